What follows belongs to an exercise in optimizing a design on an open flow for small area, a short achievable clock period and few clock cycles per item; a production flow would make more cautious choices.
Where RTL was checked, it was by simulation tests only, not by an equivalence proof against the original.
The runs stand in the order in which they began. Some may have run side by side, so a run need not build on the results above it, and the first need not be the original design.
Some runs may be left out. An edit can pass the tests and still lose a function that they never use.
No functional check of the RTL was part of runs 11 to 14, 16 and 21.
Power figures rest on the tool's default switching activity, not on a simulated workload.

$ cat flow/config.mk
export PLATFORM = sky130hd
export DESIGN_NAME = quantized_matvec_accumulator
export DESIGN_NICKNAME = quantized_matvec_accumulator
export VERILOG_FILES = /design/flow/design.v
export SDC_FILE = /design/flow/constraint.sdc
export NUM_CORES = 4
export LEC_CHECK = 0
export CAP_MARGIN = 20
export CORE_MARGIN = 2
export CORE_UTILIZATION = 40
export SLEW_MARGIN = 20
$ cat flow/constraint.sdc
create_clock -name core_clock -period 11.5 [get_ports {clock}]
set_input_delay 2.3000 -clock core_clock [delete_from_list [all_inputs] [get_ports {clock}]]
set_output_delay 2.3000 -clock core_clock [all_outputs]
set_load 0.01 [all_outputs]
$ cat flow/design.v
package qmva_pkg;
   localparam int MAX_IN_LEN   = 4096;
   localparam int MAX_BATCH    = 256;
   localparam int MAX_OUT_ROWS = 4096;
   localparam int ELEM_W  = $clog2(MAX_IN_LEN);
   localparam int LEN_W   = ELEM_W + 1;
   localparam int BATCH_W = $clog2(MAX_BATCH);
   localparam int NB_W    = BATCH_W + 1;
   localparam int ROW_W   = $clog2(MAX_OUT_ROWS);
   localparam int NR_W    = ROW_W + 1;
   localparam int IN_LEN_W     = 13;
   localparam int BATCH_ROWS_W = 9;
   localparam int OUT_START_W  = 12;
   localparam int OUT_COUNT_W  = 13;
   localparam int OUT_STRIDE_W = 13;
   localparam int CSR_IDX_W  = 3;
   localparam int CSR_DATA_W = 13;
   localparam int ACC_W   = 48;
   localparam int PROD_W  = 64;
   localparam int MAG_W   = 40;
   localparam int INDEX_W = 20;
   localparam int WROW_W  = 13;
   localparam logic [CSR_IDX_W-1:0] CSR_WEIGHT_FORMAT  = 3'd0;
   localparam logic [CSR_IDX_W-1:0] CSR_IN_LEN         = 3'd1;
   localparam logic [CSR_IDX_W-1:0] CSR_BATCH_ROWS     = 3'd2;
   localparam logic [CSR_IDX_W-1:0] CSR_OUT_START      = 3'd3;
   localparam logic [CSR_IDX_W-1:0] CSR_OUT_COUNT      = 3'd4;
   localparam logic [CSR_IDX_W-1:0] CSR_OUT_STRIDE     = 3'd5;
   localparam logic [CSR_IDX_W-1:0] CSR_SCALES_PRESENT = 3'd6;
   localparam logic signed [15:0] ONE_Q12 = 16'sd4096;
   typedef enum logic [1:0] {
      FMT_Q412   = 2'd0,
      FMT_INT8   = 2'd1,
      FMT_NIB4   = 2'd2,
      FMT_CRUMB2 = 2'd3
   } fmt_type;
   typedef enum logic [1:0] {
      ST_ACCEPT,
      ST_MUL,
      ST_RND,
      ST_SAT
   } state_type;
   typedef struct packed {
      logic signed [15:0] activation;
      logic [15:0]        weight_word;
      logic signed [15:0] weight_scale;
   } req_type;
   typedef struct packed {
      logic signed [31:0] dot_result;
      logic [INDEX_W-1:0] result_index;
      logic [WROW_W-1:0]  weight_row;
      logic               saturated;
      logic               job_done;
   } rsp_type;
   typedef struct packed {
      fmt_type                 fmt;
      logic [LEN_W-1:0]        len;
      logic [NB_W-1:0]         nb;
      logic [NR_W-1:0]         nr;
      logic [OUT_START_W-1:0]  out_start;
      logic [OUT_STRIDE_W-1:0] out_stride;
      logic                    scales_present;
   } cfg_type;
   typedef struct packed {
      logic mac;
      logic finish;
      logic mul;
      logic rnd;
      logic load;
   } cmd_type;
   typedef struct packed {
      logic last_element;
      logic out_free;
   } status_type;
endpackage
module qmva_csr (
   input  logic                             clock,
   input  logic                             reset,
   input  logic                             csr_we,
   input  logic [qmva_pkg::CSR_IDX_W-1:0]   csr_index,
   input  logic [qmva_pkg::CSR_DATA_W-1:0]  csr_wdata,
   output qmva_pkg::cfg_type                cfg
);
   qmva_pkg::fmt_type                       fmt_ff, fmt_in;
   logic [qmva_pkg::IN_LEN_W-1:0]           in_len_ff, in_len_in;
   logic [qmva_pkg::BATCH_ROWS_W-1:0]       batch_rows_ff, batch_rows_in;
   logic [qmva_pkg::OUT_START_W-1:0]        out_start_ff, out_start_in;
   logic [qmva_pkg::OUT_COUNT_W-1:0]        out_count_ff, out_count_in;
   logic [qmva_pkg::OUT_STRIDE_W-1:0]       out_stride_ff, out_stride_in;
   logic                                    scales_ff, scales_in;
   always_comb begin
      fmt_in        = fmt_ff;
      in_len_in     = in_len_ff;
      batch_rows_in = batch_rows_ff;
      out_start_in  = out_start_ff;
      out_count_in  = out_count_ff;
      out_stride_in = out_stride_ff;
      scales_in     = scales_ff;
      if (csr_we) begin
         case (csr_index)
            qmva_pkg::CSR_WEIGHT_FORMAT:
               fmt_in = qmva_pkg::fmt_type'(csr_wdata[1:0]);
            qmva_pkg::CSR_IN_LEN:
               in_len_in = csr_wdata[qmva_pkg::IN_LEN_W-1:0];
            qmva_pkg::CSR_BATCH_ROWS:
               batch_rows_in = csr_wdata[qmva_pkg::BATCH_ROWS_W-1:0];
            qmva_pkg::CSR_OUT_START:
               out_start_in = csr_wdata[qmva_pkg::OUT_START_W-1:0];
            qmva_pkg::CSR_OUT_COUNT:
               out_count_in = csr_wdata[qmva_pkg::OUT_COUNT_W-1:0];
            qmva_pkg::CSR_OUT_STRIDE:
               out_stride_in = csr_wdata[qmva_pkg::OUT_STRIDE_W-1:0];
            qmva_pkg::CSR_SCALES_PRESENT:
               scales_in = csr_wdata[0];
            default: ;
         endcase
      end
   end
   always_ff @(posedge clock) begin
      if (reset) begin
         fmt_ff        <= qmva_pkg::FMT_Q412;
         in_len_ff     <= qmva_pkg::IN_LEN_W'(1);
         batch_rows_ff <= qmva_pkg::BATCH_ROWS_W'(1);
         out_start_ff  <= '0;
         out_count_ff  <= qmva_pkg::OUT_COUNT_W'(1);
         out_stride_ff <= qmva_pkg::OUT_STRIDE_W'(1);
         scales_ff     <= 1'b1;
      end else begin
         fmt_ff        <= fmt_in;
         in_len_ff     <= in_len_in;
         batch_rows_ff <= batch_rows_in;
         out_start_ff  <= out_start_in;
         out_count_ff  <= out_count_in;
         out_stride_ff <= out_stride_in;
         scales_ff     <= scales_in;
      end
   end
   always_comb begin
      cfg.fmt            = fmt_ff;
      cfg.out_start      = out_start_ff;
      cfg.out_stride     = out_stride_ff;
      cfg.scales_present = scales_ff;
      if (in_len_ff == '0)
         cfg.len = qmva_pkg::LEN_W'(1);
      else if (in_len_ff > qmva_pkg::IN_LEN_W'(qmva_pkg::MAX_IN_LEN))
         cfg.len = qmva_pkg::LEN_W'(qmva_pkg::MAX_IN_LEN);
      else
         cfg.len = qmva_pkg::LEN_W'(in_len_ff);
      if (batch_rows_ff == '0)
         cfg.nb = qmva_pkg::NB_W'(1);
      else if (batch_rows_ff > qmva_pkg::BATCH_ROWS_W'(qmva_pkg::MAX_BATCH))
         cfg.nb = qmva_pkg::NB_W'(qmva_pkg::MAX_BATCH);
      else
         cfg.nb = qmva_pkg::NB_W'(batch_rows_ff);
      if (out_count_ff == '0)
         cfg.nr = qmva_pkg::NR_W'(1);
      else if (out_count_ff > qmva_pkg::OUT_COUNT_W'(qmva_pkg::MAX_OUT_ROWS))
         cfg.nr = qmva_pkg::NR_W'(qmva_pkg::MAX_OUT_ROWS);
      else
         cfg.nr = qmva_pkg::NR_W'(out_count_ff);
   end
endmodule
module qmva_ctrl (
   input  logic                 clock,
   input  logic                 reset,
   input  logic                 req_valid,
   output logic                 req_ready,
   input  qmva_pkg::status_type status,
   output qmva_pkg::cmd_type    cmd
);
   qmva_pkg::state_type state_ff, state_in;
   always_ff @(posedge clock) begin
      if (reset) begin
         state_ff <= qmva_pkg::ST_ACCEPT;
      end else begin
         state_ff <= state_in;
      end
   end
   always_comb begin
      state_in   = state_ff;
      req_ready  = 1'b0;
      cmd        = '0;
      case (state_ff)
         qmva_pkg::ST_ACCEPT: begin
            req_ready  = 1'b1;
            cmd.mac    = req_valid;
            cmd.finish = req_valid && status.last_element;
            if (req_valid && status.last_element) begin
               state_in = qmva_pkg::ST_MUL;
            end
         end
         qmva_pkg::ST_MUL: begin
            cmd.mul  = 1'b1;
            state_in = qmva_pkg::ST_RND;
         end
         qmva_pkg::ST_RND: begin
            cmd.rnd  = 1'b1;
            state_in = qmva_pkg::ST_SAT;
         end
         qmva_pkg::ST_SAT: begin
            if (status.out_free) begin
               cmd.load = 1'b1;
               state_in = qmva_pkg::ST_ACCEPT;
            end
         end
         default: begin
            state_in = qmva_pkg::ST_ACCEPT;
         end
      endcase
   end
endmodule
module qmva_dp (
   input  logic                 clock,
   input  logic                 reset,
   input  qmva_pkg::cfg_type    cfg,
   input  qmva_pkg::cmd_type    cmd,
   output qmva_pkg::status_type status,
   input  qmva_pkg::req_type    req_data,
   output logic                 rsp_valid,
   input  logic                 rsp_ready,
   output qmva_pkg::rsp_type    rsp_data
);
   logic signed [qmva_pkg::ACC_W-1:0]   acc_ff, acc_in;
   logic [qmva_pkg::ELEM_W-1:0]         elem_ff, elem_in;
   logic [qmva_pkg::BATCH_W-1:0]        batch_ff, batch_in;
   logic [qmva_pkg::ROW_W-1:0]          row_ff, row_in;
   logic signed [qmva_pkg::ACC_W-1:0]   sum_ff, sum_in;
   logic signed [15:0]                  scale_ff, scale_in;
   logic [qmva_pkg::BATCH_W-1:0]        pend_batch_ff, pend_batch_in;
   logic [qmva_pkg::ROW_W-1:0]          pend_row_ff, pend_row_in;
   logic                                pend_done_ff, pend_done_in;
   logic signed [qmva_pkg::PROD_W-1:0]  prod_ff, prod_in;
   logic [qmva_pkg::INDEX_W-1:0]        index_ff, index_in;
   logic [qmva_pkg::WROW_W-1:0]         wrow_ff, wrow_in;
   logic                                neg_ff, neg_in;
   logic [qmva_pkg::MAG_W-1:0]          mag_ff, mag_in;
   logic                                rsp_valid_ff, rsp_valid_in;
   qmva_pkg::rsp_type                   rsp_ff, rsp_in;
   logic signed [15:0]                  wval;
   logic [3:0]                          nib;
   logic [1:0]                          crumb;
   logic signed [31:0]                  elem_prod;
   logic signed [qmva_pkg::ACC_W-1:0]   term;
   logic                                batch_last;
   logic                                row_last;
   logic [qmva_pkg::PROD_W-1:0]         abs_prod;
   logic [qmva_pkg::PROD_W-1:0]         rnd_sum;
   logic [20:0]                         index_full;
   logic                                sat;
   logic signed [31:0]                  q;
   always_comb begin
      nib   = elem_ff[0] ? req_data.weight_word[7:4] : req_data.weight_word[3:0];
      case (elem_ff[1:0])
         2'd0:    crumb = req_data.weight_word[1:0];
         2'd1:    crumb = req_data.weight_word[3:2];
         2'd2:    crumb = req_data.weight_word[5:4];
         default: crumb = req_data.weight_word[7:6];
      endcase
      case (cfg.fmt)
         qmva_pkg::FMT_Q412:
            wval = $signed(req_data.weight_word);
         qmva_pkg::FMT_INT8:
            wval = $signed({{8{req_data.weight_word[7]}}, req_data.weight_word[7:0]});
         qmva_pkg::FMT_NIB4:
            wval = $signed({12'b0, nib}) - 16'sd8;
         default:
            wval = $signed({14'b0, crumb}) - 16'sd2;
      endcase
      elem_prod = req_data.activation * wval;
      if (cfg.fmt == qmva_pkg::FMT_Q412)
         term = {{16{elem_prod[31]}}, elem_prod};
      else
         term = {{4{elem_prod[31]}}, elem_prod, 12'b0};
   end
   assign status.last_element =
      ({1'b0, elem_ff} + qmva_pkg::LEN_W'(1)) >= cfg.len;
   assign batch_last = ({1'b0, batch_ff} + qmva_pkg::NB_W'(1)) >= cfg.nb;
   assign row_last   = ({1'b0, row_ff} + qmva_pkg::NR_W'(1)) >= cfg.nr;
   assign status.out_free = !rsp_valid_ff || rsp_ready;
   assign abs_prod   = prod_ff[qmva_pkg::PROD_W-1] ? -prod_ff : prod_ff;
   assign rnd_sum    = abs_prod + qmva_pkg::PROD_W'(64'h80_0000);
   assign index_full = {13'b0, pend_batch_ff} * {8'b0, cfg.out_stride}
                       + {9'b0, pend_row_ff};
   always_comb begin
      if (neg_ff) begin
         sat = mag_ff > qmva_pkg::MAG_W'(40'h80000000);
         q   = sat ? 32'sh80000000 : -$signed(mag_ff[31:0]);
      end else begin
         sat = mag_ff > qmva_pkg::MAG_W'(40'h7fffffff);
         q   = sat ? 32'sh7fffffff : $signed(mag_ff[31:0]);
      end
   end
   always_comb begin
      acc_in        = acc_ff;
      elem_in       = elem_ff;
      batch_in      = batch_ff;
      row_in        = row_ff;
      sum_in        = sum_ff;
      scale_in      = scale_ff;
      pend_batch_in = pend_batch_ff;
      pend_row_in   = pend_row_ff;
      pend_done_in  = pend_done_ff;
      prod_in       = prod_ff;
      index_in      = index_ff;
      wrow_in       = wrow_ff;
      neg_in        = neg_ff;
      mag_in        = mag_ff;
      rsp_in        = rsp_ff;
      rsp_valid_in  = rsp_valid_ff;
      if (cmd.mac) begin
         if (cmd.finish) begin
            acc_in        = '0;
            elem_in       = '0;
            sum_in        = acc_ff + term;
            scale_in      = (cfg.fmt != qmva_pkg::FMT_Q412 && cfg.scales_present)
                            ? req_data.weight_scale : qmva_pkg::ONE_Q12;
            pend_batch_in = batch_ff;
            pend_row_in   = row_ff;
            pend_done_in  = batch_last && row_last;
            if (batch_last) begin
               batch_in = '0;
               row_in   = row_last ? '0 : row_ff + qmva_pkg::ROW_W'(1);
            end else begin
               batch_in = batch_ff + qmva_pkg::BATCH_W'(1);
            end
         end else begin
            acc_in  = acc_ff + term;
            elem_in = elem_ff + qmva_pkg::ELEM_W'(1);
         end
      end
      if (cmd.mul) begin
         prod_in  = sum_ff * scale_ff;
         index_in = index_full[qmva_pkg::INDEX_W-1:0];
         wrow_in  = {1'b0, cfg.out_start} + {1'b0, pend_row_ff};
      end
      if (cmd.rnd) begin
         neg_in = prod_ff[qmva_pkg::PROD_W-1];
         mag_in = rnd_sum[qmva_pkg::PROD_W-1:24];
      end
      if (cmd.load) begin
         rsp_in.dot_result   = q;
         rsp_in.result_index = index_ff;
         rsp_in.weight_row   = wrow_ff;
         rsp_in.saturated    = sat;
         rsp_in.job_done     = pend_done_ff;
         rsp_valid_in        = 1'b1;
      end else if (rsp_ready) begin
         rsp_valid_in = 1'b0;
      end
   end
   always_ff @(posedge clock) begin
      if (reset) begin
         acc_ff       <= '0;
         elem_ff      <= '0;
         batch_ff     <= '0;
         row_ff       <= '0;
         rsp_valid_ff <= 1'b0;
      end else begin
         acc_ff       <= acc_in;
         elem_ff      <= elem_in;
         batch_ff     <= batch_in;
         row_ff       <= row_in;
         rsp_valid_ff <= rsp_valid_in;
      end
   end
   always_ff @(posedge clock) begin
      sum_ff        <= sum_in;
      scale_ff      <= scale_in;
      pend_batch_ff <= pend_batch_in;
      pend_row_ff   <= pend_row_in;
      pend_done_ff  <= pend_done_in;
      prod_ff       <= prod_in;
      index_ff      <= index_in;
      wrow_ff       <= wrow_in;
      neg_ff        <= neg_in;
      mag_ff        <= mag_in;
      rsp_ff        <= rsp_in;
   end
   assign rsp_valid = rsp_valid_ff;
   assign rsp_data  = rsp_ff;
endmodule
module quantized_matvec_accumulator (
   input  logic                             clock,
   input  logic                             reset,
   input  logic                             req_valid,
   output logic                             req_ready,
   input  logic signed [15:0]               req_activation,
   input  logic [15:0]                      req_weight_word,
   input  logic signed [15:0]               req_weight_scale,
   output logic                             rsp_valid,
   input  logic                             rsp_ready,
   output logic signed [31:0]               rsp_dot_result,
   output logic [19:0]                      rsp_result_index,
   output logic [12:0]                      rsp_weight_row,
   output logic                             rsp_saturated,
   output logic                             rsp_job_done,
   input  logic                             csr_we,
   input  logic [2:0]                       csr_index,
   input  logic [12:0]                      csr_wdata
);
   qmva_pkg::cfg_type    cfg;
   qmva_pkg::cmd_type    cmd;
   qmva_pkg::status_type status;
   qmva_pkg::req_type    req_data;
   qmva_pkg::rsp_type    rsp_data;
   assign req_data.activation   = req_activation;
   assign req_data.weight_word  = req_weight_word;
   assign req_data.weight_scale = req_weight_scale;
   assign rsp_dot_result   = rsp_data.dot_result;
   assign rsp_result_index = rsp_data.result_index;
   assign rsp_weight_row   = rsp_data.weight_row;
   assign rsp_saturated    = rsp_data.saturated;
   assign rsp_job_done     = rsp_data.job_done;
   qmva_csr u_csr (
      .clock     (clock),
      .reset     (reset),
      .csr_we    (csr_we),
      .csr_index (csr_index),
      .csr_wdata (csr_wdata),
      .cfg       (cfg)
   );
   qmva_ctrl u_ctrl (
      .clock     (clock),
      .reset     (reset),
      .req_valid (req_valid),
      .req_ready (req_ready),
      .status    (status),
      .cmd       (cmd)
   );
   qmva_dp u_dp (
      .clock     (clock),
      .reset     (reset),
      .cfg       (cfg),
      .cmd       (cmd),
      .status    (status),
      .req_data  (req_data),
      .rsp_valid (rsp_valid),
      .rsp_ready (rsp_ready),
      .rsp_data  (rsp_data)
   );
endmodule
$ cat flow/run.sh
#!/bin/bash
# synth_recipe.tcl (not shown) runs the flow's synth.tcl, then flattens the netlist and writes it again
# the make line also repeats each setting of config.mk as NAME=value (left out here)
make -C /OpenROAD-flow-scripts/flow DESIGN_CONFIG=/design/flow/config.mk WORK_HOME=/design/flow/orfs CLKGATE_MAP_FILE= SYNTH_SCRIPT=/design/flow/synth_recipe.tcl finish
==> flow_summary.ini, run 1 <==
[drt]
initialDrtViolationCount = 2976
drt-total-wl_um = 162200
wl_per_cell_um = 18.05
vias_per_cell = 5.123
num_vias = 46050
drtPass1Iterations = 7
drc = 0
ant_nets = 0

[worst_setup_path]
crit_top_cell = fa_1
cp_max_fo = 5
slowest_delay_ns = 0.57
critPathKind = in2reg
end_kind = register
worst_setup_path_start_kind = primary input
crit_buf_inv = 9
cp.arrival_ns = 11.56
required_ns = 11.89
cp_slowest_cell = fa_1
crit_family = adder cells
rrSetupSlack_ns = 1.36

[clock_network]
cts_made_buffers = 47
insertion_delay_ns = 0.65
cts_tree = done
root_buffer = clkbuf_16
h-tree-depth = 2
cts_hold_buf = 0
clk_pin_slew_worst_paths_ns = 0.06
ctsLongestPathBuffers = 3
clock-sinks = 436

[timing]
rsz0062_at_grt = true
slew_violations = 0
hold_ws_ns = 0.4147
slew_headroom_pct = 22.07
min_period_ns = 11.17
setup_viol = 0
fmax_mhz = 89.49
worst_pin_slew_ns = 1.169
skew_ns = 0.04023
min_period_over_period_pct = 97.17
final_hold_viol_count = 0

[placed_design]
io_buffers = 137
dp.cells = 8882
gp_congestion = 0.8763
place_hpwl_um = 127000

[logic_synthesis]
ys_types = 85
synth_top_flop_cell = edfxtp_1
ys_top_cells_by_count = 1209 x inv_1, 1051 x fa_1, 1030 x nand2_1
seq_area_frac_synth_pct = 19.00
synth_edf_count = 290
async_flop_share_pct = 0
synth_top_cell_by_area = fa_1
syn_area_per_cell_um2 = 9.187
synth_area_um2 = 61230
ys_warn_count = 3
syn_nets = 8163
yosysMostFrequentCell = inv_1
yosys-top-cells-area = fa_1 34%, edfxtp_1 14%, ha_1 7.7%
synth_top_area_share_pct = 34.36
synth_cells = 6665
ys_ff_latch = 436

[floorplanning]
die-area_um2 = 156200
pin_count = 138
start_util_pct = 40.31
placement_rows = 143
die_x_um = 395.3
die_y_um = 395.3
core_um2 = 151900

[min_path]
hold_path_class = reg2reg

[global_routing]
grt_pass1_vias = 48230
grt_overflow_total = 0
grt_pass1_wl_um = 262600
grtUsageTotal_pct = 20.92
antenna_found_initial = 4
grt_max_degree = 79

[layout]
syn2layout_area_growth_pct = 12.48
multiInputGateArea_um2 = 44370
drive_above_1_share_pct = 7.949
fill_cells = 14530
regArea_um2 = 11630
utilization_pct = 45.34
fin_nets = 8417
finalNonFillerCells = 8988

[run_status]
outcome = timing/DRC/antenna clean

[flow_run]
cap_violations = 0
## final timing paths
check / start / depth (start not counted) / end
worst max-delay path: req_weight_word[5] / 41 / u_dp.sum_ff[45]
worst max register to register: u_dp.elem_ff[0] / 42 / u_dp.sum_ff[45]
worst min-delay path: u_dp.wrow_ff[7] / 0 / u_dp.rsp_ff[9]
worst min register to register: u_dp.wrow_ff[7] / 0 / u_dp.rsp_ff[9]
## layer usage
metal	share of wire, %	GRT usage, %
met1	44	28.12
met2	48	35.66
met3	5.3	2.706
met4	2.6	5.282
met5	0.0080	0
## logic make-up (layout without fill, tap and decap cells)
logic type / after synthesis / after routing / share of synthesized area (%)
AND/OR/NAND/NOR: 2196 / 2196 / 17.27
XOR/XNOR: 253 / 253 / 3.619
AO/OA/AOI/OAI: 834 / 834 / 8.594
buffers and inverters: 1504 / 1796 / 9.222
multiplexers: 13 / 13 / 0.2146
other: 0 / 1 / 0
adder cells (fa/ha/maj): 1429 / 1429 / 42.09
flip-flops: 436 / 436 / 19.00
## metrics by stage
stage,cell area (um^2),TNS [ns],setup slack [ns]
5_1_grt,68870,-0.2528,-0.05932
3_5_place_dp,66740,-11.54,-0.6634
6_report,68870,0,0.3254
2_1_floorplan,61250,0,0.02083
4_1_cts,68340,0,0.05872
3_3_place_gp,66740,-6.080,-0.5559
## repair_timing
item / 4_1_cts / 5_1_grt
setup buffers: 0 / 16
gates resized for setup: 1 / 100
endpoints found under the setup margin: 1 / 31
pin swaps: 0 / 67
## cells in the final DEF (no fill, tap or decap), types with 165 or more instances in the layout
cell / instances
and2_1: 440
fa_1: 1046
xnor2_1: 165
nor2_1: 211
inv_1: 1200
edfxtp_1: 290
ha_1: 370
a21oi_1: 276
buf_4: 351
nand2_1: 1027
## sequential cells by signal (all words and copies together) (netlist names), 16 cells and up
signal	count
u_dp.sum_ff	48
u_dp.scale_ff	16
u_dp.prod_ff	64
u_dp.index_ff	20
u_dp.acc_ff	48
u_dp.mag_ff	40
u_dp.rsp_ff	67
## area by class of cell
class / instances / share of cell area, %
diodes: 1 / 0.003633
clock inverters: 34 / 0.5650
flip-flops and latches: 436 / 16.89
well taps: 2030 / 3.688
multi-input cells: 4725 / 64.42
repair buffers: 499 / 6.086
clock buffers: 53 / 1.755
inverters: 1210 / 6.596
## worst reg2reg max path, delay by kind of cell (launching register included)
kind | cells | cell delay [ns]
buffers and inverters | 9 | 0.93
DFF | 1 | 0.64
AOI/OAI and AO/OA | 15 | 2.72
adders and majority gates | 9 | 3.81
xor gates and xnor gates | 1 | 0.24
and+or+nand+nor | 8 | 1.51
Testbench counts, summed over its fixed seeds: cycles 28,337, elements 25,630.
Power of run 1 is left out: the tool's default activity adds up to more than one toggle a clock period on the data nets, which glitch-free logic cannot reach.
==> run 2, diff against run 1 <==
==> flow/design.v (replaced) <==
package qmva_pkg;
   localparam int LEN_W    = 12;    
   localparam int NB_W     = 8;     
   localparam int NR_W     = 12;    
   localparam int START_W  = 12;
   localparam int STRIDE_W = 13;
   localparam int ACC_W   = 44;     
   localparam int HI_W    = 43;     
   localparam int INDEX_W = 20;
   localparam int WROW_W  = 13;
   typedef struct packed {
      logic [1:0]          fmt;
      logic [LEN_W-1:0]    lenm1;
      logic [NB_W-1:0]     nbm1;
      logic [NR_W-1:0]     nrm1;
      logic [START_W-1:0]  out_start;
      logic [STRIDE_W-1:0] out_stride;
      logic                scales_present;
   } cfg_type;
endpackage
module qmva_csr (
   input  logic                clock,
   input  logic                reset,
   input  logic                csr_we,
   input  logic [2:0]          csr_index,
   input  logic [12:0]         csr_wdata,
   output qmva_pkg::cfg_type   cfg,
   output logic                stride_we
);
   qmva_pkg::cfg_type cfg_ff;
   function automatic logic [11:0] clamp12(input logic [12:0] v);
      if (v[12])
         clamp12 = 12'hfff;
      else if (v[11:0] == 12'd0)
         clamp12 = 12'd0;
      else
         clamp12 = v[11:0] - 12'd1;
   endfunction
   function automatic logic [7:0] clamp8(input logic [8:0] v);
      if (v[8])
         clamp8 = 8'hff;
      else if (v[7:0] == 8'd0)
         clamp8 = 8'd0;
      else
         clamp8 = v[7:0] - 8'd1;
   endfunction
   always_ff @(posedge clock) begin
      if (reset) begin
         cfg_ff.fmt            <= 2'd0;
         cfg_ff.lenm1          <= '0;
         cfg_ff.nbm1           <= '0;
         cfg_ff.nrm1           <= '0;
         cfg_ff.out_start      <= '0;
         cfg_ff.out_stride     <= 13'd1;
         cfg_ff.scales_present <= 1'b1;
      end else if (csr_we) begin
         case (csr_index)
            3'd0: cfg_ff.fmt            <= csr_wdata[1:0];
            3'd1: cfg_ff.lenm1          <= clamp12(csr_wdata);
            3'd2: cfg_ff.nbm1           <= clamp8(csr_wdata[8:0]);
            3'd3: cfg_ff.out_start      <= csr_wdata[11:0];
            3'd4: cfg_ff.nrm1           <= clamp12(csr_wdata);
            3'd5: cfg_ff.out_stride     <= csr_wdata;
            3'd6: cfg_ff.scales_present <= csr_wdata[0];
            default: ;
         endcase
      end
   end
   assign cfg       = cfg_ff;
   assign stride_we = csr_we && (csr_index == 3'd5);
endmodule
module qmva_ctrl (
   input  logic                           clock,
   input  logic                           reset,
   input  qmva_pkg::cfg_type              cfg,
   input  logic                           stride_we,
   input  logic                           req_valid,
   output logic                           req_ready,
   input  logic                           slot_busy,
   output logic                           fire,
   output logic                           last,
   output logic [1:0]                     elem_lo,
   output logic [qmva_pkg::INDEX_W-1:0]   idx_out,
   output logic [qmva_pkg::WROW_W-1:0]    wrow_out,
   output logic                           done_out
);
   logic [qmva_pkg::LEN_W-1:0]    elem_ff;
   logic [qmva_pkg::NB_W-1:0]     batch_ff;
   logic [qmva_pkg::NR_W-1:0]     row_ff;
   logic [qmva_pkg::INDEX_W-1:0]  idx_ff;
   logic                          recomp_ff;
   logic batch_last, row_last, recomp_done;
   assign last        = (elem_ff == cfg.lenm1);
   assign batch_last  = (batch_ff >= cfg.nbm1);
   assign row_last    = (row_ff >= cfg.nrm1);
   assign recomp_done = (elem_ff[qmva_pkg::NB_W-1:0] == batch_ff);
   assign req_ready = !recomp_ff && !(last && slot_busy);
   assign fire      = req_valid && req_ready;
   assign elem_lo   = elem_ff[1:0];
   assign idx_out  = idx_ff;
   assign wrow_out = qmva_pkg::WROW_W'({1'b0, cfg.out_start} + {1'b0, row_ff});
   assign done_out = batch_last && row_last;
   always_ff @(posedge clock) begin
      if (reset) begin
         elem_ff   <= '0;
         batch_ff  <= '0;
         row_ff    <= '0;
         idx_ff    <= '0;
         recomp_ff <= 1'b0;
      end else if (stride_we) begin
         elem_ff   <= '0;
         idx_ff    <= qmva_pkg::INDEX_W'(row_ff);
         recomp_ff <= 1'b1;
      end else if (recomp_ff) begin
         if (recomp_done) begin
            elem_ff   <= '0;
            recomp_ff <= 1'b0;
         end else begin
            elem_ff <= elem_ff + 1'b1;
            idx_ff  <= idx_ff + qmva_pkg::INDEX_W'(cfg.out_stride);
         end
      end else if (fire) begin
         if (last) begin
            elem_ff <= '0;
            if (batch_last) begin
               batch_ff <= '0;
               if (row_last) begin
                  row_ff <= '0;
                  idx_ff <= '0;
               end else begin
                  row_ff <= row_ff + 1'b1;
                  idx_ff <= qmva_pkg::INDEX_W'(row_ff + 1'b1);
               end
            end else begin
               batch_ff <= batch_ff + 1'b1;
               idx_ff   <= idx_ff + qmva_pkg::INDEX_W'(cfg.out_stride);
            end
         end else begin
            elem_ff <= elem_ff + 1'b1;
         end
      end
   end
endmodule
module qmva_dp (
   input  logic                           clock,
   input  logic                           reset,
   input  qmva_pkg::cfg_type              cfg,
   input  logic                           fire,
   input  logic                           last,
   input  logic [1:0]                     elem_lo,
   input  logic signed [15:0]             activation,
   input  logic [15:0]                    weight_word,
   input  logic signed [15:0]             weight_scale,
   input  logic [qmva_pkg::INDEX_W-1:0]   idx_in,
   input  logic [qmva_pkg::WROW_W-1:0]    wrow_in,
   input  logic                           done_in,
   output logic                           slot_busy,
   output logic                           rsp_valid,
   input  logic                           rsp_ready,
   output logic signed [31:0]             rsp_dot_result,
   output logic [qmva_pkg::INDEX_W-1:0]   rsp_result_index,
   output logic [qmva_pkg::WROW_W-1:0]    rsp_weight_row,
   output logic                           rsp_saturated,
   output logic                           rsp_job_done
);
   localparam int AW = qmva_pkg::ACC_W;
   localparam int HW = qmva_pkg::HI_W;
   logic signed [15:0]   act_ff;
   logic signed [15:0]   w_ff;
   logic                 v1_ff, first1_ff, last1_ff;
   logic signed [31:0]   prod_ff;
   logic                 v2_ff, first2_ff, last2_ff;
   logic signed [AW-1:0] acc_ff;
   logic signed [AW-1:0] x_ff;
   logic [16:0]          c_ff;
   logic signed [HW-1:0] h_ff;
   logic [3:0]           lo_ff;
   logic [2:0]           cnt_ff;
   logic                 run_ff, busy_ff, valid_ff;
   logic [qmva_pkg::INDEX_W-1:0] idx_ff;
   logic [qmva_pkg::WROW_W-1:0]  wrow_ff;
   logic                 done_ff;
   logic                 first_elem_ff;
   logic signed [15:0] wval;
   logic [3:0]         nib;
   logic [1:0]         crumb;
   always_comb begin
      nib = elem_lo[0] ? weight_word[7:4] : weight_word[3:0];
      case (elem_lo)
         2'd0:    crumb = weight_word[1:0];
         2'd1:    crumb = weight_word[3:2];
         2'd2:    crumb = weight_word[5:4];
         default: crumb = weight_word[7:6];
      endcase
      case (cfg.fmt)
         2'd0:    wval = $signed(weight_word);
         2'd1:    wval = $signed({{8{weight_word[7]}}, weight_word[7:0]});
         2'd2:    wval = $signed({12'b0, nib}) - 16'sd8;
         default: wval = $signed({14'b0, crumb}) - 16'sd2;
      endcase
   end
   logic signed [15:0] m_in;
   always_comb begin
      if (cfg.fmt == 2'd0)
         m_in = 16'sd1;
      else if (cfg.scales_present)
         m_in = weight_scale;
      else
         m_in = 16'sd4096;
   end
   logic signed [AW-1:0] sum;
   assign sum = (first2_ff ? AW'(0) : acc_ff) + {{(AW-32){prod_ff[31]}}, prod_ff};
   logic                 bneg, bone, btwo;
   logic signed [AW:0]   bsel;
   logic signed [HW-1:0] hop;
   logic                 rneg;
   logic [HW+2:0]        tsum;       
   logic signed [HW+1:0] t;
   assign bneg = c_ff[2];
   assign bone = c_ff[1] ^ c_ff[0];
   assign btwo = (c_ff[2] & ~c_ff[1] & ~c_ff[0]) | (~c_ff[2] & c_ff[1] & c_ff[0]);
   assign bsel = btwo ? {x_ff, 1'b0} : (bone ? {x_ff[AW-1], x_ff} : '0);
   assign rneg = x_ff[AW-1] ^ c_ff[16];
   assign hop  = (cnt_ff == 3'd0) ? HW'({~rneg, {11{rneg}}}) : h_ff;
   assign tsum = {hop[HW-1], hop[HW-1], hop, 1'b1}
               + ({bsel, 1'b0} ^ {(HW+3){bneg}});
   assign t    = tsum[HW+2:1];
   always_ff @(posedge clock) begin
      if (reset) begin
         v1_ff         <= 1'b0;
         v2_ff         <= 1'b0;
         first_elem_ff <= 1'b1;
         run_ff        <= 1'b0;
         busy_ff       <= 1'b0;
         valid_ff      <= 1'b0;
         cnt_ff        <= '0;
      end else begin
         v1_ff <= fire;
         v2_ff <= v1_ff;
         if (fire)
            first_elem_ff <= last;
         if (fire && last)
            busy_ff <= 1'b1;
         else if (valid_ff && rsp_ready)
            busy_ff <= 1'b0;
         if (v2_ff && last2_ff) begin
            run_ff <= 1'b1;
            cnt_ff <= '0;
         end else if (run_ff) begin
            cnt_ff <= cnt_ff + 1'b1;
            if (cnt_ff == 3'd7)
               run_ff <= 1'b0;
         end
         if (run_ff && cnt_ff == 3'd7)
            valid_ff <= 1'b1;
         else if (rsp_ready)
            valid_ff <= 1'b0;
      end
   end
   always_ff @(posedge clock) begin
      if (fire) begin
         act_ff    <= activation;
         w_ff      <= wval;
         first1_ff <= first_elem_ff;
         last1_ff  <= last;
      end
      if (v1_ff) begin
         prod_ff   <= act_ff * w_ff;
         first2_ff <= first1_ff;
         last2_ff  <= last1_ff;
      end
      if (v2_ff)
         acc_ff <= sum;
      if (v2_ff && last2_ff)
         x_ff <= sum;
      if (fire && last) begin
         c_ff    <= {m_in, 1'b0};
         idx_ff  <= idx_in;
         wrow_ff <= wrow_in;
         done_ff <= done_in;
      end else if (run_ff) begin
         c_ff <= {2'b00, c_ff[16:2]};
      end
      if (run_ff) begin
         h_ff  <= t[HW+1:2];
         lo_ff <= {t[1:0], lo_ff[3:2]};
      end
   end
   logic inrange;
   assign inrange = (h_ff[HW-1:27] == '0) || (h_ff[HW-1:27] == '1);
   assign slot_busy        = busy_ff;
   assign rsp_valid        = valid_ff;
   assign rsp_dot_result   = inrange ? {h_ff[27:0], lo_ff}
                                     : (h_ff[HW-1] ? 32'sh80000000 : 32'sh7fffffff);
   assign rsp_saturated    = !inrange;
   assign rsp_result_index = idx_ff;
   assign rsp_weight_row   = wrow_ff;
   assign rsp_job_done     = done_ff;
endmodule
module quantized_matvec_accumulator (
   input  logic                             clock,
   input  logic                             reset,
   input  logic                             req_valid,
   output logic                             req_ready,
   input  logic signed [15:0]               req_activation,
   input  logic [15:0]                      req_weight_word,
   input  logic signed [15:0]               req_weight_scale,
   output logic                             rsp_valid,
   input  logic                             rsp_ready,
   output logic signed [31:0]               rsp_dot_result,
   output logic [19:0]                      rsp_result_index,
   output logic [12:0]                      rsp_weight_row,
   output logic                             rsp_saturated,
   output logic                             rsp_job_done,
   input  logic                             csr_we,
   input  logic [2:0]                       csr_index,
   input  logic [12:0]                      csr_wdata
);
   qmva_pkg::cfg_type             cfg;
   logic                          stride_we;
   logic                          slot_busy, fire, last;
   logic [1:0]                    elem_lo;
   logic [qmva_pkg::INDEX_W-1:0]  idx;
   logic [qmva_pkg::WROW_W-1:0]   wrow;
   logic                          done;
   qmva_csr u_csr (
      .clock     (clock),
      .reset     (reset),
      .csr_we    (csr_we),
      .csr_index (csr_index),
      .csr_wdata (csr_wdata),
      .cfg       (cfg),
      .stride_we (stride_we)
   );
   qmva_ctrl u_ctrl (
      .clock     (clock),
      .reset     (reset),
      .cfg       (cfg),
      .stride_we (stride_we),
      .req_valid (req_valid),
      .req_ready (req_ready),
      .slot_busy (slot_busy),
      .fire      (fire),
      .last      (last),
      .elem_lo   (elem_lo),
      .idx_out   (idx),
      .wrow_out  (wrow),
      .done_out  (done)
   );
   qmva_dp u_dp (
      .clock            (clock),
      .reset            (reset),
      .cfg              (cfg),
      .fire             (fire),
      .last             (last),
      .elem_lo          (elem_lo),
      .activation       (req_activation),
      .weight_word      (req_weight_word),
      .weight_scale     (req_weight_scale),
      .idx_in           (idx),
      .wrow_in          (wrow),
      .done_in          (done),
      .slot_busy        (slot_busy),
      .rsp_valid        (rsp_valid),
      .rsp_ready        (rsp_ready),
      .rsp_dot_result   (rsp_dot_result),
      .rsp_result_index (rsp_result_index),
      .rsp_weight_row   (rsp_weight_row),
      .rsp_saturated    (rsp_saturated),
      .rsp_job_done     (rsp_job_done)
   );
endmodule
==> flow_summary.ini, run 2 <==
[run_status]
outcome = timing/DRC/antenna clean

[drt]
vias_per_cell = 5.340
drtPass1Iterations = 7
drt-total-wl_um = 81610
wl_per_cell_um = 17.44
num_vias = 24990
ant_nets = 0
initialDrtViolationCount = 1432
drc = 0

[logic_synthesis]
synthSimpleGateAreaFrac_pct = 16.18
syn_area_per_cell_um2 = 9.304
syn_nets = 4104
synth_mux_area_share_pct = 0.2466
ys_top_cells_by_count = 380 x inv_1, 347 x nand2_1, 286 x a21oi_1
synth_edf_count = 253
yosysMostFrequentCell = inv_1
synth-compound-area-share_pct = 15.38
ys_warn_count = 3
synth_fa_ha_area_share_pct = 25.92
synth_top_cell_by_area = edfxtp_1
synth_top_flop_cell = edfxtp_1
ys_types = 87
yosys-top-cells-area = edfxtp_1 23%, fa_1 16%, ha_1 8.5%
synth_area_um2 = 32980
seq_area_frac_synth_pct = 30.50
ys_ff_latch = 376
synth-xor-area-share_pct = 5.231
synth_top_area_share_pct = 23.03
synth_comb_area_leader = adder cells
async_flop_share_pct = 0
synth_cells = 3545

[min_path]
holdPathStages = 0
min_to = u_dp.last2_ff
hold_start = u_dp.last1_ff
hold_path_class = reg2reg

[global_routing]
grt_pass1_wl_um = 134300
grt_max_degree = 74
grt_pass1_vias = 25210
grtUsageTotal_pct = 19.48
grt_overflow_total = 0
antenna_found_initial = 1

[timing]
setup_viol = 0
fmax_mhz = 148.6
hold_ws_ns = 0.4143
skew_ns = 0.04011
final_hold_viol_count = 0
slew_headroom_pct = 23.51
worst_pin_slew_ns = 1.145
rsz0062_at_grt = false
slew_violations = 0
tns_ns = 0
min_period_over_period_pct = 58.50
min_period_ns = 6.727

[floorplanning]
die_y_um = 291.2
start_util_pct = 40.30
die-area_um2 = 84770
placement_rows = 105
die_x_um = 291.2
pin_count = 138
core_um2 = 81850

[worst_setup_path]
end_kind = register
worst_setup_path_start_kind = register
cp_max_fo = 16
r2r-start = u_dp.act_ff[5]
rrSetupSlack_ns = 4.77
rr_worst_depth = 21
cp.arrival_ns = 7.06
critPathKind = reg2reg
required_ns = 11.83
timing.rr.end = u_dp.prod_ff[30]

[clock_network]
h-tree-depth = 2
clk_pin_slew_worst_paths_ns = 0.07
root_buffer = clkbuf_16
clock-sinks = 376
cts_setup_buffers = 0
ctsLongestPathBuffers = 3
cts_tree = done
cts_resized = 0
insertion_delay_ns = 0.61
cts_hold_buf = 0
cts_made_buffers = 45

[layout]
largest_register_ffs = 60
fin_nets = 4133
syn2layout_area_growth_pct = 11.31
regMostFlops = u_csr.cfg_ff
drive_above_1_share_pct = 4.017
finalNonFillerCells = 4680
final_cell_mix = 380 x inv_1, 347 x nand2_1, 285 x a21oi_1
utilization_pct = 44.86
diodes = 0
largestRegisters = u_csr.cfg_ff: 60 flops, u_dp.acc_ff: 44 flops, u_dp.x_ff: 44 flops
mostFrequentLayoutCell = inv_1

[placed_design]
place_hpwl_um = 61330
dp.cells = 4597
gp_congestion = 0.8770
io_buffers = 137

[flow_run]
cap_violations = 0
[run 2: changes by cell type after synthesis, moves of 37 or more]
cell / previous run / this run
fa_1: 1051 / 265
o21ai_0: 172 / 117
clkbuf_1: 280 / 155
xnor2_1: 166 / 117
and2_1: 449 / 165
inv_1: 1209 / 380
maj3_1: 0 / 43
nor2b_1: 29 / 108
ha_1: 378 / 225
nand3_1: 96 / 46
nand2b_1: 77 / 21
nand2_1: 1030 / 347
and3_1: 65 / 28
edfxtp_1: 290 / 253
[run 2: how the worst max path moves through the flow]
stage                          from                to  cells after the start
floorplan           u_dp.act_ff[15]  u_dp.prod_ff[30]                     21
global placement       u_dp.w_ff[6]  u_dp.prod_ff[25]                     21
detailed placement     u_dp.w_ff[6]  u_dp.prod_ff[25]                     21
CTS                  u_dp.act_ff[5]  u_dp.prod_ff[30]                     21
global route           u_dp.w_ff[1]  u_dp.prod_ff[30]                     19
finish               u_dp.act_ff[5]  u_dp.prod_ff[30]                     21
[run 2: area by class of cell]
cell class | count | area [um^2]
fill | 7953 | 45130
multi-input combinational | 2611 | 20810
sequential | 376 | 10070
timing repair buffer | 158 | 1526
inverter | 382 | 1434
tap | 1070 | 1339
clock buffer | 53 | 1186
clock inverter | 30 | 352.8
[run 2: metrics by stage]
stage | area [um^2] | setup slack (ns)
floorplan | 32980 | 5.339
global route | 36720 | 4.414
CTS | 36710 | 4.800
finish | 36720 | 4.773
detailed placement | 35170 | 4.817
global placement | 35170 | 4.928
[run 2: critical path, cell delays in order, from the launching register on]
cell and delay, ns:
edfxtp_1 0.64, and2_1 0.29, fa_1 0.54, inv_1 0.06, fa_1 0.58, fa_1 0.45, fa_1 0.50, inv_1 0.06
fa_1 0.54, inv_1 0.06, fa_1 0.53, inv_1 0.04, ha_1 0.36, a21o_1 0.21, a21o_1 0.18, a211oi_1 0.23
o21ai_0 0.16, a2bb2oi_2 0.34, nor3_1 0.09, or3_1 0.38, a21oi_2 0.16, xnor2_1 0.07
[run 2: metal layers]
metal	routed length, um	track usage, %	vias to the layer above
met3	2885	2.214	133
li1	-	-	12220
met4	2635	6.192	0
met1	35660	24.88	12140
met5	0	0	-
met2	40430	34.35	502
[run 2: cell families after synthesis]
| group | after synthesis |
|---|---|
| buffers and inverters | 558 |
| AO/OA/AOI/OAI | 796 |
| flip-flops | 376 |
| adder cells (fa/ha/maj) | 533 |
| AND/OR/NAND/NOR | 1077 |
| multiplexers | 8 |
| XOR/XNOR | 197 |
Testbench counts for the RTL of run 2, summed over its fixed seeds: cycles 27,144, elements 25,630.
Power of run 2 is not shown: the default activity estimate is doubtful for this run.
==> run 3, diff against run 2 <==
--- a/flow/design.v
+++ b/flow/design.v
@@ -73,10 +73,13 @@
    input  logic                           clock,
    input  logic                           reset,
    input  qmva_pkg::cfg_type              cfg,
+   input  logic                           csr_we,
+   input  logic [2:0]                     csr_index,
+   input  logic [12:0]                    csr_wdata,
    input  logic                           stride_we,
    input  logic                           req_valid,
    output logic                           req_ready,
-   input  logic                           slot_busy,
+   input  logic                           rsp_xfer,
    output logic                           fire,
    output logic                           last,
    output logic [1:0]                     elem_lo,
@@ -88,39 +91,73 @@
    logic [qmva_pkg::NB_W-1:0]     batch_ff;
    logic [qmva_pkg::NR_W-1:0]     row_ff;
    logic [qmva_pkg::INDEX_W-1:0]  idx_ff;
-   logic                          recomp_ff;
-   logic batch_last, row_last, recomp_done;
-   assign last        = (elem_ff == cfg.lenm1);
-   assign batch_last  = (batch_ff >= cfg.nbm1);
-   assign row_last    = (row_ff >= cfg.nrm1);
-   assign recomp_done = (elem_ff[qmva_pkg::NB_W-1:0] == batch_ff);
-   assign req_ready = !recomp_ff && !(last && slot_busy);
-   assign fire      = req_valid && req_ready;
+   logic                          recomp_ff, last_ff, busy_ff, ready_ff;
+   logic batch_last, row_last, recomp_done, len1, next_is_last;
+   logic recomp_n, last_n, busy_n;
+   assign batch_last   = (batch_ff >= cfg.nbm1);
+   assign row_last     = (row_ff >= cfg.nrm1);
+   assign recomp_done  = (elem_ff[qmva_pkg::NB_W-1:0] == batch_ff);
+   assign len1         = (cfg.lenm1 == '0);
+   assign next_is_last = (qmva_pkg::LEN_W'(elem_ff + 1'b1) == cfg.lenm1);
+   assign req_ready = ready_ff;
+   assign fire      = req_valid && ready_ff;
+   assign last      = last_ff;
    assign elem_lo   = elem_ff[1:0];
    assign idx_out  = idx_ff;
    assign wrow_out = qmva_pkg::WROW_W'({1'b0, cfg.out_start} + {1'b0, row_ff});
    assign done_out = batch_last && row_last;
+   always_comb begin
+      recomp_n = recomp_ff;
+      if (stride_we)
+         recomp_n = 1'b1;
+      else if (recomp_ff && recomp_done)
+         recomp_n = 1'b0;
+      last_n = last_ff;
+      if (csr_we && csr_index == 3'd1)
+         last_n = (csr_wdata <= 13'd1);
+      else if (stride_we)
+         last_n = len1;
+      else if (recomp_ff)
+         last_n = recomp_done ? len1 : last_ff;
+      else if (fire)
+         last_n = last_ff ? len1 : next_is_last;
+      busy_n = busy_ff;
+      if (fire && last_ff)
+         busy_n = 1'b1;
+      else if (rsp_xfer)
+         busy_n = 1'b0;
+   end
    always_ff @(posedge clock) begin
       if (reset) begin
-         elem_ff   <= '0;
-         batch_ff  <= '0;
-         row_ff    <= '0;
-         idx_ff    <= '0;
          recomp_ff <= 1'b0;
+         last_ff   <= 1'b1;
+         busy_ff   <= 1'b0;
+         ready_ff  <= 1'b1;
+      end else begin
+         recomp_ff <= recomp_n;
+         last_ff   <= last_n;
+         busy_ff   <= busy_n;
+         ready_ff  <= !recomp_n && !(last_n && busy_n);
+      end
+   end
+   always_ff @(posedge clock) begin
+      if (reset) begin
+         elem_ff  <= '0;
+         batch_ff <= '0;
+         row_ff   <= '0;
+         idx_ff   <= '0;
       end else if (stride_we) begin
-         elem_ff   <= '0;
-         idx_ff    <= qmva_pkg::INDEX_W'(row_ff);
-         recomp_ff <= 1'b1;
+         elem_ff <= '0;
+         idx_ff  <= qmva_pkg::INDEX_W'(row_ff);
       end else if (recomp_ff) begin
          if (recomp_done) begin
-            elem_ff   <= '0;
-            recomp_ff <= 1'b0;
+            elem_ff <= '0;
          end else begin
             elem_ff <= elem_ff + 1'b1;
             idx_ff  <= idx_ff + qmva_pkg::INDEX_W'(cfg.out_stride);
          end
       end else if (fire) begin
-         if (last) begin
+         if (last_ff) begin
             elem_ff <= '0;
             if (batch_last) begin
                batch_ff <= '0;
@@ -154,7 +191,7 @@
    input  logic [qmva_pkg::INDEX_W-1:0]   idx_in,
    input  logic [qmva_pkg::WROW_W-1:0]    wrow_in,
    input  logic                           done_in,
-   output logic                           slot_busy,
+   output logic                           rsp_xfer,
    output logic                           rsp_valid,
    input  logic                           rsp_ready,
    output logic signed [31:0]             rsp_dot_result,
@@ -165,22 +202,20 @@
 );
    localparam int AW = qmva_pkg::ACC_W;
    localparam int HW = qmva_pkg::HI_W;
-   logic signed [15:0]   act_ff;
-   logic signed [15:0]   w_ff;
-   logic                 v1_ff, first1_ff, last1_ff;
-   logic signed [31:0]   prod_ff;
-   logic                 v2_ff, first2_ff, last2_ff;
-   logic signed [AW-1:0] acc_ff;
+   logic [15:0]          act_ff;
+   logic [7:0]           one_ff, two_ff, neg_ff;
+   logic                 clr1_ff, last1_ff, first_ff;
+   logic [AW-1:0]        s_ff, c_ff;
+   logic                 last2_ff;
    logic signed [AW-1:0] x_ff;
-   logic [16:0]          c_ff;
+   logic [16:0]          m_ff;
    logic signed [HW-1:0] h_ff;
    logic [3:0]           lo_ff;
    logic [2:0]           cnt_ff;
-   logic                 run_ff, busy_ff, valid_ff;
+   logic                 run_ff, fin_ff, valid_ff, sat_ff;
    logic [qmva_pkg::INDEX_W-1:0] idx_ff;
    logic [qmva_pkg::WROW_W-1:0]  wrow_ff;
    logic                 done_ff;
-   logic                 first_elem_ff;
    logic signed [15:0] wval;
    logic [3:0]         nib;
    logic [1:0]         crumb;
@@ -199,6 +234,17 @@
          default: wval = $signed({14'b0, crumb}) - 16'sd2;
       endcase
    end
+   logic [7:0] one_in, two_in, neg_in;
+   logic [16:0] wext;
+   assign wext = {wval, 1'b0};
+   always_comb begin
+      for (int i = 0; i < 8; i++) begin
+         one_in[i] = wext[2*i+1] ^ wext[2*i];
+         two_in[i] = (wext[2*i+2] & ~wext[2*i+1] & ~wext[2*i])
+                   | (~wext[2*i+2] & wext[2*i+1] & wext[2*i]);
+         neg_in[i] = wext[2*i+2] & ~(wext[2*i+1] & wext[2*i]);
+      end
+   end
    logic signed [15:0] m_in;
    always_comb begin
       if (cfg.fmt == 2'd0)
@@ -208,42 +254,50 @@
       else
          m_in = 16'sd4096;
    end
-   logic signed [AW-1:0] sum;
-   assign sum = (first2_ff ? AW'(0) : acc_ff) + {{(AW-32){prod_ff[31]}}, prod_ff};
+   logic [AW-1:0] s_sum, c_sum;
+   qmva_csa u_csa (
+      .a     (act_ff),
+      .one   (one_ff),
+      .two   (two_ff),
+      .neg   (neg_ff),
+      .s_in  (clr1_ff ? AW'(0) : s_ff),
+      .c_in  (clr1_ff ? AW'(0) : c_ff),
+      .s_out (s_sum),
+      .c_out (c_sum)
+   );
    logic                 bneg, bone, btwo;
    logic signed [AW:0]   bsel;
    logic signed [HW-1:0] hop;
    logic                 rneg;
    logic [HW+2:0]        tsum;       
    logic signed [HW+1:0] t;
-   assign bneg = c_ff[2];
-   assign bone = c_ff[1] ^ c_ff[0];
-   assign btwo = (c_ff[2] & ~c_ff[1] & ~c_ff[0]) | (~c_ff[2] & c_ff[1] & c_ff[0]);
+   assign bneg = m_ff[2];
+   assign bone = m_ff[1] ^ m_ff[0];
+   assign btwo = (m_ff[2] & ~m_ff[1] & ~m_ff[0]) | (~m_ff[2] & m_ff[1] & m_ff[0]);
    assign bsel = btwo ? {x_ff, 1'b0} : (bone ? {x_ff[AW-1], x_ff} : '0);
-   assign rneg = x_ff[AW-1] ^ c_ff[16];
+   assign rneg = x_ff[AW-1] ^ m_ff[16];
    assign hop  = (cnt_ff == 3'd0) ? HW'({~rneg, {11{rneg}}}) : h_ff;
-   assign tsum = {hop[HW-1], hop[HW-1], hop, 1'b1}
-               + ({bsel, 1'b0} ^ {(HW+3){bneg}});
+   assign tsum = {hop[HW-1], hop[HW-1], hop, 1'b1} + ({bsel, 1'b0} ^ {(HW+3){bneg}});
    assign t    = tsum[HW+2:1];
+   logic inrange;
+   assign inrange = (h_ff[HW-1:27] == '0) || (h_ff[HW-1:27] == '1);
    always_ff @(posedge clock) begin
       if (reset) begin
-         v1_ff         <= 1'b0;
-         v2_ff         <= 1'b0;
-         first_elem_ff <= 1'b1;
-         run_ff        <= 1'b0;
-         busy_ff       <= 1'b0;
-         valid_ff      <= 1'b0;
-         cnt_ff        <= '0;
+         first_ff <= 1'b1;
+         clr1_ff  <= 1'b0;
+         last1_ff <= 1'b0;
+         last2_ff <= 1'b0;
+         run_ff   <= 1'b0;
+         fin_ff   <= 1'b0;
+         valid_ff <= 1'b0;
+         cnt_ff   <= '0;
       end else begin
-         v1_ff <= fire;
-         v2_ff <= v1_ff;
          if (fire)
-            first_elem_ff <= last;
-         if (fire && last)
-            busy_ff <= 1'b1;
-         else if (valid_ff && rsp_ready)
-            busy_ff <= 1'b0;
-         if (v2_ff && last2_ff) begin
+            first_ff <= last;
+         clr1_ff  <= fire && first_ff;
+         last1_ff <= fire && last;
+         last2_ff <= last1_ff;
+         if (last2_ff) begin
             run_ff <= 1'b1;
             cnt_ff <= '0;
          end else if (run_ff) begin
@@ -251,52 +305,684 @@
             if (cnt_ff == 3'd7)
                run_ff <= 1'b0;
          end
-         if (run_ff && cnt_ff == 3'd7)
+         fin_ff <= run_ff && (cnt_ff == 3'd7);
+         if (fin_ff)
             valid_ff <= 1'b1;
          else if (rsp_ready)
             valid_ff <= 1'b0;
       end
    end
    always_ff @(posedge clock) begin
-      if (fire) begin
-         act_ff    <= activation;
-         w_ff      <= wval;
-         first1_ff <= first_elem_ff;
-         last1_ff  <= last;
-      end
-      if (v1_ff) begin
-         prod_ff   <= act_ff * w_ff;
-         first2_ff <= first1_ff;
-         last2_ff  <= last1_ff;
-      end
-      if (v2_ff)
-         acc_ff <= sum;
-      if (v2_ff && last2_ff)
-         x_ff <= sum;
+      act_ff <= activation;
+      one_ff <= fire ? one_in : 8'd0;
+      two_ff <= fire ? two_in : 8'd0;
+      neg_ff <= fire ? neg_in : 8'd0;
+      s_ff   <= s_sum;
+      c_ff   <= c_sum;
+      if (last2_ff)
+         x_ff <= s_ff + c_ff;
       if (fire && last) begin
-         c_ff    <= {m_in, 1'b0};
+         m_ff    <= {m_in, 1'b0};
          idx_ff  <= idx_in;
          wrow_ff <= wrow_in;
          done_ff <= done_in;
       end else if (run_ff) begin
-         c_ff <= {2'b00, c_ff[16:2]};
+         m_ff <= {2'b00, m_ff[16:2]};
       end
       if (run_ff) begin
          h_ff  <= t[HW+1:2];
          lo_ff <= {t[1:0], lo_ff[3:2]};
+      end else if (fin_ff) begin
+         sat_ff <= !inrange;
+         if (!inrange) begin
+            h_ff[27:0] <= h_ff[HW-1] ? 28'h8000000 : 28'h7ffffff;
+            lo_ff      <= h_ff[HW-1] ? 4'h0 : 4'hf;
+         end
       end
    end
-   logic inrange;
-   assign inrange = (h_ff[HW-1:27] == '0) || (h_ff[HW-1:27] == '1);
-   assign slot_busy        = busy_ff;
+   assign rsp_xfer         = valid_ff && rsp_ready;
    assign rsp_valid        = valid_ff;
-   assign rsp_dot_result   = inrange ? {h_ff[27:0], lo_ff}
-                                     : (h_ff[HW-1] ? 32'sh80000000 : 32'sh7fffffff);
-   assign rsp_saturated    = !inrange;
+   assign rsp_dot_result   = {h_ff[27:0], lo_ff};
+   assign rsp_saturated    = sat_ff;
    assign rsp_result_index = idx_ff;
    assign rsp_weight_row   = wrow_ff;
    assign rsp_job_done     = done_ff;
 endmodule
+module qmva_csa (
+   input  logic [15:0] a,
+   input  logic [7:0]  one,
+   input  logic [7:0]  two,
+   input  logic [7:0]  neg,
+   input  logic [43:0] s_in,
+   input  logic [43:0] c_in,
+   output logic [43:0] s_out,
+   output logic [43:0] c_out
+);
+   wire pp0_0 = (one[0] & a[0]) ^ neg[0];
+   wire pp0_1 = ((one[0] & a[1]) | (two[0] & a[0])) ^ neg[0];
+   wire pp0_2 = ((one[0] & a[2]) | (two[0] & a[1])) ^ neg[0];
+   wire pp0_3 = ((one[0] & a[3]) | (two[0] & a[2])) ^ neg[0];
+   wire pp0_4 = ((one[0] & a[4]) | (two[0] & a[3])) ^ neg[0];
+   wire pp0_5 = ((one[0] & a[5]) | (two[0] & a[4])) ^ neg[0];
+   wire pp0_6 = ((one[0] & a[6]) | (two[0] & a[5])) ^ neg[0];
+   wire pp0_7 = ((one[0] & a[7]) | (two[0] & a[6])) ^ neg[0];
+   wire pp0_8 = ((one[0] & a[8]) | (two[0] & a[7])) ^ neg[0];
+   wire pp0_9 = ((one[0] & a[9]) | (two[0] & a[8])) ^ neg[0];
+   wire pp0_10 = ((one[0] & a[10]) | (two[0] & a[9])) ^ neg[0];
+   wire pp0_11 = ((one[0] & a[11]) | (two[0] & a[10])) ^ neg[0];
+   wire pp0_12 = ((one[0] & a[12]) | (two[0] & a[11])) ^ neg[0];
+   wire pp0_13 = ((one[0] & a[13]) | (two[0] & a[12])) ^ neg[0];
+   wire pp0_14 = ((one[0] & a[14]) | (two[0] & a[13])) ^ neg[0];
+   wire pp0_15 = ((one[0] & a[15]) | (two[0] & a[14])) ^ neg[0];
+   wire pp0_16 = ~(((one[0] & a[15]) | (two[0] & a[15])) ^ neg[0]);
+   wire pp1_0 = (one[1] & a[0]) ^ neg[1];
+   wire pp1_1 = ((one[1] & a[1]) | (two[1] & a[0])) ^ neg[1];
+   wire pp1_2 = ((one[1] & a[2]) | (two[1] & a[1])) ^ neg[1];
+   wire pp1_3 = ((one[1] & a[3]) | (two[1] & a[2])) ^ neg[1];
+   wire pp1_4 = ((one[1] & a[4]) | (two[1] & a[3])) ^ neg[1];
+   wire pp1_5 = ((one[1] & a[5]) | (two[1] & a[4])) ^ neg[1];
+   wire pp1_6 = ((one[1] & a[6]) | (two[1] & a[5])) ^ neg[1];
+   wire pp1_7 = ((one[1] & a[7]) | (two[1] & a[6])) ^ neg[1];
+   wire pp1_8 = ((one[1] & a[8]) | (two[1] & a[7])) ^ neg[1];
+   wire pp1_9 = ((one[1] & a[9]) | (two[1] & a[8])) ^ neg[1];
+   wire pp1_10 = ((one[1] & a[10]) | (two[1] & a[9])) ^ neg[1];
+   wire pp1_11 = ((one[1] & a[11]) | (two[1] & a[10])) ^ neg[1];
+   wire pp1_12 = ((one[1] & a[12]) | (two[1] & a[11])) ^ neg[1];
+   wire pp1_13 = ((one[1] & a[13]) | (two[1] & a[12])) ^ neg[1];
+   wire pp1_14 = ((one[1] & a[14]) | (two[1] & a[13])) ^ neg[1];
+   wire pp1_15 = ((one[1] & a[15]) | (two[1] & a[14])) ^ neg[1];
+   wire pp1_16 = ~(((one[1] & a[15]) | (two[1] & a[15])) ^ neg[1]);
+   wire pp2_0 = (one[2] & a[0]) ^ neg[2];
+   wire pp2_1 = ((one[2] & a[1]) | (two[2] & a[0])) ^ neg[2];
+   wire pp2_2 = ((one[2] & a[2]) | (two[2] & a[1])) ^ neg[2];
+   wire pp2_3 = ((one[2] & a[3]) | (two[2] & a[2])) ^ neg[2];
+   wire pp2_4 = ((one[2] & a[4]) | (two[2] & a[3])) ^ neg[2];
+   wire pp2_5 = ((one[2] & a[5]) | (two[2] & a[4])) ^ neg[2];
+   wire pp2_6 = ((one[2] & a[6]) | (two[2] & a[5])) ^ neg[2];
+   wire pp2_7 = ((one[2] & a[7]) | (two[2] & a[6])) ^ neg[2];
+   wire pp2_8 = ((one[2] & a[8]) | (two[2] & a[7])) ^ neg[2];
+   wire pp2_9 = ((one[2] & a[9]) | (two[2] & a[8])) ^ neg[2];
+   wire pp2_10 = ((one[2] & a[10]) | (two[2] & a[9])) ^ neg[2];
+   wire pp2_11 = ((one[2] & a[11]) | (two[2] & a[10])) ^ neg[2];
+   wire pp2_12 = ((one[2] & a[12]) | (two[2] & a[11])) ^ neg[2];
+   wire pp2_13 = ((one[2] & a[13]) | (two[2] & a[12])) ^ neg[2];
+   wire pp2_14 = ((one[2] & a[14]) | (two[2] & a[13])) ^ neg[2];
+   wire pp2_15 = ((one[2] & a[15]) | (two[2] & a[14])) ^ neg[2];
+   wire pp2_16 = ~(((one[2] & a[15]) | (two[2] & a[15])) ^ neg[2]);
+   wire pp3_0 = (one[3] & a[0]) ^ neg[3];
+   wire pp3_1 = ((one[3] & a[1]) | (two[3] & a[0])) ^ neg[3];
+   wire pp3_2 = ((one[3] & a[2]) | (two[3] & a[1])) ^ neg[3];
+   wire pp3_3 = ((one[3] & a[3]) | (two[3] & a[2])) ^ neg[3];
+   wire pp3_4 = ((one[3] & a[4]) | (two[3] & a[3])) ^ neg[3];
+   wire pp3_5 = ((one[3] & a[5]) | (two[3] & a[4])) ^ neg[3];
+   wire pp3_6 = ((one[3] & a[6]) | (two[3] & a[5])) ^ neg[3];
+   wire pp3_7 = ((one[3] & a[7]) | (two[3] & a[6])) ^ neg[3];
+   wire pp3_8 = ((one[3] & a[8]) | (two[3] & a[7])) ^ neg[3];
+   wire pp3_9 = ((one[3] & a[9]) | (two[3] & a[8])) ^ neg[3];
+   wire pp3_10 = ((one[3] & a[10]) | (two[3] & a[9])) ^ neg[3];
+   wire pp3_11 = ((one[3] & a[11]) | (two[3] & a[10])) ^ neg[3];
+   wire pp3_12 = ((one[3] & a[12]) | (two[3] & a[11])) ^ neg[3];
+   wire pp3_13 = ((one[3] & a[13]) | (two[3] & a[12])) ^ neg[3];
+   wire pp3_14 = ((one[3] & a[14]) | (two[3] & a[13])) ^ neg[3];
+   wire pp3_15 = ((one[3] & a[15]) | (two[3] & a[14])) ^ neg[3];
+   wire pp3_16 = ~(((one[3] & a[15]) | (two[3] & a[15])) ^ neg[3]);
+   wire pp4_0 = (one[4] & a[0]) ^ neg[4];
+   wire pp4_1 = ((one[4] & a[1]) | (two[4] & a[0])) ^ neg[4];
+   wire pp4_2 = ((one[4] & a[2]) | (two[4] & a[1])) ^ neg[4];
+   wire pp4_3 = ((one[4] & a[3]) | (two[4] & a[2])) ^ neg[4];
+   wire pp4_4 = ((one[4] & a[4]) | (two[4] & a[3])) ^ neg[4];
+   wire pp4_5 = ((one[4] & a[5]) | (two[4] & a[4])) ^ neg[4];
+   wire pp4_6 = ((one[4] & a[6]) | (two[4] & a[5])) ^ neg[4];
+   wire pp4_7 = ((one[4] & a[7]) | (two[4] & a[6])) ^ neg[4];
+   wire pp4_8 = ((one[4] & a[8]) | (two[4] & a[7])) ^ neg[4];
+   wire pp4_9 = ((one[4] & a[9]) | (two[4] & a[8])) ^ neg[4];
+   wire pp4_10 = ((one[4] & a[10]) | (two[4] & a[9])) ^ neg[4];
+   wire pp4_11 = ((one[4] & a[11]) | (two[4] & a[10])) ^ neg[4];
+   wire pp4_12 = ((one[4] & a[12]) | (two[4] & a[11])) ^ neg[4];
+   wire pp4_13 = ((one[4] & a[13]) | (two[4] & a[12])) ^ neg[4];
+   wire pp4_14 = ((one[4] & a[14]) | (two[4] & a[13])) ^ neg[4];
+   wire pp4_15 = ((one[4] & a[15]) | (two[4] & a[14])) ^ neg[4];
+   wire pp4_16 = ~(((one[4] & a[15]) | (two[4] & a[15])) ^ neg[4]);
+   wire pp5_0 = (one[5] & a[0]) ^ neg[5];
+   wire pp5_1 = ((one[5] & a[1]) | (two[5] & a[0])) ^ neg[5];
+   wire pp5_2 = ((one[5] & a[2]) | (two[5] & a[1])) ^ neg[5];
+   wire pp5_3 = ((one[5] & a[3]) | (two[5] & a[2])) ^ neg[5];
+   wire pp5_4 = ((one[5] & a[4]) | (two[5] & a[3])) ^ neg[5];
+   wire pp5_5 = ((one[5] & a[5]) | (two[5] & a[4])) ^ neg[5];
+   wire pp5_6 = ((one[5] & a[6]) | (two[5] & a[5])) ^ neg[5];
+   wire pp5_7 = ((one[5] & a[7]) | (two[5] & a[6])) ^ neg[5];
+   wire pp5_8 = ((one[5] & a[8]) | (two[5] & a[7])) ^ neg[5];
+   wire pp5_9 = ((one[5] & a[9]) | (two[5] & a[8])) ^ neg[5];
+   wire pp5_10 = ((one[5] & a[10]) | (two[5] & a[9])) ^ neg[5];
+   wire pp5_11 = ((one[5] & a[11]) | (two[5] & a[10])) ^ neg[5];
+   wire pp5_12 = ((one[5] & a[12]) | (two[5] & a[11])) ^ neg[5];
+   wire pp5_13 = ((one[5] & a[13]) | (two[5] & a[12])) ^ neg[5];
+   wire pp5_14 = ((one[5] & a[14]) | (two[5] & a[13])) ^ neg[5];
+   wire pp5_15 = ((one[5] & a[15]) | (two[5] & a[14])) ^ neg[5];
+   wire pp5_16 = ~(((one[5] & a[15]) | (two[5] & a[15])) ^ neg[5]);
+   wire pp6_0 = (one[6] & a[0]) ^ neg[6];
+   wire pp6_1 = ((one[6] & a[1]) | (two[6] & a[0])) ^ neg[6];
+   wire pp6_2 = ((one[6] & a[2]) | (two[6] & a[1])) ^ neg[6];
+   wire pp6_3 = ((one[6] & a[3]) | (two[6] & a[2])) ^ neg[6];
+   wire pp6_4 = ((one[6] & a[4]) | (two[6] & a[3])) ^ neg[6];
+   wire pp6_5 = ((one[6] & a[5]) | (two[6] & a[4])) ^ neg[6];
+   wire pp6_6 = ((one[6] & a[6]) | (two[6] & a[5])) ^ neg[6];
+   wire pp6_7 = ((one[6] & a[7]) | (two[6] & a[6])) ^ neg[6];
+   wire pp6_8 = ((one[6] & a[8]) | (two[6] & a[7])) ^ neg[6];
+   wire pp6_9 = ((one[6] & a[9]) | (two[6] & a[8])) ^ neg[6];
+   wire pp6_10 = ((one[6] & a[10]) | (two[6] & a[9])) ^ neg[6];
+   wire pp6_11 = ((one[6] & a[11]) | (two[6] & a[10])) ^ neg[6];
+   wire pp6_12 = ((one[6] & a[12]) | (two[6] & a[11])) ^ neg[6];
+   wire pp6_13 = ((one[6] & a[13]) | (two[6] & a[12])) ^ neg[6];
+   wire pp6_14 = ((one[6] & a[14]) | (two[6] & a[13])) ^ neg[6];
+   wire pp6_15 = ((one[6] & a[15]) | (two[6] & a[14])) ^ neg[6];
+   wire pp6_16 = ~(((one[6] & a[15]) | (two[6] & a[15])) ^ neg[6]);
+   wire pp7_0 = (one[7] & a[0]) ^ neg[7];
+   wire pp7_1 = ((one[7] & a[1]) | (two[7] & a[0])) ^ neg[7];
+   wire pp7_2 = ((one[7] & a[2]) | (two[7] & a[1])) ^ neg[7];
+   wire pp7_3 = ((one[7] & a[3]) | (two[7] & a[2])) ^ neg[7];
+   wire pp7_4 = ((one[7] & a[4]) | (two[7] & a[3])) ^ neg[7];
+   wire pp7_5 = ((one[7] & a[5]) | (two[7] & a[4])) ^ neg[7];
+   wire pp7_6 = ((one[7] & a[6]) | (two[7] & a[5])) ^ neg[7];
+   wire pp7_7 = ((one[7] & a[7]) | (two[7] & a[6])) ^ neg[7];
+   wire pp7_8 = ((one[7] & a[8]) | (two[7] & a[7])) ^ neg[7];
+   wire pp7_9 = ((one[7] & a[9]) | (two[7] & a[8])) ^ neg[7];
+   wire pp7_10 = ((one[7] & a[10]) | (two[7] & a[9])) ^ neg[7];
+   wire pp7_11 = ((one[7] & a[11]) | (two[7] & a[10])) ^ neg[7];
+   wire pp7_12 = ((one[7] & a[12]) | (two[7] & a[11])) ^ neg[7];
+   wire pp7_13 = ((one[7] & a[13]) | (two[7] & a[12])) ^ neg[7];
+   wire pp7_14 = ((one[7] & a[14]) | (two[7] & a[13])) ^ neg[7];
+   wire pp7_15 = ((one[7] & a[15]) | (two[7] & a[14])) ^ neg[7];
+   wire pp7_16 = ~(((one[7] & a[15]) | (two[7] & a[15])) ^ neg[7]);
+   wire hs0 = pp0_12 ^ pp1_10;
+   wire hc0 = pp0_12 & pp1_10;
+   wire hs1 = pp0_13 ^ pp1_11;
+   wire hc1 = pp0_13 & pp1_11;
+   wire fs2 = pp0_14 ^ pp1_12 ^ pp2_10;
+   wire fc2 = (pp0_14 & pp1_12) | (pp0_14 & pp2_10) | (pp1_12 & pp2_10);
+   wire hs3 = pp3_8 ^ pp4_6;
+   wire hc3 = pp3_8 & pp4_6;
+   wire fs4 = pp0_15 ^ pp1_13 ^ pp2_11;
+   wire fc4 = (pp0_15 & pp1_13) | (pp0_15 & pp2_11) | (pp1_13 & pp2_11);
+   wire hs5 = pp3_9 ^ pp4_7;
+   wire hc5 = pp3_9 & pp4_7;
+   wire fs6 = pp0_16 ^ pp1_14 ^ pp2_12;
+   wire fc6 = (pp0_16 & pp1_14) | (pp0_16 & pp2_12) | (pp1_14 & pp2_12);
+   wire fs7 = pp3_10 ^ pp4_8 ^ pp5_6;
+   wire fc7 = (pp3_10 & pp4_8) | (pp3_10 & pp5_6) | (pp4_8 & pp5_6);
+   wire fs8 = pp1_15 ^ pp2_13 ^ pp3_11;
+   wire fc8 = (pp1_15 & pp2_13) | (pp1_15 & pp3_11) | (pp2_13 & pp3_11);
+   wire hs9 = pp4_9 ^ pp5_7;
+   wire hc9 = pp4_9 & pp5_7;
+   wire fs10 = pp1_16 ^ pp2_14 ^ pp3_12;
+   wire fc10 = (pp1_16 & pp2_14) | (pp1_16 & pp3_12) | (pp2_14 & pp3_12);
+   wire hs11 = pp2_15 ^ pp3_13;
+   wire hc11 = pp2_15 & pp3_13;
+   wire hs12 = pp0_6 ^ pp1_4;
+   wire hc12 = pp0_6 & pp1_4;
+   wire hs13 = pp0_7 ^ pp1_5;
+   wire hc13 = pp0_7 & pp1_5;
+   wire fs14 = pp0_8 ^ pp1_6 ^ pp2_4;
+   wire fc14 = (pp0_8 & pp1_6) | (pp0_8 & pp2_4) | (pp1_6 & pp2_4);
+   wire hs15 = pp3_2 ^ pp4_0;
+   wire hc15 = pp3_2 & pp4_0;
+   wire fs16 = pp0_9 ^ pp1_7 ^ pp2_5;
+   wire fc16 = (pp0_9 & pp1_7) | (pp0_9 & pp2_5) | (pp1_7 & pp2_5);
+   wire hs17 = pp3_3 ^ pp4_1;
+   wire hc17 = pp3_3 & pp4_1;
+   wire fs18 = pp0_10 ^ pp1_8 ^ pp2_6;
+   wire fc18 = (pp0_10 & pp1_8) | (pp0_10 & pp2_6) | (pp1_8 & pp2_6);
+   wire fs19 = pp3_4 ^ pp4_2 ^ pp5_0;
+   wire fc19 = (pp3_4 & pp4_2) | (pp3_4 & pp5_0) | (pp4_2 & pp5_0);
+   wire hs20 = neg[5] ^ s_in[10];
+   wire hc20 = neg[5] & s_in[10];
+   wire fs21 = pp0_11 ^ pp1_9 ^ pp2_7;
+   wire fc21 = (pp0_11 & pp1_9) | (pp0_11 & pp2_7) | (pp1_9 & pp2_7);
+   wire fs22 = pp3_5 ^ pp4_3 ^ pp5_1;
+   wire fc22 = (pp3_5 & pp4_3) | (pp3_5 & pp5_1) | (pp4_3 & pp5_1);
+   wire hs23 = s_in[11] ^ c_in[11];
+   wire hc23 = s_in[11] & c_in[11];
+   wire fs24 = pp2_8 ^ pp3_6 ^ pp4_4;
+   wire fc24 = (pp2_8 & pp3_6) | (pp2_8 & pp4_4) | (pp3_6 & pp4_4);
+   wire fs25 = pp5_2 ^ pp6_0 ^ neg[6];
+   wire fc25 = (pp5_2 & pp6_0) | (pp5_2 & neg[6]) | (pp6_0 & neg[6]);
+   wire fs26 = s_in[12] ^ c_in[12] ^ hs0;
+   wire fc26 = (s_in[12] & c_in[12]) | (s_in[12] & hs0) | (c_in[12] & hs0);
+   wire fs27 = pp2_9 ^ pp3_7 ^ pp4_5;
+   wire fc27 = (pp2_9 & pp3_7) | (pp2_9 & pp4_5) | (pp3_7 & pp4_5);
+   wire fs28 = pp5_3 ^ pp6_1 ^ s_in[13];
+   wire fc28 = (pp5_3 & pp6_1) | (pp5_3 & s_in[13]) | (pp6_1 & s_in[13]);
+   wire fs29 = c_in[13] ^ hs1 ^ hc0;
+   wire fc29 = (c_in[13] & hs1) | (c_in[13] & hc0) | (hs1 & hc0);
+   wire fs30 = pp5_4 ^ pp6_2 ^ pp7_0;
+   wire fc30 = (pp5_4 & pp6_2) | (pp5_4 & pp7_0) | (pp6_2 & pp7_0);
+   wire fs31 = neg[7] ^ s_in[14] ^ c_in[14];
+   wire fc31 = (neg[7] & s_in[14]) | (neg[7] & c_in[14]) | (s_in[14] & c_in[14]);
+   wire fs32 = fs2 ^ hs3 ^ hc1;
+   wire fc32 = (fs2 & hs3) | (fs2 & hc1) | (hs3 & hc1);
+   wire fs33 = pp5_5 ^ pp6_3 ^ pp7_1;
+   wire fc33 = (pp5_5 & pp6_3) | (pp5_5 & pp7_1) | (pp6_3 & pp7_1);
+   wire fs34 = s_in[15] ^ c_in[15] ^ fs4;
+   wire fc34 = (s_in[15] & c_in[15]) | (s_in[15] & fs4) | (c_in[15] & fs4);
+   wire fs35 = hs5 ^ fc2 ^ hc3;
+   wire fc35 = (hs5 & fc2) | (hs5 & hc3) | (fc2 & hc3);
+   wire fs36 = pp6_4 ^ pp7_2 ^ 1'b1;
+   wire fc36 = (pp6_4 & pp7_2) | (pp6_4 & 1'b1) | (pp7_2 & 1'b1);
+   wire fs37 = s_in[16] ^ c_in[16] ^ fs6;
+   wire fc37 = (s_in[16] & c_in[16]) | (s_in[16] & fs6) | (c_in[16] & fs6);
+   wire fs38 = fs7 ^ fc4 ^ hc5;
+   wire fc38 = (fs7 & fc4) | (fs7 & hc5) | (fc4 & hc5);
+   wire fs39 = pp6_5 ^ pp7_3 ^ 1'b1;
+   wire fc39 = (pp6_5 & pp7_3) | (pp6_5 & 1'b1) | (pp7_3 & 1'b1);
+   wire fs40 = s_in[17] ^ c_in[17] ^ fs8;
+   wire fc40 = (s_in[17] & c_in[17]) | (s_in[17] & fs8) | (c_in[17] & fs8);
+   wire fs41 = hs9 ^ fc6 ^ fc7;
+   wire fc41 = (hs9 & fc6) | (hs9 & fc7) | (fc6 & fc7);
+   wire fs42 = pp4_10 ^ pp5_8 ^ pp6_6;
+   wire fc42 = (pp4_10 & pp5_8) | (pp4_10 & pp6_6) | (pp5_8 & pp6_6);
+   wire fs43 = pp7_4 ^ s_in[18] ^ c_in[18];
+   wire fc43 = (pp7_4 & s_in[18]) | (pp7_4 & c_in[18]) | (s_in[18] & c_in[18]);
+   wire fs44 = fs10 ^ fc8 ^ hc9;
+   wire fc44 = (fs10 & fc8) | (fs10 & hc9) | (fc8 & hc9);
+   wire fs45 = pp4_11 ^ pp5_9 ^ pp6_7;
+   wire fc45 = (pp4_11 & pp5_9) | (pp4_11 & pp6_7) | (pp5_9 & pp6_7);
+   wire fs46 = pp7_5 ^ 1'b1 ^ s_in[19];
+   wire fc46 = (pp7_5 & 1'b1) | (pp7_5 & s_in[19]) | (1'b1 & s_in[19]);
+   wire fs47 = c_in[19] ^ hs11 ^ fc10;
+   wire fc47 = (c_in[19] & hs11) | (c_in[19] & fc10) | (hs11 & fc10);
+   wire fs48 = pp2_16 ^ pp3_14 ^ pp4_12;
+   wire fc48 = (pp2_16 & pp3_14) | (pp2_16 & pp4_12) | (pp3_14 & pp4_12);
+   wire fs49 = pp5_10 ^ pp6_8 ^ pp7_6;
+   wire fc49 = (pp5_10 & pp6_8) | (pp5_10 & pp7_6) | (pp6_8 & pp7_6);
+   wire fs50 = s_in[20] ^ c_in[20] ^ hc11;
+   wire fc50 = (s_in[20] & c_in[20]) | (s_in[20] & hc11) | (c_in[20] & hc11);
+   wire fs51 = pp3_15 ^ pp4_13 ^ pp5_11;
+   wire fc51 = (pp3_15 & pp4_13) | (pp3_15 & pp5_11) | (pp4_13 & pp5_11);
+   wire fs52 = pp6_9 ^ pp7_7 ^ 1'b1;
+   wire fc52 = (pp6_9 & pp7_7) | (pp6_9 & 1'b1) | (pp7_7 & 1'b1);
+   wire hs53 = s_in[21] ^ c_in[21];
+   wire hc53 = s_in[21] & c_in[21];
+   wire fs54 = pp3_16 ^ pp4_14 ^ pp5_12;
+   wire fc54 = (pp3_16 & pp4_14) | (pp3_16 & pp5_12) | (pp4_14 & pp5_12);
+   wire fs55 = pp6_10 ^ pp7_8 ^ s_in[22];
+   wire fc55 = (pp6_10 & pp7_8) | (pp6_10 & s_in[22]) | (pp7_8 & s_in[22]);
+   wire fs56 = pp4_15 ^ pp5_13 ^ pp6_11;
+   wire fc56 = (pp4_15 & pp5_13) | (pp4_15 & pp6_11) | (pp5_13 & pp6_11);
+   wire hs57 = pp7_9 ^ 1'b1;
+   wire hc57 = pp7_9 & 1'b1;
+   wire fs58 = pp4_16 ^ pp5_14 ^ pp6_12;
+   wire fc58 = (pp4_16 & pp5_14) | (pp4_16 & pp6_12) | (pp5_14 & pp6_12);
+   wire hs59 = pp5_15 ^ pp6_13;
+   wire hc59 = pp5_15 & pp6_13;
+   wire hs60 = pp0_2 ^ pp1_0;
+   wire hc60 = pp0_2 & pp1_0;
+   wire hs61 = pp0_3 ^ pp1_1;
+   wire hc61 = pp0_3 & pp1_1;
+   wire fs62 = pp0_4 ^ pp1_2 ^ pp2_0;
+   wire fc62 = (pp0_4 & pp1_2) | (pp0_4 & pp2_0) | (pp1_2 & pp2_0);
+   wire hs63 = neg[2] ^ s_in[4];
+   wire hc63 = neg[2] & s_in[4];
+   wire fs64 = pp0_5 ^ pp1_3 ^ pp2_1;
+   wire fc64 = (pp0_5 & pp1_3) | (pp0_5 & pp2_1) | (pp1_3 & pp2_1);
+   wire hs65 = s_in[5] ^ c_in[5];
+   wire hc65 = s_in[5] & c_in[5];
+   wire fs66 = pp2_2 ^ pp3_0 ^ neg[3];
+   wire fc66 = (pp2_2 & pp3_0) | (pp2_2 & neg[3]) | (pp3_0 & neg[3]);
+   wire fs67 = s_in[6] ^ c_in[6] ^ hs12;
+   wire fc67 = (s_in[6] & c_in[6]) | (s_in[6] & hs12) | (c_in[6] & hs12);
+   wire fs68 = pp2_3 ^ pp3_1 ^ s_in[7];
+   wire fc68 = (pp2_3 & pp3_1) | (pp2_3 & s_in[7]) | (pp3_1 & s_in[7]);
+   wire fs69 = c_in[7] ^ hs13 ^ hc12;
+   wire fc69 = (c_in[7] & hs13) | (c_in[7] & hc12) | (hs13 & hc12);
+   wire fs70 = neg[4] ^ s_in[8] ^ c_in[8];
+   wire fc70 = (neg[4] & s_in[8]) | (neg[4] & c_in[8]) | (s_in[8] & c_in[8]);
+   wire fs71 = fs14 ^ hs15 ^ hc13;
+   wire fc71 = (fs14 & hs15) | (fs14 & hc13) | (hs15 & hc13);
+   wire fs72 = s_in[9] ^ c_in[9] ^ fs16;
+   wire fc72 = (s_in[9] & c_in[9]) | (s_in[9] & fs16) | (c_in[9] & fs16);
+   wire fs73 = hs17 ^ fc14 ^ hc15;
+   wire fc73 = (hs17 & fc14) | (hs17 & hc15) | (fc14 & hc15);
+   wire fs74 = c_in[10] ^ fs18 ^ fs19;
+   wire fc74 = (c_in[10] & fs18) | (c_in[10] & fs19) | (fs18 & fs19);
+   wire fs75 = hs20 ^ fc16 ^ hc17;
+   wire fc75 = (hs20 & fc16) | (hs20 & hc17) | (fc16 & hc17);
+   wire fs76 = fs21 ^ fs22 ^ hs23;
+   wire fc76 = (fs21 & fs22) | (fs21 & hs23) | (fs22 & hs23);
+   wire fs77 = fc18 ^ fc19 ^ hc20;
+   wire fc77 = (fc18 & fc19) | (fc18 & hc20) | (fc19 & hc20);
+   wire fs78 = fs24 ^ fs25 ^ fs26;
+   wire fc78 = (fs24 & fs25) | (fs24 & fs26) | (fs25 & fs26);
+   wire fs79 = fc21 ^ fc22 ^ hc23;
+   wire fc79 = (fc21 & fc22) | (fc21 & hc23) | (fc22 & hc23);
+   wire fs80 = fs27 ^ fs28 ^ fs29;
+   wire fc80 = (fs27 & fs28) | (fs27 & fs29) | (fs28 & fs29);
+   wire fs81 = fc24 ^ fc25 ^ fc26;
+   wire fc81 = (fc24 & fc25) | (fc24 & fc26) | (fc25 & fc26);
+   wire fs82 = fs30 ^ fs31 ^ fs32;
+   wire fc82 = (fs30 & fs31) | (fs30 & fs32) | (fs31 & fs32);
+   wire fs83 = fc27 ^ fc28 ^ fc29;
+   wire fc83 = (fc27 & fc28) | (fc27 & fc29) | (fc28 & fc29);
+   wire fs84 = fs33 ^ fs34 ^ fs35;
+   wire fc84 = (fs33 & fs34) | (fs33 & fs35) | (fs34 & fs35);
+   wire fs85 = fc30 ^ fc31 ^ fc32;
+   wire fc85 = (fc30 & fc31) | (fc30 & fc32) | (fc31 & fc32);
+   wire fs86 = fs36 ^ fs37 ^ fs38;
+   wire fc86 = (fs36 & fs37) | (fs36 & fs38) | (fs37 & fs38);
+   wire fs87 = fc33 ^ fc34 ^ fc35;
+   wire fc87 = (fc33 & fc34) | (fc33 & fc35) | (fc34 & fc35);
+   wire fs88 = fs39 ^ fs40 ^ fs41;
+   wire fc88 = (fs39 & fs40) | (fs39 & fs41) | (fs40 & fs41);
+   wire fs89 = fc36 ^ fc37 ^ fc38;
+   wire fc89 = (fc36 & fc37) | (fc36 & fc38) | (fc37 & fc38);
+   wire fs90 = fs42 ^ fs43 ^ fs44;
+   wire fc90 = (fs42 & fs43) | (fs42 & fs44) | (fs43 & fs44);
+   wire fs91 = fc39 ^ fc40 ^ fc41;
+   wire fc91 = (fc39 & fc40) | (fc39 & fc41) | (fc40 & fc41);
+   wire fs92 = fs45 ^ fs46 ^ fs47;
+   wire fc92 = (fs45 & fs46) | (fs45 & fs47) | (fs46 & fs47);
+   wire fs93 = fc42 ^ fc43 ^ fc44;
+   wire fc93 = (fc42 & fc43) | (fc42 & fc44) | (fc43 & fc44);
+   wire fs94 = fs48 ^ fs49 ^ fs50;
+   wire fc94 = (fs48 & fs49) | (fs48 & fs50) | (fs49 & fs50);
+   wire fs95 = fc45 ^ fc46 ^ fc47;
+   wire fc95 = (fc45 & fc46) | (fc45 & fc47) | (fc46 & fc47);
+   wire fs96 = fs51 ^ fs52 ^ hs53;
+   wire fc96 = (fs51 & fs52) | (fs51 & hs53) | (fs52 & hs53);
+   wire fs97 = fc48 ^ fc49 ^ fc50;
+   wire fc97 = (fc48 & fc49) | (fc48 & fc50) | (fc49 & fc50);
+   wire fs98 = c_in[22] ^ fs54 ^ fs55;
+   wire fc98 = (c_in[22] & fs54) | (c_in[22] & fs55) | (fs54 & fs55);
+   wire fs99 = fc51 ^ fc52 ^ hc53;
+   wire fc99 = (fc51 & fc52) | (fc51 & hc53) | (fc52 & hc53);
+   wire fs100 = s_in[23] ^ c_in[23] ^ fs56;
+   wire fc100 = (s_in[23] & c_in[23]) | (s_in[23] & fs56) | (c_in[23] & fs56);
+   wire fs101 = hs57 ^ fc54 ^ fc55;
+   wire fc101 = (hs57 & fc54) | (hs57 & fc55) | (fc54 & fc55);
+   wire fs102 = pp7_10 ^ s_in[24] ^ c_in[24];
+   wire fc102 = (pp7_10 & s_in[24]) | (pp7_10 & c_in[24]) | (s_in[24] & c_in[24]);
+   wire fs103 = fs58 ^ fc56 ^ hc57;
+   wire fc103 = (fs58 & fc56) | (fs58 & hc57) | (fc56 & hc57);
+   wire fs104 = pp7_11 ^ 1'b1 ^ s_in[25];
+   wire fc104 = (pp7_11 & 1'b1) | (pp7_11 & s_in[25]) | (1'b1 & s_in[25]);
+   wire fs105 = c_in[25] ^ hs59 ^ fc58;
+   wire fc105 = (c_in[25] & hs59) | (c_in[25] & fc58) | (hs59 & fc58);
+   wire fs106 = pp5_16 ^ pp6_14 ^ pp7_12;
+   wire fc106 = (pp5_16 & pp6_14) | (pp5_16 & pp7_12) | (pp6_14 & pp7_12);
+   wire fs107 = s_in[26] ^ c_in[26] ^ hc59;
+   wire fc107 = (s_in[26] & c_in[26]) | (s_in[26] & hc59) | (c_in[26] & hc59);
+   wire fs108 = pp6_15 ^ pp7_13 ^ 1'b1;
+   wire fc108 = (pp6_15 & pp7_13) | (pp6_15 & 1'b1) | (pp7_13 & 1'b1);
+   wire hs109 = s_in[27] ^ c_in[27];
+   wire hc109 = s_in[27] & c_in[27];
+   wire fs110 = pp6_16 ^ pp7_14 ^ s_in[28];
+   wire fc110 = (pp6_16 & pp7_14) | (pp6_16 & s_in[28]) | (pp7_14 & s_in[28]);
+   wire hs111 = pp7_15 ^ 1'b1;
+   wire hc111 = pp7_15 & 1'b1;
+   wire hs112 = pp0_0 ^ neg[0];
+   wire hc112 = pp0_0 & neg[0];
+   wire hs113 = pp0_1 ^ s_in[1];
+   wire hc113 = pp0_1 & s_in[1];
+   wire fs114 = neg[1] ^ s_in[2] ^ c_in[2];
+   wire fc114 = (neg[1] & s_in[2]) | (neg[1] & c_in[2]) | (s_in[2] & c_in[2]);
+   wire fs115 = s_in[3] ^ c_in[3] ^ hs61;
+   wire fc115 = (s_in[3] & c_in[3]) | (s_in[3] & hs61) | (c_in[3] & hs61);
+   wire fs116 = c_in[4] ^ fs62 ^ hs63;
+   wire fc116 = (c_in[4] & fs62) | (c_in[4] & hs63) | (fs62 & hs63);
+   wire fs117 = fs64 ^ hs65 ^ fc62;
+   wire fc117 = (fs64 & hs65) | (fs64 & fc62) | (hs65 & fc62);
+   wire fs118 = fs66 ^ fs67 ^ fc64;
+   wire fc118 = (fs66 & fs67) | (fs66 & fc64) | (fs67 & fc64);
+   wire fs119 = fs68 ^ fs69 ^ fc66;
+   wire fc119 = (fs68 & fs69) | (fs68 & fc66) | (fs69 & fc66);
+   wire fs120 = fs70 ^ fs71 ^ fc68;
+   wire fc120 = (fs70 & fs71) | (fs70 & fc68) | (fs71 & fc68);
+   wire fs121 = fs72 ^ fs73 ^ fc70;
+   wire fc121 = (fs72 & fs73) | (fs72 & fc70) | (fs73 & fc70);
+   wire fs122 = fs74 ^ fs75 ^ fc72;
+   wire fc122 = (fs74 & fs75) | (fs74 & fc72) | (fs75 & fc72);
+   wire fs123 = fs76 ^ fs77 ^ fc74;
+   wire fc123 = (fs76 & fs77) | (fs76 & fc74) | (fs77 & fc74);
+   wire fs124 = fs78 ^ fs79 ^ fc76;
+   wire fc124 = (fs78 & fs79) | (fs78 & fc76) | (fs79 & fc76);
+   wire fs125 = fs80 ^ fs81 ^ fc78;
+   wire fc125 = (fs80 & fs81) | (fs80 & fc78) | (fs81 & fc78);
+   wire fs126 = fs82 ^ fs83 ^ fc80;
+   wire fc126 = (fs82 & fs83) | (fs82 & fc80) | (fs83 & fc80);
+   wire fs127 = fs84 ^ fs85 ^ fc82;
+   wire fc127 = (fs84 & fs85) | (fs84 & fc82) | (fs85 & fc82);
+   wire fs128 = fs86 ^ fs87 ^ fc84;
+   wire fc128 = (fs86 & fs87) | (fs86 & fc84) | (fs87 & fc84);
+   wire fs129 = fs88 ^ fs89 ^ fc86;
+   wire fc129 = (fs88 & fs89) | (fs88 & fc86) | (fs89 & fc86);
+   wire fs130 = fs90 ^ fs91 ^ fc88;
+   wire fc130 = (fs90 & fs91) | (fs90 & fc88) | (fs91 & fc88);
+   wire fs131 = fs92 ^ fs93 ^ fc90;
+   wire fc131 = (fs92 & fs93) | (fs92 & fc90) | (fs93 & fc90);
+   wire fs132 = fs94 ^ fs95 ^ fc92;
+   wire fc132 = (fs94 & fs95) | (fs94 & fc92) | (fs95 & fc92);
+   wire fs133 = fs96 ^ fs97 ^ fc94;
+   wire fc133 = (fs96 & fs97) | (fs96 & fc94) | (fs97 & fc94);
+   wire fs134 = fs98 ^ fs99 ^ fc96;
+   wire fc134 = (fs98 & fs99) | (fs98 & fc96) | (fs99 & fc96);
+   wire fs135 = fs100 ^ fs101 ^ fc98;
+   wire fc135 = (fs100 & fs101) | (fs100 & fc98) | (fs101 & fc98);
+   wire fs136 = fs102 ^ fs103 ^ fc100;
+   wire fc136 = (fs102 & fs103) | (fs102 & fc100) | (fs103 & fc100);
+   wire fs137 = fs104 ^ fs105 ^ fc102;
+   wire fc137 = (fs104 & fs105) | (fs104 & fc102) | (fs105 & fc102);
+   wire fs138 = fs106 ^ fs107 ^ fc104;
+   wire fc138 = (fs106 & fs107) | (fs106 & fc104) | (fs107 & fc104);
+   wire fs139 = fs108 ^ hs109 ^ fc106;
+   wire fc139 = (fs108 & hs109) | (fs108 & fc106) | (hs109 & fc106);
+   wire fs140 = c_in[28] ^ fs110 ^ fc108;
+   wire fc140 = (c_in[28] & fs110) | (c_in[28] & fc108) | (fs110 & fc108);
+   wire fs141 = s_in[29] ^ c_in[29] ^ hs111;
+   wire fc141 = (s_in[29] & c_in[29]) | (s_in[29] & hs111) | (c_in[29] & hs111);
+   wire fs142 = pp7_16 ^ s_in[30] ^ c_in[30];
+   wire fc142 = (pp7_16 & s_in[30]) | (pp7_16 & c_in[30]) | (s_in[30] & c_in[30]);
+   wire hs143 = 1'b1 ^ s_in[31];
+   wire hc143 = 1'b1 & s_in[31];
+   wire hs144 = 1'b1 ^ s_in[32];
+   wire hc144 = 1'b1 & s_in[32];
+   wire hs145 = 1'b1 ^ s_in[33];
+   wire hc145 = 1'b1 & s_in[33];
+   wire hs146 = 1'b1 ^ s_in[34];
+   wire hc146 = 1'b1 & s_in[34];
+   wire hs147 = 1'b1 ^ s_in[35];
+   wire hc147 = 1'b1 & s_in[35];
+   wire hs148 = 1'b1 ^ s_in[36];
+   wire hc148 = 1'b1 & s_in[36];
+   wire hs149 = 1'b1 ^ s_in[37];
+   wire hc149 = 1'b1 & s_in[37];
+   wire hs150 = 1'b1 ^ s_in[38];
+   wire hc150 = 1'b1 & s_in[38];
+   wire hs151 = 1'b1 ^ s_in[39];
+   wire hc151 = 1'b1 & s_in[39];
+   wire hs152 = 1'b1 ^ s_in[40];
+   wire hc152 = 1'b1 & s_in[40];
+   wire hs153 = 1'b1 ^ s_in[41];
+   wire hc153 = 1'b1 & s_in[41];
+   wire hs154 = 1'b1 ^ s_in[42];
+   wire hc154 = 1'b1 & s_in[42];
+   wire hs155 = 1'b1 ^ s_in[43];
+   wire hc155 = 1'b1 & s_in[43];
+   wire hs156 = s_in[0] ^ c_in[0];
+   wire hc156 = s_in[0] & c_in[0];
+   wire fs157 = c_in[1] ^ hs113 ^ hc112;
+   wire fc157 = (c_in[1] & hs113) | (c_in[1] & hc112) | (hs113 & hc112);
+   wire fs158 = hs60 ^ fs114 ^ hc113;
+   wire fc158 = (hs60 & fs114) | (hs60 & hc113) | (fs114 & hc113);
+   wire fs159 = hc60 ^ fs115 ^ fc114;
+   wire fc159 = (hc60 & fs115) | (hc60 & fc114) | (fs115 & fc114);
+   wire fs160 = hc61 ^ fs116 ^ fc115;
+   wire fc160 = (hc61 & fs116) | (hc61 & fc115) | (fs116 & fc115);
+   wire fs161 = hc63 ^ fs117 ^ fc116;
+   wire fc161 = (hc63 & fs117) | (hc63 & fc116) | (fs117 & fc116);
+   wire fs162 = hc65 ^ fs118 ^ fc117;
+   wire fc162 = (hc65 & fs118) | (hc65 & fc117) | (fs118 & fc117);
+   wire fs163 = fc67 ^ fs119 ^ fc118;
+   wire fc163 = (fc67 & fs119) | (fc67 & fc118) | (fs119 & fc118);
+   wire fs164 = fc69 ^ fs120 ^ fc119;
+   wire fc164 = (fc69 & fs120) | (fc69 & fc119) | (fs120 & fc119);
+   wire fs165 = fc71 ^ fs121 ^ fc120;
+   wire fc165 = (fc71 & fs121) | (fc71 & fc120) | (fs121 & fc120);
+   wire fs166 = fc73 ^ fs122 ^ fc121;
+   wire fc166 = (fc73 & fs122) | (fc73 & fc121) | (fs122 & fc121);
+   wire fs167 = fc75 ^ fs123 ^ fc122;
+   wire fc167 = (fc75 & fs123) | (fc75 & fc122) | (fs123 & fc122);
+   wire fs168 = fc77 ^ fs124 ^ fc123;
+   wire fc168 = (fc77 & fs124) | (fc77 & fc123) | (fs124 & fc123);
+   wire fs169 = fc79 ^ fs125 ^ fc124;
+   wire fc169 = (fc79 & fs125) | (fc79 & fc124) | (fs125 & fc124);
+   wire fs170 = fc81 ^ fs126 ^ fc125;
+   wire fc170 = (fc81 & fs126) | (fc81 & fc125) | (fs126 & fc125);
+   wire fs171 = fc83 ^ fs127 ^ fc126;
+   wire fc171 = (fc83 & fs127) | (fc83 & fc126) | (fs127 & fc126);
+   wire fs172 = fc85 ^ fs128 ^ fc127;
+   wire fc172 = (fc85 & fs128) | (fc85 & fc127) | (fs128 & fc127);
+   wire fs173 = fc87 ^ fs129 ^ fc128;
+   wire fc173 = (fc87 & fs129) | (fc87 & fc128) | (fs129 & fc128);
+   wire fs174 = fc89 ^ fs130 ^ fc129;
+   wire fc174 = (fc89 & fs130) | (fc89 & fc129) | (fs130 & fc129);
+   wire fs175 = fc91 ^ fs131 ^ fc130;
+   wire fc175 = (fc91 & fs131) | (fc91 & fc130) | (fs131 & fc130);
+   wire fs176 = fc93 ^ fs132 ^ fc131;
+   wire fc176 = (fc93 & fs132) | (fc93 & fc131) | (fs132 & fc131);
+   wire fs177 = fc95 ^ fs133 ^ fc132;
+   wire fc177 = (fc95 & fs133) | (fc95 & fc132) | (fs133 & fc132);
+   wire fs178 = fc97 ^ fs134 ^ fc133;
+   wire fc178 = (fc97 & fs134) | (fc97 & fc133) | (fs134 & fc133);
+   wire fs179 = fc99 ^ fs135 ^ fc134;
+   wire fc179 = (fc99 & fs135) | (fc99 & fc134) | (fs135 & fc134);
+   wire fs180 = fc101 ^ fs136 ^ fc135;
+   wire fc180 = (fc101 & fs136) | (fc101 & fc135) | (fs136 & fc135);
+   wire fs181 = fc103 ^ fs137 ^ fc136;
+   wire fc181 = (fc103 & fs137) | (fc103 & fc136) | (fs137 & fc136);
+   wire fs182 = fc105 ^ fs138 ^ fc137;
+   wire fc182 = (fc105 & fs138) | (fc105 & fc137) | (fs138 & fc137);
+   wire fs183 = fc107 ^ fs139 ^ fc138;
+   wire fc183 = (fc107 & fs139) | (fc107 & fc138) | (fs139 & fc138);
+   wire fs184 = hc109 ^ fs140 ^ fc139;
+   wire fc184 = (hc109 & fs140) | (hc109 & fc139) | (fs140 & fc139);
+   wire fs185 = fc110 ^ fs141 ^ fc140;
+   wire fc185 = (fc110 & fs141) | (fc110 & fc140) | (fs141 & fc140);
+   wire fs186 = hc111 ^ fs142 ^ fc141;
+   wire fc186 = (hc111 & fs142) | (hc111 & fc141) | (fs142 & fc141);
+   wire fs187 = c_in[31] ^ hs143 ^ fc142;
+   wire fc187 = (c_in[31] & hs143) | (c_in[31] & fc142) | (hs143 & fc142);
+   wire fs188 = c_in[32] ^ hs144 ^ hc143;
+   wire fc188 = (c_in[32] & hs144) | (c_in[32] & hc143) | (hs144 & hc143);
+   wire fs189 = c_in[33] ^ hs145 ^ hc144;
+   wire fc189 = (c_in[33] & hs145) | (c_in[33] & hc144) | (hs145 & hc144);
+   wire fs190 = c_in[34] ^ hs146 ^ hc145;
+   wire fc190 = (c_in[34] & hs146) | (c_in[34] & hc145) | (hs146 & hc145);
+   wire fs191 = c_in[35] ^ hs147 ^ hc146;
+   wire fc191 = (c_in[35] & hs147) | (c_in[35] & hc146) | (hs147 & hc146);
+   wire fs192 = c_in[36] ^ hs148 ^ hc147;
+   wire fc192 = (c_in[36] & hs148) | (c_in[36] & hc147) | (hs148 & hc147);
+   wire fs193 = c_in[37] ^ hs149 ^ hc148;
+   wire fc193 = (c_in[37] & hs149) | (c_in[37] & hc148) | (hs149 & hc148);
+   wire fs194 = c_in[38] ^ hs150 ^ hc149;
+   wire fc194 = (c_in[38] & hs150) | (c_in[38] & hc149) | (hs150 & hc149);
+   wire fs195 = c_in[39] ^ hs151 ^ hc150;
+   wire fc195 = (c_in[39] & hs151) | (c_in[39] & hc150) | (hs151 & hc150);
+   wire fs196 = c_in[40] ^ hs152 ^ hc151;
+   wire fc196 = (c_in[40] & hs152) | (c_in[40] & hc151) | (hs152 & hc151);
+   wire fs197 = c_in[41] ^ hs153 ^ hc152;
+   wire fc197 = (c_in[41] & hs153) | (c_in[41] & hc152) | (hs153 & hc152);
+   wire fs198 = c_in[42] ^ hs154 ^ hc153;
+   wire fc198 = (c_in[42] & hs154) | (c_in[42] & hc153) | (hs154 & hc153);
+   wire fs199 = c_in[43] ^ hs155 ^ hc154;
+   wire fc199 = (c_in[43] & hs155) | (c_in[43] & hc154) | (hs155 & hc154);
+   assign s_out[0] = hs112;
+   assign c_out[0] = hs156;
+   assign s_out[1] = fs157;
+   assign c_out[1] = hc156;
+   assign s_out[2] = fs158;
+   assign c_out[2] = fc157;
+   assign s_out[3] = fs159;
+   assign c_out[3] = fc158;
+   assign s_out[4] = fs160;
+   assign c_out[4] = fc159;
+   assign s_out[5] = fs161;
+   assign c_out[5] = fc160;
+   assign s_out[6] = fs162;
+   assign c_out[6] = fc161;
+   assign s_out[7] = fs163;
+   assign c_out[7] = fc162;
+   assign s_out[8] = fs164;
+   assign c_out[8] = fc163;
+   assign s_out[9] = fs165;
+   assign c_out[9] = fc164;
+   assign s_out[10] = fs166;
+   assign c_out[10] = fc165;
+   assign s_out[11] = fs167;
+   assign c_out[11] = fc166;
+   assign s_out[12] = fs168;
+   assign c_out[12] = fc167;
+   assign s_out[13] = fs169;
+   assign c_out[13] = fc168;
+   assign s_out[14] = fs170;
+   assign c_out[14] = fc169;
+   assign s_out[15] = fs171;
+   assign c_out[15] = fc170;
+   assign s_out[16] = fs172;
+   assign c_out[16] = fc171;
+   assign s_out[17] = fs173;
+   assign c_out[17] = fc172;
+   assign s_out[18] = fs174;
+   assign c_out[18] = fc173;
+   assign s_out[19] = fs175;
+   assign c_out[19] = fc174;
+   assign s_out[20] = fs176;
+   assign c_out[20] = fc175;
+   assign s_out[21] = fs177;
+   assign c_out[21] = fc176;
+   assign s_out[22] = fs178;
+   assign c_out[22] = fc177;
+   assign s_out[23] = fs179;
+   assign c_out[23] = fc178;
+   assign s_out[24] = fs180;
+   assign c_out[24] = fc179;
+   assign s_out[25] = fs181;
+   assign c_out[25] = fc180;
+   assign s_out[26] = fs182;
+   assign c_out[26] = fc181;
+   assign s_out[27] = fs183;
+   assign c_out[27] = fc182;
+   assign s_out[28] = fs184;
+   assign c_out[28] = fc183;
+   assign s_out[29] = fs185;
+   assign c_out[29] = fc184;
+   assign s_out[30] = fs186;
+   assign c_out[30] = fc185;
+   assign s_out[31] = fs187;
+   assign c_out[31] = fc186;
+   assign s_out[32] = fs188;
+   assign c_out[32] = fc187;
+   assign s_out[33] = fs189;
+   assign c_out[33] = fc188;
+   assign s_out[34] = fs190;
+   assign c_out[34] = fc189;
+   assign s_out[35] = fs191;
+   assign c_out[35] = fc190;
+   assign s_out[36] = fs192;
+   assign c_out[36] = fc191;
+   assign s_out[37] = fs193;
+   assign c_out[37] = fc192;
+   assign s_out[38] = fs194;
+   assign c_out[38] = fc193;
+   assign s_out[39] = fs195;
+   assign c_out[39] = fc194;
+   assign s_out[40] = fs196;
+   assign c_out[40] = fc195;
+   assign s_out[41] = fs197;
+   assign c_out[41] = fc196;
+   assign s_out[42] = fs198;
+   assign c_out[42] = fc197;
+   assign s_out[43] = fs199;
+   assign c_out[43] = fc198;
+endmodule
 module quantized_matvec_accumulator (
    input  logic                             clock,
    input  logic                             reset,
@@ -318,7 +1004,7 @@
 );
    qmva_pkg::cfg_type             cfg;
    logic                          stride_we;
-   logic                          slot_busy, fire, last;
+   logic                          rsp_xfer, fire, last;
    logic [1:0]                    elem_lo;
    logic [qmva_pkg::INDEX_W-1:0]  idx;
    logic [qmva_pkg::WROW_W-1:0]   wrow;
@@ -336,10 +1022,13 @@
       .clock     (clock),
       .reset     (reset),
       .cfg       (cfg),
+      .csr_we    (csr_we),
+      .csr_index (csr_index),
+      .csr_wdata (csr_wdata),
       .stride_we (stride_we),
       .req_valid (req_valid),
       .req_ready (req_ready),
-      .slot_busy (slot_busy),
+      .rsp_xfer  (rsp_xfer),
       .fire      (fire),
       .last      (last),
       .elem_lo   (elem_lo),
@@ -360,7 +1049,7 @@
       .idx_in           (idx),
       .wrow_in          (wrow),
       .done_in          (done),
-      .slot_busy        (slot_busy),
+      .rsp_xfer         (rsp_xfer),
       .rsp_valid        (rsp_valid),
       .rsp_ready        (rsp_ready),
       .rsp_dot_result   (rsp_dot_result),
==> flow_summary.ini, run 3 <==
[drt]
ant_nets = 0
drc = 0
initialDrtViolationCount = 1832
vias_per_cell = 5.365
wl_per_cell_um = 17.36
drtPass1Iterations = 8
drt-total-wl_um = 74550
num_vias = 23040

[clock_network]
cts_made_buffers = 47
cts_hold_buf = 0
root_buffer = clkbuf_16
h-tree-depth = 2
cts_setup_buffers = 0
ctsLongestPathBuffers = 3
clock-sinks = 397
insertion_delay_ns = 0.61
cts_resized = 0
cts_tree = done
clk_pin_slew_worst_paths_ns = 0.06

[global_routing]
grt_overflow_total = 0
grt_max_degree = 131
grt_pass1_vias = 21550
antenna_found_initial = 2
grtUsageTotal_pct = 18.98
grt_pass1_wl_um = 120100

[logic_synthesis]
syn_nets = 3722
synth_top_flop_cell = dfxtp_1
synth_edf_count = 142
synth_area_um2 = 29970
yosys-top-cells-area = dfxtp_1 17%, edfxtp_1 14%, fa_1 10%
async_flop_share_pct = 0
ys_warn_count = 3
yosysMostFrequentCell = a21oi_1
synth_top_area_share_pct = 17.03
ys_types = 90
synth_cells = 3318
ys_ff_latch = 397
seq_area_frac_synth_pct = 31.26
synth_top_cell_by_area = dfxtp_1
ys_top_cells_by_count = 288 x a21oi_1, 255 x dfxtp_1, 252 x inv_1
syn_area_per_cell_um2 = 9.032

[placed_design]
gp_congestion = 0.8477
dp_worst_setup_slack_ns = 6.021
place_hpwl_um = 54160
io_buffers = 137

[worst_setup_path]
crit_path_start = u_dp.m_ff[1]
worst_setup_path_start_kind = register
cp.arrival_ns = 5.44
required_ns = 11.85
cp_max_fo = 88
rr_worst_depth = 15
end_kind = register
r2r-start = u_dp.m_ff[1]
critPathKind = reg2reg

[layout]
fin_nets = 3688
regMostFlops = u_csr.cfg_ff
utilization_pct = 44.92
final_cell_mix = 288 x a21oi_1, 251 x inv_1, 251 x dfxtp_1
drive_above_1_share_pct = 4.153
syn2layout_area_growth_pct = 11.41
mostFrequentLayoutCell = a21oi_1
largest_register_ffs = 60

[flow_run]
cap_violations = 0

[floorplanning]
die_y_um = 277.7
placement_rows = 100
start_util_pct = 40.32
die_x_um = 277.7
core_um2 = 74320
pin_count = 138
die-area_um2 = 77130

[power_and_ir_drop]
p_sw_mw = 3.079
powerDensity_nw_per_um2 = 225.9
vdd_drop_max_v = 0.0001161
swShare_pct = 40.82
p_comb_share_pct = 51.0
intPower_mw = 4.464
p_seq_share_pct = 27.8
p_clk_share_pct = 21.2
cellLeakagePower_nw = 13.56

[timing]
fmax_mhz = 196.4
min_period_ns = 5.091
min_period_over_period_pct = 44.27
skew_ns = 0.04685
tns_ns = 0
final_hold_viol_count = 0
fin_ws_ns = 6.409
setup_viol = 0
rsz0062_at_grt = false
worst_pin_slew_ns = 1.059
slew_violations = 0
slew_headroom_pct = 29.28

[min_path]
holdPathStages = 1
hold_start = u_dp.last1_ff
hold_path_class = reg2reg

[run_status]
outcome = timing/DRC/antenna clean
run 3: cell count changes after synthesis, moves of 45 or more:
cell	before	now
a22oi_1	3	124
and2_1	165	47
dfxtp_1	123	255
edfxtp_1	253	142
fa_1	265	157
ha_1	225	178
inv_1	380	252
nand2_1	347	212
nand2b_1	21	66
xor2_1	80	136
run 3: area by class of cell:
cell class	instances	area, um^2
Fill cell	7260	40930
Timing Repair Buffer	159	1538
Clock buffer	64	1331
Clock inverter	24	326.6
Multi-Input combinational cell	2426	18650
Sequential cell	397	9376
Tap cell	969	1212
Antenna cell	2	5.005
Inverter	253	949.7
run 3: kinds of logic after synthesis:
family	Yosys count	share of synthesized area, %
simple gates	873	14.73
xor+xnor	288	8.417
mux	14	0.4718
flops	397	31.26
compound gates	873	19.18
fa+ha+maj	378	19.36
buf+inv	495	6.584
run 3: layer usage:
layer | wire length [um] | global-route usage, % | vias to the layer above
met5 | 0 | 0 | -
met4 | 1291 | 4.241 | 0
met3 | 4386 | 3.217 | 78
met2 | 30420 | 26.96 | 518
met1 | 38450 | 29.61 | 10940
li1 | - | - | 11500
run 3: power by group through the flow:
| stage | logic, mW | registers, mW | clock network, mW |
|---|---|---|---|
| final | 3.85 | 2.10 | 1.60 |
| after global routing | 4.47 | 2.12 | 1.69 |
| after floorplan | 3.04 | 2.00 | 0 |
| after global placement | 3.77 | 2.12 | 0 |
| after CTS | 3.88 | 2.09 | 1.63 |
| after detailed placement | 3.87 | 2.12 | 0 |
run 3: worst max-delay path: stages, from the launching register on:
cell and delay [ns]:
edfxtp_1 0.32, buf_4 0.68, inv_2 0.58, o31ai_1 0.38, a21oi_1 0.11, ha_1 0.40, and4_4 0.21, a21oi_1 0.13
o21ai_1 0.11, a221oi_2 0.34, a21oi_2 0.13, o41ai_4 0.49, o31ai_4 0.17, a221oi_2 0.39, a41oi_1 0.18, xor2_1 0.17
run 3: final timing paths:
check / endpoint / slack (ns)
worst max-delay path: u_dp.h_ff[41] / 6.41
worst min-delay path: u_dp.last2_ff / 0.44
worst max register to register: u_dp.h_ff[41] / 6.41
worst min register to register: u_dp.last2_ff / 0.44
run 3: stage by stage:
| stage | hold WS [ns] | cell area (um^2) | std cells | power (mW) |
|---|---|---|---|---|
| floorplan | 0.4138 | 29970 | 3318 | 5.041 |
| global placement | 0.4178 | 31720 | 4204 | 5.882 |
| detailed placement | 0.4276 | 31720 | 4204 | 5.984 |
| CTS | 0.4403 | 33380 | 4292 | 7.608 |
| global route | 0.4537 | 33390 | 4294 | 8.278 |
| finish | 0.4381 | 33390 | 4294 | 7.542 |
Testbench counts for the RTL of run 3, summed over its fixed seeds: cycles 27,235, elements 25,630.
## Run 4: large edit since run 3, in outline
flow/design.v: 1061 -> 1223 lines; modules unchanged: 3
  qmva_dp: edited, 170 -> 180 lines
  qmva_csa: edited, 635 -> 635 lines, shown in part
  qmva_step: new, 152 lines, not shown
  code outside the modules changed too, not shown
==> module qmva_dp, changes in run 4 <==
@@ -28,10 +28,9 @@
    logic [AW-1:0]        s_ff, c_ff;
    logic                 last2_ff;
    logic signed [AW-1:0] x_ff;
-   logic [16:0]          m_ff;
+   logic signed [15:0]   m_ff;
    logic signed [HW-1:0] h_ff;
-   logic [3:0]           lo_ff;
-   logic [2:0]           cnt_ff;
+   logic [3:0]           cnt_ff;
    logic                 run_ff, fin_ff, valid_ff, sat_ff;
    logic [qmva_pkg::INDEX_W-1:0] idx_ff;
    logic [qmva_pkg::WROW_W-1:0]  wrow_ff;
@@ -85,22 +84,32 @@
       .s_out (s_sum),
       .c_out (c_sum)
    );
-   logic                 bneg, bone, btwo;
-   logic signed [AW:0]   bsel;
+   function automatic logic [2:0] bdec(input logic [2:0] d);    
+      bdec[0] = d[1] ^ d[0];
+      bdec[1] = (d[2] & ~d[1] & ~d[0]) | (~d[2] & d[1] & d[0]);
+      bdec[2] = d[2] & ~(d[1] & d[0]);
+   endfunction
+   logic [AW-1:0]        xsum;
+   logic [2:0]           bca_ff, bcb_ff;
    logic signed [HW-1:0] hop;
    logic                 rneg;
-   logic [HW+2:0]        tsum;       
-   logic signed [HW+1:0] t;
-   assign bneg = m_ff[2];
-   assign bone = m_ff[1] ^ m_ff[0];
-   assign btwo = (m_ff[2] & ~m_ff[1] & ~m_ff[0]) | (~m_ff[2] & m_ff[1] & m_ff[0]);
-   assign bsel = btwo ? {x_ff, 1'b0} : (bone ? {x_ff[AW-1], x_ff} : '0);
-   assign rneg = x_ff[AW-1] ^ m_ff[16];
-   assign hop  = (cnt_ff == 3'd0) ? HW'({~rneg, {11{rneg}}}) : h_ff;
-   assign tsum = {hop[HW-1], hop[HW-1], hop, 1'b1} + ({bsel, 1'b0} ^ {(HW+3){bneg}});
-   assign t    = tsum[HW+2:1];
+   logic [HW+3:0]        ts, tc;
+   logic signed [HW+3:0] t;
+   assign xsum = s_ff + c_ff;
+   assign rneg = x_ff[AW-1] ^ m_ff[15];
+   assign hop  = (cnt_ff == 4'd0) ? HW'({~rneg, {11{rneg}}}) : h_ff;
+   qmva_step u_step (
+      .h     (hop),
+      .m     (m_ff),
+      .one   ({bcb_ff[0], bca_ff[0]}),
+      .two   ({bcb_ff[1], bca_ff[1]}),
+      .neg   ({bcb_ff[2], bca_ff[2]}),
+      .s_out (ts),
+      .c_out (tc)
+   );
+   assign t = ts + tc;
    logic inrange;
-   assign inrange = (h_ff[HW-1:27] == '0) || (h_ff[HW-1:27] == '1);
+   assign inrange = ({h_ff, x_ff[AW-1]} == '0) || ({h_ff, x_ff[AW-1]} == '1);
    always_ff @(posedge clock) begin
       if (reset) begin
          first_ff <= 1'b1;
@@ -122,10 +131,10 @@
             cnt_ff <= '0;
          end else if (run_ff) begin
             cnt_ff <= cnt_ff + 1'b1;
-            if (cnt_ff == 3'd7)
+            if (cnt_ff == 4'd10)
                run_ff <= 1'b0;
          end
-         fin_ff <= run_ff && (cnt_ff == 3'd7);
+         fin_ff <= run_ff && (cnt_ff == 4'd10);
          if (fin_ff)
             valid_ff <= 1'b1;
          else if (rsp_ready)
@@ -139,30 +148,31 @@
       neg_ff <= fire ? neg_in : 8'd0;
       s_ff   <= s_sum;
       c_ff   <= c_sum;
-      if (last2_ff)
-         x_ff <= s_ff + c_ff;
+      if (last2_ff) begin
+         x_ff   <= xsum;
+         bca_ff <= bdec({xsum[1:0], 1'b0});
+         bcb_ff <= bdec(xsum[3:1]);
+      end else if (run_ff) begin
+         x_ff   <= {t[3:0], x_ff[AW-1:4]};
+         bca_ff <= bdec(x_ff[5:3]);
+         bcb_ff <= bdec(x_ff[7:5]);
+      end else if (fin_ff && !inrange) begin
+         x_ff[AW-1:12] <= h_ff[HW-1] ? 32'h80000000 : 32'h7fffffff;
+      end
+      if (run_ff)
+         h_ff <= t[HW+3:4];
+      if (fin_ff)
+         sat_ff <= !inrange;
       if (fire && last) begin
-         m_ff    <= {m_in, 1'b0};
+         m_ff    <= m_in;
          idx_ff  <= idx_in;
          wrow_ff <= wrow_in;
          done_ff <= done_in;
-      end else if (run_ff) begin
-         m_ff <= {2'b00, m_ff[16:2]};
-      end
-      if (run_ff) begin
-         h_ff  <= t[HW+1:2];
-         lo_ff <= {t[1:0], lo_ff[3:2]};
-      end else if (fin_ff) begin
-         sat_ff <= !inrange;
-         if (!inrange) begin
-            h_ff[27:0] <= h_ff[HW-1] ? 28'h8000000 : 28'h7ffffff;
-            lo_ff      <= h_ff[HW-1] ? 4'h0 : 4'hf;
-         end
       end
    end
    assign rsp_xfer         = valid_ff && rsp_ready;
    assign rsp_valid        = valid_ff;
-   assign rsp_dot_result   = {h_ff[27:0], lo_ff};
+   assign rsp_dot_result   = x_ff[AW-1:12];
    assign rsp_saturated    = sat_ff;
    assign rsp_result_index = idx_ff;
    assign rsp_weight_row   = wrow_ff;
==> module qmva_csa as of run 4, first 35 of 635 lines <==
module qmva_csa (
   input  logic [15:0] a,
   input  logic [7:0]  one,
   input  logic [7:0]  two,
   input  logic [7:0]  neg,
   input  logic [43:0] s_in,
   input  logic [43:0] c_in,
   output logic [43:0] s_out,
   output logic [43:0] c_out
);
   wire pp0_0 = (one[0] & a[0]) ^ neg[0];
   wire pp0_1 = ((one[0] & a[1]) | (two[0] & a[0])) ^ neg[0];
   wire pp0_2 = ((one[0] & a[2]) | (two[0] & a[1])) ^ neg[0];
   wire pp0_3 = ((one[0] & a[3]) | (two[0] & a[2])) ^ neg[0];
   wire pp0_4 = ((one[0] & a[4]) | (two[0] & a[3])) ^ neg[0];
   wire pp0_5 = ((one[0] & a[5]) | (two[0] & a[4])) ^ neg[0];
   wire pp0_6 = ((one[0] & a[6]) | (two[0] & a[5])) ^ neg[0];
   wire pp0_7 = ((one[0] & a[7]) | (two[0] & a[6])) ^ neg[0];
   wire pp0_8 = ((one[0] & a[8]) | (two[0] & a[7])) ^ neg[0];
   wire pp0_9 = ((one[0] & a[9]) | (two[0] & a[8])) ^ neg[0];
   wire pp0_10 = ((one[0] & a[10]) | (two[0] & a[9])) ^ neg[0];
   wire pp0_11 = ((one[0] & a[11]) | (two[0] & a[10])) ^ neg[0];
   wire pp0_12 = ((one[0] & a[12]) | (two[0] & a[11])) ^ neg[0];
   wire pp0_13 = ((one[0] & a[13]) | (two[0] & a[12])) ^ neg[0];
   wire pp0_14 = ((one[0] & a[14]) | (two[0] & a[13])) ^ neg[0];
   wire pp0_15 = ((one[0] & a[15]) | (two[0] & a[14])) ^ neg[0];
   wire pp0_16 = ~(((one[0] | two[0]) & a[15]) ^ neg[0]);
   wire pp1_0 = (one[1] & a[0]) ^ neg[1];
   wire pp1_1 = ((one[1] & a[1]) | (two[1] & a[0])) ^ neg[1];
   wire pp1_2 = ((one[1] & a[2]) | (two[1] & a[1])) ^ neg[1];
   wire pp1_3 = ((one[1] & a[3]) | (two[1] & a[2])) ^ neg[1];
   wire pp1_4 = ((one[1] & a[4]) | (two[1] & a[3])) ^ neg[1];
   wire pp1_5 = ((one[1] & a[5]) | (two[1] & a[4])) ^ neg[1];
   wire pp1_6 = ((one[1] & a[6]) | (two[1] & a[5])) ^ neg[1];
   wire pp1_7 = ((one[1] & a[7]) | (two[1] & a[6])) ^ neg[1];
==> flow_summary.ini, run 4 <==
[run_status]
outcome = timing/DRC/antenna clean

[floorplanning]
die_x_um = 264.0
start_util_pct = 40.35
core_um2 = 67040
die_y_um = 264.0
die-area_um2 = 69720
pin_count = 138
placement_rows = 95

[drt]
num_vias = 20930
ant_nets = 0
drc = 0
initialDrtViolationCount = 1478
drtPass1Iterations = 7
wl_per_cell_um = 18.76
drt-total-wl_um = 72040
vias_per_cell = 5.451

[logic_synthesis]
syn_nets = 3347
synth-compound-area-share_pct = 15.82
synth-xor-area-share_pct = 9.584
synthSimpleGateAreaFrac_pct = 13.69
yosys-top-cells-area = dfxtp_1 19%, edfxtp_1 13%, fa_1 13%
synth_area_um2 = 27050
synth_top_area_share_pct = 18.87
ys_types = 76
syn_area_per_cell_um2 = 9.226
synth_top_flop_cell = dfxtp_1
ys_top_cells_by_count = 304 x inv_1, 255 x dfxtp_1, 185 x a21oi_1
async_flop_share_pct = 0
yosysMostFrequentCell = inv_1
ys_warn_count = 3
synth_top_cell_by_area = dfxtp_1
synth_fa_ha_area_share_pct = 20.78
seq_area_frac_synth_pct = 31.64
synth_mux_area_share_pct = 0.8742
synth_edf_count = 115
ys_ff_latch = 370
synth_cells = 2932
synth_comb_area_leader = adder cells

[timing]
rsz0062_at_grt = false
worst_pin_slew_ns = 1.055
setup_viol = 0
skew_ns = 0.04542
slew_headroom_pct = 29.54
min_period_ns = 4.707
fmax_mhz = 212.4
final_hold_viol_count = 0
slew_violations = 0
tns_ns = 0
min_period_over_period_pct = 40.93

[power_and_ir_drop]
cellLeakagePower_nw = 12.43
vdd_drop_max_v = 0.0001382
p_comb_share_pct = 53.4
intPower_mw = 4.178
swShare_pct = 42.25
powerDensity_nw_per_um2 = 239.2
p_sw_mw = 3.057
p_total_mw = 7.236
p_clk_share_pct = 19.8
p_seq_share_pct = 26.8

[clock_network]
insertion_delay_ns = 0.61
cts_made_buffers = 45
h-tree-depth = 2
cts_tree = done
cts_setup_buffers = 0
root_buffer = clkbuf_16
clock-sinks = 370
cts_resized = 0
cts_hold_buf = 0
ctsLongestPathBuffers = 3
clk_pin_slew_worst_paths_ns = 0.06

[global_routing]
antenna_found_initial = 0
grt_pass1_wl_um = 115700
grt_max_degree = 88
grtUsageTotal_pct = 20.59
grt_pass1_vias = 21250
grt_overflow_total = 0

[layout]
final_cell_mix = 303 x inv_1, 249 x dfxtp_1, 185 x a21oi_1
diodes = 0
drive_above_1_share_pct = 5.022
largestRegisters = u_csr.cfg_ff: 60 flops, u_dp.c_ff: 44 flops, u_dp.s_ff: 44 flops
finalNonFillerCells = 3840
syn2layout_area_growth_pct = 11.82
fill_cells = 6475
largest_register_ffs = 60
fin_nets = 3346
mostFrequentLayoutCell = inv_1
regMostFlops = u_csr.cfg_ff

[worst_setup_path]
end_kind = register
slowest_delay_ns = 0.73
path_cells = clkdlybuf4s50_1 -> nand3_1 -> inv_2 -> nor2_1 -> a31oi_2 -> and3_1 -> and3_1 -> and2_1 -> nand3_1 -> xor2_1 -> nor2_1
rrSetupSlack_ns = 6.99
r2r-start = u_dp.cnt_ff[0]
required_ns = 11.97
worst_setup_path_start_kind = primary input
timing.rr.end = u_dp.h_ff[15]
critPathKind = in2reg
cp_slowest_cell = clkdlybuf4s50_1
cp.arrival_ns = 5.18
cp_max_fo = 17
rr_worst_depth = 19

[min_path]
min_to = u_dp.last2_ff
hold_path_class = reg2reg
hold_start = u_dp.last1_ff
holdPathStages = 1

[placed_design]
place_hpwl_um = 53990
gp_congestion = 0.9080
io_buffers = 137
dp.cells = 3757

[flow_run]
cap_violations = 0
[run 4: critical path, delay by kind of cell]
kind,cells,cell delay (ns)
simple gates,7,1.21
buf+inv,2,0.87
compound gates,1,0.64
xor+xnor,1,0.15
[run 4: metal layers]
layer  part of all wire [%]  GRT usage [%]
met1                     43          26.67
met2                     49          35.71
met3                    5.2          2.974
met4                    2.6          5.774
met5                      0              0
[run 4: logic make-up (layout without fill, tap and decap cells)]
kind of cell | after synthesis | count (layout)
AO/OA/AOI/OAI | 660 | 660
XOR/XNOR | 296 | 296
adder cells (fa/ha/maj) | 346 | 346
buffers and inverters | 507 | 542
flip-flops | 370 | 370
multiplexers | 22 | 22
AND/OR/NAND/NOR | 731 | 731
[run 4: layout make-up]
class | instances | area (um^2) | share of cell area [%]
clock inverters | 26 | 265.3 | 0.8769
flip-flops and latches | 370 | 8566 | 28.32
clock buffers | 57 | 1231 | 4.070
repair buffers | 155 | 1501 | 4.964
inverters | 304 | 1141 | 3.772
well taps | 873 | 1092 | 3.611
multi-input cells | 2055 | 16450 | 54.39
[run 4: through the flow]
step,setup WS [ns],util (%),cell area [um^2],hold WS (ns)
final,6.793,45.12,30250,0.4415
after global routing,6.501,45.12,30250,0.4549
after CTS,6.869,45.12,30250,0.4461
after detailed placement,6.218,42.88,28750,0.4346
after global placement,6.269,42.88,28750,0.4250
after floorplan,6.609,-,27050,0.4138
[run 4: worst max path at each step]
stage                          from                 to  slack [ns]
after detailed placement  req_valid  u_ctrl.idx_ff[19]        6.22
after floorplan           req_valid  u_ctrl.idx_ff[19]        6.61
after CTS                 req_valid  u_ctrl.idx_ff[19]        6.87
final                     req_valid  u_ctrl.idx_ff[19]        6.79
after global placement    req_valid  u_ctrl.idx_ff[19]        6.27
after global routing      req_valid  u_ctrl.idx_ff[19]        6.50
[run 4: power groups by stage]
stage               clock network (mW)  logic, mW  registers (mW)
global placement                     0       3.74            1.96
floorplan                            0       3.00            1.83
global route                      1.52       4.52            1.96
detailed placement                   0       3.89            1.96
CTS                               1.47       3.92            1.94
finish                            1.43       3.86            1.94
Testbench counts for the RTL of run 4, summed over its fixed seeds: cycles 27,508, elements 25,630.
==> run 5, diff against run 4 <==
--- a/flow/design.v
+++ b/flow/design.v
@@ -83,17 +83,22 @@
    output logic                           fire,
    output logic                           last,
    output logic [1:0]                     elem_lo,
-   output logic [qmva_pkg::INDEX_W-1:0]   idx_out,
-   output logic [qmva_pkg::WROW_W-1:0]    wrow_out,
-   output logic                           done_out
+   output logic [qmva_pkg::INDEX_W-1:0]   rsp_result_index,
+   output logic [qmva_pkg::WROW_W-1:0]    rsp_weight_row,
+   output logic                           rsp_job_done
 );
    logic [qmva_pkg::LEN_W-1:0]    elem_ff;
    logic [qmva_pkg::NB_W-1:0]     batch_ff;
    logic [qmva_pkg::NR_W-1:0]     row_ff;
    logic [qmva_pkg::INDEX_W-1:0]  idx_ff;
-   logic                          recomp_ff, last_ff, busy_ff, ready_ff;
+   logic [qmva_pkg::WROW_W-1:0]   wrow_ff;
+   logic                          done_ff;
+   logic                          recomp_ff, last_ff, busy_ff, ready_ff, adv_ff;
    logic batch_last, row_last, recomp_done, len1, next_is_last;
    logic recomp_n, last_n, busy_n;
+   logic [qmva_pkg::NB_W-1:0]     batch_n;
+   logic [qmva_pkg::NR_W-1:0]     row_n;
+   logic [qmva_pkg::INDEX_W-1:0]  idx_adv;
    assign batch_last   = (batch_ff >= cfg.nbm1);
    assign row_last     = (row_ff >= cfg.nrm1);
    assign recomp_done  = (elem_ff[qmva_pkg::NB_W-1:0] == batch_ff);
@@ -103,9 +108,9 @@
    assign fire      = req_valid && ready_ff;
    assign last      = last_ff;
    assign elem_lo   = elem_ff[1:0];
-   assign idx_out  = idx_ff;
-   assign wrow_out = qmva_pkg::WROW_W'({1'b0, cfg.out_start} + {1'b0, row_ff});
-   assign done_out = batch_last && row_last;
+   assign rsp_result_index = idx_ff;
+   assign rsp_weight_row   = wrow_ff;
+   assign rsp_job_done     = done_ff;
    always_comb begin
       recomp_n = recomp_ff;
       if (stride_we)
@@ -126,6 +131,24 @@
          busy_n = 1'b1;
       else if (rsp_xfer)
          busy_n = 1'b0;
+      batch_n = batch_ff;
+      row_n   = row_ff;
+      idx_adv = idx_ff;
+      if (adv_ff) begin
+         if (batch_last) begin
+            batch_n = '0;
+            if (row_last) begin
+               row_n   = '0;
+               idx_adv = '0;
+            end else begin
+               row_n   = row_ff + 1'b1;
+               idx_adv = qmva_pkg::INDEX_W'(row_ff + 1'b1);
+            end
+         end else begin
+            batch_n = batch_ff + 1'b1;
+            idx_adv = idx_ff + qmva_pkg::INDEX_W'(cfg.out_stride);
+         end
+      end
    end
    always_ff @(posedge clock) begin
       if (reset) begin
@@ -133,11 +156,13 @@
          last_ff   <= 1'b1;
          busy_ff   <= 1'b0;
          ready_ff  <= 1'b1;
+         adv_ff    <= 1'b0;
       end else begin
          recomp_ff <= recomp_n;
          last_ff   <= last_n;
          busy_ff   <= busy_n;
          ready_ff  <= !recomp_n && !(last_n && busy_n);
+         adv_ff    <= rsp_xfer;
       end
    end
    always_ff @(posedge clock) begin
@@ -146,37 +171,30 @@
          batch_ff <= '0;
          row_ff   <= '0;
          idx_ff   <= '0;
-      end else if (stride_we) begin
-         elem_ff <= '0;
-         idx_ff  <= qmva_pkg::INDEX_W'(row_ff);
-      end else if (recomp_ff) begin
-         if (recomp_done) begin
-            elem_ff <= '0;
-         end else begin
-            elem_ff <= elem_ff + 1'b1;
-            idx_ff  <= idx_ff + qmva_pkg::INDEX_W'(cfg.out_stride);
-         end
-      end else if (fire) begin
-         if (last_ff) begin
+      end else begin
+         batch_ff <= batch_n;
+         row_ff   <= row_n;
+         if (stride_we) begin
             elem_ff <= '0;
-            if (batch_last) begin
-               batch_ff <= '0;
-               if (row_last) begin
-                  row_ff <= '0;
-                  idx_ff <= '0;
-               end else begin
-                  row_ff <= row_ff + 1'b1;
-                  idx_ff <= qmva_pkg::INDEX_W'(row_ff + 1'b1);
-               end
+            idx_ff  <= qmva_pkg::INDEX_W'(row_n);
+         end else if (recomp_ff) begin
+            if (recomp_done) begin
+               elem_ff <= '0;
             end else begin
-               batch_ff <= batch_ff + 1'b1;
-               idx_ff   <= idx_ff + qmva_pkg::INDEX_W'(cfg.out_stride);
+               elem_ff <= elem_ff + 1'b1;
+               idx_ff  <= idx_ff + qmva_pkg::INDEX_W'(cfg.out_stride);
             end
          end else begin
-            elem_ff <= elem_ff + 1'b1;
+            idx_ff <= idx_adv;
+            if (fire)
+               elem_ff <= last_ff ? '0 : elem_ff + 1'b1;
          end
       end
    end
+   always_ff @(posedge clock) begin
+      wrow_ff <= qmva_pkg::WROW_W'({1'b0, cfg.out_start} + {1'b0, row_ff});
+      done_ff <= batch_last && row_last;
+   end
 endmodule
 module qmva_dp (
    input  logic                           clock,
@@ -188,17 +206,11 @@
    input  logic signed [15:0]             activation,
    input  logic [15:0]                    weight_word,
    input  logic signed [15:0]             weight_scale,
-   input  logic [qmva_pkg::INDEX_W-1:0]   idx_in,
-   input  logic [qmva_pkg::WROW_W-1:0]    wrow_in,
-   input  logic                           done_in,
    output logic                           rsp_xfer,
    output logic                           rsp_valid,
    input  logic                           rsp_ready,
    output logic signed [31:0]             rsp_dot_result,
-   output logic [qmva_pkg::INDEX_W-1:0]   rsp_result_index,
-   output logic [qmva_pkg::WROW_W-1:0]    rsp_weight_row,
-   output logic                           rsp_saturated,
-   output logic                           rsp_job_done
+   output logic                           rsp_saturated
 );
    localparam int AW = qmva_pkg::ACC_W;
    localparam int HW = qmva_pkg::HI_W;
@@ -212,9 +224,6 @@
    logic signed [HW-1:0] h_ff;
    logic [3:0]           cnt_ff;
    logic                 run_ff, fin_ff, valid_ff, sat_ff;
-   logic [qmva_pkg::INDEX_W-1:0] idx_ff;
-   logic [qmva_pkg::WROW_W-1:0]  wrow_ff;
-   logic                 done_ff;
    logic signed [15:0] wval;
    logic [3:0]         nib;
    logic [1:0]         crumb;
@@ -343,20 +352,13 @@
          h_ff <= t[HW+3:4];
       if (fin_ff)
          sat_ff <= !inrange;
-      if (fire && last) begin
-         m_ff    <= m_in;
-         idx_ff  <= idx_in;
-         wrow_ff <= wrow_in;
-         done_ff <= done_in;
-      end
+      if (fire && last)
+         m_ff <= m_in;
    end
    assign rsp_xfer         = valid_ff && rsp_ready;
    assign rsp_valid        = valid_ff;
    assign rsp_dot_result   = x_ff[AW-1:12];
    assign rsp_saturated    = sat_ff;
-   assign rsp_result_index = idx_ff;
-   assign rsp_weight_row   = wrow_ff;
-   assign rsp_job_done     = done_ff;
 endmodule
 module qmva_csa (
    input  logic [15:0] a,
@@ -1168,9 +1170,6 @@
    logic                          stride_we;
    logic                          rsp_xfer, fire, last;
    logic [1:0]                    elem_lo;
-   logic [qmva_pkg::INDEX_W-1:0]  idx;
-   logic [qmva_pkg::WROW_W-1:0]   wrow;
-   logic                          done;
    qmva_csr u_csr (
       .clock     (clock),
       .reset     (reset),
@@ -1194,9 +1193,9 @@
       .fire      (fire),
       .last      (last),
       .elem_lo   (elem_lo),
-      .idx_out   (idx),
-      .wrow_out  (wrow),
-      .done_out  (done)
+      .rsp_result_index (rsp_result_index),
+      .rsp_weight_row   (rsp_weight_row),
+      .rsp_job_done     (rsp_job_done)
    );
    qmva_dp u_dp (
       .clock            (clock),
@@ -1208,16 +1207,10 @@
       .activation       (req_activation),
       .weight_word      (req_weight_word),
       .weight_scale     (req_weight_scale),
-      .idx_in           (idx),
-      .wrow_in          (wrow),
-      .done_in          (done),
       .rsp_xfer         (rsp_xfer),
       .rsp_valid        (rsp_valid),
       .rsp_ready        (rsp_ready),
       .rsp_dot_result   (rsp_dot_result),
-      .rsp_result_index (rsp_result_index),
-      .rsp_weight_row   (rsp_weight_row),
-      .rsp_saturated    (rsp_saturated),
-      .rsp_job_done     (rsp_job_done)
+      .rsp_saturated    (rsp_saturated)
    );
 endmodule
==> flow_summary.ini, run 5 <==
[power_and_ir_drop]
p_total_mw = 6.908
powerDensity_nw_per_um2 = 233.9
cellLeakagePower_nw = 12.21
vdd_drop_max_v = 0.0001055

[drt]
num_vias = 20590
wl_per_cell_um = 18.34
drc = 0
initialDrtViolationCount = 1575
drt-total-wl_um = 69980
ant_nets = 0
drtPass1Iterations = 5
vias_per_cell = 5.398

[logic_synthesis]
synth-xor-area-share_pct = 9.242
synth_cells = 2931
synth_fa_ha_area_share_pct = 21.18
ys_top_cells_by_count = 306 x inv_1, 270 x dfxtp_1, 189 x a21oi_1
ys_ff_latch = 351
synth_comb_area_leader = adder cells
syn_nets = 3346
ys_warn_count = 3
async_flop_share_pct = 0
yosys-top-cells-area = dfxtp_1 20%, fa_1 13%, edfxtp_1 9.2%
synth_top_flop_cell = dfxtp_1
yosysMostFrequentCell = inv_1
ys_types = 87
seq_area_frac_synth_pct = 29.54
synth_top_area_share_pct = 20.37
synth-compound-area-share_pct = 17.20
synth_mux_area_share_pct = 0.7262
synth_top_cell_by_area = dfxtp_1
synth_edf_count = 81
synthSimpleGateAreaFrac_pct = 13.96
synth_area_um2 = 26530
syn_area_per_cell_um2 = 9.053

[global_routing]
grt_overflow_total = 0
grtUsageTotal_pct = 20.53
antenna_found_initial = 0
grt_pass1_wl_um = 112500
grt_pass1_vias = 20550
grt_max_degree = 93

[layout]
drive_above_1_share_pct = 4.575
largestRegisters = u_csr.cfg_ff: 60 flops, u_dp.c_ff: 44 flops, u_dp.s_ff: 44 flops
multiInputGateArea_um2 = 16550
mostFrequentLayoutCell = inv_1
syn2layout_area_growth_pct = 11.30
diodes = 0
regArea_um2 = 7844
fill_cells = 6234
fin_nets = 3333
finalNonFillerCells = 3815
largest_register_ffs = 60
final_cell_mix = 306 x inv_1, 265 x dfxtp_1, 189 x a21oi_1
utilization_pct = 44.92
regMostFlops = u_csr.cfg_ff

[placed_design]
place_hpwl_um = 53270
gp_congestion = 0.9079
dp.cells = 3738
io_buffers = 137
dp_worst_setup_slack_ns = 6.305

[timing]
rsz0062_at_grt = false
slew_violations = 0
tns_ns = 0
min_period_ns = 4.648
slew_headroom_pct = 19.51
skew_ns = 0.03571
setup_viol = 0
min_period_over_period_pct = 40.42
final_hold_viol_count = 0
fin_ws_ns = 6.852
fmax_mhz = 215.1
worst_pin_slew_ns = 1.203

[floorplanning]
die-area_um2 = 68410
die_y_um = 261.6
placement_rows = 94
pin_count = 138
die_x_um = 261.6
core_um2 = 65750
start_util_pct = 40.36

[worst_setup_path]
end_kind = register
required_ns = 11.83
cp.arrival_ns = 4.98
rr_worst_depth = 19
critPathKind = reg2reg
worst_setup_path_start_kind = register
cp_max_fo = 18

[min_path]
holdPathStages = 1
hold_path_class = reg2reg

[clock_network]
insertion_delay_ns = 0.60
root_buffer = clkbuf_16
clock-sinks = 351
cts_made_buffers = 42
cts_resized = 0
ctsLongestPathBuffers = 3
clk_pin_slew_worst_paths_ns = 0.06
cts_tree = done
cts_hold_buf = 0
h-tree-depth = 2
cts_setup_buffers = 0

[run_status]
outcome = timing/DRC/antenna clean

[flow_run]
cap_violations = 0
-- run 5: worst paths after layout --
check                                     from            end  slack, ns
worst max-delay path            u_dp.cnt_ff[0]  u_dp.h_ff[13]       6.85
worst min-delay path             u_dp.last1_ff  u_dp.last2_ff       0.44
worst max register to register  u_dp.cnt_ff[0]  u_dp.h_ff[13]       6.85
worst min register to register   u_dp.last1_ff  u_dp.last2_ff       0.44
-- run 5: cells by family (layout without fill, tap and decap cells) --
family	after synthesis	after routing
buffers and inverters	519	539
muxes	18	18
xor gates and xnor gates	280	280
AOI/OAI and AO/OA	694	694
DFF	351	351
adders and majority gates	346	346
and+or+nand+nor	723	723
-- run 5: area by class of cell --
class / instances / share of cell area (%)
timing repair buffer: 156 / 5.110
clock inverter: 27 / 0.9745
sequential: 351 / 26.56
multi-input combinational: 2061 / 56.04
tap: 864 / 3.661
inverter: 306 / 3.889
clock buffer: 50 / 3.762
-- run 5: per-layer routing --
layer	vias to the layer above	global-route usage, %	wire [um]
li1	9947	-	-
met1	9855	29.23	32520
met2	685	31.71	30580
met3	105	4.249	5385
met4	0	5.177	1498
met5	-	0	0
-- run 5: through the flow --
stage / hold WS (ns) / cell area [um^2]
2_1_floorplan: 0.4138 / 26530
3_3_place_gp: 0.4390 / 28130
3_5_place_dp: 0.4471 / 28130
4_1_cts: 0.4534 / 29530
5_1_grt: 0.4699 / 29530
6_report: 0.4426 / 29530
-- run 5: power breakdown --
| group | leakage (nW) | switching [mW] | total (mW) | internal (mW) |
|---|---|---|---|---|
| clock network | 0.681 | 0.584 | 1.36 | 0.772 |
| logic | 8.56 | 2.12 | 3.75 | 1.63 |
| registers | 2.97 | 0.210 | 1.80 | 1.59 |
| total | 12.2 | 2.92 | 6.91 | 3.99 |
-- run 5: critical path: stages (launching register included) --
cell       delay, ns
dfxtp_1         0.35
inv_1           0.10
ha_1            0.13
nor3b_2         0.14
buf_4           0.25
nand2_1         0.32
o21a_1          0.21
ha_1            0.27
inv_1           0.05
fa_1            0.49
inv_1           0.04
ha_1            0.31
a21oi_1         0.08
o21bai_1        0.19
a21oi_1         0.13
o21ai_0         0.28
o21ai_1         0.21
a2111oi_0       0.59
nor3_1          0.12
xnor2_1         0.14
Testbench counts for the RTL of run 5, summed over its fixed seeds: cycles 27,508, elements 25,630.
==> run 6, diff against run 5 <==
--- a/flow/design.v
+++ b/flow/design.v
@@ -236,10 +236,10 @@
          default: crumb = weight_word[7:6];
       endcase
       case (cfg.fmt)
-         2'd0:    wval = $signed(weight_word);
-         2'd1:    wval = $signed({{8{weight_word[7]}}, weight_word[7:0]});
-         2'd2:    wval = $signed({12'b0, nib}) - 16'sd8;
-         default: wval = $signed({14'b0, crumb}) - 16'sd2;
+         2'd0:    wval = weight_word;
+         2'd1:    wval = {{8{weight_word[7]}}, weight_word[7:0]};
+         2'd2:    wval = {{13{~nib[3]}}, nib[2:0]};
+         default: wval = {{15{~crumb[1]}}, crumb[0]};
       endcase
    end
    logic [7:0] one_in, two_in, neg_in;
@@ -280,15 +280,14 @@
    endfunction
    logic [AW-1:0]        xsum;
    logic [2:0]           bca_ff, bcb_ff;
-   logic signed [HW-1:0] hop;
-   logic                 rneg;
+   logic                 rneg, step0_ff;
    logic [HW+3:0]        ts, tc;
    logic signed [HW+3:0] t;
    assign xsum = s_ff + c_ff;
    assign rneg = x_ff[AW-1] ^ m_ff[15];
-   assign hop  = (cnt_ff == 4'd0) ? HW'({~rneg, {11{rneg}}}) : h_ff;
    qmva_step u_step (
-      .h     (hop),
+      .h     (h_ff),
+      .k0    (step0_ff && !rneg),
       .m     (m_ff),
       .one   ({bcb_ff[0], bca_ff[0]}),
       .two   ({bcb_ff[1], bca_ff[1]}),
@@ -348,7 +347,10 @@
       end else if (fin_ff && !inrange) begin
          x_ff[AW-1:12] <= h_ff[HW-1] ? 32'h80000000 : 32'h7fffffff;
       end
-      if (run_ff)
+      step0_ff <= last2_ff;
+      if (last2_ff)
+         h_ff <= HW'(12'h7ff);
+      else if (run_ff)
          h_ff <= t[HW+3:4];
       if (fin_ff)
          sat_ff <= !inrange;
@@ -506,156 +508,156 @@
    wire pp7_14 = ((one[7] & a[14]) | (two[7] & a[13])) ^ neg[7];
    wire pp7_15 = ((one[7] & a[15]) | (two[7] & a[14])) ^ neg[7];
    wire pp7_16 = ~(((one[7] | two[7]) & a[15]) ^ neg[7]);
-   wire ts0 = pp0_12 ^ pp1_10;
-   wire tc0 = pp0_12 & pp1_10;
-   wire ts1 = pp0_13 ^ pp1_11;
-   wire tc1 = pp0_13 & pp1_11;
-   wire ts2 = pp0_14 ^ pp1_12 ^ pp2_10;
-   wire tc2 = (pp0_14 & pp1_12) | (pp0_14 & pp2_10) | (pp1_12 & pp2_10);
-   wire ts3 = pp3_8 ^ pp4_6;
-   wire tc3 = pp3_8 & pp4_6;
-   wire ts4 = pp0_15 ^ pp1_13 ^ pp2_11;
-   wire tc4 = (pp0_15 & pp1_13) | (pp0_15 & pp2_11) | (pp1_13 & pp2_11);
-   wire ts5 = pp3_9 ^ pp4_7;
-   wire tc5 = pp3_9 & pp4_7;
-   wire ts6 = pp0_16 ^ pp1_14 ^ pp2_12;
-   wire tc6 = (pp0_16 & pp1_14) | (pp0_16 & pp2_12) | (pp1_14 & pp2_12);
-   wire ts7 = pp3_10 ^ pp4_8 ^ pp5_6;
-   wire tc7 = (pp3_10 & pp4_8) | (pp3_10 & pp5_6) | (pp4_8 & pp5_6);
-   wire ts8 = pp1_15 ^ pp2_13 ^ pp3_11;
-   wire tc8 = (pp1_15 & pp2_13) | (pp1_15 & pp3_11) | (pp2_13 & pp3_11);
-   wire ts9 = pp4_9 ^ pp5_7;
-   wire tc9 = pp4_9 & pp5_7;
-   wire ts10 = pp1_16 ^ pp2_14 ^ pp3_12;
-   wire tc10 = (pp1_16 & pp2_14) | (pp1_16 & pp3_12) | (pp2_14 & pp3_12);
-   wire ts11 = pp2_15 ^ pp3_13;
-   wire tc11 = pp2_15 & pp3_13;
-   wire ts12 = pp0_6 ^ pp1_4;
-   wire tc12 = pp0_6 & pp1_4;
-   wire ts13 = pp0_7 ^ pp1_5;
-   wire tc13 = pp0_7 & pp1_5;
-   wire ts14 = pp0_8 ^ pp1_6 ^ pp2_4;
-   wire tc14 = (pp0_8 & pp1_6) | (pp0_8 & pp2_4) | (pp1_6 & pp2_4);
-   wire ts15 = pp3_2 ^ pp4_0;
-   wire tc15 = pp3_2 & pp4_0;
-   wire ts16 = pp0_9 ^ pp1_7 ^ pp2_5;
-   wire tc16 = (pp0_9 & pp1_7) | (pp0_9 & pp2_5) | (pp1_7 & pp2_5);
-   wire ts17 = pp3_3 ^ pp4_1;
-   wire tc17 = pp3_3 & pp4_1;
-   wire ts18 = pp0_10 ^ pp1_8 ^ pp2_6;
-   wire tc18 = (pp0_10 & pp1_8) | (pp0_10 & pp2_6) | (pp1_8 & pp2_6);
-   wire ts19 = pp3_4 ^ pp4_2 ^ pp5_0;
-   wire tc19 = (pp3_4 & pp4_2) | (pp3_4 & pp5_0) | (pp4_2 & pp5_0);
-   wire ts20 = neg[5] ^ s_in[10];
-   wire tc20 = neg[5] & s_in[10];
-   wire ts21 = pp0_11 ^ pp1_9 ^ pp2_7;
-   wire tc21 = (pp0_11 & pp1_9) | (pp0_11 & pp2_7) | (pp1_9 & pp2_7);
-   wire ts22 = pp3_5 ^ pp4_3 ^ pp5_1;
-   wire tc22 = (pp3_5 & pp4_3) | (pp3_5 & pp5_1) | (pp4_3 & pp5_1);
-   wire ts23 = s_in[11] ^ c_in[11];
-   wire tc23 = s_in[11] & c_in[11];
-   wire ts24 = pp2_8 ^ pp3_6 ^ pp4_4;
-   wire tc24 = (pp2_8 & pp3_6) | (pp2_8 & pp4_4) | (pp3_6 & pp4_4);
-   wire ts25 = pp5_2 ^ pp6_0 ^ neg[6];
-   wire tc25 = (pp5_2 & pp6_0) | (pp5_2 & neg[6]) | (pp6_0 & neg[6]);
-   wire ts26 = s_in[12] ^ c_in[12] ^ ts0;
-   wire tc26 = (s_in[12] & c_in[12]) | (s_in[12] & ts0) | (c_in[12] & ts0);
-   wire ts27 = pp2_9 ^ pp3_7 ^ pp4_5;
-   wire tc27 = (pp2_9 & pp3_7) | (pp2_9 & pp4_5) | (pp3_7 & pp4_5);
-   wire ts28 = pp5_3 ^ pp6_1 ^ s_in[13];
-   wire tc28 = (pp5_3 & pp6_1) | (pp5_3 & s_in[13]) | (pp6_1 & s_in[13]);
-   wire ts29 = c_in[13] ^ ts1 ^ tc0;
-   wire tc29 = (c_in[13] & ts1) | (c_in[13] & tc0) | (ts1 & tc0);
-   wire ts30 = pp5_4 ^ pp6_2 ^ pp7_0;
-   wire tc30 = (pp5_4 & pp6_2) | (pp5_4 & pp7_0) | (pp6_2 & pp7_0);
-   wire ts31 = neg[7] ^ s_in[14] ^ c_in[14];
-   wire tc31 = (neg[7] & s_in[14]) | (neg[7] & c_in[14]) | (s_in[14] & c_in[14]);
+   wire ts0 = s_in[12] ^ c_in[12];
+   wire tc0 = s_in[12] & c_in[12];
+   wire ts1 = s_in[13] ^ c_in[13];
+   wire tc1 = s_in[13] & c_in[13];
+   wire ts2 = s_in[14] ^ c_in[14] ^ neg[7];
+   wire tc2 = (s_in[14] & c_in[14]) | (s_in[14] & neg[7]) | (c_in[14] & neg[7]);
+   wire ts3 = pp0_14 ^ pp1_12;
+   wire tc3 = pp0_14 & pp1_12;
+   wire ts4 = s_in[15] ^ c_in[15] ^ pp0_15;
+   wire tc4 = (s_in[15] & c_in[15]) | (s_in[15] & pp0_15) | (c_in[15] & pp0_15);
+   wire ts5 = pp1_13 ^ pp2_11;
+   wire tc5 = pp1_13 & pp2_11;
+   wire ts6 = s_in[16] ^ c_in[16] ^ 1'b1;
+   wire tc6 = (s_in[16] & c_in[16]) | (s_in[16] & 1'b1) | (c_in[16] & 1'b1);
+   wire ts7 = pp0_16 ^ pp1_14 ^ pp2_12;
+   wire tc7 = (pp0_16 & pp1_14) | (pp0_16 & pp2_12) | (pp1_14 & pp2_12);
+   wire ts8 = s_in[17] ^ c_in[17] ^ 1'b1;
+   wire tc8 = (s_in[17] & c_in[17]) | (s_in[17] & 1'b1) | (c_in[17] & 1'b1);
+   wire ts9 = pp1_15 ^ pp2_13;
+   wire tc9 = pp1_15 & pp2_13;
+   wire ts10 = s_in[18] ^ c_in[18] ^ pp1_16;
+   wire tc10 = (s_in[18] & c_in[18]) | (s_in[18] & pp1_16) | (c_in[18] & pp1_16);
+   wire ts11 = s_in[19] ^ c_in[19];
+   wire tc11 = s_in[19] & c_in[19];
+   wire ts12 = s_in[6] ^ c_in[6];
+   wire tc12 = s_in[6] & c_in[6];
+   wire ts13 = s_in[7] ^ c_in[7];
+   wire tc13 = s_in[7] & c_in[7];
+   wire ts14 = s_in[8] ^ c_in[8] ^ neg[4];
+   wire tc14 = (s_in[8] & c_in[8]) | (s_in[8] & neg[4]) | (c_in[8] & neg[4]);
+   wire ts15 = pp0_8 ^ pp1_6;
+   wire tc15 = pp0_8 & pp1_6;
+   wire ts16 = s_in[9] ^ c_in[9] ^ pp0_9;
+   wire tc16 = (s_in[9] & c_in[9]) | (s_in[9] & pp0_9) | (c_in[9] & pp0_9);
+   wire ts17 = pp1_7 ^ pp2_5;
+   wire tc17 = pp1_7 & pp2_5;
+   wire ts18 = s_in[10] ^ c_in[10] ^ neg[5];
+   wire tc18 = (s_in[10] & c_in[10]) | (s_in[10] & neg[5]) | (c_in[10] & neg[5]);
+   wire ts19 = pp0_10 ^ pp1_8 ^ pp2_6;
+   wire tc19 = (pp0_10 & pp1_8) | (pp0_10 & pp2_6) | (pp1_8 & pp2_6);
+   wire ts20 = pp3_4 ^ pp4_2;
+   wire tc20 = pp3_4 & pp4_2;
+   wire ts21 = s_in[11] ^ c_in[11] ^ pp0_11;
+   wire tc21 = (s_in[11] & c_in[11]) | (s_in[11] & pp0_11) | (c_in[11] & pp0_11);
+   wire ts22 = pp1_9 ^ pp2_7 ^ pp3_5;
+   wire tc22 = (pp1_9 & pp2_7) | (pp1_9 & pp3_5) | (pp2_7 & pp3_5);
+   wire ts23 = pp4_3 ^ pp5_1;
+   wire tc23 = pp4_3 & pp5_1;
+   wire ts24 = neg[6] ^ pp0_12 ^ pp1_10;
+   wire tc24 = (neg[6] & pp0_12) | (neg[6] & pp1_10) | (pp0_12 & pp1_10);
+   wire ts25 = pp2_8 ^ pp3_6 ^ pp4_4;
+   wire tc25 = (pp2_8 & pp3_6) | (pp2_8 & pp4_4) | (pp3_6 & pp4_4);
+   wire ts26 = pp5_2 ^ pp6_0 ^ ts0;
+   wire tc26 = (pp5_2 & pp6_0) | (pp5_2 & ts0) | (pp6_0 & ts0);
+   wire ts27 = pp0_13 ^ pp1_11 ^ pp2_9;
+   wire tc27 = (pp0_13 & pp1_11) | (pp0_13 & pp2_9) | (pp1_11 & pp2_9);
+   wire ts28 = pp3_7 ^ pp4_5 ^ pp5_3;
+   wire tc28 = (pp3_7 & pp4_5) | (pp3_7 & pp5_3) | (pp4_5 & pp5_3);
+   wire ts29 = pp6_1 ^ ts1 ^ tc0;
+   wire tc29 = (pp6_1 & ts1) | (pp6_1 & tc0) | (ts1 & tc0);
+   wire ts30 = pp2_10 ^ pp3_8 ^ pp4_6;
+   wire tc30 = (pp2_10 & pp3_8) | (pp2_10 & pp4_6) | (pp3_8 & pp4_6);
+   wire ts31 = pp5_4 ^ pp6_2 ^ pp7_0;
+   wire tc31 = (pp5_4 & pp6_2) | (pp5_4 & pp7_0) | (pp6_2 & pp7_0);
    wire ts32 = ts2 ^ ts3 ^ tc1;
    wire tc32 = (ts2 & ts3) | (ts2 & tc1) | (ts3 & tc1);
-   wire ts33 = pp5_5 ^ pp6_3 ^ pp7_1;
-   wire tc33 = (pp5_5 & pp6_3) | (pp5_5 & pp7_1) | (pp6_3 & pp7_1);
-   wire ts34 = s_in[15] ^ c_in[15] ^ ts4;
-   wire tc34 = (s_in[15] & c_in[15]) | (s_in[15] & ts4) | (c_in[15] & ts4);
+   wire ts33 = pp3_9 ^ pp4_7 ^ pp5_5;
+   wire tc33 = (pp3_9 & pp4_7) | (pp3_9 & pp5_5) | (pp4_7 & pp5_5);
+   wire ts34 = pp6_3 ^ pp7_1 ^ ts4;
+   wire tc34 = (pp6_3 & pp7_1) | (pp6_3 & ts4) | (pp7_1 & ts4);
    wire ts35 = ts5 ^ tc2 ^ tc3;
    wire tc35 = (ts5 & tc2) | (ts5 & tc3) | (tc2 & tc3);
-   wire ts36 = pp6_4 ^ pp7_2 ^ 1'b1;
-   wire tc36 = (pp6_4 & pp7_2) | (pp6_4 & 1'b1) | (pp7_2 & 1'b1);
-   wire ts37 = s_in[16] ^ c_in[16] ^ ts6;
-   wire tc37 = (s_in[16] & c_in[16]) | (s_in[16] & ts6) | (c_in[16] & ts6);
+   wire ts36 = pp3_10 ^ pp4_8 ^ pp5_6;
+   wire tc36 = (pp3_10 & pp4_8) | (pp3_10 & pp5_6) | (pp4_8 & pp5_6);
+   wire ts37 = pp6_4 ^ pp7_2 ^ ts6;
+   wire tc37 = (pp6_4 & pp7_2) | (pp6_4 & ts6) | (pp7_2 & ts6);
    wire ts38 = ts7 ^ tc4 ^ tc5;
    wire tc38 = (ts7 & tc4) | (ts7 & tc5) | (tc4 & tc5);
-   wire ts39 = pp6_5 ^ pp7_3 ^ 1'b1;
-   wire tc39 = (pp6_5 & pp7_3) | (pp6_5 & 1'b1) | (pp7_3 & 1'b1);
-   wire ts40 = s_in[17] ^ c_in[17] ^ ts8;
-   wire tc40 = (s_in[17] & c_in[17]) | (s_in[17] & ts8) | (c_in[17] & ts8);
+   wire ts39 = pp3_11 ^ pp4_9 ^ pp5_7;
+   wire tc39 = (pp3_11 & pp4_9) | (pp3_11 & pp5_7) | (pp4_9 & pp5_7);
+   wire ts40 = pp6_5 ^ pp7_3 ^ ts8;
+   wire tc40 = (pp6_5 & pp7_3) | (pp6_5 & ts8) | (pp7_3 & ts8);
    wire ts41 = ts9 ^ tc6 ^ tc7;
    wire tc41 = (ts9 & tc6) | (ts9 & tc7) | (tc6 & tc7);
-   wire ts42 = pp4_10 ^ pp5_8 ^ pp6_6;
-   wire tc42 = (pp4_10 & pp5_8) | (pp4_10 & pp6_6) | (pp5_8 & pp6_6);
-   wire ts43 = pp7_4 ^ s_in[18] ^ c_in[18];
-   wire tc43 = (pp7_4 & s_in[18]) | (pp7_4 & c_in[18]) | (s_in[18] & c_in[18]);
+   wire ts42 = pp2_14 ^ pp3_12 ^ pp4_10;
+   wire tc42 = (pp2_14 & pp3_12) | (pp2_14 & pp4_10) | (pp3_12 & pp4_10);
+   wire ts43 = pp5_8 ^ pp6_6 ^ pp7_4;
+   wire tc43 = (pp5_8 & pp6_6) | (pp5_8 & pp7_4) | (pp6_6 & pp7_4);
    wire ts44 = ts10 ^ tc8 ^ tc9;
    wire tc44 = (ts10 & tc8) | (ts10 & tc9) | (tc8 & tc9);
-   wire ts45 = pp4_11 ^ pp5_9 ^ pp6_7;
-   wire tc45 = (pp4_11 & pp5_9) | (pp4_11 & pp6_7) | (pp5_9 & pp6_7);
-   wire ts46 = pp7_5 ^ 1'b1 ^ s_in[19];
-   wire tc46 = (pp7_5 & 1'b1) | (pp7_5 & s_in[19]) | (1'b1 & s_in[19]);
-   wire ts47 = c_in[19] ^ ts11 ^ tc10;
-   wire tc47 = (c_in[19] & ts11) | (c_in[19] & tc10) | (ts11 & tc10);
-   wire ts48 = pp2_16 ^ pp3_14 ^ pp4_12;
-   wire tc48 = (pp2_16 & pp3_14) | (pp2_16 & pp4_12) | (pp3_14 & pp4_12);
-   wire ts49 = pp5_10 ^ pp6_8 ^ pp7_6;
-   wire tc49 = (pp5_10 & pp6_8) | (pp5_10 & pp7_6) | (pp6_8 & pp7_6);
-   wire ts50 = s_in[20] ^ c_in[20] ^ tc11;
-   wire tc50 = (s_in[20] & c_in[20]) | (s_in[20] & tc11) | (c_in[20] & tc11);
-   wire ts51 = pp3_15 ^ pp4_13 ^ pp5_11;
-   wire tc51 = (pp3_15 & pp4_13) | (pp3_15 & pp5_11) | (pp4_13 & pp5_11);
-   wire ts52 = pp6_9 ^ pp7_7 ^ 1'b1;
-   wire tc52 = (pp6_9 & pp7_7) | (pp6_9 & 1'b1) | (pp7_7 & 1'b1);
-   wire ts53 = s_in[21] ^ c_in[21];
-   wire tc53 = s_in[21] & c_in[21];
-   wire ts54 = pp3_16 ^ pp4_14 ^ pp5_12;
-   wire tc54 = (pp3_16 & pp4_14) | (pp3_16 & pp5_12) | (pp4_14 & pp5_12);
-   wire ts55 = pp6_10 ^ pp7_8 ^ s_in[22];
-   wire tc55 = (pp6_10 & pp7_8) | (pp6_10 & s_in[22]) | (pp7_8 & s_in[22]);
-   wire ts56 = pp4_15 ^ pp5_13 ^ pp6_11;
-   wire tc56 = (pp4_15 & pp5_13) | (pp4_15 & pp6_11) | (pp5_13 & pp6_11);
-   wire ts57 = pp7_9 ^ 1'b1;
-   wire tc57 = pp7_9 & 1'b1;
-   wire ts58 = pp4_16 ^ pp5_14 ^ pp6_12;
-   wire tc58 = (pp4_16 & pp5_14) | (pp4_16 & pp6_12) | (pp5_14 & pp6_12);
-   wire ts59 = pp5_15 ^ pp6_13;
-   wire tc59 = pp5_15 & pp6_13;
-   wire ts60 = pp0_2 ^ pp1_0;
-   wire tc60 = pp0_2 & pp1_0;
-   wire ts61 = pp0_3 ^ pp1_1;
-   wire tc61 = pp0_3 & pp1_1;
-   wire ts62 = pp0_4 ^ pp1_2 ^ pp2_0;
-   wire tc62 = (pp0_4 & pp1_2) | (pp0_4 & pp2_0) | (pp1_2 & pp2_0);
-   wire ts63 = neg[2] ^ s_in[4];
-   wire tc63 = neg[2] & s_in[4];
-   wire ts64 = pp0_5 ^ pp1_3 ^ pp2_1;
-   wire tc64 = (pp0_5 & pp1_3) | (pp0_5 & pp2_1) | (pp1_3 & pp2_1);
-   wire ts65 = s_in[5] ^ c_in[5];
-   wire tc65 = s_in[5] & c_in[5];
-   wire ts66 = pp2_2 ^ pp3_0 ^ neg[3];
-   wire tc66 = (pp2_2 & pp3_0) | (pp2_2 & neg[3]) | (pp3_0 & neg[3]);
-   wire ts67 = s_in[6] ^ c_in[6] ^ ts12;
-   wire tc67 = (s_in[6] & c_in[6]) | (s_in[6] & ts12) | (c_in[6] & ts12);
-   wire ts68 = pp2_3 ^ pp3_1 ^ s_in[7];
-   wire tc68 = (pp2_3 & pp3_1) | (pp2_3 & s_in[7]) | (pp3_1 & s_in[7]);
-   wire ts69 = c_in[7] ^ ts13 ^ tc12;
-   wire tc69 = (c_in[7] & ts13) | (c_in[7] & tc12) | (ts13 & tc12);
-   wire ts70 = neg[4] ^ s_in[8] ^ c_in[8];
-   wire tc70 = (neg[4] & s_in[8]) | (neg[4] & c_in[8]) | (s_in[8] & c_in[8]);
+   wire ts45 = 1'b1 ^ pp2_15 ^ pp3_13;
+   wire tc45 = (1'b1 & pp2_15) | (1'b1 & pp3_13) | (pp2_15 & pp3_13);
+   wire ts46 = pp4_11 ^ pp5_9 ^ pp6_7;
+   wire tc46 = (pp4_11 & pp5_9) | (pp4_11 & pp6_7) | (pp5_9 & pp6_7);
+   wire ts47 = pp7_5 ^ ts11 ^ tc10;
+   wire tc47 = (pp7_5 & ts11) | (pp7_5 & tc10) | (ts11 & tc10);
+   wire ts48 = s_in[20] ^ c_in[20] ^ pp2_16;
+   wire tc48 = (s_in[20] & c_in[20]) | (s_in[20] & pp2_16) | (c_in[20] & pp2_16);
+   wire ts49 = pp3_14 ^ pp4_12 ^ pp5_10;
+   wire tc49 = (pp3_14 & pp4_12) | (pp3_14 & pp5_10) | (pp4_12 & pp5_10);
+   wire ts50 = pp6_8 ^ pp7_6 ^ tc11;
+   wire tc50 = (pp6_8 & pp7_6) | (pp6_8 & tc11) | (pp7_6 & tc11);
+   wire ts51 = s_in[21] ^ c_in[21] ^ 1'b1;
+   wire tc51 = (s_in[21] & c_in[21]) | (s_in[21] & 1'b1) | (c_in[21] & 1'b1);
+   wire ts52 = pp3_15 ^ pp4_13 ^ pp5_11;
+   wire tc52 = (pp3_15 & pp4_13) | (pp3_15 & pp5_11) | (pp4_13 & pp5_11);
+   wire ts53 = pp6_9 ^ pp7_7;
+   wire tc53 = pp6_9 & pp7_7;
+   wire ts54 = s_in[22] ^ c_in[22] ^ pp3_16;
+   wire tc54 = (s_in[22] & c_in[22]) | (s_in[22] & pp3_16) | (c_in[22] & pp3_16);
+   wire ts55 = pp4_14 ^ pp5_12 ^ pp6_10;
+   wire tc55 = (pp4_14 & pp5_12) | (pp4_14 & pp6_10) | (pp5_12 & pp6_10);
+   wire ts56 = s_in[23] ^ c_in[23] ^ 1'b1;
+   wire tc56 = (s_in[23] & c_in[23]) | (s_in[23] & 1'b1) | (c_in[23] & 1'b1);
+   wire ts57 = pp4_15 ^ pp5_13;
+   wire tc57 = pp4_15 & pp5_13;
+   wire ts58 = s_in[24] ^ c_in[24] ^ pp4_16;
+   wire tc58 = (s_in[24] & c_in[24]) | (s_in[24] & pp4_16) | (c_in[24] & pp4_16);
+   wire ts59 = s_in[25] ^ c_in[25];
+   wire tc59 = s_in[25] & c_in[25];
+   wire ts60 = s_in[2] ^ c_in[2];
+   wire tc60 = s_in[2] & c_in[2];
+   wire ts61 = s_in[3] ^ c_in[3];
+   wire tc61 = s_in[3] & c_in[3];
+   wire ts62 = s_in[4] ^ c_in[4] ^ neg[2];
+   wire tc62 = (s_in[4] & c_in[4]) | (s_in[4] & neg[2]) | (c_in[4] & neg[2]);
+   wire ts63 = pp0_4 ^ pp1_2;
+   wire tc63 = pp0_4 & pp1_2;
+   wire ts64 = s_in[5] ^ c_in[5] ^ pp0_5;
+   wire tc64 = (s_in[5] & c_in[5]) | (s_in[5] & pp0_5) | (c_in[5] & pp0_5);
+   wire ts65 = pp1_3 ^ pp2_1;
+   wire tc65 = pp1_3 & pp2_1;
+   wire ts66 = neg[3] ^ pp0_6 ^ pp1_4;
+   wire tc66 = (neg[3] & pp0_6) | (neg[3] & pp1_4) | (pp0_6 & pp1_4);
+   wire ts67 = pp2_2 ^ pp3_0 ^ ts12;
+   wire tc67 = (pp2_2 & pp3_0) | (pp2_2 & ts12) | (pp3_0 & ts12);
+   wire ts68 = pp0_7 ^ pp1_5 ^ pp2_3;
+   wire tc68 = (pp0_7 & pp1_5) | (pp0_7 & pp2_3) | (pp1_5 & pp2_3);
+   wire ts69 = pp3_1 ^ ts13 ^ tc12;
+   wire tc69 = (pp3_1 & ts13) | (pp3_1 & tc12) | (ts13 & tc12);
+   wire ts70 = pp2_4 ^ pp3_2 ^ pp4_0;
+   wire tc70 = (pp2_4 & pp3_2) | (pp2_4 & pp4_0) | (pp3_2 & pp4_0);
    wire ts71 = ts14 ^ ts15 ^ tc13;
    wire tc71 = (ts14 & ts15) | (ts14 & tc13) | (ts15 & tc13);
-   wire ts72 = s_in[9] ^ c_in[9] ^ ts16;
-   wire tc72 = (s_in[9] & c_in[9]) | (s_in[9] & ts16) | (c_in[9] & ts16);
+   wire ts72 = pp3_3 ^ pp4_1 ^ ts16;
+   wire tc72 = (pp3_3 & pp4_1) | (pp3_3 & ts16) | (pp4_1 & ts16);
    wire ts73 = ts17 ^ tc14 ^ tc15;
    wire tc73 = (ts17 & tc14) | (ts17 & tc15) | (tc14 & tc15);
-   wire ts74 = c_in[10] ^ ts18 ^ ts19;
-   wire tc74 = (c_in[10] & ts18) | (c_in[10] & ts19) | (ts18 & ts19);
+   wire ts74 = pp5_0 ^ ts18 ^ ts19;
+   wire tc74 = (pp5_0 & ts18) | (pp5_0 & ts19) | (ts18 & ts19);
    wire ts75 = ts20 ^ tc16 ^ tc17;
    wire tc75 = (ts20 & tc16) | (ts20 & tc17) | (tc16 & tc17);
    wire ts76 = ts21 ^ ts22 ^ ts23;
@@ -702,44 +704,44 @@
    wire tc96 = (ts51 & ts52) | (ts51 & ts53) | (ts52 & ts53);
    wire ts97 = tc48 ^ tc49 ^ tc50;
    wire tc97 = (tc48 & tc49) | (tc48 & tc50) | (tc49 & tc50);
-   wire ts98 = c_in[22] ^ ts54 ^ ts55;
-   wire tc98 = (c_in[22] & ts54) | (c_in[22] & ts55) | (ts54 & ts55);
+   wire ts98 = pp7_8 ^ ts54 ^ ts55;
+   wire tc98 = (pp7_8 & ts54) | (pp7_8 & ts55) | (ts54 & ts55);
    wire ts99 = tc51 ^ tc52 ^ tc53;
    wire tc99 = (tc51 & tc52) | (tc51 & tc53) | (tc52 & tc53);
-   wire ts100 = s_in[23] ^ c_in[23] ^ ts56;
-   wire tc100 = (s_in[23] & c_in[23]) | (s_in[23] & ts56) | (c_in[23] & ts56);
+   wire ts100 = pp6_11 ^ pp7_9 ^ ts56;
+   wire tc100 = (pp6_11 & pp7_9) | (pp6_11 & ts56) | (pp7_9 & ts56);
    wire ts101 = ts57 ^ tc54 ^ tc55;
    wire tc101 = (ts57 & tc54) | (ts57 & tc55) | (tc54 & tc55);
-   wire ts102 = pp7_10 ^ s_in[24] ^ c_in[24];
-   wire tc102 = (pp7_10 & s_in[24]) | (pp7_10 & c_in[24]) | (s_in[24] & c_in[24]);
+   wire ts102 = pp5_14 ^ pp6_12 ^ pp7_10;
+   wire tc102 = (pp5_14 & pp6_12) | (pp5_14 & pp7_10) | (pp6_12 & pp7_10);
    wire ts103 = ts58 ^ tc56 ^ tc57;
    wire tc103 = (ts58 & tc56) | (ts58 & tc57) | (tc56 & tc57);
-   wire ts104 = pp7_11 ^ 1'b1 ^ s_in[25];
-   wire tc104 = (pp7_11 & 1'b1) | (pp7_11 & s_in[25]) | (1'b1 & s_in[25]);
-   wire ts105 = c_in[25] ^ ts59 ^ tc58;
-   wire tc105 = (c_in[25] & ts59) | (c_in[25] & tc58) | (ts59 & tc58);
-   wire ts106 = pp5_16 ^ pp6_14 ^ pp7_12;
-   wire tc106 = (pp5_16 & pp6_14) | (pp5_16 & pp7_12) | (pp6_14 & pp7_12);
-   wire ts107 = s_in[26] ^ c_in[26] ^ tc59;
-   wire tc107 = (s_in[26] & c_in[26]) | (s_in[26] & tc59) | (c_in[26] & tc59);
-   wire ts108 = pp6_15 ^ pp7_13 ^ 1'b1;
-   wire tc108 = (pp6_15 & pp7_13) | (pp6_15 & 1'b1) | (pp7_13 & 1'b1);
-   wire ts109 = s_in[27] ^ c_in[27];
-   wire tc109 = s_in[27] & c_in[27];
-   wire ts110 = pp6_16 ^ pp7_14 ^ s_in[28];
-   wire tc110 = (pp6_16 & pp7_14) | (pp6_16 & s_in[28]) | (pp7_14 & s_in[28]);
-   wire ts111 = pp7_15 ^ 1'b1;
-   wire tc111 = pp7_15 & 1'b1;
-   wire ts112 = pp0_0 ^ neg[0];
-   wire tc112 = pp0_0 & neg[0];
-   wire ts113 = pp0_1 ^ s_in[1];
-   wire tc113 = pp0_1 & s_in[1];
-   wire ts114 = neg[1] ^ s_in[2] ^ c_in[2];
-   wire tc114 = (neg[1] & s_in[2]) | (neg[1] & c_in[2]) | (s_in[2] & c_in[2]);
-   wire ts115 = s_in[3] ^ c_in[3] ^ ts61;
-   wire tc115 = (s_in[3] & c_in[3]) | (s_in[3] & ts61) | (c_in[3] & ts61);
-   wire ts116 = c_in[4] ^ ts62 ^ ts63;
-   wire tc116 = (c_in[4] & ts62) | (c_in[4] & ts63) | (ts62 & ts63);
+   wire ts104 = 1'b1 ^ pp5_15 ^ pp6_13;
+   wire tc104 = (1'b1 & pp5_15) | (1'b1 & pp6_13) | (pp5_15 & pp6_13);
+   wire ts105 = pp7_11 ^ ts59 ^ tc58;
+   wire tc105 = (pp7_11 & ts59) | (pp7_11 & tc58) | (ts59 & tc58);
+   wire ts106 = s_in[26] ^ c_in[26] ^ pp5_16;
+   wire tc106 = (s_in[26] & c_in[26]) | (s_in[26] & pp5_16) | (c_in[26] & pp5_16);
+   wire ts107 = pp6_14 ^ pp7_12 ^ tc59;
+   wire tc107 = (pp6_14 & pp7_12) | (pp6_14 & tc59) | (pp7_12 & tc59);
+   wire ts108 = s_in[27] ^ c_in[27] ^ 1'b1;
+   wire tc108 = (s_in[27] & c_in[27]) | (s_in[27] & 1'b1) | (c_in[27] & 1'b1);
+   wire ts109 = pp6_15 ^ pp7_13;
+   wire tc109 = pp6_15 & pp7_13;
+   wire ts110 = s_in[28] ^ c_in[28] ^ pp6_16;
+   wire tc110 = (s_in[28] & c_in[28]) | (s_in[28] & pp6_16) | (c_in[28] & pp6_16);
+   wire ts111 = s_in[29] ^ c_in[29];
+   wire tc111 = s_in[29] & c_in[29];
+   wire ts112 = s_in[0] ^ c_in[0];
+   wire tc112 = s_in[0] & c_in[0];
+   wire ts113 = s_in[1] ^ c_in[1];
+   wire tc113 = s_in[1] & c_in[1];
+   wire ts114 = neg[1] ^ pp0_2 ^ pp1_0;
+   wire tc114 = (neg[1] & pp0_2) | (neg[1] & pp1_0) | (pp0_2 & pp1_0);
+   wire ts115 = pp0_3 ^ pp1_1 ^ ts61;
+   wire tc115 = (pp0_3 & pp1_1) | (pp0_3 & ts61) | (pp1_1 & ts61);
+   wire ts116 = pp2_0 ^ ts62 ^ ts63;
+   wire tc116 = (pp2_0 & ts62) | (pp2_0 & ts63) | (ts62 & ts63);
    wire ts117 = ts64 ^ ts65 ^ tc62;
    wire tc117 = (ts64 & ts65) | (ts64 & tc62) | (ts65 & tc62);
    wire ts118 = ts66 ^ ts67 ^ tc64;
@@ -786,42 +788,42 @@
    wire tc138 = (ts106 & ts107) | (ts106 & tc104) | (ts107 & tc104);
    wire ts139 = ts108 ^ ts109 ^ tc106;
    wire tc139 = (ts108 & ts109) | (ts108 & tc106) | (ts109 & tc106);
-   wire ts140 = c_in[28] ^ ts110 ^ tc108;
-   wire tc140 = (c_in[28] & ts110) | (c_in[28] & tc108) | (ts110 & tc108);
-   wire ts141 = s_in[29] ^ c_in[29] ^ ts111;
-   wire tc141 = (s_in[29] & c_in[29]) | (s_in[29] & ts111) | (c_in[29] & ts111);
-   wire ts142 = pp7_16 ^ s_in[30] ^ c_in[30];
-   wire tc142 = (pp7_16 & s_in[30]) | (pp7_16 & c_in[30]) | (s_in[30] & c_in[30]);
-   wire ts143 = 1'b1 ^ s_in[31];
-   wire tc143 = 1'b1 & s_in[31];
-   wire ts144 = 1'b1 ^ s_in[32];
-   wire tc144 = 1'b1 & s_in[32];
-   wire ts145 = 1'b1 ^ s_in[33];
-   wire tc145 = 1'b1 & s_in[33];
-   wire ts146 = 1'b1 ^ s_in[34];
-   wire tc146 = 1'b1 & s_in[34];
-   wire ts147 = 1'b1 ^ s_in[35];
-   wire tc147 = 1'b1 & s_in[35];
-   wire ts148 = 1'b1 ^ s_in[36];
-   wire tc148 = 1'b1 & s_in[36];
-   wire ts149 = 1'b1 ^ s_in[37];
-   wire tc149 = 1'b1 & s_in[37];
-   wire ts150 = 1'b1 ^ s_in[38];
-   wire tc150 = 1'b1 & s_in[38];
-   wire ts151 = 1'b1 ^ s_in[39];
-   wire tc151 = 1'b1 & s_in[39];
-   wire ts152 = 1'b1 ^ s_in[40];
-   wire tc152 = 1'b1 & s_in[40];
-   wire ts153 = 1'b1 ^ s_in[41];
-   wire tc153 = 1'b1 & s_in[41];
-   wire ts154 = 1'b1 ^ s_in[42];
-   wire tc154 = 1'b1 & s_in[42];
-   wire ts155 = 1'b1 ^ s_in[43];
-   wire tc155 = 1'b1 & s_in[43];
-   wire ts156 = s_in[0] ^ c_in[0];
-   wire tc156 = s_in[0] & c_in[0];
-   wire ts157 = c_in[1] ^ ts113 ^ tc112;
-   wire tc157 = (c_in[1] & ts113) | (c_in[1] & tc112) | (ts113 & tc112);
+   wire ts140 = pp7_14 ^ ts110 ^ tc108;
+   wire tc140 = (pp7_14 & ts110) | (pp7_14 & tc108) | (ts110 & tc108);
+   wire ts141 = 1'b1 ^ pp7_15 ^ ts111;
+   wire tc141 = (1'b1 & pp7_15) | (1'b1 & ts111) | (pp7_15 & ts111);
+   wire ts142 = s_in[30] ^ c_in[30] ^ pp7_16;
+   wire tc142 = (s_in[30] & c_in[30]) | (s_in[30] & pp7_16) | (c_in[30] & pp7_16);
+   wire ts143 = s_in[31] ^ c_in[31];
+   wire tc143 = s_in[31] & c_in[31];
+   wire ts144 = s_in[32] ^ c_in[32];
+   wire tc144 = s_in[32] & c_in[32];
+   wire ts145 = s_in[33] ^ c_in[33];
+   wire tc145 = s_in[33] & c_in[33];
+   wire ts146 = s_in[34] ^ c_in[34];
+   wire tc146 = s_in[34] & c_in[34];
+   wire ts147 = s_in[35] ^ c_in[35];
+   wire tc147 = s_in[35] & c_in[35];
+   wire ts148 = s_in[36] ^ c_in[36];
+   wire tc148 = s_in[36] & c_in[36];
+   wire ts149 = s_in[37] ^ c_in[37];
+   wire tc149 = s_in[37] & c_in[37];
+   wire ts150 = s_in[38] ^ c_in[38];
+   wire tc150 = s_in[38] & c_in[38];
+   wire ts151 = s_in[39] ^ c_in[39];
+   wire tc151 = s_in[39] & c_in[39];
+   wire ts152 = s_in[40] ^ c_in[40];
+   wire tc152 = s_in[40] & c_in[40];
+   wire ts153 = s_in[41] ^ c_in[41];
+   wire tc153 = s_in[41] & c_in[41];
+   wire ts154 = s_in[42] ^ c_in[42];
+   wire tc154 = s_in[42] & c_in[42];
+   wire ts155 = s_in[43] ^ c_in[43];
+   wire tc155 = s_in[43] & c_in[43];
+   wire ts156 = neg[0] ^ pp0_0;
+   wire tc156 = neg[0] & pp0_0;
+   wire ts157 = pp0_1 ^ ts113 ^ tc112;
+   wire tc157 = (pp0_1 & ts113) | (pp0_1 & tc112) | (ts113 & tc112);
    wire ts158 = ts60 ^ ts114 ^ tc113;
    wire tc158 = (ts60 & ts114) | (ts60 & tc113) | (ts114 & tc113);
    wire ts159 = tc60 ^ ts115 ^ tc114;
@@ -880,32 +882,32 @@
    wire tc185 = (tc110 & ts141) | (tc110 & tc140) | (ts141 & tc140);
    wire ts186 = tc111 ^ ts142 ^ tc141;
    wire tc186 = (tc111 & ts142) | (tc111 & tc141) | (ts142 & tc141);
-   wire ts187 = c_in[31] ^ ts143 ^ tc142;
-   wire tc187 = (c_in[31] & ts143) | (c_in[31] & tc142) | (ts143 & tc142);
-   wire ts188 = c_in[32] ^ ts144 ^ tc143;
-   wire tc188 = (c_in[32] & ts144) | (c_in[32] & tc143) | (ts144 & tc143);
-   wire ts189 = c_in[33] ^ ts145 ^ tc144;
-   wire tc189 = (c_in[33] & ts145) | (c_in[33] & tc144) | (ts145 & tc144);
-   wire ts190 = c_in[34] ^ ts146 ^ tc145;
-   wire tc190 = (c_in[34] & ts146) | (c_in[34] & tc145) | (ts146 & tc145);
-   wire ts191 = c_in[35] ^ ts147 ^ tc146;
-   wire tc191 = (c_in[35] & ts147) | (c_in[35] & tc146) | (ts147 & tc146);
-   wire ts192 = c_in[36] ^ ts148 ^ tc147;
-   wire tc192 = (c_in[36] & ts148) | (c_in[36] & tc147) | (ts148 & tc147);
-   wire ts193 = c_in[37] ^ ts149 ^ tc148;
-   wire tc193 = (c_in[37] & ts149) | (c_in[37] & tc148) | (ts149 & tc148);
-   wire ts194 = c_in[38] ^ ts150 ^ tc149;
-   wire tc194 = (c_in[38] & ts150) | (c_in[38] & tc149) | (ts150 & tc149);
-   wire ts195 = c_in[39] ^ ts151 ^ tc150;
-   wire tc195 = (c_in[39] & ts151) | (c_in[39] & tc150) | (ts151 & tc150);
-   wire ts196 = c_in[40] ^ ts152 ^ tc151;
-   wire tc196 = (c_in[40] & ts152) | (c_in[40] & tc151) | (ts152 & tc151);
-   wire ts197 = c_in[41] ^ ts153 ^ tc152;
-   wire tc197 = (c_in[41] & ts153) | (c_in[41] & tc152) | (ts153 & tc152);
-   wire ts198 = c_in[42] ^ ts154 ^ tc153;
-   wire tc198 = (c_in[42] & ts154) | (c_in[42] & tc153) | (ts154 & tc153);
-   wire ts199 = c_in[43] ^ ts155 ^ tc154;
-   wire tc199 = (c_in[43] & ts155) | (c_in[43] & tc154) | (ts155 & tc154);
+   wire ts187 = 1'b1 ^ ts143 ^ tc142;
+   wire tc187 = (1'b1 & ts143) | (1'b1 & tc142) | (ts143 & tc142);
+   wire ts188 = 1'b1 ^ ts144 ^ tc143;
+   wire tc188 = (1'b1 & ts144) | (1'b1 & tc143) | (ts144 & tc143);
+   wire ts189 = 1'b1 ^ ts145 ^ tc144;
+   wire tc189 = (1'b1 & ts145) | (1'b1 & tc144) | (ts145 & tc144);
+   wire ts190 = 1'b1 ^ ts146 ^ tc145;
+   wire tc190 = (1'b1 & ts146) | (1'b1 & tc145) | (ts146 & tc145);
+   wire ts191 = 1'b1 ^ ts147 ^ tc146;
+   wire tc191 = (1'b1 & ts147) | (1'b1 & tc146) | (ts147 & tc146);
+   wire ts192 = 1'b1 ^ ts148 ^ tc147;
+   wire tc192 = (1'b1 & ts148) | (1'b1 & tc147) | (ts148 & tc147);
+   wire ts193 = 1'b1 ^ ts149 ^ tc148;
+   wire tc193 = (1'b1 & ts149) | (1'b1 & tc148) | (ts149 & tc148);
+   wire ts194 = 1'b1 ^ ts150 ^ tc149;
+   wire tc194 = (1'b1 & ts150) | (1'b1 & tc149) | (ts150 & tc149);
+   wire ts195 = 1'b1 ^ ts151 ^ tc150;
+   wire tc195 = (1'b1 & ts151) | (1'b1 & tc150) | (ts151 & tc150);
+   wire ts196 = 1'b1 ^ ts152 ^ tc151;
+   wire tc196 = (1'b1 & ts152) | (1'b1 & tc151) | (ts152 & tc151);
+   wire ts197 = 1'b1 ^ ts153 ^ tc152;
+   wire tc197 = (1'b1 & ts153) | (1'b1 & tc152) | (ts153 & tc152);
+   wire ts198 = 1'b1 ^ ts154 ^ tc153;
+   wire tc198 = (1'b1 & ts154) | (1'b1 & tc153) | (ts154 & tc153);
+   wire ts199 = 1'b1 ^ ts155 ^ tc154;
+   wire tc199 = (1'b1 & ts155) | (1'b1 & tc154) | (ts155 & tc154);
    assign s_out[0] = ts112;
    assign c_out[0] = ts156;
    assign s_out[1] = ts157;
@@ -997,6 +999,7 @@
 endmodule
 module qmva_step (
    input  logic [16:0] h,
+   input  logic        k0,
    input  logic [15:0] m,
    input  logic [1:0]  one,
    input  logic [1:0]  two,
@@ -1038,110 +1041,112 @@
    wire pb_14 = ((one[1] & m[14]) | (two[1] & m[13])) ^ neg[1];
    wire pb_15 = ((one[1] & m[15]) | (two[1] & m[14])) ^ neg[1];
    wire pb_16 = ~(((one[1] | two[1]) & m[15]) ^ neg[1]);
-   wire us0 = h[2] ^ pa_2;
-   wire uc0 = h[2] & pa_2;
-   wire us1 = h[3] ^ pa_3;
-   wire uc1 = h[3] & pa_3;
-   wire us2 = h[4] ^ pa_4;
-   wire uc2 = h[4] & pa_4;
-   wire us3 = h[5] ^ pa_5;
-   wire uc3 = h[5] & pa_5;
-   wire us4 = h[6] ^ pa_6;
-   wire uc4 = h[6] & pa_6;
-   wire us5 = h[7] ^ pa_7;
-   wire uc5 = h[7] & pa_7;
-   wire us6 = h[8] ^ pa_8;
-   wire uc6 = h[8] & pa_8;
-   wire us7 = h[9] ^ pa_9;
-   wire uc7 = h[9] & pa_9;
-   wire us8 = h[10] ^ pa_10;
-   wire uc8 = h[10] & pa_10;
-   wire us9 = h[11] ^ pa_11;
-   wire uc9 = h[11] & pa_11;
-   wire us10 = h[12] ^ pa_12;
-   wire uc10 = h[12] & pa_12;
-   wire us11 = h[13] ^ pa_13;
-   wire uc11 = h[13] & pa_13;
-   wire us12 = h[14] ^ pa_14;
-   wire uc12 = h[14] & pa_14;
-   wire us13 = h[15] ^ pa_15;
-   wire uc13 = h[15] & pa_15;
-   wire us14 = ~h[16] ^ pa_16;
-   wire uc14 = ~h[16] & pa_16;
-   wire us15 = h[0] ^ pa_0;
-   wire uc15 = h[0] & pa_0;
-   wire us16 = h[1] ^ pa_1;
-   wire uc16 = h[1] & pa_1;
-   wire us17 = pb_0 ^ neg[1] ^ us0;
-   wire uc17 = (pb_0 & neg[1]) | (pb_0 & us0) | (neg[1] & us0);
-   wire us18 = pb_1 ^ us1 ^ uc0;
-   wire uc18 = (pb_1 & us1) | (pb_1 & uc0) | (us1 & uc0);
-   wire us19 = pb_2 ^ us2 ^ uc1;
-   wire uc19 = (pb_2 & us2) | (pb_2 & uc1) | (us2 & uc1);
-   wire us20 = pb_3 ^ us3 ^ uc2;
-   wire uc20 = (pb_3 & us3) | (pb_3 & uc2) | (us3 & uc2);
-   wire us21 = pb_4 ^ us4 ^ uc3;
-   wire uc21 = (pb_4 & us4) | (pb_4 & uc3) | (us4 & uc3);
-   wire us22 = pb_5 ^ us5 ^ uc4;
-   wire uc22 = (pb_5 & us5) | (pb_5 & uc4) | (us5 & uc4);
-   wire us23 = pb_6 ^ us6 ^ uc5;
-   wire uc23 = (pb_6 & us6) | (pb_6 & uc5) | (us6 & uc5);
-   wire us24 = pb_7 ^ us7 ^ uc6;
-   wire uc24 = (pb_7 & us7) | (pb_7 & uc6) | (us7 & uc6);
-   wire us25 = pb_8 ^ us8 ^ uc7;
-   wire uc25 = (pb_8 & us8) | (pb_8 & uc7) | (us8 & uc7);
-   wire us26 = pb_9 ^ us9 ^ uc8;
-   wire uc26 = (pb_9 & us9) | (pb_9 & uc8) | (us9 & uc8);
-   wire us27 = pb_10 ^ us10 ^ uc9;
-   wire uc27 = (pb_10 & us10) | (pb_10 & uc9) | (us10 & uc9);
-   wire us28 = pb_11 ^ us11 ^ uc10;
-   wire uc28 = (pb_11 & us11) | (pb_11 & uc10) | (us11 & uc10);
-   wire us29 = pb_12 ^ us12 ^ uc11;
-   wire uc29 = (pb_12 & us12) | (pb_12 & uc11) | (us12 & uc11);
-   wire us30 = pb_13 ^ us13 ^ uc12;
-   wire uc30 = (pb_13 & us13) | (pb_13 & uc12) | (us13 & uc12);
-   wire us31 = pb_14 ^ us14 ^ uc13;
-   wire uc31 = (pb_14 & us14) | (pb_14 & uc13) | (us14 & uc13);
-   wire us32 = pb_15 ^ 1'b1 ^ uc14;
-   wire uc32 = (pb_15 & 1'b1) | (pb_15 & uc14) | (1'b1 & uc14);
-   assign s_out[0] = neg[0];
-   assign c_out[0] = us15;
-   assign s_out[1] = us16;
-   assign c_out[1] = uc15;
-   assign s_out[2] = us17;
-   assign c_out[2] = uc16;
-   assign s_out[3] = us18;
-   assign c_out[3] = uc17;
-   assign s_out[4] = us19;
-   assign c_out[4] = uc18;
-   assign s_out[5] = us20;
-   assign c_out[5] = uc19;
-   assign s_out[6] = us21;
-   assign c_out[6] = uc20;
-   assign s_out[7] = us22;
-   assign c_out[7] = uc21;
-   assign s_out[8] = us23;
-   assign c_out[8] = uc22;
-   assign s_out[9] = us24;
-   assign c_out[9] = uc23;
-   assign s_out[10] = us25;
-   assign c_out[10] = uc24;
-   assign s_out[11] = us26;
-   assign c_out[11] = uc25;
-   assign s_out[12] = us27;
-   assign c_out[12] = uc26;
-   assign s_out[13] = us28;
-   assign c_out[13] = uc27;
-   assign s_out[14] = us29;
-   assign c_out[14] = uc28;
-   assign s_out[15] = us30;
-   assign c_out[15] = uc29;
-   assign s_out[16] = us31;
-   assign c_out[16] = uc30;
-   assign s_out[17] = us32;
-   assign c_out[17] = uc31;
+   wire us0 = h[0] ^ k0;
+   wire uc0 = h[0] & k0;
+   wire us1 = h[2] ^ neg[1];
+   wire uc1 = h[2] & neg[1];
+   wire us2 = h[3] ^ pa_3;
+   wire uc2 = h[3] & pa_3;
+   wire us3 = h[4] ^ pa_4;
+   wire uc3 = h[4] & pa_4;
+   wire us4 = h[5] ^ pa_5;
+   wire uc4 = h[5] & pa_5;
+   wire us5 = h[6] ^ pa_6;
+   wire uc5 = h[6] & pa_6;
+   wire us6 = h[7] ^ pa_7;
+   wire uc6 = h[7] & pa_7;
+   wire us7 = h[8] ^ pa_8;
+   wire uc7 = h[8] & pa_8;
+   wire us8 = h[9] ^ pa_9;
+   wire uc8 = h[9] & pa_9;
+   wire us9 = h[10] ^ pa_10;
+   wire uc9 = h[10] & pa_10;
+   wire us10 = h[11] ^ pa_11;
+   wire uc10 = h[11] & pa_11;
+   wire us11 = h[12] ^ pa_12;
+   wire uc11 = h[12] & pa_12;
+   wire us12 = h[13] ^ pa_13;
+   wire uc12 = h[13] & pa_13;
+   wire us13 = h[14] ^ pa_14;
+   wire uc13 = h[14] & pa_14;
+   wire us14 = h[15] ^ pa_15;
+   wire uc14 = h[15] & pa_15;
+   wire us15 = ~h[16] ^ pa_16;
+   wire uc15 = ~h[16] & pa_16;
+   wire us16 = neg[0] ^ pa_0;
+   wire uc16 = neg[0] & pa_0;
+   wire us17 = h[1] ^ pa_1 ^ uc0;
+   wire uc17 = (h[1] & pa_1) | (h[1] & uc0) | (pa_1 & uc0);
+   wire us18 = pa_2 ^ pb_0 ^ us1;
+   wire uc18 = (pa_2 & pb_0) | (pa_2 & us1) | (pb_0 & us1);
+   wire us19 = pb_1 ^ us2 ^ uc1;
+   wire uc19 = (pb_1 & us2) | (pb_1 & uc1) | (us2 & uc1);
+   wire us20 = pb_2 ^ us3 ^ uc2;
+   wire uc20 = (pb_2 & us3) | (pb_2 & uc2) | (us3 & uc2);
+   wire us21 = pb_3 ^ us4 ^ uc3;
+   wire uc21 = (pb_3 & us4) | (pb_3 & uc3) | (us4 & uc3);
+   wire us22 = pb_4 ^ us5 ^ uc4;
+   wire uc22 = (pb_4 & us5) | (pb_4 & uc4) | (us5 & uc4);
+   wire us23 = pb_5 ^ us6 ^ uc5;
+   wire uc23 = (pb_5 & us6) | (pb_5 & uc5) | (us6 & uc5);
+   wire us24 = pb_6 ^ us7 ^ uc6;
+   wire uc24 = (pb_6 & us7) | (pb_6 & uc6) | (us7 & uc6);
+   wire us25 = pb_7 ^ us8 ^ uc7;
+   wire uc25 = (pb_7 & us8) | (pb_7 & uc7) | (us8 & uc7);
+   wire us26 = pb_8 ^ us9 ^ uc8;
+   wire uc26 = (pb_8 & us9) | (pb_8 & uc8) | (us9 & uc8);
+   wire us27 = pb_9 ^ us10 ^ uc9;
+   wire uc27 = (pb_9 & us10) | (pb_9 & uc9) | (us10 & uc9);
+   wire us28 = pb_10 ^ us11 ^ uc10;
+   wire uc28 = (pb_10 & us11) | (pb_10 & uc10) | (us11 & uc10);
+   wire us29 = pb_11 ^ us12 ^ uc11;
+   wire uc29 = (pb_11 & us12) | (pb_11 & uc11) | (us12 & uc11);
+   wire us30 = pb_12 ^ us13 ^ uc12;
+   wire uc30 = (pb_12 & us13) | (pb_12 & uc12) | (us13 & uc12);
+   wire us31 = pb_13 ^ us14 ^ uc13;
+   wire uc31 = (pb_13 & us14) | (pb_13 & uc13) | (us14 & uc13);
+   wire us32 = pb_14 ^ us15 ^ uc14;
+   wire uc32 = (pb_14 & us15) | (pb_14 & uc14) | (us15 & uc14);
+   wire us33 = 1'b1 ^ pb_15 ^ uc15;
+   wire uc33 = (1'b1 & pb_15) | (1'b1 & uc15) | (pb_15 & uc15);
+   assign s_out[0] = us0;
+   assign c_out[0] = us16;
+   assign s_out[1] = us17;
+   assign c_out[1] = uc16;
+   assign s_out[2] = us18;
+   assign c_out[2] = uc17;
+   assign s_out[3] = us19;
+   assign c_out[3] = uc18;
+   assign s_out[4] = us20;
+   assign c_out[4] = uc19;
+   assign s_out[5] = us21;
+   assign c_out[5] = uc20;
+   assign s_out[6] = us22;
+   assign c_out[6] = uc21;
+   assign s_out[7] = us23;
+   assign c_out[7] = uc22;
+   assign s_out[8] = us24;
+   assign c_out[8] = uc23;
+   assign s_out[9] = us25;
+   assign c_out[9] = uc24;
+   assign s_out[10] = us26;
+   assign c_out[10] = uc25;
+   assign s_out[11] = us27;
+   assign c_out[11] = uc26;
+   assign s_out[12] = us28;
+   assign c_out[12] = uc27;
+   assign s_out[13] = us29;
+   assign c_out[13] = uc28;
+   assign s_out[14] = us30;
+   assign c_out[14] = uc29;
+   assign s_out[15] = us31;
+   assign c_out[15] = uc30;
+   assign s_out[16] = us32;
+   assign c_out[16] = uc31;
+   assign s_out[17] = us33;
+   assign c_out[17] = uc32;
    assign s_out[18] = pb_16;
-   assign c_out[18] = uc32;
+   assign c_out[18] = uc33;
    assign s_out[19] = 1'b1;
    assign c_out[19] = 1'b0;
    assign s_out[20] = 1'b1;
==> flow_summary.ini, run 6 <==
[run_status]
outcome = timing/DRC/antenna clean

[timing]
fmax_mhz = 215.5
worst_pin_slew_ns = 1.064
min_period_ns = 4.640
setup_viol = 0
min_period_over_period_pct = 40.35
skew_ns = 0.03036
slew_violations = 0
rsz0062_at_grt = false
slew_headroom_pct = 28.81
final_hold_viol_count = 0
tns_ns = 0

[drt]
drt-total-wl_um = 71750
wl_per_cell_um = 18.68
vias_per_cell = 5.487
drc = 0
ant_nets = 0
drtPass1Iterations = 6
num_vias = 21080
initialDrtViolationCount = 1384

[floorplanning]
start_util_pct = 40.28
placement_rows = 94
pin_count = 138
die_y_um = 261.1
die_x_um = 261.1
core_um2 = 65630
die-area_um2 = 68160

[layout]
final_cell_mix = 325 x inv_1, 283 x dfxtp_1, 200 x ha_1
drive_above_1_share_pct = 4.803
diodes = 0
fin_nets = 3373
largestRegisters = u_csr.cfg_ff: 60 flops, u_dp.c_ff: 44 flops, u_dp.s_ff: 44 flops
mostFrequentLayoutCell = inv_1
utilization_pct = 45.04
fill_cells = 6292
largest_register_ffs = 60
syn2layout_area_growth_pct = 11.82
regMostFlops = u_csr.cfg_ff

[flow_run]
cap_violations = 0

[clock_network]
insertion_delay_ns = 0.60
cts_setup_buffers = 0
clk_pin_slew_worst_paths_ns = 0.06
h-tree-depth = 2
root_buffer = clkbuf_16
cts_tree = done
cts_resized = 0
clock-sinks = 352
ctsLongestPathBuffers = 3
cts_made_buffers = 43
cts_hold_buf = 0

[worst_setup_path]
cp_slowest_cell = edfxtp_1
path_cells = a22oi_1 -> xnor2_1 -> ha_1 -> inv_1 -> fa_1 -> inv_1 -> ha_1 -> o21a_1 -> a2111oi_0 -> o31ai_1 -> o21a_1 -> nor4_1 -> o41ai_1 -> xor2_1 -> mux2i_1 -> nor2_1
required_ns = 11.93
cp.arrival_ns = 5.07
worst_setup_path_start_kind = register
end_kind = register
critPathKind = reg2reg
slowest_delay_ns = 0.71
cp_max_fo = 16

[logic_synthesis]
synth_area_um2 = 26430
syn_area_per_cell_um2 = 8.961
synth_top_area_share_pct = 21.81
synth_edf_count = 64
synth_top_cell_by_area = dfxtp_1
async_flop_share_pct = 0
synth_top_flop_cell = dfxtp_1
yosysMostFrequentCell = inv_1
ys_warn_count = 3
ys_top_cells_by_count = 325 x inv_1, 288 x dfxtp_1, 200 x ha_1
synth_cells = 2950
yosys-top-cells-area = dfxtp_1 22%, fa_1 12%, ha_1 9.5%
seq_area_frac_synth_pct = 29.08
ys_types = 78
ys_ff_latch = 352
syn_nets = 3380

[power_and_ir_drop]
cellLeakagePower_nw = 12.22
powerDensity_nw_per_um2 = 261.7
p_total_mw = 7.735
vdd_drop_max_v = 0.0001175

[placed_design]
io_buffers = 137
place_hpwl_um = 52890
gp_congestion = 0.9057

[global_routing]
grt_pass1_wl_um = 114800
grt_pass1_vias = 21230
grt_overflow_total = 0
grtUsageTotal_pct = 20.98
grt_max_degree = 70
antenna_found_initial = 3

[min_path]
hold_path_class = reg2reg
==> run 6: stage by stage <==
step / setup slack (ns) / cells / hold slack, ns / area, um^2
final: 6.860 / 3841 / 0.4355 / 29560
after global routing: 6.372 / 3841 / 0.4545 / 29560
after CTS: 6.862 / 3841 / 0.4410 / 29550
after detailed placement: 6.516 / 3762 / 0.4290 / 28090
after global placement: 6.580 / 3762 / 0.4130 / 28090
after floorplan: 7.169 / 2950 / 0.3290 / 26430
==> run 6: power breakdown <==
group          leakage, nW  switching (mW)  internal [mW]
clock                0.723           0.580          0.833
combinational         8.53            2.56           1.93
sequential            2.96           0.246           1.59
total                 12.2            3.38           4.35
==> run 6: final cells by class <==
cell class | instances | area [um^2] | share of cell area (%)
Clock buffer | 56 | 1196 | 4.047
Clock inverter | 23 | 265.3 | 0.8974
Inverter | 328 | 1231 | 4.165
Multi-Input combinational cell | 2064 | 16590 | 56.14
Sequential cell | 352 | 7696 | 26.04
Tap cell | 864 | 1081 | 3.657
Timing Repair Buffer | 154 | 1494 | 5.054
==> run 6: worst max-delay path: cells and delay by family (launching register included) <==
family	cells	cell delay (ns)
buffers and inverters	2	0.10
flip-flops	1	0.71
XOR/XNOR	2	0.34
multiplexers	1	0.16
AND/OR/NAND/NOR	2	0.36
adder cells (fa/ha/maj)	3	1.14
AO/OA/AOI/OAI	6	1.69
==> run 6: logic make-up (layout without fill, tap and decap cells) <==
family | count (synthesis) | in the layout | share of synthesized area (%)
buf+inv | 534 | 561 | 8.189
mux | 24 | 24 | 0.9703
fa+ha+maj | 361 | 361 | 21.66
xor+xnor | 295 | 295 | 9.774
flops | 352 | 352 | 29.08
simple gates | 713 | 713 | 13.59
compound gates | 671 | 671 | 16.74
==> run 6: worst paths after layout <==
| check | start | end | slack [ns] | depth (start not counted) |
|---|---|---|---|---|
| setup / recovery | u_dp.bca_ff[1] | u_dp.h_ff[14] | 6.86 | 16 |
| hold / removal | u_dp.last1_ff | u_dp.last2_ff | 0.44 | 1 |
| setup reg to reg | u_dp.bca_ff[1] | u_dp.h_ff[14] | 6.86 | 16 |
| hold reg to reg | u_dp.last1_ff | u_dp.last2_ff | 0.44 | 1 |
==> run 6: routing by layer <==
| metal | vias up | GRT usage, % | share of wire [%] |
|---|---|---|---|
| li1 | 10010 | - | - |
| met5 | - | 0 | 0.057 |
| met1 | 10270 | 28.58 | 45 |
| met3 | 126 | 4.491 | 7.0 |
| met4 | 6 | 6.329 | 2.5 |
| met2 | 662 | 33.43 | 45 |
Testbench counts for the RTL of run 6, summed over its fixed seeds: cycles 27,508, elements 25,630.
==> run 7, diff against run 6 <==
--- a/flow/design.v
+++ b/flow/design.v
@@ -25,9 +25,17 @@
    input  logic [2:0]          csr_index,
    input  logic [12:0]         csr_wdata,
    output qmva_pkg::cfg_type   cfg,
-   output logic                stride_we
+   output logic                stride_we,
+   output logic                len_written
 );
-   qmva_pkg::cfg_type cfg_ff;
+   logic [1:0]  fmt_ff;
+   logic [12:0] in_len_ff;
+   logic [8:0]  batch_rows_ff;
+   logic [11:0] out_start_ff;
+   logic [12:0] out_count_ff;
+   logic [12:0] out_stride_ff;
+   logic        scales_ff;
+   logic        len_we_ff;
    function automatic logic [11:0] clamp12(input logic [12:0] v);
       if (v[12])
          clamp12 = 12'hfff;
@@ -46,37 +54,46 @@
    endfunction
    always_ff @(posedge clock) begin
       if (reset) begin
-         cfg_ff.fmt            <= 2'd0;
-         cfg_ff.lenm1          <= '0;
-         cfg_ff.nbm1           <= '0;
-         cfg_ff.nrm1           <= '0;
-         cfg_ff.out_start      <= '0;
-         cfg_ff.out_stride     <= 13'd1;
-         cfg_ff.scales_present <= 1'b1;
-      end else if (csr_we) begin
-         case (csr_index)
-            3'd0: cfg_ff.fmt            <= csr_wdata[1:0];
-            3'd1: cfg_ff.lenm1          <= clamp12(csr_wdata);
-            3'd2: cfg_ff.nbm1           <= clamp8(csr_wdata[8:0]);
-            3'd3: cfg_ff.out_start      <= csr_wdata[11:0];
-            3'd4: cfg_ff.nrm1           <= clamp12(csr_wdata);
-            3'd5: cfg_ff.out_stride     <= csr_wdata;
-            3'd6: cfg_ff.scales_present <= csr_wdata[0];
-            default: ;
-         endcase
+         fmt_ff        <= 2'd0;
+         in_len_ff     <= 13'd1;
+         batch_rows_ff <= 9'd1;
+         out_start_ff  <= '0;
+         out_count_ff  <= 13'd1;
+         out_stride_ff <= 13'd1;
+         scales_ff     <= 1'b1;
+         len_we_ff     <= 1'b0;
+      end else begin
+         len_we_ff <= csr_we && (csr_index == 3'd1);
+         if (csr_we) begin
+            case (csr_index)
+               3'd0: fmt_ff        <= csr_wdata[1:0];
+               3'd1: in_len_ff     <= csr_wdata;
+               3'd2: batch_rows_ff <= csr_wdata[8:0];
+               3'd3: out_start_ff  <= csr_wdata[11:0];
+               3'd4: out_count_ff  <= csr_wdata;
+               3'd5: out_stride_ff <= csr_wdata;
+               3'd6: scales_ff     <= csr_wdata[0];
+               default: ;
+            endcase
+         end
       end
    end
-   assign cfg       = cfg_ff;
-   assign stride_we = csr_we && (csr_index == 3'd5);
+   assign cfg.fmt            = fmt_ff;
+   assign cfg.lenm1          = clamp12(in_len_ff);
+   assign cfg.nbm1           = clamp8(batch_rows_ff);
+   assign cfg.nrm1           = clamp12(out_count_ff);
+   assign cfg.out_start      = out_start_ff;
+   assign cfg.out_stride     = out_stride_ff;
+   assign cfg.scales_present = scales_ff;
+   assign stride_we   = csr_we && (csr_index == 3'd5);
+   assign len_written = len_we_ff;
 endmodule
 module qmva_ctrl (
    input  logic                           clock,
    input  logic                           reset,
    input  qmva_pkg::cfg_type              cfg,
-   input  logic                           csr_we,
-   input  logic [2:0]                     csr_index,
-   input  logic [12:0]                    csr_wdata,
    input  logic                           stride_we,
+   input  logic                           len_written,
    input  logic                           req_valid,
    output logic                           req_ready,
    input  logic                           rsp_xfer,
@@ -106,7 +123,7 @@
    assign next_is_last = (qmva_pkg::LEN_W'(elem_ff + 1'b1) == cfg.lenm1);
    assign req_ready = ready_ff;
    assign fire      = req_valid && ready_ff;
-   assign last      = last_ff;
+   assign last      = len_written ? len1 : last_ff;
    assign elem_lo   = elem_ff[1:0];
    assign rsp_result_index = idx_ff;
    assign rsp_weight_row   = wrow_ff;
@@ -117,17 +134,13 @@
          recomp_n = 1'b1;
       else if (recomp_ff && recomp_done)
          recomp_n = 1'b0;
-      last_n = last_ff;
-      if (csr_we && csr_index == 3'd1)
-         last_n = (csr_wdata <= 13'd1);
-      else if (stride_we)
-         last_n = len1;
-      else if (recomp_ff)
-         last_n = recomp_done ? len1 : last_ff;
+      last_n = last;
+      if (recomp_ff)
+         last_n = recomp_done ? len1 : last;
       else if (fire)
-         last_n = last_ff ? len1 : next_is_last;
+         last_n = last ? len1 : next_is_last;
       busy_n = busy_ff;
-      if (fire && last_ff)
+      if (fire && last)
          busy_n = 1'b1;
       else if (rsp_xfer)
          busy_n = 1'b0;
@@ -187,7 +200,7 @@
          end else begin
             idx_ff <= idx_adv;
             if (fire)
-               elem_ff <= last_ff ? '0 : elem_ff + 1'b1;
+               elem_ff <= last ? '0 : elem_ff + 1'b1;
          end
       end
    end
@@ -215,7 +228,7 @@
    localparam int AW = qmva_pkg::ACC_W;
    localparam int HW = qmva_pkg::HI_W;
    logic [15:0]          act_ff;
-   logic [7:0]           one_ff, two_ff, neg_ff;
+   logic [7:0]           one_ff, two_ff, neg_ff, onex_ff, twox_ff, negx_ff;
    logic                 clr1_ff, last1_ff, first_ff;
    logic [AW-1:0]        s_ff, c_ff;
    logic                 last2_ff;
@@ -268,6 +281,9 @@
       .one   (one_ff),
       .two   (two_ff),
       .neg   (neg_ff),
+      .onex  (onex_ff),
+      .twox  (twox_ff),
+      .negx  (negx_ff),
       .s_in  (clr1_ff ? AW'(0) : s_ff),
       .c_in  (clr1_ff ? AW'(0) : c_ff),
       .s_out (s_sum),
@@ -279,7 +295,7 @@
       bdec[2] = d[2] & ~(d[1] & d[0]);
    endfunction
    logic [AW-1:0]        xsum;
-   logic [2:0]           bca_ff, bcb_ff;
+   logic [2:0]           bca_ff, bcb_ff, bcax_ff, bcbx_ff;
    logic                 rneg, step0_ff;
    logic [HW+3:0]        ts, tc;
    logic signed [HW+3:0] t;
@@ -292,6 +308,9 @@
       .one   ({bcb_ff[0], bca_ff[0]}),
       .two   ({bcb_ff[1], bca_ff[1]}),
       .neg   ({bcb_ff[2], bca_ff[2]}),
+      .onex  ({bcbx_ff[0], bcax_ff[0]}),
+      .twox  ({bcbx_ff[1], bcax_ff[1]}),
+      .negx  ({bcbx_ff[2], bcax_ff[2]}),
       .s_out (ts),
       .c_out (tc)
    );
@@ -330,20 +349,27 @@
       end
    end
    always_ff @(posedge clock) begin
-      act_ff <= activation;
-      one_ff <= fire ? one_in : 8'd0;
-      two_ff <= fire ? two_in : 8'd0;
-      neg_ff <= fire ? neg_in : 8'd0;
+      act_ff  <= fire ? activation : 16'd0;
+      one_ff  <= one_in;
+      two_ff  <= two_in;
+      neg_ff  <= neg_in;
+      onex_ff <= ~one_in;
+      twox_ff <= ~two_in;
+      negx_ff <= ~neg_in;
       s_ff   <= s_sum;
       c_ff   <= c_sum;
       if (last2_ff) begin
          x_ff   <= xsum;
-         bca_ff <= bdec({xsum[1:0], 1'b0});
-         bcb_ff <= bdec(xsum[3:1]);
+         bca_ff  <= bdec({xsum[1:0], 1'b0});
+         bcb_ff  <= bdec(xsum[3:1]);
+         bcax_ff <= ~bdec({xsum[1:0], 1'b0});
+         bcbx_ff <= ~bdec(xsum[3:1]);
       end else if (run_ff) begin
          x_ff   <= {t[3:0], x_ff[AW-1:4]};
-         bca_ff <= bdec(x_ff[5:3]);
-         bcb_ff <= bdec(x_ff[7:5]);
+         bca_ff  <= bdec(x_ff[5:3]);
+         bcb_ff  <= bdec(x_ff[7:5]);
+         bcax_ff <= ~bdec(x_ff[5:3]);
+         bcbx_ff <= ~bdec(x_ff[7:5]);
       end else if (fin_ff && !inrange) begin
          x_ff[AW-1:12] <= h_ff[HW-1] ? 32'h80000000 : 32'h7fffffff;
       end
@@ -367,6 +393,9 @@
    input  logic [7:0]  one,
    input  logic [7:0]  two,
    input  logic [7:0]  neg,
+   input  logic [7:0]  onex,
+   input  logic [7:0]  twox,
+   input  logic [7:0]  negx,
    input  logic [43:0] s_in,
    input  logic [43:0] c_in,
    output logic [43:0] s_out,
@@ -380,15 +409,15 @@
    wire pp0_5 = ((one[0] & a[5]) | (two[0] & a[4])) ^ neg[0];
    wire pp0_6 = ((one[0] & a[6]) | (two[0] & a[5])) ^ neg[0];
    wire pp0_7 = ((one[0] & a[7]) | (two[0] & a[6])) ^ neg[0];
-   wire pp0_8 = ((one[0] & a[8]) | (two[0] & a[7])) ^ neg[0];
-   wire pp0_9 = ((one[0] & a[9]) | (two[0] & a[8])) ^ neg[0];
-   wire pp0_10 = ((one[0] & a[10]) | (two[0] & a[9])) ^ neg[0];
-   wire pp0_11 = ((one[0] & a[11]) | (two[0] & a[10])) ^ neg[0];
-   wire pp0_12 = ((one[0] & a[12]) | (two[0] & a[11])) ^ neg[0];
-   wire pp0_13 = ((one[0] & a[13]) | (two[0] & a[12])) ^ neg[0];
-   wire pp0_14 = ((one[0] & a[14]) | (two[0] & a[13])) ^ neg[0];
-   wire pp0_15 = ((one[0] & a[15]) | (two[0] & a[14])) ^ neg[0];
-   wire pp0_16 = ~(((one[0] | two[0]) & a[15]) ^ neg[0]);
+   wire pp0_8 = ((~onex[0] & a[8]) | (~twox[0] & a[7])) ^ ~negx[0];
+   wire pp0_9 = ((~onex[0] & a[9]) | (~twox[0] & a[8])) ^ ~negx[0];
+   wire pp0_10 = ((~onex[0] & a[10]) | (~twox[0] & a[9])) ^ ~negx[0];
+   wire pp0_11 = ((~onex[0] & a[11]) | (~twox[0] & a[10])) ^ ~negx[0];
+   wire pp0_12 = ((~onex[0] & a[12]) | (~twox[0] & a[11])) ^ ~negx[0];
+   wire pp0_13 = ((~onex[0] & a[13]) | (~twox[0] & a[12])) ^ ~negx[0];
+   wire pp0_14 = ((~onex[0] & a[14]) | (~twox[0] & a[13])) ^ ~negx[0];
+   wire pp0_15 = ((~onex[0] & a[15]) | (~twox[0] & a[14])) ^ ~negx[0];
+   wire pp0_16 = ~(((~onex[0] | ~twox[0]) & a[15]) ^ ~negx[0]);
    wire pp1_0 = (one[1] & a[0]) ^ neg[1];
    wire pp1_1 = ((one[1] & a[1]) | (two[1] & a[0])) ^ neg[1];
    wire pp1_2 = ((one[1] & a[2]) | (two[1] & a[1])) ^ neg[1];
@@ -397,15 +426,15 @@
    wire pp1_5 = ((one[1] & a[5]) | (two[1] & a[4])) ^ neg[1];
    wire pp1_6 = ((one[1] & a[6]) | (two[1] & a[5])) ^ neg[1];
    wire pp1_7 = ((one[1] & a[7]) | (two[1] & a[6])) ^ neg[1];
-   wire pp1_8 = ((one[1] & a[8]) | (two[1] & a[7])) ^ neg[1];
-   wire pp1_9 = ((one[1] & a[9]) | (two[1] & a[8])) ^ neg[1];
-   wire pp1_10 = ((one[1] & a[10]) | (two[1] & a[9])) ^ neg[1];
-   wire pp1_11 = ((one[1] & a[11]) | (two[1] & a[10])) ^ neg[1];
-   wire pp1_12 = ((one[1] & a[12]) | (two[1] & a[11])) ^ neg[1];
-   wire pp1_13 = ((one[1] & a[13]) | (two[1] & a[12])) ^ neg[1];
-   wire pp1_14 = ((one[1] & a[14]) | (two[1] & a[13])) ^ neg[1];
-   wire pp1_15 = ((one[1] & a[15]) | (two[1] & a[14])) ^ neg[1];
-   wire pp1_16 = ~(((one[1] | two[1]) & a[15]) ^ neg[1]);
+   wire pp1_8 = ((~onex[1] & a[8]) | (~twox[1] & a[7])) ^ ~negx[1];
+   wire pp1_9 = ((~onex[1] & a[9]) | (~twox[1] & a[8])) ^ ~negx[1];
+   wire pp1_10 = ((~onex[1] & a[10]) | (~twox[1] & a[9])) ^ ~negx[1];
+   wire pp1_11 = ((~onex[1] & a[11]) | (~twox[1] & a[10])) ^ ~negx[1];
+   wire pp1_12 = ((~onex[1] & a[12]) | (~twox[1] & a[11])) ^ ~negx[1];
+   wire pp1_13 = ((~onex[1] & a[13]) | (~twox[1] & a[12])) ^ ~negx[1];
+   wire pp1_14 = ((~onex[1] & a[14]) | (~twox[1] & a[13])) ^ ~negx[1];
+   wire pp1_15 = ((~onex[1] & a[15]) | (~twox[1] & a[14])) ^ ~negx[1];
+   wire pp1_16 = ~(((~onex[1] | ~twox[1]) & a[15]) ^ ~negx[1]);
    wire pp2_0 = (one[2] & a[0]) ^ neg[2];
    wire pp2_1 = ((one[2] & a[1]) | (two[2] & a[0])) ^ neg[2];
    wire pp2_2 = ((one[2] & a[2]) | (two[2] & a[1])) ^ neg[2];
@@ -414,15 +443,15 @@
    wire pp2_5 = ((one[2] & a[5]) | (two[2] & a[4])) ^ neg[2];
    wire pp2_6 = ((one[2] & a[6]) | (two[2] & a[5])) ^ neg[2];
    wire pp2_7 = ((one[2] & a[7]) | (two[2] & a[6])) ^ neg[2];
-   wire pp2_8 = ((one[2] & a[8]) | (two[2] & a[7])) ^ neg[2];
-   wire pp2_9 = ((one[2] & a[9]) | (two[2] & a[8])) ^ neg[2];
-   wire pp2_10 = ((one[2] & a[10]) | (two[2] & a[9])) ^ neg[2];
-   wire pp2_11 = ((one[2] & a[11]) | (two[2] & a[10])) ^ neg[2];
-   wire pp2_12 = ((one[2] & a[12]) | (two[2] & a[11])) ^ neg[2];
-   wire pp2_13 = ((one[2] & a[13]) | (two[2] & a[12])) ^ neg[2];
-   wire pp2_14 = ((one[2] & a[14]) | (two[2] & a[13])) ^ neg[2];
-   wire pp2_15 = ((one[2] & a[15]) | (two[2] & a[14])) ^ neg[2];
-   wire pp2_16 = ~(((one[2] | two[2]) & a[15]) ^ neg[2]);
+   wire pp2_8 = ((~onex[2] & a[8]) | (~twox[2] & a[7])) ^ ~negx[2];
+   wire pp2_9 = ((~onex[2] & a[9]) | (~twox[2] & a[8])) ^ ~negx[2];
+   wire pp2_10 = ((~onex[2] & a[10]) | (~twox[2] & a[9])) ^ ~negx[2];
+   wire pp2_11 = ((~onex[2] & a[11]) | (~twox[2] & a[10])) ^ ~negx[2];
+   wire pp2_12 = ((~onex[2] & a[12]) | (~twox[2] & a[11])) ^ ~negx[2];
+   wire pp2_13 = ((~onex[2] & a[13]) | (~twox[2] & a[12])) ^ ~negx[2];
+   wire pp2_14 = ((~onex[2] & a[14]) | (~twox[2] & a[13])) ^ ~negx[2];
+   wire pp2_15 = ((~onex[2] & a[15]) | (~twox[2] & a[14])) ^ ~negx[2];
+   wire pp2_16 = ~(((~onex[2] | ~twox[2]) & a[15]) ^ ~negx[2]);
    wire pp3_0 = (one[3] & a[0]) ^ neg[3];
    wire pp3_1 = ((one[3] & a[1]) | (two[3] & a[0])) ^ neg[3];
    wire pp3_2 = ((one[3] & a[2]) | (two[3] & a[1])) ^ neg[3];
@@ -431,15 +460,15 @@
    wire pp3_5 = ((one[3] & a[5]) | (two[3] & a[4])) ^ neg[3];
    wire pp3_6 = ((one[3] & a[6]) | (two[3] & a[5])) ^ neg[3];
    wire pp3_7 = ((one[3] & a[7]) | (two[3] & a[6])) ^ neg[3];
-   wire pp3_8 = ((one[3] & a[8]) | (two[3] & a[7])) ^ neg[3];
-   wire pp3_9 = ((one[3] & a[9]) | (two[3] & a[8])) ^ neg[3];
-   wire pp3_10 = ((one[3] & a[10]) | (two[3] & a[9])) ^ neg[3];
-   wire pp3_11 = ((one[3] & a[11]) | (two[3] & a[10])) ^ neg[3];
-   wire pp3_12 = ((one[3] & a[12]) | (two[3] & a[11])) ^ neg[3];
-   wire pp3_13 = ((one[3] & a[13]) | (two[3] & a[12])) ^ neg[3];
-   wire pp3_14 = ((one[3] & a[14]) | (two[3] & a[13])) ^ neg[3];
-   wire pp3_15 = ((one[3] & a[15]) | (two[3] & a[14])) ^ neg[3];
-   wire pp3_16 = ~(((one[3] | two[3]) & a[15]) ^ neg[3]);
+   wire pp3_8 = ((~onex[3] & a[8]) | (~twox[3] & a[7])) ^ ~negx[3];
+   wire pp3_9 = ((~onex[3] & a[9]) | (~twox[3] & a[8])) ^ ~negx[3];
+   wire pp3_10 = ((~onex[3] & a[10]) | (~twox[3] & a[9])) ^ ~negx[3];
+   wire pp3_11 = ((~onex[3] & a[11]) | (~twox[3] & a[10])) ^ ~negx[3];
+   wire pp3_12 = ((~onex[3] & a[12]) | (~twox[3] & a[11])) ^ ~negx[3];
+   wire pp3_13 = ((~onex[3] & a[13]) | (~twox[3] & a[12])) ^ ~negx[3];
+   wire pp3_14 = ((~onex[3] & a[14]) | (~twox[3] & a[13])) ^ ~negx[3];
+   wire pp3_15 = ((~onex[3] & a[15]) | (~twox[3] & a[14])) ^ ~negx[3];
+   wire pp3_16 = ~(((~onex[3] | ~twox[3]) & a[15]) ^ ~negx[3]);
    wire pp4_0 = (one[4] & a[0]) ^ neg[4];
    wire pp4_1 = ((one[4] & a[1]) | (two[4] & a[0])) ^ neg[4];
    wire pp4_2 = ((one[4] & a[2]) | (two[4] & a[1])) ^ neg[4];
@@ -448,15 +477,15 @@
    wire pp4_5 = ((one[4] & a[5]) | (two[4] & a[4])) ^ neg[4];
    wire pp4_6 = ((one[4] & a[6]) | (two[4] & a[5])) ^ neg[4];
    wire pp4_7 = ((one[4] & a[7]) | (two[4] & a[6])) ^ neg[4];
-   wire pp4_8 = ((one[4] & a[8]) | (two[4] & a[7])) ^ neg[4];
-   wire pp4_9 = ((one[4] & a[9]) | (two[4] & a[8])) ^ neg[4];
-   wire pp4_10 = ((one[4] & a[10]) | (two[4] & a[9])) ^ neg[4];
-   wire pp4_11 = ((one[4] & a[11]) | (two[4] & a[10])) ^ neg[4];
-   wire pp4_12 = ((one[4] & a[12]) | (two[4] & a[11])) ^ neg[4];
-   wire pp4_13 = ((one[4] & a[13]) | (two[4] & a[12])) ^ neg[4];
-   wire pp4_14 = ((one[4] & a[14]) | (two[4] & a[13])) ^ neg[4];
-   wire pp4_15 = ((one[4] & a[15]) | (two[4] & a[14])) ^ neg[4];
-   wire pp4_16 = ~(((one[4] | two[4]) & a[15]) ^ neg[4]);
+   wire pp4_8 = ((~onex[4] & a[8]) | (~twox[4] & a[7])) ^ ~negx[4];
+   wire pp4_9 = ((~onex[4] & a[9]) | (~twox[4] & a[8])) ^ ~negx[4];
+   wire pp4_10 = ((~onex[4] & a[10]) | (~twox[4] & a[9])) ^ ~negx[4];
+   wire pp4_11 = ((~onex[4] & a[11]) | (~twox[4] & a[10])) ^ ~negx[4];
+   wire pp4_12 = ((~onex[4] & a[12]) | (~twox[4] & a[11])) ^ ~negx[4];
+   wire pp4_13 = ((~onex[4] & a[13]) | (~twox[4] & a[12])) ^ ~negx[4];
+   wire pp4_14 = ((~onex[4] & a[14]) | (~twox[4] & a[13])) ^ ~negx[4];
+   wire pp4_15 = ((~onex[4] & a[15]) | (~twox[4] & a[14])) ^ ~negx[4];
+   wire pp4_16 = ~(((~onex[4] | ~twox[4]) & a[15]) ^ ~negx[4]);
    wire pp5_0 = (one[5] & a[0]) ^ neg[5];
    wire pp5_1 = ((one[5] & a[1]) | (two[5] & a[0])) ^ neg[5];
    wire pp5_2 = ((one[5] & a[2]) | (two[5] & a[1])) ^ neg[5];
@@ -465,15 +494,15 @@
    wire pp5_5 = ((one[5] & a[5]) | (two[5] & a[4])) ^ neg[5];
    wire pp5_6 = ((one[5] & a[6]) | (two[5] & a[5])) ^ neg[5];
    wire pp5_7 = ((one[5] & a[7]) | (two[5] & a[6])) ^ neg[5];
-   wire pp5_8 = ((one[5] & a[8]) | (two[5] & a[7])) ^ neg[5];
-   wire pp5_9 = ((one[5] & a[9]) | (two[5] & a[8])) ^ neg[5];
-   wire pp5_10 = ((one[5] & a[10]) | (two[5] & a[9])) ^ neg[5];
-   wire pp5_11 = ((one[5] & a[11]) | (two[5] & a[10])) ^ neg[5];
-   wire pp5_12 = ((one[5] & a[12]) | (two[5] & a[11])) ^ neg[5];
-   wire pp5_13 = ((one[5] & a[13]) | (two[5] & a[12])) ^ neg[5];
-   wire pp5_14 = ((one[5] & a[14]) | (two[5] & a[13])) ^ neg[5];
-   wire pp5_15 = ((one[5] & a[15]) | (two[5] & a[14])) ^ neg[5];
-   wire pp5_16 = ~(((one[5] | two[5]) & a[15]) ^ neg[5]);
+   wire pp5_8 = ((~onex[5] & a[8]) | (~twox[5] & a[7])) ^ ~negx[5];
+   wire pp5_9 = ((~onex[5] & a[9]) | (~twox[5] & a[8])) ^ ~negx[5];
+   wire pp5_10 = ((~onex[5] & a[10]) | (~twox[5] & a[9])) ^ ~negx[5];
+   wire pp5_11 = ((~onex[5] & a[11]) | (~twox[5] & a[10])) ^ ~negx[5];
+   wire pp5_12 = ((~onex[5] & a[12]) | (~twox[5] & a[11])) ^ ~negx[5];
+   wire pp5_13 = ((~onex[5] & a[13]) | (~twox[5] & a[12])) ^ ~negx[5];
+   wire pp5_14 = ((~onex[5] & a[14]) | (~twox[5] & a[13])) ^ ~negx[5];
+   wire pp5_15 = ((~onex[5] & a[15]) | (~twox[5] & a[14])) ^ ~negx[5];
+   wire pp5_16 = ~(((~onex[5] | ~twox[5]) & a[15]) ^ ~negx[5]);
    wire pp6_0 = (one[6] & a[0]) ^ neg[6];
    wire pp6_1 = ((one[6] & a[1]) | (two[6] & a[0])) ^ neg[6];
    wire pp6_2 = ((one[6] & a[2]) | (two[6] & a[1])) ^ neg[6];
@@ -482,15 +511,15 @@
    wire pp6_5 = ((one[6] & a[5]) | (two[6] & a[4])) ^ neg[6];
    wire pp6_6 = ((one[6] & a[6]) | (two[6] & a[5])) ^ neg[6];
    wire pp6_7 = ((one[6] & a[7]) | (two[6] & a[6])) ^ neg[6];
-   wire pp6_8 = ((one[6] & a[8]) | (two[6] & a[7])) ^ neg[6];
-   wire pp6_9 = ((one[6] & a[9]) | (two[6] & a[8])) ^ neg[6];
-   wire pp6_10 = ((one[6] & a[10]) | (two[6] & a[9])) ^ neg[6];
-   wire pp6_11 = ((one[6] & a[11]) | (two[6] & a[10])) ^ neg[6];
-   wire pp6_12 = ((one[6] & a[12]) | (two[6] & a[11])) ^ neg[6];
-   wire pp6_13 = ((one[6] & a[13]) | (two[6] & a[12])) ^ neg[6];
-   wire pp6_14 = ((one[6] & a[14]) | (two[6] & a[13])) ^ neg[6];
-   wire pp6_15 = ((one[6] & a[15]) | (two[6] & a[14])) ^ neg[6];
-   wire pp6_16 = ~(((one[6] | two[6]) & a[15]) ^ neg[6]);
+   wire pp6_8 = ((~onex[6] & a[8]) | (~twox[6] & a[7])) ^ ~negx[6];
+   wire pp6_9 = ((~onex[6] & a[9]) | (~twox[6] & a[8])) ^ ~negx[6];
+   wire pp6_10 = ((~onex[6] & a[10]) | (~twox[6] & a[9])) ^ ~negx[6];
+   wire pp6_11 = ((~onex[6] & a[11]) | (~twox[6] & a[10])) ^ ~negx[6];
+   wire pp6_12 = ((~onex[6] & a[12]) | (~twox[6] & a[11])) ^ ~negx[6];
+   wire pp6_13 = ((~onex[6] & a[13]) | (~twox[6] & a[12])) ^ ~negx[6];
+   wire pp6_14 = ((~onex[6] & a[14]) | (~twox[6] & a[13])) ^ ~negx[6];
+   wire pp6_15 = ((~onex[6] & a[15]) | (~twox[6] & a[14])) ^ ~negx[6];
+   wire pp6_16 = ~(((~onex[6] | ~twox[6]) & a[15]) ^ ~negx[6]);
    wire pp7_0 = (one[7] & a[0]) ^ neg[7];
    wire pp7_1 = ((one[7] & a[1]) | (two[7] & a[0])) ^ neg[7];
    wire pp7_2 = ((one[7] & a[2]) | (two[7] & a[1])) ^ neg[7];
@@ -499,15 +528,15 @@
    wire pp7_5 = ((one[7] & a[5]) | (two[7] & a[4])) ^ neg[7];
    wire pp7_6 = ((one[7] & a[6]) | (two[7] & a[5])) ^ neg[7];
    wire pp7_7 = ((one[7] & a[7]) | (two[7] & a[6])) ^ neg[7];
-   wire pp7_8 = ((one[7] & a[8]) | (two[7] & a[7])) ^ neg[7];
-   wire pp7_9 = ((one[7] & a[9]) | (two[7] & a[8])) ^ neg[7];
-   wire pp7_10 = ((one[7] & a[10]) | (two[7] & a[9])) ^ neg[7];
-   wire pp7_11 = ((one[7] & a[11]) | (two[7] & a[10])) ^ neg[7];
-   wire pp7_12 = ((one[7] & a[12]) | (two[7] & a[11])) ^ neg[7];
-   wire pp7_13 = ((one[7] & a[13]) | (two[7] & a[12])) ^ neg[7];
-   wire pp7_14 = ((one[7] & a[14]) | (two[7] & a[13])) ^ neg[7];
-   wire pp7_15 = ((one[7] & a[15]) | (two[7] & a[14])) ^ neg[7];
-   wire pp7_16 = ~(((one[7] | two[7]) & a[15]) ^ neg[7]);
+   wire pp7_8 = ((~onex[7] & a[8]) | (~twox[7] & a[7])) ^ ~negx[7];
+   wire pp7_9 = ((~onex[7] & a[9]) | (~twox[7] & a[8])) ^ ~negx[7];
+   wire pp7_10 = ((~onex[7] & a[10]) | (~twox[7] & a[9])) ^ ~negx[7];
+   wire pp7_11 = ((~onex[7] & a[11]) | (~twox[7] & a[10])) ^ ~negx[7];
+   wire pp7_12 = ((~onex[7] & a[12]) | (~twox[7] & a[11])) ^ ~negx[7];
+   wire pp7_13 = ((~onex[7] & a[13]) | (~twox[7] & a[12])) ^ ~negx[7];
+   wire pp7_14 = ((~onex[7] & a[14]) | (~twox[7] & a[13])) ^ ~negx[7];
+   wire pp7_15 = ((~onex[7] & a[15]) | (~twox[7] & a[14])) ^ ~negx[7];
+   wire pp7_16 = ~(((~onex[7] | ~twox[7]) & a[15]) ^ ~negx[7]);
    wire ts0 = s_in[12] ^ c_in[12];
    wire tc0 = s_in[12] & c_in[12];
    wire ts1 = s_in[13] ^ c_in[13];
@@ -1004,6 +1033,9 @@
    input  logic [1:0]  one,
    input  logic [1:0]  two,
    input  logic [1:0]  neg,
+   input  logic [1:0]  onex,
+   input  logic [1:0]  twox,
+   input  logic [1:0]  negx,
    output logic [20:0] s_out,
    output logic [20:0] c_out
 );
@@ -1015,15 +1047,15 @@
    wire pa_5 = ((one[0] & m[5]) | (two[0] & m[4])) ^ neg[0];
    wire pa_6 = ((one[0] & m[6]) | (two[0] & m[5])) ^ neg[0];
    wire pa_7 = ((one[0] & m[7]) | (two[0] & m[6])) ^ neg[0];
-   wire pa_8 = ((one[0] & m[8]) | (two[0] & m[7])) ^ neg[0];
-   wire pa_9 = ((one[0] & m[9]) | (two[0] & m[8])) ^ neg[0];
-   wire pa_10 = ((one[0] & m[10]) | (two[0] & m[9])) ^ neg[0];
-   wire pa_11 = ((one[0] & m[11]) | (two[0] & m[10])) ^ neg[0];
-   wire pa_12 = ((one[0] & m[12]) | (two[0] & m[11])) ^ neg[0];
-   wire pa_13 = ((one[0] & m[13]) | (two[0] & m[12])) ^ neg[0];
-   wire pa_14 = ((one[0] & m[14]) | (two[0] & m[13])) ^ neg[0];
-   wire pa_15 = ((one[0] & m[15]) | (two[0] & m[14])) ^ neg[0];
-   wire pa_16 = ~(((one[0] | two[0]) & m[15]) ^ neg[0]);
+   wire pa_8 = ((~onex[0] & m[8]) | (~twox[0] & m[7])) ^ ~negx[0];
+   wire pa_9 = ((~onex[0] & m[9]) | (~twox[0] & m[8])) ^ ~negx[0];
+   wire pa_10 = ((~onex[0] & m[10]) | (~twox[0] & m[9])) ^ ~negx[0];
+   wire pa_11 = ((~onex[0] & m[11]) | (~twox[0] & m[10])) ^ ~negx[0];
+   wire pa_12 = ((~onex[0] & m[12]) | (~twox[0] & m[11])) ^ ~negx[0];
+   wire pa_13 = ((~onex[0] & m[13]) | (~twox[0] & m[12])) ^ ~negx[0];
+   wire pa_14 = ((~onex[0] & m[14]) | (~twox[0] & m[13])) ^ ~negx[0];
+   wire pa_15 = ((~onex[0] & m[15]) | (~twox[0] & m[14])) ^ ~negx[0];
+   wire pa_16 = ~(((~onex[0] | ~twox[0]) & m[15]) ^ ~negx[0]);
    wire pb_0 = (one[1] & m[0]) ^ neg[1];
    wire pb_1 = ((one[1] & m[1]) | (two[1] & m[0])) ^ neg[1];
    wire pb_2 = ((one[1] & m[2]) | (two[1] & m[1])) ^ neg[1];
@@ -1032,15 +1064,15 @@
    wire pb_5 = ((one[1] & m[5]) | (two[1] & m[4])) ^ neg[1];
    wire pb_6 = ((one[1] & m[6]) | (two[1] & m[5])) ^ neg[1];
    wire pb_7 = ((one[1] & m[7]) | (two[1] & m[6])) ^ neg[1];
-   wire pb_8 = ((one[1] & m[8]) | (two[1] & m[7])) ^ neg[1];
-   wire pb_9 = ((one[1] & m[9]) | (two[1] & m[8])) ^ neg[1];
-   wire pb_10 = ((one[1] & m[10]) | (two[1] & m[9])) ^ neg[1];
-   wire pb_11 = ((one[1] & m[11]) | (two[1] & m[10])) ^ neg[1];
-   wire pb_12 = ((one[1] & m[12]) | (two[1] & m[11])) ^ neg[1];
-   wire pb_13 = ((one[1] & m[13]) | (two[1] & m[12])) ^ neg[1];
-   wire pb_14 = ((one[1] & m[14]) | (two[1] & m[13])) ^ neg[1];
-   wire pb_15 = ((one[1] & m[15]) | (two[1] & m[14])) ^ neg[1];
-   wire pb_16 = ~(((one[1] | two[1]) & m[15]) ^ neg[1]);
+   wire pb_8 = ((~onex[1] & m[8]) | (~twox[1] & m[7])) ^ ~negx[1];
+   wire pb_9 = ((~onex[1] & m[9]) | (~twox[1] & m[8])) ^ ~negx[1];
+   wire pb_10 = ((~onex[1] & m[10]) | (~twox[1] & m[9])) ^ ~negx[1];
+   wire pb_11 = ((~onex[1] & m[11]) | (~twox[1] & m[10])) ^ ~negx[1];
+   wire pb_12 = ((~onex[1] & m[12]) | (~twox[1] & m[11])) ^ ~negx[1];
+   wire pb_13 = ((~onex[1] & m[13]) | (~twox[1] & m[12])) ^ ~negx[1];
+   wire pb_14 = ((~onex[1] & m[14]) | (~twox[1] & m[13])) ^ ~negx[1];
+   wire pb_15 = ((~onex[1] & m[15]) | (~twox[1] & m[14])) ^ ~negx[1];
+   wire pb_16 = ~(((~onex[1] | ~twox[1]) & m[15]) ^ ~negx[1]);
    wire us0 = h[0] ^ k0;
    wire uc0 = h[0] & k0;
    wire us1 = h[2] ^ neg[1];
@@ -1172,7 +1204,7 @@
    input  logic [12:0]                      csr_wdata
 );
    qmva_pkg::cfg_type             cfg;
-   logic                          stride_we;
+   logic                          stride_we, len_written;
    logic                          rsp_xfer, fire, last;
    logic [1:0]                    elem_lo;
    qmva_csr u_csr (
@@ -1181,17 +1213,16 @@
       .csr_we    (csr_we),
       .csr_index (csr_index),
       .csr_wdata (csr_wdata),
-      .cfg       (cfg),
-      .stride_we (stride_we)
+      .cfg         (cfg),
+      .stride_we   (stride_we),
+      .len_written (len_written)
    );
    qmva_ctrl u_ctrl (
       .clock     (clock),
       .reset     (reset),
       .cfg       (cfg),
-      .csr_we    (csr_we),
-      .csr_index (csr_index),
-      .csr_wdata (csr_wdata),
-      .stride_we (stride_we),
+      .stride_we   (stride_we),
+      .len_written (len_written),
       .req_valid (req_valid),
       .req_ready (req_ready),
       .rsp_xfer  (rsp_xfer),
==> flow_summary.ini, run 7 <==
[run_status]
outcome = timing/DRC/antenna clean

[global_routing]
grt_pass1_vias = 20870
antenna_found_initial = 0
grtUsageTotal_pct = 19.79
grt_max_degree = 88
grt_pass1_wl_um = 114200
grt_overflow_total = 0

[worst_setup_path]
crit_top_cell = a21o_1
cp_slowest_cell = nor2_1
end_kind = register
cp_max_fo = 13
critPathKind = reg2reg
required_ns = 12.02
path_cells = nor4_1 -> nor2b_1 -> nand4b_1 -> a21oi_1 -> ha_1 -> a21o_1 -> a21o_1 -> a21o_1 -> a221oi_1 -> o221ai_1 -> nor2_1 -> a22oi_1 -> nand2b_1 -> a21oi_1
cp.arrival_ns = 5.04
slowest_delay_ns = 0.61
worst_setup_path_start_kind = register

[power_and_ir_drop]
cellLeakagePower_nw = 13.13
vdd_drop_max_v = 0.0001604
powerDensity_nw_per_um2 = 267.7
p_total_mw = 8.346

[logic_synthesis]
async_flop_share_pct = 0
syn_area_per_cell_um2 = 8.833
synth_top_cell_by_area = dfxtp_1
seq_area_frac_synth_pct = 30.15
yosysMostFrequentCell = inv_1
synth_top_area_share_pct = 22.63
ys_types = 90
ys_top_cells_by_count = 337 x inv_1, 316 x dfxtp_1, 289 x nand2_1
ys_ff_latch = 386
synth_edf_count = 70
ys_warn_count = 3
synth_top_flop_cell = dfxtp_1
synth_area_um2 = 27960
synth_cells = 3165
syn_nets = 3597
yosys-top-cells-area = dfxtp_1 23%, fa_1 12%, ha_1 9.0%

[timing]
hold_ws_ns = 0.4584
fmax_mhz = 221.2
rsz0062_at_grt = false
final_hold_viol_count = 0
slew_violations = 0
skew_ns = 0.04082
slew_headroom_pct = 31.63
worst_pin_slew_ns = 1.022
min_period_over_period_pct = 39.31
setup_viol = 0
min_period_ns = 4.520
tns_ns = 0

[drt]
highest_layer = met4
wl_met1_um = 34010
wl_met2_um = 31990
drtPass1Iterations = 5
wl_met3_um = 3645
drc = 0
ant_nets = 0
num_vias = 21640
initialDrtViolationCount = 1228
vias_per_cell = 5.247
wl_per_cell_um = 17.26
drt-total-wl_um = 71170

[min_path]
hold_path_class = reg2reg

[layout]
syn2layout_area_growth_pct = 11.52
fin_nets = 3592
diodes = 0
largestRegisters = u_dp.c_ff: 44 flops, u_dp.s_ff: 44 flops, u_dp.x_ff: 41 flops
final_cell_area_um2 = 31180
final_cell_mix = 337 x inv_1, 313 x dfxtp_1, 289 x nand2_1
finalNonFillerCells = 4124
drive_above_1_share_pct = 3.946
mostFrequentLayoutCell = inv_1

[floorplanning]
pin_count = 138
core_um2 = 68950
start_util_pct = 40.55
placement_rows = 96
die_y_um = 268.4
die_x_um = 268.4
die-area_um2 = 72020

[placed_design]
place_hpwl_um = 54420
dp.cells = 4044
post_dp_cell_area_um2 = 29710
io_buffers = 137
gp_congestion = 0.8479

[clock_network]
cts_made_buffers = 45
root_buffer = clkbuf_16
cts_resized = 0
clk_pin_slew_worst_paths_ns = 0.06
cts_setup_buffers = 0
ctsLongestPathBuffers = 3
h-tree-depth = 2
clock-sinks = 386
insertion_delay_ns = 0.60
cts_hold_buf = 0
cts_tree = done

[flow_run]
cap_violations = 0
[run 7: cell count changes after synthesis, moves of 11 or more]
cell	previous run	this run
a211oi_1	58	47
a21o_1	30	50
a21oi_1	186	206
a22oi_1	157	76
a31oi_1	9	28
dfxtp_1	288	316
inv_1	325	337
nand2_1	148	289
nand3_1	42	53
nor2_1	187	137
nor3_1	43	59
o21ai_0	101	69
o21ai_1	4	28
o22ai_1	9	90
[run 7: report_power, final]
part | internal (mW) | switching (mW)
Sequential | 1.75 | 0.244
Combinational | 2.10 | 2.81
Clock | 0.824 | 0.609
Total | 4.68 | 3.66
[run 7: cell families after synthesis]
kind of cell | share of synthesized area (%)
buf+inv | 7.814
compound gates | 16.76
flops | 30.15
fa+ha+maj | 20.57
xor+xnor | 9.117
mux | 0.9354
simple gates | 14.66
[run 7: per-layer routing]
layer  GRT usage [%]  vias up
met5               0        -
met3           3.070       89
li1                -    10790
met2           31.66      469
met1           27.92    10300
met4           4.955        0
[run 7: worst max-delay path, delay by kind of cell, from the launching register on]
family	cells	cell delay (ns)
AO/OA/AOI/OAI	8	1.95
adder cells (fa/ha/maj)	1	0.26
flip-flops	1	0.35
AND/OR/NAND/NOR	5	1.88
[run 7: final timing paths]
path | from | end | slack [ns] | cells past startpoint
max reg2reg | u_csr.out_count_ff[2] | u_ctrl.idx_ff[9] | 6.98 | 14
max | u_csr.out_count_ff[2] | u_ctrl.idx_ff[9] | 6.98 | 14
min reg2reg | u_csr.out_stride_ff[2] | u_csr.out_stride_ff[2] | 0.46 | 2
min | u_csr.out_stride_ff[2] | u_csr.out_stride_ff[2] | 0.46 | 2
[run 7: layout make-up]
class / instances / area, um^2
clock inverter: 22 / 249.0
fill: 6810 / 37770
timing repair buffer: 151 / 1471
inverter: 341 / 1280
multi-input combinational: 2235 / 17360
clock buffer: 58 / 1220
tap: 931 / 1165
sequential: 386 / 8434
[run 7: through the flow]
stage	utilization, %	setup slack [ns]
detailed placement	43.09	6.593
CTS	45.22	7.004
global placement	43.09	6.620
floorplan	-	7.711
finish	45.22	6.980
global route	45.22	6.538
Testbench counts for the RTL of run 7, summed over its fixed seeds: cycles 27,508, elements 25,630.
==> run 8, diff against run 7 <==
--- a/flow/design.v
+++ b/flow/design.v
@@ -52,31 +52,26 @@
       else
          clamp8 = v[7:0] - 8'd1;
    endfunction
+   logic [6:0] we;
+   always_comb
+      for (int i = 0; i < 7; i++)
+         we[i] = csr_we && (csr_index == 3'(i));
    always_ff @(posedge clock) begin
-      if (reset) begin
-         fmt_ff        <= 2'd0;
-         in_len_ff     <= 13'd1;
-         batch_rows_ff <= 9'd1;
-         out_start_ff  <= '0;
-         out_count_ff  <= 13'd1;
-         out_stride_ff <= 13'd1;
-         scales_ff     <= 1'b1;
-         len_we_ff     <= 1'b0;
-      end else begin
-         len_we_ff <= csr_we && (csr_index == 3'd1);
-         if (csr_we) begin
-            case (csr_index)
-               3'd0: fmt_ff        <= csr_wdata[1:0];
-               3'd1: in_len_ff     <= csr_wdata;
-               3'd2: batch_rows_ff <= csr_wdata[8:0];
-               3'd3: out_start_ff  <= csr_wdata[11:0];
-               3'd4: out_count_ff  <= csr_wdata;
-               3'd5: out_stride_ff <= csr_wdata;
-               3'd6: scales_ff     <= csr_wdata[0];
-               default: ;
-            endcase
-         end
-      end
+      len_we_ff <= we[1];
+      if (we[0])      fmt_ff <= csr_wdata[1:0];
+      else if (reset) fmt_ff <= 2'd0;
+      if (we[1])      in_len_ff <= csr_wdata;
+      else if (reset) in_len_ff <= 13'd1;
+      if (we[2])      batch_rows_ff <= csr_wdata[8:0];
+      else if (reset) batch_rows_ff <= 9'd1;
+      if (we[3])      out_start_ff <= csr_wdata[11:0];
+      else if (reset) out_start_ff <= '0;
+      if (we[4])      out_count_ff <= csr_wdata;
+      else if (reset) out_count_ff <= 13'd1;
+      if (we[5])      out_stride_ff <= csr_wdata;
+      else if (reset) out_stride_ff <= 13'd1;
+      if (we[6])      scales_ff <= csr_wdata[0];
+      else if (reset) scales_ff <= 1'b1;
    end
    assign cfg.fmt            = fmt_ff;
    assign cfg.lenm1          = clamp12(in_len_ff);
@@ -85,7 +80,7 @@
    assign cfg.out_start      = out_start_ff;
    assign cfg.out_stride     = out_stride_ff;
    assign cfg.scales_present = scales_ff;
-   assign stride_we   = csr_we && (csr_index == 3'd5);
+   assign stride_we   = we[5];
    assign len_written = len_we_ff;
 endmodule
 module qmva_ctrl (
@@ -96,7 +91,8 @@
    input  logic                           len_written,
    input  logic                           req_valid,
    output logic                           req_ready,
-   input  logic                           rsp_xfer,
+   input  logic                           rsp_ready,
+   input  logic                           rsp_valid,
    output logic                           fire,
    output logic                           last,
    output logic [1:0]                     elem_lo,
@@ -110,40 +106,40 @@
    logic [qmva_pkg::INDEX_W-1:0]  idx_ff;
    logic [qmva_pkg::WROW_W-1:0]   wrow_ff;
    logic                          done_ff;
-   logic                          recomp_ff, last_ff, busy_ff, ready_ff, adv_ff;
-   logic batch_last, row_last, recomp_done, len1, next_is_last;
-   logic recomp_n, last_n, busy_n;
+   logic                          recomp_ff, rinit_ff, last_ff, busy_ff, ready_ff, adv_ff;
+   logic batch_last, row_last, recomp_done, len1, next_is_last, rstart;
+   logic recomp_n, last_n, busy_n, ready_n, rsp_xfer;
+   logic last_f, last_nf, busy_nx;
    logic [qmva_pkg::NB_W-1:0]     batch_n;
    logic [qmva_pkg::NR_W-1:0]     row_n;
    logic [qmva_pkg::INDEX_W-1:0]  idx_adv;
    assign batch_last   = (batch_ff >= cfg.nbm1);
    assign row_last     = (row_ff >= cfg.nrm1);
-   assign recomp_done  = (elem_ff[qmva_pkg::NB_W-1:0] == batch_ff);
+   assign recomp_done  = !rinit_ff && (elem_ff[qmva_pkg::NB_W-1:0] == batch_ff);
+   assign rstart       = stride_we && (batch_n != '0);
    assign len1         = (cfg.lenm1 == '0);
    assign next_is_last = (qmva_pkg::LEN_W'(elem_ff + 1'b1) == cfg.lenm1);
    assign req_ready = ready_ff;
-   assign fire      = req_valid && ready_ff;
+   assign fire      = req_valid && ready_ff && !reset;
+   assign rsp_xfer  = rsp_valid && rsp_ready;
    assign last      = len_written ? len1 : last_ff;
    assign elem_lo   = elem_ff[1:0];
    assign rsp_result_index = idx_ff;
    assign rsp_weight_row   = wrow_ff;
    assign rsp_job_done     = done_ff;
    always_comb begin
-      recomp_n = recomp_ff;
-      if (stride_we)
-         recomp_n = 1'b1;
-      else if (recomp_ff && recomp_done)
-         recomp_n = 1'b0;
-      last_n = last;
-      if (recomp_ff)
-         last_n = recomp_done ? len1 : last;
-      else if (fire)
-         last_n = last ? len1 : next_is_last;
-      busy_n = busy_ff;
-      if (fire && last)
-         busy_n = 1'b1;
-      else if (rsp_xfer)
-         busy_n = 1'b0;
+      recomp_n = rstart || (recomp_ff && !recomp_done);
+      last_f  = last ? len1 : next_is_last;
+      last_nf = recomp_ff ? (recomp_done ? len1 : last) : last;
+      last_n  = fire ? last_f : last_nf;
+      busy_nx = busy_ff && !rsp_xfer;
+      busy_n  = (fire && last) || busy_nx;
+      if (fire)
+         ready_n = !(last_f && (last || busy_nx));
+      else
+         ready_n = !rstart && !(recomp_ff && !recomp_done) && !(last_nf && busy_nx);
+   end
+   always_comb begin
       batch_n = batch_ff;
       row_n   = row_ff;
       idx_adv = idx_ff;
@@ -166,15 +162,17 @@
    always_ff @(posedge clock) begin
       if (reset) begin
          recomp_ff <= 1'b0;
+         rinit_ff  <= 1'b0;
          last_ff   <= 1'b1;
          busy_ff   <= 1'b0;
          ready_ff  <= 1'b1;
          adv_ff    <= 1'b0;
       end else begin
          recomp_ff <= recomp_n;
+         rinit_ff  <= rstart;
          last_ff   <= last_n;
          busy_ff   <= busy_n;
-         ready_ff  <= !recomp_n && !(last_n && busy_n);
+         ready_ff  <= ready_n;
          adv_ff    <= rsp_xfer;
       end
    end
@@ -187,11 +185,10 @@
       end else begin
          batch_ff <= batch_n;
          row_ff   <= row_n;
-         if (stride_we) begin
-            elem_ff <= '0;
-            idx_ff  <= qmva_pkg::INDEX_W'(row_n);
-         end else if (recomp_ff) begin
-            if (recomp_done) begin
+         if (recomp_ff) begin
+            if (rinit_ff) begin
+               idx_ff <= qmva_pkg::INDEX_W'(row_ff);
+            end else if (recomp_done) begin
                elem_ff <= '0;
             end else begin
                elem_ff <= elem_ff + 1'b1;
@@ -219,7 +216,6 @@
    input  logic signed [15:0]             activation,
    input  logic [15:0]                    weight_word,
    input  logic signed [15:0]             weight_scale,
-   output logic                           rsp_xfer,
    output logic                           rsp_valid,
    input  logic                           rsp_ready,
    output logic signed [31:0]             rsp_dot_result,
@@ -383,7 +379,6 @@
       if (fire && last)
          m_ff <= m_in;
    end
-   assign rsp_xfer         = valid_ff && rsp_ready;
    assign rsp_valid        = valid_ff;
    assign rsp_dot_result   = x_ff[AW-1:12];
    assign rsp_saturated    = sat_ff;
@@ -1203,13 +1198,19 @@
    input  logic [2:0]                       csr_index,
    input  logic [12:0]                      csr_wdata
 );
+   logic                          rst_q;
+   logic                          ready_int, valid_int;
+   always_ff @(posedge clock)
+      rst_q <= reset;
+   assign req_ready = ready_int && !rst_q;
+   assign rsp_valid = valid_int && !rst_q;
    qmva_pkg::cfg_type             cfg;
    logic                          stride_we, len_written;
-   logic                          rsp_xfer, fire, last;
+   logic                          fire, last;
    logic [1:0]                    elem_lo;
    qmva_csr u_csr (
       .clock     (clock),
-      .reset     (reset),
+      .reset     (rst_q),
       .csr_we    (csr_we),
       .csr_index (csr_index),
       .csr_wdata (csr_wdata),
@@ -1219,13 +1220,14 @@
    );
    qmva_ctrl u_ctrl (
       .clock     (clock),
-      .reset     (reset),
+      .reset     (rst_q),
       .cfg       (cfg),
       .stride_we   (stride_we),
       .len_written (len_written),
       .req_valid (req_valid),
-      .req_ready (req_ready),
-      .rsp_xfer  (rsp_xfer),
+      .req_ready (ready_int),
+      .rsp_ready (rsp_ready),
+      .rsp_valid (valid_int),
       .fire      (fire),
       .last      (last),
       .elem_lo   (elem_lo),
@@ -1235,7 +1237,7 @@
    );
    qmva_dp u_dp (
       .clock            (clock),
-      .reset            (reset),
+      .reset            (rst_q),
       .cfg              (cfg),
       .fire             (fire),
       .last             (last),
@@ -1243,8 +1245,7 @@
       .activation       (req_activation),
       .weight_word      (req_weight_word),
       .weight_scale     (req_weight_scale),
-      .rsp_xfer         (rsp_xfer),
-      .rsp_valid        (rsp_valid),
+      .rsp_valid        (valid_int),
       .rsp_ready        (rsp_ready),
       .rsp_dot_result   (rsp_dot_result),
       .rsp_saturated    (rsp_saturated)
==> flow_summary.ini, run 8 <==
[min_path]
hold_start = u_dp.last1_ff
hold_path_class = reg2reg

[drt]
vias_per_cell = 5.268
drt-total-wl_um = 70040
drtPass1Iterations = 5
num_vias = 20980
drc = 0
ant_nets = 0
wl_per_cell_um = 17.59
initialDrtViolationCount = 1068

[timing]
setup_viol = 0
skew_ns = 0.02634
fmax_mhz = 217.2
min_period_ns = 4.605
slew_violations = 0
slew_headroom_pct = 40.88
tns_ns = 0
final_hold_viol_count = 0
min_period_over_period_pct = 40.04
rsz0062_at_grt = false
worst_pin_slew_ns = 0.8814

[worst_setup_path]
required_ns = 9.20
worst_setup_path_start_kind = register
cp_slowest_cell = buf_4
r2r-start = u_csr.out_count_ff[5]
path_cells = buf_4 -> nor2b_1 -> buf_4 -> clkdlybuf4s50_1
critPathKind = reg2out
crit_path_start = rst_q
crit_top_cell = buf_4
end_kind = primary output
cp_max_fo = 59
slowest_delay_ns = 0.54
cp.arrival_ns = 2.31

[global_routing]
grtUsageMet1_pct = 27.19
met3_usage_pct = 2.621
antenna_found_initial = 6
top_usage_layer = met2
grt_overflow_total = 0
grt_max_degree = 88
grt_pass1_wl_um = 113500
grt_util_met2_pct = 32.45
grt_pass1_vias = 20880
grtUsageTotal_pct = 19.56

[logic_synthesis]
synth_top_area_share_pct = 18.27
seq_area_frac_synth_pct = 32.56
synth_cells = 3006
synth_area_um2 = 27950
synth_top_flop_cell = dfxtp_1
syn_nets = 3436
ys_ff_latch = 388
syn_area_per_cell_um2 = 9.297
ys_warn_count = 4
synth_top_cell_by_area = dfxtp_1
yosysMostFrequentCell = inv_1
ys_types = 88
ys_top_cells_by_count = 326 x inv_1, 255 x dfxtp_1, 200 x ha_1
async_flop_share_pct = 0
yosys-top-cells-area = dfxtp_1 18%, edfxtp_1 14%, fa_1 12%
synth_edf_count = 133

[clock_network]
cts_setup_buffers = 0
clk_pin_slew_worst_paths_ns = 0.06
clock-sinks = 388
h-tree-depth = 2
insertion_delay_ns = 0.59
cts_tree = done
ctsLongestPathBuffers = 3
cts_resized = 0
root_buffer = clkbuf_16
cts_made_buffers = 45
cts_hold_buf = 0

[layout]
drive_above_1_share_pct = 4.490
utilization_pct = 45.30
largestRegisters = u_dp.c_ff: 44 flops, u_dp.s_ff: 44 flops, u_dp.x_ff: 41 flops
final_cell_mix = 326 x inv_1, 251 x dfxtp_1, 200 x ha_1
multiInputGateArea_um2 = 16760
fill_cells = 6574
syn2layout_area_growth_pct = 11.56
mostFrequentLayoutCell = inv_1
fin_nets = 3444
diodes = 0
regArea_um2 = 9106

[flow_run]
cap_violations = 0

[power_and_ir_drop]
powerDensity_nw_per_um2 = 237.5
cellLeakagePower_nw = 12.97
vdd_drop_max_v = 0.0001384
p_total_mw = 7.406

[floorplanning]
die-area_um2 = 72000
placement_rows = 96
core_um2 = 68830
pin_count = 138
die_y_um = 268.3
start_util_pct = 40.61
die_x_um = 268.3

[placed_design]
place_hpwl_um = 54590
gp_congestion = 0.8744
io_buffers = 137

[run_status]
outcome = timing/DRC/antenna clean
-- run 8: worst max-delay path: cells and delay by family (launching register included) --
family        cells  cell delay, ns
simple gates      1            0.11
buf+inv           3            1.26
flops             1            0.31
-- run 8: routing by layer --
metal  up-vias  share of wire (%)
li1      10260                  -
met3        93                4.5
met1     10140                 47
met4         8                1.7
met5         -              0.069
met2       477                 47
-- run 8: metrics by stage --
stage	cell area [um^2]	worst slack (ns)	hold slack (ns)	cells
detailed placement	29720	6.753	0.4258	3898
CTS	31170	6.834	0.4389	3982
global placement	29720	6.852	0.4198	3898
finish	31180	6.895	0.4385	3982
floorplan	27950	7.651	0.3853	3006
global route	31180	6.802	0.4562	3982
-- run 8: kinds of logic (layout without fill, tap and decap cells) --
kind of cell,Yosys count,after routing,synth area share (%)
buffers and inverters,517,562,7.503
muxes,23,23,0.8730
adders and majority gates,361,361,20.49
DFF,388,388,32.56
AOI/OAI and AO/OA,630,630,14.56
xor gates and xnor gates,292,292,9.151
and+or+nand+nor,795,795,14.87
-- run 8: report_power, final --
group / switching [mW] / total (mW) / internal, mW
Clock: 0.601 / 1.41 / 0.807
Combinational: 2.27 / 4.04 / 1.77
Sequential: 0.209 / 1.96 / 1.75
-- run 8: path summary, 6_finish.rpt --
check                                   endpoint  slack [ns]  depth (start not counted)
worst max-delay path                   req_ready        6.89                          4
worst min-delay path               u_dp.last2_ff        0.44                          1
worst max register to register  u_ctrl.idx_ff[6]        7.23                         17
worst min register to register     u_dp.last2_ff        0.44                          1
-- run 8: area by class of cell --
cell class / count / share of cell area, %
Inverter: 329 / 3.961
Sequential cell: 388 / 29.21
Clock buffer: 63 / 4.101
Tap cell: 931 / 3.736
Timing Repair Buffer: 149 / 4.687
Clock inverter: 21 / 0.5538
Multi-Input combinational cell: 2101 / 53.75
Testbench counts for the RTL of run 8, summed over its fixed seeds: cycles 27,508, elements 25,630.
==> run 9, diff against run 8 <==
==> flow/flow/run.sh (new file) <==
#!/bin/bash
# The standard layout (standard.sh: standard synthesis, then ORFS floorplan to
# finish), with timing repair asked to leave 8.3 ns of setup slack at the 11.5 ns clock,
# so that it sizes and buffers the paths above 3.2 ns as well. The clock, constraints and
# everything else are the standard flow's.
set -euo pipefail
export SETUP_SLACK_MARGIN=8.3
bash standard.sh finish > standard_flow.log 2>&1
==> flow/standard.sh (new file) <==
#!/bin/bash
# synth_recipe.tcl (not shown) runs the flow's synth.tcl, then flattens the netlist and writes it again
# the make line also repeats each setting of config.mk as NAME=value (left out here)
make -C /OpenROAD-flow-scripts/flow DESIGN_CONFIG=/design/flow/config.mk WORK_HOME=/design/flow/orfs CLKGATE_MAP_FILE= SYNTH_SCRIPT=/design/flow/synth_recipe.tcl "${@:-finish}"
removed: flow/run.sh
==> flow_summary.ini, run 9 <==
[drt]
wl_met1_um = 33850
wl_per_cell_um = 18.39
drc = 0
num_vias = 22260
ant_nets = 0
wl_met3_um = 4480
initialDrtViolationCount = 1259
vias_per_cell = 5.286
wl_met2_um = 36950
drtPass1Iterations = 5
highest_layer = met5
drt-total-wl_um = 77480

[power_and_ir_drop]
powerDensity_nw_per_um2 = 232.2
cellLeakagePower_nw = 14.76
vdd_drop_max_v = 0.0001671

[placed_design]
post_dp_cell_area_um2 = 30070
io_buffers = 137
dp_worst_setup_slack_ns = 6.872
gp_congestion = 0.8716
dp.cells = 3897
place_hpwl_um = 55360

[logic_synthesis]
async_flop_share_pct = 0
synth_top_cell_by_area = dfxtp_1
yosys-top-cells-area = dfxtp_1 18%, edfxtp_1 14%, fa_1 12%
synth_area_um2 = 27950
syn_area_per_cell_um2 = 9.297
ys_warn_count = 4
ys_top_cells_by_count = 326 x inv_1, 255 x dfxtp_1, 200 x ha_1
synth_edf_count = 133
ys_types = 88
ys_ff_latch = 388
syn_nets = 3436
synth_top_area_share_pct = 18.27
synth_cells = 3006
seq_area_frac_synth_pct = 32.56
synth_top_flop_cell = dfxtp_1
yosysMostFrequentCell = inv_1

[floorplanning]
die-area_um2 = 72000
die_y_um = 268.3
core_um2 = 68830
pin_count = 138
die_x_um = 268.3
start_util_pct = 40.61
placement_rows = 96

[clock_network]
root_buffer = clkbuf_16
cts_hold_buf = 0
insertion_delay_ns = 0.61
cts_made_buffers = 46
clock-sinks = 388
ctsLongestPathBuffers = 3
h-tree-depth = 2
cts_tree = done
clk_pin_slew_worst_paths_ns = 0.06

[timing]
skew_ns = 0.03489
fin_ws_ns = 7.762
worst_pin_slew_ns = 1.165
final_hold_viol_count = 0
slew_headroom_pct = 21.84
min_period_ns = 3.738
slew_violations = 0
rsz0062_at_grt = true
tns_ns = 0
setup_viol = 0
min_period_over_period_pct = 32.51
fmax_mhz = 267.5

[worst_setup_path]
end_kind = primary output
crit_top_cell = buf_6
worst_setup_path_start_kind = register
rr_worst_depth = 18
required_ns = 9.20
cp.arrival_ns = 1.44
cp_slowest_cell = dfxtp_4
slowest_delay_ns = 0.35
path_cells = buf_12 -> nor2b_4 -> buf_6 -> buf_6
crit_cells = 4
crit_family = buffers and inverters
crit_buf_inv = 3
cp_max_fo = 4
critPathKind = reg2out

[layout]
finalNonFillerCells = 4212
final_cell_mix = 290 x inv_1, 196 x dfxtp_1, 190 x buf_4
fin_nets = 3673
final_cell_area_um2 = 35350
diodes = 0
largestRegisters = u_dp.c_ff: 44 flops, u_dp.s_ff: 44 flops, u_dp.x_ff: 41 flops
drive_above_1_share_pct = 24.38
syn2layout_area_growth_pct = 26.47
mostFrequentLayoutCell = inv_1

[min_path]
holdPathStages = 1
hold_path_class = reg2reg

[run_status]
outcome = timing/DRC/antenna clean

[global_routing]
grt_max_degree = 82
grt_pass1_wl_um = 121100
antenna_found_initial = 4
grt_pass1_vias = 22350
grtUsageTotal_pct = 21.19
grt_overflow_total = 0

[flow_run]
cap_violations = 0
[run 9: routing by layer]
| metal | up-vias | global-route usage (%) |
|---|---|---|
| met5 | - | 0 |
| met3 | 124 | 3.858 |
| met2 | 598 | 35.34 |
| met1 | 10810 | 27.87 |
| met4 | 6 | 6.637 |
| li1 | 10730 | - |
[run 9: path summary, 6_finish.rpt]
| kind | slack, ns | end | start |
|---|---|---|---|
| worst max-delay path | 7.76 | req_ready | rst_q |
| worst min-delay path | 0.43 | u_dp.last2_ff | u_dp.last1_ff |
| worst max register to register | 7.81 | u_dp.h_ff[13] | u_dp.x_ff[43] |
| worst min register to register | 0.43 | u_dp.last2_ff | u_dp.last1_ff |
[run 9: cell families (layout without fill, tap and decap cells)]
| logic type | after synthesis | count (layout) | synth area share, % |
|---|---|---|---|
| simple gates | 795 | 798 | 14.87 |
| compound gates | 630 | 630 | 14.56 |
| buf+inv | 517 | 789 | 7.503 |
| flops | 388 | 388 | 32.56 |
| fa+ha+maj | 361 | 361 | 20.49 |
| xor+xnor | 292 | 292 | 9.151 |
| mux | 23 | 23 | 0.8730 |
[run 9: repair_timing]
item	CTS	global route
setup endpoints to repair	316	320
gates cloned	12	1
setup buffers	154	62
pin swaps	123	142
resized for setup	608	201
[run 9: report_power, final]
group,switching (mW),internal [mW],leakage (nW),total (mW)
combinational,2.51,2.17,10.5,4.68
clock,0.635,0.922,0.784,1.56
sequential,0.223,1.75,3.49,1.97
[run 9: metrics by stage]
| stage | power [mW] | hold WS, ns | util [%] |
|---|---|---|---|
| after detailed placement | 6.100 | 0.4213 | 43.69 |
| after global placement | 5.994 | 0.4207 | 43.69 |
| after floorplan | 5.131 | 0.3853 | - |
| after CTS | 8.000 | 0.4382 | 49.38 |
| final | 8.207 | 0.4342 | 51.35 |
| after global routing | 9.030 | 0.4427 | 51.35 |
[run 9: layout make-up]
cell class,count,area [um^2]
Sequential cell,388,9223
Timing Repair inverter,1,7.507
Clock inverter,31,389.1
Clock buffer,55,1246
Timing Repair Buffer,373,3387
Inverter,329,1287
Fill cell,6120,33480
Multi-Input combinational cell,2104,18640
Tap cell,931,1165
==> run 10, diff against run 9 <==
==> flow/flow/run.sh (replaced) <==
#!/bin/bash
# The standard layout (standard.sh: standard synthesis, then ORFS floorplan to
# finish), with timing repair asked to leave 7.5 ns of setup slack at the 11.5 ns clock,
# so that it sizes and buffers the paths above 4 ns as well. The clock, constraints and
# everything else are the standard flow's.
set -euo pipefail
export SETUP_SLACK_MARGIN=7.5
bash standard.sh finish > standard_flow.log 2>&1
==> flow_summary.ini, run 10 <==
[run_status]
outcome = timing/DRC/antenna clean

[drt]
num_vias = 21180
initialDrtViolationCount = 1097
drtPass1Iterations = 5
drt-total-wl_um = 71340
vias_per_cell = 5.286
drc = 0
wl_per_cell_um = 17.80
ant_nets = 0

[floorplanning]
placement_rows = 96
die_y_um = 268.3
pin_count = 138
core_um2 = 68830
start_util_pct = 40.61
die-area_um2 = 72000
die_x_um = 268.3

[layout]
final_cell_mix = 324 x inv_1, 250 x dfxtp_1, 200 x ha_1
mostFrequentLayoutCell = inv_1
syn2layout_area_growth_pct = 12.95
final_cell_area_um2 = 31570
fin_nets = 3468
fill_cells = 6525
largestRegisters = u_dp.c_ff: 44 flops, u_dp.s_ff: 44 flops, u_dp.x_ff: 41 flops
drive_above_1_share_pct = 6.146

[logic_synthesis]
synth_area_um2 = 27950
synth_top_flop_cell = dfxtp_1
ys_warn_count = 4
yosysMostFrequentCell = inv_1
synth_top_cell_by_area = dfxtp_1
seq_area_frac_synth_pct = 32.56
synth_cells = 3006
yosys-top-cells-area = dfxtp_1 18%, edfxtp_1 14%, fa_1 12%
syn_area_per_cell_um2 = 9.297
syn_nets = 3436
synth_top_area_share_pct = 18.27
synth_edf_count = 133
async_flop_share_pct = 0
ys_ff_latch = 388
ys_top_cells_by_count = 326 x inv_1, 255 x dfxtp_1, 200 x ha_1
ys_types = 88

[power_and_ir_drop]
vdd_drop_max_v = 0.0001386
cellLeakagePower_nw = 13.16
p_total_mw = 7.456
powerDensity_nw_per_um2 = 236.2

[placed_design]
gp_congestion = 0.8744
post_dp_cell_area_um2 = 29720
io_buffers = 137
place_hpwl_um = 54590
dp_worst_setup_slack_ns = 6.753

[timing]
min_period_ns = 3.929
min_period_over_period_pct = 34.17
skew_ns = 0.02783
tns_ns = 0
rsz0062_at_grt = false
slew_violations = 0
fin_ws_ns = 7.571
setup_viol = 0
final_hold_viol_count = 0
worst_pin_slew_ns = 0.8873
slew_headroom_pct = 40.49
fmax_mhz = 254.5

[global_routing]
grt_pass1_vias = 20890
grt_pass1_wl_um = 113600
grt_overflow_total = 0
antenna_found_initial = 7
grtUsageTotal_pct = 19.57
grt_max_degree = 88

[worst_setup_path]
cp.arrival_ns = 1.63
crit_path_start = rst_q
critPathKind = reg2out
worst_setup_path_start_kind = register
required_ns = 9.20
end_kind = primary output
r2r-start = u_csr.batch_rows_ff[5]
cp_max_fo = 15

[min_path]
hold_start = u_dp.last1_ff
hold_path_class = reg2reg

[clock_network]
h-tree-depth = 2
clock-sinks = 388
root_buffer = clkbuf_16
insertion_delay_ns = 0.59
cts_hold_buf = 0
cts_made_buffers = 45
clk_pin_slew_worst_paths_ns = 0.06
cts_tree = done
ctsLongestPathBuffers = 3

[flow_run]
cap_violations = 0
==> run 10: cell types whose count changed in the layout (fill, tap and decap cells not counted), moves of 36 or more <==
cell / change
buf_6: -61
dfxtp_2: -36
buf_4: -163
clkdlybuf4s50_1: +76
dfxtp_1: +54
==> run 10: power by group <==
part / total, mW / internal, mW / switching (mW)
Clock: 1.41 / 0.807 / 0.599
Sequential: 1.96 / 1.75 / 0.208
Combinational: 4.09 / 1.80 / 2.29
==> run 10: per-stage QoR <==
step / utilization [%] / hold WS, ns / cells
finish: 45.87 / 0.4376 / 4007
global route: 45.87 / 0.4562 / 4007
CTS: 45.44 / 0.4389 / 3986
detailed placement: 43.18 / 0.4258 / 3898
global placement: 43.18 / 0.4198 / 3898
floorplan: - / 0.3853 / 3006
==> run 10: final timing paths <==
check	end	slack, ns	cells past startpoint
worst min register to register	u_dp.last2_ff	0.44	1
worst max-delay path	req_ready	7.57	4
worst max register to register	u_ctrl.idx_ff[4]	7.65	15
worst min-delay path	u_dp.last2_ff	0.44	1
==> run 10: logic make-up after synthesis <==
logic type | share of synthesized area (%)
buffers and inverters | 7.503
adders and majority gates | 20.49
muxes | 0.8730
and+or+nand+nor | 14.87
xor gates and xnor gates | 9.151
AOI/OAI and AO/OA | 14.56
DFF | 32.56
==> run 10: timing repair <==
| action | 4_1_cts | 5_1_grt |
|---|---|---|
| endpoints found under the setup margin | 60 | 69 |
| pin swaps | 2 | 19 |
| setup buffers | 4 | 15 |
| gates cloned | 0 | 5 |
| resized for setup | 22 | 35 |
==> run 10: cell type report <==
type | instances | area (um^2) | share of cell area [%]
diodes | 1 | 2.502 | 0.007927
clock buffers | 63 | 1279 | 4.051
clock inverters | 21 | 172.7 | 0.5470
inverters | 329 | 1242 | 3.936
multi-input cells | 2101 | 16910 | 53.56
flip-flops and latches | 388 | 9110 | 28.86
well taps | 931 | 1165 | 3.690
repair buffers | 173 | 1690 | 5.355
==> run 10: critical path: stages, from the launching register on <==
cell      delay [ns]
dfxtp_4         0.39
buf_12          0.17
nor2b_4         0.16
buf_6           0.17
clkbuf_2        0.14
==> run 10: layer usage <==
metal | vias to the layer above | global-route usage, % | wire length (um)
met3 | 90 | 2.602 | 3088
li1 | 10310 | - | -
met5 | - | 0 | 46
met1 | 10270 | 27.20 | 33490
met4 | 8 | 4.264 | 1186
met2 | 500 | 32.50 | 33530
==> run 11, diff against run 10 <==
--- a/flow/design.v
+++ b/flow/design.v
@@ -90,6 +90,7 @@
    input  logic                           stride_we,
    input  logic                           len_written,
    input  logic                           req_valid,
+   input  logic                           reset_in,
    output logic                           req_ready,
    input  logic                           rsp_ready,
    input  logic                           rsp_valid,
@@ -107,6 +108,7 @@
    logic [qmva_pkg::WROW_W-1:0]   wrow_ff;
    logic                          done_ff;
    logic                          recomp_ff, rinit_ff, last_ff, busy_ff, ready_ff, adv_ff;
+   logic                          ready_port_ff;
    logic batch_last, row_last, recomp_done, len1, next_is_last, rstart;
    logic recomp_n, last_n, busy_n, ready_n, rsp_xfer;
    logic last_f, last_nf, busy_nx;
@@ -119,7 +121,7 @@
    assign rstart       = stride_we && (batch_n != '0);
    assign len1         = (cfg.lenm1 == '0);
    assign next_is_last = (qmva_pkg::LEN_W'(elem_ff + 1'b1) == cfg.lenm1);
-   assign req_ready = ready_ff;
+   assign req_ready = ready_port_ff;
    assign fire      = req_valid && ready_ff && !reset;
    assign rsp_xfer  = rsp_valid && rsp_ready;
    assign last      = len_written ? len1 : last_ff;
@@ -177,6 +179,14 @@
       end
    end
    always_ff @(posedge clock) begin
+      if (reset_in)
+         ready_port_ff <= 1'b0;
+      else if (reset)
+         ready_port_ff <= 1'b1;
+      else
+         ready_port_ff <= ready_n;
+   end
+   always_ff @(posedge clock) begin
       if (reset) begin
          elem_ff  <= '0;
          batch_ff <= '0;
@@ -218,13 +228,15 @@
    input  logic signed [15:0]             weight_scale,
    output logic                           rsp_valid,
    input  logic                           rsp_ready,
+   input  logic                           reset_in,
+   output logic                           rsp_valid_port,
    output logic signed [31:0]             rsp_dot_result,
    output logic                           rsp_saturated
 );
    localparam int AW = qmva_pkg::ACC_W;
    localparam int HW = qmva_pkg::HI_W;
    logic [15:0]          act_ff;
-   logic [7:0]           one_ff, two_ff, neg_ff, onex_ff, twox_ff, negx_ff;
+   logic [7:0]           one_ff, two_ff, neg_ff;
    logic                 clr1_ff, last1_ff, first_ff;
    logic [AW-1:0]        s_ff, c_ff;
    logic                 last2_ff;
@@ -232,7 +244,7 @@
    logic signed [15:0]   m_ff;
    logic signed [HW-1:0] h_ff;
    logic [3:0]           cnt_ff;
-   logic                 run_ff, fin_ff, valid_ff, sat_ff;
+   logic                 run_ff, fin_ff, valid_ff, sat_ff, valid_port_ff;
    logic signed [15:0] wval;
    logic [3:0]         nib;
    logic [1:0]         crumb;
@@ -277,9 +289,6 @@
       .one   (one_ff),
       .two   (two_ff),
       .neg   (neg_ff),
-      .onex  (onex_ff),
-      .twox  (twox_ff),
-      .negx  (negx_ff),
       .s_in  (clr1_ff ? AW'(0) : s_ff),
       .c_in  (clr1_ff ? AW'(0) : c_ff),
       .s_out (s_sum),
@@ -291,11 +300,15 @@
       bdec[2] = d[2] & ~(d[1] & d[0]);
    endfunction
    logic [AW-1:0]        xsum;
-   logic [2:0]           bca_ff, bcb_ff, bcax_ff, bcbx_ff;
+   logic [2:0]           bca_ff, bcb_ff;
    logic                 rneg, step0_ff;
    logic [HW+3:0]        ts, tc;
    logic signed [HW+3:0] t;
-   assign xsum = s_ff + c_ff;
+   qmva_add44 u_add (
+      .a (s_ff),
+      .b (c_ff),
+      .y (xsum)
+   );
    assign rneg = x_ff[AW-1] ^ m_ff[15];
    qmva_step u_step (
       .h     (h_ff),
@@ -304,9 +317,6 @@
       .one   ({bcb_ff[0], bca_ff[0]}),
       .two   ({bcb_ff[1], bca_ff[1]}),
       .neg   ({bcb_ff[2], bca_ff[2]}),
-      .onex  ({bcbx_ff[0], bcax_ff[0]}),
-      .twox  ({bcbx_ff[1], bcax_ff[1]}),
-      .negx  ({bcbx_ff[2], bcax_ff[2]}),
       .s_out (ts),
       .c_out (tc)
    );
@@ -345,27 +355,31 @@
       end
    end
    always_ff @(posedge clock) begin
+      if (reset_in || reset)
+         valid_port_ff <= 1'b0;
+      else if (fin_ff)
+         valid_port_ff <= 1'b1;
+      else if (rsp_ready)
+         valid_port_ff <= 1'b0;
+      else
+         valid_port_ff <= valid_ff;
+   end
+   assign rsp_valid_port = valid_port_ff;
+   always_ff @(posedge clock) begin
       act_ff  <= fire ? activation : 16'd0;
       one_ff  <= one_in;
       two_ff  <= two_in;
       neg_ff  <= neg_in;
-      onex_ff <= ~one_in;
-      twox_ff <= ~two_in;
-      negx_ff <= ~neg_in;
       s_ff   <= s_sum;
       c_ff   <= c_sum;
       if (last2_ff) begin
          x_ff   <= xsum;
          bca_ff  <= bdec({xsum[1:0], 1'b0});
          bcb_ff  <= bdec(xsum[3:1]);
-         bcax_ff <= ~bdec({xsum[1:0], 1'b0});
-         bcbx_ff <= ~bdec(xsum[3:1]);
       end else if (run_ff) begin
          x_ff   <= {t[3:0], x_ff[AW-1:4]};
          bca_ff  <= bdec(x_ff[5:3]);
          bcb_ff  <= bdec(x_ff[7:5]);
-         bcax_ff <= ~bdec(x_ff[5:3]);
-         bcbx_ff <= ~bdec(x_ff[7:5]);
       end else if (fin_ff && !inrange) begin
          x_ff[AW-1:12] <= h_ff[HW-1] ? 32'h80000000 : 32'h7fffffff;
       end
@@ -388,9 +402,6 @@
    input  logic [7:0]  one,
    input  logic [7:0]  two,
    input  logic [7:0]  neg,
-   input  logic [7:0]  onex,
-   input  logic [7:0]  twox,
-   input  logic [7:0]  negx,
    input  logic [43:0] s_in,
    input  logic [43:0] c_in,
    output logic [43:0] s_out,
@@ -404,15 +415,15 @@
    wire pp0_5 = ((one[0] & a[5]) | (two[0] & a[4])) ^ neg[0];
    wire pp0_6 = ((one[0] & a[6]) | (two[0] & a[5])) ^ neg[0];
    wire pp0_7 = ((one[0] & a[7]) | (two[0] & a[6])) ^ neg[0];
-   wire pp0_8 = ((~onex[0] & a[8]) | (~twox[0] & a[7])) ^ ~negx[0];
-   wire pp0_9 = ((~onex[0] & a[9]) | (~twox[0] & a[8])) ^ ~negx[0];
-   wire pp0_10 = ((~onex[0] & a[10]) | (~twox[0] & a[9])) ^ ~negx[0];
-   wire pp0_11 = ((~onex[0] & a[11]) | (~twox[0] & a[10])) ^ ~negx[0];
-   wire pp0_12 = ((~onex[0] & a[12]) | (~twox[0] & a[11])) ^ ~negx[0];
-   wire pp0_13 = ((~onex[0] & a[13]) | (~twox[0] & a[12])) ^ ~negx[0];
-   wire pp0_14 = ((~onex[0] & a[14]) | (~twox[0] & a[13])) ^ ~negx[0];
-   wire pp0_15 = ((~onex[0] & a[15]) | (~twox[0] & a[14])) ^ ~negx[0];
-   wire pp0_16 = ~(((~onex[0] | ~twox[0]) & a[15]) ^ ~negx[0]);
+   wire pp0_8 = ((one[0] & a[8]) | (two[0] & a[7])) ^ neg[0];
+   wire pp0_9 = ((one[0] & a[9]) | (two[0] & a[8])) ^ neg[0];
+   wire pp0_10 = ((one[0] & a[10]) | (two[0] & a[9])) ^ neg[0];
+   wire pp0_11 = ((one[0] & a[11]) | (two[0] & a[10])) ^ neg[0];
+   wire pp0_12 = ((one[0] & a[12]) | (two[0] & a[11])) ^ neg[0];
+   wire pp0_13 = ((one[0] & a[13]) | (two[0] & a[12])) ^ neg[0];
+   wire pp0_14 = ((one[0] & a[14]) | (two[0] & a[13])) ^ neg[0];
+   wire pp0_15 = ((one[0] & a[15]) | (two[0] & a[14])) ^ neg[0];
+   wire pp0_16 = ~(((one[0] | two[0]) & a[15]) ^ neg[0]);
    wire pp1_0 = (one[1] & a[0]) ^ neg[1];
    wire pp1_1 = ((one[1] & a[1]) | (two[1] & a[0])) ^ neg[1];
    wire pp1_2 = ((one[1] & a[2]) | (two[1] & a[1])) ^ neg[1];
@@ -421,15 +432,15 @@
    wire pp1_5 = ((one[1] & a[5]) | (two[1] & a[4])) ^ neg[1];
    wire pp1_6 = ((one[1] & a[6]) | (two[1] & a[5])) ^ neg[1];
    wire pp1_7 = ((one[1] & a[7]) | (two[1] & a[6])) ^ neg[1];
-   wire pp1_8 = ((~onex[1] & a[8]) | (~twox[1] & a[7])) ^ ~negx[1];
-   wire pp1_9 = ((~onex[1] & a[9]) | (~twox[1] & a[8])) ^ ~negx[1];
-   wire pp1_10 = ((~onex[1] & a[10]) | (~twox[1] & a[9])) ^ ~negx[1];
-   wire pp1_11 = ((~onex[1] & a[11]) | (~twox[1] & a[10])) ^ ~negx[1];
-   wire pp1_12 = ((~onex[1] & a[12]) | (~twox[1] & a[11])) ^ ~negx[1];
-   wire pp1_13 = ((~onex[1] & a[13]) | (~twox[1] & a[12])) ^ ~negx[1];
-   wire pp1_14 = ((~onex[1] & a[14]) | (~twox[1] & a[13])) ^ ~negx[1];
-   wire pp1_15 = ((~onex[1] & a[15]) | (~twox[1] & a[14])) ^ ~negx[1];
-   wire pp1_16 = ~(((~onex[1] | ~twox[1]) & a[15]) ^ ~negx[1]);
+   wire pp1_8 = ((one[1] & a[8]) | (two[1] & a[7])) ^ neg[1];
+   wire pp1_9 = ((one[1] & a[9]) | (two[1] & a[8])) ^ neg[1];
+   wire pp1_10 = ((one[1] & a[10]) | (two[1] & a[9])) ^ neg[1];
+   wire pp1_11 = ((one[1] & a[11]) | (two[1] & a[10])) ^ neg[1];
+   wire pp1_12 = ((one[1] & a[12]) | (two[1] & a[11])) ^ neg[1];
+   wire pp1_13 = ((one[1] & a[13]) | (two[1] & a[12])) ^ neg[1];
+   wire pp1_14 = ((one[1] & a[14]) | (two[1] & a[13])) ^ neg[1];
+   wire pp1_15 = ((one[1] & a[15]) | (two[1] & a[14])) ^ neg[1];
+   wire pp1_16 = ~(((one[1] | two[1]) & a[15]) ^ neg[1]);
    wire pp2_0 = (one[2] & a[0]) ^ neg[2];
    wire pp2_1 = ((one[2] & a[1]) | (two[2] & a[0])) ^ neg[2];
    wire pp2_2 = ((one[2] & a[2]) | (two[2] & a[1])) ^ neg[2];
@@ -438,15 +449,15 @@
    wire pp2_5 = ((one[2] & a[5]) | (two[2] & a[4])) ^ neg[2];
    wire pp2_6 = ((one[2] & a[6]) | (two[2] & a[5])) ^ neg[2];
    wire pp2_7 = ((one[2] & a[7]) | (two[2] & a[6])) ^ neg[2];
-   wire pp2_8 = ((~onex[2] & a[8]) | (~twox[2] & a[7])) ^ ~negx[2];
-   wire pp2_9 = ((~onex[2] & a[9]) | (~twox[2] & a[8])) ^ ~negx[2];
-   wire pp2_10 = ((~onex[2] & a[10]) | (~twox[2] & a[9])) ^ ~negx[2];
-   wire pp2_11 = ((~onex[2] & a[11]) | (~twox[2] & a[10])) ^ ~negx[2];
-   wire pp2_12 = ((~onex[2] & a[12]) | (~twox[2] & a[11])) ^ ~negx[2];
-   wire pp2_13 = ((~onex[2] & a[13]) | (~twox[2] & a[12])) ^ ~negx[2];
-   wire pp2_14 = ((~onex[2] & a[14]) | (~twox[2] & a[13])) ^ ~negx[2];
-   wire pp2_15 = ((~onex[2] & a[15]) | (~twox[2] & a[14])) ^ ~negx[2];
-   wire pp2_16 = ~(((~onex[2] | ~twox[2]) & a[15]) ^ ~negx[2]);
+   wire pp2_8 = ((one[2] & a[8]) | (two[2] & a[7])) ^ neg[2];
+   wire pp2_9 = ((one[2] & a[9]) | (two[2] & a[8])) ^ neg[2];
+   wire pp2_10 = ((one[2] & a[10]) | (two[2] & a[9])) ^ neg[2];
+   wire pp2_11 = ((one[2] & a[11]) | (two[2] & a[10])) ^ neg[2];
+   wire pp2_12 = ((one[2] & a[12]) | (two[2] & a[11])) ^ neg[2];
+   wire pp2_13 = ((one[2] & a[13]) | (two[2] & a[12])) ^ neg[2];
+   wire pp2_14 = ((one[2] & a[14]) | (two[2] & a[13])) ^ neg[2];
+   wire pp2_15 = ((one[2] & a[15]) | (two[2] & a[14])) ^ neg[2];
+   wire pp2_16 = ~(((one[2] | two[2]) & a[15]) ^ neg[2]);
    wire pp3_0 = (one[3] & a[0]) ^ neg[3];
    wire pp3_1 = ((one[3] & a[1]) | (two[3] & a[0])) ^ neg[3];
    wire pp3_2 = ((one[3] & a[2]) | (two[3] & a[1])) ^ neg[3];
@@ -455,15 +466,15 @@
    wire pp3_5 = ((one[3] & a[5]) | (two[3] & a[4])) ^ neg[3];
    wire pp3_6 = ((one[3] & a[6]) | (two[3] & a[5])) ^ neg[3];
    wire pp3_7 = ((one[3] & a[7]) | (two[3] & a[6])) ^ neg[3];
-   wire pp3_8 = ((~onex[3] & a[8]) | (~twox[3] & a[7])) ^ ~negx[3];
-   wire pp3_9 = ((~onex[3] & a[9]) | (~twox[3] & a[8])) ^ ~negx[3];
-   wire pp3_10 = ((~onex[3] & a[10]) | (~twox[3] & a[9])) ^ ~negx[3];
-   wire pp3_11 = ((~onex[3] & a[11]) | (~twox[3] & a[10])) ^ ~negx[3];
-   wire pp3_12 = ((~onex[3] & a[12]) | (~twox[3] & a[11])) ^ ~negx[3];
-   wire pp3_13 = ((~onex[3] & a[13]) | (~twox[3] & a[12])) ^ ~negx[3];
-   wire pp3_14 = ((~onex[3] & a[14]) | (~twox[3] & a[13])) ^ ~negx[3];
-   wire pp3_15 = ((~onex[3] & a[15]) | (~twox[3] & a[14])) ^ ~negx[3];
-   wire pp3_16 = ~(((~onex[3] | ~twox[3]) & a[15]) ^ ~negx[3]);
+   wire pp3_8 = ((one[3] & a[8]) | (two[3] & a[7])) ^ neg[3];
+   wire pp3_9 = ((one[3] & a[9]) | (two[3] & a[8])) ^ neg[3];
+   wire pp3_10 = ((one[3] & a[10]) | (two[3] & a[9])) ^ neg[3];
+   wire pp3_11 = ((one[3] & a[11]) | (two[3] & a[10])) ^ neg[3];
+   wire pp3_12 = ((one[3] & a[12]) | (two[3] & a[11])) ^ neg[3];
+   wire pp3_13 = ((one[3] & a[13]) | (two[3] & a[12])) ^ neg[3];
+   wire pp3_14 = ((one[3] & a[14]) | (two[3] & a[13])) ^ neg[3];
+   wire pp3_15 = ((one[3] & a[15]) | (two[3] & a[14])) ^ neg[3];
+   wire pp3_16 = ~(((one[3] | two[3]) & a[15]) ^ neg[3]);
    wire pp4_0 = (one[4] & a[0]) ^ neg[4];
    wire pp4_1 = ((one[4] & a[1]) | (two[4] & a[0])) ^ neg[4];
    wire pp4_2 = ((one[4] & a[2]) | (two[4] & a[1])) ^ neg[4];
@@ -472,15 +483,15 @@
    wire pp4_5 = ((one[4] & a[5]) | (two[4] & a[4])) ^ neg[4];
    wire pp4_6 = ((one[4] & a[6]) | (two[4] & a[5])) ^ neg[4];
    wire pp4_7 = ((one[4] & a[7]) | (two[4] & a[6])) ^ neg[4];
-   wire pp4_8 = ((~onex[4] & a[8]) | (~twox[4] & a[7])) ^ ~negx[4];
-   wire pp4_9 = ((~onex[4] & a[9]) | (~twox[4] & a[8])) ^ ~negx[4];
-   wire pp4_10 = ((~onex[4] & a[10]) | (~twox[4] & a[9])) ^ ~negx[4];
-   wire pp4_11 = ((~onex[4] & a[11]) | (~twox[4] & a[10])) ^ ~negx[4];
-   wire pp4_12 = ((~onex[4] & a[12]) | (~twox[4] & a[11])) ^ ~negx[4];
-   wire pp4_13 = ((~onex[4] & a[13]) | (~twox[4] & a[12])) ^ ~negx[4];
-   wire pp4_14 = ((~onex[4] & a[14]) | (~twox[4] & a[13])) ^ ~negx[4];
-   wire pp4_15 = ((~onex[4] & a[15]) | (~twox[4] & a[14])) ^ ~negx[4];
-   wire pp4_16 = ~(((~onex[4] | ~twox[4]) & a[15]) ^ ~negx[4]);
+   wire pp4_8 = ((one[4] & a[8]) | (two[4] & a[7])) ^ neg[4];
+   wire pp4_9 = ((one[4] & a[9]) | (two[4] & a[8])) ^ neg[4];
+   wire pp4_10 = ((one[4] & a[10]) | (two[4] & a[9])) ^ neg[4];
+   wire pp4_11 = ((one[4] & a[11]) | (two[4] & a[10])) ^ neg[4];
+   wire pp4_12 = ((one[4] & a[12]) | (two[4] & a[11])) ^ neg[4];
+   wire pp4_13 = ((one[4] & a[13]) | (two[4] & a[12])) ^ neg[4];
+   wire pp4_14 = ((one[4] & a[14]) | (two[4] & a[13])) ^ neg[4];
+   wire pp4_15 = ((one[4] & a[15]) | (two[4] & a[14])) ^ neg[4];
+   wire pp4_16 = ~(((one[4] | two[4]) & a[15]) ^ neg[4]);
    wire pp5_0 = (one[5] & a[0]) ^ neg[5];
    wire pp5_1 = ((one[5] & a[1]) | (two[5] & a[0])) ^ neg[5];
    wire pp5_2 = ((one[5] & a[2]) | (two[5] & a[1])) ^ neg[5];
@@ -489,15 +500,15 @@
    wire pp5_5 = ((one[5] & a[5]) | (two[5] & a[4])) ^ neg[5];
    wire pp5_6 = ((one[5] & a[6]) | (two[5] & a[5])) ^ neg[5];
    wire pp5_7 = ((one[5] & a[7]) | (two[5] & a[6])) ^ neg[5];
-   wire pp5_8 = ((~onex[5] & a[8]) | (~twox[5] & a[7])) ^ ~negx[5];
-   wire pp5_9 = ((~onex[5] & a[9]) | (~twox[5] & a[8])) ^ ~negx[5];
-   wire pp5_10 = ((~onex[5] & a[10]) | (~twox[5] & a[9])) ^ ~negx[5];
-   wire pp5_11 = ((~onex[5] & a[11]) | (~twox[5] & a[10])) ^ ~negx[5];
-   wire pp5_12 = ((~onex[5] & a[12]) | (~twox[5] & a[11])) ^ ~negx[5];
-   wire pp5_13 = ((~onex[5] & a[13]) | (~twox[5] & a[12])) ^ ~negx[5];
-   wire pp5_14 = ((~onex[5] & a[14]) | (~twox[5] & a[13])) ^ ~negx[5];
-   wire pp5_15 = ((~onex[5] & a[15]) | (~twox[5] & a[14])) ^ ~negx[5];
-   wire pp5_16 = ~(((~onex[5] | ~twox[5]) & a[15]) ^ ~negx[5]);
+   wire pp5_8 = ((one[5] & a[8]) | (two[5] & a[7])) ^ neg[5];
+   wire pp5_9 = ((one[5] & a[9]) | (two[5] & a[8])) ^ neg[5];
+   wire pp5_10 = ((one[5] & a[10]) | (two[5] & a[9])) ^ neg[5];
+   wire pp5_11 = ((one[5] & a[11]) | (two[5] & a[10])) ^ neg[5];
+   wire pp5_12 = ((one[5] & a[12]) | (two[5] & a[11])) ^ neg[5];
+   wire pp5_13 = ((one[5] & a[13]) | (two[5] & a[12])) ^ neg[5];
+   wire pp5_14 = ((one[5] & a[14]) | (two[5] & a[13])) ^ neg[5];
+   wire pp5_15 = ((one[5] & a[15]) | (two[5] & a[14])) ^ neg[5];
+   wire pp5_16 = ~(((one[5] | two[5]) & a[15]) ^ neg[5]);
    wire pp6_0 = (one[6] & a[0]) ^ neg[6];
    wire pp6_1 = ((one[6] & a[1]) | (two[6] & a[0])) ^ neg[6];
    wire pp6_2 = ((one[6] & a[2]) | (two[6] & a[1])) ^ neg[6];
@@ -506,15 +517,15 @@
    wire pp6_5 = ((one[6] & a[5]) | (two[6] & a[4])) ^ neg[6];
    wire pp6_6 = ((one[6] & a[6]) | (two[6] & a[5])) ^ neg[6];
    wire pp6_7 = ((one[6] & a[7]) | (two[6] & a[6])) ^ neg[6];
-   wire pp6_8 = ((~onex[6] & a[8]) | (~twox[6] & a[7])) ^ ~negx[6];
-   wire pp6_9 = ((~onex[6] & a[9]) | (~twox[6] & a[8])) ^ ~negx[6];
-   wire pp6_10 = ((~onex[6] & a[10]) | (~twox[6] & a[9])) ^ ~negx[6];
-   wire pp6_11 = ((~onex[6] & a[11]) | (~twox[6] & a[10])) ^ ~negx[6];
-   wire pp6_12 = ((~onex[6] & a[12]) | (~twox[6] & a[11])) ^ ~negx[6];
-   wire pp6_13 = ((~onex[6] & a[13]) | (~twox[6] & a[12])) ^ ~negx[6];
-   wire pp6_14 = ((~onex[6] & a[14]) | (~twox[6] & a[13])) ^ ~negx[6];
-   wire pp6_15 = ((~onex[6] & a[15]) | (~twox[6] & a[14])) ^ ~negx[6];
-   wire pp6_16 = ~(((~onex[6] | ~twox[6]) & a[15]) ^ ~negx[6]);
+   wire pp6_8 = ((one[6] & a[8]) | (two[6] & a[7])) ^ neg[6];
+   wire pp6_9 = ((one[6] & a[9]) | (two[6] & a[8])) ^ neg[6];
+   wire pp6_10 = ((one[6] & a[10]) | (two[6] & a[9])) ^ neg[6];
+   wire pp6_11 = ((one[6] & a[11]) | (two[6] & a[10])) ^ neg[6];
+   wire pp6_12 = ((one[6] & a[12]) | (two[6] & a[11])) ^ neg[6];
+   wire pp6_13 = ((one[6] & a[13]) | (two[6] & a[12])) ^ neg[6];
+   wire pp6_14 = ((one[6] & a[14]) | (two[6] & a[13])) ^ neg[6];
+   wire pp6_15 = ((one[6] & a[15]) | (two[6] & a[14])) ^ neg[6];
+   wire pp6_16 = ~(((one[6] | two[6]) & a[15]) ^ neg[6]);
    wire pp7_0 = (one[7] & a[0]) ^ neg[7];
    wire pp7_1 = ((one[7] & a[1]) | (two[7] & a[0])) ^ neg[7];
    wire pp7_2 = ((one[7] & a[2]) | (two[7] & a[1])) ^ neg[7];
@@ -523,15 +534,15 @@
    wire pp7_5 = ((one[7] & a[5]) | (two[7] & a[4])) ^ neg[7];
    wire pp7_6 = ((one[7] & a[6]) | (two[7] & a[5])) ^ neg[7];
    wire pp7_7 = ((one[7] & a[7]) | (two[7] & a[6])) ^ neg[7];
-   wire pp7_8 = ((~onex[7] & a[8]) | (~twox[7] & a[7])) ^ ~negx[7];
-   wire pp7_9 = ((~onex[7] & a[9]) | (~twox[7] & a[8])) ^ ~negx[7];
-   wire pp7_10 = ((~onex[7] & a[10]) | (~twox[7] & a[9])) ^ ~negx[7];
-   wire pp7_11 = ((~onex[7] & a[11]) | (~twox[7] & a[10])) ^ ~negx[7];
-   wire pp7_12 = ((~onex[7] & a[12]) | (~twox[7] & a[11])) ^ ~negx[7];
-   wire pp7_13 = ((~onex[7] & a[13]) | (~twox[7] & a[12])) ^ ~negx[7];
-   wire pp7_14 = ((~onex[7] & a[14]) | (~twox[7] & a[13])) ^ ~negx[7];
-   wire pp7_15 = ((~onex[7] & a[15]) | (~twox[7] & a[14])) ^ ~negx[7];
-   wire pp7_16 = ~(((~onex[7] | ~twox[7]) & a[15]) ^ ~negx[7]);
+   wire pp7_8 = ((one[7] & a[8]) | (two[7] & a[7])) ^ neg[7];
+   wire pp7_9 = ((one[7] & a[9]) | (two[7] & a[8])) ^ neg[7];
+   wire pp7_10 = ((one[7] & a[10]) | (two[7] & a[9])) ^ neg[7];
+   wire pp7_11 = ((one[7] & a[11]) | (two[7] & a[10])) ^ neg[7];
+   wire pp7_12 = ((one[7] & a[12]) | (two[7] & a[11])) ^ neg[7];
+   wire pp7_13 = ((one[7] & a[13]) | (two[7] & a[12])) ^ neg[7];
+   wire pp7_14 = ((one[7] & a[14]) | (two[7] & a[13])) ^ neg[7];
+   wire pp7_15 = ((one[7] & a[15]) | (two[7] & a[14])) ^ neg[7];
+   wire pp7_16 = ~(((one[7] | two[7]) & a[15]) ^ neg[7]);
    wire ts0 = s_in[12] ^ c_in[12];
    wire tc0 = s_in[12] & c_in[12];
    wire ts1 = s_in[13] ^ c_in[13];
@@ -1028,9 +1039,6 @@
    input  logic [1:0]  one,
    input  logic [1:0]  two,
    input  logic [1:0]  neg,
-   input  logic [1:0]  onex,
-   input  logic [1:0]  twox,
-   input  logic [1:0]  negx,
    output logic [20:0] s_out,
    output logic [20:0] c_out
 );
@@ -1042,15 +1050,15 @@
    wire pa_5 = ((one[0] & m[5]) | (two[0] & m[4])) ^ neg[0];
    wire pa_6 = ((one[0] & m[6]) | (two[0] & m[5])) ^ neg[0];
    wire pa_7 = ((one[0] & m[7]) | (two[0] & m[6])) ^ neg[0];
-   wire pa_8 = ((~onex[0] & m[8]) | (~twox[0] & m[7])) ^ ~negx[0];
-   wire pa_9 = ((~onex[0] & m[9]) | (~twox[0] & m[8])) ^ ~negx[0];
-   wire pa_10 = ((~onex[0] & m[10]) | (~twox[0] & m[9])) ^ ~negx[0];
-   wire pa_11 = ((~onex[0] & m[11]) | (~twox[0] & m[10])) ^ ~negx[0];
-   wire pa_12 = ((~onex[0] & m[12]) | (~twox[0] & m[11])) ^ ~negx[0];
-   wire pa_13 = ((~onex[0] & m[13]) | (~twox[0] & m[12])) ^ ~negx[0];
-   wire pa_14 = ((~onex[0] & m[14]) | (~twox[0] & m[13])) ^ ~negx[0];
-   wire pa_15 = ((~onex[0] & m[15]) | (~twox[0] & m[14])) ^ ~negx[0];
-   wire pa_16 = ~(((~onex[0] | ~twox[0]) & m[15]) ^ ~negx[0]);
+   wire pa_8 = ((one[0] & m[8]) | (two[0] & m[7])) ^ neg[0];
+   wire pa_9 = ((one[0] & m[9]) | (two[0] & m[8])) ^ neg[0];
+   wire pa_10 = ((one[0] & m[10]) | (two[0] & m[9])) ^ neg[0];
+   wire pa_11 = ((one[0] & m[11]) | (two[0] & m[10])) ^ neg[0];
+   wire pa_12 = ((one[0] & m[12]) | (two[0] & m[11])) ^ neg[0];
+   wire pa_13 = ((one[0] & m[13]) | (two[0] & m[12])) ^ neg[0];
+   wire pa_14 = ((one[0] & m[14]) | (two[0] & m[13])) ^ neg[0];
+   wire pa_15 = ((one[0] & m[15]) | (two[0] & m[14])) ^ neg[0];
+   wire pa_16 = ~(((one[0] | two[0]) & m[15]) ^ neg[0]);
    wire pb_0 = (one[1] & m[0]) ^ neg[1];
    wire pb_1 = ((one[1] & m[1]) | (two[1] & m[0])) ^ neg[1];
    wire pb_2 = ((one[1] & m[2]) | (two[1] & m[1])) ^ neg[1];
@@ -1059,15 +1067,15 @@
    wire pb_5 = ((one[1] & m[5]) | (two[1] & m[4])) ^ neg[1];
    wire pb_6 = ((one[1] & m[6]) | (two[1] & m[5])) ^ neg[1];
    wire pb_7 = ((one[1] & m[7]) | (two[1] & m[6])) ^ neg[1];
-   wire pb_8 = ((~onex[1] & m[8]) | (~twox[1] & m[7])) ^ ~negx[1];
-   wire pb_9 = ((~onex[1] & m[9]) | (~twox[1] & m[8])) ^ ~negx[1];
-   wire pb_10 = ((~onex[1] & m[10]) | (~twox[1] & m[9])) ^ ~negx[1];
-   wire pb_11 = ((~onex[1] & m[11]) | (~twox[1] & m[10])) ^ ~negx[1];
-   wire pb_12 = ((~onex[1] & m[12]) | (~twox[1] & m[11])) ^ ~negx[1];
-   wire pb_13 = ((~onex[1] & m[13]) | (~twox[1] & m[12])) ^ ~negx[1];
-   wire pb_14 = ((~onex[1] & m[14]) | (~twox[1] & m[13])) ^ ~negx[1];
-   wire pb_15 = ((~onex[1] & m[15]) | (~twox[1] & m[14])) ^ ~negx[1];
-   wire pb_16 = ~(((~onex[1] | ~twox[1]) & m[15]) ^ ~negx[1]);
+   wire pb_8 = ((one[1] & m[8]) | (two[1] & m[7])) ^ neg[1];
+   wire pb_9 = ((one[1] & m[9]) | (two[1] & m[8])) ^ neg[1];
+   wire pb_10 = ((one[1] & m[10]) | (two[1] & m[9])) ^ neg[1];
+   wire pb_11 = ((one[1] & m[11]) | (two[1] & m[10])) ^ neg[1];
+   wire pb_12 = ((one[1] & m[12]) | (two[1] & m[11])) ^ neg[1];
+   wire pb_13 = ((one[1] & m[13]) | (two[1] & m[12])) ^ neg[1];
+   wire pb_14 = ((one[1] & m[14]) | (two[1] & m[13])) ^ neg[1];
+   wire pb_15 = ((one[1] & m[15]) | (two[1] & m[14])) ^ neg[1];
+   wire pb_16 = ~(((one[1] | two[1]) & m[15]) ^ neg[1]);
    wire us0 = h[0] ^ k0;
    wire uc0 = h[0] & k0;
    wire us1 = h[2] ^ neg[1];
@@ -1179,6 +1187,213 @@
    assign s_out[20] = 1'b1;
    assign c_out[20] = 1'b0;
 endmodule
+module qmva_add44 (input logic [43:0] a, input logic [43:0] b, output logic [43:0] y);
+   logic [43:0] g0, p0;
+   assign g0 = a & b;
+   assign p0 = a ^ b;
+   wire G0 = g0[1] | (p0[1] & g0[0]);
+   wire P0 = p0[1] & p0[0];
+   wire G1 = g0[3] | (p0[3] & g0[2]);
+   wire P1 = p0[3] & p0[2];
+   wire G2 = g0[5] | (p0[5] & g0[4]);
+   wire P2 = p0[5] & p0[4];
+   wire G3 = g0[7] | (p0[7] & g0[6]);
+   wire P3 = p0[7] & p0[6];
+   wire G4 = g0[9] | (p0[9] & g0[8]);
+   wire P4 = p0[9] & p0[8];
+   wire G5 = g0[11] | (p0[11] & g0[10]);
+   wire P5 = p0[11] & p0[10];
+   wire G6 = g0[13] | (p0[13] & g0[12]);
+   wire P6 = p0[13] & p0[12];
+   wire G7 = g0[15] | (p0[15] & g0[14]);
+   wire P7 = p0[15] & p0[14];
+   wire G8 = g0[17] | (p0[17] & g0[16]);
+   wire P8 = p0[17] & p0[16];
+   wire G9 = g0[19] | (p0[19] & g0[18]);
+   wire P9 = p0[19] & p0[18];
+   wire G10 = g0[21] | (p0[21] & g0[20]);
+   wire P10 = p0[21] & p0[20];
+   wire G11 = g0[23] | (p0[23] & g0[22]);
+   wire P11 = p0[23] & p0[22];
+   wire G12 = g0[25] | (p0[25] & g0[24]);
+   wire P12 = p0[25] & p0[24];
+   wire G13 = g0[27] | (p0[27] & g0[26]);
+   wire P13 = p0[27] & p0[26];
+   wire G14 = g0[29] | (p0[29] & g0[28]);
+   wire P14 = p0[29] & p0[28];
+   wire G15 = g0[31] | (p0[31] & g0[30]);
+   wire P15 = p0[31] & p0[30];
+   wire G16 = g0[33] | (p0[33] & g0[32]);
+   wire P16 = p0[33] & p0[32];
+   wire G17 = g0[35] | (p0[35] & g0[34]);
+   wire P17 = p0[35] & p0[34];
+   wire G18 = g0[37] | (p0[37] & g0[36]);
+   wire P18 = p0[37] & p0[36];
+   wire G19 = g0[39] | (p0[39] & g0[38]);
+   wire P19 = p0[39] & p0[38];
+   wire G20 = g0[41] | (p0[41] & g0[40]);
+   wire P20 = p0[41] & p0[40];
+   wire G21 = g0[43] | (p0[43] & g0[42]);
+   wire P21 = p0[43] & p0[42];
+   wire G22 = G1 | (P1 & G0);
+   wire P22 = P1 & P0;
+   wire G23 = G3 | (P3 & G2);
+   wire P23 = P3 & P2;
+   wire G24 = G5 | (P5 & G4);
+   wire P24 = P5 & P4;
+   wire G25 = G7 | (P7 & G6);
+   wire P25 = P7 & P6;
+   wire G26 = G9 | (P9 & G8);
+   wire P26 = P9 & P8;
+   wire G27 = G11 | (P11 & G10);
+   wire P27 = P11 & P10;
+   wire G28 = G13 | (P13 & G12);
+   wire P28 = P13 & P12;
+   wire G29 = G15 | (P15 & G14);
+   wire P29 = P15 & P14;
+   wire G30 = G17 | (P17 & G16);
+   wire P30 = P17 & P16;
+   wire G31 = G19 | (P19 & G18);
+   wire P31 = P19 & P18;
+   wire G32 = G21 | (P21 & G20);
+   wire P32 = P21 & P20;
+   wire G33 = G23 | (P23 & G22);
+   wire P33 = P23 & P22;
+   wire G34 = G25 | (P25 & G24);
+   wire P34 = P25 & P24;
+   wire G35 = G27 | (P27 & G26);
+   wire P35 = P27 & P26;
+   wire G36 = G29 | (P29 & G28);
+   wire P36 = P29 & P28;
+   wire G37 = G31 | (P31 & G30);
+   wire P37 = P31 & P30;
+   wire G38 = G34 | (P34 & G33);
+   wire P38 = P34 & P33;
+   wire G39 = G36 | (P36 & G35);
+   wire P39 = P36 & P35;
+   wire G40 = G39 | (P39 & G38);
+   wire P40 = P39 & P38;
+   wire G41 = G35 | (P35 & G38);
+   wire P41 = P35 & P38;
+   wire G42 = G37 | (P37 & G40);
+   wire P42 = P37 & P40;
+   wire G43 = G24 | (P24 & G33);
+   wire P43 = P24 & P33;
+   wire G44 = G26 | (P26 & G38);
+   wire P44 = P26 & P38;
+   wire G45 = G28 | (P28 & G41);
+   wire P45 = P28 & P41;
+   wire G46 = G30 | (P30 & G40);
+   wire P46 = P30 & P40;
+   wire G47 = G32 | (P32 & G42);
+   wire P47 = P32 & P42;
+   wire G48 = G2 | (P2 & G22);
+   wire P48 = P2 & P22;
+   wire G49 = G4 | (P4 & G33);
+   wire P49 = P4 & P33;
+   wire G50 = G6 | (P6 & G43);
+   wire P50 = P6 & P43;
+   wire G51 = G8 | (P8 & G38);
+   wire P51 = P8 & P38;
+   wire G52 = G10 | (P10 & G44);
+   wire P52 = P10 & P44;
+   wire G53 = G12 | (P12 & G41);
+   wire P53 = P12 & P41;
+   wire G54 = G14 | (P14 & G45);
+   wire P54 = P14 & P45;
+   wire G55 = G16 | (P16 & G40);
+   wire P55 = P16 & P40;
+   wire G56 = G18 | (P18 & G46);
+   wire P56 = P18 & P46;
+   wire G57 = G20 | (P20 & G42);
+   wire P57 = P20 & P42;
+   wire G58 = g0[2] | (p0[2] & G0);
+   wire P58 = p0[2] & P0;
+   wire G59 = g0[4] | (p0[4] & G22);
+   wire P59 = p0[4] & P22;
+   wire G60 = g0[6] | (p0[6] & G48);
+   wire P60 = p0[6] & P48;
+   wire G61 = g0[8] | (p0[8] & G33);
+   wire P61 = p0[8] & P33;
+   wire G62 = g0[10] | (p0[10] & G49);
+   wire P62 = p0[10] & P49;
+   wire G63 = g0[12] | (p0[12] & G43);
+   wire P63 = p0[12] & P43;
+   wire G64 = g0[14] | (p0[14] & G50);
+   wire P64 = p0[14] & P50;
+   wire G65 = g0[16] | (p0[16] & G38);
+   wire P65 = p0[16] & P38;
+   wire G66 = g0[18] | (p0[18] & G51);
+   wire P66 = p0[18] & P51;
+   wire G67 = g0[20] | (p0[20] & G44);
+   wire P67 = p0[20] & P44;
+   wire G68 = g0[22] | (p0[22] & G52);
+   wire P68 = p0[22] & P52;
+   wire G69 = g0[24] | (p0[24] & G41);
+   wire P69 = p0[24] & P41;
+   wire G70 = g0[26] | (p0[26] & G53);
+   wire P70 = p0[26] & P53;
+   wire G71 = g0[28] | (p0[28] & G45);
+   wire P71 = p0[28] & P45;
+   wire G72 = g0[30] | (p0[30] & G54);
+   wire P72 = p0[30] & P54;
+   wire G73 = g0[32] | (p0[32] & G40);
+   wire P73 = p0[32] & P40;
+   wire G74 = g0[34] | (p0[34] & G55);
+   wire P74 = p0[34] & P55;
+   wire G75 = g0[36] | (p0[36] & G46);
+   wire P75 = p0[36] & P46;
+   wire G76 = g0[38] | (p0[38] & G56);
+   wire P76 = p0[38] & P56;
+   wire G77 = g0[40] | (p0[40] & G42);
+   wire P77 = p0[40] & P42;
+   wire G78 = g0[42] | (p0[42] & G57);
+   wire P78 = p0[42] & P57;
+   assign y[0] = p0[0];
+   assign y[1] = p0[1] ^ g0[0];
+   assign y[2] = p0[2] ^ G0;
+   assign y[3] = p0[3] ^ G58;
+   assign y[4] = p0[4] ^ G22;
+   assign y[5] = p0[5] ^ G59;
+   assign y[6] = p0[6] ^ G48;
+   assign y[7] = p0[7] ^ G60;
+   assign y[8] = p0[8] ^ G33;
+   assign y[9] = p0[9] ^ G61;
+   assign y[10] = p0[10] ^ G49;
+   assign y[11] = p0[11] ^ G62;
+   assign y[12] = p0[12] ^ G43;
+   assign y[13] = p0[13] ^ G63;
+   assign y[14] = p0[14] ^ G50;
+   assign y[15] = p0[15] ^ G64;
+   assign y[16] = p0[16] ^ G38;
+   assign y[17] = p0[17] ^ G65;
+   assign y[18] = p0[18] ^ G51;
+   assign y[19] = p0[19] ^ G66;
+   assign y[20] = p0[20] ^ G44;
+   assign y[21] = p0[21] ^ G67;
+   assign y[22] = p0[22] ^ G52;
+   assign y[23] = p0[23] ^ G68;
+   assign y[24] = p0[24] ^ G41;
+   assign y[25] = p0[25] ^ G69;
+   assign y[26] = p0[26] ^ G53;
+   assign y[27] = p0[27] ^ G70;
+   assign y[28] = p0[28] ^ G45;
+   assign y[29] = p0[29] ^ G71;
+   assign y[30] = p0[30] ^ G54;
+   assign y[31] = p0[31] ^ G72;
+   assign y[32] = p0[32] ^ G40;
+   assign y[33] = p0[33] ^ G73;
+   assign y[34] = p0[34] ^ G55;
+   assign y[35] = p0[35] ^ G74;
+   assign y[36] = p0[36] ^ G46;
+   assign y[37] = p0[37] ^ G75;
+   assign y[38] = p0[38] ^ G56;
+   assign y[39] = p0[39] ^ G76;
+   assign y[40] = p0[40] ^ G42;
+   assign y[41] = p0[41] ^ G77;
+   assign y[42] = p0[42] ^ G57;
+   assign y[43] = p0[43] ^ G78;
+endmodule
 module quantized_matvec_accumulator (
    input  logic                             clock,
    input  logic                             reset,
@@ -1199,11 +1414,9 @@
    input  logic [12:0]                      csr_wdata
 );
    logic                          rst_q;
-   logic                          ready_int, valid_int;
+   logic                          valid_int;
    always_ff @(posedge clock)
       rst_q <= reset;
-   assign req_ready = ready_int && !rst_q;
-   assign rsp_valid = valid_int && !rst_q;
    qmva_pkg::cfg_type             cfg;
    logic                          stride_we, len_written;
    logic                          fire, last;
@@ -1225,7 +1438,8 @@
       .stride_we   (stride_we),
       .len_written (len_written),
       .req_valid (req_valid),
-      .req_ready (ready_int),
+      .reset_in  (reset),
+      .req_ready (req_ready),
       .rsp_ready (rsp_ready),
       .rsp_valid (valid_int),
       .fire      (fire),
@@ -1245,6 +1459,8 @@
       .activation       (req_activation),
       .weight_word      (req_weight_word),
       .weight_scale     (req_weight_scale),
+      .reset_in         (reset),
+      .rsp_valid_port   (rsp_valid),
       .rsp_valid        (valid_int),
       .rsp_ready        (rsp_ready),
       .rsp_dot_result   (rsp_dot_result),
==> flow_summary.ini, run 11 <==
[logic_synthesis]
synth-compound-area-share_pct = 14.29
syn_nets = 3250
synth_mux_area_share_pct = 0.5425
synth_edf_count = 127
synth-xor-area-share_pct = 9.133
async_flop_share_pct = 0
synth_fa_ha_area_share_pct = 22.88
yosysMostFrequentCell = inv_1
yosys-top-cells-area = dfxtp_1 17%, edfxtp_1 14%, fa_1 14%
synth_top_cell_by_area = dfxtp_1
synth_cells = 2801
seq_area_frac_synth_pct = 31.69
synth_area_um2 = 26760
ys_types = 79
synth_top_flop_cell = dfxtp_1
ys_ff_latch = 360
synthSimpleGateAreaFrac_pct = 14.48
synth_comb_area_leader = adder cells
syn_area_per_cell_um2 = 9.552
ys_top_cells_by_count = 264 x inv_1, 233 x dfxtp_1, 198 x ha_1
synth_top_area_share_pct = 17.43
ys_warn_count = 4

[drt]
initialDrtViolationCount = 1652
drtPass1Iterations = 6
drc = 0
num_vias = 20280
vias_per_cell = 5.401
ant_nets = 0
drt-total-wl_um = 71540
wl_per_cell_um = 19.06

[power_and_ir_drop]
p_clk_share_pct = 19.9
p_comb_share_pct = 53.7
p_sw_mw = 2.941
intPower_mw = 4.274
p_total_mw = 7.215
vdd_drop_max_v = 0.0001416
cellLeakagePower_nw = 12.56
powerDensity_nw_per_um2 = 235.8
p_seq_share_pct = 26.4
swShare_pct = 40.76

[layout]
final_cell_mix = 264 x inv_1, 221 x dfxtp_1, 194 x ha_1
utilization_pct = 46.38
largestRegisters = u_dp.c_ff: 44 flops, u_dp.s_ff: 44 flops, u_dp.x_ff: 41 flops
fin_nets = 3302
drive_above_1_share_pct = 7.788
multiInputGateArea_um2 = 16650
fill_cells = 6118
finalNonFillerCells = 3754
syn2layout_area_growth_pct = 14.37
regArea_um2 = 8496
mostFrequentLayoutCell = inv_1

[worst_setup_path]
cp_max_fo = 13
end_kind = register
critPathKind = in2reg
cp.arrival_ns = 4.42
worst_setup_path_start_kind = primary input
required_ns = 11.96

[timing]
min_period_ns = 3.969
fmax_mhz = 251.9
tns_ns = 0
worst_pin_slew_ns = 1.009
slew_violations = 0
min_period_over_period_pct = 34.52
setup_viol = 0
fin_ws_ns = 7.531
rsz0062_at_grt = true
skew_ns = 0.03101
slew_headroom_pct = 32.51
final_hold_viol_count = 0

[min_path]
hold_path_class = reg2reg

[flow_run]
cap_violations = 0

[run_status]
outcome = timing/DRC/antenna clean

[global_routing]
grtUsageTotal_pct = 20.55
grt_overflow_total = 0
antenna_found_initial = 3
grt_pass1_wl_um = 113400
grt_pass1_vias = 20550
grt_max_degree = 91

[placed_design]
io_buffers = 137
place_hpwl_um = 51150
gp_congestion = 0.8880
dp.cells = 3630
dp_worst_setup_slack_ns = 6.600

[clock_network]
insertion_delay_ns = 0.60
ctsLongestPathBuffers = 3
cts_made_buffers = 45
clock-sinks = 360
h-tree-depth = 2
clk_pin_slew_worst_paths_ns = 0.06
root_buffer = clkbuf_16
cts_tree = done

[floorplanning]
die_y_um = 262.6
start_util_pct = 40.55
placement_rows = 94
core_um2 = 65980
die_x_um = 262.6
die-area_um2 = 68970
pin_count = 138
run 11: per-layer routing:
layer	global-route usage, %	routed length (um)	vias to the layer above	part of all wire, %
met5	0	0	-	0
met4	6.664	1990	0	2.8
met3	3.280	4478	127	6.3
met2	33.30	32670	626	46
met1	28.06	32410	9858	45
li1	-	-	9664	-
run 11: final timing paths:
kind	from	end	slack, ns	cells after the start
max	csr_index[1]	u_ctrl.ready_port_ff	7.53	8
max reg2reg	u_dp.c_ff[0]	u_dp.x_ff[35]	7.54	16
min	u_dp.last1_ff	u_dp.last2_ff	0.44	1
min reg2reg	u_dp.last1_ff	u_dp.last2_ff	0.44	1
run 11: cell families after synthesis:
| logic type | after synthesis |
|---|---|
| compound gates | 581 |
| xor+xnor | 279 |
| fa+ha+maj | 380 |
| buf+inv | 465 |
| flops | 360 |
| mux | 13 |
| simple gates | 723 |
run 11: cell type report:
cell class              count  share of cell area [%]
multi-input cells        1976                   54.42
flip-flops and latches    360                   27.76
repair buffers            200                   6.133
clock buffers              60                   4.032
well taps                 864                   3.533
inverters                 270                   3.316
clock inverters            23                  0.7933
diodes                      1                0.008178
run 11: worst max-delay path, stage by stage:
cell	delay [ns]
clkdlybuf4s50_1	0.44
nand2b_1	0.33
nor2_4	0.39
o21a_1	0.21
a22o_1	0.19
a211oi_1	0.08
a221o_1	0.36
nor2b_4	0.13
run 11: power by group through the flow:
| stage | logic, mW | clock network (mW) | registers, mW |
|---|---|---|---|
| global placement | 3.55 | 0 | 1.92 |
| global route | 4.50 | 1.52 | 1.93 |
| finish | 3.88 | 1.44 | 1.90 |
| CTS | 3.85 | 1.47 | 1.90 |
| floorplan | 2.85 | 0 | 1.80 |
| detailed placement | 3.70 | 0 | 1.93 |
run 11: timing repair:
item | in CTS | in global routing
pin swaps | 16 | 23
setup buffers | 28 | 11
endpoints found under the hold margin | 0 | 0
resized for setup | 28 | 36
setup endpoints to repair | 57 | 51
hold buffers | 0 | 0
run 11: through the flow:
stage	hold WS [ns]	instance area, um^2
global route	0.4414	30600
detailed placement	0.4267	28570
finish	0.4379	30600
CTS	0.4385	30380
global placement	0.4221	28570
floorplan	0.3938	26800
==> run 12, diff against run 11 <==
--- a/flow/flow/run.sh
+++ b/flow/flow/run.sh
@@ -4,5 +4,5 @@
 # so that it sizes and buffers the paths above 4 ns as well. The clock, constraints and
 # everything else are the standard flow's.
 set -euo pipefail
-export SETUP_SLACK_MARGIN=7.5
+export SETUP_SLACK_MARGIN=7.3
 bash standard.sh finish > standard_flow.log 2>&1
==> flow_summary.ini, run 12 <==
[timing]
min_period_ns = 4.090
worst_pin_slew_ns = 0.9783
skew_ns = 0.04520
slew_violations = 0
setup_viol = 0
min_period_over_period_pct = 35.56
hold_ws_ns = 0.4596
slew_headroom_pct = 34.78
fmax_mhz = 244.5
rsz0062_at_grt = true
tns_ns = 0
fin_ws_ns = 7.410
final_hold_viol_count = 0

[drt]
drtPass1Iterations = 9
drt-total-wl_um = 71530
wl_per_cell_um = 19.13
num_vias = 20450
initialDrtViolationCount = 1496
ant_nets = 0
vias_per_cell = 5.470
drc = 0

[global_routing]
grt_overflow_total = 0
grt_pass1_vias = 20860
grtUsageTotal_pct = 20.57
antenna_found_initial = 3
grt_pass1_wl_um = 114500
grt_max_degree = 96

[placed_design]
dp.cells = 3630
io_buffers = 137
post_dp_cell_area_um2 = 28540
gp_congestion = 0.8821
place_hpwl_um = 51210
dp_worst_setup_slack_ns = 6.651

[worst_setup_path]
rrSetupSlack_ns = 7.41
cp_slowest_cell = fa_1
required_ns = 11.92
timing.rr.end = u_dp.h_ff[13]
path_cells = buf_12 -> a22oi_2 -> xnor2_1 -> ha_1 -> fa_1 -> ha_4 -> and3_4 -> a221o_1 -> o211ai_1 -> a21boi_1 -> o311a_1 -> o211a_1 -> or3_1 -> nand3_1 -> a21oi_1
worst_setup_path_start_kind = register
critPathKind = reg2reg
r2r-start = u_dp.bca_ff[1]
cp_max_fo = 7
slowest_delay_ns = 0.53
end_kind = register
crit_family = compound AO/OA/AOI/OAI gates
crit_buf_inv = 1
cp.arrival_ns = 4.51
rr_worst_depth = 15

[clock_network]
insertion_delay_ns = 0.60
clock-sinks = 360
root_buffer = clkbuf_16
cts_hold_buf = 0
cts_tree = done
clk_pin_slew_worst_paths_ns = 0.06
cts_made_buffers = 45
h-tree-depth = 2
ctsLongestPathBuffers = 3

[min_path]
min_to = u_dp.last2_ff
holdPathStages = 1
hold_start = u_dp.last1_ff
hold_path_class = reg2reg

[layout]
mostFrequentLayoutCell = inv_1
finalNonFillerCells = 3739
multiInputGateArea_um2 = 16590
final_cell_area_um2 = 30330
diodes = 0
fin_nets = 3289
syn2layout_area_growth_pct = 13.34
largestRegisters = u_dp.c_ff: 44 flops, u_dp.s_ff: 44 flops, u_dp.x_ff: 41 flops
regArea_um2 = 8486
drive_above_1_share_pct = 6.643
fill_cells = 6143
final_cell_mix = 264 x inv_1, 229 x dfxtp_1, 195 x ha_1

[floorplanning]
die-area_um2 = 68970
start_util_pct = 40.55
placement_rows = 94
pin_count = 138
die_y_um = 262.6
die_x_um = 262.6
core_um2 = 65980

[logic_synthesis]
ys_ff_latch = 360
synth_top_flop_cell = dfxtp_1
ys_top_cells_by_count = 264 x inv_1, 233 x dfxtp_1, 198 x ha_1
synth_edf_count = 127
seq_area_frac_synth_pct = 31.69
syn_area_per_cell_um2 = 9.552
synth_top_cell_by_area = dfxtp_1
synth_top_area_share_pct = 17.43
syn_nets = 3250
synth_area_um2 = 26760
synth_cells = 2801
yosys-top-cells-area = dfxtp_1 17%, edfxtp_1 14%, fa_1 14%
ys_types = 79
yosysMostFrequentCell = inv_1
ys_warn_count = 4
async_flop_share_pct = 0

[power_and_ir_drop]
powerDensity_nw_per_um2 = 234.1
vdd_drop_max_v = 0.0001163
cellLeakagePower_nw = 12.43

[run_status]
outcome = timing/DRC/antenna clean

[flow_run]
cap_violations = 0
run 12: cell counts after synthesis:
Identical to the previous run, type by type.
run 12: worst register-to-register path, stage by stage (launching register included):
cell and delay [ns]:
edfxtp_1 0.41, buf_12 0.16, a22oi_2 0.20, xnor2_1 0.14, ha_1 0.26, fa_1 0.53
ha_4 0.23, and3_4 0.18, a221o_1 0.34, o211ai_1 0.25, a21boi_1 0.13, o311a_1 0.40
o211a_1 0.25, or3_1 0.32, nand3_1 0.09, a21oi_1 0.07
run 12: cell families (layout without fill, tap and decap cells):
family / Yosys count / count (layout) / synth area share [%]
AND/OR/NAND/NOR: 723 / 723 / 14.48
AO/OA/AOI/OAI: 581 / 581 / 14.29
buffers and inverters: 465 / 539 / 6.996
adder cells (fa/ha/maj): 380 / 380 / 22.88
flip-flops: 360 / 360 / 31.69
XOR/XNOR: 279 / 279 / 9.133
multiplexers: 13 / 13 / 0.5425
run 12: worst max path at each step:
stage	startpoint	to	slack (ns)	depth (start not counted)
final	u_dp.bca_ff[1]	u_dp.h_ff[13]	7.41	15
after global routing	u_csr.batch_rows_ff[5]	u_ctrl.ready_port_ff	7.14	14
after CTS	u_dp.c_ff[0]	u_dp.x_ff[43]	7.24	15
after detailed placement	csr_index[1]	u_ctrl.ready_port_ff	6.65	8
after global placement	csr_index[1]	u_ctrl.ready_port_ff	6.71	8
after floorplan	u_dp.c_ff[0]	u_dp.x_ff[43]	7.34	15
run 12: area by class of cell:
cell class | instances | area share, %
clock inverter | 11 | 0.2929
clock buffer | 71 | 4.266
sequential | 360 | 27.98
tap | 864 | 3.565
inverter | 270 | 3.342
timing repair buffer | 187 | 5.842
multi-input combinational | 1976 | 54.71
run 12: power by group:
| group | switching, mW | internal, mW |
|---|---|---|
| Sequential | 0.262 | 1.65 |
| Combinational | 2.08 | 1.75 |
| Clock | 0.583 | 0.775 |
run 12: what timing repair did:
| action | CTS | global route |
|---|---|---|
| resized for setup | 12 | 25 |
| setup buffers | 17 | 10 |
| hold endpoints to repair | 0 | 0 |
| pin swaps | 2 | 25 |
| endpoints found under the setup margin | 30 | 38 |
run 12: per-layer routing:
metal  track usage [%]  up-vias  share of wire [%]
met5                 0        -                  0
met1             28.45     9984                 45
met4             6.089        0                2.7
met2             33.31      681                 46
li1                  -     9646                  -
met3             3.073      142                6.2
run 12: per-stage QoR:
stage	total power [mW]	util (%)
after floorplan	4.624	-
after global placement	5.456	43.25
after detailed placement	5.597	43.25
after CTS	7.058	45.69
after global routing	7.839	45.96
final	7.098	45.96
==> run 13, diff against run 12 <==
--- a/flow/flow/run.sh
+++ b/flow/flow/run.sh
@@ -4,5 +4,5 @@
 # so that it sizes and buffers the paths above 4 ns as well. The clock, constraints and
 # everything else are the standard flow's.
 set -euo pipefail
-export SETUP_SLACK_MARGIN=7.3
+export SETUP_SLACK_MARGIN=7.8
 bash standard.sh finish > standard_flow.log 2>&1
==> flow_summary.ini, run 13 <==
[worst_setup_path]
end_kind = register
r2r-start = u_dp.bca_ff[0]
crit_buf_inv = 2
rr_worst_depth = 16
cp_max_fo = 7
timing.rr.end = u_dp.h_ff[13]
cp-endpoint = u_dp.h_ff[13]
slowest_delay_ns = 0.54
cp_slowest_cell = fa_1
crit_path_start = u_dp.bca_ff[0]
worst_setup_path_start_kind = register
crit_cells = 16
critPathKind = reg2reg
crit_family = compound AO/OA/AOI/OAI gates
required_ns = 11.99
path_cells = buf_12 -> a22oi_2 -> xnor2_1 -> ha_1 -> fa_1 -> ha_4 -> and3_4 -> a221o_1 -> o211ai_1 -> a21boi_1 -> o311a_1 -> o211a_1 -> buf_4 -> o21ai_2 -> nand3_1 -> a21oi_1
cp.arrival_ns = 4.52
rrSetupSlack_ns = 7.46

[logic_synthesis]
yosysMostFrequentCell = inv_1
synth_top_area_share_pct = 17.43
synth_top_cell_by_area = dfxtp_1
syn_area_per_cell_um2 = 9.552
ys_types = 79
ys_ff_latch = 360
synth_cells = 2801
async_flop_share_pct = 0
yosys-top-cells-area = dfxtp_1 17%, edfxtp_1 14%, fa_1 14%
syn_nets = 3250
synth_area_um2 = 26760
synth_top_flop_cell = dfxtp_1
ys_top_cells_by_count = 264 x inv_1, 233 x dfxtp_1, 198 x ha_1
seq_area_frac_synth_pct = 31.69
synth_edf_count = 127
ys_warn_count = 4

[timing]
slew_violations = 0
tns_ns = 0
slew_headroom_pct = 33.60
rsz0062_at_grt = true
fmax_mhz = 247.8
worst_pin_slew_ns = 0.9924
final_hold_viol_count = 0
hold_ws_ns = 0.4390
min_period_ns = 4.036
setup_viol = 0
skew_ns = 0.03103
fin_ws_ns = 7.464
min_period_over_period_pct = 35.09

[layout]
finalNonFillerCells = 3795
utilization_pct = 47.89
syn2layout_area_growth_pct = 18.09
final_cell_mix = 264 x inv_1, 212 x dfxtp_1, 190 x ha_1
largestRegisters = u_dp.c_ff: 44 flops, u_dp.s_ff: 44 flops, u_dp.x_ff: 41 flops
final_cell_area_um2 = 31600
diodes = 0
fill_cells = 6053
mostFrequentLayoutCell = inv_1
fin_nets = 3343
drive_above_1_share_pct = 12.28

[drt]
initialDrtViolationCount = 1479
drt-total-wl_um = 72690
ant_nets = 0
num_vias = 20680
vias_per_cell = 5.448
wl_per_cell_um = 19.15
drc = 0
drtPass1Iterations = 5

[power_and_ir_drop]
p_comb_share_pct = 55.8
p_sw_mw = 3.078
cellLeakagePower_nw = 13.12
vdd_drop_max_v = 0.0001475
p_seq_share_pct = 24.9
intPower_mw = 4.519
p_clk_share_pct = 19.2
powerDensity_nw_per_um2 = 240.4
p_total_mw = 7.597
swShare_pct = 40.51

[floorplanning]
die_y_um = 262.6
pin_count = 138
start_util_pct = 40.55
die_x_um = 262.6
die-area_um2 = 68970
core_um2 = 65980
placement_rows = 94

[placed_design]
place_hpwl_um = 50480
gp_congestion = 0.8699
post_dp_cell_area_um2 = 28630
io_buffers = 137
dp.cells = 3630
dp_worst_setup_slack_ns = 6.684

[clock_network]
clk_pin_slew_worst_paths_ns = 0.06
cts_tree = done
root_buffer = clkbuf_16
h-tree-depth = 2
insertion_delay_ns = 0.59
clock-sinks = 360
cts_made_buffers = 46
cts_hold_buf = 0
ctsLongestPathBuffers = 3

[run_status]
outcome = timing/DRC/antenna clean

[global_routing]
grt_max_degree = 96
grtUsageTotal_pct = 20.56
grt_pass1_vias = 20840
grt_pass1_wl_um = 113900
grt_overflow_total = 0
antenna_found_initial = 3

[min_path]
hold_start = u_dp.last1_ff
hold_path_class = reg2reg

[flow_run]
cap_violations = 0
-- run 13: cell counts after synthesis --
No cell type changed its count.
-- run 13: worst min path at each step --
stage | to | slack (ns) | cells past startpoint
2_1_floorplan | u_dp.step0_ff | 0.39 | 0
3_3_place_gp | u_dp.last2_ff | 0.44 | 1
3_5_place_dp | u_dp.last2_ff | 0.43 | 1
4_1_cts | u_dp.last2_ff | 0.44 | 1
5_1_grt | u_dp.last2_ff | 0.46 | 1
6_report | u_dp.last2_ff | 0.44 | 1
-- run 13: metal layers --
layer  part of all wire (%)  vias to the layer above  track usage (%)  routed length (um)
li1                       -                     9759                -                   -
met1                     44                    10100            27.66               32230
met2                     46                      679            33.24               33600
met3                    6.5                      137            3.889                4761
met4                    2.9                        0            6.819                2098
met5                      0                        -                0                   0
-- run 13: layout make-up --
type	count	area, um^2	share of cell area (%)
Clock buffer	61	1267	4.011
Inverter	270	1016	3.215
Multi-Input combinational cell	1977	17220	54.50
Sequential cell	360	8527	26.99
Timing Repair Buffer	239	2227	7.049
Tap cell	864	1081	3.421
Clock inverter	24	259.0	0.8197
-- run 13: cells by family (layout without fill, tap and decap cells) --
family	Yosys count	count (layout)	synth area share, %
AOI/OAI and AO/OA	581	581	14.29
xor gates and xnor gates	279	279	9.133
adders and majority gates	380	380	22.88
buffers and inverters	465	594	6.996
DFF	360	360	31.69
muxes	13	13	0.5425
and+or+nand+nor	723	724	14.48
-- run 13: repair_timing --
item,4_1_cts,5_1_grt
pin swaps,48,99
gates resized for setup,156,125
gates cloned,3,1
setup buffers,45,31
endpoints found under the setup margin,211,115
-- run 13: power by group through the flow --
| stage | sequential (mW) | combinational, mW | clock [mW] |
|---|---|---|---|
| final | 1.90 | 4.24 | 1.46 |
| after floorplan | 1.80 | 2.88 | 0 |
| after CTS | 1.89 | 3.96 | 1.50 |
| after global placement | 1.91 | 3.60 | 0 |
| after detailed placement | 1.92 | 3.71 | 0 |
| after global routing | 1.92 | 4.90 | 1.55 |
-- run 13: worst reg2reg max path, cell delays in order (launching register included) --
cell	delay (ns)
edfxtp_1	0.42
buf_12	0.17
a22oi_2	0.16
xnor2_1	0.15
ha_1	0.27
fa_1	0.54
ha_4	0.23
and3_4	0.17
a221o_1	0.32
o211ai_1	0.23
a21boi_1	0.13
o311a_1	0.34
o211a_1	0.24
buf_4	0.14
o21ai_2	0.17
nand3_1	0.10
a21oi_1	0.17
==> run 14, diff against run 13 <==
--- a/flow/flow/run.sh
+++ b/flow/flow/run.sh
@@ -4,5 +4,5 @@
 # so that it sizes and buffers the paths above 4 ns as well. The clock, constraints and
 # everything else are the standard flow's.
 set -euo pipefail
-export SETUP_SLACK_MARGIN=7.8
+export SETUP_SLACK_MARGIN=7.5
 bash standard.sh finish > standard_flow.log 2>&1
--- a/flow/config.mk
+++ b/flow/config.mk
@@ -7,5 +7,6 @@
 export LEC_CHECK = 0
 export CAP_MARGIN = 20
 export CORE_MARGIN = 2
-export CORE_UTILIZATION = 40
+export CORE_UTILIZATION = 55
+export PLACE_DENSITY = 0.72
 export SLEW_MARGIN = 20
==> flow_summary.ini, run 14 <==
[floorplanning]
die_x_um = 224.6
die-area_um2 = 50430
pin_count = 138
core_um2 = 47850
die_y_um = 224.6
start_util_pct = 55.92
placement_rows = 80

[flow_run]
cap_violations = 0

[power_and_ir_drop]
powerDensity_nw_per_um2 = 244.7
vdd_drop_max_v = 0.0001281
p_seq_share_pct = 25.7
p_clk_share_pct = 19.8
p_sw_mw = 3.071
intPower_mw = 4.382
p_comb_share_pct = 54.6
cellLeakagePower_nw = 12.65
swShare_pct = 41.20

[worst_setup_path]
critPathKind = reg2reg
crit_buf_inv = 0
worst_setup_path_start_kind = register
cp_max_fo = 6
cp.arrival_ns = 4.43
path_cells = a22oi_2 -> xnor2_1 -> ha_1 -> fa_1 -> ha_4 -> and3_1 -> a221o_1 -> o211ai_1 -> a21boi_2 -> o311a_1 -> o211a_1 -> or3_1 -> nand3_1 -> a21oi_1
cp_slowest_cell = fa_1
slowest_delay_ns = 0.56
required_ns = 11.95
rrSetupSlack_ns = 7.53
end_kind = register
crit_family = compound AO/OA/AOI/OAI gates

[clock_network]
insertion_delay_ns = 0.61
root_buffer = clkbuf_16
clock-sinks = 360
cts_tree = done
h-tree-depth = 2
ctsLongestPathBuffers = 3
clk_pin_slew_worst_paths_ns = 0.06
cts_hold_buf = 0
cts_made_buffers = 43

[global_routing]
grt_overflow_total = 0
grt_pass1_wl_um = 112000
antenna_found_initial = 3
grtUsageTotal_pct = 28.04
grt_pass1_vias = 21030
grt_max_degree = 96

[logic_synthesis]
synth_edf_count = 127
synth_top_cell_by_area = dfxtp_1
synth_top_flop_cell = dfxtp_1
synth_top_area_share_pct = 17.43
syn_area_per_cell_um2 = 9.552
ys_types = 79
syn_nets = 3250
yosys-top-cells-area = dfxtp_1 17%, edfxtp_1 14%, fa_1 14%
synth_area_um2 = 26760
ys_warn_count = 4
ys_top_cells_by_count = 264 x inv_1, 233 x dfxtp_1, 198 x ha_1
async_flop_share_pct = 0
seq_area_frac_synth_pct = 31.69
yosysMostFrequentCell = inv_1
ys_ff_latch = 360
synth_cells = 2801

[layout]
mostFrequentLayoutCell = inv_1
largestRegisters = u_dp.c_ff: 44 flops, u_dp.s_ff: 44 flops, u_dp.x_ff: 41 flops
final_cell_mix = 263 x inv_1, 216 x dfxtp_1, 193 x ha_1
drive_above_1_share_pct = 8.705
fill_cells = 3869
syn2layout_area_growth_pct = 13.84
diodes = 0
final_cell_area_um2 = 30460
fin_nets = 3309

[timing]
min_period_over_period_pct = 34.52
skew_ns = 0.04366
fmax_mhz = 251.9
final_hold_viol_count = 0
slew_headroom_pct = 34.79
rsz0062_at_grt = true
slew_violations = 0
tns_ns = 0
worst_pin_slew_ns = 0.9768
setup_viol = 0
fin_ws_ns = 7.530
min_period_ns = 3.970

[drt]
wl_per_cell_um = 20.27
drtPass1Iterations = 6
initialDrtViolationCount = 2048
drc = 0
num_vias = 20950
drt-total-wl_um = 71160
vias_per_cell = 5.968
ant_nets = 0

[placed_design]
dp_worst_setup_slack_ns = 6.665
place_hpwl_um = 49460
post_dp_cell_area_um2 = 28240
gp_congestion = 0.9192
io_buffers = 137

[min_path]
hold_path_class = reg2reg

[run_status]
outcome = timing/DRC/antenna clean
-- run 14: cell counts after synthesis --
Identical to the previous run, type by type.
-- run 14: logic make-up after synthesis --
kind of cell / count (synthesis) / share of synthesized area, %
buffers and inverters: 465 / 6.996
muxes: 13 / 0.5425
DFF: 360 / 31.69
xor gates and xnor gates: 279 / 9.133
and+or+nand+nor: 723 / 14.48
adders and majority gates: 380 / 22.88
AOI/OAI and AO/OA: 581 / 14.29
-- run 14: worst paths after layout --
check                       from            end  cells past startpoint
setup / recovery  u_dp.bca_ff[1]  u_dp.h_ff[13]                     14
hold / removal     u_dp.last1_ff  u_dp.last2_ff                      1
setup reg to reg  u_dp.bca_ff[1]  u_dp.h_ff[13]                     14
hold reg to reg    u_dp.last1_ff  u_dp.last2_ff                      1
-- run 14: cell type report --
class                      count  area (um^2)  area share [%]
multi-input combinational   1977        16710           54.85
clock buffer                  57         1211           3.976
timing repair buffer         208         1929           6.334
inverter                     270         1015           3.332
clock inverter                23        324.1           1.064
tap                          615        769.5           2.526
sequential                   360         8502           27.91
-- run 14: stage by stage --
stage / hold slack [ns] / utilization, % / power [mW] / std cells
6_report: 0.4377 / 63.66 / 7.453 / 3510
4_1_cts: 0.4411 / 63.01 / 7.318 / 3488
3_5_place_dp: 0.4313 / 59.02 / 5.656 / 3378
2_1_floorplan: 0.3938 / - / 4.650 / 2801
5_1_grt: 0.4533 / 63.66 / 8.135 / 3510
3_3_place_gp: 0.4218 / 59.01 / 5.429 / 3378
-- run 14: power by group through the flow --
| stage | logic [mW] | registers [mW] | clock network [mW] |
|---|---|---|---|
| after global placement | 3.51 | 1.92 | 0 |
| after floorplan | 2.85 | 1.80 | 0 |
| final | 4.07 | 1.91 | 1.47 |
| after CTS | 3.93 | 1.90 | 1.49 |
| after global routing | 4.66 | 1.94 | 1.54 |
| after detailed placement | 3.73 | 1.93 | 0 |
-- run 14: routing by layer --
layer | vias up | share of wire [%] | GRT usage (%) | wire [um]
li1 | 9666 | - | - | -
met5 | - | 0 | 0 | 0
met2 | 954 | 45 | 44.45 | 32250
met3 | 167 | 8.8 | 5.656 | 6249
met1 | 10160 | 43 | 38.77 | 30660
met4 | 0 | 2.8 | 8.780 | 2007
-- run 14: timing repair --
item / CTS / global route
cloned: 0 / 2
setup buffers: 30 / 20
pin swaps: 13 / 33
endpoints found under the setup margin: 42 / 51
gates resized for setup: 33 / 45
==> run 15, diff against run 14 <==
--- a/flow/design.v
+++ b/flow/design.v
@@ -29,29 +29,18 @@
    output logic                len_written
 );
    logic [1:0]  fmt_ff;
-   logic [12:0] in_len_ff;
-   logic [8:0]  batch_rows_ff;
+   logic [11:0] lenm1_ff;
+   logic [7:0]  nbm1_ff;
    logic [11:0] out_start_ff;
-   logic [12:0] out_count_ff;
+   logic [11:0] nrm1_ff;
    logic [12:0] out_stride_ff;
    logic        scales_ff;
    logic        len_we_ff;
-   function automatic logic [11:0] clamp12(input logic [12:0] v);
-      if (v[12])
-         clamp12 = 12'hfff;
-      else if (v[11:0] == 12'd0)
-         clamp12 = 12'd0;
-      else
-         clamp12 = v[11:0] - 12'd1;
-   endfunction
-   function automatic logic [7:0] clamp8(input logic [8:0] v);
-      if (v[8])
-         clamp8 = 8'hff;
-      else if (v[7:0] == 8'd0)
-         clamp8 = 8'd0;
-      else
-         clamp8 = v[7:0] - 8'd1;
-   endfunction
+   logic [11:0] dec, len12;
+   logic [7:0]  len8;
+   assign dec   = csr_wdata[11:0] - 12'd1;
+   assign len12 = csr_wdata[12] ? 12'hfff : ((csr_wdata[11:0] == 12'd0) ? 12'd0 : dec);
+   assign len8  = (csr_wdata[8:0] == 9'd0) ? 8'd0 : (dec[8] ? 8'hff : dec[7:0]);
    logic [6:0] we;
    always_comb
       for (int i = 0; i < 7; i++)
@@ -60,23 +49,23 @@
       len_we_ff <= we[1];
       if (we[0])      fmt_ff <= csr_wdata[1:0];
       else if (reset) fmt_ff <= 2'd0;
-      if (we[1])      in_len_ff <= csr_wdata;
-      else if (reset) in_len_ff <= 13'd1;
-      if (we[2])      batch_rows_ff <= csr_wdata[8:0];
-      else if (reset) batch_rows_ff <= 9'd1;
+      if (we[1])      lenm1_ff <= len12;
+      else if (reset) lenm1_ff <= '0;
+      if (we[2])      nbm1_ff <= len8;
+      else if (reset) nbm1_ff <= '0;
       if (we[3])      out_start_ff <= csr_wdata[11:0];
       else if (reset) out_start_ff <= '0;
-      if (we[4])      out_count_ff <= csr_wdata;
-      else if (reset) out_count_ff <= 13'd1;
+      if (we[4])      nrm1_ff <= len12;
+      else if (reset) nrm1_ff <= '0;
       if (we[5])      out_stride_ff <= csr_wdata;
       else if (reset) out_stride_ff <= 13'd1;
       if (we[6])      scales_ff <= csr_wdata[0];
       else if (reset) scales_ff <= 1'b1;
    end
    assign cfg.fmt            = fmt_ff;
-   assign cfg.lenm1          = clamp12(in_len_ff);
-   assign cfg.nbm1           = clamp8(batch_rows_ff);
-   assign cfg.nrm1           = clamp12(out_count_ff);
+   assign cfg.lenm1          = lenm1_ff;
+   assign cfg.nbm1           = nbm1_ff;
+   assign cfg.nrm1           = nrm1_ff;
    assign cfg.out_start      = out_start_ff;
    assign cfg.out_stride     = out_stride_ff;
    assign cfg.scales_present = scales_ff;
@@ -114,7 +103,18 @@
    logic last_f, last_nf, busy_nx;
    logic [qmva_pkg::NB_W-1:0]     batch_n;
    logic [qmva_pkg::NR_W-1:0]     row_n;
-   logic [qmva_pkg::INDEX_W-1:0]  idx_adv;
+   logic [qmva_pkg::INDEX_W-1:0]  idx_adv, idx_plus;
+   logic [qmva_pkg::WROW_W-1:0]   wrow_sum;
+   qmva_add20 u_idx_add (
+      .a (idx_ff),
+      .b (qmva_pkg::INDEX_W'(cfg.out_stride)),
+      .y (idx_plus)
+   );
+   qmva_add13 u_wrow_add (
+      .a ({1'b0, cfg.out_start}),
+      .b ({1'b0, row_ff}),
+      .y (wrow_sum)
+   );
    assign batch_last   = (batch_ff >= cfg.nbm1);
    assign row_last     = (row_ff >= cfg.nrm1);
    assign recomp_done  = !rinit_ff && (elem_ff[qmva_pkg::NB_W-1:0] == batch_ff);
@@ -157,7 +157,7 @@
             end
          end else begin
             batch_n = batch_ff + 1'b1;
-            idx_adv = idx_ff + qmva_pkg::INDEX_W'(cfg.out_stride);
+            idx_adv = idx_plus;
          end
       end
    end
@@ -202,7 +202,7 @@
                elem_ff <= '0;
             end else begin
                elem_ff <= elem_ff + 1'b1;
-               idx_ff  <= idx_ff + qmva_pkg::INDEX_W'(cfg.out_stride);
+               idx_ff  <= idx_plus;
             end
          end else begin
             idx_ff <= idx_adv;
@@ -212,7 +212,7 @@
       end
    end
    always_ff @(posedge clock) begin
-      wrow_ff <= qmva_pkg::WROW_W'({1'b0, cfg.out_start} + {1'b0, row_ff});
+      wrow_ff <= wrow_sum;
       done_ff <= batch_last && row_last;
    end
 endmodule
@@ -1394,6 +1394,153 @@
    assign y[42] = p0[42] ^ G57;
    assign y[43] = p0[43] ^ G78;
 endmodule
+module qmva_add20 (input logic [19:0] a, input logic [19:0] b, output logic [19:0] y);
+   logic [19:0] g0, p0;
+   assign g0 = a & b;
+   assign p0 = a ^ b;
+   wire G0 = g0[1] | (p0[1] & g0[0]);
+   wire P0 = p0[1] & p0[0];
+   wire G1 = g0[3] | (p0[3] & g0[2]);
+   wire P1 = p0[3] & p0[2];
+   wire G2 = g0[5] | (p0[5] & g0[4]);
+   wire P2 = p0[5] & p0[4];
+   wire G3 = g0[7] | (p0[7] & g0[6]);
+   wire P3 = p0[7] & p0[6];
+   wire G4 = g0[9] | (p0[9] & g0[8]);
+   wire P4 = p0[9] & p0[8];
+   wire G5 = g0[11] | (p0[11] & g0[10]);
+   wire P5 = p0[11] & p0[10];
+   wire G6 = g0[13] | (p0[13] & g0[12]);
+   wire P6 = p0[13] & p0[12];
+   wire G7 = g0[15] | (p0[15] & g0[14]);
+   wire P7 = p0[15] & p0[14];
+   wire G8 = g0[17] | (p0[17] & g0[16]);
+   wire P8 = p0[17] & p0[16];
+   wire G9 = g0[19] | (p0[19] & g0[18]);
+   wire P9 = p0[19] & p0[18];
+   wire G10 = G1 | (P1 & G0);
+   wire P10 = P1 & P0;
+   wire G11 = G3 | (P3 & G2);
+   wire P11 = P3 & P2;
+   wire G12 = G5 | (P5 & G4);
+   wire P12 = P5 & P4;
+   wire G13 = G7 | (P7 & G6);
+   wire P13 = P7 & P6;
+   wire G14 = G9 | (P9 & G8);
+   wire P14 = P9 & P8;
+   wire G15 = G11 | (P11 & G10);
+   wire P15 = P11 & P10;
+   wire G16 = G13 | (P13 & G12);
+   wire P16 = P13 & P12;
+   wire G17 = G16 | (P16 & G15);
+   wire P17 = P16 & P15;
+   wire G18 = G12 | (P12 & G15);
+   wire P18 = P12 & P15;
+   wire G19 = G14 | (P14 & G17);
+   wire P19 = P14 & P17;
+   wire G20 = G2 | (P2 & G10);
+   wire P20 = P2 & P10;
+   wire G21 = G4 | (P4 & G15);
+   wire P21 = P4 & P15;
+   wire G22 = G6 | (P6 & G18);
+   wire P22 = P6 & P18;
+   wire G23 = G8 | (P8 & G17);
+   wire P23 = P8 & P17;
+   wire G24 = g0[2] | (p0[2] & G0);
+   wire P24 = p0[2] & P0;
+   wire G25 = g0[4] | (p0[4] & G10);
+   wire P25 = p0[4] & P10;
+   wire G26 = g0[6] | (p0[6] & G20);
+   wire P26 = p0[6] & P20;
+   wire G27 = g0[8] | (p0[8] & G15);
+   wire P27 = p0[8] & P15;
+   wire G28 = g0[10] | (p0[10] & G21);
+   wire P28 = p0[10] & P21;
+   wire G29 = g0[12] | (p0[12] & G18);
+   wire P29 = p0[12] & P18;
+   wire G30 = g0[14] | (p0[14] & G22);
+   wire P30 = p0[14] & P22;
+   wire G31 = g0[16] | (p0[16] & G17);
+   wire P31 = p0[16] & P17;
+   wire G32 = g0[18] | (p0[18] & G23);
+   wire P32 = p0[18] & P23;
+   assign y[0] = p0[0];
+   assign y[1] = p0[1] ^ g0[0];
+   assign y[2] = p0[2] ^ G0;
+   assign y[3] = p0[3] ^ G24;
+   assign y[4] = p0[4] ^ G10;
+   assign y[5] = p0[5] ^ G25;
+   assign y[6] = p0[6] ^ G20;
+   assign y[7] = p0[7] ^ G26;
+   assign y[8] = p0[8] ^ G15;
+   assign y[9] = p0[9] ^ G27;
+   assign y[10] = p0[10] ^ G21;
+   assign y[11] = p0[11] ^ G28;
+   assign y[12] = p0[12] ^ G18;
+   assign y[13] = p0[13] ^ G29;
+   assign y[14] = p0[14] ^ G22;
+   assign y[15] = p0[15] ^ G30;
+   assign y[16] = p0[16] ^ G17;
+   assign y[17] = p0[17] ^ G31;
+   assign y[18] = p0[18] ^ G23;
+   assign y[19] = p0[19] ^ G32;
+endmodule
+module qmva_add13 (input logic [12:0] a, input logic [12:0] b, output logic [12:0] y);
+   logic [12:0] g0, p0;
+   assign g0 = a & b;
+   assign p0 = a ^ b;
+   wire G0 = g0[1] | (p0[1] & g0[0]);
+   wire P0 = p0[1] & p0[0];
+   wire G1 = g0[3] | (p0[3] & g0[2]);
+   wire P1 = p0[3] & p0[2];
+   wire G2 = g0[5] | (p0[5] & g0[4]);
+   wire P2 = p0[5] & p0[4];
+   wire G3 = g0[7] | (p0[7] & g0[6]);
+   wire P3 = p0[7] & p0[6];
+   wire G4 = g0[9] | (p0[9] & g0[8]);
+   wire P4 = p0[9] & p0[8];
+   wire G5 = g0[11] | (p0[11] & g0[10]);
+   wire P5 = p0[11] & p0[10];
+   wire G6 = G1 | (P1 & G0);
+   wire P6 = P1 & P0;
+   wire G7 = G3 | (P3 & G2);
+   wire P7 = P3 & P2;
+   wire G8 = G5 | (P5 & G4);
+   wire P8 = P5 & P4;
+   wire G9 = G7 | (P7 & G6);
+   wire P9 = P7 & P6;
+   wire G10 = G8 | (P8 & G9);
+   wire P10 = P8 & P9;
+   wire G11 = G2 | (P2 & G6);
+   wire P11 = P2 & P6;
+   wire G12 = G4 | (P4 & G9);
+   wire P12 = P4 & P9;
+   wire G13 = g0[2] | (p0[2] & G0);
+   wire P13 = p0[2] & P0;
+   wire G14 = g0[4] | (p0[4] & G6);
+   wire P14 = p0[4] & P6;
+   wire G15 = g0[6] | (p0[6] & G11);
+   wire P15 = p0[6] & P11;
+   wire G16 = g0[8] | (p0[8] & G9);
+   wire P16 = p0[8] & P9;
+   wire G17 = g0[10] | (p0[10] & G12);
+   wire P17 = p0[10] & P12;
+   wire G18 = g0[12] | (p0[12] & G10);
+   wire P18 = p0[12] & P10;
+   assign y[0] = p0[0];
+   assign y[1] = p0[1] ^ g0[0];
+   assign y[2] = p0[2] ^ G0;
+   assign y[3] = p0[3] ^ G13;
+   assign y[4] = p0[4] ^ G6;
+   assign y[5] = p0[5] ^ G14;
+   assign y[6] = p0[6] ^ G11;
+   assign y[7] = p0[7] ^ G15;
+   assign y[8] = p0[8] ^ G9;
+   assign y[9] = p0[9] ^ G16;
+   assign y[10] = p0[10] ^ G12;
+   assign y[11] = p0[11] ^ G17;
+   assign y[12] = p0[12] ^ G10;
+endmodule
 module quantized_matvec_accumulator (
    input  logic                             clock,
    input  logic                             reset,
--- a/flow/config.mk
+++ b/flow/config.mk
@@ -7,6 +7,5 @@
 export LEC_CHECK = 0
 export CAP_MARGIN = 20
 export CORE_MARGIN = 2
-export CORE_UTILIZATION = 55
-export PLACE_DENSITY = 0.72
+export CORE_UTILIZATION = 40
 export SLEW_MARGIN = 20
==> flow_summary.ini, run 15 <==
[run_status]
outcome = timing/DRC/antenna clean

[drt]
initialDrtViolationCount = 1442
drtPass1Iterations = 5
num_vias = 19590
drc = 0
drt-total-wl_um = 68220
wl_per_cell_um = 18.53
vias_per_cell = 5.322
ant_nets = 0

[min_path]
hold_path_class = reg2reg
hold_start = u_dp.last1_ff
min_to = u_dp.last2_ff
holdPathStages = 1

[power_and_ir_drop]
cellLeakagePower_nw = 12.50
p_total_mw = 7.723
p_clk_share_pct = 18.4
p_sw_mw = 3.291
intPower_mw = 4.432
swShare_pct = 42.61
vdd_drop_max_v = 0.0001481
powerDensity_nw_per_um2 = 257.2
p_comb_share_pct = 56.7
p_seq_share_pct = 24.9

[placed_design]
dp_worst_setup_slack_ns = 6.377
place_hpwl_um = 50200
gp_congestion = 0.8680
io_buffers = 137

[timing]
hold_ws_ns = 0.4541
skew_ns = 0.03691
final_hold_viol_count = 0
slew_headroom_pct = 28.14
setup_viol = 0
fin_ws_ns = 7.565
worst_pin_slew_ns = 1.076
min_period_ns = 3.935
fmax_mhz = 254.1
min_period_over_period_pct = 34.22
rsz0062_at_grt = true
slew_violations = 0
tns_ns = 0

[layout]
drive_above_1_share_pct = 7.706
fill_cells = 6098
multiInputGateArea_um2 = 16000
regArea_um2 = 8409
fin_nets = 3239
final_cell_mix = 333 x inv_1, 218 x dfxtp_1, 195 x ha_1
syn2layout_area_growth_pct = 14.06
mostFrequentLayoutCell = inv_1
largestRegisters = u_dp.c_ff: 44 flops, u_dp.s_ff: 44 flops, u_dp.x_ff: 41 flops

[clock_network]
h-tree-depth = 2
insertion_delay_ns = 0.61
clk_pin_slew_worst_paths_ns = 0.06
cts_made_buffers = 44
root_buffer = clkbuf_16
clock-sinks = 357
cts_tree = done
cts_hold_buf = 0
ctsLongestPathBuffers = 3

[logic_synthesis]
ys_warn_count = 4
synth-compound-area-share_pct = 13.97
ys_types = 83
syn_nets = 3206
synth_top_cell_by_area = dfxtp_1
seq_area_frac_synth_pct = 31.87
synth_fa_ha_area_share_pct = 24.04
synth_top_flop_cell = dfxtp_1
synth_cells = 2747
synth-xor-area-share_pct = 9.050
synth_edf_count = 124
yosysMostFrequentCell = inv_1
synth_comb_area_leader = adder cells
yosys-top-cells-area = dfxtp_1 18%, fa_1 15%, edfxtp_1 14%
ys_top_cells_by_count = 336 x inv_1, 233 x dfxtp_1, 197 x ha_1
synthSimpleGateAreaFrac_pct = 12.02
syn_area_per_cell_um2 = 9.582
synth_mux_area_share_pct = 0.8651
async_flop_share_pct = 0
ys_ff_latch = 357
synth_top_area_share_pct = 17.72
synth_area_um2 = 26320

[worst_setup_path]
path_cells = clkdlybuf4s50_1
cp_slowest_cell = clkdlybuf4s50_1
cp.arrival_ns = 1.63
critPathKind = reg2out
slowest_delay_ns = 0.58
end_kind = primary output
rrSetupSlack_ns = 7.67
crit_buf_inv = 1
worst_setup_path_start_kind = register
r2r-start = u_dp.clr1_ff
timing.rr.end = u_dp.s_ff[18]
rr_worst_depth = 9
crit_family = buffers and inverters
cp_max_fo = 3
required_ns = 9.20

[flow_run]
cap_violations = 0

[global_routing]
grt_overflow_total = 0
grtUsageTotal_pct = 20.28
grt_pass1_vias = 19920
grt_max_degree = 88
antenna_found_initial = 4
grt_pass1_wl_um = 109800

[floorplanning]
die-area_um2 = 67880
placement_rows = 94
core_um2 = 65510
pin_count = 138
start_util_pct = 40.18
die_x_um = 260.5
die_y_um = 260.5
run 15: changes by cell type after synthesis, moves of 13 or more:
cell     before  now
nand2_1     143  127
nor2b_1      82   59
xnor2_1     186  167
nor3_1       54   32
nor2_1      120  154
a21o_1       42   29
and2_1       86   45
inv_1       264  336
run 15: logic make-up (layout without fill, tap and decap cells):
family | Yosys count | count (layout)
and+or+nand+nor | 611 | 612
AOI/OAI and AO/OA | 559 | 559
buffers and inverters | 537 | 605
adders and majority gates | 390 | 390
DFF | 357 | 357
xor gates and xnor gates | 272 | 272
muxes | 21 | 21
other | 0 | 1
run 15: how the worst max path moves through the flow:
stage,start,end,cells past startpoint
global placement,csr_wdata[0],u_csr.nrm1_ff[3],9
finish,u_ctrl.idx_ff[11],rsp_result_index[11],1
global route,u_dp.clr1_ff,u_dp.s_ff[18],9
detailed placement,csr_wdata[0],u_csr.nrm1_ff[3],9
CTS,u_ctrl.idx_ff[3],rsp_result_index[3],1
floorplan,csr_wdata[0],u_csr.nrm1_ff[3],9
run 15: layout make-up:
cell class                      count  area share, %
Multi-Input combinational cell   1854          53.30
Sequential cell                   357          28.01
Timing Repair Buffer              183          5.867
Inverter                          340          4.276
Clock buffer                       64          4.121
Tap cell                          864          3.600
Clock inverter                     18         0.8168
Antenna cell                        1       0.008334
run 15: per-stage QoR:
stage	cell area, um^2	util [%]	std cells
after global routing	30020	45.83	3680
final	30030	45.83	3681
after floorplan	26400	-	2747
after global placement	28140	42.95	3573
after CTS	29740	45.40	3669
after detailed placement	28150	42.97	3574
run 15: per-layer routing:
metal | up-vias | global-route usage [%] | share of wire [%]
met4 | 6 | 5.206 | 2.1
li1 | 9283 | - | -
met5 | - | 0 | 0.051
met2 | 582 | 33.40 | 47
met3 | 120 | 4.225 | 6.5
met1 | 9601 | 27.15 | 44
run 15: power groups by stage:
| stage | Combinational [mW] | Clock, mW | Sequential (mW) |
|---|---|---|---|
| final | 4.38 | 1.42 | 1.92 |
| after global routing | 5.18 | 1.50 | 1.95 |
| after CTS | 4.35 | 1.46 | 1.92 |
| after detailed placement | 4.31 | 0 | 1.95 |
| after global placement | 4.17 | 0 | 1.94 |
| after floorplan | 3.33 | 0 | 1.80 |
run 15: repair_timing:
item / 4_1_cts / 5_1_grt
pin swaps: 1 / 10
hold endpoints to repair: 0 / 0
resized for setup: 5 / 46
setup buffers: 12 / 10
gates cloned: 1 / 0
endpoints found under the setup margin: 31 / 56
Testbench counts for the RTL of run 15, summed over its fixed seeds: cycles 27,508, elements 25,630.
--- run 16: outline of the changes from run 15 ---
flow/design.v: 1616 -> 1591 lines; modules unchanged: 5
  qmva_ctrl: edited, 144 -> 159 lines
  qmva_csa: edited, 635 -> 649 lines, shown in part
  qmva_step: edited, 155 -> 157 lines
  removed: qmva_add13
==> module qmva_ctrl, changes in run 16 <==
@@ -30,17 +30,31 @@
    logic [qmva_pkg::NB_W-1:0]     batch_n;
    logic [qmva_pkg::NR_W-1:0]     row_n;
    logic [qmva_pkg::INDEX_W-1:0]  idx_adv, idx_plus;
-   logic [qmva_pkg::WROW_W-1:0]   wrow_sum;
+   logic [6:0]                    wrow_lo;
+   logic [5:0]                    wrow_hi;
+   logic                          wrow_c_ff;
+   logic [7:0]                    wc;
+   logic [6:0]                    wc_hi;
    qmva_add20 u_idx_add (
       .a (idx_ff),
       .b (qmva_pkg::INDEX_W'(cfg.out_stride)),
       .y (idx_plus)
    );
-   qmva_add13 u_wrow_add (
-      .a ({1'b0, cfg.out_start}),
-      .b ({1'b0, row_ff}),
-      .y (wrow_sum)
-   );
+   always_comb begin
+      wc[0] = 1'b0;
+      for (int i = 0; i < 7; i++) begin
+         wrow_lo[i] = cfg.out_start[i] ^ row_ff[i] ^ wc[i];
+         wc[i+1]    = (cfg.out_start[i] & row_ff[i]) | (cfg.out_start[i] & wc[i])
+                    | (row_ff[i] & wc[i]);
+      end
+      wc_hi[0] = wrow_c_ff;
+      for (int i = 0; i < 5; i++) begin
+         wrow_hi[i]  = cfg.out_start[7+i] ^ row_ff[7+i] ^ wc_hi[i];
+         wc_hi[i+1]  = (cfg.out_start[7+i] & row_ff[7+i]) | (cfg.out_start[7+i] & wc_hi[i])
+                     | (row_ff[7+i] & wc_hi[i]);
+      end
+      wrow_hi[5] = wc_hi[5];
+   end
    assign batch_last   = (batch_ff >= cfg.nbm1);
    assign row_last     = (row_ff >= cfg.nrm1);
    assign recomp_done  = !rinit_ff && (elem_ff[qmva_pkg::NB_W-1:0] == batch_ff);
@@ -138,7 +152,8 @@
       end
    end
    always_ff @(posedge clock) begin
-      wrow_ff <= wrow_sum;
+      wrow_c_ff <= wc[7];
+      wrow_ff   <= {wrow_hi, wrow_lo};
       done_ff <= batch_last && row_last;
    end
 endmodule
==> module qmva_csa, changes in run 16, first 36 of 969 lines <==
@@ -156,480 +156,494 @@
    wire tc4 = (s_in[15] & c_in[15]) | (s_in[15] & pp0_15) | (c_in[15] & pp0_15);
    wire ts5 = pp1_13 ^ pp2_11;
    wire tc5 = pp1_13 & pp2_11;
-   wire ts6 = s_in[16] ^ c_in[16] ^ 1'b1;
-   wire tc6 = (s_in[16] & c_in[16]) | (s_in[16] & 1'b1) | (c_in[16] & 1'b1);
-   wire ts7 = pp0_16 ^ pp1_14 ^ pp2_12;
-   wire tc7 = (pp0_16 & pp1_14) | (pp0_16 & pp2_12) | (pp1_14 & pp2_12);
-   wire ts8 = s_in[17] ^ c_in[17] ^ 1'b1;
-   wire tc8 = (s_in[17] & c_in[17]) | (s_in[17] & 1'b1) | (c_in[17] & 1'b1);
+   wire ts6 = ~s_in[16] ^ c_in[16] ^ pp0_16;
+   wire tc6 = (~s_in[16] & c_in[16]) | (~s_in[16] & pp0_16) | (c_in[16] & pp0_16);
+   wire ts7 = pp1_14 ^ pp2_12;
+   wire tc7 = pp1_14 & pp2_12;
+   wire ts8 = ~s_in[17] ^ c_in[17] ^ s_in[16];
+   wire tc8 = (~s_in[17] & c_in[17]) | (~s_in[17] & s_in[16]) | (c_in[17] & s_in[16]);
    wire ts9 = pp1_15 ^ pp2_13;
    wire tc9 = pp1_15 & pp2_13;
-   wire ts10 = s_in[18] ^ c_in[18] ^ pp1_16;
-   wire tc10 = (s_in[18] & c_in[18]) | (s_in[18] & pp1_16) | (c_in[18] & pp1_16);
-   wire ts11 = s_in[19] ^ c_in[19];
-   wire tc11 = s_in[19] & c_in[19];
-   wire ts12 = s_in[6] ^ c_in[6];
-   wire tc12 = s_in[6] & c_in[6];
-   wire ts13 = s_in[7] ^ c_in[7];
-   wire tc13 = s_in[7] & c_in[7];
-   wire ts14 = s_in[8] ^ c_in[8] ^ neg[4];
-   wire tc14 = (s_in[8] & c_in[8]) | (s_in[8] & neg[4]) | (c_in[8] & neg[4]);
-   wire ts15 = pp0_8 ^ pp1_6;
-   wire tc15 = pp0_8 & pp1_6;
-   wire ts16 = s_in[9] ^ c_in[9] ^ pp0_9;
-   wire tc16 = (s_in[9] & c_in[9]) | (s_in[9] & pp0_9) | (c_in[9] & pp0_9);
-   wire ts17 = pp1_7 ^ pp2_5;
-   wire tc17 = pp1_7 & pp2_5;
-   wire ts18 = s_in[10] ^ c_in[10] ^ neg[5];
-   wire tc18 = (s_in[10] & c_in[10]) | (s_in[10] & neg[5]) | (c_in[10] & neg[5]);
==> module qmva_step, changes in run 16 <==
@@ -108,8 +108,10 @@
    wire uc31 = (pb_13 & us14) | (pb_13 & uc13) | (us14 & uc13);
    wire us32 = pb_14 ^ us15 ^ uc14;
    wire uc32 = (pb_14 & us15) | (pb_14 & uc14) | (us15 & uc14);
-   wire us33 = 1'b1 ^ pb_15 ^ uc15;
-   wire uc33 = (1'b1 & pb_15) | (1'b1 & uc15) | (pb_15 & uc15);
+   wire us33 = ~pb_15 ^ uc15;
+   wire uc33 = ~pb_15 & uc15;
+   wire us34 = pb_15 ^ pb_16;
+   wire uc34 = pb_15 & pb_16;
    assign s_out[0] = us0;
    assign c_out[0] = us16;
    assign s_out[1] = us17;
@@ -146,10 +148,10 @@
    assign c_out[16] = uc31;
    assign s_out[17] = us33;
    assign c_out[17] = uc32;
-   assign s_out[18] = pb_16;
+   assign s_out[18] = us34;
    assign c_out[18] = uc33;
    assign s_out[19] = 1'b1;
-   assign c_out[19] = 1'b0;
+   assign c_out[19] = uc34;
    assign s_out[20] = 1'b1;
    assign c_out[20] = 1'b0;
 endmodule
==> flow_summary.ini, run 16 <==
[run_status]
outcome = timing/DRC/antenna clean

[timing]
min_period_over_period_pct = 36.62
slew_violations = 0
setup_viol = 0
hold_ws_ns = 0.4565
final_hold_viol_count = 0
rsz0062_at_grt = true
min_period_ns = 4.211
skew_ns = 0.02885
fmax_mhz = 237.4
slew_headroom_pct = 29.43
tns_ns = 0
worst_pin_slew_ns = 1.057

[layout]
utilization_pct = 45.81
mostFrequentLayoutCell = inv_1
final_cell_area_um2 = 30010
largestRegisters = u_dp.c_ff: 44 flops, u_dp.s_ff: 44 flops, u_dp.x_ff: 41 flops
diodes = 0
finalNonFillerCells = 3653
syn2layout_area_growth_pct = 13.68
fill_cells = 6096
fin_nets = 3217
final_cell_mix = 321 x inv_1, 222 x dfxtp_1, 218 x fa_1
drive_above_1_share_pct = 7.028

[logic_synthesis]
synth_area_um2 = 26400
ys_ff_latch = 358
synth_top_flop_cell = dfxtp_1
ys_types = 68
ys_top_cells_by_count = 322 x inv_1, 234 x dfxtp_1, 218 x fa_1
seq_area_frac_synth_pct = 31.85
syn_nets = 3189
async_flop_share_pct = 0
syn_area_per_cell_um2 = 9.684
yosysMostFrequentCell = inv_1
ys_warn_count = 4
synth_edf_count = 124
yosys-top-cells-area = dfxtp_1 18%, fa_1 17%, edfxtp_1 14%
synth_top_cell_by_area = dfxtp_1
synth_top_area_share_pct = 17.74
synth_cells = 2726

[drt]
drt-total-wl_um = 68800
initialDrtViolationCount = 1035
num_vias = 19390
vias_per_cell = 5.307
drc = 0
wl_per_cell_um = 18.83
ant_nets = 0
drtPass1Iterations = 5

[power_and_ir_drop]
intPower_mw = 4.250
swShare_pct = 41.80
p_seq_share_pct = 25.7
p_sw_mw = 3.053
cellLeakagePower_nw = 12.62
vdd_drop_max_v = 0.0001192
p_clk_share_pct = 19.4
powerDensity_nw_per_um2 = 243.3
p_comb_share_pct = 54.8

[clock_network]
cts_tree = done
cts_made_buffers = 44
cts_hold_buf = 0
clk_pin_slew_worst_paths_ns = 0.06
h-tree-depth = 2
ctsLongestPathBuffers = 3
insertion_delay_ns = 0.59
clock-sinks = 358
root_buffer = clkbuf_16

[placed_design]
dp.cells = 3552
place_hpwl_um = 50550
gp_congestion = 0.8754
post_dp_cell_area_um2 = 28150
io_buffers = 137

[worst_setup_path]
timing.rr.end = u_dp.s_ff[18]
worst_setup_path_start_kind = primary input
critPathKind = in2reg
slowest_delay_ns = 0.52
cp_max_fo = 5
end_kind = register
crit_top_cell = or3_4
rrSetupSlack_ns = 7.67
path_cells = buf_8 -> or4_4 -> or3_4 -> or2_4 -> or3_4 -> or3_4 -> a21oi_2 -> nor2_1
rr_worst_depth = 10
r2r-start = u_dp.clr1_ff
cp_slowest_cell = or4_4
required_ns = 11.81
cp.arrival_ns = 4.52

[floorplanning]
die_y_um = 260.9
die_x_um = 260.9
die-area_um2 = 68070
placement_rows = 94
pin_count = 138
core_um2 = 65510
start_util_pct = 40.30

[global_routing]
grt_max_degree = 90
grt_pass1_wl_um = 109900
grtUsageTotal_pct = 20.40
grt_overflow_total = 0
antenna_found_initial = 2
grt_pass1_vias = 20150

[min_path]
min_to = u_dp.last2_ff
hold_path_class = reg2reg
holdPathStages = 1
hold_start = u_dp.last1_ff

[flow_run]
cap_violations = 0
[run 16: cell types whose count changed after synthesis, sizes merged, moves of 9 or more]
cell    before  now
fa         193  218
ha         197  176
inv        338  324
nor2       155  169
buf         53   42
nand2b      43   52
[run 16: worst max-delay path by stage]
stage                       from                 to  depth (start not counted)
finish              csr_wdata[4]  u_csr.lenm1_ff[2]                          8
CTS                 csr_wdata[4]   u_csr.nrm1_ff[3]                          8
detailed placement  csr_wdata[4]  u_csr.lenm1_ff[1]                          8
global route        csr_wdata[4]  u_csr.lenm1_ff[2]                          8
floorplan           csr_wdata[5]   u_csr.nrm1_ff[9]                          9
global placement    csr_wdata[4]  u_csr.lenm1_ff[0]                          8
[run 16: timing repair]
action	4_1_cts	5_1_grt
resized for setup	40	38
setup buffers	14	5
setup endpoints to repair	61	72
pin swaps	13	12
gates cloned	1	0
[run 16: logic make-up (layout without fill, tap and decap cells)]
kind of cell	after synthesis	in the layout	synth area share (%)
adders and majority gates	396	396	24.95
xor gates and xnor gates	270	270	8.958
and+or+nand+nor	615	616	11.78
muxes	25	25	1.010
buffers and inverters	518	580	7.891
DFF	358	358	31.85
AOI/OAI and AO/OA	544	544	13.56
[run 16: power by group through the flow]
stage,logic (mW),clock network (mW),registers [mW]
2_1_floorplan,2.96,0,1.77
3_3_place_gp,3.72,0,1.90
3_5_place_dp,3.88,0,1.91
4_1_cts,3.96,1.46,1.87
5_1_grt,4.67,1.50,1.90
6_report,4.00,1.42,1.88
[run 16: routing by layer]
metal / vias to the layer above / track usage, % / wire length [um]
met5: - / 0 / 30
met4: 4 / 6.365 / 1742
met3: 125 / 3.429 / 4270
met2: 593 / 34.06 / 32740
met1: 9490 / 27.06 / 30010
li1: 9176 / - / -
[run 16: through the flow]
| step | worst slack, ns | total power, mW |
|---|---|---|
| 2_1_floorplan | 6.733 | 4.738 |
| 3_3_place_gp | 5.959 | 5.617 |
| 3_5_place_dp | 5.930 | 5.790 |
| 6_report | 7.289 | 7.303 |
| 4_1_cts | 7.159 | 7.294 |
| 5_1_grt | 7.255 | 8.073 |
[run 16: critical path, delay by kind of cell]
| family | cells | cell delay (ns) |
|---|---|---|
| compound gates | 1 | 0.18 |
| simple gates | 6 | 1.94 |
| buf+inv | 1 | 0.10 |
[run 16: cell type report]
class                   instances  area (um^2)  area share [%]
flip-flops and latches        358         8426           28.07
repair buffers                173         1685           5.616
clock inverters                22        269.0          0.8964
clock buffers                  59         1209           4.027
well taps                     864         1081           3.602
inverters                     326         1225           4.082
multi-input cells            1851        16120           53.70
==> run 17, diff against run 16 <==
==> flow/design.v: back to that of run 15 <==
--- a/flow/config.mk
+++ b/flow/config.mk
@@ -8,4 +8,5 @@
 export CAP_MARGIN = 20
 export CORE_MARGIN = 2
 export CORE_UTILIZATION = 40
+export CTS_BUF_LIST = sky130_fd_sc_hd__clkbuf_4
 export SLEW_MARGIN = 20
==> flow_summary.ini, run 17 <==
[logic_synthesis]
yosys-top-cells-area = dfxtp_1 18%, fa_1 15%, edfxtp_1 14%
synth_cells = 2747
syn_area_per_cell_um2 = 9.582
synth_area_um2 = 26320
synth_top_cell_by_area = dfxtp_1
synth-compound-area-share_pct = 13.97
yosysMostFrequentCell = inv_1
synth_edf_count = 124
async_flop_share_pct = 0
synth-xor-area-share_pct = 9.050
synth_mux_area_share_pct = 0.8651
ys_types = 83
synth_fa_ha_area_share_pct = 24.04
seq_area_frac_synth_pct = 31.87
ys_warn_count = 4
synth_top_flop_cell = dfxtp_1
synth_top_area_share_pct = 17.72
syn_nets = 3206
synthSimpleGateAreaFrac_pct = 12.02
synth_comb_area_leader = adder cells
ys_top_cells_by_count = 336 x inv_1, 233 x dfxtp_1, 197 x ha_1
ys_ff_latch = 357

[layout]
final_cell_mix = 333 x inv_1, 207 x dfxtp_1, 195 x ha_1
fill_cells = 6250
largestRegisters = u_dp.c_ff: 44 flops, u_dp.s_ff: 44 flops, u_dp.x_ff: 41 flops
syn2layout_area_growth_pct = 13.14
mostFrequentLayoutCell = inv_1
drive_above_1_share_pct = 10.82
multiInputGateArea_um2 = 15930
utilization_pct = 45.46
fin_nets = 3304
regArea_um2 = 8423

[worst_setup_path]
cp_max_fo = 6
slowest_delay_ns = 0.54
cp_slowest_cell = clkdlybuf4s50_1
crit_family = simple AND/OR/NAND/NOR gates
critPathKind = in2reg
path_cells = clkdlybuf4s50_1 -> clkinvlp_4 -> ha_4 -> inv_2 -> nor4_4 -> nand2b_1 -> or4_4 -> a21oi_2 -> nor2_1
required_ns = 12.10
cp.arrival_ns = 4.49
crit_buf_inv = 3
end_kind = register
worst_setup_path_start_kind = primary input

[floorplanning]
die_x_um = 260.5
core_um2 = 65510
pin_count = 138
die_y_um = 260.5
placement_rows = 94
start_util_pct = 40.18
die-area_um2 = 67880

[clock_network]
cts_made_buffers = 102
clock-sinks = 357
h-tree-depth = 3
cts_tree = done
ctsLongestPathBuffers = 3
cts_hold_buf = 0
clk_pin_slew_worst_paths_ns = 0.06
insertion_delay_ns = 0.91
root_buffer = clkbuf_4

[timing]
worst_pin_slew_ns = 1.059
min_period_ns = 3.895
skew_ns = 0.1241
slew_headroom_pct = 29.33
min_period_over_period_pct = 33.87
slew_violations = 0
final_hold_viol_count = 0
rsz0062_at_grt = true
tns_ns = 0
fmax_mhz = 256.7
setup_viol = 0
hold_ws_ns = 0.3757

[run_status]
outcome = timing/DRC/antenna clean

[global_routing]
antenna_found_initial = 5
grtUsageTotal_pct = 20.47
grt_max_degree = 88
grt_overflow_total = 0
grt_pass1_wl_um = 110600
grt_pass1_vias = 20440

[min_path]
hold_path_class = reg2reg

[drt]
drc = 0
ant_nets = 0
wl_per_cell_um = 18.02
drt-total-wl_um = 68410
num_vias = 19850
drtPass1Iterations = 5
vias_per_cell = 5.228
initialDrtViolationCount = 1439

[placed_design]
gp_congestion = 0.8680
place_hpwl_um = 50200
io_buffers = 137

[power_and_ir_drop]
vdd_drop_max_v = 0.0001308
cellLeakagePower_nw = 12.70
powerDensity_nw_per_um2 = 250.4

[flow_run]
cap_violations = 0
==> run 17: metrics by stage <==
| step | area, um^2 | instances | setup WS (ns) | power, mW |
|---|---|---|---|---|
| after floorplan | 26400 | 2747 | 7.381 | 5.135 |
| after global placement | 28140 | 3573 | 6.431 | 6.110 |
| after detailed placement | 28150 | 3574 | 6.377 | 6.263 |
| after CTS | 29570 | 3785 | 7.313 | 7.497 |
| after global routing | 29780 | 3796 | 7.430 | 8.392 |
| final | 29780 | 3797 | 7.605 | 7.459 |
==> run 17: timing repair <==
item / 4_1_cts / 5_1_grt
resized for setup: 88 / 26
pin swaps: 0 / 10
setup endpoints to repair: 101 / 42
cloned: 0 / 1
setup buffers: 21 / 8
==> run 17: cell families after synthesis <==
| kind of cell | count (synthesis) |
|---|---|
| AOI/OAI and AO/OA | 559 |
| and+or+nand+nor | 611 |
| buffers and inverters | 537 |
| DFF | 357 |
| muxes | 21 |
| xor gates and xnor gates | 272 |
| adders and majority gates | 390 |
==> run 17: cell type report <==
cell class / instances / area share (%)
Sequential cell: 357 / 28.28
Clock buffer: 145 / 3.655
Inverter: 340 / 4.310
Multi-Input combinational cell: 1854 / 53.49
Antenna cell: 2 / 0.01680
Timing Repair Buffer: 190 / 5.835
Tap cell: 864 / 3.630
Clock inverter: 45 / 0.7772
==> run 17: where the power goes <==
part	switching, mW	internal, mW	total (mW)
Combinational	2.42	1.93	4.35
Clock	0.599	0.592	1.19
Sequential	0.258	1.66	1.92
Total	3.28	4.18	7.46
==> run 17: final timing paths <==
kind	cells past startpoint	endpoint	startpoint	slack (ns)
setup / recovery	9	u_csr.nrm1_ff[2]	csr_wdata[0]	7.60
hold / removal	1	u_dp.last2_ff	u_dp.last1_ff	0.38
setup reg to reg	14	u_dp.h_ff[9]	u_dp.bca_ff[0]	7.64
hold reg to reg	1	u_dp.last2_ff	u_dp.last1_ff	0.38
==> run 17: worst reg2reg max path, stage by stage, from the launching register on <==
cell,delay [ns]
edfxtp_1,0.40
buf_4,0.19
a22oi_1,0.20
xnor2_1,0.09
ha_1,0.33
fa_1,0.57
ha_4,0.22
or3_4,0.38
a211oi_2,0.27
a211oi_1,0.11
a221o_1,0.34
a21o_1,0.19
a21oi_1,0.16
xor2_1,0.16
o21ai_1,0.07
==> run 17: layer usage <==
layer  up-vias  global-route usage [%]  wire (um)
li1       9495                       -          -
met1      9590                   26.85      29730
met2       634                   33.24      32040
met3       128                   4.817       5217
met4         4                   6.746       1396
met5         -                       0         30
Testbench counts for the RTL of run 17, summed over its fixed seeds: cycles 27,508, elements 25,630.
==> run 18, diff against run 17 <==
==> flow/flow/run.sh (replaced) <==
#!/bin/bash
# The standard layout (standard.sh: standard synthesis, then ORFS floorplan to
# finish) with two changes to how it is made:
#  - timing repair is asked to leave 7.5 ns of setup slack at the 11.5 ns clock, so that
#    it sizes and buffers the paths above 4 ns as well;
#  - the port buffers that placement inserts (one on every input and output, as in the
#    standard flow) are sky130_fd_sc_hd__buf_1 cells.
# The clock, constraints and everything else are the standard flow's.
set -euo pipefail
export SETUP_SLACK_MARGIN=7.5
export BUFFER_PORTS_ARGS="-buffer_cell sky130_fd_sc_hd__buf_1"
bash standard.sh finish > standard_flow.log 2>&1
--- a/flow/config.mk
+++ b/flow/config.mk
@@ -8,5 +8,4 @@
 export CAP_MARGIN = 20
 export CORE_MARGIN = 2
 export CORE_UTILIZATION = 40
-export CTS_BUF_LIST = sky130_fd_sc_hd__clkbuf_4
 export SLEW_MARGIN = 20
==> flow_summary.ini, run 18 <==
[power_and_ir_drop]
powerDensity_nw_per_um2 = 263.8
vdd_drop_max_v = 0.0001508
cellLeakagePower_nw = 12.01

[floorplanning]
pin_count = 138
core_um2 = 65510
start_util_pct = 40.18
die-area_um2 = 67880
die_y_um = 260.5
die_x_um = 260.5
placement_rows = 94

[layout]
final_cell_area_um2 = 29010
mostFrequentLayoutCell = inv_1
syn2layout_area_growth_pct = 10.21
final_cell_mix = 333 x inv_1, 218 x dfxtp_1, 195 x ha_1
largestRegisters = u_dp.c_ff: 44 flops, u_dp.s_ff: 44 flops, u_dp.x_ff: 41 flops
fin_nets = 3229
drive_above_1_share_pct = 7.130

[clock_network]
ctsLongestPathBuffers = 3
root_buffer = clkbuf_16
cts_tree = done
clk_pin_slew_worst_paths_ns = 0.06
insertion_delay_ns = 0.60
cts_made_buffers = 45
clock-sinks = 357
h-tree-depth = 2

[worst_setup_path]
cp.arrival_ns = 4.21
slowest_delay_ns = 0.57
path_cells = buf_1 -> clkinvlp_4 -> ha_4 -> inv_2 -> nor4_4 -> nand2b_1 -> or4_4 -> a21oi_2 -> nor2_1
crit_family = simple AND/OR/NAND/NOR gates
critPathKind = in2reg
cp_max_fo = 10
crit_buf_inv = 3
end_kind = register
required_ns = 11.84
crit_path_start = csr_wdata[0]
worst_setup_path_start_kind = primary input
r2r-start = u_dp.bca_ff[1]
cp_slowest_cell = or4_4

[timing]
rsz0062_at_grt = true
slew_violations = 0
min_period_over_period_pct = 33.63
fmax_mhz = 258.5
min_period_ns = 3.868
final_hold_viol_count = 0
tns_ns = 0
hold_ws_ns = 0.4470
skew_ns = 0.03624
setup_viol = 0
worst_pin_slew_ns = 1.154
slew_headroom_pct = 22.94

[placed_design]
io_buffers = 137
place_hpwl_um = 50210
post_dp_cell_area_um2 = 27290
gp_congestion = 0.8798

[min_path]
hold_start = u_dp.last1_ff
hold_path_class = reg2reg

[logic_synthesis]
synth-compound-area-share_pct = 13.97
yosys-top-cells-area = dfxtp_1 18%, fa_1 15%, edfxtp_1 14%
syn_nets = 3206
syn_area_per_cell_um2 = 9.582
ys_ff_latch = 357
synth_top_flop_cell = dfxtp_1
synth_mux_area_share_pct = 0.8651
synth-xor-area-share_pct = 9.050
seq_area_frac_synth_pct = 31.87
synth_area_um2 = 26320
async_flop_share_pct = 0
synth_edf_count = 124
synth_comb_area_leader = adder cells
synth_top_area_share_pct = 17.72
ys_types = 83
synth_cells = 2747
ys_top_cells_by_count = 336 x inv_1, 233 x dfxtp_1, 197 x ha_1
synthSimpleGateAreaFrac_pct = 12.02
synth_fa_ha_area_share_pct = 24.04
ys_warn_count = 4
yosysMostFrequentCell = inv_1
synth_top_cell_by_area = dfxtp_1

[drt]
ant_nets = 0
initialDrtViolationCount = 1521
drc = 0
vias_per_cell = 5.293
drtPass1Iterations = 6
drt-total-wl_um = 67800
wl_per_cell_um = 18.47
num_vias = 19430

[run_status]
outcome = timing/DRC/antenna clean

[global_routing]
antenna_found_initial = 9
grt_max_degree = 102
grt_overflow_total = 0
grt_pass1_wl_um = 108500
grt_pass1_vias = 19840
grtUsageTotal_pct = 20.05

[flow_run]
cap_violations = 0
run 18: logic make-up after synthesis:
logic type | after synthesis
adder cells (fa/ha/maj) | 390
multiplexers | 21
AO/OA/AOI/OAI | 559
buffers and inverters | 537
AND/OR/NAND/NOR | 611
flip-flops | 357
XOR/XNOR | 272
run 18: final timing paths:
check	depth (start not counted)	slack, ns	endpoint
setup / recovery	9	7.63	u_csr.nrm1_ff[7]
hold / removal	1	0.45	u_dp.last2_ff
setup reg to reg	14	7.65	u_dp.h_ff[14]
hold reg to reg	1	0.45	u_dp.last2_ff
run 18: worst reg2reg max path: cells and delay by family, from the launching register on:
kind                     cells  cell delay (ns)
AND/OR/NAND/NOR              4             0.81
buffers and inverters        1             0.19
AO/OA/AOI/OAI                5             1.10
flip-flops                   1             0.43
adder cells (fa/ha/maj)      3             1.09
XOR/XNOR                     1             0.11
run 18: where the power goes:
part           internal [mW]  total [mW]  switching [mW]
registers               1.66        1.93           0.265
logic                   1.91        4.33            2.43
clock network          0.812        1.39           0.581
run 18: through the flow:
stage	instances	total power [mW]	setup slack [ns]	utilization [%]
CTS	3661	7.667	7.508	44.00
floorplan	2747	5.135	7.381	-
detailed placement	3573	6.232	6.747	41.66
global placement	3573	6.045	6.855	41.65
finish	3671	7.653	7.632	44.29
global route	3669	8.548	7.455	44.28
run 18: layer usage:
metal	global-route usage, %	vias up	routed length, um
met5	0	-	80
met4	5.619	12	1541
met3	4.108	111	4374
met2	33.11	550	31640
met1	26.62	9504	30170
li1	-	9252	-
run 18: timing repair:
action / in CTS / in global routing
pin swaps: 0 / 14
hold buffers: 0 / 0
setup buffers: 6 / 8
endpoints found under the setup margin: 29 / 46
resized for setup: 1 / 28
endpoints found under the hold margin: 0 / 0
run 18: layout make-up:
class / count / area, um^2
Tap cell: 864 / 1081
Antenna cell: 2 / 5.005
Inverter: 340 / 1284
Multi-Input combinational cell: 1853 / 15940
Timing Repair Buffer: 173 / 838.3
Fill cell: 6153 / 36500
Clock buffer: 62 / 1251
Sequential cell: 357 / 8409
Clock inverter: 20 / 206.4
==> run 19, diff against run 18 <==
==> flow/flow/run.sh (replaced) <==
#!/bin/bash
# The standard layout (standard.sh: standard synthesis, then ORFS floorplan to
# finish) with two changes to how it is made:
#  - timing repair is asked to leave 8.1 ns of setup slack at the 11.5 ns clock, so that
#    it sizes and buffers the paths above 3.4 ns as well;
#  - the port buffers that placement inserts (one on every input and output, as in the
#    standard flow) are sky130_fd_sc_hd__buf_1 cells.
# The clock, constraints and everything else are the standard flow's.
set -euo pipefail
export SETUP_SLACK_MARGIN=8.1
export BUFFER_PORTS_ARGS="-buffer_cell sky130_fd_sc_hd__buf_1"
bash standard.sh finish > standard_flow.log 2>&1
==> flow_summary.ini, run 19 <==
[clock_network]
ctsLongestPathBuffers = 3
cts_made_buffers = 43
clock-sinks = 357
h-tree-depth = 2
cts_tree = done
insertion_delay_ns = 0.60
root_buffer = clkbuf_16
clk_pin_slew_worst_paths_ns = 0.06
cts_hold_buf = 0

[placed_design]
dp.cells = 3567
io_buffers = 137
gp_congestion = 0.8760
dp_worst_setup_slack_ns = 6.739
place_hpwl_um = 51450

[timing]
slew_violations = 0
worst_pin_slew_ns = 0.9457
setup_viol = 0
final_hold_viol_count = 0
fin_ws_ns = 7.772
slew_headroom_pct = 36.87
min_period_over_period_pct = 32.42
skew_ns = 0.02568
min_period_ns = 3.728
fmax_mhz = 268.2
rsz0062_at_grt = true
tns_ns = 0

[drt]
drt-total-wl_um = 73130
wl_per_cell_um = 19.21
num_vias = 20400
initialDrtViolationCount = 1233
wl_met2_um = 34690
drtPass1Iterations = 7
wl_met1_um = 31340
drc = 0
wl_met3_um = 4585
vias_per_cell = 5.359
ant_nets = 0
highest_layer = met5

[logic_synthesis]
ys_ff_latch = 357
synth_cells = 2747
syn_area_per_cell_um2 = 9.582
async_flop_share_pct = 0
ys_warn_count = 4
yosysMostFrequentCell = inv_1
ys_types = 83
synth_top_flop_cell = dfxtp_1
ys_top_cells_by_count = 336 x inv_1, 233 x dfxtp_1, 197 x ha_1
seq_area_frac_synth_pct = 31.87
synth_area_um2 = 26320
synth_top_cell_by_area = dfxtp_1
synth_top_area_share_pct = 17.72
yosys-top-cells-area = dfxtp_1 18%, fa_1 15%, edfxtp_1 14%
syn_nets = 3206
synth_edf_count = 124

[layout]
mostFrequentLayoutCell = inv_1
fill_cells = 6004
syn2layout_area_growth_pct = 19.34
finalNonFillerCells = 3807
fin_nets = 3364
largestRegisters = u_dp.c_ff: 44 flops, u_dp.s_ff: 44 flops, u_dp.x_ff: 41 flops
final_cell_mix = 329 x inv_1, 182 x ha_1, 181 x fa_1
drive_above_1_share_pct = 20.07

[power_and_ir_drop]
p_seq_share_pct = 23.3
powerDensity_nw_per_um2 = 262.8
cellLeakagePower_nw = 13.14
p_sw_mw = 3.562
intPower_mw = 4.693
p_comb_share_pct = 60.0
p_clk_share_pct = 16.7
swShare_pct = 43.15
vdd_drop_max_v = 0.0001469

[global_routing]
grt_pass1_wl_um = 114800
antenna_found_initial = 10
grtUsageTotal_pct = 21.39
grt_max_degree = 59
grt_pass1_vias = 20890
grt_overflow_total = 0

[worst_setup_path]
rrSetupSlack_ns = 7.77
r2r-start = u_dp.bca_ff[1]
timing.rr.end = u_dp.h_ff[9]
cp_max_fo = 7
end_kind = register
critPathKind = reg2reg
required_ns = 11.94
worst_setup_path_start_kind = register
rr_worst_depth = 14
cp.arrival_ns = 4.17

[min_path]
hold_path_class = reg2reg
min_to = u_dp.last2_ff
hold_start = u_dp.last1_ff
holdPathStages = 1

[floorplanning]
die_x_um = 260.5
core_um2 = 65510
die-area_um2 = 67880
die_y_um = 260.5
pin_count = 138
start_util_pct = 40.18
placement_rows = 94

[flow_run]
cap_violations = 0

[run_status]
outcome = timing/DRC/antenna clean
-- run 19: worst max-delay path by stage --
stage          slack [ns]           start           endpoint
3_3_place_gp         6.63       req_valid  u_ctrl.elem_ff[2]
2_1_floorplan        7.39    csr_wdata[0]   u_csr.nrm1_ff[3]
6_report             7.77  u_dp.bca_ff[1]       u_dp.h_ff[9]
4_1_cts              7.82  u_dp.bca_ff[0]       u_dp.h_ff[9]
3_5_place_dp         6.74    csr_wdata[0]  u_csr.lenm1_ff[6]
5_1_grt              7.62  u_dp.bca_ff[0]       u_dp.h_ff[9]
-- run 19: through the flow --
step	instance area [um^2]	hold slack [ns]	util [%]	power [mW]
after floorplan	26950	0.3538	-	5.231
after global placement	27480	0.4226	41.95	6.208
after detailed placement	27490	0.4240	41.97	6.383
after CTS	30640	0.4381	46.77	8.164
after global routing	31410	0.4580	47.95	9.147
final	31410	0.4358	47.95	8.254
-- run 19: routing by layer --
layer	vias to the layer above	global-route usage, %
met5	-	0
met4	14	8.127
met3	162	4.079
met2	693	35.56
met1	9983	27.56
li1	9548	-
-- run 19: power groups by stage --
stage / logic (mW) / registers (mW) / clock network [mW]
after CTS: 4.84 / 1.91 / 1.41
after detailed placement: 4.43 / 1.95 / 0
after global placement: 4.26 / 1.95 / 0
after global routing: 5.73 / 1.95 / 1.46
after floorplan: 3.43 / 1.81 / 0
final: 4.95 / 1.92 / 1.38
-- run 19: final cells by class --
class                           instances  area (um^2)  area share [%]
Multi-Input combinational cell       1855        16820           53.53
Sequential cell                       357         8547           27.21
Timing Repair Buffer                  308         2243           7.141
Inverter                              340         1287           4.098
Clock buffer                           57         1182           3.764
Tap cell                              864         1081           3.441
Clock inverter                         23        249.0          0.7926
Antenna cell                            3        7.507         0.02390
-- run 19: logic make-up after synthesis --
group,count (synthesis),share of synthesized area (%)
AO/OA/AOI/OAI,559,13.97
XOR/XNOR,272,9.050
adder cells (fa/ha/maj),390,24.04
buffers and inverters,537,8.190
flip-flops,357,31.87
multiplexers,21,0.8651
AND/OR/NAND/NOR,611,12.02
-- run 19: timing repair --
action	CTS	global route
resized for setup	233	128
gates cloned	5	0
setup endpoints to repair	173	134
pin swaps	67	69
setup buffers	109	43
hold endpoints to repair	0	0
-- run 19: critical path, stage by stage, from the launching register on --
cell and delay [ns]:
edfxtp_1 0.43, buf_12 0.17, a22oi_2 0.17, xnor2_1 0.14
ha_1 0.26, fa_1 0.54, ha_4 0.21, or3_4 0.41
a211oi_4 0.27, a211oi_2 0.08, a221o_1 0.35, a21o_1 0.18
a21oi_2 0.14, xor2_1 0.16, o21ai_1 0.07
==> run 20, diff against run 19 <==
==> flow/flow/run.sh (replaced) <==
#!/bin/bash
# The standard layout (standard.sh: standard synthesis, then ORFS floorplan to
# finish) with two changes to how it is made:
#  - timing repair is asked to leave 7.8 ns of setup slack at the 11.5 ns clock, so that
#    it sizes and buffers the paths above 3.7 ns as well;
#  - the port buffers that placement inserts (one on every input and output, as in the
#    standard flow) are sky130_fd_sc_hd__buf_1 cells.
# The clock, constraints and everything else are the standard flow's.
set -euo pipefail
export SETUP_SLACK_MARGIN=7.8
export BUFFER_PORTS_ARGS="-buffer_cell sky130_fd_sc_hd__buf_1"
bash standard.sh finish > standard_flow.log 2>&1
==> flow_summary.ini, run 20 <==
[run_status]
outcome = timing/DRC/antenna clean

[clock_network]
cts_tree = done
ctsLongestPathBuffers = 3
clock-sinks = 357
root_buffer = clkbuf_16
cts_made_buffers = 44
cts_hold_buf = 0
insertion_delay_ns = 0.61
clk_pin_slew_worst_paths_ns = 0.06
h-tree-depth = 2

[logic_synthesis]
synth_area_um2 = 26320
async_flop_share_pct = 0
seq_area_frac_synth_pct = 31.87
synth_top_area_share_pct = 17.72
synth_cells = 2747
synth_top_flop_cell = dfxtp_1
ys_warn_count = 4
ys_top_cells_by_count = 336 x inv_1, 233 x dfxtp_1, 197 x ha_1
synth_top_cell_by_area = dfxtp_1
synth_edf_count = 124
ys_ff_latch = 357
syn_area_per_cell_um2 = 9.582
yosysMostFrequentCell = inv_1
syn_nets = 3206
ys_types = 83
yosys-top-cells-area = dfxtp_1 18%, fa_1 15%, edfxtp_1 14%

[power_and_ir_drop]
p_comb_share_pct = 57.3
swShare_pct = 42.76
p_clk_share_pct = 18.1
p_sw_mw = 3.356
cellLeakagePower_nw = 12.16
vdd_drop_max_v = 0.0001296
powerDensity_nw_per_um2 = 266.5
intPower_mw = 4.492
p_seq_share_pct = 24.6

[layout]
fin_nets = 3241
syn2layout_area_growth_pct = 11.88
mostFrequentLayoutCell = inv_1
fill_cells = 6181
largestRegisters = u_dp.c_ff: 44 flops, u_dp.s_ff: 44 flops, u_dp.x_ff: 41 flops
multiInputGateArea_um2 = 16170
utilization_pct = 44.95
regArea_um2 = 8442
final_cell_mix = 333 x inv_1, 212 x dfxtp_1, 190 x fa_1, 190 x ha_1, 166 x xnor2_1
drive_above_1_share_pct = 9.339

[global_routing]
antenna_found_initial = 13
grt_max_degree = 88
grtUsageTotal_pct = 20.18
grt_pass1_vias = 19980
grt_pass1_wl_um = 109000
grt_overflow_total = 0

[drt]
drc = 0
vias_per_cell = 5.289
drt-total-wl_um = 68460
initialDrtViolationCount = 1401
num_vias = 19480
drtPass1Iterations = 6
wl_per_cell_um = 18.59
ant_nets = 0

[worst_setup_path]
crit_family = compound AO/OA/AOI/OAI gates
rrSetupSlack_ns = 7.79
crit_buf_inv = 1
path_cells = buf_12 -> a22oi_2 -> xnor2_1 -> ha_1 -> fa_1 -> ha_4 -> or3_4 -> a211oi_4 -> a2111oi_2 -> o21a_1 -> a221oi_2 -> xnor2_1 -> nand2_1 -> a21oi_2
required_ns = 12.02
worst_setup_path_start_kind = register
crit_top_cell = xnor2_1
end_kind = register
cp_slowest_cell = fa_1
critPathKind = reg2reg
cp.arrival_ns = 4.23
cp_max_fo = 8
slowest_delay_ns = 0.54

[timing]
skew_ns = 0.03792
slew_headroom_pct = 29.35
worst_pin_slew_ns = 1.060
rsz0062_at_grt = true
fmax_mhz = 269.2
setup_viol = 0
min_period_ns = 3.715
final_hold_viol_count = 0
tns_ns = 0
slew_violations = 0
min_period_over_period_pct = 32.30
hold_ws_ns = 0.4562

[flow_run]
cap_violations = 0

[floorplanning]
die_x_um = 260.5
placement_rows = 94
die-area_um2 = 67880
start_util_pct = 40.18
die_y_um = 260.5
core_um2 = 65510
pin_count = 138

[min_path]
hold_path_class = reg2reg

[placed_design]
io_buffers = 137
place_hpwl_um = 50750
gp_congestion = 0.8647
-- run 20: changes by cell type in the layout (fill, tap and decap cells not counted), sizes merged, moves of 2 or more --
cell | previous run | this run
buf | 281 | 184
bufbuf | 3 | 0
bufinv | 2 | 4
clkbuf | 81 | 56
clkinv | 13 | 17
inv | 343 | 340
-- run 20: area by class of cell --
cell class              count  area share [%]
flip-flops and latches    357           28.67
clock inverters            25           1.024
well taps                 864           3.671
multi-input cells        1854           54.91
inverters                 340           4.355
repair buffers            185           3.297
clock buffers              55           4.049
diodes                      3         0.02549
-- run 20: final timing paths --
check | cells after the start | from | to
worst max register to register | 14 | u_dp.bca_ff[1] | u_dp.h_ff[13]
worst max-delay path | 14 | u_dp.bca_ff[1] | u_dp.h_ff[13]
worst min register to register | 1 | u_dp.first_ff | u_dp.first_ff
worst min-delay path | 1 | u_dp.first_ff | u_dp.first_ff
-- run 20: metrics by stage --
step	instance area (um^2)	worst slack, ns	instances	total power, mW
4_1_cts	29130	7.750	3672	7.839
2_1_floorplan	26470	7.381	2747	5.138
6_report	29450	7.785	3683	7.848
3_5_place_dp	27320	6.789	3573	6.249
5_1_grt	29440	7.632	3681	8.726
3_3_place_gp	27310	6.843	3572	6.061
-- run 20: kinds of logic (layout without fill, tap and decap cells) --
kind of cell | count (synthesis) | in the layout | share of synthesized area (%)
simple gates | 611 | 612 | 12.02
compound gates | 559 | 559 | 13.97
buf+inv | 537 | 605 | 8.190
fa+ha+maj | 390 | 390 | 24.04
flops | 357 | 357 | 31.87
xor+xnor | 272 | 272 | 9.050
mux | 21 | 21 | 0.8651
other cells | 0 | 3 | 0
-- run 20: routing by layer --
metal,share of wire [%],GRT usage [%],up-vias
met1,44,26.40,9484
met4,2.5,6.095,20
met2,47,33.61,557
met5,0.18,0,-
met3,6.5,4.099,124
li1,-,-,9293
-- run 20: power by group through the flow --
stage / clock network (mW) / registers (mW) / logic, mW
after global routing: 1.51 / 1.96 / 5.26
after detailed placement: 0 / 1.95 / 4.30
final: 1.42 / 1.93 / 4.50
after CTS: 1.46 / 1.92 / 4.46
after floorplan: 0 / 1.80 / 3.33
after global placement: 0 / 1.95 / 4.12
-- run 20: timing repair --
action                                  in CTS  in global routing
setup buffers                               18                  7
endpoints found under the setup margin      66                 49
gates cloned                                 1                  1
gates resized for setup                     40                 66
pin swaps                                   21                 22
==> run 21, diff against run 20 <==
--- a/flow/design.v
+++ b/flow/design.v
@@ -294,13 +294,17 @@
       .s_out (s_sum),
       .c_out (c_sum)
    );
-   function automatic logic [2:0] bdec(input logic [2:0] d);    
-      bdec[0] = d[1] ^ d[0];
-      bdec[1] = (d[2] & ~d[1] & ~d[0]) | (~d[2] & d[1] & d[0]);
-      bdec[2] = d[2] & ~(d[1] & d[0]);
+   function automatic logic [17:0] bpp(input logic [2:0] d, input logic [15:0] m);   
+      logic one, two, neg;
+      logic [16:0] sel;
+      one  = d[1] ^ d[0];
+      two  = (d[2] & ~d[1] & ~d[0]) | (~d[2] & d[1] & d[0]);
+      neg  = d[2] & ~(d[1] & d[0]);
+      sel  = two ? {m, 1'b0} : (one ? {m[15], m} : 17'd0);
+      bpp  = {neg, sel ^ {17{neg}}};
    endfunction
    logic [AW-1:0]        xsum;
-   logic [2:0]           bca_ff, bcb_ff;
+   logic [17:0]          ppa_ff, ppb_ff;
    logic                 rneg, step0_ff;
    logic [HW+3:0]        ts, tc;
    logic signed [HW+3:0] t;
@@ -313,10 +317,9 @@
    qmva_step u_step (
       .h     (h_ff),
       .k0    (step0_ff && !rneg),
-      .m     (m_ff),
-      .one   ({bcb_ff[0], bca_ff[0]}),
-      .two   ({bcb_ff[1], bca_ff[1]}),
-      .neg   ({bcb_ff[2], bca_ff[2]}),
+      .pa    (ppa_ff[16:0]),
+      .pb    (ppb_ff[16:0]),
+      .neg   ({ppb_ff[17], ppa_ff[17]}),
       .s_out (ts),
       .c_out (tc)
    );
@@ -374,15 +377,13 @@
       c_ff   <= c_sum;
       if (last2_ff) begin
          x_ff   <= xsum;
-         bca_ff  <= bdec({xsum[1:0], 1'b0});
-         bcb_ff  <= bdec(xsum[3:1]);
       end else if (run_ff) begin
          x_ff   <= {t[3:0], x_ff[AW-1:4]};
-         bca_ff  <= bdec(x_ff[5:3]);
-         bcb_ff  <= bdec(x_ff[7:5]);
       end else if (fin_ff && !inrange) begin
          x_ff[AW-1:12] <= h_ff[HW-1] ? 32'h80000000 : 32'h7fffffff;
       end
+      ppa_ff   <= bpp(last2_ff ? {xsum[1:0], 1'b0} : x_ff[5:3], m_ff);
+      ppb_ff   <= bpp(last2_ff ? xsum[3:1] : x_ff[7:5], m_ff);
       step0_ff <= last2_ff;
       if (last2_ff)
          h_ff <= HW'(12'h7ff);
@@ -1035,115 +1036,80 @@
 module qmva_step (
    input  logic [16:0] h,
    input  logic        k0,
-   input  logic [15:0] m,
-   input  logic [1:0]  one,
-   input  logic [1:0]  two,
+   input  logic [16:0] pa,
+   input  logic [16:0] pb,
    input  logic [1:0]  neg,
    output logic [20:0] s_out,
    output logic [20:0] c_out
 );
-   wire pa_0 = (one[0] & m[0]) ^ neg[0];
-   wire pa_1 = ((one[0] & m[1]) | (two[0] & m[0])) ^ neg[0];
-   wire pa_2 = ((one[0] & m[2]) | (two[0] & m[1])) ^ neg[0];
-   wire pa_3 = ((one[0] & m[3]) | (two[0] & m[2])) ^ neg[0];
-   wire pa_4 = ((one[0] & m[4]) | (two[0] & m[3])) ^ neg[0];
-   wire pa_5 = ((one[0] & m[5]) | (two[0] & m[4])) ^ neg[0];
-   wire pa_6 = ((one[0] & m[6]) | (two[0] & m[5])) ^ neg[0];
-   wire pa_7 = ((one[0] & m[7]) | (two[0] & m[6])) ^ neg[0];
-   wire pa_8 = ((one[0] & m[8]) | (two[0] & m[7])) ^ neg[0];
-   wire pa_9 = ((one[0] & m[9]) | (two[0] & m[8])) ^ neg[0];
-   wire pa_10 = ((one[0] & m[10]) | (two[0] & m[9])) ^ neg[0];
-   wire pa_11 = ((one[0] & m[11]) | (two[0] & m[10])) ^ neg[0];
-   wire pa_12 = ((one[0] & m[12]) | (two[0] & m[11])) ^ neg[0];
-   wire pa_13 = ((one[0] & m[13]) | (two[0] & m[12])) ^ neg[0];
-   wire pa_14 = ((one[0] & m[14]) | (two[0] & m[13])) ^ neg[0];
-   wire pa_15 = ((one[0] & m[15]) | (two[0] & m[14])) ^ neg[0];
-   wire pa_16 = ~(((one[0] | two[0]) & m[15]) ^ neg[0]);
-   wire pb_0 = (one[1] & m[0]) ^ neg[1];
-   wire pb_1 = ((one[1] & m[1]) | (two[1] & m[0])) ^ neg[1];
-   wire pb_2 = ((one[1] & m[2]) | (two[1] & m[1])) ^ neg[1];
-   wire pb_3 = ((one[1] & m[3]) | (two[1] & m[2])) ^ neg[1];
-   wire pb_4 = ((one[1] & m[4]) | (two[1] & m[3])) ^ neg[1];
-   wire pb_5 = ((one[1] & m[5]) | (two[1] & m[4])) ^ neg[1];
-   wire pb_6 = ((one[1] & m[6]) | (two[1] & m[5])) ^ neg[1];
-   wire pb_7 = ((one[1] & m[7]) | (two[1] & m[6])) ^ neg[1];
-   wire pb_8 = ((one[1] & m[8]) | (two[1] & m[7])) ^ neg[1];
-   wire pb_9 = ((one[1] & m[9]) | (two[1] & m[8])) ^ neg[1];
-   wire pb_10 = ((one[1] & m[10]) | (two[1] & m[9])) ^ neg[1];
-   wire pb_11 = ((one[1] & m[11]) | (two[1] & m[10])) ^ neg[1];
-   wire pb_12 = ((one[1] & m[12]) | (two[1] & m[11])) ^ neg[1];
-   wire pb_13 = ((one[1] & m[13]) | (two[1] & m[12])) ^ neg[1];
-   wire pb_14 = ((one[1] & m[14]) | (two[1] & m[13])) ^ neg[1];
-   wire pb_15 = ((one[1] & m[15]) | (two[1] & m[14])) ^ neg[1];
-   wire pb_16 = ~(((one[1] | two[1]) & m[15]) ^ neg[1]);
    wire us0 = h[0] ^ k0;
    wire uc0 = h[0] & k0;
    wire us1 = h[2] ^ neg[1];
    wire uc1 = h[2] & neg[1];
-   wire us2 = h[3] ^ pa_3;
-   wire uc2 = h[3] & pa_3;
-   wire us3 = h[4] ^ pa_4;
-   wire uc3 = h[4] & pa_4;
-   wire us4 = h[5] ^ pa_5;
-   wire uc4 = h[5] & pa_5;
-   wire us5 = h[6] ^ pa_6;
-   wire uc5 = h[6] & pa_6;
-   wire us6 = h[7] ^ pa_7;
-   wire uc6 = h[7] & pa_7;
-   wire us7 = h[8] ^ pa_8;
-   wire uc7 = h[8] & pa_8;
-   wire us8 = h[9] ^ pa_9;
-   wire uc8 = h[9] & pa_9;
-   wire us9 = h[10] ^ pa_10;
-   wire uc9 = h[10] & pa_10;
-   wire us10 = h[11] ^ pa_11;
-   wire uc10 = h[11] & pa_11;
-   wire us11 = h[12] ^ pa_12;
-   wire uc11 = h[12] & pa_12;
-   wire us12 = h[13] ^ pa_13;
-   wire uc12 = h[13] & pa_13;
-   wire us13 = h[14] ^ pa_14;
-   wire uc13 = h[14] & pa_14;
-   wire us14 = h[15] ^ pa_15;
-   wire uc14 = h[15] & pa_15;
-   wire us15 = ~h[16] ^ pa_16;
-   wire uc15 = ~h[16] & pa_16;
-   wire us16 = neg[0] ^ pa_0;
-   wire uc16 = neg[0] & pa_0;
-   wire us17 = h[1] ^ pa_1 ^ uc0;
-   wire uc17 = (h[1] & pa_1) | (h[1] & uc0) | (pa_1 & uc0);
-   wire us18 = pa_2 ^ pb_0 ^ us1;
-   wire uc18 = (pa_2 & pb_0) | (pa_2 & us1) | (pb_0 & us1);
-   wire us19 = pb_1 ^ us2 ^ uc1;
-   wire uc19 = (pb_1 & us2) | (pb_1 & uc1) | (us2 & uc1);
-   wire us20 = pb_2 ^ us3 ^ uc2;
-   wire uc20 = (pb_2 & us3) | (pb_2 & uc2) | (us3 & uc2);
-   wire us21 = pb_3 ^ us4 ^ uc3;
-   wire uc21 = (pb_3 & us4) | (pb_3 & uc3) | (us4 & uc3);
-   wire us22 = pb_4 ^ us5 ^ uc4;
-   wire uc22 = (pb_4 & us5) | (pb_4 & uc4) | (us5 & uc4);
-   wire us23 = pb_5 ^ us6 ^ uc5;
-   wire uc23 = (pb_5 & us6) | (pb_5 & uc5) | (us6 & uc5);
-   wire us24 = pb_6 ^ us7 ^ uc6;
-   wire uc24 = (pb_6 & us7) | (pb_6 & uc6) | (us7 & uc6);
-   wire us25 = pb_7 ^ us8 ^ uc7;
-   wire uc25 = (pb_7 & us8) | (pb_7 & uc7) | (us8 & uc7);
-   wire us26 = pb_8 ^ us9 ^ uc8;
-   wire uc26 = (pb_8 & us9) | (pb_8 & uc8) | (us9 & uc8);
-   wire us27 = pb_9 ^ us10 ^ uc9;
-   wire uc27 = (pb_9 & us10) | (pb_9 & uc9) | (us10 & uc9);
-   wire us28 = pb_10 ^ us11 ^ uc10;
-   wire uc28 = (pb_10 & us11) | (pb_10 & uc10) | (us11 & uc10);
-   wire us29 = pb_11 ^ us12 ^ uc11;
-   wire uc29 = (pb_11 & us12) | (pb_11 & uc11) | (us12 & uc11);
-   wire us30 = pb_12 ^ us13 ^ uc12;
-   wire uc30 = (pb_12 & us13) | (pb_12 & uc12) | (us13 & uc12);
-   wire us31 = pb_13 ^ us14 ^ uc13;
-   wire uc31 = (pb_13 & us14) | (pb_13 & uc13) | (us14 & uc13);
-   wire us32 = pb_14 ^ us15 ^ uc14;
-   wire uc32 = (pb_14 & us15) | (pb_14 & uc14) | (us15 & uc14);
-   wire us33 = 1'b1 ^ pb_15 ^ uc15;
-   wire uc33 = (1'b1 & pb_15) | (1'b1 & uc15) | (pb_15 & uc15);
+   wire us2 = h[3] ^ pa[3];
+   wire uc2 = h[3] & pa[3];
+   wire us3 = h[4] ^ pa[4];
+   wire uc3 = h[4] & pa[4];
+   wire us4 = h[5] ^ pa[5];
+   wire uc4 = h[5] & pa[5];
+   wire us5 = h[6] ^ pa[6];
+   wire uc5 = h[6] & pa[6];
+   wire us6 = h[7] ^ pa[7];
+   wire uc6 = h[7] & pa[7];
+   wire us7 = h[8] ^ pa[8];
+   wire uc7 = h[8] & pa[8];
+   wire us8 = h[9] ^ pa[9];
+   wire uc8 = h[9] & pa[9];
+   wire us9 = h[10] ^ pa[10];
+   wire uc9 = h[10] & pa[10];
+   wire us10 = h[11] ^ pa[11];
+   wire uc10 = h[11] & pa[11];
+   wire us11 = h[12] ^ pa[12];
+   wire uc11 = h[12] & pa[12];
+   wire us12 = h[13] ^ pa[13];
+   wire uc12 = h[13] & pa[13];
+   wire us13 = h[14] ^ pa[14];
+   wire uc13 = h[14] & pa[14];
+   wire us14 = h[15] ^ pa[15];
+   wire uc14 = h[15] & pa[15];
+   wire us15 = ~h[16] ^ ~pa[16];
+   wire uc15 = ~h[16] & ~pa[16];
+   wire us16 = neg[0] ^ pa[0];
+   wire uc16 = neg[0] & pa[0];
+   wire us17 = h[1] ^ pa[1] ^ uc0;
+   wire uc17 = (h[1] & pa[1]) | (h[1] & uc0) | (pa[1] & uc0);
+   wire us18 = pa[2] ^ pb[0] ^ us1;
+   wire uc18 = (pa[2] & pb[0]) | (pa[2] & us1) | (pb[0] & us1);
+   wire us19 = pb[1] ^ us2 ^ uc1;
+   wire uc19 = (pb[1] & us2) | (pb[1] & uc1) | (us2 & uc1);
+   wire us20 = pb[2] ^ us3 ^ uc2;
+   wire uc20 = (pb[2] & us3) | (pb[2] & uc2) | (us3 & uc2);
+   wire us21 = pb[3] ^ us4 ^ uc3;
+   wire uc21 = (pb[3] & us4) | (pb[3] & uc3) | (us4 & uc3);
+   wire us22 = pb[4] ^ us5 ^ uc4;
+   wire uc22 = (pb[4] & us5) | (pb[4] & uc4) | (us5 & uc4);
+   wire us23 = pb[5] ^ us6 ^ uc5;
+   wire uc23 = (pb[5] & us6) | (pb[5] & uc5) | (us6 & uc5);
+   wire us24 = pb[6] ^ us7 ^ uc6;
+   wire uc24 = (pb[6] & us7) | (pb[6] & uc6) | (us7 & uc6);
+   wire us25 = pb[7] ^ us8 ^ uc7;
+   wire uc25 = (pb[7] & us8) | (pb[7] & uc7) | (us8 & uc7);
+   wire us26 = pb[8] ^ us9 ^ uc8;
+   wire uc26 = (pb[8] & us9) | (pb[8] & uc8) | (us9 & uc8);
+   wire us27 = pb[9] ^ us10 ^ uc9;
+   wire uc27 = (pb[9] & us10) | (pb[9] & uc9) | (us10 & uc9);
+   wire us28 = pb[10] ^ us11 ^ uc10;
+   wire uc28 = (pb[10] & us11) | (pb[10] & uc10) | (us11 & uc10);
+   wire us29 = pb[11] ^ us12 ^ uc11;
+   wire uc29 = (pb[11] & us12) | (pb[11] & uc11) | (us12 & uc11);
+   wire us30 = pb[12] ^ us13 ^ uc12;
+   wire uc30 = (pb[12] & us13) | (pb[12] & uc12) | (us13 & uc12);
+   wire us31 = pb[13] ^ us14 ^ uc13;
+   wire uc31 = (pb[13] & us14) | (pb[13] & uc13) | (us14 & uc13);
+   wire us32 = pb[14] ^ us15 ^ uc14;
+   wire uc32 = (pb[14] & us15) | (pb[14] & uc14) | (us15 & uc14);
+   wire us33 = 1'b1 ^ pb[15] ^ uc15;
+   wire uc33 = (1'b1 & pb[15]) | (1'b1 & uc15) | (pb[15] & uc15);
    assign s_out[0] = us0;
    assign c_out[0] = us16;
    assign s_out[1] = us17;
@@ -1180,7 +1146,7 @@
    assign c_out[16] = uc31;
    assign s_out[17] = us33;
    assign c_out[17] = uc32;
-   assign s_out[18] = pb_16;
+   assign s_out[18] = ~pb[16];
    assign c_out[18] = uc33;
    assign s_out[19] = 1'b1;
    assign c_out[19] = 1'b0;
==> flow/flow/run.sh (replaced) <==
#!/bin/bash
# The standard layout (standard.sh: standard synthesis, then ORFS floorplan to
# finish) with two changes to how it is made:
#  - timing repair is asked to leave 7.9 ns of setup slack at the 11.5 ns clock, so that
#    it sizes and buffers the paths above 3.6 ns as well;
#  - the port buffers that placement inserts (one on every input and output, as in the
#    standard flow) are sky130_fd_sc_hd__buf_1 cells.
# The clock, constraints and everything else are the standard flow's.
set -euo pipefail
export SETUP_SLACK_MARGIN=7.9
export BUFFER_PORTS_ARGS="-buffer_cell sky130_fd_sc_hd__buf_1"
bash standard.sh finish > standard_flow.log 2>&1
==> flow_summary.ini, run 21 <==
[placed_design]
dp_worst_setup_slack_ns = 6.645
io_buffers = 137
place_hpwl_um = 51080
gp_congestion = 0.8641

[clock_network]
cts_hold_buf = 0
clock-sinks = 387
ctsLongestPathBuffers = 3
cts_made_buffers = 44
h-tree-depth = 2
insertion_delay_ns = 0.59
root_buffer = clkbuf_16
cts_tree = done
clk_pin_slew_worst_paths_ns = 0.06

[floorplanning]
start_util_pct = 40.40
die_x_um = 264.7
pin_count = 138
placement_rows = 95
die-area_um2 = 70050
die_y_um = 264.7
core_um2 = 67280

[worst_setup_path]
crit_buf_inv = 3
slowest_delay_ns = 0.49
critPathKind = in2reg
crit_family = simple AND/OR/NAND/NOR gates
cp.arrival_ns = 4.12
cp_slowest_cell = or4_4
path_cells = buf_1 -> inv_2 -> ha_4 -> nand2_1 -> or4_4 -> buf_6 -> or4_4 -> a21oi_2 -> nor2_1
end_kind = register
crit_path_start = csr_wdata[0]
crit_top_cell = or4_4
required_ns = 11.84
worst_setup_path_start_kind = primary input
cp_max_fo = 5
r2r-start = u_dp.m_ff[15]

[power_and_ir_drop]
p_total_mw = 7.792
cellLeakagePower_nw = 12.82
powerDensity_nw_per_um2 = 256.5
vdd_drop_max_v = 0.0001382

[timing]
min_period_over_period_pct = 32.87
tns_ns = 0
skew_ns = 0.02706
fmax_mhz = 264.6
slew_headroom_pct = 31.06
fin_ws_ns = 7.720
worst_pin_slew_ns = 1.034
slew_violations = 0
final_hold_viol_count = 0
setup_viol = 0
min_period_ns = 3.780
rsz0062_at_grt = true

[drt]
initialDrtViolationCount = 1205
drc = 0
drt-total-wl_um = 69610
ant_nets = 0
wl_per_cell_um = 18.19
drtPass1Iterations = 5
num_vias = 20210
vias_per_cell = 5.283

[layout]
final_cell_mix = 368 x inv_1, 235 x dfxtp_1, 194 x ha_1
regArea_um2 = 9009
fin_nets = 3376
largestRegisters = u_dp.c_ff: 44 flops, u_dp.s_ff: 44 flops, u_dp.x_ff: 41 flops
fill_cells = 6486
diodes = 0
syn2layout_area_growth_pct = 11.75
multiInputGateArea_um2 = 16290
mostFrequentLayoutCell = inv_1
drive_above_1_share_pct = 8.906

[global_routing]
grt_overflow_total = 0
grtUsageTotal_pct = 19.58
met3_usage_pct = 2.852
grt_pass1_wl_um = 111000
grt_util_met2_pct = 32.56
grtUsageMet1_pct = 26.70
grt_max_degree = 88
top_usage_layer = met2
antenna_found_initial = 1
grt_pass1_vias = 20490

[logic_synthesis]
ys_top_cells_by_count = 373 x inv_1, 269 x dfxtp_1, 197 x ha_1
synth_top_cell_by_area = dfxtp_1
async_flop_share_pct = 0
synth_top_area_share_pct = 19.81
seq_area_frac_synth_pct = 32.85
synth_top_flop_cell = dfxtp_1
synth_cells = 2862
yosysMostFrequentCell = inv_1
syn_area_per_cell_um2 = 9.497
syn_nets = 3321
synth_area_um2 = 27180
ys_warn_count = 4
yosys-top-cells-area = dfxtp_1 20%, fa_1 14%, edfxtp_1 13%
ys_ff_latch = 387
ys_types = 81
synth_edf_count = 118

[min_path]
hold_start = u_dp.last1_ff
hold_path_class = reg2reg

[flow_run]
cap_violations = 0

[run_status]
outcome = timing/DRC/antenna clean
## run 21: cell types whose count changed in the layout (fill, tap and decap cells not counted), sizes merged, moves of 9 or more
cell	delta
a21oi	+28
a22oi	-34
a311oi	+10
and3	+16
buf	+13
dfxtp	+36
inv	+39
mux2i	+9
nand2	+14
nor2	+21
o21a	-10
o21ai	-22
xor2	-13
## run 21: worst reg2reg max path, delay by kind of cell, from the launching register on
kind / cells / cell delay [ns]
adders and majority gates: 3 / 0.91
xor gates and xnor gates: 1 / 0.17
AOI/OAI and AO/OA: 6 / 1.52
DFF: 1 / 0.52
buffers and inverters: 2 / 0.10
and+or+nand+nor: 2 / 0.20
## run 21: repair_timing
item                                   in CTS  in global routing
setup buffers                              19                 26
pin swaps                                  12                 27
gates cloned                                1                  2
resized for setup                          55                 60
endpoints found under the hold margin       0                  0
setup endpoints to repair                  98                 87
## run 21: area by class of cell
| class | instances | share of cell area [%] |
|---|---|---|
| multi-input combinational | 1906 | 53.63 |
| sequential | 387 | 29.66 |
| inverter | 376 | 4.671 |
| clock buffer | 57 | 3.922 |
| timing repair buffer | 202 | 3.666 |
| tap | 873 | 3.596 |
| clock inverter | 25 | 0.8527 |
## run 21: final timing paths
| path | to | slack, ns | depth (start not counted) |
|---|---|---|---|
| max | u_csr.lenm1_ff[3] | 7.72 | 9 |
| min | u_dp.last2_ff | 0.44 | 1 |
| max reg2reg | u_dp.h_ff[13] | 7.98 | 14 |
| min reg2reg | u_dp.last2_ff | 0.44 | 1 |
## run 21: report_power, final
| part | internal [mW] | switching (mW) | leakage (nW) |
|---|---|---|---|
| registers | 1.77 | 0.233 | 3.47 |
| logic | 1.91 | 2.46 | 8.65 |
| clock network | 0.827 | 0.594 | 0.704 |
## run 21: routing by layer
metal  wire, um  share of wire [%]  vias up
met5         13              0.019        -
met4       1512                2.2        2
met3       3967                5.7      109
met2      33000                 47      568
li1           -                  -     9679
met1      31110                 45     9853
## run 21: per-stage QoR
step / hold WS (ns) / cells / util [%] / instance area (um^2)
6_report: 0.4450 / 3826 / 45.15 / 30370
5_1_grt: 0.4608 / 3826 / 45.15 / 30370
4_1_cts: 0.4479 / 3797 / 44.45 / 29910
3_5_place_dp: 0.4386 / 3695 / 41.80 / 28120
3_3_place_gp: 0.4181 / 3695 / 41.78 / 28110
2_1_floorplan: 0.3632 / 2862 / - / 27280
## run 21: cell families (layout without fill, tap and decap cells)
family	Yosys count	after routing	share of synthesized area (%)
DFF	387	387	32.85
muxes	24	24	0.9207
xor gates and xnor gates	266	266	8.572
and+or+nand+nor	676	677	12.62
AOI/OAI and AO/OA	549	549	13.33
buffers and inverters	570	660	8.429
adders and majority gates	390	390	23.28
==> run 22, diff against run 21 <==
==> flow/design.v: back to that of run 15 <==
==> flow/flow/run.sh (replaced) <==
#!/bin/bash
# The standard layout (standard.sh: standard synthesis, then ORFS floorplan to
# finish) with two changes to how it is made:
#  - timing repair is asked to leave 7.95 ns of setup slack at the 11.5 ns clock, so that
#    it sizes and buffers the paths above 3.55 ns as well;
#  - the port buffers that placement inserts (one on every input and output, as in the
#    standard flow) are sky130_fd_sc_hd__buf_1 cells.
# The clock, constraints and everything else are the standard flow's.
set -euo pipefail
export SETUP_SLACK_MARGIN=7.95
export BUFFER_PORTS_ARGS="-buffer_cell sky130_fd_sc_hd__buf_1"
bash standard.sh finish > standard_flow.log 2>&1
==> flow_summary.ini, run 22 <==
[run_status]
outcome = timing/DRC/antenna clean

[timing]
slew_headroom_pct = 14.45
slew_violations = 0
final_hold_viol_count = 0
setup_viol = 0
rsz0062_at_grt = true
min_period_over_period_pct = 32.30
tns_ns = 0
skew_ns = 0.02705
min_period_ns = 3.715
fmax_mhz = 269.2
worst_pin_slew_ns = 1.283

[power_and_ir_drop]
vdd_drop_max_v = 0.0001474
powerDensity_nw_per_um2 = 264.2
swShare_pct = 42.69
p_comb_share_pct = 58.8
p_seq_share_pct = 24.2
p_clk_share_pct = 17.1
intPower_mw = 4.556
p_sw_mw = 3.395
cellLeakagePower_nw = 12.51

[drt]
vias_per_cell = 5.281
drc = 0
num_vias = 19810
wl_per_cell_um = 18.56
drt-total-wl_um = 69590
drtPass1Iterations = 6
ant_nets = 0
initialDrtViolationCount = 1178

[worst_setup_path]
critPathKind = in2reg
cp_slowest_cell = or4_4
crit_top_cell = inv_4
worst_setup_path_start_kind = primary input
required_ns = 11.83
r2r-start = u_dp.bca_ff[0]
end_kind = register
path_cells = buf_4 -> inv_4 -> ha_4 -> inv_4 -> nor4_4 -> nand2b_1 -> or4_4 -> a21oi_4 -> nor2_2
crit_path_start = csr_wdata[1]
cp.arrival_ns = 4.04
cp_max_fo = 5
rr_worst_depth = 16
rrSetupSlack_ns = 7.80
timing.rr.end = u_dp.h_ff[9]
slowest_delay_ns = 0.62

[min_path]
hold_start = u_dp.last1_ff
min_to = u_dp.last2_ff
hold_path_class = reg2reg
holdPathStages = 1

[clock_network]
clk_pin_slew_worst_paths_ns = 0.06
cts_tree = done
clock-sinks = 357
cts_made_buffers = 44
ctsLongestPathBuffers = 3
cts_hold_buf = 0
root_buffer = clkbuf_16
insertion_delay_ns = 0.59
h-tree-depth = 2

[logic_synthesis]
ys_types = 83
synth_top_flop_cell = dfxtp_1
syn_nets = 3206
ys_top_cells_by_count = 336 x inv_1, 233 x dfxtp_1, 197 x ha_1
synth_cells = 2747
ys_ff_latch = 357
synth_edf_count = 124
syn_area_per_cell_um2 = 9.582
yosys-top-cells-area = dfxtp_1 18%, fa_1 15%, edfxtp_1 14%
yosysMostFrequentCell = inv_1
synth_top_cell_by_area = dfxtp_1
synth_top_area_share_pct = 17.72
seq_area_frac_synth_pct = 31.87
synth_area_um2 = 26320
async_flop_share_pct = 0
ys_warn_count = 4

[global_routing]
grtUsageTotal_pct = 20.39
grt_max_degree = 97
grt_pass1_vias = 20360
grt_pass1_wl_um = 109900
grt_overflow_total = 0
antenna_found_initial = 12

[floorplanning]
pin_count = 138
start_util_pct = 40.18
die_x_um = 260.5
placement_rows = 94
die-area_um2 = 67880
die_y_um = 260.5
core_um2 = 65510

[placed_design]
dp.cells = 3572
io_buffers = 137
gp_congestion = 0.8933
place_hpwl_um = 51010

[layout]
syn2layout_area_growth_pct = 14.32
final_cell_mix = 330 x inv_1, 191 x fa_1, 191 x dfxtp_1
finalNonFillerCells = 3750
mostFrequentLayoutCell = inv_1
utilization_pct = 45.93
fin_nets = 3308
drive_above_1_share_pct = 12.65
largestRegisters = u_dp.c_ff: 44 flops, u_dp.s_ff: 44 flops, u_dp.x_ff: 41 flops

[flow_run]
cap_violations = 0
## run 22: repair_timing
action,4_1_cts,5_1_grt
endpoints found under the setup margin,84,90
cloned,1,1
pin swaps,29,33
setup buffers,33,60
gates resized for setup,74,70
## run 22: layout make-up
class / instances / area (um^2)
inverters: 340 / 1290
fillers: 6171 / 35420
repair buffers: 252 / 1523
clock inverters: 21 / 210.2
clock buffers: 61 / 1185
well taps: 864 / 1081
flip-flops and latches: 357 / 8478
diodes: 1 / 2.502
multi-input cells: 1854 / 16320
## run 22: cell families (layout without fill, tap and decap cells)
logic type	Yosys count	count (layout)	synth area share [%]
compound gates	559	559	13.97
fa+ha+maj	390	390	24.04
buf+inv	537	674	8.190
flops	357	357	31.87
simple gates	611	612	12.02
xor+xnor	272	272	9.050
mux	21	21	0.8651
other cells	0	1	0
## run 22: how the worst max path moves through the flow
stage                       end  slack (ns)  depth (start not counted)
2_1_floorplan  u_csr.nrm1_ff[3]        7.38                          9
3_5_place_dp   u_csr.nrm1_ff[3]        6.77                          9
3_3_place_gp   u_csr.nrm1_ff[3]        6.85                          9
4_1_cts           u_dp.x_ff[42]        7.80                         14
6_report       u_csr.nrm1_ff[4]        7.78                          9
5_1_grt            u_dp.h_ff[7]        7.61                         16
## run 22: power groups by stage
stage	clock network [mW]	logic [mW]	registers [mW]
floorplan	0	3.38	1.80
global placement	0	4.20	1.95
detailed placement	0	4.38	1.95
CTS	1.39	4.60	1.92
global route	1.44	5.43	1.95
finish	1.36	4.67	1.92
## run 22: worst max-delay path: cells and delay by family
kind            cells  cell delay [ns]
compound gates      1             0.21
fa+ha+maj           1             0.14
buf+inv             3             0.24
simple gates        4             1.13
## run 22: per-layer routing
layer  share of wire [%]  routed length (um)  GRT usage, %  vias to the layer above
li1                    -                   -             -                     9410
met1                  43               30000         26.16                     9627
met2                  47               32740         34.09                      602
met3                 6.4                4468         4.206                      150
met4                 3.3                2272         7.095                       16
met5                0.16                 113             0                        -
## run 22: per-stage QoR
stage | total power, mW | hold slack (ns) | instance area, um^2 | setup slack, ns
finish | 7.951 | 0.4463 | 30090 | 7.785
global route | 8.823 | 0.4530 | 30090 | 7.611
CTS | 7.912 | 0.4517 | 29370 | 7.795
detailed placement | 6.338 | 0.4384 | 27400 | 6.771
global placement | 6.147 | 0.4451 | 27390 | 6.846
floorplan | 5.186 | 0.3538 | 26630 | 7.381
Testbench counts for the RTL of run 22, summed over its fixed seeds: cycles 27,508, elements 25,630.
==> run 23, diff against run 22 <==
==> flow/flow/run.sh (replaced) <==
#!/bin/bash
# The standard layout (standard.sh: standard synthesis, then ORFS floorplan to
# finish) with two changes to how it is made:
#  - timing repair is asked to leave 7.8 ns of setup slack at the 11.5 ns clock, so that
#    it sizes and buffers the paths above 3.7 ns as well;
#  - the port buffers that placement inserts (one on every input and output, as in the
#    standard flow) are sky130_fd_sc_hd__buf_1 cells.
# The clock, constraints and everything else are the standard flow's.
set -euo pipefail
export SETUP_SLACK_MARGIN=7.8
export BUFFER_PORTS_ARGS="-buffer_cell sky130_fd_sc_hd__buf_1"
bash standard.sh finish > standard_flow.log 2>&1
--- a/flow/config.mk
+++ b/flow/config.mk
@@ -8,4 +8,5 @@
 export CAP_MARGIN = 20
 export CORE_MARGIN = 2
 export CORE_UTILIZATION = 40
+export CTS_BUF_LIST = sky130_fd_sc_hd__clkbuf_4
 export SLEW_MARGIN = 20
==> flow_summary.ini, run 23 <==
[run_status]
outcome = timing/DRC/antenna clean

[timing]
rsz0062_at_grt = true
min_period_ns = 3.770
setup_viol = 0
tns_ns = 0
min_period_over_period_pct = 32.78
fmax_mhz = 265.2
skew_ns = 0.06602
slew_headroom_pct = 32.62
worst_pin_slew_ns = 1.007
slew_violations = 0
final_hold_viol_count = 0
fin_ws_ns = 7.730

[worst_setup_path]
cp.arrival_ns = 1.47
crit_family = flip-flops
required_ns = 9.20
critPathKind = reg2out
worst_setup_path_start_kind = register
crit_path_start = u_dp.x_ff[12]
path_cells = buf_1
crit_buf_inv = 1
rrSetupSlack_ns = 7.78
timing.rr.end = u_dp.h_ff[13]
r2r-start = u_dp.bca_ff[0]
slowest_delay_ns = 0.45
rr_worst_depth = 14
cp_max_fo = 2
end_kind = primary output
cp_slowest_cell = edfxtp_1

[placed_design]
gp_congestion = 0.8647
io_buffers = 137
post_dp_cell_area_um2 = 27320
dp.cells = 3573
dp_worst_setup_slack_ns = 6.789
place_hpwl_um = 50750

[floorplanning]
die_y_um = 260.5
pin_count = 138
placement_rows = 94
die_x_um = 260.5
start_util_pct = 40.18
die-area_um2 = 67880
core_um2 = 65510

[logic_synthesis]
synth_top_area_share_pct = 17.72
ys_types = 83
ys_warn_count = 4
synth-compound-area-share_pct = 13.97
synth_edf_count = 124
async_flop_share_pct = 0
synth_fa_ha_area_share_pct = 24.04
syn_nets = 3206
synth_comb_area_leader = adder cells
ys_top_cells_by_count = 336 x inv_1, 233 x dfxtp_1, 197 x ha_1
synth_top_cell_by_area = dfxtp_1
yosysMostFrequentCell = inv_1
syn_area_per_cell_um2 = 9.582
synth_top_flop_cell = dfxtp_1
synth_cells = 2747
synth_mux_area_share_pct = 0.8651
ys_ff_latch = 357
synthSimpleGateAreaFrac_pct = 12.02
synth-xor-area-share_pct = 9.050
synth_area_um2 = 26320
seq_area_frac_synth_pct = 31.87
yosys-top-cells-area = dfxtp_1 18%, fa_1 15%, edfxtp_1 14%

[global_routing]
grt_max_degree = 88
grt_pass1_wl_um = 111000
antenna_found_initial = 14
grt_overflow_total = 0
grt_pass1_vias = 20690
grtUsageTotal_pct = 20.62

[drt]
vias_per_cell = 5.235
initialDrtViolationCount = 1399
drc = 0
drtPass1Iterations = 6
num_vias = 20090
drt-total-wl_um = 70120
wl_per_cell_um = 18.28
ant_nets = 0

[clock_network]
ctsLongestPathBuffers = 3
insertion_delay_ns = 0.90
clk_pin_slew_worst_paths_ns = 0.08
h-tree-depth = 3
cts_tree = done
cts_hold_buf = 0
cts_made_buffers = 102
root_buffer = clkbuf_4
clock-sinks = 357

[min_path]
holdPathStages = 1
hold_path_class = reg2reg
min_to = u_dp.last2_ff
hold_start = u_dp.last1_ff

[layout]
fill_cells = 6176
finalNonFillerCells = 3837
final_cell_area_um2 = 29960
regArea_um2 = 8512
final_cell_mix = 331 x inv_1, 191 x fa_1, 187 x ha_1
mostFrequentLayoutCell = inv_1
largestRegisters = u_dp.c_ff: 44 flops, u_dp.s_ff: 44 flops, u_dp.x_ff: 41 flops
drive_above_1_share_pct = 17.01
syn2layout_area_growth_pct = 13.83
fin_nets = 3347
utilization_pct = 45.74
multiInputGateArea_um2 = 16210

[power_and_ir_drop]
vdd_drop_max_v = 0.0001411
cellLeakagePower_nw = 12.69
powerDensity_nw_per_um2 = 259.1

[flow_run]
cap_violations = 0
run 23: cell counts after synthesis:
No cell type changed its count.
run 23: layout make-up:
cell class	instances	share of cell area [%]
repair buffers	234	5.182
clock inverters	29	0.4886
flip-flops and latches	357	28.41
well taps	864	3.608
diodes	5	0.04176
multi-input cells	1853	54.11
inverters	340	4.280
clock buffers	155	3.883
run 23: through the flow:
stage	total power, mW	hold slack (ns)
after floorplan	5.138	0.3538
after global placement	6.061	0.4279
after detailed placement	6.249	0.4395
after CTS	7.649	0.4572
after global routing	8.662	0.4699
final	7.764	0.4431
run 23: routing by layer:
metal  part of all wire [%]  global-route usage [%]  up-vias
li1                       -                       -     9557
met1                     43                   26.26     9788
met2                     47                   34.34      574
met3                    6.6                   5.167      146
met4                    2.4                   6.508       22
met5                   0.21                       0        -
run 23: timing repair:
item                                    CTS  global route
gates cloned                              0             1
pin swaps                                22            23
resized for setup                       132            93
endpoints found under the setup margin  126            87
setup buffers                            57            17
run 23: report_power, final:
group | internal [mW] | switching [mW]
Sequential | 1.66 | 0.264
Clock | 0.617 | 0.590
Combinational | 2.08 | 2.55
run 23: kinds of logic after synthesis:
| kind of cell | count (synthesis) |
|---|---|
| flip-flops | 357 |
| adder cells (fa/ha/maj) | 390 |
| buffers and inverters | 537 |
| AO/OA/AOI/OAI | 559 |
| multiplexers | 21 |
| XOR/XNOR | 272 |
| AND/OR/NAND/NOR | 611 |
run 23: worst max-delay path by stage:
stage                        endpoint  slack, ns  depth (start not counted)
floorplan            u_csr.nrm1_ff[3]       7.38                          9
global placement     u_csr.nrm1_ff[3]       6.84                          9
detailed placement   u_csr.nrm1_ff[3]       6.79                          9
CTS                 rsp_dot_result[0]       7.64                          1
global route        rsp_dot_result[0]       7.63                          1
finish              rsp_dot_result[0]       7.73                          1
==> run 24, diff against run 23 <==
--- a/flow/config.mk
+++ b/flow/config.mk
@@ -8,5 +8,5 @@
 export CAP_MARGIN = 20
 export CORE_MARGIN = 2
 export CORE_UTILIZATION = 40
-export CTS_BUF_LIST = sky130_fd_sc_hd__clkbuf_4
+export CTS_CLUSTER_SIZE = 30
 export SLEW_MARGIN = 20
==> flow_summary.ini, run 24 <==
[logic_synthesis]
synth_cells = 2747
syn_nets = 3206
synth_area_um2 = 26320
ys_warn_count = 4
seq_area_frac_synth_pct = 31.87
ys_ff_latch = 357
ys_types = 83
synth_top_cell_by_area = dfxtp_1
async_flop_share_pct = 0
synth_top_area_share_pct = 17.72
yosysMostFrequentCell = inv_1
synth_edf_count = 124
syn_area_per_cell_um2 = 9.582
yosys-top-cells-area = dfxtp_1 18%, fa_1 15%, edfxtp_1 14%
ys_top_cells_by_count = 336 x inv_1, 233 x dfxtp_1, 197 x ha_1
synth_top_flop_cell = dfxtp_1

[timing]
fmax_mhz = 269.2
final_hold_viol_count = 0
skew_ns = 0.03792
slew_violations = 0
worst_pin_slew_ns = 1.060
min_period_ns = 3.715
slew_headroom_pct = 29.35
rsz0062_at_grt = true
setup_viol = 0
min_period_over_period_pct = 32.30
tns_ns = 0

[clock_network]
cts_tree = done
insertion_delay_ns = 0.61
ctsLongestPathBuffers = 3
clock-sinks = 357
cts_hold_buf = 0
cts_made_buffers = 44
clk_pin_slew_worst_paths_ns = 0.06
h-tree-depth = 2
root_buffer = clkbuf_16

[layout]
syn2layout_area_growth_pct = 11.88
utilization_pct = 44.95
final_cell_mix = 333 x inv_1, 212 x dfxtp_1, 190 x fa_1, 190 x ha_1, 166 x xnor2_1
fin_nets = 3241
largestRegisters = u_dp.c_ff: 44 flops, u_dp.s_ff: 44 flops, u_dp.x_ff: 41 flops
final_cell_area_um2 = 29450
finalNonFillerCells = 3683
drive_above_1_share_pct = 9.339
mostFrequentLayoutCell = inv_1

[floorplanning]
placement_rows = 94
die-area_um2 = 67880
core_um2 = 65510
die_x_um = 260.5
start_util_pct = 40.18
die_y_um = 260.5
pin_count = 138

[drt]
vias_per_cell = 5.289
drt-total-wl_um = 68460
wl_per_cell_um = 18.59
wl_met1_um = 29920
wl_met3_um = 4483
ant_nets = 0
highest_layer = met5
drtPass1Iterations = 6
num_vias = 19480
drc = 0
wl_met2_um = 32200
initialDrtViolationCount = 1401

[global_routing]
grt_overflow_total = 0
grt_pass1_wl_um = 109000
grtUsageTotal_pct = 20.18
grt_pass1_vias = 19980
grt_max_degree = 88
antenna_found_initial = 13

[flow_run]
cap_violations = 0

[placed_design]
dp.cells = 3573
post_dp_cell_area_um2 = 27320
io_buffers = 137
gp_congestion = 0.8647
place_hpwl_um = 50750

[worst_setup_path]
cp_max_fo = 8
slowest_delay_ns = 0.54
worst_setup_path_start_kind = register
end_kind = register
crit_top_cell = xnor2_1
critPathKind = reg2reg
required_ns = 12.02
path_cells = buf_12 -> a22oi_2 -> xnor2_1 -> ha_1 -> fa_1 -> ha_4 -> or3_4 -> a211oi_4 -> a2111oi_2 -> o21a_1 -> a221oi_2 -> xnor2_1 -> nand2_1 -> a21oi_2
cp_slowest_cell = fa_1
cp.arrival_ns = 4.23

[power_and_ir_drop]
vdd_drop_max_v = 0.0001296
p_sw_mw = 3.356
p_clk_share_pct = 18.1
intPower_mw = 4.492
powerDensity_nw_per_um2 = 266.5
p_seq_share_pct = 24.6
p_comb_share_pct = 57.3
swShare_pct = 42.76
cellLeakagePower_nw = 12.16

[run_status]
outcome = timing/DRC/antenna clean

[min_path]
hold_path_class = reg2reg
## run 24: cell counts after synthesis
No cell type changed its count.
## run 24: kinds of logic after synthesis
logic type,count (synthesis),share of synthesized area [%]
AO/OA/AOI/OAI,559,13.97
XOR/XNOR,272,9.050
adder cells (fa/ha/maj),390,24.04
buffers and inverters,537,8.190
flip-flops,357,31.87
multiplexers,21,0.8651
AND/OR/NAND/NOR,611,12.02
## run 24: routing by layer
metal  up-vias  track usage (%)
li1       9293                -
met1      9484            26.40
met2       557            33.61
met3       124            4.099
met4        20            6.095
met5         -                0
## run 24: worst paths after layout
kind                                     start            end  slack (ns)  depth (start not counted)
worst max-delay path            u_dp.bca_ff[1]  u_dp.h_ff[13]        7.79                         14
worst min-delay path             u_dp.first_ff  u_dp.first_ff        0.46                          1
worst max register to register  u_dp.bca_ff[1]  u_dp.h_ff[13]        7.79                         14
worst min register to register   u_dp.first_ff  u_dp.first_ff        0.46                          1
## run 24: through the flow
| stage | hold WS, ns | setup slack [ns] | power [mW] |
|---|---|---|---|
| 2_1_floorplan | 0.3538 | 7.381 | 5.138 |
| 3_3_place_gp | 0.4279 | 6.843 | 6.061 |
| 3_5_place_dp | 0.4395 | 6.789 | 6.249 |
| 4_1_cts | 0.4612 | 7.750 | 7.839 |
| 5_1_grt | 0.4913 | 7.632 | 8.726 |
| 6_report | 0.4562 | 7.785 | 7.848 |
## run 24: layout make-up
type | instances | area (um^2)
clock inverter | 25 | 301.5
inverter | 340 | 1282
sequential | 357 | 8442
multi-input combinational | 1854 | 16170
timing repair buffer | 185 | 970.9
tap | 864 | 1081
antenna | 3 | 7.507
fill | 6181 | 36060
clock buffer | 55 | 1192
## run 24: power groups by stage
stage / sequential [mW] / combinational, mW / clock, mW
finish: 1.93 / 4.50 / 1.42
global route: 1.96 / 5.26 / 1.51
CTS: 1.92 / 4.46 / 1.46
detailed placement: 1.95 / 4.30 / 0
global placement: 1.95 / 4.12 / 0
floorplan: 1.80 / 3.33 / 0
## run 24: repair_timing
| item | in CTS | in global routing |
|---|---|---|
| gates resized for setup | 40 | 66 |
| pin swaps | 21 | 22 |
| setup endpoints to repair | 66 | 49 |
| setup buffers | 18 | 7 |
| cloned | 1 | 1 |
## run 24: worst max-delay path, delay by kind of cell, from the launching register on
family	cells	cell delay [ns]
AOI/OAI and AO/OA	6	1.24
xor gates and xnor gates	2	0.30
adders and majority gates	3	1.02
buffers and inverters	1	0.17
DFF	1	0.42
and+or+nand+nor	2	0.50
==> run 25, diff against run 24 <==
--- a/flow/config.mk
+++ b/flow/config.mk
@@ -8,5 +8,6 @@
 export CAP_MARGIN = 20
 export CORE_MARGIN = 2
 export CORE_UTILIZATION = 40
-export CTS_CLUSTER_SIZE = 30
+export CTS_BUF_LIST = sky130_fd_sc_hd__clkbuf_8
+export CTS_CLUSTER_SIZE = 24
 export SLEW_MARGIN = 20
==> flow_summary.ini, run 25 <==
[worst_setup_path]
rr_worst_depth = 14
rrSetupSlack_ns = 7.75
cp.arrival_ns = 4.17
required_ns = 11.91
critPathKind = in2reg
cp_max_fo = 5
r2r-start = u_dp.bca_ff[0]
cp-endpoint = u_csr.lenm1_ff[2]
worst_setup_path_start_kind = primary input
timing.rr.end = u_dp.h_ff[13]
crit_path_start = csr_wdata[4]
end_kind = register

[logic_synthesis]
synth_top_area_share_pct = 17.72
yosysMostFrequentCell = inv_1
ys_warn_count = 4
async_flop_share_pct = 0
ys_types = 83
yosys-top-cells-area = dfxtp_1 18%, fa_1 15%, edfxtp_1 14%
synth_edf_count = 124
synth_area_um2 = 26320
synth_top_cell_by_area = dfxtp_1
synth_top_flop_cell = dfxtp_1
syn_nets = 3206
synth_cells = 2747
ys_top_cells_by_count = 336 x inv_1, 233 x dfxtp_1, 197 x ha_1
ys_ff_latch = 357
seq_area_frac_synth_pct = 31.87
syn_area_per_cell_um2 = 9.582

[min_path]
holdPathStages = 1
hold_path_class = reg2reg

[floorplanning]
die_y_um = 260.5
placement_rows = 94
pin_count = 138
die_x_um = 260.5
start_util_pct = 40.18
die-area_um2 = 67880
core_um2 = 65510

[layout]
utilization_pct = 44.85
drive_above_1_share_pct = 10.56
final_cell_area_um2 = 29380
fill_cells = 6219
syn2layout_area_growth_pct = 11.62
mostFrequentLayoutCell = inv_1
final_cell_mix = 353 x inv_1, 209 x dfxtp_1, 191 x ha_1
fin_nets = 3271
finalNonFillerCells = 3738
largestRegisters = u_dp.c_ff: 44 flops, u_dp.s_ff: 44 flops, u_dp.x_ff: 41 flops

[timing]
worst_pin_slew_ns = 1.008
slew_headroom_pct = 32.78
fmax_mhz = 266.3
skew_ns = 0.05202
min_period_ns = 3.755
fin_ws_ns = 7.745
final_hold_viol_count = 0
hold_ws_ns = 0.4352
rsz0062_at_grt = true
setup_viol = 0
tns_ns = 0
slew_violations = 0
min_period_over_period_pct = 32.65

[drt]
initialDrtViolationCount = 1373
num_vias = 19690
ant_nets = 0
vias_per_cell = 5.267
drtPass1Iterations = 6
drc = 0
wl_per_cell_um = 18.53
drt-total-wl_um = 69280

[power_and_ir_drop]
powerDensity_nw_per_um2 = 263.7
p_sw_mw = 3.421
p_comb_share_pct = 58.6
swShare_pct = 44.16
p_clk_share_pct = 16.5
intPower_mw = 4.326
p_seq_share_pct = 24.9
cellLeakagePower_nw = 12.27
vdd_drop_max_v = 0.0001374
p_total_mw = 7.748

[clock_network]
ctsLongestPathBuffers = 3
cts_tree = done
clock-sinks = 357
clk_pin_slew_worst_paths_ns = 0.07
root_buffer = clkbuf_8
cts_made_buffers = 69
insertion_delay_ns = 0.70
h-tree-depth = 3

[placed_design]
gp_congestion = 0.8647
post_dp_cell_area_um2 = 27320
dp.cells = 3573
io_buffers = 137
dp_worst_setup_slack_ns = 6.789
place_hpwl_um = 50750

[run_status]
outcome = timing/DRC/antenna clean

[global_routing]
grt_pass1_vias = 20160
antenna_found_initial = 13
grt_max_degree = 88
grtUsageTotal_pct = 20.40
grt_overflow_total = 0
grt_pass1_wl_um = 109700

[flow_run]
cap_violations = 0
-- run 25: cell counts after synthesis --
Identical to the previous run, type by type.
-- run 25: worst min-delay path by stage --
stage                              from  slack, ns       endpoint
after floorplan           u_dp.last2_ff       0.35  u_dp.step0_ff
final                     u_dp.last1_ff       0.44  u_dp.last2_ff
after CTS                 u_dp.last1_ff       0.44  u_dp.last2_ff
after detailed placement  u_dp.last1_ff       0.44  u_dp.last2_ff
after global placement    u_dp.last1_ff       0.43  u_dp.last2_ff
after global routing      u_dp.last1_ff       0.46  u_dp.last2_ff
-- run 25: final cells by class --
class	count	area [um^2]	area share, %
diodes	5	12.51	0.04259
multi-input cells	1854	16170	55.05
clock inverters	49	299.0	1.018
clock buffers	79	1087	3.701
repair buffers	190	996.0	3.390
flip-flops and latches	357	8448	28.75
well taps	864	1081	3.679
inverters	340	1282	4.365
-- run 25: cells by family (layout without fill, tap and decap cells) --
kind of cell | Yosys count | in the layout | share of synthesized area, %
compound gates | 559 | 559 | 13.97
xor+xnor | 272 | 272 | 9.050
fa+ha+maj | 390 | 390 | 24.04
flops | 357 | 357 | 31.87
simple gates | 611 | 612 | 12.02
other cells | 0 | 5 | 0
buf+inv | 537 | 658 | 8.190
mux | 21 | 21 | 0.8651
-- run 25: metal layers --
metal	global-route usage [%]	part of all wire [%]	vias to the layer above
met5	0	0.19	-
met4	5.905	2.4	20
met3	4.866	6.6	136
met2	33.92	47	578
met1	26.37	44	9592
li1	-	-	9361
-- run 25: power by group through the flow --
| stage | clock network (mW) | logic [mW] | registers (mW) |
|---|---|---|---|
| 3_3_place_gp | 0 | 4.12 | 1.95 |
| 3_5_place_dp | 0 | 4.30 | 1.95 |
| 5_1_grt | 1.37 | 5.30 | 1.96 |
| 4_1_cts | 1.31 | 4.45 | 1.92 |
| 6_report | 1.28 | 4.54 | 1.93 |
| 2_1_floorplan | 0 | 3.33 | 1.80 |
-- run 25: repair_timing --
action / in CTS / in global routing
hold buffers: 0 / 0
setup buffers: 21 / 9
endpoints found under the setup margin: 69 / 49
resized for setup: 42 / 69
gates cloned: 0 / 2
pin swaps: 21 / 26
-- run 25: critical path, stage by stage --
cell and delay (ns):
buf_2 0.15, nor2_4 0.11, nand2_4 0.07, nor4_4 0.30, nand2b_1 0.20, buf_4 0.19, or4_4 0.57, a21oi_4 0.20
nor2_1 0.08
==> run 26, diff against run 25 <==
--- a/flow/design.v
+++ b/flow/design.v
@@ -96,7 +96,7 @@
    logic [qmva_pkg::INDEX_W-1:0]  idx_ff;
    logic [qmva_pkg::WROW_W-1:0]   wrow_ff;
    logic                          done_ff;
-   logic                          recomp_ff, rinit_ff, last_ff, busy_ff, ready_ff, adv_ff;
+   logic                          recomp_ff, rinit_ff, last_ff, busy_ff, ready_ff;
    logic                          ready_port_ff;
    logic batch_last, row_last, recomp_done, len1, next_is_last, rstart;
    logic recomp_n, last_n, busy_n, ready_n, rsp_xfer;
@@ -145,7 +145,7 @@
       batch_n = batch_ff;
       row_n   = row_ff;
       idx_adv = idx_ff;
-      if (adv_ff) begin
+      if (rsp_xfer) begin
          if (batch_last) begin
             batch_n = '0;
             if (row_last) begin
@@ -168,14 +168,12 @@
          last_ff   <= 1'b1;
          busy_ff   <= 1'b0;
          ready_ff  <= 1'b1;
-         adv_ff    <= 1'b0;
       end else begin
          recomp_ff <= recomp_n;
          rinit_ff  <= rstart;
          last_ff   <= last_n;
          busy_ff   <= busy_n;
          ready_ff  <= ready_n;
-         adv_ff    <= rsp_xfer;
       end
    end
    always_ff @(posedge clock) begin
--- a/flow/config.mk
+++ b/flow/config.mk
@@ -8,6 +8,4 @@
 export CAP_MARGIN = 20
 export CORE_MARGIN = 2
 export CORE_UTILIZATION = 40
-export CTS_BUF_LIST = sky130_fd_sc_hd__clkbuf_8
-export CTS_CLUSTER_SIZE = 24
 export SLEW_MARGIN = 20
==> flow_summary.ini, run 26 <==
[worst_setup_path]
cp_max_fo = 5
required_ns = 11.82
timing.rr.end = u_dp.h_ff[16]
rr_worst_depth = 14
cp.arrival_ns = 4.02
worst_setup_path_start_kind = primary input
critPathKind = in2reg
end_kind = register
rrSetupSlack_ns = 7.85
r2r-start = u_dp.bca_ff[0]

[clock_network]
root_buffer = clkbuf_16
cts_tree = done
clk_pin_slew_worst_paths_ns = 0.06
clock-sinks = 356
ctsLongestPathBuffers = 3
insertion_delay_ns = 0.58
h-tree-depth = 2
cts_made_buffers = 42
cts_hold_buf = 0

[layout]
finalNonFillerCells = 3700
fill_cells = 6122
final_cell_mix = 329 x inv_1, 209 x dfxtp_1, 191 x fa_1
utilization_pct = 45.38
fin_nets = 3261
multiInputGateArea_um2 = 16370
regArea_um2 = 8427
mostFrequentLayoutCell = inv_1
syn2layout_area_growth_pct = 12.73
largestRegisters = u_dp.c_ff: 44 flops, u_dp.s_ff: 44 flops, u_dp.x_ff: 41 flops
drive_above_1_share_pct = 9.065

[power_and_ir_drop]
vdd_drop_max_v = 0.0001469
cellLeakagePower_nw = 12.20
powerDensity_nw_per_um2 = 266.5

[global_routing]
grt_pass1_vias = 20000
grt_overflow_total = 0
grtUsageTotal_pct = 20.03
grt_pass1_wl_um = 108700
top_usage_layer = met2
met3_usage_pct = 3.215
grtUsageMet1_pct = 26.72
antenna_found_initial = 4
grt_util_met2_pct = 33.14
grt_max_degree = 88

[timing]
rsz0062_at_grt = true
fmax_mhz = 270.7
worst_pin_slew_ns = 1.147
setup_viol = 0
min_period_over_period_pct = 32.12
hold_ws_ns = 0.4457
final_hold_viol_count = 0
slew_violations = 0
fin_ws_ns = 7.806
min_period_ns = 3.694
slew_headroom_pct = 23.56
tns_ns = 0
skew_ns = 0.02333

[min_path]
hold_path_class = reg2reg
min_to = u_dp.last2_ff
holdPathStages = 1
hold_start = u_dp.last1_ff

[logic_synthesis]
synth_cells = 2762
synth_edf_count = 124
syn_nets = 3221
synth_area_um2 = 26370
synth_top_flop_cell = dfxtp_1
ys_ff_latch = 356
async_flop_share_pct = 0
synth_top_cell_by_area = dfxtp_1
yosysMostFrequentCell = inv_1
ys_warn_count = 4
seq_area_frac_synth_pct = 31.73
ys_top_cells_by_count = 333 x inv_1, 232 x dfxtp_1, 197 x ha_1
synth_top_area_share_pct = 17.61
yosys-top-cells-area = dfxtp_1 18%, fa_1 15%, edfxtp_1 14%
syn_area_per_cell_um2 = 9.548
ys_types = 75

[drt]
wl_per_cell_um = 18.64
ant_nets = 0
drc = 0
drtPass1Iterations = 5
num_vias = 19690
initialDrtViolationCount = 1104
drt-total-wl_um = 68950
vias_per_cell = 5.322

[floorplanning]
die_x_um = 260.8
pin_count = 138
placement_rows = 94
die_y_um = 260.8
core_um2 = 65510
start_util_pct = 40.25
die-area_um2 = 68000

[placed_design]
place_hpwl_um = 49870
gp_congestion = 0.8918
dp.cells = 3577
io_buffers = 137
dp_worst_setup_slack_ns = 6.765

[run_status]
outcome = timing/DRC/antenna clean

[flow_run]
cap_violations = 0
[run 26: cell count changes after synthesis, moves of 8 or more]
cell,change
or4_1,+14
clkbuf_1,+11
nor3_1,+8
nand3b_1,-8
o21ai_0,-14
a311oi_1,+9
[run 26: how the worst max path moves through the flow]
stage	from	endpoint	slack (ns)	depth (start not counted)
after global placement	csr_wdata[0]	u_csr.nrm1_ff[3]	6.86	9
after global routing	u_dp.bca_ff[0]	u_dp.h_ff[16]	7.70	14
final	csr_wdata[0]	u_csr.nrm1_ff[6]	7.81	10
after floorplan	csr_wdata[0]	u_csr.nrm1_ff[3]	7.38	9
after CTS	u_dp.c_ff[0]	u_dp.x_ff[27]	7.79	15
after detailed placement	csr_wdata[0]	u_csr.nrm1_ff[3]	6.76	9
[run 26: cell type report]
cell class                      count  area share [%]
Clock buffer                       54           4.007
Timing Repair Buffer              196           3.624
Clock inverter                     23           1.006
Sequential cell                   356           28.35
Inverter                          338           4.289
Antenna cell                        1        0.008418
Multi-Input combinational cell   1868           55.08
Tap cell                          864           3.637
[run 26: logic make-up (layout without fill, tap and decap cells)]
logic type               after synthesis  after routing  share of synthesized area [%]
flip-flops                           356            356                          31.73
adder cells (fa/ha/maj)              390            390                          24.00
XOR/XNOR                             270            270                          8.968
other                                  0              1                              0
buffers and inverters                539            611                          8.194
multiplexers                          18             18                         0.7165
AO/OA/AOI/OAI                        563            563                          14.25
AND/OR/NAND/NOR                      626            627                          12.14
[run 26: power by group]
group          switching (mW)  internal, mW
Sequential              0.276          1.66
Combinational            2.49          2.05
Clock                   0.567         0.874
Total                    3.34          4.59
[run 26: critical path: stages]
cell and delay, ns:
clkbuf_2 0.15, clkinvlp_4 0.13, ha_4 0.15, inv_2 0.05
nor4_4 0.16, nand2b_1 0.13, buf_6 0.14, or4_4 0.57
a21oi_4 0.19, nor2_1 0.05
[run 26: what timing repair did]
action / in CTS / in global routing
setup buffers: 23 / 18
endpoints found under the setup margin: 85 / 67
cloned: 1 / 3
resized for setup: 43 / 84
pin swaps: 7 / 31
[run 26: metal layers]
layer  wire length [um]  part of all wire, %
met3               3599                  5.2
met1              30880                   45
met4               2012                  2.9
met2              32450                   47
met5                 12                0.017
[run 26: stage by stage]
| stage | power (mW) | instance area [um^2] |
|---|---|---|
| final | 7.921 | 29730 |
| after global routing | 8.797 | 29730 |
| after CTS | 7.783 | 29160 |
| after detailed placement | 6.171 | 27330 |
| after global placement | 6.003 | 27330 |
| after floorplan | 5.076 | 26530 |
Testbench counts for the RTL of run 26, summed over its fixed seeds: cycles 27,508, elements 25,630.

## static timing again, ports no longer ideal
How much do the figures lean on ideal ports? The routed layouts below were timed once more, with nothing changed but the port constraints.
Step 1, drivers: a clkbuf_16 drives clock and a buf_2 each remaining input, both assumed.
Step 2 moves the port delays by t, midway between the first and last clock arrival at a register: inputs arrive t later, outputs are due t later. That takes back most of the time a late clock gives input paths.
a / b / c = ideal ports / drivers / drivers and shift; a / b = the first two.
| run | t, ns | slack for setup (ns) | clock arrival spread, ns |
|---|---|---|---|
| run 1 | 0.698 | 0.325 / 0.373 / -0.325 | 0.040 / 0.041 |
| run 2 | 0.659 | 4.773 / 4.773 / 4.773 | 0.044 / 0.044 |
| run 3 | 0.647 | 6.409 / 6.409 / 5.980 | 0.049 / 0.049 |
| run 4 | 0.653 | 6.793 / 6.827 / 6.174 | 0.046 / 0.046 |
| run 5 | 0.647 | 6.852 / 6.852 / 6.266 | 0.035 / 0.036 |
| run 6 | 0.643 | 6.860 / 6.860 / 6.459 | 0.031 / 0.031 |
| run 7 | 0.639 | 6.980 / 6.980 / 6.589 | 0.042 / 0.042 |
| run 8 | 0.637 | 6.895 / 6.831 / 6.659 | 0.028 / 0.028 |
| run 9 | 0.655 | 7.762 / 7.697 / 7.430 | 0.035 / 0.035 |
| run 10 | 0.638 | 7.571 / 7.506 / 6.949 | 0.029 / 0.030 |
| run 11 | 0.645 | 7.531 / 7.511 / 6.915 | 0.032 / 0.031 |
| run 12 | 0.647 | 7.410 / 7.410 / 6.827 | 0.045 / 0.046 |
| run 13 | 0.637 | 7.464 / 7.464 / 7.106 | 0.032 / 0.032 |
| run 14 | 0.652 | 7.530 / 7.480 / 7.001 | 0.044 / 0.044 |
| run 15 | 0.651 | 7.565 / 7.503 / 6.965 | 0.040 / 0.040 |
| run 16 | 0.641 | 7.289 / 7.315 / 6.674 | 0.031 / 0.031 |
| run 17 | 0.910 | 7.605 / 7.547 / 6.734 | 0.124 / 0.124 |
| run 18 | 0.649 | 7.632 / 7.650 / 7.023 | 0.036 / 0.036 |
| run 19 | 0.651 | 7.772 / 7.772 / 7.211 | 0.027 / 0.027 |
| run 20 | 0.650 | 7.785 / 7.785 / 7.235 | 0.038 / 0.038 |
| run 21 | 0.636 | 7.720 / 7.749 / 7.113 | 0.029 / 0.030 |
| run 22 | 0.637 | 7.785 / 7.783 / 7.146 | 0.027 / 0.027 |
| run 23 | 0.929 | 7.730 / 7.672 / 6.926 | 0.079 / 0.079 |
| run 24 | 0.650 | 7.785 / 7.785 / 7.235 | 0.038 / 0.038 |
| run 25 | 0.731 | 7.745 / 7.754 / 7.027 | 0.067 / 0.066 |
| run 26 | 0.633 | 7.806 / 7.797 / 7.211 | 0.026 / 0.026 |
Met with ideal ports but missed after step 2: setup timing in run 1. For run 17, which loses most, drivers alone change the setup slack by -0.058 ns; drivers and shift together by -0.871 ns.
